Source: an optimization exercise on an open RTL-to-GDS flow (aim: small area and a short achievable clock period). Production flows keep margins and buffers that such runs may drop. Where RTL was checked, it was by simulation tests only, not by an equivalence proof against the original. Runs are listed by start time; runs that overlapped did not see each other's results, and the first one shown may already differ from the original design. The series may have gaps, and a smaller design here may also do less where the tests do not look. Function not checked in runs 2 to 5, 10 to 12, 14, 19, 27 and 28: the RTL went through the layout flow alone. Power and IR drop assume default switching activity.

File: config.mk
export PLATFORM = sky130hd
export DESIGN_NAME = cic_iq_decim
export DESIGN_NICKNAME = cic_iq_decim
export VERILOG_FILES = /design/flow/design.v
export SDC_FILE = /design/flow/constraint.sdc
export NUM_CORES = 4
export LEC_CHECK = 0
export CAP_MARGIN = 20
export CORE_MARGIN = 2
export CORE_UTILIZATION = 40
export SLEW_MARGIN = 20
File: constraint.sdc
create_clock -name core_clock -period 9.5 [get_ports {clk}]
set_input_delay 1.9000 -clock core_clock [delete_from_list [all_inputs] [get_ports {clk}]]
set_output_delay 1.9000 -clock core_clock [all_outputs]
set_load 0.01 [all_outputs]
File: design.v
module cic_iq_decim #(
  parameter int DIN_W    = 16,
  parameter int DOUT_W   = 16,
  parameter int STAGES   = 4,
  parameter int MAX_RATE = 16,
  parameter int GAIN_W   = 16,
  localparam int RATE_W  = $clog2(MAX_RATE + 1),
  localparam int ACC_W   = DIN_W + STAGES * $clog2(MAX_RATE),
  localparam int SHIFT_W = $clog2(ACC_W)
) (
  input  logic                     clk,
  input  logic                     rst,
  input  logic                     s_axis_data_tvalid,
  input  logic signed [DIN_W-1:0]  s_axis_data_tdata_real,
  input  logic signed [DIN_W-1:0]  s_axis_data_tdata_imag,
  input  logic                     cfg_load,
  input  logic [RATE_W-1:0]        cfg_rate,
  input  logic [SHIFT_W-1:0]       cfg_shift,
  input  logic [GAIN_W-1:0]        cfg_gain,
  output logic                     m_axis_data_tvalid,
  output logic signed [DOUT_W-1:0] m_axis_data_tdata_real,
  output logic signed [DOUT_W-1:0] m_axis_data_tdata_imag
);
  localparam int SH_W  = ACC_W + 1;
  localparam int MUL_W = SH_W + GAIN_W + 1;
  localparam logic signed [MUL_W-1:0] P_RND = MUL_W'(2 ** (GAIN_W - 3));
  logic [RATE_W-1:0]  rate_r;
  logic [SHIFT_W-1:0] shift_r;
  logic [GAIN_W-1:0]  gain_r;
  logic [SHIFT_W:0]   shift_ext;
  logic               flush;
  logic [RATE_W-1:0]  cnt;
  logic               stb;
  logic               v_cap;
  logic [STAGES-1:0]  v_cmb;
  logic               v_sh;
  logic               v_mul;
  logic signed [DIN_W-1:0]  din       [2];
  logic signed [ACC_W-1:0]  integ     [2][STAGES];
  logic signed [ACC_W-1:0]  integ_nxt [2][STAGES];
  logic signed [ACC_W-1:0]  cap       [2];
  logic signed [ACC_W-1:0]  dly       [2][STAGES];
  logic signed [ACC_W-1:0]  cmb       [2][STAGES];
  logic signed [SH_W-1:0]   sh_nxt    [2];
  logic signed [SH_W-1:0]   sh        [2];
  logic signed [SH_W-1:0]   sh_rnd;
  logic signed [MUL_W-1:0]  mul       [2];
  logic signed [DOUT_W-1:0] dout_nxt  [2];
  assign flush     = rst | cfg_load;
  assign shift_ext = {1'b0, cfg_shift};
  assign din[0]    = s_axis_data_tdata_real;
  assign din[1]    = s_axis_data_tdata_imag;
  always_ff @(posedge clk) begin
    if (rst) begin
      rate_r  <= RATE_W'(2);
      shift_r <= '0;
      gain_r  <= GAIN_W'(2 ** (GAIN_W - 2));
    end else if (cfg_load) begin
      if (cfg_rate < RATE_W'(2))
        rate_r <= RATE_W'(2);
      else if (cfg_rate > RATE_W'(MAX_RATE))
        rate_r <= RATE_W'(MAX_RATE);
      else
        rate_r <= cfg_rate;
      if (shift_ext > (SHIFT_W + 1)'(ACC_W - 1))
        shift_r <= SHIFT_W'(ACC_W - 1);
      else
        shift_r <= cfg_shift;
      gain_r <= cfg_gain;
    end
  end
  always_comb begin
    sh_rnd = '0;
    if (shift_r != '0)
      sh_rnd = SH_W'(1) << (shift_r - 1'b1);
    for (int c = 0; c < 2; c++) begin
      integ_nxt[c][0] = integ[c][0] + ACC_W'(din[c]);
      for (int k = 1; k < STAGES; k++)
        integ_nxt[c][k] = integ[c][k] + integ_nxt[c][k-1];
      sh_nxt[c] = (SH_W'(cmb[c][STAGES-1]) + sh_rnd) >>> shift_r;
      dout_nxt[c] = DOUT_W'((mul[c] + P_RND) >>> (GAIN_W - 2));
    end
  end
  always_ff @(posedge clk) begin
    if (flush) begin
      cnt   <= '0;
      stb   <= 1'b0;
      v_cap <= 1'b0;
      v_cmb <= '0;
      v_sh  <= 1'b0;
      v_mul <= 1'b0;
      for (int c = 0; c < 2; c++) begin
        cap[c] <= '0;
        sh[c]  <= '0;
        mul[c] <= '0;
        for (int k = 0; k < STAGES; k++) begin
          integ[c][k] <= '0;
          dly[c][k]   <= '0;
          cmb[c][k]   <= '0;
        end
      end
    end else begin
      stb <= 1'b0;
      if (s_axis_data_tvalid) begin
        for (int c = 0; c < 2; c++)
          for (int k = 0; k < STAGES; k++)
            integ[c][k] <= integ_nxt[c][k];
        if (cnt == rate_r - 1'b1) begin
          cnt <= '0;
          stb <= 1'b1;
        end else begin
          cnt <= cnt + 1'b1;
        end
      end
      v_cap    <= stb;
      v_cmb[0] <= v_cap;
      for (int k = 1; k < STAGES; k++)
        v_cmb[k] <= v_cmb[k-1];
      v_sh  <= v_cmb[STAGES-1];
      v_mul <= v_sh;
      for (int c = 0; c < 2; c++) begin
        if (stb)
          cap[c] <= integ[c][STAGES-1];
        if (v_cap) begin
          cmb[c][0] <= cap[c] - dly[c][0];
          dly[c][0] <= cap[c];
        end
        for (int k = 1; k < STAGES; k++) begin
          if (v_cmb[k-1]) begin
            cmb[c][k] <= cmb[c][k-1] - dly[c][k];
            dly[c][k] <= cmb[c][k-1];
          end
        end
        if (v_cmb[STAGES-1])
          sh[c] <= sh_nxt[c];
        if (v_sh)
          mul[c] <= MUL_W'(sh[c]) * MUL_W'($signed({1'b0, gain_r}));
      end
    end
  end
  always_ff @(posedge clk) begin
    if (rst) begin
      m_axis_data_tvalid     <= 1'b0;
      m_axis_data_tdata_real <= '0;
      m_axis_data_tdata_imag <= '0;
    end else if (cfg_load) begin
      m_axis_data_tvalid <= 1'b0;
    end else begin
      m_axis_data_tvalid <= v_mul;
      if (v_mul) begin
        m_axis_data_tdata_real <= dout_nxt[0];
        m_axis_data_tdata_imag <= dout_nxt[1];
      end
    end
  end
endmodule
File: run.sh
#!/bin/bash
# synth_recipe.tcl (not shown) runs the flow's synth.tcl, then flattens the netlist and writes it again
# the make line also repeats each setting of config.mk as NAME=value (left out here)
make -C /OpenROAD-flow-scripts/flow DESIGN_CONFIG=/design/flow/config.mk WORK_HOME=/design/flow/orfs CLKGATE_MAP_FILE= SYNTH_SCRIPT=/design/flow/synth_recipe.tcl finish
==> summary.md, run 1 <==
| Metric | Value |
|---|---|
| Fin area | `0.0962 mm2` |
| Grt ovf | `0` |
| RePlAce Congestion | `0.926` |
| Initial cell density of the core | `0.401` |
| Die extent in y | `467 um` |
| Actual slew at the worst max-slew pin | `1.17 ns` |
| Peak Freq | `109 MHz` |
| Buffer depth of the longest clock path | `3` |
| Worst reg2reg path startpoint | `gain_r[4]` |
| CP dominant cell by count | `buf_4` |
| CTS Root Cell | `clkbuf_16` |
| Number of synthesized flops with an enable pin | `0` |
| Hold endpoint | `integ[1][15]` |
| Hold slack | `0.472 ns` |
| Hold path cells | `2` |
| Width of the die | `467 um` |
| Row count | `170` |
| Post-synth top flop | `dfxtp_1` |
| WP data arrival | `9.84 ns` |
| Crit Path Max Fanout | `4` |
| Area of the multi-input gates | `0.0604 mm2` |
| Vias per Instance | `5.29` |
| Worst r2r dst | `mul[0][29]` |
| Iter 0 DRT Violations | `3885` |
| Synth Cell Area | `0.0859 mm2` |
| Slowest Stage Delay on Critical Path | `0.41 ns` |
| Clk_skew | `0.0475 ns` |
| Mapped Cells | `10200` |
| CTS buffer count | `115` |
| RSZ-0062 raised after global routing | `true` |
| Worst skew pair latency | `0.77 ns` |
| Initial antenna violation count | `0` |
| GRT Total Usage | `0.208` |
| Slew margin rel. | `0.217` |
| Avg Cell Area, Syn | `8.43 um2` |
| Largest net degree at the start of global routing | `182` |
| Final net count | `11700` |
| Register Area | `0.0200 mm2` |
| Crit end category | `flop` |
| Post-place instance area | `0.0917 mm2` |
| Clock net sink count | `998` |
| Min-delay src | `integ[1][15]` |
| Shortest period the worst path allows | `9.15 ns` |
| CP max stage cell | `clkdlybuf4s50_1` |
| Final Slew Violations | `0` |
| Number of max-cap violations | `0` |
| Final Hold Vio Count | `0` |
| Clk slew on worst S/H paths | `0.06 ns` |
| Area grow syn2layout | `12.0%` |
| Hold_buf cts | `0` |
| Required @ worst endpoint | `10.19 ns` |
| Port Buffers | `94` |
| Drt wl/cell | `17.2 um` |
| Synth warn | `11` |
| Fin cells | `13300` |
| Share of cells above drive strength 1 | `0.0752` |
| IR Drop Worst-Case VDD | `0.000182 V` |
| Vias | `70400` |
| Utilization after layout | `0.450` |
| Post-route ant nets | `0` |
| Placement Setup Slack | `-0.943 ns` |
| Pwr per Cell Area | `131 mW/mm2` |
| CP Launch Type | `input pin` |
| Worst Reg-to-Reg Cells | `22` |
| Final count of negative-setup-slack endpoints | `0` |
| Residual DRC count | `0` |
| Fill cells | `21000` |
| CORE AREA | `0.214 mm2` |
| Vias in the first global route | `70000` |
| R2R Setup Slk | `1.37 ns` |
| Tot Pwr | `12.6 mW` |
| Global-route wire length before repair | `374 mm` |
| Sequential share of the synthesized area | `0.233` |
| Final TNS setup | `0 ns` |
| Setup CP Type | `in2reg` |
| Post-Route WL | `229 mm` |
| Die Footprint | `0.218 mm2` |
| Post-synth ARST share | `0` |
| Placed Cells | `13100` |
| Min-Delay Path Class | `reg2reg` |
| Synth cell types | `107` |
| Setup WS post-layout | `0.350 ns` |
| TritonCTS clock tree | `done` |
| I/O Pins | `95` |
| #FFs+latches synth | `998` |
| Post-DP HPWL | `173 mm` |
| Max H-tree Level | `3` |
| DRT Pass-1 Iters | `6` |
| Outcome | `complete, no violations` |
| Tcrit/Tclk final | `0.963` |
| Static Leak | `40.6 nW` |
-- registers in the layout, summed over array words and instances, names as in the netlist, 4 cells and up --
register,cells
cmb,256
m_axis_data_tdata_real,16
dly,256
v_cmb,4
mul,34
shift_r,5
sh,60
cap,64
integ,256
m_axis_data_tdata_imag,16
rate_r,5
gain_r,16
cnt,5
-- metal layers --
metal / up-vias / part of all wire / global-route usage
li1: 34700 / - / -
met1: 33900 / 0.45 / 0.269
met2: 1360 / 0.47 / 0.353
met3: 403 / 0.041 / 0.0255
met4: 0 / 0.039 / 0.0747
met5: - / 0 / 0
-- power breakdown --
group          switching [mW]  internal, mW
registers               0.121          4.30
clock network            1.96          2.91
logic                    1.75          1.57
-- cell families after synthesis --
group | synth area share
AND/OR/NAND/NOR | 0.161
AO/OA/AOI/OAI | 0.145
buffers and inverters | 0.0676
adder cells (fa/ha/maj) | 0.238
flip-flops | 0.233
multiplexers | 0.0927
XOR/XNOR | 0.0627
other | 0.0000437
-- placed cells by master, fill, tap and decap left out, types with 407 or more instances in the layout --
cell type / Yosys / final
ha_1: 726 / 722
fa_1: 566 / 565
mux2i_1: 744 / 744
dfxtp_1: 998 / 985
xnor2_1: 409 / 407
nor2_1: 1287 / 1284
inv_1: 1048 / 1048
buf_4: 6 / 416
a21oi_1: 563 / 548
nand2_1: 857 / 856
-- how the worst max path moves through the flow --
stage	from	end	slack, ns	cells after the start
4_1_cts	s_axis_data_tdata_imag[0]	integ[7][31]	0.007	44
6_report	s_axis_data_tdata_imag[0]	integ[7][31]	0.35	45
5_1_grt	s_axis_data_tdata_imag[0]	integ[7][31]	-0.04	45
3_3_place_gp	s_axis_data_tdata_imag[0]	integ[7][31]	-0.79	39
3_5_place_dp	s_axis_data_tdata_imag[0]	integ[7][31]	-0.94	39
2_1_floorplan	s_axis_data_tdata_imag[0]	integ[7][31]	0.34	37
-- critical path, delay by kind of cell --
kind / cells / cell delay [ns]
xor+xnor: 3 / 0.52
compound gates: 17 / 2.49
fa+ha+maj: 5 / 1.36
buf+inv: 10 / 1.54
simple gates: 10 / 2.00
-- synthesized netlist by cell type, drive strengths merged, types with 15 or more instances --
master / n / area (um2)
nor2b: 105 / 657
dfxtp: 998 / 20000
nand3: 121 / 606
nand2b: 74 / 463
a211oi: 148 / 1120
o22ai: 25 / 156
ha: 726 / 9080
a21oi: 567 / 2850
clkbuf: 379 / 1510
xnor2: 409 / 3580
o31ai: 26 / 200
inv: 1049 / 3940
o21bai: 69 / 518
nor2: 1289 / 4840
a21boi: 38 / 285
nor3b: 18 / 135
a211o: 31 / 273
buf: 75 / 337
nand2: 857 / 3220
o21ai: 331 / 1660
o21a: 96 / 721
mux2: 24 / 270
xor2: 197 / 1730
a221o: 18 / 180
nor3: 133 / 666
a32oi: 15 / 131
a21o: 253 / 1900
fa: 566 / 11300
or2: 15 / 93.9
and3: 64 / 403
a31oi: 51 / 334
o211ai: 56 / 425
and2: 274 / 1720
mux2i: 744 / 7450
nand4: 34 / 213
and4: 17 / 149
or3: 53 / 332
-- final cells by class --
cell class,instances,area share
Clock buffer,158,0.0345
Clock inverter,57,0.00888
Antenna cell,1,0.0000260
Inverter,1052,0.0410
Tap cell,2838,0.0369
Sequential cell,998,0.208
Timing Repair Buffer,514,0.0429
Multi-Input combinational cell,7691,0.628
-- timing repair --
item	CTS	global route
resized for setup	4	59
setup buffers	9	4
pin swaps	4	25
setup endpoints to repair	1	10
hold endpoints to repair	0	0
==> run 2, diff against run 1 <==
==> design.v (replaced) <==
module cic_iq_decim #(
  parameter int DIN_W    = 16,
  parameter int DOUT_W   = 16,
  parameter int STAGES   = 4,
  parameter int MAX_RATE = 16,
  parameter int GAIN_W   = 16,
  localparam int RATE_W  = $clog2(MAX_RATE + 1),
  localparam int ACC_W   = DIN_W + STAGES * $clog2(MAX_RATE),
  localparam int SHIFT_W = $clog2(ACC_W)
) (
  input  logic                     clk,
  input  logic                     rst,
  input  logic                     s_axis_data_tvalid,
  input  logic signed [DIN_W-1:0]  s_axis_data_tdata_real,
  input  logic signed [DIN_W-1:0]  s_axis_data_tdata_imag,
  input  logic                     cfg_load,
  input  logic [RATE_W-1:0]        cfg_rate,
  input  logic [SHIFT_W-1:0]       cfg_shift,
  input  logic [GAIN_W-1:0]        cfg_gain,
  output logic                     m_axis_data_tvalid,
  output logic signed [DOUT_W-1:0] m_axis_data_tdata_real,
  output logic signed [DOUT_W-1:0] m_axis_data_tdata_imag
);
  localparam int W   = 8;            
  localparam int L   = 32 / W;       
  localparam int NVV = L + 4;        
  localparam int NFV = L + 8;        
  logic [3:0]  rm1;                  
  logic [4:0]  shift_r;
  logic [15:0] gain_r;
  always_ff @(posedge clk) begin
    if (rst) begin
      rm1     <= 4'd1;
      shift_r <= '0;
      gain_r  <= 16'd16384;
    end else if (cfg_load) begin
      if (cfg_rate < 5'd2)
        rm1 <= 4'd1;
      else if (cfg_rate > 5'd16)
        rm1 <= 4'd15;
      else
        rm1 <= 4'(cfg_rate - 5'd1);
      shift_r <= cfg_shift;
      gain_r  <= cfg_gain;
    end
  end
  logic        flush_q;
  logic        v_q;
  logic [15:0] xr_q, xi_q, xi_d;
  always_ff @(posedge clk) begin
    flush_q <= rst | cfg_load;
    v_q     <= s_axis_data_tvalid;
    xr_q    <= s_axis_data_tvalid ? s_axis_data_tdata_real : 16'd0;
    xi_q    <= s_axis_data_tvalid ? s_axis_data_tdata_imag : 16'd0;
    xi_d    <= flush_q ? 16'd0 : xi_q;
  end
  logic [NVV-1:0] vv;
  assign vv[0] = v_q;
  always_ff @(posedge clk) begin
    if (flush_q) vv[NVV-1:1] <= '0;
    else         vv[NVV-1:1] <= vv[NVV-2:0];
  end
  logic [31:0] xd [2][L];
  assign xd[0][0] = {{16{xr_q[15]}}, xr_q};
  assign xd[1][0] = {{16{xi_d[15]}}, xi_d};
  always_ff @(posedge clk) begin
    for (int c = 0; c < 2; c++)
      for (int j = 1; j < L; j++)
        xd[c][j] <= flush_q ? 32'd0 : xd[c][j-1];
  end
  logic [W-1:0] integ  [2][4][L];
  logic         icar   [2][4][L];   
  logic [W:0]   isum   [2][4][L];
  always_comb begin
    for (int c = 0; c < 2; c++)
      for (int k = 0; k < 4; k++)
        for (int j = 0; j < L; j++)
          isum[c][k][j] = {1'b0, integ[c][k][j]}
                        + {1'b0, (k == 0) ? xd[c][j][j*W +: W]
                                          : (vv[k + j + c] ? integ[c][k-1][j] : {W{1'b0}})}
                        + (W+1)'((j == 0) ? 1'b0 : icar[c][k][j-1]);
  end
  always_ff @(posedge clk) begin
    for (int c = 0; c < 2; c++)
      for (int k = 0; k < 4; k++)
        for (int j = 0; j < L; j++) begin
          integ[c][k][j] <= flush_q ? {W{1'b0}} : isum[c][k][j][W-1:0];
          icar[c][k][j]  <= flush_q ? 1'b0 : isum[c][k][j][W];
        end
  end
  logic [3:0]     cnt;
  logic           fe;
  logic [NFV-1:0] fv;               
  assign fe = v_q & (cnt == rm1);
  always_ff @(posedge clk) begin
    if (flush_q) begin
      cnt <= '0;
      fv  <= '0;
    end else begin
      if (v_q)
        cnt <= fe ? 4'd0 : cnt + 4'd1;
      fv <= {fv[NFV-2:0], fe};
    end
  end
  logic [W-1:0] da  [4][L];         
  logic [W-1:0] db  [4][L];         
  logic         cbr [4][L];         
  logic [W-1:0] cin [5][L];         
  logic [W:0]   csum [4][L];
  logic [W-1:0] cmid [L];           
  always_comb begin
    for (int j = 0; j < L; j++) begin
      cin[0][j] = fv[4 + j] ? integ[1][3][j] : integ[0][3][j];
      cin[2][j] = cmid[j];
      for (int k = 0; k < 4; k++) begin
        csum[k][j] = {1'b0, cin[k][j]} + {1'b0, ~da[k][j]}
                   + (W+1)'((j == 0) ? 1'b1 : cbr[k][j-1]);
        if (k != 1)
          cin[k+1][j] = csum[k][j][W-1:0];
      end
    end
  end
  always_ff @(posedge clk) begin
    for (int j = 0; j < L; j++) begin
      cmid[j] <= csum[1][j][W-1:0];
      for (int k = 0; k < 4; k++) begin
        cbr[k][j] <= csum[k][j][W];
        if (flush_q) begin
          da[k][j] <= '0;
          db[k][j] <= '0;
        end else if (k < 2 ? (fv[3 + j] | fv[4 + j]) : (fv[4 + j] | fv[5 + j])) begin
          da[k][j] <= db[k][j];
          db[k][j] <= cin[k][j];
        end
      end
    end
  end
  logic [W-1:0] dsk [L][L];
  logic [31:0]  z;
  always_ff @(posedge clk) begin
    for (int j = 0; j < L; j++) begin
      dsk[j][0] <= cin[4][j];
      for (int d = 1; d < L - j; d++)
        dsk[j][d] <= dsk[j][d-1];
    end
  end
  always_comb
    for (int j = 0; j < L; j++)
      z[j*W +: W] = dsk[j][L-1-j];
  logic [30:0] ur;
  always_ff @(posedge clk)
    ur <= 31'(($signed({z, 1'b0})) >>> shift_r);
  logic [17:0] g3;
  always_ff @(posedge clk)
    g3 <= {2'b0, gain_r} + {1'b0, gain_r, 1'b0};
  logic bneg0, bs1_0, bs2_0, bs3_0, bs4_0;
  logic [17:0] bm0;
  logic bneg1, bs1_1, bs2_1, bs3_1, bs4_1;
  logic [17:0] bm1;
  logic bneg2, bs1_2, bs2_2, bs3_2, bs4_2;
  logic [17:0] bm2;
  logic bneg3, bs1_3, bs2_3, bs3_3, bs4_3;
  logic [17:0] bm3;
  logic bneg4, bs1_4, bs2_4, bs3_4, bs4_4;
  logic [17:0] bm4;
  logic bneg5, bs1_5, bs2_5, bs3_5, bs4_5;
  logic [17:0] bm5;
  logic bneg6, bs1_6, bs2_6, bs3_6, bs4_6;
  logic [17:0] bm6;
  logic bneg7, bs1_7, bs2_7, bs3_7, bs4_7;
  logic [17:0] bm7;
  logic bneg8, bs1_8, bs2_8, bs3_8, bs4_8;
  logic [17:0] bm8;
  logic bneg9, bs1_9, bs2_9, bs3_9, bs4_9;
  logic [17:0] bm9;
  logic ma0_s1, ma0_c2;
  logic ma0_s3, ma0_c4;
  logic ma0_s5, ma0_c6;
  logic ma0_s7, ma0_c8;
  logic ma0_s9, ma0_c10;
  logic ma0_s11, ma0_c12;
  logic ma0_s13, ma0_c14;
  logic ma0_s15, ma0_c16;
  logic ma0_s17, ma0_c18;
  logic ma0_s19, ma0_c20;
  logic ma0_s21, ma0_c22;
  logic ma0_s23, ma0_c24;
  logic ma0_s25, ma0_c26;
  logic ma0_s27, ma0_c28;
  logic ma0_s29, ma0_c30;
  logic ma0_s31, ma0_c32;
  logic ma0_s33, ma0_c34;
  logic ma0_s35, ma0_c36;
  logic ma0_s37, ma0_c38;
  logic ma0_s39, ma0_c40;
  logic ma0_s41, ma0_c42;
  logic ma0_s43, ma0_c44;
  logic ma0_s45, ma0_c46;
  logic ma0_s47, ma0_c48;
  logic ma0_s49, ma0_c50;
  logic ma0_s51, ma0_c52;
  logic ma0_s53, ma0_c54;
  logic ma1_s55, ma1_c56;
  logic ma1_s57, ma1_c58;
  logic ma1_s59, ma1_c60;
  logic ma1_s61, ma1_c62;
  logic ma1_s63, ma1_c64;
  logic ma1_s65, ma1_c66;
  logic ma1_s67, ma1_c68;
  logic ma1_s69, ma1_c70;
  logic ma1_s71, ma1_c72;
  logic ma1_s73, ma1_c74;
  logic ma1_s75, ma1_c76;
  logic ma1_s77, ma1_c78;
  logic ma1_s79, ma1_c80;
  logic ma1_s81, ma1_c82;
  logic ma1_s83, ma1_c84;
  logic ma1_s85, ma1_c86;
  logic ma1_s87, ma1_c88;
  logic ma1_s89, ma1_c90;
  logic ma1_s91, ma1_c92;
  logic ma1_s93, ma1_c94;
  logic ma1_s95, ma1_c96;
  logic ma1_s97, ma1_c98;
  logic ma1_s99, ma1_c100;
  logic ma1_s101, ma1_c102;
  logic ma1_s103, ma1_c104;
  logic ma1_s105, ma1_c106;
  logic ma1_s107, ma1_c108;
  logic ma1_s109, ma1_c110;
  logic ma1_s111, ma1_c112;
  logic ma1_s113, ma1_c114;
  logic ma1_s115, ma1_c116;
  logic ma1_s117, ma1_c118;
  logic ma1_s119, ma1_c120;
  logic ma1_s121, ma1_c122;
  logic ma1_s123, ma1_c124;
  logic ma1_s125, ma1_c126;
  logic ma1_s127, ma1_c128;
  logic ma1_s129, ma1_c130;
  logic ma1_s131, ma1_c132;
  logic [29:0] mr0;
  logic [29:0] mr1;
  logic [29:0] mr2;
  logic [29:0] mr3;
  logic mb0_s133, mb0_c134;
  logic mb0_s135, mb0_c136;
  logic mb0_s137, mb0_c138;
  logic mb0_s139, mb0_c140;
  logic mb0_s141, mb0_c142;
  logic mb0_s143, mb0_c144;
  logic mb0_s145, mb0_c146;
  logic mb0_s147, mb0_c148;
  logic mb0_s149, mb0_c150;
  logic mb0_s151, mb0_c152;
  logic mb0_s153, mb0_c154;
  logic mb0_s155, mb0_c156;
  logic mb0_s157, mb0_c158;
  logic mb0_s159, mb0_c160;
  logic mb0_s161, mb0_c162;
  logic mb0_s163, mb0_c164;
  logic mb0_s165, mb0_c166;
  logic mb0_s167, mb0_c168;
  logic mb0_s169, mb0_c170;
  logic mb0_s171, mb0_c172;
  logic mb0_s173, mb0_c174;
  logic mb0_s175, mb0_c176;
  logic mb0_s177, mb0_c178;
  logic mb0_s179, mb0_c180;
  logic mb1_s181, mb1_c182;
  logic mb1_s183, mb1_c184;
  logic mb1_s185, mb1_c186;
  logic mb1_s187, mb1_c188;
  logic mb1_s189, mb1_c190;
  logic mb1_s191, mb1_c192;
  logic mb1_s193, mb1_c194;
  logic mb1_s195, mb1_c196;
  logic mb1_s197, mb1_c198;
  logic mb1_s199, mb1_c200;
  logic mb1_s201, mb1_c202;
  logic mb1_s203, mb1_c204;
  logic mb1_s205, mb1_c206;
  logic mb1_s207, mb1_c208;
  logic mb1_s209, mb1_c210;
  logic mb1_s211, mb1_c212;
  logic mb1_s213, mb1_c214;
  logic mb1_s215, mb1_c216;
  logic mb1_s217, mb1_c218;
  logic mb1_s219, mb1_c220;
  logic mb1_s221, mb1_c222;
  logic mb1_s223, mb1_c224;
  logic mb1_s225, mb1_c226;
  logic mb1_s227, mb1_c228;
  logic mb1_s229, mb1_c230;
  logic mb1_s231, mb1_c232;
  logic mb1_s233, mb1_c234;
  logic [29:0] mx, my, p;
  assign bneg0 = ur[3];
  assign bs1_0 = ur[3] ? (ur[2] & (ur[1] ^ ur[0])) : (~ur[2] & (ur[1] ^ ur[0]));
  assign bs2_0 = (~ur[2] & ur[1] & ur[0]) | (ur[2] & ~ur[1] & ~ur[0]);
  assign bs3_0 = ur[3] ? (~ur[2] & (ur[1] ^ ur[0])) : (ur[2] & (ur[1] ^ ur[0]));
  assign bs4_0 = ur[3] ? (~ur[2] & ~ur[1] & ~ur[0]) : (ur[2] & ur[1] & ur[0]);
  assign bm0 = (({18{bs1_0}} & {2'b0, gain_r}) | ({18{bs2_0}} & {1'b0, gain_r, 1'b0}) | ({18{bs3_0}} & g3) | ({18{bs4_0}} & {gain_r, 2'b0})) ^ {18{bneg0}};
  assign bneg1 = ur[6];
  assign bs1_1 = ur[6] ? (ur[5] & (ur[4] ^ ur[3])) : (~ur[5] & (ur[4] ^ ur[3]));
  assign bs2_1 = (~ur[5] & ur[4] & ur[3]) | (ur[5] & ~ur[4] & ~ur[3]);
  assign bs3_1 = ur[6] ? (~ur[5] & (ur[4] ^ ur[3])) : (ur[5] & (ur[4] ^ ur[3]));
  assign bs4_1 = ur[6] ? (~ur[5] & ~ur[4] & ~ur[3]) : (ur[5] & ur[4] & ur[3]);
  assign bm1 = (({18{bs1_1}} & {2'b0, gain_r}) | ({18{bs2_1}} & {1'b0, gain_r, 1'b0}) | ({18{bs3_1}} & g3) | ({18{bs4_1}} & {gain_r, 2'b0})) ^ {18{bneg1}};
  assign bneg2 = ur[9];
  assign bs1_2 = ur[9] ? (ur[8] & (ur[7] ^ ur[6])) : (~ur[8] & (ur[7] ^ ur[6]));
  assign bs2_2 = (~ur[8] & ur[7] & ur[6]) | (ur[8] & ~ur[7] & ~ur[6]);
  assign bs3_2 = ur[9] ? (~ur[8] & (ur[7] ^ ur[6])) : (ur[8] & (ur[7] ^ ur[6]));
  assign bs4_2 = ur[9] ? (~ur[8] & ~ur[7] & ~ur[6]) : (ur[8] & ur[7] & ur[6]);
  assign bm2 = (({18{bs1_2}} & {2'b0, gain_r}) | ({18{bs2_2}} & {1'b0, gain_r, 1'b0}) | ({18{bs3_2}} & g3) | ({18{bs4_2}} & {gain_r, 2'b0})) ^ {18{bneg2}};
  assign bneg3 = ur[12];
  assign bs1_3 = ur[12] ? (ur[11] & (ur[10] ^ ur[9])) : (~ur[11] & (ur[10] ^ ur[9]));
  assign bs2_3 = (~ur[11] & ur[10] & ur[9]) | (ur[11] & ~ur[10] & ~ur[9]);
  assign bs3_3 = ur[12] ? (~ur[11] & (ur[10] ^ ur[9])) : (ur[11] & (ur[10] ^ ur[9]));
  assign bs4_3 = ur[12] ? (~ur[11] & ~ur[10] & ~ur[9]) : (ur[11] & ur[10] & ur[9]);
  assign bm3 = (({18{bs1_3}} & {2'b0, gain_r}) | ({18{bs2_3}} & {1'b0, gain_r, 1'b0}) | ({18{bs3_3}} & g3) | ({18{bs4_3}} & {gain_r, 2'b0})) ^ {18{bneg3}};
  assign bneg4 = ur[15];
  assign bs1_4 = ur[15] ? (ur[14] & (ur[13] ^ ur[12])) : (~ur[14] & (ur[13] ^ ur[12]));
  assign bs2_4 = (~ur[14] & ur[13] & ur[12]) | (ur[14] & ~ur[13] & ~ur[12]);
  assign bs3_4 = ur[15] ? (~ur[14] & (ur[13] ^ ur[12])) : (ur[14] & (ur[13] ^ ur[12]));
  assign bs4_4 = ur[15] ? (~ur[14] & ~ur[13] & ~ur[12]) : (ur[14] & ur[13] & ur[12]);
  assign bm4 = (({18{bs1_4}} & {2'b0, gain_r}) | ({18{bs2_4}} & {1'b0, gain_r, 1'b0}) | ({18{bs3_4}} & g3) | ({18{bs4_4}} & {gain_r, 2'b0})) ^ {18{bneg4}};
  assign bneg5 = ur[18];
  assign bs1_5 = ur[18] ? (ur[17] & (ur[16] ^ ur[15])) : (~ur[17] & (ur[16] ^ ur[15]));
  assign bs2_5 = (~ur[17] & ur[16] & ur[15]) | (ur[17] & ~ur[16] & ~ur[15]);
  assign bs3_5 = ur[18] ? (~ur[17] & (ur[16] ^ ur[15])) : (ur[17] & (ur[16] ^ ur[15]));
  assign bs4_5 = ur[18] ? (~ur[17] & ~ur[16] & ~ur[15]) : (ur[17] & ur[16] & ur[15]);
  assign bm5 = (({18{bs1_5}} & {2'b0, gain_r}) | ({18{bs2_5}} & {1'b0, gain_r, 1'b0}) | ({18{bs3_5}} & g3) | ({18{bs4_5}} & {gain_r, 2'b0})) ^ {18{bneg5}};
  assign bneg6 = ur[21];
  assign bs1_6 = ur[21] ? (ur[20] & (ur[19] ^ ur[18])) : (~ur[20] & (ur[19] ^ ur[18]));
  assign bs2_6 = (~ur[20] & ur[19] & ur[18]) | (ur[20] & ~ur[19] & ~ur[18]);
  assign bs3_6 = ur[21] ? (~ur[20] & (ur[19] ^ ur[18])) : (ur[20] & (ur[19] ^ ur[18]));
  assign bs4_6 = ur[21] ? (~ur[20] & ~ur[19] & ~ur[18]) : (ur[20] & ur[19] & ur[18]);
  assign bm6 = (({18{bs1_6}} & {2'b0, gain_r}) | ({18{bs2_6}} & {1'b0, gain_r, 1'b0}) | ({18{bs3_6}} & g3) | ({18{bs4_6}} & {gain_r, 2'b0})) ^ {18{bneg6}};
  assign bneg7 = ur[24];
  assign bs1_7 = ur[24] ? (ur[23] & (ur[22] ^ ur[21])) : (~ur[23] & (ur[22] ^ ur[21]));
  assign bs2_7 = (~ur[23] & ur[22] & ur[21]) | (ur[23] & ~ur[22] & ~ur[21]);
  assign bs3_7 = ur[24] ? (~ur[23] & (ur[22] ^ ur[21])) : (ur[23] & (ur[22] ^ ur[21]));
  assign bs4_7 = ur[24] ? (~ur[23] & ~ur[22] & ~ur[21]) : (ur[23] & ur[22] & ur[21]);
  assign bm7 = (({18{bs1_7}} & {2'b0, gain_r}) | ({18{bs2_7}} & {1'b0, gain_r, 1'b0}) | ({18{bs3_7}} & g3) | ({18{bs4_7}} & {gain_r, 2'b0})) ^ {18{bneg7}};
  assign bneg8 = ur[27];
  assign bs1_8 = ur[27] ? (ur[26] & (ur[25] ^ ur[24])) : (~ur[26] & (ur[25] ^ ur[24]));
  assign bs2_8 = (~ur[26] & ur[25] & ur[24]) | (ur[26] & ~ur[25] & ~ur[24]);
  assign bs3_8 = ur[27] ? (~ur[26] & (ur[25] ^ ur[24])) : (ur[26] & (ur[25] ^ ur[24]));
  assign bs4_8 = ur[27] ? (~ur[26] & ~ur[25] & ~ur[24]) : (ur[26] & ur[25] & ur[24]);
  assign bm8 = (({18{bs1_8}} & {2'b0, gain_r}) | ({18{bs2_8}} & {1'b0, gain_r, 1'b0}) | ({18{bs3_8}} & g3) | ({18{bs4_8}} & {gain_r, 2'b0})) ^ {18{bneg8}};
  assign bneg9 = ur[30];
  assign bs1_9 = ur[30] ? (ur[29] & (ur[28] ^ ur[27])) : (~ur[29] & (ur[28] ^ ur[27]));
  assign bs2_9 = (~ur[29] & ur[28] & ur[27]) | (ur[29] & ~ur[28] & ~ur[27]);
  assign bs3_9 = ur[30] ? (~ur[29] & (ur[28] ^ ur[27])) : (ur[29] & (ur[28] ^ ur[27]));
  assign bs4_9 = ur[30] ? (~ur[29] & ~ur[28] & ~ur[27]) : (ur[29] & ur[28] & ur[27]);
  assign bm9 = (({18{bs1_9}} & {2'b0, gain_r}) | ({18{bs2_9}} & {1'b0, gain_r, 1'b0}) | ({18{bs3_9}} & g3) | ({18{bs4_9}} & {gain_r, 2'b0})) ^ {18{bneg9}};
  assign ma0_s1 = bm0[15] ^ bm1[12];
  assign ma0_c2 = bm0[15] & bm1[12];
  assign ma0_s3 = bm0[16] ^ bm1[13];
  assign ma0_c4 = bm0[16] & bm1[13];
  assign ma0_s5 = bm0[17] ^ bm1[14];
  assign ma0_c6 = bm0[17] & bm1[14];
  assign ma0_s7 = ~bneg0 ^ bm1[15] ^ bm2[12];
  assign ma0_c8 = (~bneg0 & bm1[15]) | (~bneg0 & bm2[12]) | (bm1[15] & bm2[12]);
  assign ma0_s9 = bm3[9] ^ bm4[6] ^ bm5[3];
  assign ma0_c10 = (bm3[9] & bm4[6]) | (bm3[9] & bm5[3]) | (bm4[6] & bm5[3]);
  assign ma0_s11 = bm1[16] ^ bm2[13] ^ bm3[10];
  assign ma0_c12 = (bm1[16] & bm2[13]) | (bm1[16] & bm3[10]) | (bm2[13] & bm3[10]);
  assign ma0_s13 = bm4[7] ^ bm5[4];
  assign ma0_c14 = bm4[7] & bm5[4];
  assign ma0_s15 = bm1[17] ^ bm2[14] ^ bm3[11];
  assign ma0_c16 = (bm1[17] & bm2[14]) | (bm1[17] & bm3[11]) | (bm2[14] & bm3[11]);
  assign ma0_s17 = bm4[8] ^ bm5[5];
  assign ma0_c18 = bm4[8] & bm5[5];
  assign ma0_s19 = ~bneg1 ^ bm2[15] ^ bm3[12];
  assign ma0_c20 = (~bneg1 & bm2[15]) | (~bneg1 & bm3[12]) | (bm2[15] & bm3[12]);
  assign ma0_s21 = bm4[9] ^ bm5[6] ^ bm6[3];
  assign ma0_c22 = (bm4[9] & bm5[6]) | (bm4[9] & bm6[3]) | (bm5[6] & bm6[3]);
  assign ma0_s23 = bm2[16] ^ bm3[13] ^ bm4[10];
  assign ma0_c24 = (bm2[16] & bm3[13]) | (bm2[16] & bm4[10]) | (bm3[13] & bm4[10]);
  assign ma0_s25 = bm5[7] ^ bm6[4];
  assign ma0_c26 = bm5[7] & bm6[4];
  assign ma0_s27 = bm2[17] ^ bm3[14] ^ bm4[11];
  assign ma0_c28 = (bm2[17] & bm3[14]) | (bm2[17] & bm4[11]) | (bm3[14] & bm4[11]);
  assign ma0_s29 = bm5[8] ^ bm6[5];
  assign ma0_c30 = bm5[8] & bm6[5];
  assign ma0_s31 = ~bneg2 ^ bm3[15] ^ bm4[12];
  assign ma0_c32 = (~bneg2 & bm3[15]) | (~bneg2 & bm4[12]) | (bm3[15] & bm4[12]);
  assign ma0_s33 = bm5[9] ^ bm6[6] ^ bm7[3];
  assign ma0_c34 = (bm5[9] & bm6[6]) | (bm5[9] & bm7[3]) | (bm6[6] & bm7[3]);
  assign ma0_s35 = bm3[16] ^ bm4[13] ^ bm5[10];
  assign ma0_c36 = (bm3[16] & bm4[13]) | (bm3[16] & bm5[10]) | (bm4[13] & bm5[10]);
  assign ma0_s37 = bm6[7] ^ bm7[4];
  assign ma0_c38 = bm6[7] & bm7[4];
  assign ma0_s39 = bm3[17] ^ bm4[14] ^ bm5[11];
  assign ma0_c40 = (bm3[17] & bm4[14]) | (bm3[17] & bm5[11]) | (bm4[14] & bm5[11]);
  assign ma0_s41 = bm6[8] ^ bm7[5];
  assign ma0_c42 = bm6[8] & bm7[5];
  assign ma0_s43 = ~bneg3 ^ bm4[15] ^ bm5[12];
  assign ma0_c44 = (~bneg3 & bm4[15]) | (~bneg3 & bm5[12]) | (bm4[15] & bm5[12]);
  assign ma0_s45 = bm6[9] ^ bm7[6] ^ bm8[3];
  assign ma0_c46 = (bm6[9] & bm7[6]) | (bm6[9] & bm8[3]) | (bm7[6] & bm8[3]);
  assign ma0_s47 = bm4[16] ^ bm5[13] ^ bm6[10];
  assign ma0_c48 = (bm4[16] & bm5[13]) | (bm4[16] & bm6[10]) | (bm5[13] & bm6[10]);
  assign ma0_s49 = bm7[7] ^ bm8[4];
  assign ma0_c50 = bm7[7] & bm8[4];
  assign ma0_s51 = bm4[17] ^ bm5[14] ^ bm6[11];
  assign ma0_c52 = (bm4[17] & bm5[14]) | (bm4[17] & bm6[11]) | (bm5[14] & bm6[11]);
  assign ma0_s53 = bm7[8] ^ bm8[5];
  assign ma0_c54 = bm7[8] & bm8[5];
  assign ma1_s55 = bm0[9] ^ bm1[6];
  assign ma1_c56 = bm0[9] & bm1[6];
  assign ma1_s57 = bm0[10] ^ bm1[7];
  assign ma1_c58 = bm0[10] & bm1[7];
  assign ma1_s59 = bm0[11] ^ bm1[8];
  assign ma1_c60 = bm0[11] & bm1[8];
  assign ma1_s61 = bm0[12] ^ bm1[9] ^ bm2[6];
  assign ma1_c62 = (bm0[12] & bm1[9]) | (bm0[12] & bm2[6]) | (bm1[9] & bm2[6]);
  assign ma1_s63 = bm3[3] ^ bm4[0];
  assign ma1_c64 = bm3[3] & bm4[0];
  assign ma1_s65 = bm0[13] ^ bm1[10] ^ bm2[7];
  assign ma1_c66 = (bm0[13] & bm1[10]) | (bm0[13] & bm2[7]) | (bm1[10] & bm2[7]);
  assign ma1_s67 = bm3[4] ^ bm4[1] ^ 1'b1;
  assign ma1_c68 = (bm3[4] & bm4[1]) | (bm3[4] & 1'b1) | (bm4[1] & 1'b1);
  assign ma1_s69 = bm0[14] ^ bm1[11] ^ bm2[8];
  assign ma1_c70 = (bm0[14] & bm1[11]) | (bm0[14] & bm2[8]) | (bm1[11] & bm2[8]);
  assign ma1_s71 = bm3[5] ^ bm4[2];
  assign ma1_c72 = bm3[5] & bm4[2];
  assign ma1_s73 = ma0_s1 ^ bm2[9] ^ bm3[6];
  assign ma1_c74 = (ma0_s1 & bm2[9]) | (ma0_s1 & bm3[6]) | (bm2[9] & bm3[6]);
  assign ma1_s75 = bm4[3] ^ bm5[0] ^ bneg5;
  assign ma1_c76 = (bm4[3] & bm5[0]) | (bm4[3] & bneg5) | (bm5[0] & bneg5);
  assign ma1_s77 = ma0_s3 ^ bm2[10] ^ bm3[7];
  assign ma1_c78 = (ma0_s3 & bm2[10]) | (ma0_s3 & bm3[7]) | (bm2[10] & bm3[7]);
  assign ma1_s79 = bm4[4] ^ bm5[1] ^ ma0_c2;
  assign ma1_c80 = (bm4[4] & bm5[1]) | (bm4[4] & ma0_c2) | (bm5[1] & ma0_c2);
  assign ma1_s81 = ma0_s5 ^ bm2[11] ^ bm3[8];
  assign ma1_c82 = (ma0_s5 & bm2[11]) | (ma0_s5 & bm3[8]) | (bm2[11] & bm3[8]);
  assign ma1_s83 = bm4[5] ^ bm5[2] ^ ma0_c4;
  assign ma1_c84 = (bm4[5] & bm5[2]) | (bm4[5] & ma0_c4) | (bm5[2] & ma0_c4);
  assign ma1_s85 = ma0_s7 ^ ma0_s9 ^ bm6[0];
  assign ma1_c86 = (ma0_s7 & ma0_s9) | (ma0_s7 & bm6[0]) | (ma0_s9 & bm6[0]);
  assign ma1_s87 = bneg6 ^ 1'b1 ^ ma0_c6;
  assign ma1_c88 = (bneg6 & 1'b1) | (bneg6 & ma0_c6) | (1'b1 & ma0_c6);
  assign ma1_s89 = ma0_s11 ^ ma0_s13 ^ bm6[1];
  assign ma1_c90 = (ma0_s11 & ma0_s13) | (ma0_s11 & bm6[1]) | (ma0_s13 & bm6[1]);
  assign ma1_s91 = 1'b1 ^ ma0_c8 ^ ma0_c10;
  assign ma1_c92 = (1'b1 & ma0_c8) | (1'b1 & ma0_c10) | (ma0_c8 & ma0_c10);
  assign ma1_s93 = ma0_s15 ^ ma0_s17 ^ bm6[2];
  assign ma1_c94 = (ma0_s15 & ma0_s17) | (ma0_s15 & bm6[2]) | (ma0_s17 & bm6[2]);
  assign ma1_s95 = 1'b1 ^ ma0_c12 ^ ma0_c14;
  assign ma1_c96 = (1'b1 & ma0_c12) | (1'b1 & ma0_c14) | (ma0_c12 & ma0_c14);
  assign ma1_s97 = ma0_s19 ^ ma0_s21 ^ bm7[0];
  assign ma1_c98 = (ma0_s19 & ma0_s21) | (ma0_s19 & bm7[0]) | (ma0_s21 & bm7[0]);
  assign ma1_s99 = bneg7 ^ ma0_c16 ^ ma0_c18;
  assign ma1_c100 = (bneg7 & ma0_c16) | (bneg7 & ma0_c18) | (ma0_c16 & ma0_c18);
  assign ma1_s101 = ma0_s23 ^ ma0_s25 ^ bm7[1];
  assign ma1_c102 = (ma0_s23 & ma0_s25) | (ma0_s23 & bm7[1]) | (ma0_s25 & bm7[1]);
  assign ma1_s103 = 1'b1 ^ ma0_c20 ^ ma0_c22;
  assign ma1_c104 = (1'b1 & ma0_c20) | (1'b1 & ma0_c22) | (ma0_c20 & ma0_c22);
  assign ma1_s105 = ma0_s27 ^ ma0_s29 ^ bm7[2];
  assign ma1_c106 = (ma0_s27 & ma0_s29) | (ma0_s27 & bm7[2]) | (ma0_s29 & bm7[2]);
  assign ma1_s107 = 1'b1 ^ ma0_c24 ^ ma0_c26;
  assign ma1_c108 = (1'b1 & ma0_c24) | (1'b1 & ma0_c26) | (ma0_c24 & ma0_c26);
  assign ma1_s109 = ma0_s31 ^ ma0_s33 ^ bm8[0];
  assign ma1_c110 = (ma0_s31 & ma0_s33) | (ma0_s31 & bm8[0]) | (ma0_s33 & bm8[0]);
  assign ma1_s111 = bneg8 ^ ma0_c28 ^ ma0_c30;
  assign ma1_c112 = (bneg8 & ma0_c28) | (bneg8 & ma0_c30) | (ma0_c28 & ma0_c30);
  assign ma1_s113 = ma0_s35 ^ ma0_s37 ^ bm8[1];
  assign ma1_c114 = (ma0_s35 & ma0_s37) | (ma0_s35 & bm8[1]) | (ma0_s37 & bm8[1]);
  assign ma1_s115 = 1'b1 ^ ma0_c32 ^ ma0_c34;
  assign ma1_c116 = (1'b1 & ma0_c32) | (1'b1 & ma0_c34) | (ma0_c32 & ma0_c34);
  assign ma1_s117 = ma0_s39 ^ ma0_s41 ^ bm8[2];
  assign ma1_c118 = (ma0_s39 & ma0_s41) | (ma0_s39 & bm8[2]) | (ma0_s41 & bm8[2]);
  assign ma1_s119 = 1'b1 ^ ma0_c36 ^ ma0_c38;
  assign ma1_c120 = (1'b1 & ma0_c36) | (1'b1 & ma0_c38) | (ma0_c36 & ma0_c38);
  assign ma1_s121 = ma0_s43 ^ ma0_s45 ^ bm9[0];
  assign ma1_c122 = (ma0_s43 & ma0_s45) | (ma0_s43 & bm9[0]) | (ma0_s45 & bm9[0]);
  assign ma1_s123 = bneg9 ^ ma0_c40 ^ ma0_c42;
  assign ma1_c124 = (bneg9 & ma0_c40) | (bneg9 & ma0_c42) | (ma0_c40 & ma0_c42);
  assign ma1_s125 = ma0_s47 ^ ma0_s49 ^ bm9[1];
  assign ma1_c126 = (ma0_s47 & ma0_s49) | (ma0_s47 & bm9[1]) | (ma0_s49 & bm9[1]);
  assign ma1_s127 = 1'b1 ^ ma0_c44 ^ ma0_c46;
  assign ma1_c128 = (1'b1 & ma0_c44) | (1'b1 & ma0_c46) | (ma0_c44 & ma0_c46);
  assign ma1_s129 = ma0_s51 ^ ma0_s53 ^ bm9[2];
  assign ma1_c130 = (ma0_s51 & ma0_s53) | (ma0_s51 & bm9[2]) | (ma0_s53 & bm9[2]);
  assign ma1_s131 = 1'b1 ^ ma0_c48 ^ ma0_c50;
  assign ma1_c132 = (1'b1 & ma0_c48) | (1'b1 & ma0_c50) | (ma0_c48 & ma0_c50);
  assign mb0_s133 = mr0[6] ^ mr1[6];
  assign mb0_c134 = mr0[6] & mr1[6];
  assign mb0_s135 = mr0[7] ^ mr1[7];
  assign mb0_c136 = mr0[7] & mr1[7];
  assign mb0_s137 = mr0[8] ^ mr1[8];
  assign mb0_c138 = mr0[8] & mr1[8];
  assign mb0_s139 = mr0[9] ^ mr1[9] ^ mr2[9];
  assign mb0_c140 = (mr0[9] & mr1[9]) | (mr0[9] & mr2[9]) | (mr1[9] & mr2[9]);
  assign mb0_s141 = mr0[10] ^ mr1[10] ^ mr2[10];
  assign mb0_c142 = (mr0[10] & mr1[10]) | (mr0[10] & mr2[10]) | (mr1[10] & mr2[10]);
  assign mb0_s143 = mr0[11] ^ mr1[11] ^ mr2[11];
  assign mb0_c144 = (mr0[11] & mr1[11]) | (mr0[11] & mr2[11]) | (mr1[11] & mr2[11]);
  assign mb0_s145 = mr0[12] ^ mr1[12] ^ mr2[12];
  assign mb0_c146 = (mr0[12] & mr1[12]) | (mr0[12] & mr2[12]) | (mr1[12] & mr2[12]);
  assign mb0_s147 = mr0[13] ^ mr1[13] ^ mr2[13];
  assign mb0_c148 = (mr0[13] & mr1[13]) | (mr0[13] & mr2[13]) | (mr1[13] & mr2[13]);
  assign mb0_s149 = mr0[14] ^ mr1[14] ^ mr2[14];
  assign mb0_c150 = (mr0[14] & mr1[14]) | (mr0[14] & mr2[14]) | (mr1[14] & mr2[14]);
  assign mb0_s151 = mr0[15] ^ mr1[15] ^ mr2[15];
  assign mb0_c152 = (mr0[15] & mr1[15]) | (mr0[15] & mr2[15]) | (mr1[15] & mr2[15]);
  assign mb0_s153 = mr0[16] ^ mr1[16] ^ mr2[16];
  assign mb0_c154 = (mr0[16] & mr1[16]) | (mr0[16] & mr2[16]) | (mr1[16] & mr2[16]);
  assign mb0_s155 = mr0[17] ^ mr1[17] ^ mr2[17];
  assign mb0_c156 = (mr0[17] & mr1[17]) | (mr0[17] & mr2[17]) | (mr1[17] & mr2[17]);
  assign mb0_s157 = mr0[18] ^ mr1[18] ^ mr2[18];
  assign mb0_c158 = (mr0[18] & mr1[18]) | (mr0[18] & mr2[18]) | (mr1[18] & mr2[18]);
  assign mb0_s159 = mr0[19] ^ mr1[19] ^ mr2[19];
  assign mb0_c160 = (mr0[19] & mr1[19]) | (mr0[19] & mr2[19]) | (mr1[19] & mr2[19]);
  assign mb0_s161 = mr0[20] ^ mr1[20] ^ mr2[20];
  assign mb0_c162 = (mr0[20] & mr1[20]) | (mr0[20] & mr2[20]) | (mr1[20] & mr2[20]);
  assign mb0_s163 = mr0[21] ^ mr1[21] ^ mr2[21];
  assign mb0_c164 = (mr0[21] & mr1[21]) | (mr0[21] & mr2[21]) | (mr1[21] & mr2[21]);
  assign mb0_s165 = mr0[22] ^ mr1[22] ^ mr2[22];
  assign mb0_c166 = (mr0[22] & mr1[22]) | (mr0[22] & mr2[22]) | (mr1[22] & mr2[22]);
  assign mb0_s167 = mr0[23] ^ mr1[23] ^ mr2[23];
  assign mb0_c168 = (mr0[23] & mr1[23]) | (mr0[23] & mr2[23]) | (mr1[23] & mr2[23]);
  assign mb0_s169 = mr0[24] ^ mr1[24] ^ mr2[24];
  assign mb0_c170 = (mr0[24] & mr1[24]) | (mr0[24] & mr2[24]) | (mr1[24] & mr2[24]);
  assign mb0_s171 = mr0[25] ^ mr1[25] ^ mr2[25];
  assign mb0_c172 = (mr0[25] & mr1[25]) | (mr0[25] & mr2[25]) | (mr1[25] & mr2[25]);
  assign mb0_s173 = mr0[26] ^ mr1[26] ^ mr2[26];
  assign mb0_c174 = (mr0[26] & mr1[26]) | (mr0[26] & mr2[26]) | (mr1[26] & mr2[26]);
  assign mb0_s175 = mr0[27] ^ mr1[27] ^ mr2[27];
  assign mb0_c176 = (mr0[27] & mr1[27]) | (mr0[27] & mr2[27]) | (mr1[27] & mr2[27]);
  assign mb0_s177 = mr0[28] ^ mr1[28] ^ mr2[28];
  assign mb0_c178 = (mr0[28] & mr1[28]) | (mr0[28] & mr2[28]) | (mr1[28] & mr2[28]);
  assign mb0_s179 = mr0[29] ^ mr1[29] ^ mr2[29];
  assign mb0_c180 = (mr0[29] & mr1[29]) | (mr0[29] & mr2[29]) | (mr1[29] & mr2[29]);
  assign mb1_s181 = mr0[3] ^ mr1[3];
  assign mb1_c182 = mr0[3] & mr1[3];
  assign mb1_s183 = mr0[4] ^ mr1[4];
  assign mb1_c184 = mr0[4] & mr1[4];
  assign mb1_s185 = mr0[5] ^ mr1[5];
  assign mb1_c186 = mr0[5] & mr1[5];
  assign mb1_s187 = mb0_s133 ^ mr2[6] ^ mr3[6];
  assign mb1_c188 = (mb0_s133 & mr2[6]) | (mb0_s133 & mr3[6]) | (mr2[6] & mr3[6]);
  assign mb1_s189 = mb0_s135 ^ mr2[7] ^ mb0_c134;
  assign mb1_c190 = (mb0_s135 & mr2[7]) | (mb0_s135 & mb0_c134) | (mr2[7] & mb0_c134);
  assign mb1_s191 = mb0_s137 ^ mr2[8] ^ mb0_c136;
  assign mb1_c192 = (mb0_s137 & mr2[8]) | (mb0_s137 & mb0_c136) | (mr2[8] & mb0_c136);
  assign mb1_s193 = mb0_s139 ^ mr3[9] ^ mb0_c138;
  assign mb1_c194 = (mb0_s139 & mr3[9]) | (mb0_s139 & mb0_c138) | (mr3[9] & mb0_c138);
  assign mb1_s195 = mb0_s141 ^ mr3[10] ^ mb0_c140;
  assign mb1_c196 = (mb0_s141 & mr3[10]) | (mb0_s141 & mb0_c140) | (mr3[10] & mb0_c140);
  assign mb1_s197 = mb0_s143 ^ mr3[11] ^ mb0_c142;
  assign mb1_c198 = (mb0_s143 & mr3[11]) | (mb0_s143 & mb0_c142) | (mr3[11] & mb0_c142);
  assign mb1_s199 = mb0_s145 ^ mr3[12] ^ mb0_c144;
  assign mb1_c200 = (mb0_s145 & mr3[12]) | (mb0_s145 & mb0_c144) | (mr3[12] & mb0_c144);
  assign mb1_s201 = mb0_s147 ^ mr3[13] ^ mb0_c146;
  assign mb1_c202 = (mb0_s147 & mr3[13]) | (mb0_s147 & mb0_c146) | (mr3[13] & mb0_c146);
  assign mb1_s203 = mb0_s149 ^ mr3[14] ^ mb0_c148;
  assign mb1_c204 = (mb0_s149 & mr3[14]) | (mb0_s149 & mb0_c148) | (mr3[14] & mb0_c148);
  assign mb1_s205 = mb0_s151 ^ mr3[15] ^ mb0_c150;
  assign mb1_c206 = (mb0_s151 & mr3[15]) | (mb0_s151 & mb0_c150) | (mr3[15] & mb0_c150);
  assign mb1_s207 = mb0_s153 ^ mr3[16] ^ mb0_c152;
  assign mb1_c208 = (mb0_s153 & mr3[16]) | (mb0_s153 & mb0_c152) | (mr3[16] & mb0_c152);
  assign mb1_s209 = mb0_s155 ^ mr3[17] ^ mb0_c154;
  assign mb1_c210 = (mb0_s155 & mr3[17]) | (mb0_s155 & mb0_c154) | (mr3[17] & mb0_c154);
  assign mb1_s211 = mb0_s157 ^ mr3[18] ^ mb0_c156;
  assign mb1_c212 = (mb0_s157 & mr3[18]) | (mb0_s157 & mb0_c156) | (mr3[18] & mb0_c156);
  assign mb1_s213 = mb0_s159 ^ mr3[19] ^ mb0_c158;
  assign mb1_c214 = (mb0_s159 & mr3[19]) | (mb0_s159 & mb0_c158) | (mr3[19] & mb0_c158);
  assign mb1_s215 = mb0_s161 ^ mr3[20] ^ mb0_c160;
  assign mb1_c216 = (mb0_s161 & mr3[20]) | (mb0_s161 & mb0_c160) | (mr3[20] & mb0_c160);
  assign mb1_s217 = mb0_s163 ^ mr3[21] ^ mb0_c162;
  assign mb1_c218 = (mb0_s163 & mr3[21]) | (mb0_s163 & mb0_c162) | (mr3[21] & mb0_c162);
  assign mb1_s219 = mb0_s165 ^ mr3[22] ^ mb0_c164;
  assign mb1_c220 = (mb0_s165 & mr3[22]) | (mb0_s165 & mb0_c164) | (mr3[22] & mb0_c164);
  assign mb1_s221 = mb0_s167 ^ mr3[23] ^ mb0_c166;
  assign mb1_c222 = (mb0_s167 & mr3[23]) | (mb0_s167 & mb0_c166) | (mr3[23] & mb0_c166);
  assign mb1_s223 = mb0_s169 ^ mr3[24] ^ mb0_c168;
  assign mb1_c224 = (mb0_s169 & mr3[24]) | (mb0_s169 & mb0_c168) | (mr3[24] & mb0_c168);
  assign mb1_s225 = mb0_s171 ^ mr3[25] ^ mb0_c170;
  assign mb1_c226 = (mb0_s171 & mr3[25]) | (mb0_s171 & mb0_c170) | (mr3[25] & mb0_c170);
  assign mb1_s227 = mb0_s173 ^ mr3[26] ^ mb0_c172;
  assign mb1_c228 = (mb0_s173 & mr3[26]) | (mb0_s173 & mb0_c172) | (mr3[26] & mb0_c172);
  assign mb1_s229 = mb0_s175 ^ mr3[27] ^ mb0_c174;
  assign mb1_c230 = (mb0_s175 & mr3[27]) | (mb0_s175 & mb0_c174) | (mr3[27] & mb0_c174);
  assign mb1_s231 = mb0_s177 ^ mr3[28] ^ mb0_c176;
  assign mb1_c232 = (mb0_s177 & mr3[28]) | (mb0_s177 & mb0_c176) | (mr3[28] & mb0_c176);
  assign mb1_s233 = mb0_s179 ^ mr3[29] ^ mb0_c178;
  assign mb1_c234 = (mb0_s179 & mr3[29]) | (mb0_s179 & mb0_c178) | (mr3[29] & mb0_c178);
  assign mx[0] = mr0[0];
  assign my[0] = mr1[0];
  assign mx[1] = mr0[1];
  assign my[1] = 1'b0;
  assign mx[2] = mr0[2];
  assign my[2] = 1'b0;
  assign mx[3] = mb1_s181;
  assign my[3] = mr2[3];
  assign mx[4] = mb1_s183;
  assign my[4] = mb1_c182;
  assign mx[5] = mb1_s185;
  assign my[5] = mb1_c184;
  assign mx[6] = mb1_s187;
  assign my[6] = mb1_c186;
  assign mx[7] = mb1_s189;
  assign my[7] = mb1_c188;
  assign mx[8] = mb1_s191;
  assign my[8] = mb1_c190;
  assign mx[9] = mb1_s193;
  assign my[9] = mb1_c192;
  assign mx[10] = mb1_s195;
  assign my[10] = mb1_c194;
  assign mx[11] = mb1_s197;
  assign my[11] = mb1_c196;
  assign mx[12] = mb1_s199;
  assign my[12] = mb1_c198;
  assign mx[13] = mb1_s201;
  assign my[13] = mb1_c200;
  assign mx[14] = mb1_s203;
  assign my[14] = mb1_c202;
  assign mx[15] = mb1_s205;
  assign my[15] = mb1_c204;
  assign mx[16] = mb1_s207;
  assign my[16] = mb1_c206;
  assign mx[17] = mb1_s209;
  assign my[17] = mb1_c208;
  assign mx[18] = mb1_s211;
  assign my[18] = mb1_c210;
  assign mx[19] = mb1_s213;
  assign my[19] = mb1_c212;
  assign mx[20] = mb1_s215;
  assign my[20] = mb1_c214;
  assign mx[21] = mb1_s217;
  assign my[21] = mb1_c216;
  assign mx[22] = mb1_s219;
  assign my[22] = mb1_c218;
  assign mx[23] = mb1_s221;
  assign my[23] = mb1_c220;
  assign mx[24] = mb1_s223;
  assign my[24] = mb1_c222;
  assign mx[25] = mb1_s225;
  assign my[25] = mb1_c224;
  assign mx[26] = mb1_s227;
  assign my[26] = mb1_c226;
  assign mx[27] = mb1_s229;
  assign my[27] = mb1_c228;
  assign mx[28] = mb1_s231;
  assign my[28] = mb1_c230;
  assign mx[29] = mb1_s233;
  assign my[29] = mb1_c232;
  assign p = mx + my;
  always_ff @(posedge clk) begin
    mr0[0] <= bm0[0];
    mr1[0] <= bneg0;
    mr2[0] <= 1'b0;
    mr3[0] <= 1'b0;
    mr0[1] <= bm0[1];
    mr1[1] <= 1'b0;
    mr2[1] <= 1'b0;
    mr3[1] <= 1'b0;
    mr0[2] <= bm0[2];
    mr1[2] <= 1'b0;
    mr2[2] <= 1'b0;
    mr3[2] <= 1'b0;
    mr0[3] <= bm0[3];
    mr1[3] <= bm1[0];
    mr2[3] <= bneg1;
    mr3[3] <= 1'b0;
    mr0[4] <= bm0[4];
    mr1[4] <= bm1[1];
    mr2[4] <= 1'b0;
    mr3[4] <= 1'b0;
    mr0[5] <= bm0[5];
    mr1[5] <= bm1[2];
    mr2[5] <= 1'b0;
    mr3[5] <= 1'b0;
    mr0[6] <= bm0[6];
    mr1[6] <= bm1[3];
    mr2[6] <= bm2[0];
    mr3[6] <= bneg2;
    mr0[7] <= bm0[7];
    mr1[7] <= bm1[4];
    mr2[7] <= bm2[1];
    mr3[7] <= 1'b0;
    mr0[8] <= bm0[8];
    mr1[8] <= bm1[5];
    mr2[8] <= bm2[2];
    mr3[8] <= 1'b0;
    mr0[9] <= ma1_s55;
    mr1[9] <= bm2[3];
    mr2[9] <= bm3[0];
    mr3[9] <= bneg3;
    mr0[10] <= ma1_s57;
    mr1[10] <= bm2[4];
    mr2[10] <= bm3[1];
    mr3[10] <= ma1_c56;
    mr0[11] <= ma1_s59;
    mr1[11] <= bm2[5];
    mr2[11] <= bm3[2];
    mr3[11] <= ma1_c58;
    mr0[12] <= ma1_s61;
    mr1[12] <= ma1_s63;
    mr2[12] <= bneg4;
    mr3[12] <= ma1_c60;
    mr0[13] <= ma1_s65;
    mr1[13] <= ma1_s67;
    mr2[13] <= ma1_c62;
    mr3[13] <= ma1_c64;
    mr0[14] <= ma1_s69;
    mr1[14] <= ma1_s71;
    mr2[14] <= ma1_c66;
    mr3[14] <= ma1_c68;
    mr0[15] <= ma1_s73;
    mr1[15] <= ma1_s75;
    mr2[15] <= ma1_c70;
    mr3[15] <= ma1_c72;
    mr0[16] <= ma1_s77;
    mr1[16] <= ma1_s79;
    mr2[16] <= ma1_c74;
    mr3[16] <= ma1_c76;
    mr0[17] <= ma1_s81;
    mr1[17] <= ma1_s83;
    mr2[17] <= ma1_c78;
    mr3[17] <= ma1_c80;
    mr0[18] <= ma1_s85;
    mr1[18] <= ma1_s87;
    mr2[18] <= ma1_c82;
    mr3[18] <= ma1_c84;
    mr0[19] <= ma1_s89;
    mr1[19] <= ma1_s91;
    mr2[19] <= ma1_c86;
    mr3[19] <= ma1_c88;
    mr0[20] <= ma1_s93;
    mr1[20] <= ma1_s95;
    mr2[20] <= ma1_c90;
    mr3[20] <= ma1_c92;
    mr0[21] <= ma1_s97;
    mr1[21] <= ma1_s99;
    mr2[21] <= ma1_c94;
    mr3[21] <= ma1_c96;
    mr0[22] <= ma1_s101;
    mr1[22] <= ma1_s103;
    mr2[22] <= ma1_c98;
    mr3[22] <= ma1_c100;
    mr0[23] <= ma1_s105;
    mr1[23] <= ma1_s107;
    mr2[23] <= ma1_c102;
    mr3[23] <= ma1_c104;
    mr0[24] <= ma1_s109;
    mr1[24] <= ma1_s111;
    mr2[24] <= ma1_c106;
    mr3[24] <= ma1_c108;
    mr0[25] <= ma1_s113;
    mr1[25] <= ma1_s115;
    mr2[25] <= ma1_c110;
    mr3[25] <= ma1_c112;
    mr0[26] <= ma1_s117;
    mr1[26] <= ma1_s119;
    mr2[26] <= ma1_c114;
    mr3[26] <= ma1_c116;
    mr0[27] <= ma1_s121;
    mr1[27] <= ma1_s123;
    mr2[27] <= ma1_c118;
    mr3[27] <= ma1_c120;
    mr0[28] <= ma1_s125;
    mr1[28] <= ma1_s127;
    mr2[28] <= ma1_c122;
    mr3[28] <= ma1_c124;
    mr0[29] <= ma1_s129;
    mr1[29] <= ma1_s131;
    mr2[29] <= ma1_c126;
    mr3[29] <= ma1_c128;
  end
  always_ff @(posedge clk) begin
    if (fv[L + 6])
      m_axis_data_tdata_real <= p[29:14];
    m_axis_data_tdata_imag <= p[29:14];
    m_axis_data_tvalid <= fv[L + 7] & ~flush_q & ~rst & ~cfg_load;
  end
endmodule
--- a/config.mk
+++ b/config.mk
@@ -9,3 +9,4 @@
 export CORE_MARGIN = 2
 export CORE_UTILIZATION = 40
+export SETUP_SLACK_MARGIN = 5
 export SLEW_MARGIN = 20
==> summary.md, run 2 <==
| Metric | Value |
|---|---|
| Outcome | `complete, no violations` |
| RSZ-0062 raised after global routing | `false` |
| Number of synthesized flops with an enable pin | `16 (+16)` |
| Post-synth top flop | `dfxtp_1` |
| I/O Pins | `95 (unchanged)` |
| Required @ worst endpoint | `10.06 ns (-0.13 ns)` |
| Max H-tree Level | `3 (unchanged)` |
| Buffer depth of the longest clock path | `3 (unchanged)` |
| Initial antenna violation count | `0 (unchanged)` |
| Actual slew at the worst max-slew pin | `1.11 ns (-0.0638 ns)` |
| Largest net degree at the start of global routing | `200 (+9.9%)` |
| Pwr per Cell Area | `200 mW/mm2 (+52%)` |
| Tcrit/Tclk final | `0.402 (-0.561)` |
| Shortest period the worst path allows | `3.82 ns (-5.33 ns)` |
| #FFs+latches synth | `965 (-3.3%)` |
| Share of cells above drive strength 1 | `0.0579 (-0.0173)` |
| Row count | `130 (-24%)` |
| Min-Delay Path Class | `reg2reg` |
| Static Leak | `22.8 nW (-44%)` |
| Max reg flops | `256` |
| Most common cell after layout, fill and taps aside | `dfxtp_1` |
| Diodes inserted | `0 (-1)` |
| CTS Root Cell | `clkbuf_16` |
| Port Buffers | `94 (unchanged)` |
| Iter 0 DRT Violations | `2453 (-37%)` |
| TritonCTS clock tree | `done` |
| Clk slew on worst S/H paths | `0.07 ns (about the same)` |
| Post-synth ARST share | `0 (unchanged)` |
| IR Drop Worst-Case VDD | `0.000144 V (-21%)` |
| Clock net sink count | `965 (-3.3%)` |
| Hold_buf cts | `0 (unchanged)` |
| Global-route wire length before repair | `175 mm (-53%)` |
| Residual DRC count | `0 (unchanged)` |
| Area share of the largest cell type after synthesis | `0.373 (+0.140)` |
| Peak Freq | `262 MHz (+140%)` |
| Slew margin rel. | `0.261 (+0.0444)` |
| Synth cell types | `68 (-36%)` |
| Setup CP Type | `reg2reg` |
| Final count of negative-setup-slack endpoints | `0 (unchanged)` |
| Crit end category | `flop` |
| WP data arrival | `4.38 ns (-5.46 ns)` |
| Synth area leaders | `dfxtp_1, ha_1, fa_1` |
| Commonest non-fill, non-tap cells in the layout | `dfxtp_1, nand2_1, inv_1` |
| Initial cell density of the core | `0.404 (+0.00268)` |
| Setup Buffers After CTS | `0 (-9)` |
| Die extent in y | `361 um (-23%)` |
| Sequential share of the synthesized area | `0.382 (+0.150)` |
| Synth warn | `12 (+1)` |
| Cells resized by post-CTS repair | `0 (-4)` |
| Worst Reg-to-Reg Cells | `8 (-64%)` |
| GRT Total Usage | `0.159 (-0.0483)` |
| CP Launch Type | `flop` |
| Placement Setup Slack | `5.70 ns (+6.64 ns)` |
| Vias in the first global route | `35500 (-49%)` |
| Worst skew pair latency | `0.72 ns (-0.05 ns)` |
| Area grow syn2layout | `12.3%` |
| Post-synth top cells | `dfxtp_1, nand2_1, inv_1` |
| Post-DP HPWL | `72.6 mm (-58%)` |
| Avg Cell Area, Syn | `8.98 um2 (+6.5%)` |
| Die Footprint | `0.130 mm2 (-40%)` |
| DRT Pass-1 Iters | `9 (+3)` |
| Grt ovf | `0 (unchanged)` |
| Vias per Instance | `4.97 (-5.9%)` |
| Vias | `36700 (-48%)` |
| Synth Cell Area | `0.0509 mm2 (-41%)` |
| Final Slew Violations | `0 (unchanged)` |
| Crit Path Max Fanout | `23 (+19)` |
| Largest Register | `integ` |
| Final Hold Vio Count | `0 (unchanged)` |
| Regs by FF count | `integ: 256 flops, da: 128 flops, db: 128 flops` |
| CTS buffer count | `106 (-7.8%)` |
| Mapped Cells | `5675 (-44%)` |
| RePlAce Congestion | `0.874 (-5.6%)` |
| CORE AREA | `0.126 mm2 (-41%)` |
| Setup WS post-layout | `5.68 ns (+5.33 ns)` |
| Drt wl/cell | `14.1 um (-18%)` |
| Final TNS setup | `0 ns (unchanged)` |
| Post-Route WL | `104 mm (-55%)` |
| Final net count | `6281 (-46%)` |
| Clk_skew | `0.0417 ns (-0.00582 ns)` |
| Post-route ant nets | `0 (unchanged)` |
| Cell taking the most area after synthesis | `dfxtp_1` |
| Width of the die | `361 um (-23%)` |
| Most common cell in the netlist | `dfxtp_1` |
| Hold path cells | `0 (-2)` |
| Number of max-cap violations | `0 (unchanged)` |
run 2: cell count changes in the layout (fill, tap and decap cells not counted), sizes merged, moves of 122 or more:
cell,before,now
nor2,1289,436
mux2i,744,71
inv,1056,481
fa,566,165
buf,423,49
ha,726,411
a21o,253,52
nand2,857,656
a21oi,567,410
a211oi,148,26
run 2: cell families (layout without fill, tap and decap cells):
group	after synthesis	in the layout	share of synthesized area
AND/OR/NAND/NOR	1734	1734	0.158
AO/OA/AOI/OAI	1126	1126	0.142
flip-flops	965	965	0.382
buffers and inverters	760	820	0.0565
adder cells (fa/ha/maj)	576	576	0.166
XOR/XNOR	390	390	0.0670
multiplexers	124	124	0.0283
run 2: report_power, final:
part / internal, mW / total [mW] / switching [mW]
combinational: 1.06 / 2.41 / 1.35
sequential: 4.41 / 4.58 / 0.171
clock: 2.70 / 4.44 / 1.75
total: 8.16 / 11.4 / 3.27
run 2: cell type report:
type | count | area, um2
well taps | 1650 | 2060
multi-input cells | 3950 | 28600
clock inverters | 65 | 906
inverters | 477 | 1790
clock buffers | 135 | 2970
flip-flops and latches | 965 | 19500
fillers | 12000 | 68900
repair buffers | 143 | 1330
run 2: critical path, stage by stage (launching register included):
cell      delay, ns
dfxtp_1        1.03
xnor2_1        0.21
nor2b_1        0.84
a22o_1         0.26
a221oi_1       0.06
xor2_1         0.20
fa_1           0.58
inv_1          0.06
fa_1           0.44
run 2: metal layers:
metal | global-route usage | part of all wire | up-vias
li1 | - | - | 18900
met1 | 0.206 | 0.46 | 16800
met2 | 0.264 | 0.45 | 826
met3 | 0.0297 | 0.052 | 247
met4 | 0.0586 | 0.038 | 0
met5 | 0 | 0 | -
run 2: path summary, 6_finish.rpt:
| kind | slack [ns] | end | startpoint |
|---|---|---|---|
| max | 5.68 | mr0[24] | ur[18] |
| min | 0.32 | dsk[6][6] | dsk[5][6] |
| max reg2reg | 5.68 | mr0[24] | ur[18] |
| min reg2reg | 0.32 | dsk[6][6] | dsk[5][6] |
run 2: per-stage QoR:
| step | utilization | total power [mW] | std cells | hold slack [ns] | area [um2] |
|---|---|---|---|---|---|
| after floorplan | - | 6.40 | 5675 | 0.310 | 50900 |
| after global placement | 0.423 | 7.01 | 7184 | 0.310 | 53300 |
| after detailed placement | 0.423 | 7.08 | 7185 | 0.312 | 53300 |
| after CTS | 0.454 | 11.6 | 7385 | 0.325 | 57200 |
| after global routing | 0.454 | 12.1 | 7385 | 0.330 | 57200 |
| final | 0.454 | 11.4 | 7385 | 0.322 | 57200 |
==> run 3, diff against run 2 <==
==> flow/run.sh (new file) <==
#!/bin/bash
# Standard ORFS layout, with repair_timing asked to reach a larger setup slack than the
# constraint needs (the SDC is unchanged). Each tool's output stays in orfs/logs/.
set -euo pipefail
cd "$(dirname "$0")/.."
export SETUP_SLACK_MARGIN=${MARGIN:-6.4}
bash standard.sh > standard.log 2>&1
==> standard.sh (new file) <==
#!/bin/bash
# synth_recipe.tcl (not shown) runs the flow's synth.tcl, then flattens the netlist and writes it again
# the make line also repeats each setting of config.mk as NAME=value (left out here)
make -C /OpenROAD-flow-scripts/flow DESIGN_CONFIG=/design/flow/config.mk WORK_HOME=/design/flow/orfs CLKGATE_MAP_FILE= SYNTH_SCRIPT=/design/flow/synth_recipe.tcl "${@:-finish}"
--- a/config.mk
+++ b/config.mk
@@ -9,4 +9,3 @@
 export CORE_MARGIN = 2
 export CORE_UTILIZATION = 40
-export SETUP_SLACK_MARGIN = 5
 export SLEW_MARGIN = 20
removed: run.sh
==> summary.md, run 3 <==
| Metric | Value |
|---|---|
| Worst skew pair latency | `0.72 ns (about the same)` |
| WP data arrival | `4.01 ns (-0.37 ns)` |
| Port Buffers | `94 (unchanged)` |
| Synth warn | `12 (unchanged)` |
| Tot Pwr | `11.5 mW (+0.69%)` |
| Min-Delay Path Class | `reg2reg` |
| Width of the die | `361 um (unchanged)` |
| Synth Cell Area | `0.0509 mm2 (unchanged)` |
| Sequential share of the synthesized area | `0.382 (unchanged)` |
| Initial cell density of the core | `0.404 (unchanged)` |
| Hold_buf cts | `0 (unchanged)` |
| CTS Root Cell | `clkbuf_16` |
| Post-synth top flop | `dfxtp_1` |
| Number of synthesized flops with an enable pin | `16 (unchanged)` |
| Area of the multi-input gates | `0.0292 mm2 (+1.8%)` |
| Utilization after layout | `0.457 (+0.00291)` |
| Hold endpoint | `dsk[5][6]` |
| Largest net degree at the start of global routing | `214 (+7.0%)` |
| CORE AREA | `0.126 mm2 (unchanged)` |
| Peak Freq | `279 MHz (+6.6%)` |
| Hold slack | `0.278 ns (-0.0437 ns)` |
| RePlAce Congestion | `0.878 (+0.45%)` |
| Outcome | `complete, no violations` |
| Clk_skew | `0.0591 ns (+0.0174 ns)` |
| Max reg flops | `256 (unchanged)` |
| Share of cells above drive strength 1 | `0.0807 (+0.0228)` |
| DRT Pass-1 Iters | `6 (-3)` |
| Final TNS setup | `0 ns (unchanged)` |
| CP max stage cell | `fa_1` |
| Pint | `8.11 mW (-0.59%)` |
| RSZ-0062 raised after global routing | `true` |
| Global-route wire length before repair | `175 mm (-0.40%)` |
| Residual DRC count | `0 (unchanged)` |
| Die Footprint | `0.130 mm2 (unchanged)` |
| Avg Cell Area, Syn | `8.98 um2 (unchanged)` |
| Final net count | `6309 (+0.45%)` |
| Min-delay src | `dsk[4][6]` |
| Switching Fraction | `0.295 (+0.00909)` |
| Shortest period the worst path allows | `3.59 ns (-0.235 ns)` |
| Required @ worst endpoint | `9.92 ns (-0.14 ns)` |
| Worst r2r dst | `m_axis_data_tdata_real[2]` |
| Clock net sink count | `965 (unchanged)` |
| Clk slew on worst S/H paths | `0.06 ns (about the same)` |
| Register Area | `0.0195 mm2 (+0.14%)` |
| CP dominant cell by count | `fa_1` |
| Grt ovf | `0 (unchanged)` |
| Setup CP Type | `reg2reg` |
| R2R Setup Slk | `5.91 ns (+0.24 ns)` |
| Initial antenna violation count | `0 (unchanged)` |
| #FFs+latches synth | `965 (unchanged)` |
| Crit Path Max Fanout | `3 (-87%)` |
| Placement Setup Slack | `5.83 ns (+0.136 ns)` |
| Vias | `36800 (+0.10%)` |
| Synth area leaders | `dfxtp_1, ha_1, fa_1` |
| P_sw | `3.40 mW (+3.9%)` |
| Pwr per Cell Area | `200 mW/mm2 (about the same)` |
| Slew margin rel. | `0.281 (+0.0202)` |
| Post-synth top cells | `dfxtp_1, nand2_1, inv_1` |
| Largest Register | `integ` |
| Post-Route WL | `104 mm (+0.15%)` |
| Tcrit/Tclk final | `0.378 (-0.0248)` |
| Vias per Instance | `4.96 (-0.28%)` |
| Buffer depth of the longest clock path | `3 (unchanged)` |
| Commonest non-fill, non-tap cells in the layout | `dfxtp_1, nand2_1, inv_1` |
| TritonCTS clock tree | `done` |
| Cell taking the most area after synthesis | `dfxtp_1` |
| Final count of negative-setup-slack endpoints | `0 (unchanged)` |
| Crit path max-delay family | `adder cells` |
| IR Drop Worst-Case VDD | `0.000191 V (+32%)` |
| Static Leak | `23.0 nW (+0.73%)` |
| Final Hold Vio Count | `0 (unchanged)` |
| Crit end category | `flop` |
| Area share of the largest cell type after synthesis | `0.373 (unchanged)` |
| Final Slew Violations | `0 (unchanged)` |
| Post-synth ARST share | `0 (unchanged)` |
| Worst reg2reg path startpoint | `mr0[11]` |
| Mapped Cells | `5675 (unchanged)` |
| CP Launch Type | `flop` |
| Regs by FF count | `integ: 256 flops, da: 128 flops, db: 128 flops` |
| Worst path bufs/invs | `2 (+1)` |
| Max H-tree Level | `3 (unchanged)` |
| Row count | `130 (unchanged)` |
| Post-route ant nets | `0 (unchanged)` |
| Iter 0 DRT Violations | `2512 (+2.4%)` |
| Post-DP HPWL | `72.6 mm (about the same)` |
| Drt wl/cell | `14.1 um (-0.22%)` |
| Diodes inserted | `0 (unchanged)` |
| Sequential Power Share | `0.397 (-0.003)` |
| Actual slew at the worst max-slew pin | `1.08 ns (-0.0288 ns)` |
| Most common cell after layout, fill and taps aside | `dfxtp_1` |
| Slowest Stage Delay on Critical Path | `0.55 ns (-0.48 ns)` |
| GRT Total Usage | `0.159 (-0.000181)` |
| Synth cell types | `68 (unchanged)` |
| CP Cell Sequence | `fa_1, fa_1, ha_4, and2_4, a221oi_4, nand3_2, buf_4, buf_6, o211a_1, o21a_1, o21a_4, nor2_4, xnor2_2` |
| Fill cells | `12000 (+0.15%)` |
| I/O Pins | `95 (unchanged)` |
| Die extent in y | `361 um (unchanged)` |
| Number of max-cap violations | `0 (unchanged)` |
| Worst Reg-to-Reg Cells | `13 (+5)` |
| Area grow syn2layout | `13.0%` |
| Hold path cells | `0 (unchanged)` |
| Setup WS post-layout | `5.91 ns (+0.235 ns)` |
| Vias in the first global route | `35000 (-1.5%)` |
| Combinational share of power | `0.241 (+0.030)` |
| Clock share of power | `0.362 (-0.027)` |
| Most common cell in the netlist | `dfxtp_1` |
| CTS buffer count | `106 (unchanged)` |
## run 3: cell counts after synthesis
No cell type changed its count.
## run 3: how the worst max path moves through the flow
stage	from	to	slack [ns]	cells past startpoint
2_1_floorplan	mr0[11]	m_axis_data_tdata_real[15]	6.23	11
6_report	mr0[11]	m_axis_data_tdata_real[2]	5.91	13
4_1_cts	mr0[11]	m_axis_data_tdata_real[15]	5.97	11
3_5_place_dp	fv[5]	cmid[1][7]	5.83	13
5_1_grt	mr0[11]	m_axis_data_tdata_real[2]	5.79	13
3_3_place_gp	fv[6]	cmid[2][7]	5.85	13
## run 3: logic make-up (layout without fill, tap and decap cells)
group / count (synthesis) / in the layout / synth area share
DFF: 965 / 965 / 0.382
xor gates and xnor gates: 390 / 390 / 0.0670
muxes: 124 / 124 / 0.0283
adders and majority gates: 576 / 576 / 0.166
AOI/OAI and AO/OA: 1126 / 1126 / 0.142
buffers and inverters: 760 / 848 / 0.0565
and+or+nand+nor: 1734 / 1734 / 0.158
## run 3: metal layers
metal | GRT usage | up-vias | part of all wire
li1 | - | 18900 | -
met1 | 0.209 | 16800 | 0.46
met2 | 0.264 | 791 | 0.46
met3 | 0.0267 | 252 | 0.047
met4 | 0.0549 | 0 | 0.035
met5 | 0 | - | 0
## run 3: power groups by stage
stage | sequential [mW] | combinational (mW) | clock [mW]
4_1_cts | 4.56 | 2.62 | 4.31
2_1_floorplan | 4.60 | 1.85 | 0
6_report | 4.57 | 2.78 | 4.17
5_1_grt | 4.59 | 3.06 | 4.47
3_5_place_dp | 4.66 | 2.49 | 0
3_3_place_gp | 4.65 | 2.42 | 0
## run 3: per-stage QoR
step | cell area [um2] | cells
global placement | 53300 | 7184
floorplan | 51000 | 5675
detailed placement | 53400 | 7185
finish | 57600 | 7413
CTS | 57200 | 7398
global route | 57600 | 7413
## run 3: what timing repair did
item / 4_1_cts / 5_1_grt
gates resized for setup: 195 / 101
endpoints found under the hold margin: 0 / 0
setup endpoints to repair: 134 / 94
pin swaps: 6 / 33
gates cloned: 0 / 0
setup buffers: 13 / 15
## run 3: area by class of cell
class                      count  area share
clock buffer                 153      0.0524
tap                         1650      0.0359
clock inverter                47      0.0102
timing repair buffer         171      0.0248
inverter                     477      0.0312
sequential                   965       0.339
multi-input combinational   3950       0.507
==> run 4, diff against run 3 <==
--- a/design.v
+++ b/design.v
@@ -25,5 +25,5 @@
   localparam int L   = 32 / W;       
   localparam int NVV = L + 4;        
-  localparam int NFV = L + 8;        
+  localparam int NFV = L + 9;        
   logic [3:0]  rm1;                  
   logic [4:0]  shift_r;
@@ -295,5 +295,8 @@
   logic mb1_s231, mb1_c232;
   logic mb1_s233, mb1_c234;
-  logic [29:0] mx, my, p;
+  logic [29:0] mx, my;
+  logic [14:0] plo;
+  logic [15:0] mxh, myh, p;
+  logic        pc14;
   assign bneg0 = ur[3];
   assign bs1_0 = ur[3] ? (ur[2] & (ur[1] ^ ur[0])) : (~ur[2] & (ur[1] ^ ur[0]));
@@ -650,5 +653,6 @@
   assign mx[29] = mb1_s233;
   assign my[29] = mb1_c232;
-  assign p = mx + my;
+  assign plo = {1'b0, mx[13:0]} + {1'b0, my[13:0]};
+  assign p = mxh + myh + 16'(pc14);
   always_ff @(posedge clk) begin
     mr0[0] <= bm0[0];
@@ -772,10 +776,13 @@
     mr2[29] <= ma1_c126;
     mr3[29] <= ma1_c128;
+    mxh <= mx[29:14];
+    myh <= my[29:14];
+    pc14 <= plo[14];
   end
   always_ff @(posedge clk) begin
-    if (fv[L + 6])
-      m_axis_data_tdata_real <= p[29:14];
-    m_axis_data_tdata_imag <= p[29:14];
-    m_axis_data_tvalid <= fv[L + 7] & ~flush_q & ~rst & ~cfg_load;
+    if (fv[L + 7])
+      m_axis_data_tdata_real <= p;
+    m_axis_data_tdata_imag <= p;
+    m_axis_data_tvalid <= fv[L + 8] & ~flush_q & ~rst & ~cfg_load;
   end
 endmodule
==> summary.md, run 4 <==
| Metric | Value |
|---|---|
| Worst Reg-to-Reg Cells | `13 (unchanged)` |
| Residual DRC count | `0 (unchanged)` |
| Placed Cells | `7344 (+2.2%)` |
| Final Hold Vio Count | `0 (unchanged)` |
| CTS Root Cell | `clkbuf_16` |
| Area grow syn2layout | `13.1% (about the same)` |
| Static Leak | `23.7 nW (+3.0%)` |
| Diodes inserted | `0 (unchanged)` |
| Buffer depth of the longest clock path | `3 (unchanged)` |
| Share of cells above drive strength 1 | `0.0782 (-0.00247)` |
| Synth Cell Area | `0.0520 mm2 (+2.0%)` |
| Sequential share of the synthesized area | `0.388 (+0.00555)` |
| Synth warn | `12 (unchanged)` |
| Crit Path Max Fanout | `5 (+2)` |
| CORE AREA | `0.129 mm2 (+2.5%)` |
| RSZ-0062 raised after global routing | `true` |
| Clk_skew | `0.0516 ns (-0.00743 ns)` |
| Outcome | `complete, no violations` |
| Avg Cell Area, Syn | `9.05 um2 (+0.86%)` |
| WP data arrival | `3.75 ns (-0.26 ns)` |
| Tcrit/Tclk final | `0.331 (-0.0461)` |
| Crit end category | `flop` |
| Max reg flops | `256 (unchanged)` |
| Final Slew Violations | `0 (unchanged)` |
| Pwr per Cell Area | `182 mW/mm2 (-9.2%)` |
| Hold path cells | `0 (unchanged)` |
| Drt wl/cell | `14.4 um (+2.3%)` |
| Initial antenna violation count | `2 (+2)` |
| Area share of the largest cell type after synthesis | `0.379 (+0.00573)` |
| Vias | `37800 (+2.8%)` |
| Synth area leaders | `dfxtp_1, ha_1, fa_1` |
| Post-synth top flop | `dfxtp_1` |
| Tot Pwr | `10.7 mW (-7.2%)` |
| Setup CP Type | `reg2reg` |
| Die extent in y | `364 um (+0.99%)` |
| Hold slack | `0.324 ns (+0.0461 ns)` |
| Initial cell density of the core | `0.402 (-0.00174)` |
| Area of the multi-input gates | `0.0293 mm2 (+0.36%)` |
| Post-DP HPWL | `75.8 mm (+4.3%)` |
| Min-Delay Path Class | `reg2reg` |
| Post-place instance area | `0.0545 mm2 (+2.1%)` |
| Regs by FF count | `integ: 256 flops, da: 128 flops, db: 128 flops` |
| Mapped Cells | `5740 (+1.1%)` |
| Peak Freq | `318 MHz (+14%)` |
| Most common cell after layout, fill and taps aside | `dfxtp_1` |
| Grt ovf | `0 (unchanged)` |
| Number of max-cap violations | `0 (unchanged)` |
| Shortest period the worst path allows | `3.15 ns (-0.438 ns)` |
| Post-route ant nets | `0 (unchanged)` |
| Worst skew pair latency | `0.73 ns (about the same)` |
| Post-synth ARST share | `0 (unchanged)` |
| Final TNS setup | `0 ns (unchanged)` |
| TritonCTS clock tree | `done` |
| Slew margin rel. | `0.380 (+0.0987)` |
| Largest net degree at the start of global routing | `172 (-20%)` |
| Max H-tree Level | `3 (unchanged)` |
| Die Footprint | `0.133 mm2 (+2.0%)` |
| Clock net sink count | `999 (+3.5%)` |
| Required @ worst endpoint | `10.11 ns (+0.19 ns)` |
| Width of the die | `364 um (+0.99%)` |
| Synth cell types | `72 (+5.9%)` |
| CP Launch Type | `flop` |
| Hold_buf cts | `0 (unchanged)` |
| Final count of negative-setup-slack endpoints | `0 (unchanged)` |
| RePlAce Congestion | `0.853 (-2.9%)` |
| Vias per Instance | `4.99 (+0.61%)` |
| Iter 0 DRT Violations | `2133 (-15%)` |
| Cell taking the most area after synthesis | `dfxtp_1` |
| Fill cells | `12400 (+3.4%)` |
| I/O Pins | `95 (unchanged)` |
| Number of synthesized flops with an enable pin | `16 (unchanged)` |
| Global-route wire length before repair | `180 mm (+3.0%)` |
| Commonest non-fill, non-tap cells in the layout | `dfxtp_1, nand2_1, inv_1` |
| DRT Pass-1 Iters | `9 (+3)` |
| Fin cells | `7572 (+2.1%)` |
| Port Buffers | `94 (unchanged)` |
| Final net count | `6380 (+1.1%)` |
| Largest Register | `integ` |
| Clk slew on worst S/H paths | `0.06 ns (about the same)` |
| CTS buffer count | `106 (unchanged)` |
| Actual slew at the worst max-slew pin | `0.930 ns (-0.148 ns)` |
| #FFs+latches synth | `999 (+3.5%)` |
| IR Drop Worst-Case VDD | `0.000153 V (-20%)` |
| GRT Total Usage | `0.163 (+0.00395)` |
| Row count | `132 (+1.5%)` |
| Most common cell in the netlist | `dfxtp_1` |
| Fin area | `0.0588 mm2 (+2.1%)` |
| Vias in the first global route | `36300 (+3.8%)` |
| Register Area | `0.0202 mm2 (+3.5%)` |
| Post-synth top cells | `dfxtp_1, nand2_1, inv_1` |
| Post-Route WL | `109 mm (+4.5%)` |
run 4: changes by cell type in the layout (fill, tap and decap cells not counted), sizes merged, moves of 14 or more:
cell,before,now
a21o,52,105
xor2,83,125
nor2,436,396
dfxtp,949,983
xnor2,307,273
a21oi,410,434
nor3,121,97
inv,478,495
a21boi,74,60
clkinv,36,22
nand3,20,34
run 4: routing by layer:
metal,GRT usage,wire (um),vias up
met2,0.284,52500,783
met5,0,13,-
li1,-,-,19200
met4,0.0587,3810,2
met1,0.198,46800,17600
met3,0.0340,5820,250
run 4: power by group:
group | internal (mW) | switching, mW | total, mW
sequential | 4.53 | 0.185 | 4.72
combinational | 0.670 | 0.891 | 1.56
clock | 2.64 | 1.76 | 4.40
total | 7.84 | 2.84 | 10.7
run 4: cell families (layout without fill, tap and decap cells):
group / after synthesis / count (layout) / synth area share
buf+inv: 779 / 869 / 0.0574
xor+xnor: 399 / 399 / 0.0675
simple gates: 1678 / 1678 / 0.151
compound gates: 1192 / 1192 / 0.147
mux: 116 / 116 / 0.0269
flops: 999 / 999 / 0.388
fa+ha+maj: 577 / 577 / 0.163
run 4: layout make-up:
| cell class | instances | share of cell area |
|---|---|---|
| multi-input combinational | 3962 | 0.498 |
| sequential | 999 | 0.344 |
| clock buffer | 155 | 0.0529 |
| tap | 1742 | 0.0371 |
| inverter | 491 | 0.0314 |
| timing repair buffer | 181 | 0.0257 |
| clock inverter | 42 | 0.0116 |
run 4: through the flow:
stage	setup WS, ns	util
global placement	5.67	0.421
global route	6.17	0.455
CTS	6.28	0.452
floorplan	6.33	-
detailed placement	5.62	0.422
finish	6.35	0.455
run 4: worst paths after layout:
path                  start         end  slack, ns
hold / removal    dsk[1][2]   dsk[2][2]       0.32
hold reg to reg   dsk[1][2]   dsk[2][2]       0.32
setup reg to reg      fv[7]  cmid[3][7]       6.35
setup / recovery      fv[7]  cmid[3][7]       6.35
run 4: worst max-delay path, cell delays in order (launching register included):
cell and delay, ns:
dfxtp_4 0.40, buf_4 0.15, mux2_2 0.35, ha_1 0.34
a21boi_1 0.17, o21ai_2 0.21, nor3b_4 0.25, nor2_1 0.07
ha_1 0.30, or3_1 0.39, o21ai_2 0.08, a21oi_2 0.05
xnor2_1 0.14, xnor2_1 0.12
run 4: what timing repair did:
item	CTS	global route
setup endpoints to repair	185	134
gates resized for setup	188	90
pin swaps	9	24
setup buffers	20	11
==> run 5, diff against run 4 <==
--- a/config.mk
+++ b/config.mk
@@ -6,4 +6,5 @@
 export NUM_CORES = 4
 export LEC_CHECK = 0
+export ABC_AREA = 1
 export CAP_MARGIN = 20
 export CORE_MARGIN = 2
==> summary.md, run 5 <==
| Metric | Value |
|---|---|
| Worst reg2reg path startpoint | `fv[7]` |
| I/O Pins | `95 (unchanged)` |
| Post-synthesis xor/xnor area fraction | `0.0452 (-0.0223)` |
| Synth Cell Area | `0.0519 mm2 (about the same)` |
| Synth area leaders | `dfxtp_1, ha_1, inv_1` |
| Share of cells above drive strength 1 | `0.0674 (-0.0109)` |
| Post-Route WL | `123 mm (+13%)` |
| Placed Cells | `8067 (+9.8%)` |
| Fill cells | `12900 (+4.2%)` |
| Max H-tree Level | `3 (unchanged)` |
| Drt wl/cell | `14.9 um (+3.4%)` |
| Worst r2r dst | `cmid[3][7]` |
| Required @ worst endpoint | `7.60 ns (-2.51 ns)` |
| CTS Root Cell | `clkbuf_16` |
| Global-route wire length before repair | `201 mm (+12%)` |
| Area share of the largest cell type after synthesis | `0.379 (about the same)` |
| Slew margin rel. | `0.227 (-0.153)` |
| Clk_skew | `0.0361 ns (-0.0156 ns)` |
| Iter 0 DRT Violations | `2469 (+16%)` |
| Diodes inserted | `0 (unchanged)` |
| Vias | `41000 (+8.4%)` |
| R2R Setup Slk | `6.46 ns (+0.11 ns)` |
| Final TNS setup | `0 ns (unchanged)` |
| Post-synthesis simple-gate area fraction | `0.129 (-0.0221)` |
| Sequential share of the synthesized area | `0.388 (about the same)` |
| Actual slew at the worst max-slew pin | `1.16 ns (+0.230 ns)` |
| IR Drop Worst-Case VDD | `0.000153 V (+0.13%)` |
| Most common cell in the netlist | `inv_1` |
| Commonest non-fill, non-tap cells in the layout | `inv_1, dfxtp_1, nand2_1` |
| Number of max-cap violations | `0 (unchanged)` |
| Slowest Stage Delay on Critical Path | `0.36 ns (-0.04 ns)` |
| Hold endpoint | `dsk[5][2]` |
| Peak Freq | `321 MHz (+1.2%)` |
| Initial cell density of the core | `0.402 (about the same)` |
| Residual DRC count | `0 (unchanged)` |
| Final Slew Violations | `0 (unchanged)` |
| Crit end category | `primary output` |
| #FFs+latches synth | `999 (unchanged)` |
| Worst path bufs/invs | `1 (unchanged)` |
| CP Launch Type | `flop` |
| Utilization after layout | `0.452 (-0.00306)` |
| RSZ-0062 raised after global routing | `true` |
| Post-synth top flop | `dfxtp_1` |
| Largest net degree at the start of global routing | `260 (+51%)` |
| Avg Cell Area, Syn | `8.06 um2 (-11%)` |
| Largest Register | `integ` |
| Hold_buf cts | `0 (unchanged)` |
| Clock net sink count | `999 (unchanged)` |
| Die extent in y | `364 um (about the same)` |
| Crit path max-delay family | `flip-flops` |
| Min-delay src | `dsk[4][2]` |
| Width of the die | `364 um (about the same)` |
| Register Area | `0.0202 mm2 (about the same)` |
| WP data arrival | `1.21 ns (-2.54 ns)` |
| CORE AREA | `0.129 mm2 (unchanged)` |
| Fin area | `0.0584 mm2 (-0.67%)` |
| Regs by FF count | `integ: 256 flops, da: 128 flops, db: 128 flops` |
| Post-DP HPWL | `86.9 mm (+15%)` |
| Worst skew pair latency | `0.72 ns (about the same)` |
| Fin cells | `8289 (+9.5%)` |
| Initial antenna violation count | `0 (-2)` |
| Crit Path Max Fanout | `1 (-4)` |
| Post-synth ARST share | `0 (unchanged)` |
| Port Buffers | `94 (unchanged)` |
| Grt ovf | `0 (unchanged)` |
| Placement Setup Slack | `5.78 ns (+0.159 ns)` |
| Die Footprint | `0.133 mm2 (about the same)` |
| Hold slack | `0.326 ns (+0.00181 ns)` |
| Vias in the first global route | `39700 (+9.4%)` |
| Area of the multi-input gates | `0.0268 mm2 (-8.5%)` |
| RePlAce Congestion | `0.941 (+10%)` |
| Number of synthesized flops with an enable pin | `16 (unchanged)` |
| Tot Pwr | `13.5 mW (+27%)` |
| Min-Delay Path Class | `reg2reg` |
| GRT Total Usage | `0.186 (+0.0228)` |
| Outcome | `complete, no violations` |
| Buffer depth of the longest clock path | `3 (unchanged)` |
| Setup WS post-layout | `6.39 ns (+0.0373 ns)` |
| Pwr per Cell Area | `232 mW/mm2 (+28%)` |
| Post-synthesis adder-cell area fraction | `0.163 (about the same)` |
| Max reg flops | `256 (unchanged)` |
| Cell taking the most area after synthesis | `dfxtp_1` |
| Setup CP Type | `reg2out` |
| Final count of negative-setup-slack endpoints | `0 (unchanged)` |
| Most common cell after layout, fill and taps aside | `inv_1` |
| CP max stage cell | `edfxtp_1` |
| Post-place instance area | `0.0542 mm2 (-0.42%)` |
| Worst Reg-to-Reg Cells | `18 (+5)` |
| Vias per Instance | `4.94 (-0.97%)` |
| Compound-Gate Fraction of Synth Area | `0.172 (+0.0255)` |
| Clk slew on worst S/H paths | `0.06 ns (about the same)` |
| Post-synth top cells | `inv_1, dfxtp_1, nand2_1` |
| Final Hold Vio Count | `0 (unchanged)` |
| Mux share of post-synthesis cell area | `0.00116 (-0.0258)` |
| Shortest period the worst path allows | `3.11 ns (-0.0373 ns)` |
| Largest family of logic cells by synthesized area | `compound AO/OA/AOI/OAI gates` |
| TritonCTS clock tree | `done` |
| DRT Pass-1 Iters | `6 (-3)` |
| Hold path cells | `0 (unchanged)` |
| Final net count | `7097 (+11%)` |
| Synth warn | `12 (unchanged)` |
| Mapped Cells | `6447 (+12%)` |
| Tcrit/Tclk final | `0.328 (-0.00393)` |
| CP Cell Sequence | `buf_2` |
| CTS buffer count | `106 (unchanged)` |
| Synth cell types | `56 (-22%)` |
| Area grow syn2layout | `12.4%` |
| CP Launch Point | `m_axis_data_tdata_real[8]` |
| Static Leak | `27.6 nW (+17%)` |
| Row count | `132 (unchanged)` |
| Post-route ant nets | `0 (unchanged)` |
## run 5: cell types whose count changed after synthesis, moves of 123 or more
| cell | delta |
|---|---|
| inv_1 | +590 |
| o21ai_0 | +440 |
| nand3_1 | +134 |
| a21oi_1 | +154 |
| nor2b_1 | -168 |
| and2_1 | -204 |
| nand2_1 | +299 |
| o22ai_1 | +123 |
| xnor2_1 | -246 |
## run 5: report_power, final
part	total [mW]	internal, mW	leakage, nW	switching (mW)
registers	5.17	4.81	8.17	0.359
clock network	4.39	2.63	1.83	1.76
logic	3.98	1.51	17.6	2.47
## run 5: repair_timing
item,in CTS,in global routing
setup buffers,1,22
cloned,0,2
gates resized for setup,165,83
setup endpoints to repair,98,70
pin swaps,1,17
## run 5: how the worst max path moves through the flow
stage | slack, ns | end | cells after the start
3_5_place_dp | 5.78 | cmid[3][7] | 18
6_report | 6.39 | m_axis_data_tdata_real[8] | 1
3_3_place_gp | 5.67 | gain_r[14] | 6
5_1_grt | 6.24 | cmid[3][7] | 18
2_1_floorplan | 6.44 | cmid[3][7] | 17
4_1_cts | 6.30 | cmid[3][7] | 16
## run 5: area by class of cell
| class | instances | share of cell area |
|---|---|---|
| Multi-Input combinational cell | 4097 | 0.459 |
| Sequential cell | 999 | 0.346 |
| Timing Repair Buffer | 147 | 0.0211 |
| Clock inverter | 41 | 0.0104 |
| Clock buffer | 156 | 0.0540 |
| Inverter | 1105 | 0.0723 |
| Timing Repair inverter | 2 | 0.000171 |
| Tap cell | 1742 | 0.0373 |
## run 5: cells by family after synthesis
logic type	Yosys count
flip-flops	999
buffers and inverters	1351
AND/OR/NAND/NOR	1672
AO/OA/AOI/OAI	1574
multiplexers	6
XOR/XNOR	268
adder cells (fa/ha/maj)	577
## run 5: per-layer routing
layer	share of wire	up-vias	track usage
met4	0.045	0	0.0797
met5	0	-	0
met3	0.048	302	0.0297
li1	-	20900	-
met2	0.48	855	0.327
met1	0.43	18900	0.224
==> run 6, diff against run 5 <==
--- a/design.v
+++ b/design.v
@@ -76,5 +76,5 @@
       for (int k = 0; k < 4; k++)
         for (int j = 0; j < L; j++)
-          isum[c][k][j] = {1'b0, integ[c][k][j]}
+          isum[c][k][j] = {1'b0, (k == 3 && fv[3 + j + c]) ? {W{1'b0}} : integ[c][k][j]}
                         + {1'b0, (k == 0) ? xd[c][j][j*W +: W]
                                           : (vv[k + j + c] ? integ[c][k-1][j] : {W{1'b0}})}
@@ -103,15 +103,15 @@
     end
   end
-  logic [W-1:0] da  [4][L];         
-  logic [W-1:0] db  [4][L];         
-  logic         cbr [4][L];         
-  logic [W-1:0] cin [5][L];         
-  logic [W:0]   csum [4][L];
+  logic [W-1:0] da  [1:3][L];       
+  logic [W-1:0] db  [1:3][L];       
+  logic         cbr [1:3][L];       
+  logic [W-1:0] cin [1:4][L];       
+  logic [W:0]   csum [1:3][L];
   logic [W-1:0] cmid [L];           
   always_comb begin
     for (int j = 0; j < L; j++) begin
-      cin[0][j] = fv[4 + j] ? integ[1][3][j] : integ[0][3][j];
+      cin[1][j] = fv[4 + j] ? integ[1][3][j] : integ[0][3][j];
       cin[2][j] = cmid[j];
-      for (int k = 0; k < 4; k++) begin
+      for (int k = 1; k < 4; k++) begin
         csum[k][j] = {1'b0, cin[k][j]} + {1'b0, ~da[k][j]}
                    + (W+1)'((j == 0) ? 1'b1 : cbr[k][j-1]);
@@ -124,5 +124,5 @@
     for (int j = 0; j < L; j++) begin
       cmid[j] <= csum[1][j][W-1:0];
-      for (int k = 0; k < 4; k++) begin
+      for (int k = 1; k < 4; k++) begin
         cbr[k][j] <= csum[k][j][W];
         if (flush_q) begin
--- a/config.mk
+++ b/config.mk
@@ -10,3 +10,5 @@
 export CORE_MARGIN = 2
 export CORE_UTILIZATION = 40
+export CTS_BUF_LIST = sky130_fd_sc_hd__clkbuf_8
+export CTS_CLUSTER_SIZE = 30
 export SLEW_MARGIN = 20
==> summary.md, run 6 <==
| Metric | Value |
|---|---|
| Outcome | `complete, no violations` |
| Slew margin rel. | `0.283 (+0.0560)` |
| Required @ worst endpoint | `7.60 ns (about the same)` |
| Crit path max-delay family | `flip-flops` |
| Shortest period the worst path allows | `3.28 ns (+0.172 ns)` |
| #FFs+latches synth | `932 (-6.7%)` |
| Avg Cell Area, Syn | `8.00 um2 (-0.75%)` |
| Hold slack | `0.321 ns (-0.00500 ns)` |
| Synth area leaders | `dfxtp_1, ha_1, inv_1` |
| Post-Route WL | `115 mm (-6.7%)` |
| Area grow syn2layout | `11.3%` |
| Vias in the first global route | `38100 (-4.0%)` |
| Iter 0 DRT Violations | `2279 (-7.7%)` |
| Min-delay src | `dsk[0][2]` |
| Initial antenna violation count | `4 (+4)` |
| DRT Pass-1 Iters | `6 (unchanged)` |
| Slowest Stage Delay on Critical Path | `0.37 ns (about the same)` |
| GRT Total Usage | `0.182 (-0.00369)` |
| Fin cells | `7983 (-3.7%)` |
| Worst path bufs/invs | `1 (unchanged)` |
| Final Slew Violations | `0 (unchanged)` |
| Crit Path Max Fanout | `1 (unchanged)` |
| Peak Freq | `305 MHz (-5.2%)` |
| Port Buffers | `94 (unchanged)` |
| Row count | `128 (-3.0%)` |
| Area share of the largest cell type after synthesis | `0.371 (-0.00744)` |
| Vias per Instance | `4.92 (-0.38%)` |
| Post-synth ARST share | `0 (unchanged)` |
| Clk slew on worst S/H paths | `0.06 ns (about the same)` |
| Post-route ant nets | `0 (unchanged)` |
| Global-route wire length before repair | `189 mm (-6.2%)` |
| Die Footprint | `0.126 mm2 (-4.9%)` |
| WP data arrival | `1.38 ns (+0.17 ns)` |
| CTS Root Cell | `clkbuf_8` |
| Register Area | `0.0188 mm2 (-6.7%)` |
| RePlAce Congestion | `0.923 (-1.9%)` |
| CP Launch Type | `flop` |
| Min-Delay Path Class | `reg2reg` |
| Final TNS setup | `0 ns (unchanged)` |
| RSZ-0062 raised after global routing | `true` |
| Synth warn | `12 (unchanged)` |
| Fill cells | `12200 (-5.3%)` |
| Placement Setup Slack | `5.64 ns (-0.134 ns)` |
| Synth cell types | `60 (+7.1%)` |
| Placed Cells | `7690 (-4.7%)` |
| TritonCTS clock tree | `done` |
| Mapped Cells | `6174 (-4.2%)` |
| CORE AREA | `0.122 mm2 (-5.4%)` |
| Largest net degree at the start of global routing | `165 (-37%)` |
| Drt wl/cell | `14.4 um (-3.2%)` |
| Grt ovf | `0 (unchanged)` |
| Final count of negative-setup-slack endpoints | `0 (unchanged)` |
| I/O Pins | `95 (unchanged)` |
| Tcrit/Tclk final | `0.346 (+0.0181)` |
| Residual DRC count | `0 (unchanged)` |
| Number of synthesized flops with an enable pin | `16 (unchanged)` |
| Static Leak | `26.0 nW (-6.0%)` |
| Width of the die | `355 um (-2.5%)` |
| Setup WS post-layout | `6.22 ns (-0.172 ns)` |
| Worst skew pair latency | `0.87 ns (+0.15 ns)` |
| Actual slew at the worst max-slew pin | `1.07 ns (-0.0852 ns)` |
| Initial cell density of the core | `0.404 (+0.00186)` |
| Most common cell after layout, fill and taps aside | `inv_1` |
| Cell taking the most area after synthesis | `dfxtp_1` |
| Post-synth top flop | `dfxtp_1` |
| Crit end category | `primary output` |
| CTS buffer count | `159 (+50%)` |
| IR Drop Worst-Case VDD | `0.000237 V (+55%)` |
| CP Cell Sequence | `buf_2` |
| Clk_skew | `0.0376 ns (+0.00155 ns)` |
| Commonest non-fill, non-tap cells in the layout | `inv_1, dfxtp_1, nand2_1` |
| Synth Cell Area | `0.0494 mm2 (-4.9%)` |
| Number of max-cap violations | `0 (unchanged)` |
| Final Hold Vio Count | `0 (unchanged)` |
| Max H-tree Level | `4 (+1)` |
| Max reg flops | `256 (unchanged)` |
| Most common cell in the netlist | `inv_1` |
| Vias | `39300 (-4.1%)` |
| CP Launch Point | `m_axis_data_tdata_real[1]` |
| Area of the multi-input gates | `0.0257 mm2 (-4.2%)` |
| Hold_buf cts | `0 (unchanged)` |
| Die extent in y | `355 um (-2.5%)` |
| Worst reg2reg path startpoint | `gain_r[12]` |
| CP max stage cell | `edfxtp_1` |
| Clock net sink count | `932 (-6.7%)` |
| Setup CP Type | `reg2out` |
| Share of cells above drive strength 1 | `0.0703 (+0.00297)` |
| Buffer depth of the longest clock path | `3 (unchanged)` |
| Regs by FF count | `integ: 256 flops, da: 96 flops, db: 96 flops` |
| Pwr per Cell Area | `203 mW/mm2 (-12%)` |
| Largest Register | `integ` |
| Post-synth top cells | `inv_1, dfxtp_1, nand2_1` |
| Post-DP HPWL | `82.5 mm (-5.1%)` |
| Tot Pwr | `11.2 mW (-18%)` |
| Final net count | `6849 (-3.5%)` |
| Sequential share of the synthesized area | `0.381 (-0.00696)` |
-- run 6: cell types whose count changed after synthesis, sizes merged, moves of 17 or more --
cell and change:
o21ai -17, nand2 -62, xor2 -18, o22ai +46, ha -28, a21o +30
inv -65, nand3 -44, nor2 +39, a221oi -45, dfxtp -67, a21oi -61
-- run 6: repair_timing --
action,in CTS,in global routing
setup buffers,7,9
pin swaps,1,5
setup endpoints to repair,71,69
cloned,0,1
gates resized for setup,144,42
-- run 6: cell type report --
type / instances / area share
well taps: 1625 / 0.0370
multi-input cells: 3970 / 0.467
clock inverters: 78 / 0.00998
flip-flops and latches: 932 / 0.343
repair inverters: 1 / 0.0000911
inverters: 1039 / 0.0720
diodes: 2 / 0.0000911
clock buffers: 194 / 0.0486
repair buffers: 142 / 0.0222
-- run 6: path summary, 6_finish.rpt --
path	to	slack [ns]	cells past startpoint
setup / recovery	m_axis_data_tdata_real[1]	6.22	1
hold / removal	dsk[1][2]	0.32	0
setup reg to reg	mr0[28]	6.50	7
hold reg to reg	dsk[1][2]	0.32	0
-- run 6: layer usage --
| layer | GRT usage | share of wire |
|---|---|---|
| met5 | 0 | 0 |
| met1 | 0.213 | 0.43 |
| met4 | 0.0848 | 0.043 |
| met3 | 0.0349 | 0.052 |
| met2 | 0.321 | 0.48 |
-- run 6: cells by family (layout without fill, tap and decap cells) --
kind of cell | Yosys count | after routing | share of synthesized area
buf+inv | 1272 | 1454 | 0.101
fa+ha+maj | 542 | 542 | 0.162
simple gates | 1615 | 1615 | 0.131
compound gates | 1556 | 1556 | 0.179
xor+xnor | 252 | 252 | 0.0447
flops | 932 | 932 | 0.381
mux | 5 | 5 | 0.00101
other cells | 0 | 2 | 0
-- run 6: report_power, final --
| part | switching (mW) | total, mW | internal (mW) |
|---|---|---|---|
| Sequential | 0.284 | 4.70 | 4.41 |
| Clock | 1.66 | 3.65 | 1.99 |
| Combinational | 1.73 | 2.82 | 1.09 |
-- run 6: per-stage QoR --
| step | instance area [um2] | utilization |
|---|---|---|
| 2_1_floorplan | 49400 | - |
| 3_3_place_gp | 51500 | 0.422 |
| 3_5_place_dp | 51500 | 0.422 |
| 4_1_cts | 54600 | 0.447 |
| 5_1_grt | 54900 | 0.450 |
| 6_report | 54900 | 0.450 |
==> run 7, diff against run 6 <==
--- a/config.mk
+++ b/config.mk
@@ -10,5 +10,3 @@
 export CORE_MARGIN = 2
 export CORE_UTILIZATION = 40
-export CTS_BUF_LIST = sky130_fd_sc_hd__clkbuf_8
-export CTS_CLUSTER_SIZE = 30
 export SLEW_MARGIN = 20
==> summary.md, run 7 <==
| Metric | Value |
|---|---|
| Placed Cells | `7690 (unchanged)` |
| CTS Root Cell | `clkbuf_16` |
| Sequential Power Share | `0.405 (-0.016)` |
| IR Drop Worst-Case VDD | `0.000199 V (-16%)` |
| R2R Setup Slk | `6.45 ns (-0.05 ns)` |
| Share of cells above drive strength 1 | `0.0621 (-0.00827)` |
| Port Buffers | `94 (unchanged)` |
| Min-delay src | `dsk[2][5]` |
| CP Cell Sequence | `buf_2` |
| Shortest period the worst path allows | `3.11 ns (-0.176 ns)` |
| Post-synth top cells | `inv_1, dfxtp_1, nand2_1` |
| Post-Route WL | `114 mm (-0.86%)` |
| Area grow syn2layout | `11.8%` |
| Setup WS post-layout | `6.39 ns (+0.176 ns)` |
| Pwr per Cell Area | `210 mW/mm2 (+3.1%)` |
| Worst reg2reg path startpoint | `gain_r[12]` |
| Vias in the first global route | `37600 (-1.4%)` |
| Number of synthesized flops with an enable pin | `16 (unchanged)` |
| Post-synth top flop | `dfxtp_1` |
| Initial antenna violation count | `2 (-2)` |
| CP Launch Type | `flop` |
| Crit Path Max Fanout | `1 (unchanged)` |
| Post-DP HPWL | `82.5 mm (unchanged)` |
| Combinational share of power | `0.242 (-0.010)` |
| Final Hold Vio Count | `0 (unchanged)` |
| Mapped Cells | `6174 (unchanged)` |
| Synth warn | `12 (unchanged)` |
| Hold_buf cts | `0 (unchanged)` |
| Max H-tree Level | `3 (-1)` |
| Commonest non-fill, non-tap cells in the layout | `inv_1, dfxtp_1, nand2_1` |
| Hold slack | `0.325 ns (+0.00465 ns)` |
| Area share of the largest cell type after synthesis | `0.371 (unchanged)` |
| CORE AREA | `0.122 mm2 (unchanged)` |
| Post-synthesis adder-cell area fraction | `0.162 (unchanged)` |
| CP max stage cell | `edfxtp_1` |
| Width of the die | `355 um (unchanged)` |
| Post-synthesis simple-gate area fraction | `0.131 (unchanged)` |
| Crit end category | `primary output` |
| Fin area | `0.0552 mm2 (+0.50%)` |
| Crit path max-delay family | `flip-flops` |
| Min-Delay Path Class | `reg2reg` |
| Clock net sink count | `932 (unchanged)` |
| Largest family of logic cells by synthesized area | `compound AO/OA/AOI/OAI gates` |
| Initial cell density of the core | `0.404 (unchanged)` |
| Clock share of power | `0.353 (+0.026)` |
| Diodes inserted | `0 (-2)` |
| Register Area | `0.0188 mm2 (about the same)` |
| RePlAce Congestion | `0.923 (unchanged)` |
| Critical path depth in cells | `1 (unchanged)` |
| Area of the multi-input gates | `0.0256 mm2 (about the same)` |
| Fin cells | `7893 (-1.1%)` |
| Setup CP Type | `reg2out` |
| Clk slew on worst S/H paths | `0.06 ns (about the same)` |
| Iter 0 DRT Violations | `2284 (+0.22%)` |
| Peak Freq | `322 MHz (+5.7%)` |
| Mux share of post-synthesis cell area | `0.00101 (unchanged)` |
| Utilization after layout | `0.452 (+0.00223)` |
| Final net count | `6788 (-0.89%)` |
| Slew margin rel. | `0.280 (-0.00270)` |
| #FFs+latches synth | `932 (unchanged)` |
| Sequential share of the synthesized area | `0.381 (unchanged)` |
| DRT Pass-1 Iters | `6 (unchanged)` |
| Largest net degree at the start of global routing | `165 (unchanged)` |
| Post-place instance area | `0.0515 mm2 (unchanged)` |
| Final Slew Violations | `0 (unchanged)` |
| Worst path bufs/invs | `1 (unchanged)` |
| Largest Register | `integ` |
| Hold endpoint | `dsk[3][5]` |
| Drt wl/cell | `14.4 um (+0.27%)` |
| Compound-Gate Fraction of Synth Area | `0.179 (unchanged)` |
| Synth Cell Area | `0.0494 mm2 (unchanged)` |
| Buffer depth of the longest clock path | `3 (unchanged)` |
| Vias per Instance | `4.93 (about the same)` |
| Residual DRC count | `0 (unchanged)` |
| Hold path cells | `0 (unchanged)` |
| Row count | `128 (unchanged)` |
| Synth cell types | `60 (unchanged)` |
| Slowest Stage Delay on Critical Path | `0.36 ns (about the same)` |
| Die extent in y | `355 um (unchanged)` |
| Synth area leaders | `dfxtp_1, ha_1, inv_1` |
| Vias | `38900 (-1.0%)` |
| Regs by FF count | `integ: 256 flops, da: 96 flops, db: 96 flops` |
| Number of max-cap violations | `0 (unchanged)` |
| Post-route ant nets | `0 (unchanged)` |
| Global-route wire length before repair | `188 mm (-0.49%)` |
| Required @ worst endpoint | `7.60 ns (about the same)` |
| Switching Fraction | `0.318 (-0.0108)` |
| Avg Cell Area, Syn | `8.00 um2 (unchanged)` |
| GRT Total Usage | `0.180 (-0.00239)` |
| Most common cell in the netlist | `inv_1` |
| Worst r2r dst | `mr0[25]` |
| I/O Pins | `95 (unchanged)` |
| RSZ-0062 raised after global routing | `true` |
| Outcome | `complete, no violations` |
| Max reg flops | `256 (unchanged)` |
| Placement Setup Slack | `5.64 ns (unchanged)` |
| CTS buffer count | `100 (-37%)` |
| TritonCTS clock tree | `done` |
| Fill cells | `12200 (-0.65%)` |
| Post-synth ARST share | `0 (unchanged)` |
| Final TNS setup | `0 ns (unchanged)` |
| Tcrit/Tclk final | `0.327 (-0.0185)` |
| Post-synthesis xor/xnor area fraction | `0.0447 (unchanged)` |
| Most common cell after layout, fill and taps aside | `inv_1` |
| Die Footprint | `0.126 mm2 (unchanged)` |
| Actual slew at the worst max-slew pin | `1.08 ns (+0.00404 ns)` |
| Grt ovf | `0 (unchanged)` |
| Pint | `7.89 mW (+5.3%)` |
| Worst Reg-to-Reg Cells | `7 (unchanged)` |
| Clk_skew | `0.0566 ns (+0.0190 ns)` |
| Tot Pwr | `11.6 mW (+3.6%)` |
| Cell taking the most area after synthesis | `dfxtp_1` |
| P_sw | `3.69 mW (+0.26%)` |
| Worst skew pair latency | `0.71 ns (-0.16 ns)` |
| Static Leak | `25.9 nW (-0.41%)` |
| Final count of negative-setup-slack endpoints | `0 (unchanged)` |
| WP data arrival | `1.21 ns (-0.17 ns)` |
[run 7: cell counts after synthesis]
No cell type changed its count.
[run 7: timing repair]
action / 4_1_cts / 5_1_grt
setup buffers: 5 / 9
pin swaps: 1 / 5
cloned: 0 / 1
resized for setup: 142 / 40
setup endpoints to repair: 74 / 54
[run 7: logic make-up (layout without fill, tap and decap cells)]
| kind of cell | after synthesis | count (layout) |
|---|---|---|
| simple gates | 1615 | 1615 |
| fa+ha+maj | 542 | 542 |
| flops | 932 | 932 |
| mux | 5 | 5 |
| buf+inv | 1272 | 1366 |
| compound gates | 1556 | 1556 |
| xor+xnor | 252 | 252 |
[run 7: power by group through the flow]
stage | Combinational, mW | Sequential [mW] | Clock, mW
3_5_place_dp | 2.83 | 4.78 | 0
6_report | 2.80 | 4.69 | 4.08
5_1_grt | 3.22 | 4.73 | 4.37
2_1_floorplan | 2.06 | 4.68 | 0
4_1_cts | 2.82 | 4.69 | 4.21
3_3_place_gp | 2.76 | 4.77 | 0
[run 7: worst max-delay path by stage]
stage / start / to / slack (ns)
floorplan: cfg_rate[2] / rm1[1] / 6.79
global placement: cfg_load / rm1[3] / 5.67
detailed placement: cfg_load / rm1[3] / 5.64
CTS: m_axis_data_tvalid / m_axis_data_tvalid / 6.22
global route: m_axis_data_tdata_real[9] / m_axis_data_tdata_real[9] / 6.33
finish: m_axis_data_tdata_real[10] / m_axis_data_tdata_real[10] / 6.39
[run 7: layout make-up]
type | instances | share of cell area
clock inverter | 51 | 0.0119
clock buffer | 135 | 0.0521
tap | 1625 | 0.0368
timing repair buffer | 140 | 0.0216
timing repair inverter | 1 | 0.0000907
inverter | 1039 | 0.0716
multi-input combinational | 3970 | 0.465
sequential | 932 | 0.341
[run 7: metal layers]
layer / global-route usage / vias up / share of wire
met4: 0.0715 / 0 / 0.041
met1: 0.214 / 17700 / 0.43
met2: 0.322 / 838 / 0.48
li1: - / 20100 / -
met5: 0 / - / 0
met3: 0.0282 / 263 / 0.049
==> run 8, diff against run 7 <==
--- a/flow/run.sh
+++ b/flow/run.sh
@@ -4,4 +4,4 @@
 set -euo pipefail
 cd "$(dirname "$0")/.."
-export SETUP_SLACK_MARGIN=${MARGIN:-6.4}
+export SETUP_SLACK_MARGIN=${MARGIN:-6.6}
 bash standard.sh > standard.log 2>&1
==> summary.md, run 8 <==
| Metric | Value |
|---|---|
| Outcome | `complete, no violations` |
| Largest net degree at the start of global routing | `165 (unchanged)` |
| Commonest non-fill, non-tap cells in the layout | `inv_1, dfxtp_1, nand2_1` |
| Crit Path Max Fanout | `1 (unchanged)` |
| Final net count | `6811 (+0.34%)` |
| Met1 Use GR | `0.215 (+0.000902)` |
| Post-route ant nets | `0 (unchanged)` |
| RSZ-0062 raised after global routing | `true` |
| Post-synthesis xor/xnor area fraction | `0.0447 (unchanged)` |
| Register Area | `0.0189 mm2 (+0.11%)` |
| TritonCTS clock tree | `done` |
| Slowest Stage Delay on Critical Path | `0.36 ns (about the same)` |
| Number of max-cap violations | `0 (unchanged)` |
| Port Buffers | `94 (unchanged)` |
| Peak Freq | `321 MHz (about the same)` |
| I/O Pins | `95 (unchanged)` |
| Max H-tree Level | `3 (unchanged)` |
| Die extent in y | `355 um (unchanged)` |
| Initial cell density of the core | `0.404 (unchanged)` |
| Setup WS post-layout | `6.39 ns (-0.00220 ns)` |
| Final TNS setup | `0 ns (unchanged)` |
| Compound-Gate Fraction of Synth Area | `0.179 (unchanged)` |
| Synth Cell Area | `0.0494 mm2 (unchanged)` |
| Regs by FF count | `integ: 256 flops, da: 96 flops, db: 96 flops` |
| Area of the multi-input gates | `0.0258 mm2 (+0.78%)` |
| Avg Cell Area, Syn | `8.00 um2 (unchanged)` |
| Post-DP HPWL | `82.5 mm (unchanged)` |
| Worst path bufs/invs | `1 (unchanged)` |
| Required @ worst endpoint | `7.60 ns (about the same)` |
| Post-place instance area | `0.0515 mm2 (unchanged)` |
| Min-Delay Path Class | `reg2reg` |
| Most common cell after layout, fill and taps aside | `inv_1` |
| Row count | `128 (unchanged)` |
| Final Slew Violations | `0 (unchanged)` |
| Clk_skew | `0.0576 ns (+0.00103 ns)` |
| GRT Total Usage | `0.180 (+0.000441)` |
| Final count of negative-setup-slack endpoints | `0 (unchanged)` |
| Post-synth top cells | `inv_1, dfxtp_1, nand2_1` |
| Static Leak | `26.0 nW (+0.68%)` |
| Worst reg2reg path startpoint | `gain_r[11]` |
| Clock net sink count | `932 (unchanged)` |
| Fin area | `0.0557 mm2 (+0.94%)` |
| Drt wl/cell | `14.5 um (+0.46%)` |
| Placement Setup Slack | `5.64 ns (unchanged)` |
| Largest family of logic cells by synthesized area | `compound AO/OA/AOI/OAI gates` |
| Actual slew at the worst max-slew pin | `1.07 ns (-0.00463 ns)` |
| Mux share of post-synthesis cell area | `0.00101 (unchanged)` |
| Min-delay src | `dsk[2][5]` |
| CORE AREA | `0.122 mm2 (unchanged)` |
| Share of cells above drive strength 1 | `0.0720 (+0.00995)` |
| Cell taking the most area after synthesis | `dfxtp_1` |
| Global-route wire length before repair | `188 mm (+0.20%)` |
| Hold path cells | `0 (unchanged)` |
| Crit path max-delay family | `flip-flops` |
| CTS Root Cell | `clkbuf_16` |
| Mapped Cells | `6174 (unchanged)` |
| Post-synthesis simple-gate area fraction | `0.131 (unchanged)` |
| RePlAce Congestion | `0.923 (unchanged)` |
| Max reg flops | `256 (unchanged)` |
| Crit end category | `primary output` |
| CP Cell Sequence | `buf_2` |
| Initial antenna violation count | `1 (-1)` |
| Post-Route WL | `115 mm (+0.75%)` |
| Synth warn | `12 (unchanged)` |
| Buffer depth of the longest clock path | `3 (unchanged)` |
| Hold endpoint | `dsk[3][5]` |
| Diodes inserted | `0 (unchanged)` |
| Vias in the first global route | `37600 (+0.15%)` |
| Clk slew on worst S/H paths | `0.06 ns (about the same)` |
| GRT busiest layer | `met2` |
| Slew margin rel. | `0.283 (+0.00309)` |
| Post-synth ARST share | `0 (unchanged)` |
| Worst skew pair latency | `0.71 ns (about the same)` |
| Width of the die | `355 um (unchanged)` |
| Area grow syn2layout | `12.9%` |
| Worst Reg-to-Reg Cells | `6 (-1)` |
| Number of synthesized flops with an enable pin | `16 (unchanged)` |
| Setup CP Type | `reg2out` |
| Synth cell types | `60 (unchanged)` |
| Grt ovf | `0 (unchanged)` |
| #FFs+latches synth | `932 (unchanged)` |
| Iter 0 DRT Violations | `2169 (-5.0%)` |
| CTS buffer count | `100 (unchanged)` |
| WP data arrival | `1.21 ns (about the same)` |
| Post-synthesis adder-cell area fraction | `0.162 (unchanged)` |
| Met2 GRT Util | `0.323 (+0.00129)` |
| CP max stage cell | `edfxtp_1` |
| Residual DRC count | `0 (unchanged)` |
| Tcrit/Tclk final | `0.327 (about the same)` |
| Post-synth top flop | `dfxtp_1` |
| Pwr per Cell Area | `209 mW/mm2 (-0.38%)` |
| R2R Setup Slk | `6.62 ns (+0.17 ns)` |
| Vias per Instance | `4.94 (+0.30%)` |
| Largest Register | `integ` |
| Most common cell in the netlist | `inv_1` |
| CP Launch Type | `flop` |
| Met3 Usage GRT | `0.0278 (-0.000359)` |
| Sequential share of the synthesized area | `0.381 (unchanged)` |
| Final Hold Vio Count | `0 (unchanged)` |
| Vias | `39100 (+0.59%)` |
| Fill cells | `12100 (-0.48%)` |
| DRT Pass-1 Iters | `6 (unchanged)` |
| Worst r2r dst | `mr0[23]` |
| Synth area leaders | `dfxtp_1, ha_1, inv_1` |
| Die Footprint | `0.126 mm2 (unchanged)` |
| IR Drop Worst-Case VDD | `0.000199 V (about the same)` |
| Critical path depth in cells | `1 (unchanged)` |
| Area share of the largest cell type after synthesis | `0.371 (unchanged)` |
| Shortest period the worst path allows | `3.11 ns (+0.00220 ns)` |
run 8: cell counts after synthesis:
Identical to the previous run, type by type.
run 8: worst max-delay path by stage:
stage / startpoint / endpoint
after floorplan: cfg_rate[2] / rm1[1]
after global placement: cfg_load / rm1[3]
after detailed placement: cfg_load / rm1[3]
after CTS: m_axis_data_tdata_real[10] / m_axis_data_tdata_real[10]
after global routing: m_axis_data_tdata_real[9] / m_axis_data_tdata_real[9]
final: m_axis_data_tdata_real[10] / m_axis_data_tdata_real[10]
run 8: through the flow:
stage	std cells	total power, mW	hold slack, ns	utilization
6_report	7916	11.6	0.325	0.456
5_1_grt	7916	12.4	0.330	0.456
4_1_cts	7894	11.7	0.326	0.451
3_5_place_dp	7690	7.60	0.312	0.422
3_3_place_gp	7690	7.53	0.310	0.422
2_1_floorplan	6174	6.74	0.310	-
run 8: area by class of cell:
cell class	count	share of cell area
timing repair inverter	1	0.0000898
multi-input combinational	3970	0.464
tap	1625	0.0365
clock buffer	135	0.0516
clock inverter	51	0.0118
timing repair buffer	163	0.0263
inverter	1039	0.0713
sequential	932	0.339
run 8: metal layers:
metal  up-vias  part of all wire
met5         -                 0
li1      20200                 -
met1     17800              0.43
met2       903              0.48
met3       265             0.048
met4         0             0.042
run 8: power by group:
part | internal, mW | total [mW] | leakage [nW] | switching [mW]
registers | 4.41 | 4.69 | 7.62 | 0.281
clock network | 2.40 | 4.08 | 1.73 | 1.69
logic | 1.12 | 2.86 | 16.7 | 1.74
run 8: cells by family after synthesis:
group | Yosys count
flops | 932
compound gates | 1556
simple gates | 1615
mux | 5
xor+xnor | 252
buf+inv | 1272
fa+ha+maj | 542
run 8: repair_timing:
action	4_1_cts	5_1_grt
setup buffers	17	18
hold buffers	0	0
gates cloned	1	2
endpoints found under the setup margin	112	203
gates resized for setup	175	87
pin swaps	5	24
==> run 9, diff against run 8 <==
--- a/flow/run.sh
+++ b/flow/run.sh
@@ -4,4 +4,4 @@
 set -euo pipefail
 cd "$(dirname "$0")/.."
-export SETUP_SLACK_MARGIN=${MARGIN:-6.6}
+export SETUP_SLACK_MARGIN=${MARGIN:-6.4}
 bash standard.sh > standard.log 2>&1
--- a/config.mk
+++ b/config.mk
@@ -9,4 +9,4 @@
 export CAP_MARGIN = 20
 export CORE_MARGIN = 2
-export CORE_UTILIZATION = 40
+export CORE_UTILIZATION = 60
 export SLEW_MARGIN = 20
==> summary.md, run 9 <==
| Metric | Value |
|---|---|
| R2R Setup Slk | `6.46 ns (-0.16 ns)` |
| Worst reg2reg path startpoint | `gain_r[14]` |
| Hold path cells | `0 (unchanged)` |
| Synth warn | `12 (unchanged)` |
| Share of cells above drive strength 1 | `0.0604 (-0.0116)` |
| Vias per Instance | `5.35 (+8.2%)` |
| DRT Pass-1 Iters | `5 (-1)` |
| Post-synth top cells | `inv_1, dfxtp_1, nand2_1` |
| Crit Path Max Fanout | `1 (unchanged)` |
| Post-Route WL | `116 mm (+0.84%)` |
| Clock share of power | `0.352 (about the same)` |
| Outcome | `complete, no violations` |
| Commonest non-fill, non-tap cells in the layout | `inv_1, dfxtp_1, nand2_1` |
| Initial cell density of the core | `0.604 (+0.200)` |
| Grt ovf | `0 (unchanged)` |
| Worst r2r dst | `mr0[18]` |
| Met3 WL post-DR | `6.64 mm (+20%)` |
| Post-route ant nets | `0 (unchanged)` |
| Regs by FF count | `integ: 256 flops, da: 96 flops, db: 96 flops` |
| Pint | `7.96 mW (+0.40%)` |
| IR Drop Worst-Case VDD | `0.000164 V (-17%)` |
| Clock net sink count | `932 (unchanged)` |
| RePlAce Congestion | `0.979 (+6.1%)` |
| Number of synthesized flops with an enable pin | `16 (unchanged)` |
| Met2 wire length | `54.1 mm (-1.4%)` |
| Mapped Cells | `6174 (unchanged)` |
| Post-synth ARST share | `0 (unchanged)` |
| Clk slew on worst S/H paths | `0.06 ns (about the same)` |
| Residual DRC count | `0 (unchanged)` |
| Synth area leaders | `dfxtp_1, ha_1, inv_1` |
| Buffer depth of the longest clock path | `3 (unchanged)` |
| CTS Root Cell | `clkbuf_16` |
| DR top layer | `met4` |
| Pwr per Cell Area | `215 mW/mm2 (+2.9%)` |
| Number of max-cap violations | `0 (unchanged)` |
| Setup CP Type | `reg2out` |
| Fin cells | `7332 (-7.4%)` |
| Sequential Power Share | `0.402 (about the same)` |
| Hold_buf cts | `0 (unchanged)` |
| Width of the die | `291 um (-18%)` |
| CORE AREA | `0.0817 mm2 (-33%)` |
| WP data arrival | `1.24 ns (+0.03 ns)` |
| Placed Cells | `7131 (-7.3%)` |
| Switching Fraction | `0.320 (+0.00161)` |
| Area share of the largest cell type after synthesis | `0.371 (unchanged)` |
| I/O Pins | `95 (unchanged)` |
| Worst Reg-to-Reg Cells | `7 (+1)` |
| Worst path bufs/invs | `1 (unchanged)` |
| Avg Cell Area, Syn | `8.00 um2 (unchanged)` |
| Largest net degree at the start of global routing | `242 (+47%)` |
| Cell taking the most area after synthesis | `dfxtp_1` |
| Synth cell types | `60 (unchanged)` |
| Initial antenna violation count | `0 (-1)` |
| Die extent in y | `291 um (-18%)` |
| Global-route wire length before repair | `189 mm (+0.54%)` |
| RSZ-0062 raised after global routing | `true` |
| Die Footprint | `0.0846 mm2 (-33%)` |
| Min-Delay Path Class | `reg2reg` |
| Shortest period the worst path allows | `3.14 ns (+0.0322 ns)` |
| Vias | `39200 (+0.20%)` |
| Diodes inserted | `0 (unchanged)` |
| Final net count | `6779 (-0.47%)` |
| Post-synth top flop | `dfxtp_1` |
| Tcrit/Tclk final | `0.331 (+0.00339)` |
| Required @ worst endpoint | `7.60 ns (about the same)` |
| Worst skew pair latency | `0.68 ns (-0.03 ns)` |
| Largest Register | `integ` |
| Most common cell in the netlist | `inv_1` |
| Final Slew Violations | `0 (unchanged)` |
| Most common cell after layout, fill and taps aside | `inv_1` |
| GRT Total Usage | `0.272 (+0.0918)` |
| Slowest Stage Delay on Critical Path | `0.41 ns (+0.05 ns)` |
| #FFs+latches synth | `932 (unchanged)` |
| Static Leak | `25.9 nW (-0.70%)` |
| CTS buffer count | `100 (unchanged)` |
| Peak Freq | `318 MHz (-1.0%)` |
| Max H-tree Level | `3 (unchanged)` |
| Crit end category | `primary output` |
| Hold endpoint | `dsk[9][2]` |
| CP max stage cell | `edfxtp_1` |
| Row count | `105 (-18%)` |
| Iter 0 DRT Violations | `2870 (+32%)` |
| CP Cell Sequence | `buf_2` |
| Combinational share of power | `0.246 (about the same)` |
| Min-delay src | `dsk[8][2]` |
| Final TNS setup | `0 ns (unchanged)` |
| Max reg flops | `256 (unchanged)` |
| Port Buffers | `94 (unchanged)` |
| Sequential share of the synthesized area | `0.381 (unchanged)` |
| Crit path max-delay family | `flip-flops` |
| Area grow syn2layout | `10.4%` |
| Slew margin rel. | `0.322 (+0.0382)` |
| TritonCTS clock tree | `done` |
| Final Hold Vio Count | `0 (unchanged)` |
| CP Launch Type | `flop` |
| Actual slew at the worst max-slew pin | `1.02 ns (-0.0572 ns)` |
| Metal-1 WL | `50.1 mm (+0.92%)` |
| P_sw | `3.75 mW (+1.1%)` |
| Clk_skew | `0.0307 ns (-0.0269 ns)` |
| Synth Cell Area | `0.0494 mm2 (unchanged)` |
| Post-DP HPWL | `83.6 mm (+1.4%)` |
| Final count of negative-setup-slack endpoints | `0 (unchanged)` |
| Drt wl/cell | `15.8 um (+8.9%)` |
| Vias in the first global route | `37500 (-0.40%)` |
## run 9: cell types whose count changed in the layout (fill, tap and decap cells not counted), sizes merged
cell	before	now
inv	1029	1031
buf	100	68
clkinvlp	15	14
bufinv	9	11
clkbuf	137	141
clkinv	38	34
## run 9: kinds of logic after synthesis
kind of cell / synth area share
buffers and inverters: 0.101
AO/OA/AOI/OAI: 0.179
AND/OR/NAND/NOR: 0.131
adder cells (fa/ha/maj): 0.162
XOR/XNOR: 0.0447
flip-flops: 0.381
multiplexers: 0.00101
## run 9: how the worst max path moves through the flow
stage | startpoint | end | slack, ns | cells past startpoint
5_1_grt | m_axis_data_tdata_real[15] | m_axis_data_tdata_real[15] | 6.30 | 1
6_report | m_axis_data_tdata_real[15] | m_axis_data_tdata_real[15] | 6.36 | 1
3_3_place_gp | ur[9] | mr0[20] | 5.89 | 9
2_1_floorplan | cfg_rate[2] | rm1[1] | 6.79 | 5
3_5_place_dp | cfg_load | rm1[3] | 5.82 | 6
4_1_cts | m_axis_data_tdata_real[15] | m_axis_data_tdata_real[15] | 6.30 | 1
## run 9: layout make-up
type / count / area, um2
repair inverters: 3 / 15.0
repair buffers: 129 / 1120
multi-input cells: 3970 / 25600
clock inverters: 48 / 683
flip-flops and latches: 932 / 18800
inverters: 1039 / 3950
fillers: 7163 / 27200
clock buffers: 141 / 2900
well taps: 1070 / 1340
## run 9: routing by layer
metal  GRT usage  vias up
met2       0.465      984
met5           0        -
met1       0.346    17900
met3      0.0421      291
met4       0.105        0
li1            -    20100
## run 9: stage by stage
| step | hold slack, ns | instance area, um2 | setup WS, ns | power (mW) | utilization |
|---|---|---|---|---|---|
| final | 0.318 | 54500 | 6.36 | 11.7 | 0.667 |
| after floorplan | 0.310 | 49400 | 6.79 | 6.74 | - |
| after detailed placement | 0.312 | 50800 | 5.82 | 7.66 | 0.622 |
| after CTS | 0.319 | 54300 | 6.30 | 11.8 | 0.664 |
| after global placement | 0.312 | 50800 | 5.89 | 7.56 | 0.622 |
| after global routing | 0.325 | 54500 | 6.30 | 12.4 | 0.667 |
## run 9: power by group through the flow
stage / registers, mW / clock network (mW) / logic, mW
2_1_floorplan: 4.68 / 0 / 2.06
3_3_place_gp: 4.78 / 0 / 2.78
3_5_place_dp: 4.79 / 0 / 2.87
4_1_cts: 4.71 / 4.21 / 2.86
5_1_grt: 4.75 / 4.38 / 3.28
6_report: 4.71 / 4.12 / 2.88
## run 9: timing repair
item,in CTS,in global routing
setup buffers,6,0
setup endpoints to repair,75,42
pin swaps,1,1
resized for setup,143,28
cloned,1,2
==> run 10, diff against run 9 <==
--- a/design.v
+++ b/design.v
@@ -780,7 +780,8 @@
     pc14 <= plo[14];
   end
+  logic [15:0] p_hold;
   always_ff @(posedge clk) begin
-    if (fv[L + 7])
-      m_axis_data_tdata_real <= p;
+    p_hold <= p;
+    m_axis_data_tdata_real <= p_hold;
     m_axis_data_tdata_imag <= p;
     m_axis_data_tvalid <= fv[L + 8] & ~flush_q & ~rst & ~cfg_load;
--- a/flow/run.sh
+++ b/flow/run.sh
@@ -4,4 +4,4 @@
 set -euo pipefail
 cd "$(dirname "$0")/.."
-export SETUP_SLACK_MARGIN=${MARGIN:-6.4}
+export SETUP_SLACK_MARGIN=${MARGIN:-6.5}
 bash standard.sh > standard.log 2>&1
--- a/config.mk
+++ b/config.mk
@@ -9,4 +9,4 @@
 export CAP_MARGIN = 20
 export CORE_MARGIN = 2
-export CORE_UTILIZATION = 60
+export CORE_UTILIZATION = 40
 export SLEW_MARGIN = 20
==> summary.md, run 10 <==
| Metric | Value |
|---|---|
| Sequential Power Share | `0.404 (+0.002)` |
| IR Drop Worst-Case VDD | `0.000209 V (+27%)` |
| Largest family of logic cells by synthesized area | `compound AO/OA/AOI/OAI gates` |
| Post-synth top flop | `dfxtp_1` |
| Peak Freq | `328 MHz (+3.1%)` |
| Met3 WL post-DR | `6.24 mm (-6.1%)` |
| Pint | `8.00 mW (+0.54%)` |
| Met2 wire length | `56.0 mm (+3.4%)` |
| CORE AREA | `0.122 mm2 (+49%)` |
| Slew margin rel. | `0.300 (-0.0213)` |
| Required @ worst endpoint | `7.60 ns (about the same)` |
| Post-synthesis adder-cell area fraction | `0.162 (+0.000213)` |
| I/O Pins | `95 (unchanged)` |
| Post-route ant nets | `0 (unchanged)` |
| Synth warn | `12 (unchanged)` |
| Most common cell after layout, fill and taps aside | `inv_1` |
| Area share of the largest cell type after synthesis | `0.378 (+0.00699)` |
| Sequential share of the synthesized area | `0.378 (-0.00275)` |
| Final TNS setup | `0 ns (unchanged)` |
| Min-Delay Path Class | `reg2reg` |
| Static Leak | `26.1 nW (+0.95%)` |
| Regs by FF count | `integ: 256 flops, da: 96 flops, db: 96 flops` |
| CP Launch Type | `flop` |
| TritonCTS clock tree | `done` |
| Post-synth top cells | `inv_1, dfxtp_1, nand2_1` |
| Max H-tree Level | `3 (unchanged)` |
| Post-synth ARST share | `0 (unchanged)` |
| Iter 0 DRT Violations | `2537 (-12%)` |
| Compound-Gate Fraction of Synth Area | `0.177 (-0.00245)` |
| CP Cell Sequence | `buf_6` |
| RePlAce Congestion | `0.936 (-4.4%)` |
| Commonest non-fill, non-tap cells in the layout | `inv_1, nand2_1, dfxtp_1` |
| WP data arrival | `1.15 ns (-0.09 ns)` |
| Crit Path Max Fanout | `2 (+1)` |
| Clock share of power | `0.343 (-0.009)` |
| #FFs+latches synth | `932 (unchanged)` |
| Clk_skew | `0.0203 ns (-0.0104 ns)` |
| Setup CP Type | `reg2out` |
| Number of max-cap violations | `0 (unchanged)` |
| Area grow syn2layout | `12.7%` |
| Die Footprint | `0.126 mm2 (+49%)` |
| Register Area | `0.0187 mm2 (-0.61%)` |
| Actual slew at the worst max-slew pin | `1.05 ns (+0.0316 ns)` |
| Final Slew Violations | `0 (unchanged)` |
| CTS Root Cell | `clkbuf_16` |
| Global-route wire length before repair | `194 mm (+2.5%)` |
| RSZ-0062 raised after global routing | `true` |
| Switching Fraction | `0.318 (-0.00270)` |
| Largest net degree at the start of global routing | `159 (-34%)` |
| Diodes inserted | `0 (unchanged)` |
| Crit end category | `primary output` |
| Metal-1 WL | `51.0 mm (+1.8%)` |
| Number of synthesized flops with an enable pin | `0 (-16)` |
| P_sw | `3.73 mW (-0.70%)` |
| Cell taking the most area after synthesis | `dfxtp_1` |
| Most common cell in the netlist | `inv_1` |
| Fin area | `0.0556 mm2 (+2.0%)` |
| Max reg flops | `256 (unchanged)` |
| Synth cell types | `58 (-3.3%)` |
| Post-synthesis xor/xnor area fraction | `0.0444 (-0.000296)` |
| Port Buffers | `94 (unchanged)` |
| Die extent in y | `355 um (+22%)` |
| Fill cells | `12200 (+71%)` |
| CTS buffer count | `101 (+1.0%)` |
| Shortest period the worst path allows | `3.05 ns (-0.0956 ns)` |
| Post-place instance area | `0.0515 mm2 (+1.3%)` |
| Pwr per Cell Area | `211 mW/mm2 (-1.8%)` |
| Final net count | `6871 (+1.4%)` |
| Area of the multi-input gates | `0.0258 mm2 (+0.55%)` |
| Final count of negative-setup-slack endpoints | `0 (unchanged)` |
| Initial cell density of the core | `0.404 (-0.200)` |
| Tcrit/Tclk final | `0.321 (-0.0101)` |
| Grt ovf | `0 (unchanged)` |
| Mapped Cells | `6228 (+0.87%)` |
| Initial antenna violation count | `3 (+3)` |
| GRT Total Usage | `0.188 (-0.0844)` |
| Fin cells | `7966 (+8.6%)` |
| DR top layer | `met4` |
| Avg Cell Area, Syn | `7.92 um2 (-1.0%)` |
| Synth Cell Area | `0.0493 mm2 (-0.13%)` |
| Worst path bufs/invs | `1 (unchanged)` |
| Row count | `128 (+22%)` |
| Synth area leaders | `dfxtp_1, ha_1, inv_1` |
| Mux share of post-synthesis cell area | `0.00101 (+0.00000134)` |
| Crit path max-delay family | `flip-flops` |
| Clk slew on worst S/H paths | `0.06 ns (about the same)` |
| Vias in the first global route | `37800 (+0.91%)` |
| Post-DP HPWL | `85.0 mm (+1.7%)` |
| Outcome | `complete, no violations` |
| Final Hold Vio Count | `0 (unchanged)` |
| Post-synthesis simple-gate area fraction | `0.136 (+0.00477)` |
| Tot Pwr | `11.7 mW (+0.14%)` |
| Placed Cells | `7742 (+8.6%)` |
| Clock net sink count | `932 (unchanged)` |
| Share of cells above drive strength 1 | `0.0684 (+0.00808)` |
| Residual DRC count | `0 (unchanged)` |
| Vias | `39400 (+0.53%)` |
| CP max stage cell | `dfxtp_2` |
| Vias per Instance | `4.95 (-7.5%)` |
| Combinational share of power | `0.254 (+0.008)` |
| Buffer depth of the longest clock path | `3 (unchanged)` |
| Width of the die | `355 um (+22%)` |
| Slowest Stage Delay on Critical Path | `0.36 ns (-0.05 ns)` |
| Drt wl/cell | `14.9 um (-5.9%)` |
| Worst skew pair latency | `0.70 ns (+0.02 ns)` |
| Post-Route WL | `118 mm (+2.2%)` |
| DRT Pass-1 Iters | `5 (unchanged)` |
| Largest Register | `integ` |
-- run 10: cell count changes after synthesis, sizes merged, moves of 11 or more --
cell	change
buf	-11
clkbuf	+13
dfxtp	+16
edfxtp	-16
inv	+17
nand2	+44
nor2	+13
-- run 10: power by group through the flow --
| stage | registers, mW | logic (mW) | clock network [mW] |
|---|---|---|---|
| after floorplan | 4.69 | 2.04 | 0 |
| after global placement | 4.79 | 2.86 | 0 |
| after detailed placement | 4.80 | 2.92 | 0 |
| after CTS | 4.73 | 2.96 | 4.15 |
| after global routing | 4.78 | 3.41 | 4.31 |
| final | 4.74 | 2.97 | 4.02 |
-- run 10: layer usage --
metal  global-route usage  vias to the layer above
li1                     -                    20200
met1                0.230                    18100
met2                0.326                      861
met3               0.0313                      251
met4               0.0769                        0
met5                    0                        -
-- run 10: repair_timing --
action | 4_1_cts | 5_1_grt
gates cloned | 1 | 0
setup buffers | 19 | 27
hold buffers | 0 | 0
gates resized for setup | 202 | 57
endpoints found under the setup margin | 92 | 80
pin swaps | 3 | 11
-- run 10: final timing paths --
path | startpoint | endpoint | depth (start not counted) | slack [ns]
worst max register to register | gain_r[10] | mr0[23] | 7 | 6.51
worst min register to register | dsk[8][4] | dsk[9][4] | 0 | 0.33
worst min-delay path | dsk[8][4] | dsk[9][4] | 0 | 0.33
worst max-delay path | p_hold[9] | m_axis_data_tdata_imag[9] | 1 | 6.45
-- run 10: cells by family (layout without fill, tap and decap cells) --
kind of cell | after synthesis | after routing
AO/OA/AOI/OAI | 1534 | 1534
XOR/XNOR | 250 | 250
multiplexers | 5 | 5
buffers and inverters | 1288 | 1401
adder cells (fa/ha/maj) | 542 | 542
flip-flops | 932 | 932
AND/OR/NAND/NOR | 1677 | 1677
-- run 10: per-stage QoR --
stage	hold slack, ns	setup slack, ns	utilization
final	0.325	6.45	0.455
after global routing	0.327	6.40	0.455
after CTS	0.326	6.40	0.452
after detailed placement	0.312	5.69	0.422
after global placement	0.310	5.70	0.422
after floorplan	0.310	6.79	-
-- run 10: layout make-up --
class | instances | share of cell area
clock buffers | 140 | 0.0525
clock inverters | 37 | 0.00903
inverters | 1053 | 0.0724
multi-input cells | 4008 | 0.464
flip-flops and latches | 932 | 0.337
well taps | 1625 | 0.0366
repair buffers | 170 | 0.0285
repair inverters | 1 | 0.0000901
==> run 11, diff against run 10 <==
--- a/config.mk
+++ b/config.mk
@@ -10,3 +10,5 @@
 export CORE_MARGIN = 2
 export CORE_UTILIZATION = 40
+export CTS_CLUSTER_DIAMETER = 200
+export CTS_CLUSTER_SIZE = 30
 export SLEW_MARGIN = 20
==> summary.md, run 11 <==
| Metric | Value |
|---|---|
| CTS Root Cell | `clkbuf_16` |
| IR Drop Worst-Case VDD | `0.000213 V (+1.7%)` |
| Crit path max-delay family | `flip-flops` |
| Clk slew on worst S/H paths | `0.10 ns (+0.04 ns)` |
| Width of the die | `355 um (unchanged)` |
| Static Leak | `24.9 nW (-4.4%)` |
| Buffer depth of the longest clock path | `3 (unchanged)` |
| Final Slew Violations | `0 (unchanged)` |
| WP data arrival | `1.13 ns (-0.02 ns)` |
| Metal-1 WL | `51.0 mm (about the same)` |
| Critical path depth in cells | `1 (unchanged)` |
| Final TNS setup | `0 ns (unchanged)` |
| Combinational share of power | `0.307 (+0.053)` |
| Actual slew at the worst max-slew pin | `1.04 ns (-0.00762 ns)` |
| Clk_skew | `0.0458 ns (+0.0255 ns)` |
| Largest family of logic cells by synthesized area | `compound AO/OA/AOI/OAI gates` |
| Worst path bufs/invs | `1 (unchanged)` |
| Peak Freq | `330 MHz (+0.43%)` |
| Final count of negative-setup-slack endpoints | `0 (unchanged)` |
| RePlAce Congestion | `0.936 (unchanged)` |
| Commonest non-fill, non-tap cells in the layout | `inv_1, nand2_1, dfxtp_1` |
| Clock net sink count | `932 (unchanged)` |
| Crit end category | `primary output` |
| Residual DRC count | `0 (unchanged)` |
| Post-synth top cells | `inv_1, dfxtp_1, nand2_1` |
| Met3 WL post-DR | `5.62 mm (-10%)` |
| Slowest Stage Delay on Critical Path | `0.38 ns (+0.02 ns)` |
| Met2 wire length | `55.6 mm (-0.67%)` |
| Port Buffers | `94 (unchanged)` |
| I/O Pins | `95 (unchanged)` |
| Worst r2r dst | `mr0[23]` |
| Worst skew pair latency | `0.67 ns (-0.03 ns)` |
| Max reg flops | `256 (unchanged)` |
| Synth Cell Area | `0.0493 mm2 (unchanged)` |
| Global-route wire length before repair | `191 mm (-1.5%)` |
| Setup crit end | `m_axis_data_tdata_imag[9]` |
| Compound-Gate Fraction of Synth Area | `0.177 (unchanged)` |
| Final net count | `6815 (-0.82%)` |
| P_sw | `3.35 mW (-10%)` |
| Vias | `38900 (-1.4%)` |
| CP Cell Sequence | `buf_6` |
| Initial antenna violation count | `3 (unchanged)` |
| TritonCTS clock tree | `done` |
| Sequential share of the synthesized area | `0.378 (unchanged)` |
| Required @ worst endpoint | `7.60 ns (about the same)` |
| CP max stage cell | `dfxtp_2` |
| Clock share of power | `0.207 (-0.136)` |
| GRT Total Usage | `0.184 (-0.00339)` |
| Initial cell density of the core | `0.404 (unchanged)` |
| Post-synthesis xor/xnor area fraction | `0.0444 (unchanged)` |
| CORE AREA | `0.122 mm2 (unchanged)` |
| Synth cell types | `58 (unchanged)` |
| Vias per Instance | `4.96 (+0.22%)` |
| Mux share of post-synthesis cell area | `0.00101 (unchanged)` |
| Shortest period the worst path allows | `3.03 ns (-0.0129 ns)` |
| Post-synth top flop | `dfxtp_1` |
| Largest Register | `integ` |
| CTS buffer count | `37 (-63%)` |
| Vias in the first global route | `37100 (-1.8%)` |
| Setup CP Type | `reg2out` |
| Post-route ant nets | `0 (unchanged)` |
| CP Launch Point | `p_hold[9]` |
| R2R Setup Slk | `6.53 ns (+0.02 ns)` |
| Worst reg2reg path startpoint | `gain_r[10]` |
| Outcome | `complete, no violations` |
| Slew margin rel. | `0.306 (+0.00604)` |
| Avg Cell Area, Syn | `7.92 um2 (unchanged)` |
| Min-Delay Path Class | `reg2reg` |
| Post-DP HPWL | `85.0 mm (unchanged)` |
| Grt ovf | `0 (unchanged)` |
| Hold path cells | `0 (unchanged)` |
| Regs by FF count | `integ: 256 flops, da: 96 flops, db: 96 flops` |
| Crit Path Max Fanout | `2 (unchanged)` |
| Tcrit/Tclk final | `0.319 (-0.00136)` |
| Sequential Power Share | `0.487 (+0.083)` |
| Final Hold Vio Count | `0 (unchanged)` |
| Most common cell in the netlist | `inv_1` |
| Post-synthesis adder-cell area fraction | `0.162 (unchanged)` |
| Most common cell after layout, fill and taps aside | `inv_1` |
| Pint | `6.35 mW (-21%)` |
| Max H-tree Level | `2 (-1)` |
| Synth warn | `12 (unchanged)` |
| Tot Pwr | `9.70 mW (-17%)` |
| Synth area leaders | `dfxtp_1, ha_1, inv_1` |
| RSZ-0062 raised after global routing | `true` |
| Switching Fraction | `0.346 (+0.0279)` |
| CP Launch Type | `flop` |
| Largest net degree at the start of global routing | `159 (unchanged)` |
| #FFs+latches synth | `932 (unchanged)` |
| Die Footprint | `0.126 mm2 (unchanged)` |
| Number of synthesized flops with an enable pin | `0 (unchanged)` |
| Share of cells above drive strength 1 | `0.0520 (-0.0165)` |
| Mapped Cells | `6228 (unchanged)` |
| DRT Pass-1 Iters | `6 (+1)` |
| DR top layer | `met4` |
| Pwr per Cell Area | `182 mW/mm2 (-14%)` |
| Drt wl/cell | `14.9 um (+0.13%)` |
| Post-synth ARST share | `0 (unchanged)` |
| Number of max-cap violations | `0 (unchanged)` |
| Row count | `128 (unchanged)` |
| Post-Route WL | `117 mm (-1.5%)` |
| Post-synthesis simple-gate area fraction | `0.136 (unchanged)` |
| Area share of the largest cell type after synthesis | `0.378 (unchanged)` |
| Die extent in y | `355 um (unchanged)` |
| Cell taking the most area after synthesis | `dfxtp_1` |
| Iter 0 DRT Violations | `2453 (-3.3%)` |
| Worst Reg-to-Reg Cells | `7 (unchanged)` |
| Area grow syn2layout | `7.91%` |
-- run 11: through the flow --
step | util | instance area, um2 | worst slack [ns] | hold WS (ns) | cells
detailed placement | 0.422 | 51500 | 5.69 | 0.312 | 7742
CTS | 0.432 | 52800 | 6.42 | 0.337 | 7807
global placement | 0.422 | 51500 | 5.70 | 0.310 | 7742
finish | 0.436 | 53200 | 6.47 | 0.335 | 7840
floorplan | - | 49300 | 6.79 | 0.310 | 6228
global route | 0.436 | 53200 | 6.43 | 0.341 | 7839
-- run 11: worst min-delay path by stage --
stage	from	end	slack (ns)
5_1_grt	dsk[1][0]	dsk[2][0]	0.34
3_5_place_dp	dsk[0][2]	dsk[1][2]	0.31
3_3_place_gp	dsk[2][7]	dsk[3][7]	0.31
2_1_floorplan	dsk[0][0]	dsk[1][0]	0.31
4_1_cts	dsk[1][1]	dsk[2][1]	0.34
6_report	dsk[1][0]	dsk[2][0]	0.33
-- run 11: what timing repair did --
action                                  in CTS  in global routing
pin swaps                                    4                  9
gates resized for setup                    206                 52
endpoints found under the setup margin      98                 75
hold buffers                                 0                  0
cloned                                       1                  0
setup buffers                               22                 32
-- run 11: layout make-up --
cell class              instances  area (um2)
diodes                          1        2.50
clock buffers                  39         955
clock inverters                 3        66.3
fillers                     12500       68800
inverters                    1053        4030
multi-input cells            4008       25800
flip-flops and latches        932       18700
well taps                    1625        2030
repair buffers                178        1610
repair inverters                1        5.00
-- run 11: logic make-up (layout without fill, tap and decap cells) --
family,Yosys count,in the layout
fa+ha+maj,542,542
mux,5,5
buf+inv,1288,1274
xor+xnor,250,250
simple gates,1677,1677
compound gates,1534,1534
other cells,0,1
flops,932,932
-- run 11: routing by layer --
metal  vias up  global-route usage
met1     17800               0.228
met4         0              0.0659
met3       205              0.0244
met2       780               0.327
li1      20100                   -
met5         -                   0
-- run 11: power by group through the flow --
stage / Sequential, mW / Clock, mW / Combinational, mW
after floorplan: 4.69 / 0 / 2.04
after global placement: 4.79 / 0 / 2.86
after detailed placement: 4.80 / 0 / 2.92
after CTS: 4.73 / 2.10 / 2.95
after global routing: 4.77 / 2.23 / 3.40
final: 4.72 / 2.01 / 2.97
==> run 12, diff against run 11 <==
--- a/design.v
+++ b/design.v
@@ -151,7 +151,14 @@
   always_ff @(posedge clk)
     ur <= 31'(($signed({z, 1'b0})) >>> shift_r);
-  logic [17:0] g3;
-  always_ff @(posedge clk)
-    g3 <= {2'b0, gain_r} + {1'b0, gain_r, 1'b0};
+  logic [17:0] g3, g3n;
+  logic [15:0] gain_n;
+  always_ff @(posedge clk) begin
+    g3  <= {2'b0, gain_r} + {1'b0, gain_r, 1'b0};
+    g3n <= ~({2'b0, gain_r} + {1'b0, gain_r, 1'b0});
+    if (rst)
+      gain_n <= ~16'd16384;
+    else if (cfg_load)
+      gain_n <= ~cfg_gain;
+  end
   logic bneg0, bs1_0, bs2_0, bs3_0, bs4_0;
   logic [17:0] bm0;
@@ -328,5 +335,5 @@
   assign bs3_4 = ur[15] ? (~ur[14] & (ur[13] ^ ur[12])) : (ur[14] & (ur[13] ^ ur[12]));
   assign bs4_4 = ur[15] ? (~ur[14] & ~ur[13] & ~ur[12]) : (ur[14] & ur[13] & ur[12]);
-  assign bm4 = (({18{bs1_4}} & {2'b0, gain_r}) | ({18{bs2_4}} & {1'b0, gain_r, 1'b0}) | ({18{bs3_4}} & g3) | ({18{bs4_4}} & {gain_r, 2'b0})) ^ {18{bneg4}};
+  assign bm4 = (({18{bs1_4}} & {2'b0, ~gain_n}) | ({18{bs2_4}} & {1'b0, ~gain_n, 1'b0}) | ({18{bs3_4}} & ~g3n) | ({18{bs4_4}} & {~gain_n, 2'b0})) ^ {18{bneg4}};
   assign bneg5 = ur[18];
   assign bs1_5 = ur[18] ? (ur[17] & (ur[16] ^ ur[15])) : (~ur[17] & (ur[16] ^ ur[15]));
@@ -334,5 +341,5 @@
   assign bs3_5 = ur[18] ? (~ur[17] & (ur[16] ^ ur[15])) : (ur[17] & (ur[16] ^ ur[15]));
   assign bs4_5 = ur[18] ? (~ur[17] & ~ur[16] & ~ur[15]) : (ur[17] & ur[16] & ur[15]);
-  assign bm5 = (({18{bs1_5}} & {2'b0, gain_r}) | ({18{bs2_5}} & {1'b0, gain_r, 1'b0}) | ({18{bs3_5}} & g3) | ({18{bs4_5}} & {gain_r, 2'b0})) ^ {18{bneg5}};
+  assign bm5 = (({18{bs1_5}} & {2'b0, ~gain_n}) | ({18{bs2_5}} & {1'b0, ~gain_n, 1'b0}) | ({18{bs3_5}} & ~g3n) | ({18{bs4_5}} & {~gain_n, 2'b0})) ^ {18{bneg5}};
   assign bneg6 = ur[21];
   assign bs1_6 = ur[21] ? (ur[20] & (ur[19] ^ ur[18])) : (~ur[20] & (ur[19] ^ ur[18]));
@@ -340,5 +347,5 @@
   assign bs3_6 = ur[21] ? (~ur[20] & (ur[19] ^ ur[18])) : (ur[20] & (ur[19] ^ ur[18]));
   assign bs4_6 = ur[21] ? (~ur[20] & ~ur[19] & ~ur[18]) : (ur[20] & ur[19] & ur[18]);
-  assign bm6 = (({18{bs1_6}} & {2'b0, gain_r}) | ({18{bs2_6}} & {1'b0, gain_r, 1'b0}) | ({18{bs3_6}} & g3) | ({18{bs4_6}} & {gain_r, 2'b0})) ^ {18{bneg6}};
+  assign bm6 = (({18{bs1_6}} & {2'b0, ~gain_n}) | ({18{bs2_6}} & {1'b0, ~gain_n, 1'b0}) | ({18{bs3_6}} & ~g3n) | ({18{bs4_6}} & {~gain_n, 2'b0})) ^ {18{bneg6}};
   assign bneg7 = ur[24];
   assign bs1_7 = ur[24] ? (ur[23] & (ur[22] ^ ur[21])) : (~ur[23] & (ur[22] ^ ur[21]));
@@ -346,5 +353,5 @@
   assign bs3_7 = ur[24] ? (~ur[23] & (ur[22] ^ ur[21])) : (ur[23] & (ur[22] ^ ur[21]));
   assign bs4_7 = ur[24] ? (~ur[23] & ~ur[22] & ~ur[21]) : (ur[23] & ur[22] & ur[21]);
-  assign bm7 = (({18{bs1_7}} & {2'b0, gain_r}) | ({18{bs2_7}} & {1'b0, gain_r, 1'b0}) | ({18{bs3_7}} & g3) | ({18{bs4_7}} & {gain_r, 2'b0})) ^ {18{bneg7}};
+  assign bm7 = (({18{bs1_7}} & {2'b0, ~gain_n}) | ({18{bs2_7}} & {1'b0, ~gain_n, 1'b0}) | ({18{bs3_7}} & ~g3n) | ({18{bs4_7}} & {~gain_n, 2'b0})) ^ {18{bneg7}};
   assign bneg8 = ur[27];
   assign bs1_8 = ur[27] ? (ur[26] & (ur[25] ^ ur[24])) : (~ur[26] & (ur[25] ^ ur[24]));
@@ -352,5 +359,5 @@
   assign bs3_8 = ur[27] ? (~ur[26] & (ur[25] ^ ur[24])) : (ur[26] & (ur[25] ^ ur[24]));
   assign bs4_8 = ur[27] ? (~ur[26] & ~ur[25] & ~ur[24]) : (ur[26] & ur[25] & ur[24]);
-  assign bm8 = (({18{bs1_8}} & {2'b0, gain_r}) | ({18{bs2_8}} & {1'b0, gain_r, 1'b0}) | ({18{bs3_8}} & g3) | ({18{bs4_8}} & {gain_r, 2'b0})) ^ {18{bneg8}};
+  assign bm8 = (({18{bs1_8}} & {2'b0, ~gain_n}) | ({18{bs2_8}} & {1'b0, ~gain_n, 1'b0}) | ({18{bs3_8}} & ~g3n) | ({18{bs4_8}} & {~gain_n, 2'b0})) ^ {18{bneg8}};
   assign bneg9 = ur[30];
   assign bs1_9 = ur[30] ? (ur[29] & (ur[28] ^ ur[27])) : (~ur[29] & (ur[28] ^ ur[27]));
@@ -358,5 +365,5 @@
   assign bs3_9 = ur[30] ? (~ur[29] & (ur[28] ^ ur[27])) : (ur[29] & (ur[28] ^ ur[27]));
   assign bs4_9 = ur[30] ? (~ur[29] & ~ur[28] & ~ur[27]) : (ur[29] & ur[28] & ur[27]);
-  assign bm9 = (({18{bs1_9}} & {2'b0, gain_r}) | ({18{bs2_9}} & {1'b0, gain_r, 1'b0}) | ({18{bs3_9}} & g3) | ({18{bs4_9}} & {gain_r, 2'b0})) ^ {18{bneg9}};
+  assign bm9 = (({18{bs1_9}} & {2'b0, ~gain_n}) | ({18{bs2_9}} & {1'b0, ~gain_n, 1'b0}) | ({18{bs3_9}} & ~g3n) | ({18{bs4_9}} & {~gain_n, 2'b0})) ^ {18{bneg9}};
   assign ma0_s1 = bm0[15] ^ bm1[12];
   assign ma0_c2 = bm0[15] & bm1[12];
--- a/config.mk
+++ b/config.mk
@@ -10,5 +10,3 @@
 export CORE_MARGIN = 2
 export CORE_UTILIZATION = 40
-export CTS_CLUSTER_DIAMETER = 200
-export CTS_CLUSTER_SIZE = 30
 export SLEW_MARGIN = 20
==> summary.md, run 12 <==
| Metric | Value |
|---|---|
| Peak Freq | `320 MHz (-3.0%)` |
| Number of max-cap violations | `0 (unchanged)` |
| Mapped Cells | `6232 (+0.064%)` |
| Final TNS setup | `0 ns (unchanged)` |
| Worst skew pair latency | `0.73 ns (+0.06 ns)` |
| Cell taking the most area after synthesis | `dfxtp_1` |
| Switching Fraction | `0.320 (-0.0257)` |
| Combinational share of power | `0.252 (-0.055)` |
| Grt ovf | `0 (unchanged)` |
| Slowest Stage Delay on Critical Path | `0.65 ns (+0.27 ns)` |
| Clock share of power | `0.350 (+0.143)` |
| I/O Pins | `95 (unchanged)` |
| Crit Path Max Fanout | `11 (+9)` |
| Post-synth top flop | `dfxtp_1` |
| Post-synth ARST share | `0 (unchanged)` |
| Pwr per Cell Area | `217 mW/mm2 (+19%)` |
| CP Launch Type | `input pin` |
| Pint | `8.33 mW (+31%)` |
| Synth warn | `12 (unchanged)` |
| Most common cell after layout, fill and taps aside | `inv_1` |
| RSZ-0062 raised after global routing | `true` |
| Clk slew on worst S/H paths | `0.06 ns (-0.04 ns)` |
| Vias | `39400 (+1.3%)` |
| CTS Root Cell | `clkbuf_16` |
| Largest Register | `integ` |
| Post-synth top cells | `inv_1, dfxtp_1, nand2_1` |
| Shortest period the worst path allows | `3.13 ns (+0.0943 ns)` |
| P_sw | `3.92 mW (+17%)` |
| Outcome | `complete, no violations` |
| Worst path bufs/invs | `2 (+1)` |
| Setup CP Type | `in2reg` |
| Area grow syn2layout | `13.3%` |
| Crit end category | `flop` |
| RePlAce Congestion | `0.907 (-3.2%)` |
| Width of the die | `357 um (+0.55%)` |
| Commonest non-fill, non-tap cells in the layout | `inv_1, nand2_1, dfxtp_1` |
| Final Slew Violations | `0 (unchanged)` |
| Sequential Power Share | `0.398 (-0.089)` |
| Sequential share of the synthesized area | `0.388 (+0.00949)` |
| Tcrit/Tclk final | `0.329 (+0.00993)` |
| DRT Pass-1 Iters | `6 (unchanged)` |
| Share of cells above drive strength 1 | `0.0691 (+0.0171)` |
| IR Drop Worst-Case VDD | `0.000247 V (+16%)` |
| Number of synthesized flops with an enable pin | `0 (unchanged)` |
| Hold slack | `0.325 ns (-0.0101 ns)` |
| Diodes inserted | `0 (-1)` |
| Crit path max-delay family | `buffers and inverters` |
| CTS buffer count | `105 (+180%)` |
| TritonCTS clock tree | `done` |
| Post-DP HPWL | `87.2 mm (+2.6%)` |
| Required @ worst endpoint | `10.11 ns (+2.51 ns)` |
| CP Cell Sequence | `clkdlybuf4s50_1, inv_1, nor2_2, nand2_1, o21a_1` |
| Max reg flops | `256 (unchanged)` |
| Iter 0 DRT Violations | `2195 (-11%)` |
| Initial antenna violation count | `0 (-3)` |
| Vias in the first global route | `38100 (+2.5%)` |
| Residual DRC count | `0 (unchanged)` |
| CP max stage cell | `nor2_2` |
| Hold_buf cts | `0 (unchanged)` |
| Drt wl/cell | `14.9 um (+0.22%)` |
| Row count | `129 (+0.78%)` |
| Clk_skew | `0.0827 ns (+0.0369 ns)` |
| Synth Cell Area | `0.0499 mm2 (+1.1%)` |
| CORE AREA | `0.124 mm2 (+1.3%)` |
| #FFs+latches synth | `966 (+3.6%)` |
| Fill cells | `12400 (-0.90%)` |
| Final Hold Vio Count | `0 (unchanged)` |
| Avg Cell Area, Syn | `8.00 um2 (+1.0%)` |
| Largest net degree at the start of global routing | `162 (+1.9%)` |
| Die extent in y | `357 um (+0.55%)` |
| Max H-tree Level | `3 (+1)` |
| Regs by FF count | `integ: 256 flops, da: 96 flops, db: 96 flops` |
| Global-route wire length before repair | `194 mm (+1.6%)` |
| Post-route ant nets | `0 (unchanged)` |
| Initial cell density of the core | `0.403 (-0.000793)` |
| GRT Total Usage | `0.187 (+0.00230)` |
| Actual slew at the worst max-slew pin | `1.07 ns (+0.0299 ns)` |
| Most common cell in the netlist | `inv_1` |
| Port Buffers | `94 (unchanged)` |
| Synth area leaders | `dfxtp_1, ha_1, inv_1` |
| Final count of negative-setup-slack endpoints | `0 (unchanged)` |
| Min-Delay Path Class | `reg2reg` |
| Post-Route WL | `120 mm (+2.5%)` |
| Synth cell types | `62 (+6.9%)` |
| Die Footprint | `0.127 mm2 (+1.1%)` |
| Final net count | `6896 (+1.2%)` |
| WP data arrival | `3.74 ns (+2.61 ns)` |
| Clock net sink count | `966 (+3.6%)` |
| Vias per Instance | `4.91 (-0.96%)` |
| Buffer depth of the longest clock path | `3 (unchanged)` |
| Slew margin rel. | `0.287 (-0.0199)` |
| Area share of the largest cell type after synthesis | `0.388 (+0.00949)` |
| Static Leak | `26.7 nW (+7.2%)` |
run 12: cell count changes after synthesis, sizes merged, moves of 32 or more:
cell    delta
o311ai    +32
nor2      -57
o22ai     -33
dfxtp     +34
o21ai     -36
a21oi     +68
nor3      +33
run 12: final cells by class:
type	instances	area, um2	share of cell area
Clock buffer	139	2980	0.0527
Clock inverter	57	727	0.0129
Inverter	1074	4080	0.0722
Multi-Input combinational cell	3984	25800	0.456
Sequential cell	966	19400	0.343
Tap cell	1637	2050	0.0363
Timing Repair Buffer	161	1490	0.0264
run 12: metal layers:
| layer | wire length, um | track usage | part of all wire | vias to the layer above |
|---|---|---|---|---|
| met3 | 5450 | 0.0325 | 0.046 | 253 |
| met4 | 4460 | 0.0687 | 0.037 | 0 |
| met1 | 51800 | 0.223 | 0.43 | 18000 |
| met2 | 57800 | 0.334 | 0.48 | 774 |
| met5 | 0 | 0 | 0 | - |
| li1 | - | - | - | 20400 |
run 12: power groups by stage:
stage	Sequential [mW]	Clock (mW)	Combinational (mW)
after floorplan	4.86	0	2.05
after global placement	4.96	0	2.89
after detailed placement	4.97	0	2.99
after CTS	4.88	4.41	3.03
after global routing	4.93	4.57	3.51
final	4.88	4.29	3.08
run 12: path summary, 6_finish.rpt:
kind                                  from    endpoint  slack (ns)  cells past startpoint
worst max-delay path              cfg_load  gain_n[11]        6.37                      5
worst min-delay path             dsk[2][0]   dsk[3][0]        0.32                      0
worst max register to register  gain_r[14]     mr0[22]        6.49                      6
worst min register to register   dsk[2][0]   dsk[3][0]        0.32                      0
run 12: cell families (layout without fill, tap and decap cells):
family	Yosys count	count (layout)	synth area share
xor+xnor	244	244	0.0429
buf+inv	1283	1431	0.100
compound gates	1555	1555	0.177
mux	5	5	0.00100
flops	966	966	0.388
simple gates	1637	1638	0.131
fa+ha+maj	542	542	0.160
run 12: timing repair:
item,CTS,global route
endpoints found under the setup margin,127,77
gates resized for setup,198,57
cloned,0,1
setup buffers,14,24
pin swaps,6,15
run 12: stage by stage:
stage / instances / area [um2] / setup slack, ns / power [mW] / utilization
floorplan: 6232 / 49900 / 6.77 / 6.91 / -
global placement: 7782 / 52200 / 5.55 / 7.85 / 0.422
detailed placement: 7782 / 52200 / 5.54 / 7.95 / 0.422
finish: 8018 / 56500 / 6.37 / 12.2 / 0.457
global route: 8018 / 56500 / 6.34 / 13.0 / 0.457
CTS: 7992 / 56000 / 6.37 / 12.3 / 0.453
run 12: worst reg2reg max path, stage by stage, from the launching register on:
cell	delay, ns
dfxtp_1	0.76
clkinv_2	0.42
o221ai_1	0.40
xor2_2	0.19
fa_1	0.58
inv_1	0.07
fa_1	0.46
==> run 13, diff against run 12 <==
--- a/design.v
+++ b/design.v
@@ -26,24 +26,33 @@
   localparam int NVV = L + 4;        
   localparam int NFV = L + 9;        
+  logic        rst_q;
+  logic        flush_q;
+  logic [4:0]  cfg_rate_q, cfg_shift_q;
+  logic [15:0] cfg_gain_q;
   logic [3:0]  rm1;                  
   logic [4:0]  shift_r;
   logic [15:0] gain_r;
   always_ff @(posedge clk) begin
-    if (rst) begin
+    rst_q       <= rst;
+    cfg_rate_q  <= cfg_rate;
+    cfg_shift_q <= cfg_shift;
+    cfg_gain_q  <= cfg_gain;
+  end
+  always_ff @(posedge clk) begin
+    if (rst_q) begin
       rm1     <= 4'd1;
       shift_r <= '0;
       gain_r  <= 16'd16384;
-    end else if (cfg_load) begin
-      if (cfg_rate < 5'd2)
+    end else if (flush_q) begin
+      if (cfg_rate_q < 5'd2)
         rm1 <= 4'd1;
-      else if (cfg_rate > 5'd16)
+      else if (cfg_rate_q > 5'd16)
         rm1 <= 4'd15;
       else
-        rm1 <= 4'(cfg_rate - 5'd1);
-      shift_r <= cfg_shift;
-      gain_r  <= cfg_gain;
+        rm1 <= 4'(cfg_rate_q - 5'd1);
+      shift_r <= cfg_shift_q;
+      gain_r  <= cfg_gain_q;
     end
   end
-  logic        flush_q;
   logic        v_q;
   logic [15:0] xr_q, xi_q, xi_d;
@@ -156,8 +165,8 @@
     g3  <= {2'b0, gain_r} + {1'b0, gain_r, 1'b0};
     g3n <= ~({2'b0, gain_r} + {1'b0, gain_r, 1'b0});
-    if (rst)
+    if (rst_q)
       gain_n <= ~16'd16384;
-    else if (cfg_load)
-      gain_n <= ~cfg_gain;
+    else if (flush_q)
+      gain_n <= ~cfg_gain_q;
   end
   logic bneg0, bs1_0, bs2_0, bs3_0, bs4_0;
@@ -335,5 +344,5 @@
   assign bs3_4 = ur[15] ? (~ur[14] & (ur[13] ^ ur[12])) : (ur[14] & (ur[13] ^ ur[12]));
   assign bs4_4 = ur[15] ? (~ur[14] & ~ur[13] & ~ur[12]) : (ur[14] & ur[13] & ur[12]);
-  assign bm4 = (({18{bs1_4}} & {2'b0, ~gain_n}) | ({18{bs2_4}} & {1'b0, ~gain_n, 1'b0}) | ({18{bs3_4}} & ~g3n) | ({18{bs4_4}} & {~gain_n, 2'b0})) ^ {18{bneg4}};
+  assign bm4 = (({18{bs1_4}} & {2'b0, gain_r}) | ({18{bs2_4}} & {1'b0, gain_r, 1'b0}) | ({18{bs3_4}} & g3) | ({18{bs4_4}} & {gain_r, 2'b0})) ^ {18{bneg4}};
   assign bneg5 = ur[18];
   assign bs1_5 = ur[18] ? (ur[17] & (ur[16] ^ ur[15])) : (~ur[17] & (ur[16] ^ ur[15]));
@@ -341,5 +350,5 @@
   assign bs3_5 = ur[18] ? (~ur[17] & (ur[16] ^ ur[15])) : (ur[17] & (ur[16] ^ ur[15]));
   assign bs4_5 = ur[18] ? (~ur[17] & ~ur[16] & ~ur[15]) : (ur[17] & ur[16] & ur[15]);
-  assign bm5 = (({18{bs1_5}} & {2'b0, ~gain_n}) | ({18{bs2_5}} & {1'b0, ~gain_n, 1'b0}) | ({18{bs3_5}} & ~g3n) | ({18{bs4_5}} & {~gain_n, 2'b0})) ^ {18{bneg5}};
+  assign bm5 = (({18{bs1_5}} & {2'b0, gain_r}) | ({18{bs2_5}} & {1'b0, gain_r, 1'b0}) | ({18{bs3_5}} & g3) | ({18{bs4_5}} & {gain_r, 2'b0})) ^ {18{bneg5}};
   assign bneg6 = ur[21];
   assign bs1_6 = ur[21] ? (ur[20] & (ur[19] ^ ur[18])) : (~ur[20] & (ur[19] ^ ur[18]));
@@ -347,5 +356,5 @@
   assign bs3_6 = ur[21] ? (~ur[20] & (ur[19] ^ ur[18])) : (ur[20] & (ur[19] ^ ur[18]));
   assign bs4_6 = ur[21] ? (~ur[20] & ~ur[19] & ~ur[18]) : (ur[20] & ur[19] & ur[18]);
-  assign bm6 = (({18{bs1_6}} & {2'b0, ~gain_n}) | ({18{bs2_6}} & {1'b0, ~gain_n, 1'b0}) | ({18{bs3_6}} & ~g3n) | ({18{bs4_6}} & {~gain_n, 2'b0})) ^ {18{bneg6}};
+  assign bm6 = (({18{bs1_6}} & {2'b0, gain_r}) | ({18{bs2_6}} & {1'b0, gain_r, 1'b0}) | ({18{bs3_6}} & g3) | ({18{bs4_6}} & {gain_r, 2'b0})) ^ {18{bneg6}};
   assign bneg7 = ur[24];
   assign bs1_7 = ur[24] ? (ur[23] & (ur[22] ^ ur[21])) : (~ur[23] & (ur[22] ^ ur[21]));
@@ -353,5 +362,5 @@
   assign bs3_7 = ur[24] ? (~ur[23] & (ur[22] ^ ur[21])) : (ur[23] & (ur[22] ^ ur[21]));
   assign bs4_7 = ur[24] ? (~ur[23] & ~ur[22] & ~ur[21]) : (ur[23] & ur[22] & ur[21]);
-  assign bm7 = (({18{bs1_7}} & {2'b0, ~gain_n}) | ({18{bs2_7}} & {1'b0, ~gain_n, 1'b0}) | ({18{bs3_7}} & ~g3n) | ({18{bs4_7}} & {~gain_n, 2'b0})) ^ {18{bneg7}};
+  assign bm7 = (({18{bs1_7}} & {2'b0, gain_r}) | ({18{bs2_7}} & {1'b0, gain_r, 1'b0}) | ({18{bs3_7}} & g3) | ({18{bs4_7}} & {gain_r, 2'b0})) ^ {18{bneg7}};
   assign bneg8 = ur[27];
   assign bs1_8 = ur[27] ? (ur[26] & (ur[25] ^ ur[24])) : (~ur[26] & (ur[25] ^ ur[24]));
@@ -359,5 +368,5 @@
   assign bs3_8 = ur[27] ? (~ur[26] & (ur[25] ^ ur[24])) : (ur[26] & (ur[25] ^ ur[24]));
   assign bs4_8 = ur[27] ? (~ur[26] & ~ur[25] & ~ur[24]) : (ur[26] & ur[25] & ur[24]);
-  assign bm8 = (({18{bs1_8}} & {2'b0, ~gain_n}) | ({18{bs2_8}} & {1'b0, ~gain_n, 1'b0}) | ({18{bs3_8}} & ~g3n) | ({18{bs4_8}} & {~gain_n, 2'b0})) ^ {18{bneg8}};
+  assign bm8 = (({18{bs1_8}} & {2'b0, gain_r}) | ({18{bs2_8}} & {1'b0, gain_r, 1'b0}) | ({18{bs3_8}} & g3) | ({18{bs4_8}} & {gain_r, 2'b0})) ^ {18{bneg8}};
   assign bneg9 = ur[30];
   assign bs1_9 = ur[30] ? (ur[29] & (ur[28] ^ ur[27])) : (~ur[29] & (ur[28] ^ ur[27]));
@@ -365,5 +374,5 @@
   assign bs3_9 = ur[30] ? (~ur[29] & (ur[28] ^ ur[27])) : (ur[29] & (ur[28] ^ ur[27]));
   assign bs4_9 = ur[30] ? (~ur[29] & ~ur[28] & ~ur[27]) : (ur[29] & ur[28] & ur[27]);
-  assign bm9 = (({18{bs1_9}} & {2'b0, ~gain_n}) | ({18{bs2_9}} & {1'b0, ~gain_n, 1'b0}) | ({18{bs3_9}} & ~g3n) | ({18{bs4_9}} & {~gain_n, 2'b0})) ^ {18{bneg9}};
+  assign bm9 = (({18{bs1_9}} & {2'b0, gain_r}) | ({18{bs2_9}} & {1'b0, gain_r, 1'b0}) | ({18{bs3_9}} & g3) | ({18{bs4_9}} & {gain_r, 2'b0})) ^ {18{bneg9}};
   assign ma0_s1 = bm0[15] ^ bm1[12];
   assign ma0_c2 = bm0[15] & bm1[12];
--- a/flow/run.sh
+++ b/flow/run.sh
@@ -4,4 +4,4 @@
 set -euo pipefail
 cd "$(dirname "$0")/.."
-export SETUP_SLACK_MARGIN=${MARGIN:-6.5}
+export SETUP_SLACK_MARGIN=${MARGIN:-6.55}
 bash standard.sh > standard.log 2>&1
--- a/config.mk
+++ b/config.mk
@@ -10,3 +10,5 @@
 export CORE_MARGIN = 2
 export CORE_UTILIZATION = 40
+export CTS_CLUSTER_DIAMETER = 200
+export CTS_CLUSTER_SIZE = 25
 export SLEW_MARGIN = 20
==> summary.md, run 13 <==
| Metric | Value |
|---|---|
| Outcome | `complete, no violations` |
| Worst reg2reg path startpoint | `gain_r[10]` |
| Post-synth ARST share | `0 (unchanged)` |
| R2R Setup Slk | `6.56 ns (+0.07 ns)` |
| Sequential share of the synthesized area | `0.386 (-0.00185)` |
| Clk slew on worst S/H paths | `0.09 ns (+0.03 ns)` |
| Synth warn | `12 (unchanged)` |
| Switching Fraction | `0.354 (+0.0343)` |
| CP Launch Point | `p_hold[6]` |
| Avg Cell Area, Syn | `8.00 um2 (about the same)` |
| Cell taking the most area after synthesis | `dfxtp_1` |
| Global-route wire length before repair | `191 mm (-1.6%)` |
| Post-synth top flop | `dfxtp_1` |
| Post-Route WL | `117 mm (-1.7%)` |
| Number of max-cap violations | `0 (unchanged)` |
| Crit Path Max Fanout | `2 (-9)` |
| CP max stage cell | `dfxtp_2` |
| Number of synthesized flops with an enable pin | `0 (unchanged)` |
| Min-delay src | `dsk[4][2]` |
| CTS Root Cell | `clkbuf_16` |
| P_sw | `3.74 mW (-4.6%)` |
| Static Leak | `25.4 nW (-5.0%)` |
| Post-route ant nets | `0 (unchanged)` |
| Clock net sink count | `959 (-0.72%)` |
| Utilization after layout | `0.438 (-0.0192)` |
| Residual DRC count | `0 (unchanged)` |
| Area grow syn2layout | `8.69%` |
| Port Buffers | `94 (unchanged)` |
| Row count | `129 (unchanged)` |
| Iter 0 DRT Violations | `2298 (+4.7%)` |
| Fill cells | `12400 (+0.23%)` |
| Post-synth top cells | `inv_1, dfxtp_1, nand2_1` |
| Min-Delay Path Class | `reg2reg` |
| Most common cell in the netlist | `inv_1` |
| Grt ovf | `0 (unchanged)` |
| Pint | `6.82 mW (-18%)` |
| CP Cell Sequence | `buf_6` |
| Synth Cell Area | `0.0497 mm2 (-0.25%)` |
| RSZ-0062 raised after global routing | `true` |
| Buffer depth of the longest clock path | `3 (unchanged)` |
| Slew margin rel. | `0.307 (+0.0208)` |
| Tcrit/Tclk final | `0.316 (-0.0134)` |
| Worst skew pair latency | `0.69 ns (-0.04 ns)` |
| Slowest Stage Delay on Critical Path | `0.34 ns (-0.31 ns)` |
| Clock share of power | `0.206 (-0.144)` |
| TritonCTS clock tree | `done` |
| Commonest non-fill, non-tap cells in the layout | `inv_1, dfxtp_1, nand2_1` |
| Peak Freq | `333 MHz (+4.2%)` |
| Final net count | `6811 (-1.2%)` |
| Synth cell types | `56 (-9.7%)` |
| Most common cell after layout, fill and taps aside | `inv_1` |
| GRT Total Usage | `0.183 (-0.00347)` |
| Clk_skew | `0.0423 ns (-0.0404 ns)` |
| Area share of the largest cell type after synthesis | `0.386 (-0.00185)` |
| Largest Register | `integ` |
| Die Footprint | `0.127 mm2 (-0.25%)` |
| #FFs+latches synth | `959 (-0.72%)` |
| Vias in the first global route | `37600 (-1.3%)` |
| Vias | `38800 (-1.5%)` |
| Final Slew Violations | `0 (unchanged)` |
| Drt wl/cell | `15.0 um (+0.41%)` |
| Worst Reg-to-Reg Cells | `8 (+2)` |
| Die extent in y | `357 um (-0.12%)` |
| I/O Pins | `95 (unchanged)` |
| CTS buffer count | `44 (-58%)` |
| IR Drop Worst-Case VDD | `0.000245 V (-1.0%)` |
| Required @ worst endpoint | `7.60 ns (-2.51 ns)` |
| CP Launch Type | `flop` |
| Critical path depth in cells | `1 (-4)` |
| Hold endpoint | `dsk[5][2]` |
| Post-DP HPWL | `85.4 mm (-2.0%)` |
| Crit path max-delay family | `flip-flops` |
| Actual slew at the worst max-slew pin | `1.04 ns (-0.0311 ns)` |
| Max H-tree Level | `2 (-1)` |
| Mapped Cells | `6215 (-0.27%)` |
| Worst r2r dst | `mr0[28]` |
| Hold_buf cts | `0 (unchanged)` |
| Max reg flops | `256 (unchanged)` |
| Regs by FF count | `integ: 256 flops, da: 96 flops, db: 96 flops` |
| Crit end category | `primary output` |
| Width of the die | `357 um (-0.12%)` |
| Sequential Power Share | `0.464 (+0.066)` |
| RePlAce Congestion | `0.976 (+7.7%)` |
| CORE AREA | `0.123 mm2 (-0.13%)` |
| Area of the multi-input gates | `0.0258 mm2 (about the same)` |
| Combinational share of power | `0.330 (+0.078)` |
| Hold path cells | `0 (unchanged)` |
| Shortest period the worst path allows | `3.00 ns (-0.127 ns)` |
| DRT Pass-1 Iters | `6 (unchanged)` |
| Register Area | `0.0193 mm2 (-0.66%)` |
| Vias per Instance | `4.94 (+0.61%)` |
| Final count of negative-setup-slack endpoints | `0 (unchanged)` |
| Final Hold Vio Count | `0 (unchanged)` |
| Diodes inserted | `0 (unchanged)` |
| Share of cells above drive strength 1 | `0.0552 (-0.0139)` |
| Setup CP Type | `reg2out` |
| Worst path bufs/invs | `1 (-1)` |
| Initial antenna violation count | `1 (+1)` |
| Initial cell density of the core | `0.403 (-0.000476)` |
| Synth area leaders | `dfxtp_1, ha_1, inv_1` |
| Final TNS setup | `0 ns (unchanged)` |
| Largest net degree at the start of global routing | `122 (-25%)` |
| Pwr per Cell Area | `195 mW/mm2 (-9.9%)` |
| WP data arrival | `1.10 ns (-2.64 ns)` |
## run 13: cell count changes after synthesis, moves of 14 or more
cell      change
o21ai_0      +38
nand4_1      +15
nand3_1      +32
o311ai_0     -31
clkbuf_1     +16
a21o_1       +24
o22ai_1      +14
nor3_1       -34
nand2_1      -89
a21oi_1      -39
nor2_1       +27
## run 13: cell families after synthesis
group,Yosys count,synth area share
simple gates,1585,0.127
compound gates,1578,0.180
buf+inv,1297,0.101
flops,959,0.386
fa+ha+maj,542,0.161
xor+xnor,251,0.0442
mux,3,0.000604
## run 13: power groups by stage
stage / clock network [mW] / registers, mW / logic, mW
after floorplan: 0 / 4.86 / 2.34
after global placement: 0 / 4.97 / 3.31
after detailed placement: 0 / 4.98 / 3.38
after CTS: 2.28 / 4.90 / 3.41
after global routing: 2.41 / 4.95 / 3.95
final: 2.18 / 4.90 / 3.48
## run 13: repair_timing
action                                 in CTS  in global routing
gates resized for setup                   222                 78
endpoints found under the hold margin       0                  0
pin swaps                                   2                 14
setup endpoints to repair                 210                196
setup buffers                              14                 40
## run 13: worst reg2reg max path, cell delays in order (launching register included)
cell,delay [ns]
dfxtp_1,0.84
clkinvlp_4,0.27
buf_4,0.22
o22ai_1,0.19
a221oi_2,0.06
xor2_1,0.18
fa_1,0.53
inv_1,0.07
fa_1,0.47
## run 13: worst max path at each step
stage | to | slack [ns]
global placement | mr0[28] | 6.02
CTS | m_axis_data_tdata_imag[6] | 6.45
global route | icar[30] | 6.45
detailed placement | mr0[28] | 5.97
floorplan | icar[13] | 6.85
finish | m_axis_data_tdata_imag[6] | 6.50
## run 13: area by class of cell
type / count / area share
inverters: 1060 / 0.0752
well taps: 1637 / 0.0379
clock buffers: 45 / 0.0204
clock inverters: 3 / 0.00123
repair buffers: 183 / 0.0319
flip-flops and latches: 959 / 0.356
multi-input cells: 3959 / 0.477
## run 13: per-stage QoR
step | instances | total power, mW | instance area (um2) | worst slack, ns | hold slack (ns)
final | 7846 | 10.6 | 54100 | 6.50 | 0.329
after global routing | 7846 | 11.3 | 54100 | 6.45 | 0.339
after CTS | 7805 | 10.6 | 53400 | 6.45 | 0.333
after detailed placement | 7743 | 8.36 | 52000 | 5.97 | 0.312
after global placement | 7743 | 8.28 | 52000 | 6.02 | 0.310
after floorplan | 6215 | 7.21 | 49700 | 6.85 | 0.310
## run 13: routing by layer
metal	GRT usage	wire, um	vias to the layer above
li1	-	-	20100
met1	0.224	51900	17700
met2	0.328	55900	728
met3	0.0231	5130	208
met4	0.0668	4440	0
met5	0	0	-
==> run 14, diff against run 13 <==
--- a/design.v
+++ b/design.v
@@ -344,5 +344,5 @@
   assign bs3_4 = ur[15] ? (~ur[14] & (ur[13] ^ ur[12])) : (ur[14] & (ur[13] ^ ur[12]));
   assign bs4_4 = ur[15] ? (~ur[14] & ~ur[13] & ~ur[12]) : (ur[14] & ur[13] & ur[12]);
-  assign bm4 = (({18{bs1_4}} & {2'b0, gain_r}) | ({18{bs2_4}} & {1'b0, gain_r, 1'b0}) | ({18{bs3_4}} & g3) | ({18{bs4_4}} & {gain_r, 2'b0})) ^ {18{bneg4}};
+  assign bm4 = (({18{bs1_4}} & {2'b0, ~gain_n}) | ({18{bs2_4}} & {1'b0, ~gain_n, 1'b0}) | ({18{bs3_4}} & ~g3n) | ({18{bs4_4}} & {~gain_n, 2'b0})) ^ {18{bneg4}};
   assign bneg5 = ur[18];
   assign bs1_5 = ur[18] ? (ur[17] & (ur[16] ^ ur[15])) : (~ur[17] & (ur[16] ^ ur[15]));
@@ -350,5 +350,5 @@
   assign bs3_5 = ur[18] ? (~ur[17] & (ur[16] ^ ur[15])) : (ur[17] & (ur[16] ^ ur[15]));
   assign bs4_5 = ur[18] ? (~ur[17] & ~ur[16] & ~ur[15]) : (ur[17] & ur[16] & ur[15]);
-  assign bm5 = (({18{bs1_5}} & {2'b0, gain_r}) | ({18{bs2_5}} & {1'b0, gain_r, 1'b0}) | ({18{bs3_5}} & g3) | ({18{bs4_5}} & {gain_r, 2'b0})) ^ {18{bneg5}};
+  assign bm5 = (({18{bs1_5}} & {2'b0, ~gain_n}) | ({18{bs2_5}} & {1'b0, ~gain_n, 1'b0}) | ({18{bs3_5}} & ~g3n) | ({18{bs4_5}} & {~gain_n, 2'b0})) ^ {18{bneg5}};
   assign bneg6 = ur[21];
   assign bs1_6 = ur[21] ? (ur[20] & (ur[19] ^ ur[18])) : (~ur[20] & (ur[19] ^ ur[18]));
@@ -356,5 +356,5 @@
   assign bs3_6 = ur[21] ? (~ur[20] & (ur[19] ^ ur[18])) : (ur[20] & (ur[19] ^ ur[18]));
   assign bs4_6 = ur[21] ? (~ur[20] & ~ur[19] & ~ur[18]) : (ur[20] & ur[19] & ur[18]);
-  assign bm6 = (({18{bs1_6}} & {2'b0, gain_r}) | ({18{bs2_6}} & {1'b0, gain_r, 1'b0}) | ({18{bs3_6}} & g3) | ({18{bs4_6}} & {gain_r, 2'b0})) ^ {18{bneg6}};
+  assign bm6 = (({18{bs1_6}} & {2'b0, ~gain_n}) | ({18{bs2_6}} & {1'b0, ~gain_n, 1'b0}) | ({18{bs3_6}} & ~g3n) | ({18{bs4_6}} & {~gain_n, 2'b0})) ^ {18{bneg6}};
   assign bneg7 = ur[24];
   assign bs1_7 = ur[24] ? (ur[23] & (ur[22] ^ ur[21])) : (~ur[23] & (ur[22] ^ ur[21]));
@@ -362,5 +362,5 @@
   assign bs3_7 = ur[24] ? (~ur[23] & (ur[22] ^ ur[21])) : (ur[23] & (ur[22] ^ ur[21]));
   assign bs4_7 = ur[24] ? (~ur[23] & ~ur[22] & ~ur[21]) : (ur[23] & ur[22] & ur[21]);
-  assign bm7 = (({18{bs1_7}} & {2'b0, gain_r}) | ({18{bs2_7}} & {1'b0, gain_r, 1'b0}) | ({18{bs3_7}} & g3) | ({18{bs4_7}} & {gain_r, 2'b0})) ^ {18{bneg7}};
+  assign bm7 = (({18{bs1_7}} & {2'b0, ~gain_n}) | ({18{bs2_7}} & {1'b0, ~gain_n, 1'b0}) | ({18{bs3_7}} & ~g3n) | ({18{bs4_7}} & {~gain_n, 2'b0})) ^ {18{bneg7}};
   assign bneg8 = ur[27];
   assign bs1_8 = ur[27] ? (ur[26] & (ur[25] ^ ur[24])) : (~ur[26] & (ur[25] ^ ur[24]));
@@ -368,5 +368,5 @@
   assign bs3_8 = ur[27] ? (~ur[26] & (ur[25] ^ ur[24])) : (ur[26] & (ur[25] ^ ur[24]));
   assign bs4_8 = ur[27] ? (~ur[26] & ~ur[25] & ~ur[24]) : (ur[26] & ur[25] & ur[24]);
-  assign bm8 = (({18{bs1_8}} & {2'b0, gain_r}) | ({18{bs2_8}} & {1'b0, gain_r, 1'b0}) | ({18{bs3_8}} & g3) | ({18{bs4_8}} & {gain_r, 2'b0})) ^ {18{bneg8}};
+  assign bm8 = (({18{bs1_8}} & {2'b0, ~gain_n}) | ({18{bs2_8}} & {1'b0, ~gain_n, 1'b0}) | ({18{bs3_8}} & ~g3n) | ({18{bs4_8}} & {~gain_n, 2'b0})) ^ {18{bneg8}};
   assign bneg9 = ur[30];
   assign bs1_9 = ur[30] ? (ur[29] & (ur[28] ^ ur[27])) : (~ur[29] & (ur[28] ^ ur[27]));
@@ -374,5 +374,5 @@
   assign bs3_9 = ur[30] ? (~ur[29] & (ur[28] ^ ur[27])) : (ur[29] & (ur[28] ^ ur[27]));
   assign bs4_9 = ur[30] ? (~ur[29] & ~ur[28] & ~ur[27]) : (ur[29] & ur[28] & ur[27]);
-  assign bm9 = (({18{bs1_9}} & {2'b0, gain_r}) | ({18{bs2_9}} & {1'b0, gain_r, 1'b0}) | ({18{bs3_9}} & g3) | ({18{bs4_9}} & {gain_r, 2'b0})) ^ {18{bneg9}};
+  assign bm9 = (({18{bs1_9}} & {2'b0, ~gain_n}) | ({18{bs2_9}} & {1'b0, ~gain_n, 1'b0}) | ({18{bs3_9}} & ~g3n) | ({18{bs4_9}} & {~gain_n, 2'b0})) ^ {18{bneg9}};
   assign ma0_s1 = bm0[15] ^ bm1[12];
   assign ma0_c2 = bm0[15] & bm1[12];
==> summary.md, run 14 <==
| Metric | Value |
|---|---|
| Min-Delay Path Class | `reg2reg` |
| Share of cells above drive strength 1 | `0.0491 (-0.00612)` |
| Critical path depth in cells | `1 (unchanged)` |
| Fill cells | `12800 (+3.2%)` |
| Required @ worst endpoint | `7.60 ns (about the same)` |
| Placement Setup Slack | `5.96 ns (-0.0157 ns)` |
| RePlAce Congestion | `0.929 (-4.8%)` |
| Regs by FF count | `integ: 256 flops, da: 96 flops, db: 96 flops` |
| Hold_buf cts | `0 (unchanged)` |
| Die extent in y | `361 um (+1.2%)` |
| Width of the die | `361 um (+1.2%)` |
| Post-synth ARST share | `0 (unchanged)` |
| Vias | `39600 (+2.2%)` |
| DRT Pass-1 Iters | `6 (unchanged)` |
| Synth area leaders | `dfxtp_1, ha_1, inv_1` |
| Crit end category | `primary output` |
| Mapped Cells | `6344 (+2.1%)` |
| CORE AREA | `0.126 mm2 (+2.0%)` |
| Residual DRC count | `0 (unchanged)` |
| Hold slack | `0.326 ns (-0.00241 ns)` |
| GRT Total Usage | `0.183 (about the same)` |
| Fin cells | `7961 (+1.5%)` |
| Sequential share of the synthesized area | `0.391 (+0.00453)` |
| Placed Cells | `7880 (+1.8%)` |
| Final net count | `6912 (+1.5%)` |
| Setup CP Type | `reg2out` |
| Largest net degree at the start of global routing | `150 (+23%)` |
| Outcome | `complete, no violations` |
| Avg Cell Area, Syn | `8.02 um2 (+0.26%)` |
| Grt ovf | `0 (unchanged)` |
| Final TNS setup | `0 ns (unchanged)` |
| Actual slew at the worst max-slew pin | `1.15 ns (+0.111 ns)` |
| CTS buffer count | `45 (+2.3%)` |
| Number of max-cap violations | `0 (unchanged)` |
| Synth Cell Area | `0.0509 mm2 (+2.3%)` |
| Post-place instance area | `0.0531 mm2 (+2.2%)` |
| Worst path bufs/invs | `1 (unchanged)` |
| Setup WS post-layout | `6.49 ns (-0.0111 ns)` |
| Utilization after layout | `0.435 (-0.00236)` |
| Final Slew Violations | `0 (unchanged)` |
| Iter 0 DRT Violations | `2540 (+11%)` |
| Most common cell after layout, fill and taps aside | `inv_1` |
| Most common cell in the netlist | `inv_1` |
| Pwr per Cell Area | `197 mW/mm2 (+0.97%)` |
| Area grow syn2layout | `7.70%` |
| Tot Pwr | `10.8 mW (+2.4%)` |
| Row count | `130 (+0.78%)` |
| TritonCTS clock tree | `done` |
| #FFs+latches synth | `993 (+3.5%)` |
| Vias per Instance | `4.98 (+0.75%)` |
| Synth cell types | `58 (+3.6%)` |
| Area of the multi-input gates | `0.0260 mm2 (+0.98%)` |
| Clock net sink count | `993 (+3.5%)` |
| Post-synth top flop | `dfxtp_1` |
| Drt wl/cell | `15.1 um (+0.82%)` |
| Number of synthesized flops with an enable pin | `0 (unchanged)` |
| Worst skew pair latency | `0.68 ns (about the same)` |
| Hold path cells | `0 (unchanged)` |
| RSZ-0062 raised after global routing | `true` |
| Port Buffers | `94 (unchanged)` |
| Crit path max-delay family | `flip-flops` |
| Peak Freq | `332 MHz (-0.37%)` |
| Tcrit/Tclk final | `0.317 (+0.00117)` |
| Initial antenna violation count | `1 (unchanged)` |
| CP max stage cell | `dfxtp_2` |
| Commonest non-fill, non-tap cells in the layout | `inv_1, dfxtp_1, nand2_1` |
| Shortest period the worst path allows | `3.01 ns (+0.0111 ns)` |
| CP Launch Point | `p_hold[6]` |
| CP Launch Type | `flop` |
| Worst Reg-to-Reg Cells | `6 (-2)` |
| IR Drop Worst-Case VDD | `0.000158 V (-35%)` |
| Initial cell density of the core | `0.404 (+0.00152)` |
| Post-Route WL | `120 mm (+2.3%)` |
| Global-route wire length before repair | `196 mm (+2.7%)` |
| Diodes inserted | `0 (unchanged)` |
| Synth warn | `12 (unchanged)` |
| Cell taking the most area after synthesis | `dfxtp_1` |
| Largest Register | `integ` |
| Area share of the largest cell type after synthesis | `0.391 (+0.00453)` |
| Fin area | `0.0548 mm2 (+1.4%)` |
| Vias in the first global route | `38000 (+1.1%)` |
| Register Area | `0.0199 mm2 (+3.5%)` |
| Max H-tree Level | `2 (unchanged)` |
| Post-DP HPWL | `89.1 mm (+4.3%)` |
| Buffer depth of the longest clock path | `3 (unchanged)` |
| CP Cell Sequence | `buf_6` |
| Post-route ant nets | `0 (unchanged)` |
| Max reg flops | `256 (unchanged)` |
| WP data arrival | `1.11 ns (about the same)` |
| Post-synth top cells | `inv_1, dfxtp_1, nand2_1` |
| Final count of negative-setup-slack endpoints | `0 (unchanged)` |
| Worst reg2reg path startpoint | `gain_n[1]` |
| Clk_skew | `0.0352 ns (-0.00714 ns)` |
| Slowest Stage Delay on Critical Path | `0.34 ns (about the same)` |
| Die Footprint | `0.130 mm2 (+2.3%)` |
| Static Leak | `25.9 nW (+2.1%)` |
| CTS Root Cell | `clkbuf_16` |
| Min-delay src | `dsk[0][2]` |
| I/O Pins | `95 (unchanged)` |
| Slew margin rel. | `0.225 (-0.0824)` |
| Crit Path Max Fanout | `2 (unchanged)` |
| Clk slew on worst S/H paths | `0.10 ns (about the same)` |
| Final Hold Vio Count | `0 (unchanged)` |
==> run 14: changes by cell type in the layout (fill, tap and decap cells not counted), sizes merged, moves of 5 or more <==
cell / previous run / this run
inv: 1048 / 1094
buf: 123 / 91
o211ai: 18 / 23
a221oi: 70 / 43
o22ai: 148 / 179
nand2: 879 / 920
o21bai: 17 / 33
o21ai: 655 / 644
xor2: 227 / 219
clkinvlp: 7 / 1
dfxtp: 959 / 993
==> run 14: repair_timing <==
action | 4_1_cts | 5_1_grt
setup buffers | 6 | 24
pin swaps | 0 | 4
cloned | 0 | 0
endpoints found under the hold margin | 0 | 0
endpoints found under the setup margin | 175 | 100
resized for setup | 195 | 53
==> run 14: layer usage <==
layer  vias to the layer above  track usage  part of all wire
met5                         -            0           0.00012
met2                       772        0.322              0.48
met4                         2       0.0594             0.032
li1                      20400            -                 -
met3                       188       0.0231             0.045
met1                     18200        0.232              0.45
==> run 14: power by group <==
group | internal, mW | switching [mW]
logic | 1.40 | 2.12
clock network | 0.881 | 1.35
registers | 4.72 | 0.346
==> run 14: layout make-up <==
type                    count  area share
clock buffers              47      0.0211
clock inverters             3    0.000822
inverters                1097      0.0758
multi-input cells        4019       0.475
flip-flops and latches    993       0.364
well taps                1650      0.0377
repair buffers            152      0.0259
==> run 14: final timing paths <==
| path | slack (ns) | end |
|---|---|---|
| max reg2reg | 6.59 | mr0[24] |
| min reg2reg | 0.33 | dsk[1][2] |
| max | 6.49 | m_axis_data_tdata_imag[6] |
| min | 0.33 | dsk[1][2] |
==> run 14: cell families after synthesis <==
group	after synthesis	share of synthesized area
simple gates	1634	0.129
compound gates	1589	0.178
buf+inv	1332	0.101
flops	993	0.391
fa+ha+maj	542	0.157
xor+xnor	247	0.0425
mux	7	0.00138
==> run 15, diff against run 14 <==
==> design.v: back to that of run 13 <==
--- a/config.mk
+++ b/config.mk
@@ -7,8 +7,8 @@
 export LEC_CHECK = 0
 export ABC_AREA = 1
-export CAP_MARGIN = 20
+export CAP_MARGIN = 0
 export CORE_MARGIN = 2
 export CORE_UTILIZATION = 40
 export CTS_CLUSTER_DIAMETER = 200
 export CTS_CLUSTER_SIZE = 25
-export SLEW_MARGIN = 20
+export SLEW_MARGIN = 0
==> summary.md, run 15 <==
| Metric | Value |
|---|---|
| Largest Register | `integ` |
| GRT Total Usage | `0.183 (about the same)` |
| Avg Cell Area, Syn | `8.00 um2 (-0.26%)` |
| Buffer depth of the longest clock path | `3 (unchanged)` |
| Crit end category | `primary output` |
| Post-Route WL | `117 mm (-2.3%)` |
| Residual DRC count | `0 (unchanged)` |
| Met2 GRT Util | `0.328 (+0.00591)` |
| Post-route ant nets | `0 (unchanged)` |
| Final count of negative-setup-slack endpoints | `0 (unchanged)` |
| Area share of the largest cell type after synthesis | `0.386 (-0.00453)` |
| Vias in the first global route | `37600 (-1.1%)` |
| Static Leak | `25.4 nW (-2.1%)` |
| Clock net sink count | `959 (-3.4%)` |
| Tcrit/Tclk final | `0.316 (-0.00124)` |
| Area grow syn2layout | `8.65%` |
| #FFs+latches synth | `959 (-3.4%)` |
| Outcome | `complete, no violations` |
| Clk_skew | `0.0421 ns (+0.00693 ns)` |
| Mapped Cells | `6215 (-2.0%)` |
| Synth cell types | `56 (-3.4%)` |
| RSZ-0062 raised after global routing | `true` |
| Met1 Use GR | `0.224 (-0.00738)` |
| Setup CP Type | `reg2out` |
| Diodes inserted | `0 (unchanged)` |
| Area of the multi-input gates | `0.0258 mm2 (-0.97%)` |
| Crit path max-delay family | `flip-flops` |
| CORE AREA | `0.123 mm2 (-1.9%)` |
| Post-synth ARST share | `0 (unchanged)` |
| Cell taking the most area after synthesis | `dfxtp_1` |
| Slew margin rel. | `0.275 (+0.0499)` |
| CTS Root Cell | `clkbuf_16` |
| Fill cells | `12400 (-3.1%)` |
| Final TNS setup | `0 ns (unchanged)` |
| CP Launch Type | `flop` |
| Regs by FF count | `integ: 256 flops, da: 96 flops, db: 96 flops` |
| Max reg flops | `256 (unchanged)` |
| Actual slew at the worst max-slew pin | `1.08 ns (-0.0662 ns)` |
| Synth area leaders | `dfxtp_1, ha_1, inv_1` |
| Hold_buf cts | `0 (unchanged)` |
| CTS buffer count | `44 (-2.2%)` |
| Post-synth top flop | `dfxtp_1` |
| Global-route wire length before repair | `191 mm (-2.6%)` |
| Shortest period the worst path allows | `3.00 ns (-0.0118 ns)` |
| Fin cells | `7845 (-1.5%)` |
| I/O Pins | `95 (unchanged)` |
| Placed Cells | `7743 (-1.7%)` |
| Register Area | `0.0193 mm2 (-3.4%)` |
| Grt ovf | `0 (unchanged)` |
| Drt wl/cell | `15.0 um (-0.85%)` |
| Worst path bufs/invs | `1 (unchanged)` |
| Required @ worst endpoint | `7.60 ns (about the same)` |
| Vias | `38700 (-2.3%)` |
| Die extent in y | `357 um (-1.1%)` |
| Initial cell density of the core | `0.403 (-0.00152)` |
| GRT busiest layer | `met2` |
| DRT Pass-1 Iters | `5 (-1)` |
| Final net count | `6810 (-1.5%)` |
| Number of synthesized flops with an enable pin | `0 (unchanged)` |
| Pwr per Cell Area | `195 mW/mm2 (-0.98%)` |
| WP data arrival | `1.10 ns (about the same)` |
| Sequential share of the synthesized area | `0.386 (-0.00453)` |
| Most common cell in the netlist | `inv_1` |
| Peak Freq | `333 MHz (+0.39%)` |
| Share of cells above drive strength 1 | `0.0551 (+0.00597)` |
| Width of the die | `357 um (-1.1%)` |
| Final Slew Violations | `0 (unchanged)` |
| Max H-tree Level | `2 (unchanged)` |
| Synth Cell Area | `0.0497 mm2 (-2.3%)` |
| Min-Delay Path Class | `reg2reg` |
| IR Drop Worst-Case VDD | `0.000245 V (+55%)` |
| Iter 0 DRT Violations | `2328 (-8.3%)` |
| Crit Path Max Fanout | `2 (unchanged)` |
| Synth warn | `12 (unchanged)` |
| Initial antenna violation count | `1 (unchanged)` |
| Vias per Instance | `4.93 (-0.85%)` |
| Met3 Usage GRT | `0.0231 (about the same)` |
| Number of max-cap violations | `0 (unchanged)` |
| Port Buffers | `94 (unchanged)` |
| TritonCTS clock tree | `done` |
| Clk slew on worst S/H paths | `0.09 ns (about the same)` |
| Die Footprint | `0.127 mm2 (-2.3%)` |
| Post-synth top cells | `inv_1, dfxtp_1, nand2_1` |
| CP Cell Sequence | `buf_6` |
| Row count | `129 (-0.77%)` |
| Final Hold Vio Count | `0 (unchanged)` |
| Slowest Stage Delay on Critical Path | `0.34 ns (about the same)` |
| RePlAce Congestion | `0.976 (+5.0%)` |
| Largest net degree at the start of global routing | `122 (-19%)` |
| Worst skew pair latency | `0.69 ns (about the same)` |
| Most common cell after layout, fill and taps aside | `inv_1` |
| Post-DP HPWL | `85.4 mm (-4.1%)` |
| CP max stage cell | `dfxtp_2` |
| Commonest non-fill, non-tap cells in the layout | `inv_1, dfxtp_1, nand2_1` |
run 15: changes by cell type in the layout (fill, tap and decap cells not counted), sizes merged, moves of 27 or more:
| cell | before | now |
|---|---|---|
| dfxtp | 993 | 959 |
| inv | 1094 | 1048 |
| o22ai | 179 | 148 |
| buf | 91 | 121 |
| a221oi | 43 | 70 |
| nand2 | 920 | 879 |
run 15: metal layers:
layer,share of wire,wire length (um)
met5,0,0
met4,0.037,4380
met3,0.042,4970
met2,0.48,55900
met1,0.44,52100
run 15: cell type report:
class                   count  area share
well taps                1637      0.0379
multi-input cells        3959       0.477
clock inverters             3     0.00123
clock buffers              45      0.0204
inverters                1060      0.0753
repair buffers            182      0.0314
flip-flops and latches    959       0.356
run 15: through the flow:
step / util / setup slack, ns / power [mW] / hold WS, ns / cell area, um2
finish: 0.438 / 6.50 / 10.6 / 0.329 / 54000
global route: 0.438 / 6.45 / 11.3 / 0.339 / 54000
CTS: 0.432 / 6.45 / 10.6 / 0.333 / 53400
detailed placement: 0.421 / 5.97 / 8.36 / 0.312 / 52000
global placement: 0.421 / 6.02 / 8.28 / 0.310 / 52000
floorplan: - / 6.85 / 7.21 / 0.310 / 49700
run 15: worst paths after layout:
check                           cells after the start  slack, ns        from                   endpoint
worst max register to register                      8       6.52  gain_r[10]                    mr0[28]
worst max-delay path                                1       6.50   p_hold[6]  m_axis_data_tdata_imag[6]
worst min register to register                      0       0.33   dsk[4][2]                  dsk[5][2]
worst min-delay path                                0       0.33   dsk[4][2]                  dsk[5][2]
run 15: where the power goes:
part           switching (mW)  internal, mW
combinational            2.07          1.41
clock                    1.32         0.850
sequential              0.342          4.56
run 15: what timing repair did:
item | 4_1_cts | 5_1_grt
gates resized for setup | 222 | 79
endpoints found under the setup margin | 210 | 211
pin swaps | 2 | 14
setup buffers | 14 | 40
run 15: logic make-up after synthesis:
kind of cell | share of synthesized area
AOI/OAI and AO/OA | 0.180
adders and majority gates | 0.161
xor gates and xnor gates | 0.0442
muxes | 0.000604
buffers and inverters | 0.101
DFF | 0.386
and+or+nand+nor | 0.127
==> run 16, diff against run 15 <==
--- a/config.mk
+++ b/config.mk
@@ -7,8 +7,9 @@
 export LEC_CHECK = 0
 export ABC_AREA = 1
-export CAP_MARGIN = 0
+export CAP_MARGIN = 20
 export CORE_MARGIN = 2
-export CORE_UTILIZATION = 40
+export CORE_UTILIZATION = 55
 export CTS_CLUSTER_DIAMETER = 200
 export CTS_CLUSTER_SIZE = 25
-export SLEW_MARGIN = 0
+export PLACE_DENSITY = 0.7
+export SLEW_MARGIN = 20
==> summary.md, run 16 <==
| Metric | Value |
|---|---|
| Outcome | `complete, no violations` |
| GRT Total Usage | `0.251 (+0.0674)` |
| Clk slew on worst S/H paths | `0.10 ns (about the same)` |
| CTS buffer count | `44 (unchanged)` |
| Area of the multi-input gates | `0.0258 mm2 (about the same)` |
| Slowest Stage Delay on Critical Path | `0.34 ns (about the same)` |
| RSZ-0062 raised after global routing | `true` |
| Max reg flops | `256 (unchanged)` |
| Post-synthesis adder-cell area fraction | `0.161 (unchanged)` |
| Post-DP HPWL | `86.4 mm (+1.1%)` |
| Sequential share of the synthesized area | `0.386 (unchanged)` |
| Fill cells | `8281 (-33%)` |
| Port Buffers | `94 (unchanged)` |
| CP Launch Type | `flop` |
| Number of max-cap violations | `0 (unchanged)` |
| Post-synthesis xor/xnor area fraction | `0.0442 (unchanged)` |
| Fin cells | `7370 (-6.1%)` |
| Clock net sink count | `959 (unchanged)` |
| Worst skew pair latency | `0.65 ns (-0.04 ns)` |
| Placed Cells | `7279 (-6.0%)` |
| Slew margin rel. | `0.305 (+0.0304)` |
| Post-synthesis simple-gate area fraction | `0.127 (unchanged)` |
| Worst path bufs/invs | `1 (unchanged)` |
| I/O Pins | `95 (unchanged)` |
| Shortest period the worst path allows | `2.98 ns (-0.0213 ns)` |
| #FFs+latches synth | `959 (unchanged)` |
| Peak Freq | `336 MHz (+0.71%)` |
| Row count | `110 (-15%)` |
| Crit Path Max Fanout | `2 (unchanged)` |
| Post-synth top cells | `inv_1, dfxtp_1, nand2_1` |
| Iter 0 DRT Violations | `2714 (+17%)` |
| Vias per Instance | `5.33 (+8.0%)` |
| Min-delay src | `dsk[2][2]` |
| Vias in the first global route | `37300 (-0.75%)` |
| Post-synth top flop | `dfxtp_1` |
| Placement Setup Slack | `6.00 ns (+0.0283 ns)` |
| Area grow syn2layout | `7.15%` |
| TritonCTS clock tree | `done` |
| Compound-Gate Fraction of Synth Area | `0.180 (unchanged)` |
| Setup CP Type | `reg2out` |
| Synth Cell Area | `0.0497 mm2 (unchanged)` |
| Final Slew Violations | `0 (unchanged)` |
| Crit path max-delay family | `flip-flops` |
| Buffer depth of the longest clock path | `3 (unchanged)` |
| Synth warn | `12 (unchanged)` |
| Setup WS post-layout | `6.52 ns (+0.0213 ns)` |
| Commonest non-fill, non-tap cells in the layout | `inv_1, dfxtp_1, nand2_1` |
| Clk_skew | `0.0325 ns (-0.00959 ns)` |
| CP Launch Point | `p_hold[15]` |
| Avg Cell Area, Syn | `8.00 um2 (unchanged)` |
| Regs by FF count | `integ: 256 flops, da: 96 flops, db: 96 flops` |
| Mux share of post-synthesis cell area | `0.000604 (unchanged)` |
| Initial antenna violation count | `1 (unchanged)` |
| Actual slew at the worst max-slew pin | `1.04 ns (-0.0422 ns)` |
| Crit end category | `primary output` |
| Number of synthesized flops with an enable pin | `0 (unchanged)` |
| WP data arrival | `1.08 ns (-0.02 ns)` |
| Required @ worst endpoint | `7.60 ns (about the same)` |
| Area share of the largest cell type after synthesis | `0.386 (unchanged)` |
| Final net count | `6794 (-0.23%)` |
| Share of cells above drive strength 1 | `0.0536 (-0.00148)` |
| Residual DRC count | `0 (unchanged)` |
| CORE AREA | `0.0899 mm2 (-27%)` |
| Width of the die | `305 um (-15%)` |
| Most common cell after layout, fill and taps aside | `inv_1` |
| Global-route wire length before repair | `190 mm (-0.40%)` |
| Pwr per Cell Area | `200 mW/mm2 (+2.2%)` |
| Tcrit/Tclk final | `0.314 (-0.00224)` |
| Register Area | `0.0193 mm2 (about the same)` |
| Die Footprint | `0.0928 mm2 (-27%)` |
| Static Leak | `25.3 nW (-0.35%)` |
| Post-synth ARST share | `0 (unchanged)` |
| Initial cell density of the core | `0.553 (+0.151)` |
| Post-route ant nets | `0 (unchanged)` |
| CP max stage cell | `dfxtp_2` |
| Vias | `39300 (+1.5%)` |
| Mapped Cells | `6215 (unchanged)` |
| Grt ovf | `0 (unchanged)` |
| Max H-tree Level | `2 (unchanged)` |
| Synth area leaders | `dfxtp_1, ha_1, inv_1` |
| IR Drop Worst-Case VDD | `0.000142 V (-42%)` |
| Largest Register | `integ` |
| Worst reg2reg path startpoint | `gain_r[15]` |
| CTS Root Cell | `clkbuf_16` |
| Largest net degree at the start of global routing | `150 (+23%)` |
| Final count of negative-setup-slack endpoints | `0 (unchanged)` |
| Final Hold Vio Count | `0 (unchanged)` |
| RePlAce Congestion | `0.972 (-0.42%)` |
| CP Cell Sequence | `buf_6` |
| Drt wl/cell | `16.0 um (+6.9%)` |
| Most common cell in the netlist | `inv_1` |
| Largest family of logic cells by synthesized area | `compound AO/OA/AOI/OAI gates` |
| Die extent in y | `305 um (-15%)` |
| Final TNS setup | `0 ns (unchanged)` |
| Synth cell types | `56 (unchanged)` |
| Min-Delay Path Class | `reg2reg` |
| Cell taking the most area after synthesis | `dfxtp_1` |
| Post-Route WL | `118 mm (+0.41%)` |
| DRT Pass-1 Iters | `8 (+3)` |
## run 16: changes by cell type in the layout (fill, tap and decap cells not counted), moves of 4 or more
cell	before	now
buf_12	10	5
dfxtp_2	30	38
buf_4	74	59
nor2_1	507	503
dfxtp_1	922	916
## run 16: worst paths after layout
| kind | to | slack, ns | depth (start not counted) |
|---|---|---|---|
| max | m_axis_data_tdata_imag[15] | 6.52 | 1 |
| min | dsk[3][2] | 0.32 | 0 |
| max reg2reg | mr0[22] | 6.53 | 7 |
| min reg2reg | dsk[3][2] | 0.32 | 0 |
## run 16: repair_timing
item                       CTS  global route
pin swaps                    3            22
setup endpoints to repair   87           106
hold buffers                 0             0
setup buffers               15            23
gates cloned                 0             2
gates resized for setup    215            79
## run 16: layer usage
| layer | vias to the layer above | wire length, um | GRT usage | share of wire |
|---|---|---|---|---|
| met1 | 18000 | 49400 | 0.301 | 0.42 |
| met2 | 918 | 57200 | 0.450 | 0.48 |
| li1 | 20100 | - | - | - |
| met4 | 0 | 5820 | 0.110 | 0.049 |
| met5 | - | 0 | 0 | 0 |
| met3 | 273 | 5490 | 0.0289 | 0.047 |
## run 16: power by group
group | total (mW) | switching, mW | internal [mW] | leakage (nW)
clock | 2.16 | 1.28 | 0.876 | 0.582
combinational | 3.55 | 2.14 | 1.41 | 16.9
sequential | 4.93 | 0.371 | 4.56 | 7.84
## run 16: layout make-up
type,instances,area share
Sequential cell,959,0.362
Inverter,1060,0.0760
Clock inverter,2,0.000610
Tap cell,1176,0.0276
Timing Repair Buffer,164,0.0286
Multi-Input combinational cell,3960,0.484
Timing Repair inverter,1,0.0000939
Clock buffer,47,0.0217
Antenna cell,1,0.0000470
## run 16: stage by stage
step	util	power [mW]	hold WS (ns)	instance area (um2)
6_report	0.593	10.6	0.321	53300
5_1_grt	0.593	11.3	0.328	53300
4_1_cts	0.587	10.6	0.319	52800
3_5_place_dp	0.572	8.44	0.312	51400
3_3_place_gp	0.572	8.34	0.310	51400
2_1_floorplan	-	7.21	0.310	49700
## run 16: logic make-up after synthesis
group | after synthesis
fa+ha+maj | 542
mux | 3
simple gates | 1585
xor+xnor | 251
flops | 959
compound gates | 1578
buf+inv | 1297
==> run 17, diff against run 16 <==
--- a/config.mk
+++ b/config.mk
@@ -6,10 +6,8 @@
 export NUM_CORES = 4
 export LEC_CHECK = 0
-export ABC_AREA = 1
 export CAP_MARGIN = 20
 export CORE_MARGIN = 2
-export CORE_UTILIZATION = 55
+export CORE_UTILIZATION = 40
 export CTS_CLUSTER_DIAMETER = 200
 export CTS_CLUSTER_SIZE = 25
-export PLACE_DENSITY = 0.7
 export SLEW_MARGIN = 20
==> summary.md, run 17 <==
| Metric | Value |
|---|---|
| Post-synth top flop | `dfxtp_1` |
| Post-place instance area | `0.0515 mm2 (+0.32%)` |
| Regs by FF count | `integ: 256 flops, da: 96 flops, db: 96 flops` |
| Crit Path Max Fanout | `2 (unchanged)` |
| Clk_skew | `0.0358 ns (+0.00331 ns)` |
| Avg Cell Area, Syn | `9.32 um2 (+17%)` |
| Peak Freq | `330 MHz (-1.7%)` |
| Placement Setup Slack | `5.62 ns (-0.385 ns)` |
| Final Slew Violations | `0 (unchanged)` |
| Setup CP Type | `reg2out` |
| GRT Total Usage | `0.162 (-0.0890)` |
| Static Leak | `22.0 nW (-13%)` |
| Setup WS post-layout | `6.47 ns (-0.0501 ns)` |
| Largest Register | `integ` |
| Most common cell in the netlist | `dfxtp_1` |
| Shortest period the worst path allows | `3.03 ns (+0.0501 ns)` |
| Number of synthesized flops with an enable pin | `0 (unchanged)` |
| CTS buffer count | `44 (unchanged)` |
| Residual DRC count | `0 (unchanged)` |
| Area grow syn2layout | `8.78%` |
| Mux share of post-synthesis cell area | `0.0318 (+0.0312)` |
| Crit end category | `primary output` |
| Synth warn | `12 (unchanged)` |
| RePlAce Congestion | `0.867 (-11%)` |
| Utilization after layout | `0.440 (-0.153)` |
| IR Drop Worst-Case VDD | `0.000257 V (+82%)` |
| Outcome | `complete, no violations` |
| TritonCTS clock tree | `done` |
| Initial antenna violation count | `0 (-1)` |
| Post-DP HPWL | `71.6 mm (-17%)` |
| Register Area | `0.0193 mm2 (unchanged)` |
| Post-synth top cells | `dfxtp_1, nand2_1, nor2_1` |
| Worst skew pair latency | `0.67 ns (+0.02 ns)` |
| Hold path cells | `0 (unchanged)` |
| Tcrit/Tclk final | `0.319 (+0.00527)` |
| Die Footprint | `0.126 mm2 (+36%)` |
| DRT Pass-1 Iters | `7 (-1)` |
| Most common cell after layout, fill and taps aside | `dfxtp_1` |
| CORE AREA | `0.122 mm2 (+36%)` |
| Post-route ant nets | `0 (unchanged)` |
| Area of the multi-input gates | `0.0280 mm2 (+8.5%)` |
| Min-delay src | `dsk[2][1]` |
| Synth Cell Area | `0.0493 mm2 (-0.83%)` |
| RSZ-0062 raised after global routing | `true` |
| Iter 0 DRT Violations | `2117 (-22%)` |
| CP Cell Sequence | `buf_6` |
| Pwr per Cell Area | `157 mW/mm2 (-21%)` |
| Slew margin rel. | `0.243 (-0.0624)` |
| Post-Route WL | `103 mm (-12%)` |
| WP data arrival | `1.13 ns (+0.05 ns)` |
| Largest family of logic cells by synthesized area | `adder cells` |
| Worst path bufs/invs | `1 (unchanged)` |
| Fin area | `0.0537 mm2 (+0.68%)` |
| Required @ worst endpoint | `7.60 ns (about the same)` |
| Synth cell types | `79 (+41%)` |
| #FFs+latches synth | `959 (unchanged)` |
| Area share of the largest cell type after synthesis | `0.389 (+0.00321)` |
| Final net count | `5850 (-14%)` |
| Initial cell density of the core | `0.404 (-0.149)` |
| Drt wl/cell | `15.1 um (-5.9%)` |
| Crit path max-delay family | `flip-flops` |
| Post-synthesis xor/xnor area fraction | `0.0755 (+0.0313)` |
| Number of max-cap violations | `0 (unchanged)` |
| Max reg flops | `256 (unchanged)` |
| Post-synthesis simple-gate area fraction | `0.157 (+0.0297)` |
| Buffer depth of the longest clock path | `3 (unchanged)` |
| Min-Delay Path Class | `reg2reg` |
| R2R Setup Slk | `6.56 ns (+0.03 ns)` |
| CP Launch Type | `flop` |
| Synth area leaders | `dfxtp_1, ha_1, fa_1` |
| Hold endpoint | `dsk[3][1]` |
| CP Launch Point | `p_hold[3]` |
| Worst Reg-to-Reg Cells | `10 (+3)` |
| Final Hold Vio Count | `0 (unchanged)` |
| Max H-tree Level | `2 (unchanged)` |
| Port Buffers | `94 (unchanged)` |
| Compound-Gate Fraction of Synth Area | `0.134 (-0.0465)` |
| Tot Pwr | `8.41 mW (-21%)` |
| Grt ovf | `0 (unchanged)` |
| Commonest non-fill, non-tap cells in the layout | `dfxtp_1, nand2_1, nor2_1` |
| Actual slew at the worst max-slew pin | `1.13 ns (+0.0921 ns)` |
| I/O Pins | `95 (unchanged)` |
| Vias | `34700 (-12%)` |
| Vias per Instance | `5.04 (-5.4%)` |
| Row count | `128 (+16%)` |
| Diodes inserted | `0 (-1)` |
| Largest net degree at the start of global routing | `190 (+27%)` |
| CTS Root Cell | `clkbuf_16` |
| Global-route wire length before repair | `171 mm (-10%)` |
| Final TNS setup | `0 ns (unchanged)` |
| Mapped Cells | `5290 (-15%)` |
| Vias in the first global route | `34000 (-9.0%)` |
| Post-synth ARST share | `0 (unchanged)` |
| Post-synthesis adder-cell area fraction | `0.162 (+0.00134)` |
| Clock net sink count | `959 (unchanged)` |
| Slowest Stage Delay on Critical Path | `0.36 ns (+0.02 ns)` |
| Final count of negative-setup-slack endpoints | `0 (unchanged)` |
| Worst reg2reg path startpoint | `ur[12]` |
| Clk slew on worst S/H paths | `0.10 ns (about the same)` |
| Die extent in y | `355 um (+17%)` |
| Width of the die | `355 um (+17%)` |
| Cell taking the most area after synthesis | `dfxtp_1` |
| CP max stage cell | `dfxtp_2` |
| Share of cells above drive strength 1 | `0.0676 (+0.0140)` |
| Sequential share of the synthesized area | `0.389 (+0.00321)` |
| Fill cells | `11800 (+43%)` |
| Worst r2r dst | `mr0[21]` |
run 17: changes by cell type after synthesis, sizes merged, moves of 118 or more:
| cell | before | now |
|---|---|---|
| xnor2 | 24 | 317 |
| nor2b | 0 | 238 |
| o21ai | 655 | 176 |
| a21oi | 547 | 341 |
| nand3 | 135 | 17 |
| nand2 | 879 | 448 |
| xor2 | 227 | 108 |
| inv | 1050 | 359 |
| o22ai | 148 | 1 |
| and2 | 0 | 197 |
run 17: timing repair:
item / CTS / global route
endpoints found under the setup margin: 98 / 100
gates resized for setup: 223 / 83
hold buffers: 0 / 0
endpoints found under the hold margin: 0 / 0
setup buffers: 8 / 28
pin swaps: 4 / 24
cloned: 1 / 6
run 17: power breakdown:
| group | total [mW] | internal, mW | switching [mW] |
|---|---|---|---|
| Sequential | 4.60 | 4.37 | 0.231 |
| Clock | 2.16 | 0.851 | 1.31 |
| Combinational | 1.66 | 0.764 | 0.893 |
run 17: cells by family (layout without fill, tap and decap cells):
logic type / Yosys count / in the layout
fa+ha+maj: 542 / 542
compound gates: 1002 / 1002
mux: 125 / 125
simple gates: 1602 / 1603
flops: 959 / 959
xor+xnor: 425 / 425
buf+inv: 635 / 594
run 17: how the worst max path moves through the flow:
stage,end,slack [ns],cells after the start
2_1_floorplan,icar[14],6.59,14
3_3_place_gp,mr0[21],5.70,8
5_1_grt,m_axis_data_tdata_imag[3],6.42,1
3_5_place_dp,mr0[21],5.62,8
6_report,m_axis_data_tdata_imag[3],6.47,1
4_1_cts,m_axis_data_tdata_imag[3],6.40,1
run 17: layer usage:
| layer | global-route usage | routed length [um] |
|---|---|---|
| met1 | 0.212 | 47400 |
| met2 | 0.281 | 49100 |
| met3 | 0.0192 | 4600 |
| met4 | 0.0420 | 2370 |
| met5 | 0 | 0 |
run 17: cell type report:
cell class | count | area share
clock buffers | 46 | 0.0207
clock inverters | 4 | 0.00114
inverters | 360 | 0.0252
multi-input cells | 3697 | 0.522
flip-flops and latches | 959 | 0.359
well taps | 1625 | 0.0379
repair buffers | 184 | 0.0345
run 17: metrics by stage:
stage / std cells / hold WS [ns]
after global routing: 6875 / 0.318
after CTS: 6840 / 0.311
after detailed placement: 6781 / 0.312
after floorplan: 5290 / 0.310
after global placement: 6781 / 0.310
final: 6875 / 0.299
==> run 18, diff against run 17 <==
==> flow/run.sh (replaced) <==
#!/bin/bash
# Standard ORFS layout, with repair_timing asked to reach a larger setup slack than the
# constraint needs (the SDC is unchanged), and plain buffers on the ports.
# Each tool's output stays in orfs/logs/; make's output goes to standard.log.
set -euo pipefail
cd "$(dirname "$0")/.."
export SETUP_SLACK_MARGIN=${MARGIN:-6.55}
export BUFFER_PORTS_ARGS="-buffer_cell sky130_fd_sc_hd__buf_1"
bash standard.sh > standard.log 2>&1
--- a/config.mk
+++ b/config.mk
@@ -6,4 +6,5 @@
 export NUM_CORES = 4
 export LEC_CHECK = 0
+export ABC_AREA = 1
 export CAP_MARGIN = 20
 export CORE_MARGIN = 2
==> summary.md, run 18 <==
| Metric | Value |
|---|---|
| Outcome | `complete, no violations` |
| Slew margin rel. | `0.281 (+0.0386)` |
| Met2 GRT Util | `0.315 (+0.0337)` |
| Post-route ant nets | `0 (unchanged)` |
| Clock share of power | `0.207 (-0.050)` |
| Min-Delay Path Class | `reg2reg` |
| Regs by FF count | `integ: 256 flops, da: 96 flops, db: 96 flops` |
| Synth warn | `12 (unchanged)` |
| Fill cells | `12400 (+4.6%)` |
| Slowest Stage Delay on Critical Path | `0.34 ns (-0.02 ns)` |
| GRT Total Usage | `0.180 (+0.0182)` |
| Area share of the largest cell type after synthesis | `0.386 (-0.00321)` |
| CTS Root Cell | `clkbuf_16` |
| Worst skew pair latency | `0.67 ns (about the same)` |
| Clk_skew | `0.0328 ns (-0.00309 ns)` |
| Switching Fraction | `0.352 (+0.0632)` |
| Vias | `38900 (+12%)` |
| Shortest period the worst path allows | `3.00 ns (-0.0254 ns)` |
| Mux share of post-synthesis cell area | `0.000604 (-0.0312)` |
| CP max stage cell | `dfxtp_2` |
| Static Leak | `25.1 nW (+14%)` |
| Share of cells above drive strength 1 | `0.0557 (-0.0120)` |
| Final Slew Violations | `0 (unchanged)` |
| #FFs+latches synth | `959 (unchanged)` |
| CP Cell Sequence | `buf_6` |
| TritonCTS clock tree | `done` |
| Pint | `6.84 mW (+14%)` |
| Synth Cell Area | `0.0497 mm2 (+0.83%)` |
| Diodes inserted | `0 (unchanged)` |
| Hold slack | `0.323 ns (+0.0242 ns)` |
| Most common cell after layout, fill and taps aside | `inv_1` |
| CORE AREA | `0.123 mm2 (+1.2%)` |
| Actual slew at the worst max-slew pin | `1.08 ns (-0.0564 ns)` |
| Global-route wire length before repair | `189 mm (+10%)` |
| Area grow syn2layout | `7.77%` |
| Most common cell in the netlist | `inv_1` |
| Met1 Use GR | `0.224 (+0.0122)` |
| Crit Path Max Fanout | `2 (unchanged)` |
| Crit path max-delay family | `flip-flops` |
| I/O Pins | `95 (unchanged)` |
| Final net count | `6800 (+16%)` |
| Drt wl/cell | `14.8 um (-2.0%)` |
| Die extent in y | `357 um (+0.41%)` |
| CTS buffer count | `44 (unchanged)` |
| Initial antenna violation count | `0 (unchanged)` |
| Synth cell types | `56 (-29%)` |
| Die Footprint | `0.127 mm2 (+0.82%)` |
| Max reg flops | `256 (unchanged)` |
| Final Hold Vio Count | `0 (unchanged)` |
| P_sw | `3.72 mW (+53%)` |
| Post-synthesis adder-cell area fraction | `0.161 (-0.00134)` |
| DRT Pass-1 Iters | `8 (+1)` |
| CP Launch Type | `flop` |
| Grt ovf | `0 (unchanged)` |
| Number of max-cap violations | `0 (unchanged)` |
| Worst path bufs/invs | `1 (unchanged)` |
| Iter 0 DRT Violations | `2605 (+23%)` |
| Crit end category | `primary output` |
| Final count of negative-setup-slack endpoints | `0 (unchanged)` |
| Required @ worst endpoint | `7.60 ns (about the same)` |
| Post-synthesis simple-gate area fraction | `0.127 (-0.0297)` |
| Clock net sink count | `959 (unchanged)` |
| Sequential Power Share | `0.467 (-0.080)` |
| Cell taking the most area after synthesis | `dfxtp_1` |
| Max H-tree Level | `2 (unchanged)` |
| Combinational share of power | `0.327 (+0.130)` |
| Residual DRC count | `0 (unchanged)` |
| Post-synthesis xor/xnor area fraction | `0.0442 (-0.0313)` |
| Compound-Gate Fraction of Synth Area | `0.180 (+0.0465)` |
| Largest net degree at the start of global routing | `205 (+7.9%)` |
| Vias per Instance | `4.96 (-1.6%)` |
| Number of synthesized flops with an enable pin | `0 (unchanged)` |
| Buffer depth of the longest clock path | `3 (unchanged)` |
| WP data arrival | `1.10 ns (-0.03 ns)` |
| Setup CP Type | `reg2out` |
| Largest family of logic cells by synthesized area | `compound AO/OA/AOI/OAI gates` |
| Post-synth ARST share | `0 (unchanged)` |
| Post-Route WL | `116 mm (+12%)` |
| RePlAce Congestion | `0.945 (+9.0%)` |
| Avg Cell Area, Syn | `8.00 um2 (-14%)` |
| IR Drop Worst-Case VDD | `0.000269 V (+4.6%)` |
| Post-synth top cells | `inv_1, dfxtp_1, nand2_1` |
| Met3 Usage GRT | `0.0250 (+0.00583)` |
| Hold_buf cts | `0 (unchanged)` |
| Width of the die | `357 um (+0.41%)` |
| Commonest non-fill, non-tap cells in the layout | `inv_1, dfxtp_1, nand2_1` |
| Vias in the first global route | `37200 (+9.5%)` |
| RSZ-0062 raised after global routing | `true` |
| Largest Register | `integ` |
| Synth area leaders | `dfxtp_1, ha_1, inv_1` |
| Pwr per Cell Area | `197 mW/mm2 (+26%)` |
| Initial cell density of the core | `0.403 (-0.00138)` |
| Clk slew on worst S/H paths | `0.10 ns (about the same)` |
| Mapped Cells | `6215 (+17%)` |
| Port Buffers | `94 (unchanged)` |
| Post-synth top flop | `dfxtp_1` |
| Sequential share of the synthesized area | `0.386 (-0.00321)` |
| Tcrit/Tclk final | `0.316 (-0.00267)` |
| GRT busiest layer | `met2` |
| Peak Freq | `333 MHz (+0.84%)` |
| Row count | `129 (+0.78%)` |
| Final TNS setup | `0 ns (unchanged)` |
| Post-DP HPWL | `84.0 mm (+17%)` |
-- run 18: changes by cell type after synthesis, sizes merged, moves of 111 or more --
cell | before | now
nand3 | 17 | 135
xor2 | 108 | 227
o21ai | 176 | 655
nand2 | 448 | 879
a21oi | 341 | 547
and2 | 197 | 0
inv | 359 | 1050
nor2b | 238 | 0
xnor2 | 317 | 24
nor3 | 121 | 10
o22ai | 1 | 148
-- run 18: path summary, 6_finish.rpt --
kind / start / end / slack, ns / cells past startpoint
max: p_hold[9] / m_axis_data_tdata_imag[9] / 6.50 / 1
min: dsk[8][7] / dsk[9][7] / 0.32 / 0
max reg2reg: ur[15] / mr0[26] / 6.64 / 10
min reg2reg: dsk[8][7] / dsk[9][7] / 0.32 / 0
-- run 18: area by class of cell --
type | instances | area (um2) | share of cell area
Clock buffer | 46 | 1130 | 0.0211
Clock inverter | 3 | 56.3 | 0.00105
Inverter | 1060 | 4070 | 0.0760
Multi-Input combinational cell | 3959 | 25800 | 0.481
Sequential cell | 959 | 19300 | 0.360
Tap cell | 1637 | 2050 | 0.0382
Timing Repair Buffer | 170 | 1250 | 0.0233
Timing Repair inverter | 2 | 10.0 | 0.000187
-- run 18: metal layers --
metal	vias up	routed length, um
li1	20100	-
met1	17700	51400
met2	818	53900
met3	282	5610
met4	0	4670
met5	-	0
-- run 18: metrics by stage --
stage,setup slack (ns),power (mW),area [um2],utilization,cells
floorplan,6.85,7.21,49700,-,6215
global placement,5.86,8.15,51300,0.416,7734
detailed placement,5.89,8.23,51300,0.416,7734
CTS,6.44,10.6,53000,0.429,7804
global route,6.41,11.3,53600,0.434,7836
finish,6.50,10.6,53600,0.434,7836
-- run 18: cells by family after synthesis --
group           after synthesis
mux                           3
buf+inv                    1297
simple gates               1585
xor+xnor                    251
compound gates             1578
fa+ha+maj                   542
flops                       959
-- run 18: timing repair --
item	4_1_cts	5_1_grt
pin swaps	4	17
setup buffers	19	32
gates resized for setup	119	97
cloned	2	0
endpoints found under the setup margin	101	91
-- run 18: power by group through the flow --
stage	registers, mW	logic (mW)	clock network (mW)
after floorplan	4.86	2.34	0
after global placement	4.99	3.16	0
after detailed placement	5.00	3.23	0
after CTS	4.92	3.36	2.29
after global routing	4.98	3.92	2.42
final	4.93	3.45	2.18
==> run 19, diff against run 18 <==
--- a/design.v
+++ b/design.v
@@ -26,33 +26,24 @@
   localparam int NVV = L + 4;        
   localparam int NFV = L + 9;        
-  logic        rst_q;
-  logic        flush_q;
-  logic [4:0]  cfg_rate_q, cfg_shift_q;
-  logic [15:0] cfg_gain_q;
   logic [3:0]  rm1;                  
   logic [4:0]  shift_r;
   logic [15:0] gain_r;
   always_ff @(posedge clk) begin
-    rst_q       <= rst;
-    cfg_rate_q  <= cfg_rate;
-    cfg_shift_q <= cfg_shift;
-    cfg_gain_q  <= cfg_gain;
-  end
-  always_ff @(posedge clk) begin
-    if (rst_q) begin
+    if (rst) begin
       rm1     <= 4'd1;
       shift_r <= '0;
       gain_r  <= 16'd16384;
-    end else if (flush_q) begin
-      if (cfg_rate_q < 5'd2)
+    end else if (cfg_load) begin
+      if (cfg_rate < 5'd2)
         rm1 <= 4'd1;
-      else if (cfg_rate_q > 5'd16)
+      else if (cfg_rate > 5'd16)
         rm1 <= 4'd15;
       else
-        rm1 <= 4'(cfg_rate_q - 5'd1);
-      shift_r <= cfg_shift_q;
-      gain_r  <= cfg_gain_q;
+        rm1 <= 4'(cfg_rate - 5'd1);
+      shift_r <= cfg_shift;
+      gain_r  <= cfg_gain;
     end
   end
+  logic        flush_q;
   logic        v_q;
   logic [15:0] xr_q, xi_q, xi_d;
@@ -160,14 +151,7 @@
   always_ff @(posedge clk)
     ur <= 31'(($signed({z, 1'b0})) >>> shift_r);
-  logic [17:0] g3, g3n;
-  logic [15:0] gain_n;
-  always_ff @(posedge clk) begin
-    g3  <= {2'b0, gain_r} + {1'b0, gain_r, 1'b0};
-    g3n <= ~({2'b0, gain_r} + {1'b0, gain_r, 1'b0});
-    if (rst_q)
-      gain_n <= ~16'd16384;
-    else if (flush_q)
-      gain_n <= ~cfg_gain_q;
-  end
+  logic [17:0] g3;
+  always_ff @(posedge clk)
+    g3 <= {2'b0, gain_r} + {1'b0, gain_r, 1'b0};
   logic bneg0, bs1_0, bs2_0, bs3_0, bs4_0;
   logic [17:0] bm0;
==> summary.md, run 19 <==
| Metric | Value |
|---|---|
| Outcome | `complete, no violations` |
| Min-Delay Path Class | `reg2reg` |
| Fill cells | `12400 (+0.19%)` |
| Actual slew at the worst max-slew pin | `1.02 ns (-0.0553 ns)` |
| Synth area leaders | `dfxtp_1, ha_1, inv_1` |
| Regs by FF count | `integ: 256 flops, da: 96 flops, db: 96 flops` |
| Crit end category | `primary output` |
| Largest net degree at the start of global routing | `165 (-20%)` |
| Most common cell after layout, fill and taps aside | `inv_1` |
| IR Drop Worst-Case VDD | `0.000199 V (-26%)` |
| Grt ovf | `0 (unchanged)` |
| Residual DRC count | `0 (unchanged)` |
| Post-synthesis adder-cell area fraction | `0.162 (+0.00138)` |
| Pwr per Cell Area | `184 mW/mm2 (-6.4%)` |
| Synth cell types | `58 (+3.6%)` |
| Width of the die | `355 um (-0.42%)` |
| Global-route wire length before repair | `190 mm (+0.84%)` |
| Final Hold Vio Count | `0 (unchanged)` |
| Final Slew Violations | `0 (unchanged)` |
| Final count of negative-setup-slack endpoints | `0 (unchanged)` |
| Vias per Instance | `4.94 (-0.45%)` |
| CP Launch Point | `p_hold[9]` |
| Vias | `38900 (-0.11%)` |
| Post-Route WL | `117 mm (+1.5%)` |
| TritonCTS clock tree | `done` |
| Worst path bufs/invs | `1 (unchanged)` |
| CTS buffer count | `43 (-2.3%)` |
| Die extent in y | `355 um (-0.42%)` |
| Tot Pwr | `9.81 mW (-7.1%)` |
| Worst reg2reg path startpoint | `gain_r[15]` |
| Post-route ant nets | `0 (unchanged)` |
| Initial cell density of the core | `0.404 (+0.00127)` |
| Final net count | `6839 (+0.57%)` |
| Placed Cells | `7748 (+0.18%)` |
| Post-synthesis xor/xnor area fraction | `0.0444 (+0.000203)` |
| GRT Total Usage | `0.184 (+0.00369)` |
| Post-synth top cells | `inv_1, dfxtp_1, nand2_1` |
| Area grow syn2layout | `7.87% (about the same)` |
| Die Footprint | `0.126 mm2 (-0.84%)` |
| Diodes inserted | `0 (unchanged)` |
| Compound-Gate Fraction of Synth Area | `0.177 (-0.00365)` |
| Clock net sink count | `932 (-2.8%)` |
| RePlAce Congestion | `0.945 (about the same)` |
| Setup CP Type | `reg2out` |
| Final TNS setup | `0 ns (unchanged)` |
| CP max stage cell | `dfxtp_2` |
| Row count | `128 (-0.78%)` |
| Iter 0 DRT Violations | `2467 (-5.3%)` |
| Share of cells above drive strength 1 | `0.0571 (+0.00142)` |
| Shortest period the worst path allows | `3.00 ns (-0.00839 ns)` |
| Switching Fraction | `0.344 (-0.00834)` |
| CTS Root Cell | `clkbuf_16` |
| Avg Cell Area, Syn | `7.92 um2 (-1.1%)` |
| Crit path max-delay family | `flip-flops` |
| Worst skew pair latency | `0.66 ns (about the same)` |
| Setup WS post-layout | `6.50 ns (+0.00839 ns)` |
| Area of the multi-input gates | `0.0258 mm2 (+0.33%)` |
| Fin cells | `7863 (+0.34%)` |
| DRT Pass-1 Iters | `6 (-2)` |
| Combinational share of power | `0.307 (-0.020)` |
| Clk slew on worst S/H paths | `0.09 ns (about the same)` |
| CORE AREA | `0.122 mm2 (-1.2%)` |
| Post-synth ARST share | `0 (unchanged)` |
| R2R Setup Slk | `6.59 ns (-0.05 ns)` |
| I/O Pins | `95 (unchanged)` |
| Post-synthesis simple-gate area fraction | `0.136 (+0.00873)` |
| Setup crit end | `m_axis_data_tdata_imag[9]` |
| Cell taking the most area after synthesis | `dfxtp_1` |
| Placement Setup Slack | `5.77 ns (-0.125 ns)` |
| Worst r2r dst | `mr0[22]` |
| Number of synthesized flops with an enable pin | `0 (unchanged)` |
| Slowest Stage Delay on Critical Path | `0.34 ns (about the same)` |
| Most common cell in the netlist | `inv_1` |
| Post-synth top flop | `dfxtp_1` |
| Synth warn | `12 (unchanged)` |
| Static Leak | `25.0 nW (-0.72%)` |
| Tcrit/Tclk final | `0.315 (-0.000883)` |
| Number of max-cap violations | `0 (unchanged)` |
| Clk_skew | `0.0419 ns (+0.00918 ns)` |
| Worst Reg-to-Reg Cells | `7 (-3)` |
| Critical path depth in cells | `1 (unchanged)` |
| Mapped Cells | `6228 (+0.21%)` |
| RSZ-0062 raised after global routing | `true` |
| Vias in the first global route | `37200 (+0.14%)` |
| Area share of the largest cell type after synthesis | `0.378 (-0.00764)` |
| Max H-tree Level | `2 (unchanged)` |
| Utilization after layout | `0.436 (+0.00176)` |
| Required @ worst endpoint | `7.60 ns (about the same)` |
| P_sw | `3.37 mW (-9.3%)` |
| Slew margin rel. | `0.318 (+0.0361)` |
| CP Cell Sequence | `buf_6` |
| Crit Path Max Fanout | `2 (unchanged)` |
| #FFs+latches synth | `932 (-2.8%)` |
| Port Buffers | `94 (unchanged)` |
| WP data arrival | `1.10 ns (about the same)` |
| Largest Register | `integ` |
| Max reg flops | `256 (unchanged)` |
| Sequential share of the synthesized area | `0.378 (-0.00764)` |
| Sequential Power Share | `0.480 (+0.013)` |
| Hold_buf cts | `0 (unchanged)` |
| Largest family of logic cells by synthesized area | `compound AO/OA/AOI/OAI gates` |
| Peak Freq | `334 MHz (+0.28%)` |
| Drt wl/cell | `14.9 um (+1.1%)` |
| Pint | `6.43 mW (-5.9%)` |
| Commonest non-fill, non-tap cells in the layout | `inv_1, nand2_1, dfxtp_1` |
| Mux share of post-synthesis cell area | `0.00101 (+0.000411)` |
| Buffer depth of the longest clock path | `3 (unchanged)` |
| Register Area | `0.0187 mm2 (-2.8%)` |
| CP Launch Type | `flop` |
| Post-DP HPWL | `85.2 mm (+1.4%)` |
| Initial antenna violation count | `2 (+2)` |
| Synth Cell Area | `0.0493 mm2 (-0.85%)` |
| Clock share of power | `0.213 (+0.006)` |
-- run 19: worst min-delay path by stage --
stage / startpoint / to / cells after the start / slack (ns)
after global routing: dsk[5][7] / dsk[6][7] / 0 / 0.33
after global placement: dsk[0][5] / dsk[1][5] / 0 / 0.31
after CTS: dsk[5][5] / dsk[6][5] / 0 / 0.32
after detailed placement: dsk[0][0] / dsk[1][0] / 0 / 0.31
after floorplan: dsk[0][0] / dsk[1][0] / 0 / 0.31
final: dsk[8][4] / dsk[9][4] / 0 / 0.33
-- run 19: metrics by stage --
step / hold WS (ns) / instance area (um2)
floorplan: 0.310 / 49300
global placement: 0.310 / 50900
detailed placement: 0.312 / 50900
CTS: 0.325 / 52600
global route: 0.327 / 53200
finish: 0.331 / 53200
-- run 19: cell families after synthesis --
logic type / count (synthesis)
compound gates: 1534
flops: 932
fa+ha+maj: 542
xor+xnor: 250
simple gates: 1677
mux: 5
buf+inv: 1288
-- run 19: layout make-up --
type                    instances  share of cell area
clock buffers                  45              0.0206
clock inverters                 3            0.000917
inverters                    1053              0.0761
multi-input cells            4009               0.486
flip-flops and latches        932               0.352
well taps                    1625              0.0382
repair buffers                195              0.0260
repair inverters                1           0.0000941
-- run 19: power groups by stage --
stage / Clock (mW) / Sequential [mW] / Combinational (mW)
after CTS: 2.20 / 4.72 / 2.97
final: 2.09 / 4.71 / 3.01
after global routing: 2.33 / 4.75 / 3.43
after floorplan: 0 / 4.69 / 2.04
after detailed placement: 0 / 4.79 / 2.86
after global placement: 0 / 4.79 / 2.78
-- run 19: metal layers --
metal,up-vias,GRT usage,share of wire
li1,20100,-,-
met1,17700,0.230,0.44
met5,-,0,0
met3,236,0.0226,0.045
met2,784,0.324,0.47
met4,0,0.0619,0.036
-- run 19: what timing repair did --
action                                  4_1_cts  5_1_grt
gates resized for setup                     111       64
endpoints found under the setup margin      101       77
gates cloned                                  0        3
setup buffers                                19       44
pin swaps                                     6       11
==> run 20, diff against run 19 <==
--- a/design.v
+++ b/design.v
@@ -25,5 +25,5 @@
   localparam int L   = 32 / W;       
   localparam int NVV = L + 4;        
-  localparam int NFV = L + 9;        
+  localparam int NFV = L + 8;        
   logic [3:0]  rm1;                  
   logic [4:0]  shift_r;
@@ -296,7 +296,6 @@
   logic mb1_s233, mb1_c234;
   logic [29:0] mx, my;
-  logic [14:0] plo;
-  logic [15:0] mxh, myh, p;
-  logic        pc14;
+  logic [29:0] psum;
+  logic [15:0] p;
   assign bneg0 = ur[3];
   assign bs1_0 = ur[3] ? (ur[2] & (ur[1] ^ ur[0])) : (~ur[2] & (ur[1] ^ ur[0]));
@@ -653,6 +652,6 @@
   assign mx[29] = mb1_s233;
   assign my[29] = mb1_c232;
-  assign plo = {1'b0, mx[13:0]} + {1'b0, my[13:0]};
-  assign p = mxh + myh + 16'(pc14);
+  assign psum = mx + my;
+  assign p = psum[29:14];
   always_ff @(posedge clk) begin
     mr0[0] <= bm0[0];
@@ -776,7 +775,4 @@
     mr2[29] <= ma1_c126;
     mr3[29] <= ma1_c128;
-    mxh <= mx[29:14];
-    myh <= my[29:14];
-    pc14 <= plo[14];
   end
   logic [15:0] p_hold;
@@ -785,5 +781,5 @@
     m_axis_data_tdata_real <= p_hold;
     m_axis_data_tdata_imag <= p;
-    m_axis_data_tvalid <= fv[L + 8] & ~flush_q & ~rst & ~cfg_load;
+    m_axis_data_tvalid <= fv[L + 7] & ~flush_q & ~rst & ~cfg_load;
   end
 endmodule
==> summary.md, run 20 <==
| Metric | Value |
|---|---|
| Width of the die | `353 um (-0.48%)` |
| Actual slew at the worst max-slew pin | `1.05 ns (+0.0314 ns)` |
| Area share of the largest cell type after synthesis | `0.368 (-0.0102)` |
| #FFs+latches synth | `898 (-3.6%)` |
| Register Area | `0.0180 mm2 (-3.7%)` |
| Die extent in y | `353 um (-0.48%)` |
| Most common cell in the netlist | `inv_1` |
| Sequential share of the synthesized area | `0.368 (-0.0102)` |
| DRT Pass-1 Iters | `8 (+2)` |
| Min-delay src | `dsk[8][4]` |
| Largest Register | `integ` |
| Pwr per Cell Area | `234 mW/mm2 (+27%)` |
| Initial antenna violation count | `2 (unchanged)` |
| Clk_skew | `0.0273 ns (-0.0146 ns)` |
| Setup CP Type | `reg2out` |
| CP Launch Point | `p_hold[3]` |
| Slowest Stage Delay on Critical Path | `0.36 ns (+0.02 ns)` |
| Worst reg2reg path startpoint | `gain_r[7]` |
| Max H-tree Level | `2 (unchanged)` |
| Post-synth top cells | `inv_1, nand2_1, dfxtp_1` |
| GRT Total Usage | `0.183 (-0.000547)` |
| Global-route wire length before repair | `190 mm (-0.18%)` |
| Tcrit/Tclk final | `0.317 (+0.00156)` |
| CP Cell Sequence | `buf_6` |
| Final Slew Violations | `0 (unchanged)` |
| Synth area leaders | `dfxtp_1, ha_1, inv_1` |
| Worst path bufs/invs | `1 (unchanged)` |
| Static Leak | `24.6 nW (-1.4%)` |
| Vias in the first global route | `37500 (+0.67%)` |
| Outcome | `complete, no violations` |
| Post-Route WL | `116 mm (-0.72%)` |
| IR Drop Worst-Case VDD | `0.000433 V (+120%)` |
| RePlAce Congestion | `0.919 (-2.7%)` |
| Drt wl/cell | `14.7 um (-1.6%)` |
| Die Footprint | `0.125 mm2 (-0.97%)` |
| Crit Path Max Fanout | `2 (unchanged)` |
| Share of cells above drive strength 1 | `0.0493 (-0.00779)` |
| TritonCTS clock tree | `done` |
| Commonest non-fill, non-tap cells in the layout | `inv_1, nand2_1, dfxtp_1` |
| Post-place instance area | `0.0504 mm2 (-0.98%)` |
| CORE AREA | `0.121 mm2 (-0.53%)` |
| Synth warn | `12 (unchanged)` |
| Post-synth ARST share | `0 (unchanged)` |
| CP Launch Type | `flop` |
| Tot Pwr | `12.3 mW (+25%)` |
| Crit end category | `primary output` |
| Number of synthesized flops with an enable pin | `0 (unchanged)` |
| Residual DRC count | `0 (unchanged)` |
| Cell taking the most area after synthesis | `dfxtp_1` |
| Post-DP HPWL | `84.2 mm (-1.3%)` |
| Diodes inserted | `0 (unchanged)` |
| Port Buffers | `94 (unchanged)` |
| Largest net degree at the start of global routing | `175 (+6.1%)` |
| Slew margin rel. | `0.297 (-0.0209)` |
| Hold slack | `0.308 ns (-0.0228 ns)` |
| Clock net sink count | `898 (-3.6%)` |
| Initial cell density of the core | `0.402 (-0.00184)` |
| Number of max-cap violations | `0 (unchanged)` |
| WP data arrival | `1.11 ns (about the same)` |
| Post-route ant nets | `0 (unchanged)` |
| Avg Cell Area, Syn | `7.71 um2 (-2.6%)` |
| Final net count | `6911 (+1.1%)` |
| Required @ worst endpoint | `7.60 ns (about the same)` |
| Area of the multi-input gates | `0.0263 mm2 (+1.8%)` |
| Peak Freq | `332 MHz (-0.49%)` |
| Vias | `39500 (+1.7%)` |
| Final TNS setup | `0 ns (unchanged)` |
| Hold_buf cts | `0 (unchanged)` |
| Crit path max-delay family | `flip-flops` |
| Worst skew pair latency | `0.66 ns (about the same)` |
| RSZ-0062 raised after global routing | `true` |
| Iter 0 DRT Violations | `2502 (+1.4%)` |
| Utilization after layout | `0.433 (-0.00265)` |
| Fin area | `0.0526 mm2 (-1.1%)` |
| I/O Pins | `95 (unchanged)` |
| Area grow syn2layout | `7.70%` |
| Max reg flops | `256 (unchanged)` |
| Grt ovf | `0 (unchanged)` |
| Row count | `128 (unchanged)` |
| CTS buffer count | `41 (-4.7%)` |
| Mapped Cells | `6333 (+1.7%)` |
| Synth cell types | `53 (-8.6%)` |
| CP max stage cell | `dfxtp_4` |
| Buffer depth of the longest clock path | `3 (unchanged)` |
| Most common cell after layout, fill and taps aside | `inv_1` |
| Vias per Instance | `4.98 (+0.74%)` |
| Shortest period the worst path allows | `3.01 ns (+0.0148 ns)` |
| Final count of negative-setup-slack endpoints | `0 (unchanged)` |
| Fill cells | `12500 (+0.35%)` |
| Regs by FF count | `integ: 256 flops, da: 96 flops, db: 96 flops` |
| Final Hold Vio Count | `0 (unchanged)` |
| CTS Root Cell | `clkbuf_16` |
| Clk slew on worst S/H paths | `0.10 ns (about the same)` |
| Min-Delay Path Class | `reg2reg` |
| Post-synth top flop | `dfxtp_1` |
| Synth Cell Area | `0.0488 mm2 (-0.98%)` |
## run 20: cell types whose count changed after synthesis, sizes merged, moves of 13 or more
cell,before,now
a21oi,518,589
a221oi,49,9
dfxtp,932,898
inv,1048,1025
nand2,944,960
nand3,131,195
nor2,555,593
nor3,11,27
o21ai,650,618
o22ai,166,216
o31ai,14,1
## run 20: layer usage
| layer | track usage | vias up | share of wire | routed length, um |
|---|---|---|---|---|
| li1 | - | 20500 | - | - |
| met1 | 0.227 | 18000 | 0.44 | 51100 |
| met2 | 0.326 | 772 | 0.48 | 56000 |
| met3 | 0.0247 | 194 | 0.045 | 5260 |
| met4 | 0.0587 | 0 | 0.035 | 4040 |
| met5 | 0 | - | 0 | 0 |
## run 20: metrics by stage
step	worst slack, ns	cells
6_report	6.49	7936
5_1_grt	6.41	7936
4_1_cts	6.41	7900
3_5_place_dp	5.78	7845
3_3_place_gp	5.89	7845
2_1_floorplan	6.79	6333
## run 20: what timing repair did
item / 4_1_cts / 5_1_grt
setup endpoints to repair: 192 / 174
resized for setup: 104 / 89
setup buffers: 9 / 32
gates cloned: 0 / 2
pin swaps: 3 / 19
## run 20: cells by family (layout without fill, tap and decap cells)
logic type | Yosys count | after routing | synth area share
AO/OA/AOI/OAI | 1565 | 1565 | 0.175
XOR/XNOR | 241 | 241 | 0.0432
adder cells (fa/ha/maj) | 541 | 541 | 0.163
buffers and inverters | 1268 | 1246 | 0.100
flip-flops | 898 | 898 | 0.368
multiplexers | 4 | 4 | 0.000820
AND/OR/NAND/NOR | 1816 | 1816 | 0.149
## run 20: worst paths after layout
check                                                  to  slack (ns)  depth (start not counted)
worst min-delay path                            dsk[9][4]        0.31                          0
worst min register to register                  dsk[9][4]        0.31                          0
worst max register to register                    mr0[27]        6.57                          7
worst max-delay path            m_axis_data_tdata_imag[3]        6.49                          1
## run 20: layout make-up
| cell class | count | area share |
|---|---|---|
| timing repair buffer | 163 | 0.0214 |
| inverter | 1035 | 0.0752 |
| multi-input combinational | 4167 | 0.500 |
| timing repair inverter | 2 | 0.000190 |
| clock inverter | 2 | 0.000690 |
| sequential | 898 | 0.343 |
| tap | 1625 | 0.0387 |
| clock buffer | 44 | 0.0203 |
## run 20: report_power, final
group	total [mW]	switching, mW	internal [mW]
Combinational	5.77	3.58	2.19
Clock	2.05	1.24	0.814
Sequential	4.47	0.266	4.21
==> run 21, diff against run 20 <==
--- a/config.mk
+++ b/config.mk
@@ -6,5 +6,4 @@
 export NUM_CORES = 4
 export LEC_CHECK = 0
-export ABC_AREA = 1
 export CAP_MARGIN = 20
 export CORE_MARGIN = 2
==> summary.md, run 21 <==
| Metric | Value |
|---|---|
| Outcome | `complete, no violations` |
| GRT Total Usage | `0.164 (-0.0191)` |
| Post-route ant nets | `0 (unchanged)` |
| Post-place instance area | `0.0493 mm2 (-2.4%)` |
| Post-synthesis simple-gate area fraction | `0.152 (+0.00263)` |
| Initial antenna violation count | `1 (-1)` |
| Residual DRC count | `0 (unchanged)` |
| Post-synth ARST share | `0 (unchanged)` |
| Post-Route WL | `101 mm (-13%)` |
| Diodes inserted | `0 (unchanged)` |
| Placed Cells | `6594 (-16%)` |
| Final net count | `5753 (-17%)` |
| CORE AREA | `0.118 mm2 (-2.7%)` |
| Crit end category | `flop` |
| Die extent in y | `349 um (-1.2%)` |
| Slowest Stage Delay on Critical Path | `0.55 ns (+0.19 ns)` |
| Vias per Instance | `5.06 (+1.7%)` |
| Slew margin rel. | `0.232 (-0.0645)` |
| Regs by FF count | `integ: 256 flops, da: 96 flops, db: 96 flops` |
| Max reg flops | `256 (unchanged)` |
| RSZ-0062 raised after global routing | `true` |
| Die Footprint | `0.122 mm2 (-2.5%)` |
| Fill cells | `11400 (-8.5%)` |
| Tot Pwr | `9.08 mW (-26%)` |
| Final count of negative-setup-slack endpoints | `0 (unchanged)` |
| Largest family of logic cells by synthesized area | `adder cells` |
| CTS buffer count | `41 (unchanged)` |
| Area grow syn2layout | `8.84%` |
| I/O Pins | `95 (unchanged)` |
| WP data arrival | `3.87 ns (+2.76 ns)` |
| Grt ovf | `0 (unchanged)` |
| Peak Freq | `303 MHz (-8.9%)` |
| Fin cells | `6689 (-16%)` |
| Fin area | `0.0518 mm2 (-1.5%)` |
| Post-synthesis adder-cell area fraction | `0.167 (+0.00415)` |
| Static Leak | `21.3 nW (-13%)` |
| Placement Setup Slack | `5.74 ns (-0.0426 ns)` |
| Setup WS post-layout | `6.20 ns (-0.294 ns)` |
| Post-synth top cells | `dfxtp_1, nand2_1, nor2_1` |
| Pwr per Cell Area | `175 mW/mm2 (-25%)` |
| Utilization after layout | `0.439 (+0.00569)` |
| Synth Cell Area | `0.0476 mm2 (-2.5%)` |
| Vias in the first global route | `33300 (-11%)` |
| Most common cell in the netlist | `dfxtp_1` |
| Avg Cell Area, Syn | `9.18 um2 (+19%)` |
| Initial cell density of the core | `0.403 (+0.00102)` |
| CP max stage cell | `fa_1` |
| Row count | `126 (-1.6%)` |
| Final TNS setup | `0 ns (unchanged)` |
| Mux share of post-synthesis cell area | `0.0338 (+0.0330)` |
| TritonCTS clock tree | `done` |
| Global-route wire length before repair | `168 mm (-12%)` |
| Area share of the largest cell type after synthesis | `0.378 (+0.00939)` |
| Crit Path Max Fanout | `3 (+1)` |
| Vias | `33900 (-14%)` |
| Largest Register | `integ` |
| Synth cell types | `69 (+30%)` |
| Final Hold Vio Count | `0 (unchanged)` |
| Area of the multi-input gates | `0.0279 mm2 (+5.8%)` |
| IR Drop Worst-Case VDD | `0.000229 V (-47%)` |
| #FFs+latches synth | `898 (unchanged)` |
| Number of max-cap violations | `0 (unchanged)` |
| Most common cell after layout, fill and taps aside | `dfxtp_1` |
| Cell taking the most area after synthesis | `dfxtp_1` |
| Share of cells above drive strength 1 | `0.0790 (+0.0297)` |
| Post-synth top flop | `dfxtp_1` |
| Mapped Cells | `5188 (-18%)` |
| Final Slew Violations | `0 (unchanged)` |
| Compound-Gate Fraction of Synth Area | `0.145 (-0.0300)` |
| CP Cell Sequence | `fa_1, fa_1, ha_4, nand2_2, a211o_1, nor2b_1, a311o_2, a211oi_4, a311o_2, a21oi_2, xnor2_1` |
| Clk_skew | `0.0611 ns (+0.0338 ns)` |
| Port Buffers | `94 (unchanged)` |
| Post-DP HPWL | `69.6 mm (-17%)` |
| Tcrit/Tclk final | `0.348 (+0.0310)` |
| Commonest non-fill, non-tap cells in the layout | `dfxtp_1, nand2_1, nor2_1` |
| Largest net degree at the start of global routing | `92 (-47%)` |
| Max H-tree Level | `2 (unchanged)` |
| Synth warn | `12 (unchanged)` |
| Actual slew at the worst max-slew pin | `1.15 ns (+0.0964 ns)` |
| CTS Root Cell | `clkbuf_16` |
| Iter 0 DRT Violations | `2582 (+3.2%)` |
| DRT Pass-1 Iters | `7 (-1)` |
| Synth area leaders | `dfxtp_1, ha_1, fa_1` |
| Clock net sink count | `898 (unchanged)` |
| Register Area | `0.0181 mm2 (about the same)` |
| Worst skew pair latency | `0.67 ns (about the same)` |
| Hold slack | `0.290 ns (-0.0185 ns)` |
| Clk slew on worst S/H paths | `0.10 ns (about the same)` |
| RePlAce Congestion | `0.884 (-3.8%)` |
| Sequential share of the synthesized area | `0.378 (+0.00939)` |
| Post-synthesis xor/xnor area fraction | `0.0736 (+0.0303)` |
| Drt wl/cell | `15.1 um (+2.8%)` |
| R2R Setup Slk | `6.20 ns (-0.37 ns)` |
| Min-Delay Path Class | `reg2reg` |
| CP Launch Type | `flop` |
| Setup CP Type | `reg2reg` |
| Required @ worst endpoint | `10.06 ns (+2.46 ns)` |
| Shortest period the worst path allows | `3.30 ns (+0.294 ns)` |
| Number of synthesized flops with an enable pin | `0 (unchanged)` |
| Width of the die | `349 um (-1.2%)` |
| Buffer depth of the longest clock path | `3 (unchanged)` |
-- run 21: power by group --
group	switching [mW]	internal (mW)
Sequential	0.205	4.05
Clock	1.23	0.799
Combinational	1.48	1.31
-- run 21: worst max-delay path, delay by kind of cell, from the launching register on --
family / cells / cell delay (ns)
xor+xnor: 1 / 0.12
fa+ha+maj: 3 / 1.30
simple gates: 2 / 0.19
compound gates: 5 / 1.24
flops: 1 / 0.33
-- run 21: what timing repair did --
| item | 4_1_cts | 5_1_grt |
|---|---|---|
| setup buffers | 15 | 27 |
| cloned | 2 | 4 |
| setup endpoints to repair | 125 | 157 |
| gates resized for setup | 163 | 109 |
| pin swaps | 15 | 32 |
| hold buffers | 0 | 0 |
-- run 21: area by class of cell --
| class | instances | area share |
|---|---|---|
| timing repair buffer | 188 | 0.0293 |
| sequential | 898 | 0.348 |
| tap | 1536 | 0.0371 |
| clock buffer | 43 | 0.0201 |
| multi-input combinational | 3659 | 0.537 |
| inverter | 362 | 0.0263 |
| clock inverter | 3 | 0.00121 |
-- run 21: metal layers --
| metal | track usage | part of all wire |
|---|---|---|
| met5 | 0 | 0 |
| met4 | 0.0441 | 0.025 |
| met3 | 0.0203 | 0.045 |
| met2 | 0.282 | 0.47 |
| met1 | 0.215 | 0.46 |
-- run 21: logic make-up after synthesis --
group | after synthesis
adders and majority gates | 541
xor gates and xnor gates | 400
buffers and inverters | 632
muxes | 139
AOI/OAI and AO/OA | 1047
and+or+nand+nor | 1531
DFF | 898
-- run 21: worst paths after layout --
kind,start,to,cells after the start
max reg2reg,mr0[12],p_hold[15],11
max,mr0[12],p_hold[15],11
min,dsk[4][5],dsk[5][5],0
min reg2reg,dsk[4][5],dsk[5][5],0
==> run 22, diff against run 21 <==
--- a/flow/run.sh
+++ b/flow/run.sh
@@ -5,5 +5,5 @@
 set -euo pipefail
 cd "$(dirname "$0")/.."
-export SETUP_SLACK_MARGIN=${MARGIN:-6.55}
+export SETUP_SLACK_MARGIN=${MARGIN:-6.45}
 export BUFFER_PORTS_ARGS="-buffer_cell sky130_fd_sc_hd__buf_1"
 bash standard.sh > standard.log 2>&1
--- a/config.mk
+++ b/config.mk
@@ -6,4 +6,5 @@
 export NUM_CORES = 4
 export LEC_CHECK = 0
+export ABC_AREA = 1
 export CAP_MARGIN = 20
 export CORE_MARGIN = 2
==> summary.md, run 22 <==
| Metric | Value |
|---|---|
| Outcome | `complete, no violations` |
| Buffer depth of the longest clock path | `3 (unchanged)` |
| Shortest period the worst path allows | `3.01 ns (-0.292 ns)` |
| Final count of negative-setup-slack endpoints | `0 (unchanged)` |
| Post-synth ARST share | `0 (unchanged)` |
| Cell taking the most area after synthesis | `dfxtp_1` |
| Number of max-cap violations | `0 (unchanged)` |
| Synth cell types | `53 (-23%)` |
| Post-synth top flop | `dfxtp_1` |
| Vias in the first global route | `37500 (+13%)` |
| Synth area leaders | `dfxtp_1, ha_1, inv_1` |
| Area share of the largest cell type after synthesis | `0.368 (-0.00939)` |
| Peak Freq | `332 MHz (+9.7%)` |
| CORE AREA | `0.121 mm2 (+2.8%)` |
| CTS Root Cell | `clkbuf_16` |
| Width of the die | `353 um (+1.3%)` |
| Global-route wire length before repair | `190 mm (+13%)` |
| Slew margin rel. | `0.270 (+0.0378)` |
| Post-place instance area | `0.0504 mm2 (+2.4%)` |
| Worst path bufs/invs | `1 (+1)` |
| Worst Reg-to-Reg Cells | `6 (-5)` |
| Clk slew on worst S/H paths | `0.10 ns (about the same)` |
| Row count | `128 (+1.6%)` |
| Initial antenna violation count | `1 (unchanged)` |
| Iter 0 DRT Violations | `2498 (-3.3%)` |
| DRT Pass-1 Iters | `8 (+1)` |
| Vias | `39300 (+16%)` |
| Clock net sink count | `898 (unchanged)` |
| WP data arrival | `1.11 ns (-2.76 ns)` |
| Regs by FF count | `integ: 256 flops, da: 96 flops, db: 96 flops` |
| Hold path cells | `0 (unchanged)` |
| Initial cell density of the core | `0.402 (-0.00102)` |
| #FFs+latches synth | `898 (unchanged)` |
| Tcrit/Tclk final | `0.317 (-0.0308)` |
| Static Leak | `24.4 nW (+15%)` |
| Synth warn | `12 (unchanged)` |
| Largest Register | `integ` |
| Crit end category | `primary output` |
| Final TNS setup | `0 ns (unchanged)` |
| Crit path max-delay family | `flip-flops` |
| Drt wl/cell | `14.6 um (-3.2%)` |
| Die extent in y | `353 um (+1.3%)` |
| Share of cells above drive strength 1 | `0.0393 (-0.0397)` |
| CTS buffer count | `41 (unchanged)` |
| Most common cell after layout, fill and taps aside | `inv_1` |
| Avg Cell Area, Syn | `7.71 um2 (-16%)` |
| Post-Route WL | `116 mm (+14%)` |
| Post-route ant nets | `0 (unchanged)` |
| Hold slack | `0.312 ns (+0.0216 ns)` |
| Clk_skew | `0.0250 ns (-0.0361 ns)` |
| Min-delay src | `dsk[8][4]` |
| Grt ovf | `0 (unchanged)` |
| TritonCTS clock tree | `done` |
| Sequential share of the synthesized area | `0.368 (-0.00939)` |
| Setup CP Type | `reg2out` |
| I/O Pins | `95 (unchanged)` |
| Vias per Instance | `4.97 (-1.7%)` |
| Worst r2r dst | `mr0[19]` |
| CP max stage cell | `dfxtp_4` |
| Crit Path Max Fanout | `2 (-1)` |
| Hold endpoint | `dsk[9][4]` |
| Final Slew Violations | `0 (unchanged)` |
| Max reg flops | `256 (unchanged)` |
| Worst reg2reg path startpoint | `gain_r[9]` |
| Mapped Cells | `6333 (+22%)` |
| RSZ-0062 raised after global routing | `true` |
| Utilization after layout | `0.430 (-0.00932)` |
| Slowest Stage Delay on Critical Path | `0.36 ns (-0.19 ns)` |
| Worst skew pair latency | `0.66 ns (about the same)` |
| Number of synthesized flops with an enable pin | `0 (unchanged)` |
| Final Hold Vio Count | `0 (unchanged)` |
| Max H-tree Level | `2 (unchanged)` |
| Min-Delay Path Class | `reg2reg` |
| Final net count | `6885 (+20%)` |
| Commonest non-fill, non-tap cells in the layout | `inv_1, nand2_1, dfxtp_1` |
| Largest net degree at the start of global routing | `175 (+90%)` |
| Hold_buf cts | `0 (unchanged)` |
| Synth Cell Area | `0.0488 mm2 (+2.5%)` |
| Placement Setup Slack | `5.78 ns (+0.0426 ns)` |
| R2R Setup Slk | `6.56 ns (+0.36 ns)` |
| Fin area | `0.0521 mm2 (+0.63%)` |
| IR Drop Worst-Case VDD | `0.000394 V (+72%)` |
| Most common cell in the netlist | `inv_1` |
| Setup WS post-layout | `6.49 ns (+0.292 ns)` |
| GRT Total Usage | `0.183 (+0.0191)` |
| Post-DP HPWL | `84.2 mm (+21%)` |
| Required @ worst endpoint | `7.60 ns (-2.46 ns)` |
| Residual DRC count | `0 (unchanged)` |
| Area grow syn2layout | `6.80%` |
| Port Buffers | `94 (unchanged)` |
| Pwr per Cell Area | `228 mW/mm2 (+30%)` |
| CP Cell Sequence | `buf_6` |
| Die Footprint | `0.125 mm2 (+2.5%)` |
| RePlAce Congestion | `0.919 (+4.0%)` |
| Actual slew at the worst max-slew pin | `1.10 ns (-0.0551 ns)` |
| Post-synth top cells | `inv_1, nand2_1, dfxtp_1` |
| CP Launch Type | `flop` |
==> run 22: final cells by class <==
class / count / area (um2)
repair buffers: 139 / 897
fillers: 12500 / 69300
diodes: 1 / 2.50
flip-flops and latches: 898 / 18000
clock buffers: 44 / 1070
clock inverters: 2 / 36.3
well taps: 1625 / 2030
inverters: 1035 / 3940
multi-input cells: 4167 / 26100
==> run 22: how the worst max path moves through the flow <==
stage	from	end	slack, ns	depth (start not counted)
after CTS	p_hold[3]	m_axis_data_tdata_imag[3]	6.41	1
after global routing	m_axis_data_tdata_real[1]	m_axis_data_tdata_real[1]	6.41	1
after detailed placement	ur[12]	mr0[27]	5.78	9
after floorplan	cfg_rate[1]	rm1[1]	6.79	5
final	p_hold[3]	m_axis_data_tdata_imag[3]	6.49	1
after global placement	ur[12]	mr0[27]	5.89	9
==> run 22: per-stage QoR <==
step	power, mW	std cells
2_1_floorplan	8.02	6333
3_3_place_gp	9.65	7845
3_5_place_dp	9.69	7845
4_1_cts	11.9	7899
5_1_grt	12.8	7910
6_report	11.9	7911
==> run 22: logic make-up after synthesis <==
logic type | Yosys count | share of synthesized area
and+or+nand+nor | 1816 | 0.149
AOI/OAI and AO/OA | 1565 | 0.175
buffers and inverters | 1268 | 0.100
DFF | 898 | 0.368
adders and majority gates | 541 | 0.163
xor gates and xnor gates | 241 | 0.0432
muxes | 4 | 0.000820
==> run 22: power breakdown <==
part,internal (mW),switching [mW],leakage [nW]
clock network,0.814,1.24,0.543
logic,1.96,3.40,16.6
registers,4.20,0.265,7.32
==> run 22: metal layers <==
layer  up-vias  GRT usage  share of wire
met1     17900      0.227           0.44
met5         -          0              0
met2       788      0.326           0.48
met3       196     0.0253          0.045
li1      20400          -              -
met4         0     0.0572          0.033
==> run 22: what timing repair did <==
action                     CTS  global route
setup buffers                8             9
gates resized for setup     84            50
hold endpoints to repair     0             0
pin swaps                    2             5
setup endpoints to repair  180           141
==> run 23, diff against run 22 <==
--- a/flow/run.sh
+++ b/flow/run.sh
@@ -5,5 +5,5 @@
 set -euo pipefail
 cd "$(dirname "$0")/.."
-export SETUP_SLACK_MARGIN=${MARGIN:-6.45}
+export SETUP_SLACK_MARGIN=${MARGIN:-6.62}
 export BUFFER_PORTS_ARGS="-buffer_cell sky130_fd_sc_hd__buf_1"
 bash standard.sh > standard.log 2>&1
==> summary.md, run 23 <==
| Metric | Value |
|---|---|
| Clk_skew | `0.0312 ns (+0.00623 ns)` |
| #FFs+latches synth | `898 (unchanged)` |
| CTS buffer count | `41 (unchanged)` |
| Min-Delay Path Class | `reg2reg` |
| Row count | `128 (unchanged)` |
| Slew margin rel. | `0.299 (+0.0289)` |
| Vias | `39600 (+0.72%)` |
| Synth warn | `12 (unchanged)` |
| Worst path bufs/invs | `1 (unchanged)` |
| Setup WS post-layout | `6.49 ns (+0.00146 ns)` |
| Final Slew Violations | `0 (unchanged)` |
| Static Leak | `24.7 nW (+0.96%)` |
| Placement Setup Slack | `5.78 ns (unchanged)` |
| Synth Cell Area | `0.0488 mm2 (unchanged)` |
| Post-Route WL | `117 mm (+1.4%)` |
| Shortest period the worst path allows | `3.01 ns (-0.00146 ns)` |
| Post-synthesis xor/xnor area fraction | `0.0432 (unchanged)` |
| Most common cell after layout, fill and taps aside | `inv_1` |
| Slowest Stage Delay on Critical Path | `0.36 ns (about the same)` |
| Post-route ant nets | `0 (unchanged)` |
| WP data arrival | `1.11 ns (about the same)` |
| RePlAce Congestion | `0.919 (unchanged)` |
| I/O Pins | `95 (unchanged)` |
| Largest Register | `integ` |
| DRT Pass-1 Iters | `6 (-2)` |
| Buffer depth of the longest clock path | `3 (unchanged)` |
| Regs by FF count | `integ: 256 flops, da: 96 flops, db: 96 flops` |
| Met3 Usage GRT | `0.0245 (-0.000775)` |
| Final net count | `6926 (+0.60%)` |
| IR Drop Worst-Case VDD | `0.000511 V (+30%)` |
| Initial antenna violation count | `1 (unchanged)` |
| TritonCTS clock tree | `done` |
| Post-DP HPWL | `84.2 mm (unchanged)` |
| Drt wl/cell | `14.7 um (+0.85%)` |
| Max reg flops | `256 (unchanged)` |
| Largest net degree at the start of global routing | `175 (unchanged)` |
| Peak Freq | `332 MHz (about the same)` |
| Compound-Gate Fraction of Synth Area | `0.175 (unchanged)` |
| Vias per Instance | `4.98 (+0.21%)` |
| Post-synth top flop | `dfxtp_1` |
| Final count of negative-setup-slack endpoints | `0 (unchanged)` |
| Met1 Use GR | `0.227 (+0.000390)` |
| Mux share of post-synthesis cell area | `0.000820 (unchanged)` |
| Tcrit/Tclk final | `0.317 (about the same)` |
| Area share of the largest cell type after synthesis | `0.368 (unchanged)` |
| CP Cell Sequence | `buf_6` |
| Post-synthesis simple-gate area fraction | `0.149 (unchanged)` |
| Met2 GRT Util | `0.326 (unchanged)` |
| Initial cell density of the core | `0.402 (unchanged)` |
| Outcome | `complete, no violations` |
| Die Footprint | `0.125 mm2 (unchanged)` |
| Width of the die | `353 um (unchanged)` |
| Die extent in y | `353 um (unchanged)` |
| Fill cells | `12500 (-0.35%)` |
| Number of synthesized flops with an enable pin | `0 (unchanged)` |
| Post-synthesis adder-cell area fraction | `0.163 (unchanged)` |
| CTS Root Cell | `clkbuf_16` |
| Vias in the first global route | `37600 (+0.28%)` |
| GRT busiest layer | `met2` |
| CP Launch Type | `flop` |
| Number of max-cap violations | `0 (unchanged)` |
| Setup CP Type | `reg2out` |
| Post-place instance area | `0.0504 mm2 (unchanged)` |
| Cell taking the most area after synthesis | `dfxtp_1` |
| Actual slew at the worst max-slew pin | `1.05 ns (-0.0444 ns)` |
| Worst skew pair latency | `0.66 ns (about the same)` |
| CORE AREA | `0.121 mm2 (unchanged)` |
| Largest family of logic cells by synthesized area | `compound AO/OA/AOI/OAI gates` |
| Crit path max-delay family | `flip-flops` |
| Sequential share of the synthesized area | `0.368 (unchanged)` |
| Commonest non-fill, non-tap cells in the layout | `inv_1, nand2_1, dfxtp_1` |
| Clk slew on worst S/H paths | `0.10 ns (about the same)` |
| Required @ worst endpoint | `7.60 ns (about the same)` |
| Max H-tree Level | `2 (unchanged)` |
| Crit end category | `primary output` |
| Pwr per Cell Area | `239 mW/mm2 (+4.7%)` |
| Fin area | `0.0529 mm2 (+1.4%)` |
| Clock net sink count | `898 (unchanged)` |
| Final Hold Vio Count | `0 (unchanged)` |
| Final TNS setup | `0 ns (unchanged)` |
| Synth cell types | `53 (unchanged)` |
| Grt ovf | `0 (unchanged)` |
| Hold slack | `0.307 ns (-0.00483 ns)` |
| Crit Path Max Fanout | `2 (unchanged)` |
| GRT Total Usage | `0.183 (+0.000311)` |
| Port Buffers | `94 (unchanged)` |
| RSZ-0062 raised after global routing | `true` |
| Residual DRC count | `0 (unchanged)` |
| Avg Cell Area, Syn | `7.71 um2 (unchanged)` |
| Global-route wire length before repair | `190 mm (+0.20%)` |
| Post-synth ARST share | `0 (unchanged)` |
| Most common cell in the netlist | `inv_1` |
| Post-synth top cells | `inv_1, nand2_1, dfxtp_1` |
| Iter 0 DRT Violations | `2454 (-1.8%)` |
| Area grow syn2layout | `8.33%` |
| Share of cells above drive strength 1 | `0.0561 (+0.0168)` |
| CP max stage cell | `dfxtp_4` |
| Mapped Cells | `6333 (unchanged)` |
| Synth area leaders | `dfxtp_1, ha_1, inv_1` |
| Utilization after layout | `0.436 (+0.00614)` |
-- run 23: changes by cell type in the layout (fill, tap and decap cells not counted), sizes merged --
cell and delta:
buf +37, clkinvlp +7, inv -5, clkinv +2
-- run 23: timing repair --
item | 4_1_cts | 5_1_grt
endpoints found under the setup margin | 214 | 182
setup buffers | 16 | 38
hold buffers | 0 | 0
cloned | 0 | 4
resized for setup | 123 | 119
pin swaps | 4 | 32
-- run 23: through the flow --
stage	power [mW]	std cells
after CTS	12.0	7907
after global routing	13.5	7951
after detailed placement	9.69	7845
after floorplan	8.02	6333
after global placement	9.65	7845
final	12.6	7952
-- run 23: area by class of cell --
type	count	area (um2)	share of cell area
Clock buffer	44	1070	0.0202
Timing Repair Buffer	176	1220	0.0231
Antenna cell	1	2.50	0.0000473
Timing Repair inverter	4	25.0	0.000473
Clock inverter	2	36.3	0.000686
Tap cell	1625	2030	0.0384
Multi-Input combinational cell	4167	26500	0.501
Sequential cell	898	18000	0.341
Inverter	1035	3960	0.0748
-- run 23: logic make-up (layout without fill, tap and decap cells) --
logic type / count (synthesis) / in the layout
compound gates: 1565 / 1565
flops: 898 / 898
fa+ha+maj: 541 / 541
simple gates: 1816 / 1816
other cells: 0 / 1
buf+inv: 1268 / 1261
xor+xnor: 241 / 241
mux: 4 / 4
-- run 23: routing by layer --
layer,share of wire,wire length (um),vias up
met1,0.44,51300,18100
met5,0,0,-
met4,0.038,4410,0
met3,0.045,5280,206
li1,-,-,20500
met2,0.48,56100,778
-- run 23: final timing paths --
| check | start | endpoint | slack [ns] | cells past startpoint |
|---|---|---|---|---|
| max | p_hold[3] | m_axis_data_tdata_imag[3] | 6.49 | 1 |
| min | dsk[8][4] | dsk[9][4] | 0.31 | 0 |
| max reg2reg | gain_r[10] | mr0[20] | 6.65 | 7 |
| min reg2reg | dsk[8][4] | dsk[9][4] | 0.31 | 0 |
-- run 23: report_power, final --
part	switching, mW	internal, mW	leakage [nW]
logic	3.68	2.43	16.8
clock network	1.24	0.814	0.543
registers	0.259	4.21	7.32
total	5.18	7.45	24.7
==> run 24, diff against run 23 <==
--- a/flow/run.sh
+++ b/flow/run.sh
@@ -5,5 +5,5 @@
 set -euo pipefail
 cd "$(dirname "$0")/.."
-export SETUP_SLACK_MARGIN=${MARGIN:-6.62}
+export SETUP_SLACK_MARGIN=${MARGIN:-6.38}
 export BUFFER_PORTS_ARGS="-buffer_cell sky130_fd_sc_hd__buf_1"
 bash standard.sh > standard.log 2>&1
==> summary.md, run 24 <==
| Metric | Value |
|---|---|
| Outcome | `complete, no violations` |
| Met2 wire length | `55.2 mm (-1.5%)` |
| Tcrit/Tclk final | `0.321 (+0.00410)` |
| Vias | `39300 (-0.76%)` |
| Min-Delay Path Class | `reg2reg` |
| Synth Cell Area | `0.0488 mm2 (unchanged)` |
| Iter 0 DRT Violations | `2490 (+1.5%)` |
| Setup WS post-layout | `6.45 ns (-0.0389 ns)` |
| Post-synth top flop | `dfxtp_1` |
| Metal-1 WL | `50.9 mm (-0.82%)` |
| Final count of negative-setup-slack endpoints | `0 (unchanged)` |
| Most common cell in the netlist | `inv_1` |
| I/O Pins | `95 (unchanged)` |
| Mapped Cells | `6333 (unchanged)` |
| Static Leak | `24.3 nW (-1.6%)` |
| Critical path depth in cells | `1 (unchanged)` |
| #FFs+latches synth | `898 (unchanged)` |
| CP Launch Point | `p_hold[15]` |
| RSZ-0062 raised after global routing | `true` |
| Slew margin rel. | `0.292 (-0.00720)` |
| Commonest non-fill, non-tap cells in the layout | `inv_1, nand2_1, dfxtp_1` |
| Crit Path Max Fanout | `2 (unchanged)` |
| Number of synthesized flops with an enable pin | `0 (unchanged)` |
| Hold slack | `0.309 ns (+0.00204 ns)` |
| Min-delay src | `dsk[8][4]` |
| Post-place instance area | `0.0504 mm2 (unchanged)` |
| Post-synth top cells | `inv_1, nand2_1, dfxtp_1` |
| Most common cell after layout, fill and taps aside | `inv_1` |
| Regs by FF count | `integ: 256 flops, da: 96 flops, db: 96 flops` |
| Crit end category | `primary output` |
| Required @ worst endpoint | `7.60 ns (about the same)` |
| Met3 WL post-DR | `5.33 mm (+1.1%)` |
| Vias per Instance | `4.98 (-0.16%)` |
| Final Slew Violations | `0 (unchanged)` |
| CTS buffer count | `41 (unchanged)` |
| Crit path max-delay family | `flip-flops` |
| Die Footprint | `0.125 mm2 (unchanged)` |
| Residual DRC count | `0 (unchanged)` |
| Shortest period the worst path allows | `3.05 ns (+0.0389 ns)` |
| Post-route ant nets | `0 (unchanged)` |
| Final TNS setup | `0 ns (unchanged)` |
| Post-DP HPWL | `84.2 mm (unchanged)` |
| Largest net degree at the start of global routing | `175 (unchanged)` |
| Tot Pwr | `11.7 mW (-7.0%)` |
| Setup CP Type | `reg2out` |
| TritonCTS clock tree | `done` |
| Sequential share of the synthesized area | `0.368 (unchanged)` |
| Buffer depth of the longest clock path | `3 (unchanged)` |
| RePlAce Congestion | `0.919 (unchanged)` |
| Hold_buf cts | `0 (unchanged)` |
| Share of cells above drive strength 1 | `0.0298 (-0.0263)` |
| Pwr per Cell Area | `226 mW/mm2 (-5.1%)` |
| Max reg flops | `256 (unchanged)` |
| R2R Setup Slk | `6.47 ns (-0.18 ns)` |
| Area share of the largest cell type after synthesis | `0.368 (unchanged)` |
| WP data arrival | `1.15 ns (+0.04 ns)` |
| Worst Reg-to-Reg Cells | `11 (+4)` |
| Number of max-cap violations | `0 (unchanged)` |
| Row count | `128 (unchanged)` |
| Hold endpoint | `dsk[9][4]` |
| Post-Route WL | `115 mm (-1.4%)` |
| Worst reg2reg path startpoint | `mr2[12]` |
| Final Hold Vio Count | `0 (unchanged)` |
| Worst skew pair latency | `0.66 ns (about the same)` |
| Port Buffers | `94 (unchanged)` |
| Synth cell types | `53 (unchanged)` |
| Synth area leaders | `dfxtp_1, ha_1, inv_1` |
| Placement Setup Slack | `5.78 ns (unchanged)` |
| Final net count | `6879 (-0.68%)` |
| CP Launch Type | `flop` |
| Vias in the first global route | `37400 (-0.51%)` |
| Width of the die | `353 um (unchanged)` |
| Avg Cell Area, Syn | `7.71 um2 (unchanged)` |
| Clock net sink count | `898 (unchanged)` |
| Slowest Stage Delay on Critical Path | `0.35 ns (about the same)` |
| CTS Root Cell | `clkbuf_16` |
| Area grow syn2layout | `6.20%` |
| Diodes inserted | `0 (-1)` |
| DRT Pass-1 Iters | `8 (+2)` |
| IR Drop Worst-Case VDD | `0.000399 V (-22%)` |
| Global-route wire length before repair | `190 mm (-0.34%)` |
| Worst r2r dst | `p_hold[15]` |
| Worst path bufs/invs | `1 (unchanged)` |
| Fin area | `0.0519 mm2 (-2.0%)` |
| Clk slew on worst S/H paths | `0.10 ns (about the same)` |
| GRT Total Usage | `0.183 (-0.000511)` |
| CP Cell Sequence | `buf_1` |
| Clk_skew | `0.0271 ns (-0.00411 ns)` |
| Grt ovf | `0 (unchanged)` |
| Cell taking the most area after synthesis | `dfxtp_1` |
| CORE AREA | `0.121 mm2 (unchanged)` |
| DR top layer | `met4` |
| Die extent in y | `353 um (unchanged)` |
| CP max stage cell | `dfxtp_1` |
| Post-synth ARST share | `0 (unchanged)` |
| Actual slew at the worst max-slew pin | `1.06 ns (+0.0108 ns)` |
| Drt wl/cell | `14.6 um (-0.79%)` |
| Max H-tree Level | `2 (unchanged)` |
| Hold path cells | `0 (unchanged)` |
| Peak Freq | `328 MHz (-1.3%)` |
| Initial cell density of the core | `0.402 (unchanged)` |
| Initial antenna violation count | `1 (unchanged)` |
| Synth warn | `12 (unchanged)` |
| Largest Register | `integ` |
==> run 24: cell count changes in the layout (fill, tap and decap cells not counted), moves of 11 or more <==
cell | before | now
ha_4 | 16 | 1
dfxtp_1 | 864 | 882
buf_2 | 16 | 5
buf_4 | 72 | 34
inv_1 | 996 | 1008
dfxtp_2 | 22 | 10
ha_1 | 366 | 382
buf_6 | 20 | 3
a21oi_2 | 11 | 0
a21oi_1 | 578 | 589
buf_1 | 60 | 86
==> run 24: report_power, final <==
| part | internal (mW) | switching, mW | total [mW] |
|---|---|---|---|
| Combinational | 1.88 | 3.36 | 5.24 |
| Clock | 0.814 | 1.24 | 2.05 |
| Sequential | 4.20 | 0.254 | 4.45 |
| Total | 6.89 | 4.85 | 11.7 |
==> run 24: final cells by class <==
cell class	count	area (um2)
repair buffers	133	707
multi-input cells	4167	26100
well taps	1625	2030
inverters	1035	3920
clock buffers	44	1070
clock inverters	2	36.3
fillers	12500	69500
flip-flops and latches	898	18000
==> run 24: logic make-up after synthesis <==
logic type,synth area share
buffers and inverters,0.100
DFF,0.368
AOI/OAI and AO/OA,0.175
muxes,0.000820
xor gates and xnor gates,0.0432
and+or+nand+nor,0.149
adders and majority gates,0.163
==> run 24: through the flow <==
step	instances	util
after global routing	7904	0.427
after floorplan	6333	-
after detailed placement	7845	0.416
after CTS	7898	0.426
after global placement	7845	0.416
final	7904	0.427
==> run 24: per-layer routing <==
metal / vias up / track usage
met2: 763 / 0.324
met3: 199 / 0.0247
met1: 18000 / 0.228
li1: 20400 / -
met5: - / 0
met4: 0 / 0.0592
==> run 24: what timing repair did <==
action / in CTS / in global routing
setup buffers: 7 / 4
endpoints found under the setup margin: 147 / 116
gates resized for setup: 26 / 27
cloned: 0 / 0
pin swaps: 2 / 1
endpoints found under the hold margin: 0 / 0
==> run 24: worst max path at each step <==
stage,slack (ns),end
2_1_floorplan,6.79,rm1[1]
3_3_place_gp,5.89,mr0[27]
3_5_place_dp,5.78,mr0[27]
4_1_cts,6.37,mr0[27]
5_1_grt,6.38,mr0[22]
6_report,6.45,m_axis_data_tdata_imag[15]
==> run 25, diff against run 24 <==
--- a/flow/run.sh
+++ b/flow/run.sh
@@ -5,5 +5,5 @@
 set -euo pipefail
 cd "$(dirname "$0")/.."
-export SETUP_SLACK_MARGIN=${MARGIN:-6.38}
+export SETUP_SLACK_MARGIN=${MARGIN:-6.3}
 export BUFFER_PORTS_ARGS="-buffer_cell sky130_fd_sc_hd__buf_1"
 bash standard.sh > standard.log 2>&1
==> summary.md, run 25 <==
| Metric | Value |
|---|---|
| Outcome | `complete, no violations` |
| Initial cell density of the core | `0.402 (unchanged)` |
| Sequential share of the synthesized area | `0.368 (unchanged)` |
| Worst reg2reg path startpoint | `mr2[12]` |
| Min-delay src | `dsk[8][4]` |
| Hold_buf cts | `0 (unchanged)` |
| Vias | `39300 (-0.18%)` |
| Post-synth top cells | `inv_1, nand2_1, dfxtp_1` |
| Crit end category | `flop` |
| GRT Total Usage | `0.183 (about the same)` |
| Largest Register | `integ` |
| Most common cell in the netlist | `inv_1` |
| I/O Pins | `95 (unchanged)` |
| RSZ-0062 raised after global routing | `false` |
| Max reg flops | `256 (unchanged)` |
| RePlAce Congestion | `0.919 (unchanged)` |
| R2R Setup Slk | `6.40 ns (-0.07 ns)` |
| Commonest non-fill, non-tap cells in the layout | `inv_1, nand2_1, dfxtp_1` |
| Worst r2r dst | `p_hold[15]` |
| Die Footprint | `0.125 mm2 (unchanged)` |
| Synth cell types | `53 (unchanged)` |
| Crit Path Max Fanout | `3 (+1)` |
| Final Hold Vio Count | `0 (unchanged)` |
| Clk slew on worst S/H paths | `0.10 ns (about the same)` |
| CP max stage cell | `fa_1` |
| Slew margin rel. | `0.295 (+0.00330)` |
| Combinational share of power | `0.442 (-0.005)` |
| WP data arrival | `3.70 ns (+2.55 ns)` |
| Peak Freq | `322 MHz (-1.7%)` |
| Global-route wire length before repair | `190 mm (about the same)` |
| #FFs+latches synth | `898 (unchanged)` |
| Share of cells above drive strength 1 | `0.0268 (-0.00301)` |
| Avg Cell Area, Syn | `7.71 um2 (unchanged)` |
| Synth area leaders | `dfxtp_1, ha_1, inv_1` |
| Drt wl/cell | `14.6 um (-0.10%)` |
| Sequential Power Share | `0.382 (+0.003)` |
| Iter 0 DRT Violations | `2353 (-5.5%)` |
| Static Leak | `24.2 nW (-0.19%)` |
| CP Cell Sequence | `fa_1, fa_1, ha_1, nand2_1, nor2_1, nand2_1, o211ai_1, nand3_1, nand2_1, xor2_1` |
| Diodes inserted | `0 (unchanged)` |
| Min-Delay Path Class | `reg2reg` |
| CTS buffer count | `41 (unchanged)` |
| Pwr per Cell Area | `225 mW/mm2 (-0.61%)` |
| Row count | `128 (unchanged)` |
| Hold endpoint | `dsk[9][4]` |
| Mapped Cells | `6333 (unchanged)` |
| P_sw | `4.81 mW (-0.90%)` |
| Shortest period the worst path allows | `3.10 ns (+0.0524 ns)` |
| Port Buffers | `94 (unchanged)` |
| Setup CP Type | `reg2reg` |
| Clock share of power | `0.176 (about the same)` |
| Synth Cell Area | `0.0488 mm2 (unchanged)` |
| Slowest Stage Delay on Critical Path | `0.46 ns (+0.11 ns)` |
| Final Slew Violations | `0 (unchanged)` |
| Fill cells | `12500 (+0.12%)` |
| Grt ovf | `0 (unchanged)` |
| Area of the multi-input gates | `0.0260 mm2 (-0.18%)` |
| Max H-tree Level | `2 (unchanged)` |
| Worst skew pair latency | `0.66 ns (about the same)` |
| Regs by FF count | `integ: 256 flops, da: 96 flops, db: 96 flops` |
| Synth warn | `12 (unchanged)` |
| Clock net sink count | `898 (unchanged)` |
| DRT Pass-1 Iters | `5 (-3)` |
| Post-synth ARST share | `0 (unchanged)` |
| Most common cell after layout, fill and taps aside | `inv_1` |
| Post-route ant nets | `0 (unchanged)` |
| Initial antenna violation count | `1 (unchanged)` |
| Hold path cells | `0 (unchanged)` |
| Largest net degree at the start of global routing | `175 (unchanged)` |
| Post-DP HPWL | `84.2 mm (unchanged)` |
| Area share of the largest cell type after synthesis | `0.368 (unchanged)` |
| Switching Fraction | `0.413 (-0.000422)` |
| CP dominant cell by count | `nand2_1` |
| Clk_skew | `0.0261 ns (-0.000988 ns)` |
| Register Area | `0.0180 mm2 (about the same)` |
| Die extent in y | `353 um (unchanged)` |
| Vias in the first global route | `37400 (+0.019%)` |
| Area grow syn2layout | `6.00%` |
| Vias per Instance | `4.97 (-0.14%)` |
| CP Launch Type | `flop` |
| Final TNS setup | `0 ns (unchanged)` |
| Post-Route WL | `115 mm (-0.14%)` |
| Worst path bufs/invs | `0 (-1)` |
| Required @ worst endpoint | `10.10 ns (+2.50 ns)` |
| Hold slack | `0.308 ns (-0.000321 ns)` |
| Post-synth top flop | `dfxtp_1` |
| Cell taking the most area after synthesis | `dfxtp_1` |
| Number of max-cap violations | `0 (unchanged)` |
| Residual DRC count | `0 (unchanged)` |
| Pint | `6.84 mW (-0.73%)` |
| Crit path max-delay family | `adder cells` |
| CORE AREA | `0.121 mm2 (unchanged)` |
| TritonCTS clock tree | `done` |
| Buffer depth of the longest clock path | `3 (unchanged)` |
| Actual slew at the worst max-slew pin | `1.06 ns (-0.00494 ns)` |
| Tcrit/Tclk final | `0.327 (+0.00552)` |
| IR Drop Worst-Case VDD | `0.000396 V (-0.93%)` |
| CTS Root Cell | `clkbuf_16` |
| Number of synthesized flops with an enable pin | `0 (unchanged)` |
| Width of the die | `353 um (unchanged)` |
| Final net count | `6876 (-0.044%)` |
| Worst Reg-to-Reg Cells | `10 (-1)` |
| Final count of negative-setup-slack endpoints | `0 (unchanged)` |
run 25: cell counts after synthesis:
No cell type changed its count.
run 25: logic make-up (layout without fill, tap and decap cells):
family                     Yosys count  count (layout)  share of synthesized area
muxes                                4               4                   0.000820
DFF                                898             898                      0.368
xor gates and xnor gates           241             241                     0.0432
and+or+nand+nor                   1816            1816                      0.149
adders and majority gates          541             541                      0.163
buffers and inverters             1268            1211                      0.100
AOI/OAI and AO/OA                 1565            1565                      0.175
run 25: power by group through the flow:
| stage | Sequential (mW) | Clock, mW | Combinational [mW] |
|---|---|---|---|
| 2_1_floorplan | 4.47 | 0 | 3.55 |
| 3_3_place_gp | 4.54 | 0 | 5.11 |
| 3_5_place_dp | 4.54 | 0 | 5.15 |
| 4_1_cts | 4.46 | 2.16 | 5.18 |
| 5_1_grt | 4.49 | 2.28 | 5.77 |
| 6_report | 4.45 | 2.05 | 5.15 |
run 25: what timing repair did:
action                     CTS  global route
resized for setup           13            15
pin swaps                    1             1
setup buffers                5             3
setup endpoints to repair  137           119
run 25: worst max-delay path by stage:
stage / start / endpoint / slack [ns] / cells after the start
2_1_floorplan: cfg_rate[1] / rm1[1] / 6.79 / 5
3_3_place_gp: ur[12] / mr0[27] / 5.89 / 9
3_5_place_dp: ur[12] / mr0[27] / 5.78 / 9
4_1_cts: p_hold[3] / m_axis_data_tdata_imag[3] / 6.32 / 1
5_1_grt: mr0[10] / p_hold[15] / 6.31 / 10
6_report: mr2[12] / p_hold[15] / 6.40 / 10
run 25: through the flow:
stage / setup WS, ns / total power [mW] / util / std cells / cell area (um2)
floorplan: 6.79 / 8.02 / - / 6333 / 48800
global route: 6.31 / 12.6 / 0.426 / 7901 / 51800
finish: 6.40 / 11.6 / 0.426 / 7901 / 51800
CTS: 6.32 / 11.8 / 0.425 / 7896 / 51600
global placement: 5.89 / 9.65 / 0.416 / 7845 / 50400
detailed placement: 5.78 / 9.69 / 0.416 / 7845 / 50400
run 25: layer usage:
| layer | GRT usage | routed length [um] |
|---|---|---|
| met5 | 0 | 0 |
| met4 | 0.0587 | 3760 |
| met3 | 0.0252 | 5130 |
| met2 | 0.325 | 55200 |
| met1 | 0.227 | 51200 |
run 25: final cells by class:
type / instances / area share
Sequential cell: 898 / 0.348
Timing Repair Buffer: 130 / 0.0130
Clock inverter: 2 / 0.000701
Clock buffer: 44 / 0.0206
Multi-Input combinational cell: 4167 / 0.503
Inverter: 1035 / 0.0756
Tap cell: 1625 / 0.0393
==> run 26, diff against run 25 <==
--- a/design.v
+++ b/design.v
@@ -776,8 +776,6 @@
     mr3[29] <= ma1_c128;
   end
-  logic [15:0] p_hold;
   always_ff @(posedge clk) begin
-    p_hold <= p;
-    m_axis_data_tdata_real <= p_hold;
+    m_axis_data_tdata_real <= m_axis_data_tdata_imag;
     m_axis_data_tdata_imag <= p;
     m_axis_data_tvalid <= fv[L + 7] & ~flush_q & ~rst & ~cfg_load;
--- a/flow/run.sh
+++ b/flow/run.sh
@@ -5,5 +5,5 @@
 set -euo pipefail
 cd "$(dirname "$0")/.."
-export SETUP_SLACK_MARGIN=${MARGIN:-6.3}
+export SETUP_SLACK_MARGIN=${MARGIN:-6.45}
 export BUFFER_PORTS_ARGS="-buffer_cell sky130_fd_sc_hd__buf_1"
 bash standard.sh > standard.log 2>&1
==> summary.md, run 26 <==
| Metric | Value |
|---|---|
| Setup WS post-layout | `6.45 ns (+0.0557 ns)` |
| Share of cells above drive strength 1 | `0.0357 (+0.00889)` |
| Placement Setup Slack | `5.72 ns (-0.0628 ns)` |
| Final count of negative-setup-slack endpoints | `0 (unchanged)` |
| Number of synthesized flops with an enable pin | `0 (unchanged)` |
| Synth Cell Area | `0.0488 mm2 (about the same)` |
| Max reg flops | `256 (unchanged)` |
| Final net count | `6825 (-0.74%)` |
| CP Launch Point | `gain_r[8]` |
| Synth warn | `12 (unchanged)` |
| Post-Route WL | `115 mm (-0.69%)` |
| Worst reg2reg path startpoint | `gain_r[8]` |
| Grt ovf | `0 (unchanged)` |
| Crit Path Max Fanout | `20 (+17)` |
| Post-DP HPWL | `84.3 mm (+0.22%)` |
| Final Slew Violations | `0 (unchanged)` |
| CP Launch Type | `flop` |
| Synth cell types | `61 (+15%)` |
| Die Footprint | `0.125 mm2 (about the same)` |
| Tcrit/Tclk final | `0.321 (-0.00587)` |
| #FFs+latches synth | `898 (unchanged)` |
| Most common cell in the netlist | `inv_1` |
| Hold slack | `0.326 ns (+0.0179 ns)` |
| Clock net sink count | `898 (unchanged)` |
| Initial cell density of the core | `0.402 (about the same)` |
| Initial antenna violation count | `1 (unchanged)` |
| Clk slew on worst S/H paths | `0.11 ns (about the same)` |
| Vias | `39100 (-0.47%)` |
| Mapped Cells | `6282 (-0.81%)` |
| Post-synth top cells | `inv_1, nand2_1, dfxtp_1` |
| Vias per Instance | `4.98 (+0.16%)` |
| Slowest Stage Delay on Critical Path | `0.65 ns (+0.19 ns)` |
| Peak Freq | `328 MHz (+1.8%)` |
| Global-route wire length before repair | `188 mm (-0.71%)` |
| Shortest period the worst path allows | `3.05 ns (-0.0557 ns)` |
| RSZ-0062 raised after global routing | `true` |
| Fin cells | `7852 (-0.62%)` |
| Max H-tree Level | `2 (unchanged)` |
| Final TNS setup | `0 ns (unchanged)` |
| Required @ worst endpoint | `10.03 ns (-0.07 ns)` |
| Most common cell after layout, fill and taps aside | `inv_1` |
| Static Leak | `24.1 nW (-0.47%)` |
| IR Drop Worst-Case VDD | `0.000307 V (-22%)` |
| Vias in the first global route | `37500 (+0.24%)` |
| Fill cells | `12400 (-0.84%)` |
| CP Cell Sequence | `clkinvlp_4, o22ai_1, a221oi_2, xor2_1, fa_1, inv_1, fa_1` |
| Final Hold Vio Count | `0 (unchanged)` |
| TritonCTS clock tree | `done` |
| Sequential share of the synthesized area | `0.368 (about the same)` |
| Actual slew at the worst max-slew pin | `1.07 ns (+0.00907 ns)` |
| WP data arrival | `3.58 ns (-0.12 ns)` |
| CP dominant cell by count | `fa_1` |
| Iter 0 DRT Violations | `2348 (-0.21%)` |
| Slew margin rel. | `0.289 (-0.00605)` |
| Drt wl/cell | `14.6 um (about the same)` |
| Clk_skew | `0.0317 ns (+0.00556 ns)` |
| Post-synth ARST share | `0 (unchanged)` |
| Number of max-cap violations | `0 (unchanged)` |
| Avg Cell Area, Syn | `7.77 um2 (+0.80%)` |
| Die extent in y | `353 um (about the same)` |
| CTS Root Cell | `clkbuf_16` |
| Port Buffers | `94 (unchanged)` |
| Min-delay src | `dsk[5][1]` |
| Residual DRC count | `0 (unchanged)` |
| Buffer depth of the longest clock path | `3 (unchanged)` |
| Synth area leaders | `dfxtp_1, ha_1, inv_1` |
| CTS buffer count | `41 (unchanged)` |
| RePlAce Congestion | `0.918 (-0.14%)` |
| Post-route ant nets | `0 (unchanged)` |
| DRT Pass-1 Iters | `6 (+1)` |
| Width of the die | `353 um (about the same)` |
| Cell taking the most area after synthesis | `dfxtp_1` |
| CORE AREA | `0.121 mm2 (unchanged)` |
| Crit end category | `flop` |
| Area share of the largest cell type after synthesis | `0.368 (about the same)` |
| Placed Cells | `7784 (-0.78%)` |
| I/O Pins | `95 (unchanged)` |
| Worst skew pair latency | `0.65 ns (about the same)` |
| Post-synth top flop | `dfxtp_1` |
| Commonest non-fill, non-tap cells in the layout | `inv_1, nand2_1, dfxtp_1` |
| Regs by FF count | `integ: 256 flops, da: 96 flops, db: 96 flops` |
| Row count | `128 (unchanged)` |
| Setup CP Type | `reg2reg` |
| CP max stage cell | `dfxtp_1` |
| Hold_buf cts | `0 (unchanged)` |
| Min-Delay Path Class | `reg2reg` |
| Area grow syn2layout | `6.08% (about the same)` |
| GRT Total Usage | `0.181 (-0.00225)` |
| Largest net degree at the start of global routing | `177 (+1.1%)` |
| Largest Register | `integ` |
| Pwr per Cell Area | `226 mW/mm2 (+0.61%)` |
| Outcome | `complete, no violations` |
## run 26: cell types whose count changed in the layout (fill, tap and decap cells not counted), sizes merged, moves of 5 or more
cell	change
a211oi	+5
nor2	-19
nand2	-20
o22ai	-21
clkinvlp	+11
nand3	-12
o211ai	-9
a221oi	+18
o21ai	+7
clkinv	-5
inv	-17
## run 26: area by class of cell
class,count,area [um2],share of cell area
inverters,1022,3900,0.0754
repair buffers,132,703,0.0136
flip-flops and latches,898,18000,0.348
multi-input cells,4124,26000,0.502
repair inverters,3,15.0,0.000290
clock buffers,45,1090,0.0211
clock inverters,1,8.76,0.000169
well taps,1625,2030,0.0393
diodes,2,5.00,0.0000966
## run 26: where the power goes
group	leakage [nW]	internal (mW)	switching (mW)
Clock	0.543	0.825	1.22
Combinational	16.3	1.87	3.33
Sequential	7.32	4.20	0.278
## run 26: path summary, 6_finish.rpt
kind / cells past startpoint / end / slack, ns
worst min-delay path: 0 / dsk[6][1] / 0.33
worst max-delay path: 7 / mr0[27] / 6.45
worst min register to register: 0 / dsk[6][1] / 0.33
worst max register to register: 7 / mr0[27] / 6.45
## run 26: logic make-up (layout without fill, tap and decap cells)
| logic type | after synthesis | count (layout) | synth area share |
|---|---|---|---|
| adders and majority gates | 541 | 541 | 0.163 |
| AOI/OAI and AO/OA | 1572 | 1572 | 0.178 |
| DFF | 898 | 898 | 0.368 |
| and+or+nand+nor | 1764 | 1764 | 0.145 |
| xor gates and xnor gates | 242 | 242 | 0.0436 |
| buffers and inverters | 1260 | 1203 | 0.101 |
| muxes | 5 | 5 | 0.00103 |
| other | 0 | 2 | 0 |
## run 26: timing repair
action,4_1_cts,5_1_grt
gates resized for setup,51,33
pin swaps,2,1
setup endpoints to repair,79,71
setup buffers,7,10
cloned,0,3
## run 26: worst max-delay path, delay by kind of cell (launching register included)
kind,cells,cell delay [ns]
AO/OA/AOI/OAI,2,0.42
XOR/XNOR,1,0.19
adder cells (fa/ha/maj),2,1.03
buffers and inverters,2,0.65
flip-flops,1,0.65
## run 26: stage by stage
step	instance area (um2)	total power, mW	util
6_report	51800	11.7	0.427
5_1_grt	51800	12.6	0.427
4_1_cts	51600	11.8	0.425
3_5_place_dp	50300	9.67	0.414
3_3_place_gp	50300	9.61	0.414
2_1_floorplan	48800	8.02	-
## run 26: layer usage
layer,part of all wire,GRT usage,up-vias,routed length (um)
met4,0.035,0.0593,0,4020
met2,0.49,0.329,725,56000
met5,0,0,-,0
met3,0.034,0.0161,189,3890
li1,-,-,20300,-
met1,0.44,0.223,17900,50700
==> run 27, diff against run 26 <==
--- a/design.v
+++ b/design.v
@@ -152,6 +152,9 @@
     ur <= 31'(($signed({z, 1'b0})) >>> shift_r);
   logic [17:0] g3;
-  always_ff @(posedge clk)
-    g3 <= {2'b0, gain_r} + {1'b0, gain_r, 1'b0};
+  logic [15:0] gain_c;
+  always_ff @(posedge clk) begin
+    g3     <= {2'b0, gain_r} + {1'b0, gain_r, 1'b0};
+    gain_c <= gain_r;
+  end
   logic bneg0, bs1_0, bs2_0, bs3_0, bs4_0;
   logic [17:0] bm0;
@@ -327,5 +330,5 @@
   assign bs3_4 = ur[15] ? (~ur[14] & (ur[13] ^ ur[12])) : (ur[14] & (ur[13] ^ ur[12]));
   assign bs4_4 = ur[15] ? (~ur[14] & ~ur[13] & ~ur[12]) : (ur[14] & ur[13] & ur[12]);
-  assign bm4 = (({18{bs1_4}} & {2'b0, gain_r}) | ({18{bs2_4}} & {1'b0, gain_r, 1'b0}) | ({18{bs3_4}} & g3) | ({18{bs4_4}} & {gain_r, 2'b0})) ^ {18{bneg4}};
+  assign bm4 = (({18{bs1_4}} & {2'b0, gain_c}) | ({18{bs2_4}} & {1'b0, gain_c, 1'b0}) | ({18{bs3_4}} & g3) | ({18{bs4_4}} & {gain_c, 2'b0})) ^ {18{bneg4}};
   assign bneg5 = ur[18];
   assign bs1_5 = ur[18] ? (ur[17] & (ur[16] ^ ur[15])) : (~ur[17] & (ur[16] ^ ur[15]));
@@ -333,5 +336,5 @@
   assign bs3_5 = ur[18] ? (~ur[17] & (ur[16] ^ ur[15])) : (ur[17] & (ur[16] ^ ur[15]));
   assign bs4_5 = ur[18] ? (~ur[17] & ~ur[16] & ~ur[15]) : (ur[17] & ur[16] & ur[15]);
-  assign bm5 = (({18{bs1_5}} & {2'b0, gain_r}) | ({18{bs2_5}} & {1'b0, gain_r, 1'b0}) | ({18{bs3_5}} & g3) | ({18{bs4_5}} & {gain_r, 2'b0})) ^ {18{bneg5}};
+  assign bm5 = (({18{bs1_5}} & {2'b0, gain_c}) | ({18{bs2_5}} & {1'b0, gain_c, 1'b0}) | ({18{bs3_5}} & g3) | ({18{bs4_5}} & {gain_c, 2'b0})) ^ {18{bneg5}};
   assign bneg6 = ur[21];
   assign bs1_6 = ur[21] ? (ur[20] & (ur[19] ^ ur[18])) : (~ur[20] & (ur[19] ^ ur[18]));
@@ -339,5 +342,5 @@
   assign bs3_6 = ur[21] ? (~ur[20] & (ur[19] ^ ur[18])) : (ur[20] & (ur[19] ^ ur[18]));
   assign bs4_6 = ur[21] ? (~ur[20] & ~ur[19] & ~ur[18]) : (ur[20] & ur[19] & ur[18]);
-  assign bm6 = (({18{bs1_6}} & {2'b0, gain_r}) | ({18{bs2_6}} & {1'b0, gain_r, 1'b0}) | ({18{bs3_6}} & g3) | ({18{bs4_6}} & {gain_r, 2'b0})) ^ {18{bneg6}};
+  assign bm6 = (({18{bs1_6}} & {2'b0, gain_c}) | ({18{bs2_6}} & {1'b0, gain_c, 1'b0}) | ({18{bs3_6}} & g3) | ({18{bs4_6}} & {gain_c, 2'b0})) ^ {18{bneg6}};
   assign bneg7 = ur[24];
   assign bs1_7 = ur[24] ? (ur[23] & (ur[22] ^ ur[21])) : (~ur[23] & (ur[22] ^ ur[21]));
@@ -345,5 +348,5 @@
   assign bs3_7 = ur[24] ? (~ur[23] & (ur[22] ^ ur[21])) : (ur[23] & (ur[22] ^ ur[21]));
   assign bs4_7 = ur[24] ? (~ur[23] & ~ur[22] & ~ur[21]) : (ur[23] & ur[22] & ur[21]);
-  assign bm7 = (({18{bs1_7}} & {2'b0, gain_r}) | ({18{bs2_7}} & {1'b0, gain_r, 1'b0}) | ({18{bs3_7}} & g3) | ({18{bs4_7}} & {gain_r, 2'b0})) ^ {18{bneg7}};
+  assign bm7 = (({18{bs1_7}} & {2'b0, gain_c}) | ({18{bs2_7}} & {1'b0, gain_c, 1'b0}) | ({18{bs3_7}} & g3) | ({18{bs4_7}} & {gain_c, 2'b0})) ^ {18{bneg7}};
   assign bneg8 = ur[27];
   assign bs1_8 = ur[27] ? (ur[26] & (ur[25] ^ ur[24])) : (~ur[26] & (ur[25] ^ ur[24]));
@@ -351,5 +354,5 @@
   assign bs3_8 = ur[27] ? (~ur[26] & (ur[25] ^ ur[24])) : (ur[26] & (ur[25] ^ ur[24]));
   assign bs4_8 = ur[27] ? (~ur[26] & ~ur[25] & ~ur[24]) : (ur[26] & ur[25] & ur[24]);
-  assign bm8 = (({18{bs1_8}} & {2'b0, gain_r}) | ({18{bs2_8}} & {1'b0, gain_r, 1'b0}) | ({18{bs3_8}} & g3) | ({18{bs4_8}} & {gain_r, 2'b0})) ^ {18{bneg8}};
+  assign bm8 = (({18{bs1_8}} & {2'b0, gain_c}) | ({18{bs2_8}} & {1'b0, gain_c, 1'b0}) | ({18{bs3_8}} & g3) | ({18{bs4_8}} & {gain_c, 2'b0})) ^ {18{bneg8}};
   assign bneg9 = ur[30];
   assign bs1_9 = ur[30] ? (ur[29] & (ur[28] ^ ur[27])) : (~ur[29] & (ur[28] ^ ur[27]));
@@ -357,5 +360,5 @@
   assign bs3_9 = ur[30] ? (~ur[29] & (ur[28] ^ ur[27])) : (ur[29] & (ur[28] ^ ur[27]));
   assign bs4_9 = ur[30] ? (~ur[29] & ~ur[28] & ~ur[27]) : (ur[29] & ur[28] & ur[27]);
-  assign bm9 = (({18{bs1_9}} & {2'b0, gain_r}) | ({18{bs2_9}} & {1'b0, gain_r, 1'b0}) | ({18{bs3_9}} & g3) | ({18{bs4_9}} & {gain_r, 2'b0})) ^ {18{bneg9}};
+  assign bm9 = (({18{bs1_9}} & {2'b0, gain_c}) | ({18{bs2_9}} & {1'b0, gain_c, 1'b0}) | ({18{bs3_9}} & g3) | ({18{bs4_9}} & {gain_c, 2'b0})) ^ {18{bneg9}};
   assign ma0_s1 = bm0[15] ^ bm1[12];
   assign ma0_c2 = bm0[15] & bm1[12];
==> summary.md, run 27 <==
| Metric | Value |
|---|---|
| DRT Pass-1 Iters | `8 (+2)` |
| Max reg flops | `256 (unchanged)` |
| TritonCTS clock tree | `done` |
| Diodes inserted | `0 (-2)` |
| Most common cell in the netlist | `inv_1` |
| Pint | `6.97 mW (+1.2%)` |
| Vias in the first global route | `37700 (+0.70%)` |
| Tcrit/Tclk final | `0.316 (-0.00499)` |
| Compound-Gate Fraction of Synth Area | `0.176 (-0.00251)` |
| Avg Cell Area, Syn | `7.79 um2 (+0.20%)` |
| Synth Cell Area | `0.0496 mm2 (+1.5%)` |
| Post-synthesis adder-cell area fraction | `0.160 (-0.00245)` |
| CTS Root Cell | `clkbuf_16` |
| Final Hold Vio Count | `0 (unchanged)` |
| Regs by FF count | `integ: 256 flops, da: 96 flops, db: 96 flops` |
| RSZ-0062 raised after global routing | `true` |
| Required @ worst endpoint | `7.60 ns (-2.43 ns)` |
| Slowest Stage Delay on Critical Path | `0.35 ns (-0.30 ns)` |
| Synth cell types | `62 (+1.6%)` |
| Setup CP Type | `reg2out` |
| RePlAce Congestion | `0.947 (+3.2%)` |
| Shortest period the worst path allows | `3.00 ns (-0.0474 ns)` |
| CTS buffer count | `42 (+2.4%)` |
| Share of cells above drive strength 1 | `0.0357 (about the same)` |
| Switching Fraction | `0.406 (-0.00577)` |
| Outcome | `complete, no violations` |
| Post-synthesis simple-gate area fraction | `0.148 (+0.00350)` |
| Largest net degree at the start of global routing | `161 (-9.0%)` |
| Residual DRC count | `0 (unchanged)` |
| Die Footprint | `0.127 mm2 (+1.5%)` |
| Post-synth top flop | `dfxtp_1` |
| Max H-tree Level | `2 (unchanged)` |
| Hold slack | `0.333 ns (+0.00643 ns)` |
| Post-route ant nets | `0 (unchanged)` |
| Sequential Power Share | `0.387 (+0.005)` |
| Actual slew at the worst max-slew pin | `1.02 ns (-0.0492 ns)` |
| Global-route wire length before repair | `192 mm (+2.2%)` |
| Clock net sink count | `913 (+1.7%)` |
| Initial antenna violation count | `0 (-1)` |
| WP data arrival | `1.10 ns (-2.48 ns)` |
| Worst reg2reg path startpoint | `ur[6]` |
| Crit end category | `primary output` |
| Number of synthesized flops with an enable pin | `0 (unchanged)` |
| Number of max-cap violations | `0 (unchanged)` |
| #FFs+latches synth | `913 (+1.7%)` |
| Drt wl/cell | `14.9 um (+2.0%)` |
| Final Slew Violations | `0 (unchanged)` |
| Mapped Cells | `6365 (+1.3%)` |
| Row count | `129 (+0.78%)` |
| Buffer depth of the longest clock path | `3 (unchanged)` |
| Commonest non-fill, non-tap cells in the layout | `inv_1, nand2_1, dfxtp_1` |
| Post-synthesis xor/xnor area fraction | `0.0438 (+0.000253)` |
| Combinational share of power | `0.437 (-0.007)` |
| Min-delay src | `dsk[4][0]` |
| Static Leak | `24.6 nW (+2.0%)` |
| Post-synth top cells | `inv_1, nand2_1, dfxtp_1` |
| CORE AREA | `0.123 mm2 (+1.6%)` |
| R2R Setup Slk | `6.60 ns (+0.15 ns)` |
| Worst path bufs/invs | `1 (-1)` |
| Port Buffers | `94 (unchanged)` |
| Post-synth ARST share | `0 (unchanged)` |
| P_sw | `4.78 mW (-1.2%)` |
| Sequential share of the synthesized area | `0.369 (+0.000518)` |
| Fill cells | `12700 (+2.2%)` |
| Synth warn | `12 (unchanged)` |
| Worst Reg-to-Reg Cells | `8 (+1)` |
| Vias per Instance | `4.98 (about the same)` |
| Most common cell after layout, fill and taps aside | `inv_1` |
| Area share of the largest cell type after synthesis | `0.369 (+0.000518)` |
| Width of the die | `356 um (+0.75%)` |
| Crit path max-delay family | `flip-flops` |
| Crit Path Max Fanout | `2 (-90%)` |
| Initial cell density of the core | `0.402 (about the same)` |
| Final TNS setup | `0 ns (unchanged)` |
| Hold_buf cts | `0 (unchanged)` |
| Final net count | `6907 (+1.2%)` |
| Pwr per Cell Area | `224 mW/mm2 (-1.1%)` |
| Post-Route WL | `118 mm (+3.2%)` |
| Hold endpoint | `dsk[5][0]` |
| Worst skew pair latency | `0.67 ns (+0.02 ns)` |
| Clk_skew | `0.0311 ns (-0.000524 ns)` |
| Clock share of power | `0.176 (about the same)` |
| Grt ovf | `0 (unchanged)` |
| GRT Total Usage | `0.184 (+0.00388)` |
| Area grow syn2layout | `5.86%` |
| Final count of negative-setup-slack endpoints | `0 (unchanged)` |
| IR Drop Worst-Case VDD | `0.000310 V (+1.0%)` |
| CP max stage cell | `dfxtp_2` |
| Mux share of post-synthesis cell area | `0.00101 (-0.0000154)` |
| Clk slew on worst S/H paths | `0.10 ns (about the same)` |
| CP Cell Sequence | `buf_6` |
| Min-Delay Path Class | `reg2reg` |
| Vias | `39500 (+1.2%)` |
| Hold path cells | `0 (unchanged)` |
| Largest family of logic cells by synthesized area | `compound AO/OA/AOI/OAI gates` |
| Synth area leaders | `dfxtp_1, ha_1, inv_1` |
| CP Launch Type | `flop` |
| Worst r2r dst | `mr0[22]` |
| Die extent in y | `356 um (+0.75%)` |
| Post-DP HPWL | `88.4 mm (+4.8%)` |
| Slew margin rel. | `0.322 (+0.0329)` |
| Cell taking the most area after synthesis | `dfxtp_1` |
| Largest Register | `integ` |
| Iter 0 DRT Violations | `2479 (+5.6%)` |
| I/O Pins | `95 (unchanged)` |
| Peak Freq | `333 MHz (+1.6%)` |
## run 27: worst max path at each step
stage                                 to  cells after the start                       from  slack [ns]
3_5_place_dp                     mr0[28]                      9                     ur[15]        6.04
4_1_cts        m_axis_data_tdata_imag[3]                      1  m_axis_data_tdata_imag[3]        6.43
3_3_place_gp                      rm1[3]                      5                   cfg_load        6.01
6_report       m_axis_data_tdata_imag[3]                      1  m_axis_data_tdata_imag[3]        6.50
2_1_floorplan                     rm1[1]                      5                cfg_rate[1]        6.79
5_1_grt        m_axis_data_tdata_imag[3]                      1  m_axis_data_tdata_imag[3]        6.44
## run 27: per-stage QoR
stage / area, um2 / std cells / setup slack, ns / util / power, mW
after floorplan: 49600 / 6365 / 6.79 / - / 8.18
after global placement: 51100 / 7888 / 6.01 / 0.414 / 9.62
after detailed placement: 51100 / 7888 / 6.04 / 0.414 / 9.67
after CTS: 52300 / 7942 / 6.43 / 0.424 / 11.8
after global routing: 52500 / 7943 / 6.44 / 0.426 / 12.7
final: 52500 / 7943 / 6.50 / 0.426 / 11.8
## run 27: timing repair
item                       in CTS  in global routing
gates resized for setup        42                 42
setup endpoints to repair      56                 62
pin swaps                       2                  0
setup buffers                   8                  0
## run 27: cell type report
class                           instances  area [um2]  share of cell area
Multi-Input combinational cell       4171       26300               0.502
Inverter                             1051        3980              0.0758
Tap cell                             1637        2050              0.0390
Sequential cell                       913       18300               0.349
Timing Repair Buffer                  125         693              0.0132
Clock inverter                          3        52.6             0.00100
Clock buffer                           43        1050              0.0201
## run 27: power by group through the flow
stage                     logic (mW)  clock network [mW]  registers [mW]
final                           5.13                2.07            4.54
after global routing            5.79                2.29            4.59
after CTS                       5.09                2.18            4.54
after detailed placement        5.04                   0            4.63
after global placement          5.00                   0            4.62
after floorplan                 3.63                   0            4.54
## run 27: per-layer routing
metal | global-route usage | share of wire | up-vias
li1 | - | - | 20500
met1 | 0.231 | 0.45 | 18100
met2 | 0.332 | 0.48 | 767
met3 | 0.0201 | 0.040 | 170
met4 | 0.0531 | 0.028 | 0
met5 | 0 | 0 | -
## run 27: cell families after synthesis
kind of cell	Yosys count
compound gates	1580
xor+xnor	248
fa+ha+maj	541
buf+inv	1281
flops	913
mux	5
simple gates	1797
==> run 28, diff against run 27 <==
--- a/flow/run.sh
+++ b/flow/run.sh
@@ -5,5 +5,5 @@
 set -euo pipefail
 cd "$(dirname "$0")/.."
-export SETUP_SLACK_MARGIN=${MARGIN:-6.45}
+export SETUP_SLACK_MARGIN=${MARGIN:-6.5}
 export BUFFER_PORTS_ARGS="-buffer_cell sky130_fd_sc_hd__buf_1"
 bash standard.sh > standard.log 2>&1
==> summary.md, run 28 <==
| Metric | Value |
|---|---|
| Outcome | `complete, no violations` |
| I/O Pins | `95 (unchanged)` |
| CTS buffer count | `42 (unchanged)` |
| Global-route wire length before repair | `193 mm (about the same)` |
| Mapped Cells | `6365 (unchanged)` |
| Clk_skew | `0.0275 ns (-0.00363 ns)` |
| Pwr per Cell Area | `225 mW/mm2 (+0.51%)` |
| Post-Route WL | `119 mm (+0.37%)` |
| Placement Setup Slack | `6.04 ns (unchanged)` |
| Shortest period the worst path allows | `3.00 ns (+0.00584 ns)` |
| Vias in the first global route | `37800 (+0.17%)` |
| DRT Pass-1 Iters | `6 (-2)` |
| CORE AREA | `0.123 mm2 (unchanged)` |
| Final TNS setup | `0 ns (unchanged)` |
| Row count | `129 (unchanged)` |
| Area share of the largest cell type after synthesis | `0.369 (unchanged)` |
| R2R Setup Slk | `6.59 ns (about the same)` |
| Max H-tree Level | `2 (unchanged)` |
| Min-Delay Path Class | `reg2reg` |
| Commonest non-fill, non-tap cells in the layout | `inv_1, nand2_1, dfxtp_1` |
| Max reg flops | `256 (unchanged)` |
| Number of synthesized flops with an enable pin | `0 (unchanged)` |
| RSZ-0062 raised after global routing | `true` |
| Avg Cell Area, Syn | `7.79 um2 (unchanged)` |
| Tcrit/Tclk final | `0.316 (+0.000615)` |
| Post-synth ARST share | `0 (unchanged)` |
| Worst Reg-to-Reg Cells | `5 (-3)` |
| Required @ worst endpoint | `7.60 ns (about the same)` |
| Final Slew Violations | `0 (unchanged)` |
| Min-delay src | `dsk[4][0]` |
| Setup CP Type | `reg2out` |
| Actual slew at the worst max-slew pin | `1.02 ns (+0.00510 ns)` |
| Static Leak | `24.7 nW (+0.25%)` |
| Number of max-cap violations | `0 (unchanged)` |
| CP Cell Sequence | `buf_6` |
| Width of the die | `356 um (unchanged)` |
| Area grow syn2layout | `6.24%` |
| Cell taking the most area after synthesis | `dfxtp_1` |
| Final count of negative-setup-slack endpoints | `0 (unchanged)` |
| Sequential share of the synthesized area | `0.369 (unchanged)` |
| TritonCTS clock tree | `done` |
| Final Hold Vio Count | `0 (unchanged)` |
| Slew margin rel. | `0.318 (-0.00341)` |
| Synth warn | `12 (unchanged)` |
| WP data arrival | `1.10 ns (about the same)` |
| Residual DRC count | `0 (unchanged)` |
| Clk slew on worst S/H paths | `0.10 ns (about the same)` |
| Largest Register | `integ` |
| Initial cell density of the core | `0.402 (unchanged)` |
| Peak Freq | `333 MHz (-0.19%)` |
| IR Drop Worst-Case VDD | `0.000352 V (+14%)` |
| CP Launch Type | `flop` |
| Iter 0 DRT Violations | `2520 (+1.7%)` |
| Hold path cells | `0 (unchanged)` |
| Buffer depth of the longest clock path | `3 (unchanged)` |
| Post-synth top cells | `inv_1, nand2_1, dfxtp_1` |
| Clock net sink count | `913 (unchanged)` |
| CTS Root Cell | `clkbuf_16` |
| Worst r2r dst | `mr0[25]` |
| Worst path bufs/invs | `1 (unchanged)` |
| Most common cell after layout, fill and taps aside | `inv_1` |
| Crit Path Max Fanout | `2 (unchanged)` |
| Crit path max-delay family | `flip-flops` |
| Crit end category | `primary output` |
| #FFs+latches synth | `913 (unchanged)` |
| RePlAce Congestion | `0.947 (unchanged)` |
| Port Buffers | `94 (unchanged)` |
| Share of cells above drive strength 1 | `0.0392 (+0.00347)` |
| Post-DP HPWL | `88.4 mm (unchanged)` |
| Synth cell types | `62 (unchanged)` |
| GRT Total Usage | `0.184 (about the same)` |
| Post-synth top flop | `dfxtp_1` |
| Regs by FF count | `integ: 256 flops, da: 96 flops, db: 96 flops` |
| Vias per Instance | `4.98 (about the same)` |
| Final net count | `6910 (+0.043%)` |
| Hold endpoint | `dsk[5][0]` |
| Worst skew pair latency | `0.66 ns (about the same)` |
| Drt wl/cell | `14.9 um (+0.31%)` |
| Synth area leaders | `dfxtp_1, ha_1, inv_1` |
| Grt ovf | `0 (unchanged)` |
| Initial antenna violation count | `0 (unchanged)` |
| Setup WS post-layout | `6.50 ns (-0.00584 ns)` |
| Die Footprint | `0.127 mm2 (unchanged)` |
| Die extent in y | `356 um (unchanged)` |
| Post-route ant nets | `0 (unchanged)` |
| Vias | `39600 (+0.11%)` |
| CP max stage cell | `dfxtp_2` |
| Worst reg2reg path startpoint | `gain_c[0]` |
| Slowest Stage Delay on Critical Path | `0.35 ns (about the same)` |
| Largest net degree at the start of global routing | `161 (unchanged)` |
| Most common cell in the netlist | `inv_1` |
| Synth Cell Area | `0.0496 mm2 (unchanged)` |
run 28: cell counts after synthesis:
No cell type changed its count.
run 28: how the worst max path moves through the flow:
| stage | slack (ns) | startpoint | end | depth (start not counted) |
|---|---|---|---|---|
| 6_report | 6.50 | m_axis_data_tdata_imag[3] | m_axis_data_tdata_imag[3] | 1 |
| 5_1_grt | 6.44 | m_axis_data_tdata_imag[3] | m_axis_data_tdata_imag[3] | 1 |
| 4_1_cts | 6.43 | m_axis_data_tdata_imag[3] | m_axis_data_tdata_imag[3] | 1 |
| 3_5_place_dp | 6.04 | ur[15] | mr0[28] | 9 |
| 3_3_place_gp | 6.01 | cfg_load | rm1[3] | 5 |
| 2_1_floorplan | 6.79 | cfg_rate[1] | rm1[1] | 5 |
run 28: cell families after synthesis:
group                    count (synthesis)  share of synthesized area
XOR/XNOR                               248                     0.0438
adder cells (fa/ha/maj)                541                      0.160
AND/OR/NAND/NOR                       1797                      0.148
AO/OA/AOI/OAI                         1580                      0.176
flip-flops                             913                      0.369
multiplexers                             5                    0.00101
buffers and inverters                 1281                      0.102
run 28: routing by layer:
metal,GRT usage,vias to the layer above,part of all wire
met2,0.332,753,0.48
met3,0.0201,160,0.040
met1,0.231,18200,0.45
met5,0,-,0
li1,-,20500,-
met4,0.0531,0,0.028
run 28: report_power, final:
part	switching, mW	internal, mW	total [mW]
logic	3.26	1.96	5.22
clock network	1.26	0.810	2.07
registers	0.287	4.27	4.56
total	4.81	7.05	11.9
run 28: repair_timing:
item,in CTS,in global routing
pin swaps,2,4
hold buffers,0,0
setup buffers,8,3
gates resized for setup,73,48
setup endpoints to repair,72,85
run 28: final cells by class:
cell class	instances	area (um2)
antenna	2	5.00
clock buffer	43	1050
clock inverter	3	52.6
fill	12700	70700
inverter	1051	3980
multi-input combinational	4171	26300
sequential	913	18300
tap	1637	2050
timing repair buffer	128	843
run 28: per-stage QoR:
step / cells / total power [mW] / utilization / hold slack [ns] / cell area, um2
after global routing: 7946 / 12.8 / 0.427 / 0.338 / 52700
final: 7948 / 11.9 / 0.427 / 0.333 / 52700
after floorplan: 6365 / 8.18 / - / 0.310 / 49600
after detailed placement: 7888 / 9.67 / 0.414 / 0.312 / 51100
after CTS: 7942 / 11.9 / 0.425 / 0.335 / 52400
after global placement: 7888 / 9.62 / 0.414 / 0.310 / 51100
==> run 29, diff against run 28 <==
==> design.v: back to that of run 26 <==
==> summary.md, run 29 <==
| Metric | Value |
|---|---|
| WP data arrival | `1.09 ns (about the same)` |
| RePlAce Congestion | `0.918 (-3.1%)` |
| Min-Delay Path Class | `reg2reg` |
| Largest family of logic cells by synthesized area | `compound AO/OA/AOI/OAI gates` |
| CORE AREA | `0.121 mm2 (-1.6%)` |
| Final TNS setup | `0 ns (unchanged)` |
| GRT Total Usage | `0.181 (-0.00383)` |
| Synth warn | `12 (unchanged)` |
| Avg Cell Area, Syn | `7.77 um2 (-0.20%)` |
| Tcrit/Tclk final | `0.315 (-0.00172)` |
| Most common cell after layout, fill and taps aside | `inv_1` |
| Max reg flops | `256 (unchanged)` |
| Port Buffers | `94 (unchanged)` |
| Largest Register | `integ` |
| Most common cell in the netlist | `inv_1` |
| Number of synthesized flops with an enable pin | `0 (unchanged)` |
| Row count | `128 (-0.78%)` |
| Post-synth top cells | `inv_1, nand2_1, dfxtp_1` |
| Final net count | `6838 (-1.0%)` |
| Fill cells | `12400 (-2.2%)` |
| Initial cell density of the core | `0.402 (about the same)` |
| Final Hold Vio Count | `0 (unchanged)` |
| I/O Pins | `95 (unchanged)` |
| Crit Path Max Fanout | `2 (unchanged)` |
| Area share of the largest cell type after synthesis | `0.368 (-0.000518)` |
| #FFs+latches synth | `898 (-1.6%)` |
| Sequential share of the synthesized area | `0.368 (-0.000518)` |
| Shortest period the worst path allows | `2.99 ns (-0.0163 ns)` |
| Final count of negative-setup-slack endpoints | `0 (unchanged)` |
| Synth cell types | `61 (-1.6%)` |
| Commonest non-fill, non-tap cells in the layout | `inv_1, nand2_1, dfxtp_1` |
| Slowest Stage Delay on Critical Path | `0.36 ns (about the same)` |
| Clock net sink count | `898 (-1.6%)` |
| Regs by FF count | `integ: 256 flops, da: 96 flops, db: 96 flops` |
| Post-synth top flop | `dfxtp_1` |
| Max H-tree Level | `2 (unchanged)` |
| Buffer depth of the longest clock path | `3 (unchanged)` |
| Post-Route WL | `116 mm (-2.5%)` |
| Largest net degree at the start of global routing | `177 (+9.9%)` |
| Post-route ant nets | `0 (unchanged)` |
| CP Launch Type | `flop` |
| Crit end category | `primary output` |
| Die Footprint | `0.125 mm2 (-1.5%)` |
| Residual DRC count | `0 (unchanged)` |
| Grt ovf | `0 (unchanged)` |
| TritonCTS clock tree | `done` |
| Post-synthesis adder-cell area fraction | `0.163 (+0.00245)` |
| RSZ-0062 raised after global routing | `true` |
| Crit path max-delay family | `flip-flops` |
| Post-place instance area | `0.0503 mm2 (-1.5%)` |
| CP Cell Sequence | `buf_6` |
| CTS buffer count | `41 (-2.4%)` |
| Area grow syn2layout | `6.62%` |
| Vias in the first global route | `37500 (-0.76%)` |
| R2R Setup Slk | `6.52 ns (-0.07 ns)` |
| Vias per Instance | `4.99 (+0.18%)` |
| Actual slew at the worst max-slew pin | `1.09 ns (+0.0689 ns)` |
| Clk_skew | `0.0320 ns (+0.00449 ns)` |
| Vias | `39200 (-0.86%)` |
| Fin area | `0.0521 mm2 (-1.1%)` |
| Drt wl/cell | `14.7 um (-1.5%)` |
| Cell taking the most area after synthesis | `dfxtp_1` |
| DRT Pass-1 Iters | `8 (+2)` |
| Slew margin rel. | `0.272 (-0.0460)` |
| Die extent in y | `353 um (-0.75%)` |
| Pwr per Cell Area | `228 mW/mm2 (+1.3%)` |
| Worst path bufs/invs | `1 (unchanged)` |
| Post-synth ARST share | `0 (unchanged)` |
| Peak Freq | `335 MHz (+0.55%)` |
| Synth Cell Area | `0.0488 mm2 (-1.5%)` |
| CP max stage cell | `dfxtp_2` |
| CTS Root Cell | `clkbuf_16` |
| Initial antenna violation count | `1 (+1)` |
| Worst reg2reg path startpoint | `mr0[27]` |
| Clk slew on worst S/H paths | `0.10 ns (about the same)` |
| Compound-Gate Fraction of Synth Area | `0.178 (+0.00251)` |
| Final Slew Violations | `0 (unchanged)` |
| Share of cells above drive strength 1 | `0.0428 (+0.00365)` |
| Mapped Cells | `6282 (-1.3%)` |
| Global-route wire length before repair | `189 mm (-2.1%)` |
| Post-synthesis simple-gate area fraction | `0.145 (-0.00350)` |
| Required @ worst endpoint | `7.60 ns (about the same)` |
| Setup CP Type | `reg2out` |
| Hold_buf cts | `0 (unchanged)` |
| Number of max-cap violations | `0 (unchanged)` |
| Worst skew pair latency | `0.65 ns (about the same)` |
| Min-delay src | `dsk[5][1]` |
| Post-synthesis xor/xnor area fraction | `0.0436 (-0.000253)` |
| Static Leak | `24.2 nW (-1.8%)` |
| Synth area leaders | `dfxtp_1, ha_1, inv_1` |
| Outcome | `complete, no violations` |
| Iter 0 DRT Violations | `2262 (-10%)` |
| IR Drop Worst-Case VDD | `0.000309 V (-12%)` |
| Post-DP HPWL | `84.3 mm (-4.6%)` |
| CP Launch Point | `m_axis_data_tdata_imag[0]` |
| Width of the die | `353 um (-0.75%)` |
| Mux share of post-synthesis cell area | `0.00103 (+0.0000154)` |
## run 29: layout make-up
| class | count | area (um2) | share of cell area |
|---|---|---|---|
| antenna | 3 | 7.51 | 0.000144 |
| clock buffer | 45 | 1090 | 0.0210 |
| sequential | 898 | 18000 | 0.347 |
| multi-input combinational | 4124 | 26000 | 0.500 |
| timing repair buffer | 140 | 883 | 0.0170 |
| inverter | 1022 | 3910 | 0.0751 |
| clock inverter | 1 | 8.76 | 0.000168 |
| tap | 1625 | 2030 | 0.0391 |
| timing repair inverter | 8 | 42.5 | 0.000817 |
## run 29: per-layer routing
layer | vias to the layer above | global-route usage | part of all wire
met5 | - | 0 | 0
met4 | 0 | 0.0598 | 0.039
met3 | 216 | 0.0161 | 0.034
met2 | 771 | 0.329 | 0.49
met1 | 17900 | 0.223 | 0.44
li1 | 20300 | - | -
## run 29: logic make-up after synthesis
family                   Yosys count
buffers and inverters           1260
AND/OR/NAND/NOR                 1764
XOR/XNOR                         242
AO/OA/AOI/OAI                   1572
multiplexers                       5
flip-flops                       898
adder cells (fa/ha/maj)          541
## run 29: power breakdown
part | switching (mW) | internal [mW]
Clock | 1.23 | 0.825
Combinational | 3.38 | 1.96
Sequential | 0.284 | 4.20
## run 29: timing repair
item / CTS / global route
setup buffers: 4 / 21
setup endpoints to repair: 91 / 110
endpoints found under the hold margin: 0 / 0
pin swaps: 2 / 4
cloned: 0 / 8
gates resized for setup: 89 / 53
## run 29: worst paths after layout
check,end,cells after the start
setup / recovery,m_axis_data_tdata_imag[0],1
hold / removal,dsk[6][1],0
setup reg to reg,m_axis_data_tdata_imag[14],8
hold reg to reg,dsk[6][1],0
## run 29: stage by stage
step           power [mW]  hold slack [ns]   util  setup slack [ns]  instances
5_1_grt              12.7            0.333  0.429              6.45       7863
4_1_cts              11.8            0.320  0.426              6.43       7834
6_report             11.9            0.327  0.429              6.51       7866
3_5_place_dp         9.67            0.312  0.414              5.72       7784
3_3_place_gp         9.61            0.310  0.414              5.75       7784
2_1_floorplan        8.02            0.310      -              6.79       6282
==> run 30, diff against run 29 <==
--- a/config.mk
+++ b/config.mk
@@ -10,5 +10,5 @@
 export CORE_MARGIN = 2
 export CORE_UTILIZATION = 40
-export CTS_CLUSTER_DIAMETER = 200
+export CTS_CLUSTER_DIAMETER = 100
 export CTS_CLUSTER_SIZE = 25
 export SLEW_MARGIN = 20
==> summary.md, run 30 <==
| Metric | Value |
|---|---|
| Final Slew Violations | `0 (unchanged)` |
| Tot Pwr | `12.2 mW (+2.5%)` |
| IR Drop Worst-Case VDD | `0.000309 V (about the same)` |
| Avg Cell Area, Syn | `7.77 um2 (unchanged)` |
| Post-synthesis simple-gate area fraction | `0.145 (unchanged)` |
| Mux share of post-synthesis cell area | `0.00103 (unchanged)` |
| Synth warn | `12 (unchanged)` |
| Die Footprint | `0.125 mm2 (unchanged)` |
| Hold path cells | `0 (unchanged)` |
| Worst skew pair latency | `0.68 ns (+0.03 ns)` |
| Actual slew at the worst max-slew pin | `1.07 ns (-0.0253 ns)` |
| Setup CP Type | `reg2out` |
| Worst r2r dst | `mr0[18]` |
| Most common cell after layout, fill and taps aside | `inv_1` |
| Number of max-cap violations | `0 (unchanged)` |
| Global-route wire length before repair | `189 mm (+0.24%)` |
| CP max stage cell | `dfxtp_2` |
| Share of cells above drive strength 1 | `0.0454 (+0.00259)` |
| Slew margin rel. | `0.289 (+0.0169)` |
| Most common cell in the netlist | `inv_1` |
| Final net count | `6841 (+0.044%)` |
| Area share of the largest cell type after synthesis | `0.368 (unchanged)` |
| Number of synthesized flops with an enable pin | `0 (unchanged)` |
| #FFs+latches synth | `898 (unchanged)` |
| Port Buffers | `94 (unchanged)` |
| Row count | `128 (unchanged)` |
| Outcome | `complete, no violations` |
| Shortest period the worst path allows | `3.01 ns (+0.0244 ns)` |
| Post-synth top flop | `dfxtp_1` |
| Residual DRC count | `0 (unchanged)` |
| Regs by FF count | `integ: 256 flops, da: 96 flops, db: 96 flops` |
| Min-delay src | `dsk[8][2]` |
| Hold_buf cts | `0 (unchanged)` |
| Slowest Stage Delay on Critical Path | `0.36 ns (about the same)` |
| Required @ worst endpoint | `7.60 ns (about the same)` |
| Die extent in y | `353 um (unchanged)` |
| Initial antenna violation count | `1 (unchanged)` |
| Synth area leaders | `dfxtp_1, ha_1, inv_1` |
| Mapped Cells | `6282 (unchanged)` |
| Iter 0 DRT Violations | `2307 (+2.0%)` |
| CP Launch Type | `flop` |
| Fin area | `0.0524 mm2 (+0.62%)` |
| Max H-tree Level | `2 (unchanged)` |
| Utilization after layout | `0.431 (+0.00268)` |
| Width of the die | `353 um (unchanged)` |
| RePlAce Congestion | `0.918 (unchanged)` |
| Crit path max-delay family | `flip-flops` |
| Clk slew on worst S/H paths | `0.10 ns (about the same)` |
| TritonCTS clock tree | `done` |
| Min-Delay Path Class | `reg2reg` |
| Buffer depth of the longest clock path | `3 (unchanged)` |
| Post-synth ARST share | `0 (unchanged)` |
| Hold endpoint | `dsk[9][2]` |
| Peak Freq | `332 MHz (-0.81%)` |
| Worst path bufs/invs | `1 (unchanged)` |
| Vias | `39300 (+0.12%)` |
| Crit Path Max Fanout | `2 (unchanged)` |
| Static Leak | `24.4 nW (+0.62%)` |
| CTS Root Cell | `clkbuf_16` |
| Largest net degree at the start of global routing | `177 (unchanged)` |
| Crit end category | `primary output` |
| Commonest non-fill, non-tap cells in the layout | `inv_1, nand2_1, dfxtp_1` |
| Synth cell types | `61 (unchanged)` |
| Sequential share of the synthesized area | `0.368 (unchanged)` |
| Drt wl/cell | `14.7 um (+0.26%)` |
| WP data arrival | `1.11 ns (+0.02 ns)` |
| Area grow syn2layout | `7.29%` |
| Worst Reg-to-Reg Cells | `7 (-1)` |
| Tcrit/Tclk final | `0.317 (+0.00256)` |
| Fill cells | `12400 (-0.15%)` |
| Max reg flops | `256 (unchanged)` |
| Clock net sink count | `898 (unchanged)` |
| I/O Pins | `95 (unchanged)` |
| Synth Cell Area | `0.0488 mm2 (unchanged)` |
| Post-synthesis xor/xnor area fraction | `0.0436 (unchanged)` |
| Post-DP HPWL | `84.3 mm (unchanged)` |
| GRT Total Usage | `0.181 (+0.000480)` |
| Final Hold Vio Count | `0 (unchanged)` |
| Critical path depth in cells | `1 (unchanged)` |
| CORE AREA | `0.121 mm2 (unchanged)` |
| Post-route ant nets | `0 (unchanged)` |
| R2R Setup Slk | `6.50 ns (-0.02 ns)` |
| Vias per Instance | `4.98 (about the same)` |
| Worst reg2reg path startpoint | `gain_r[7]` |
| RSZ-0062 raised after global routing | `true` |
| DRT Pass-1 Iters | `6 (-2)` |
| Grt ovf | `0 (unchanged)` |
| Largest family of logic cells by synthesized area | `compound AO/OA/AOI/OAI gates` |
| CTS buffer count | `46 (+12%)` |
| Final TNS setup | `0 ns (unchanged)` |
| Compound-Gate Fraction of Synth Area | `0.178 (unchanged)` |
| Diodes inserted | `0 (-3)` |
| Pwr per Cell Area | `232 mW/mm2 (+1.9%)` |
| Cell taking the most area after synthesis | `dfxtp_1` |
| Post-synth top cells | `inv_1, nand2_1, dfxtp_1` |
| Final count of negative-setup-slack endpoints | `0 (unchanged)` |
| CP Cell Sequence | `buf_6` |
| Largest Register | `integ` |
| Post-synthesis adder-cell area fraction | `0.163 (unchanged)` |
| Clk_skew | `0.0452 ns (+0.0132 ns)` |
| Vias in the first global route | `37500 (+0.083%)` |
| Initial cell density of the core | `0.402 (unchanged)` |
| Post-Route WL | `116 mm (+0.45%)` |
| Post-place instance area | `0.0503 mm2 (unchanged)` |
-- run 30: area by class of cell --
class                           count  area, um2  share of cell area
Clock buffer                       52       1210              0.0232
Tap cell                         1625       2030              0.0388
Timing Repair inverter              9       47.5            0.000908
Clock inverter                     14        230             0.00440
Sequential cell                   898      18000               0.345
Inverter                         1022       3910              0.0747
Multi-Input combinational cell   4124      26000               0.497
Timing Repair Buffer              137        861              0.0164
-- run 30: what timing repair did --
item,CTS,global route
endpoints found under the hold margin,0,0
gates resized for setup,90,53
setup endpoints to repair,91,107
pin swaps,2,5
setup buffers,4,18
cloned,0,9
-- run 30: per-layer routing --
layer  vias to the layer above  wire [um]  GRT usage
li1                      20300          -          -
met1                     18000      50900      0.222
met2                       743      56200      0.329
met3                       233       4260     0.0180
met4                         0       4670     0.0625
met5                         -          0          0
-- run 30: cell families after synthesis --
family / count (synthesis)
buffers and inverters: 1260
DFF: 898
adders and majority gates: 541
and+or+nand+nor: 1764
xor gates and xnor gates: 242
AOI/OAI and AO/OA: 1572
muxes: 5
-- run 30: power breakdown --
| part | switching (mW) | internal, mW |
|---|---|---|
| Sequential | 0.284 | 4.20 |
| Clock | 1.34 | 1.00 |
| Combinational | 3.39 | 1.96 |
-- run 30: worst max-delay path by stage --
stage	from	to	slack, ns
2_1_floorplan	cfg_rate[1]	rm1[1]	6.79
3_3_place_gp	ur[12]	mr0[18]	5.75
3_5_place_dp	ur[12]	mr0[18]	5.72
4_1_cts	m_axis_data_tdata_imag[0]	m_axis_data_tdata_imag[0]	6.40
5_1_grt	m_axis_data_tdata_imag[2]	m_axis_data_tdata_imag[2]	6.42
6_report	m_axis_data_tdata_imag[0]	m_axis_data_tdata_imag[0]	6.49
-- run 30: worst reg2reg max path, stage by stage, from the launching register on --
cell        delay (ns)
dfxtp_1           0.77
clkinvlp_4        0.53
o22ai_1           0.28
nor2_1            0.07
xor2_1            0.16
fa_1              0.56
inv_1             0.06
fa_1              0.45
-- run 30: stage by stage --
step                      hold slack, ns  setup slack (ns)  std cells
after floorplan                    0.310              6.79       6282
after global placement             0.310              5.75       7784
after detailed placement           0.312              5.72       7784
after CTS                          0.333              6.40       7854
after global routing               0.337              6.42       7881
final                              0.331              6.49       7881
==> run 31, diff against run 30 <==
--- a/config.mk
+++ b/config.mk
@@ -10,5 +10,5 @@
 export CORE_MARGIN = 2
 export CORE_UTILIZATION = 40
-export CTS_CLUSTER_DIAMETER = 100
-export CTS_CLUSTER_SIZE = 25
+export CTS_CLUSTER_DIAMETER = 200
+export CTS_CLUSTER_SIZE = 28
 export SLEW_MARGIN = 20
==> summary.md, run 31 <==
| Metric | Value |
|---|---|
| Pwr per Cell Area | `227 mW/mm2 (-2.4%)` |
| DR top layer | `met4` |
| CP Cell Sequence | `buf_6` |
| Outcome | `complete, no violations` |
| Required @ worst endpoint | `7.60 ns (about the same)` |
| RePlAce Congestion | `0.918 (unchanged)` |
| Drt wl/cell | `14.7 um (-0.16%)` |
| Tcrit/Tclk final | `0.317 (about the same)` |
| Clock share of power | `0.168 (-0.024)` |
| Hold_buf cts | `0 (unchanged)` |
| TritonCTS clock tree | `done` |
| Peak Freq | `332 MHz (about the same)` |
| Setup CP Type | `reg2out` |
| Mapped Cells | `6282 (unchanged)` |
| CTS Root Cell | `clkbuf_16` |
| Sequential Power Share | `0.380 (+0.011)` |
| Combinational share of power | `0.452 (+0.013)` |
| Worst skew pair latency | `0.65 ns (-0.03 ns)` |
| Post-Route WL | `116 mm (-0.40%)` |
| Share of cells above drive strength 1 | `0.0430 (-0.00243)` |
| Met3 WL post-DR | `4.48 mm (+5.2%)` |
| Area grow syn2layout | `6.50%` |
| Clk_skew | `0.0405 ns (-0.00463 ns)` |
| Switching Fraction | `0.415 (+0.00407)` |
| #FFs+latches synth | `898 (unchanged)` |
| Initial cell density of the core | `0.402 (unchanged)` |
| Clock net sink count | `898 (unchanged)` |
| IR Drop Worst-Case VDD | `0.000309 V (+0.22%)` |
| Actual slew at the worst max-slew pin | `1.08 ns (+0.0104 ns)` |
| Most common cell after layout, fill and taps aside | `inv_1` |
| Post-route ant nets | `0 (unchanged)` |
| Global-route wire length before repair | `188 mm (-0.32%)` |
| Post-synth top cells | `inv_1, nand2_1, dfxtp_1` |
| Largest net degree at the start of global routing | `177 (unchanged)` |
| Static Leak | `24.2 nW (-0.75%)` |
| Final Slew Violations | `0 (unchanged)` |
| Iter 0 DRT Violations | `2469 (+7.0%)` |
| Vias per Instance | `4.99 (+0.15%)` |
| Die extent in y | `353 um (unchanged)` |
| Largest Register | `integ` |
| Shortest period the worst path allows | `3.01 ns (-0.000380 ns)` |
| Setup WS post-layout | `6.49 ns (+0.000380 ns)` |
| Vias in the first global route | `37500 (-0.19%)` |
| Regs by FF count | `integ: 256 flops, da: 96 flops, db: 96 flops` |
| Min-Delay Path Class | `reg2reg` |
| CP max stage cell | `dfxtp_2` |
| Synth Cell Area | `0.0488 mm2 (unchanged)` |
| Row count | `128 (unchanged)` |
| DRT Pass-1 Iters | `6 (unchanged)` |
| Clk slew on worst S/H paths | `0.11 ns (about the same)` |
| Avg Cell Area, Syn | `7.77 um2 (unchanged)` |
| Final count of negative-setup-slack endpoints | `0 (unchanged)` |
| Buffer depth of the longest clock path | `3 (unchanged)` |
| Area share of the largest cell type after synthesis | `0.368 (unchanged)` |
| Width of the die | `353 um (unchanged)` |
| Number of synthesized flops with an enable pin | `0 (unchanged)` |
| Post-DP HPWL | `84.3 mm (unchanged)` |
| I/O Pins | `95 (unchanged)` |
| Synth cell types | `61 (unchanged)` |
| Vias | `39200 (-0.087%)` |
| Worst path bufs/invs | `1 (unchanged)` |
| Max reg flops | `256 (unchanged)` |
| Final TNS setup | `0 ns (unchanged)` |
| GRT Total Usage | `0.181 (-0.000554)` |
| Met2 wire length | `55.7 mm (-0.99%)` |
| CP Launch Type | `flop` |
| Port Buffers | `94 (unchanged)` |
| Most common cell in the netlist | `inv_1` |
| Synth warn | `12 (unchanged)` |
| Post-synth ARST share | `0 (unchanged)` |
| Crit end category | `primary output` |
| Commonest non-fill, non-tap cells in the layout | `inv_1, nand2_1, dfxtp_1` |
| Die Footprint | `0.125 mm2 (unchanged)` |
| Final Hold Vio Count | `0 (unchanged)` |
| P_sw | `4.90 mW (-2.1%)` |
| Crit path max-delay family | `flip-flops` |
| Final net count | `6838 (-0.044%)` |
| Diodes inserted | `0 (unchanged)` |
| Sequential share of the synthesized area | `0.368 (unchanged)` |
| Slew margin rel. | `0.282 (-0.00692)` |
| Max H-tree Level | `2 (unchanged)` |
| Synth area leaders | `dfxtp_1, ha_1, inv_1` |
| Initial antenna violation count | `1 (unchanged)` |
| Slowest Stage Delay on Critical Path | `0.37 ns (about the same)` |
| Grt ovf | `0 (unchanged)` |
| Crit Path Max Fanout | `2 (unchanged)` |
| Post-synth top flop | `dfxtp_1` |
| Residual DRC count | `0 (unchanged)` |
| RSZ-0062 raised after global routing | `true` |
| Hold slack | `0.331 ns (-0.0000160 ns)` |
| WP data arrival | `1.11 ns (about the same)` |
| Metal-1 WL | `50.5 mm (-0.80%)` |
| Pint | `6.90 mW (-3.7%)` |
| CTS buffer count | `38 (-17%)` |
| CORE AREA | `0.121 mm2 (unchanged)` |
| Placement Setup Slack | `5.72 ns (unchanged)` |
| Number of max-cap violations | `0 (unchanged)` |
| Cell taking the most area after synthesis | `dfxtp_1` |
-- run 31: cell types whose count changed in the layout (fill, tap and decap cells not counted), sizes merged --
cell    change
inv         -5
buf         +5
clkbuf     -13
bufinv      -2
clkinv      -4
-- run 31: power by group through the flow --
stage	Sequential [mW]	Clock, mW	Combinational [mW]
after floorplan	4.47	0	3.56
after global placement	4.56	0	5.05
after detailed placement	4.56	0	5.10
after CTS	4.49	2.08	5.20
after global routing	4.53	2.19	5.89
final	4.49	1.98	5.33
-- run 31: final cells by class --
type	count	area, um2
inverter	1022	3910
clock inverter	3	66.3
tap	1625	2030
fill	12400	69400
timing repair buffer	142	898
clock buffer	39	955
multi-input combinational	4124	26000
timing repair inverter	9	47.5
sequential	898	18000
-- run 31: repair_timing --
| action | CTS | global route |
|---|---|---|
| pin swaps | 2 | 4 |
| resized for setup | 90 | 53 |
| cloned | 0 | 9 |
| setup buffers | 4 | 23 |
| setup endpoints to repair | 91 | 110 |
-- run 31: final timing paths --
kind                                           startpoint                          to  slack, ns  depth (start not counted)
worst min-delay path                            dsk[1][0]                   dsk[2][0]       0.33                          0
worst max register to register                    mr0[27]  m_axis_data_tdata_imag[14]       6.54                          8
worst min register to register                  dsk[1][0]                   dsk[2][0]       0.33                          0
worst max-delay path            m_axis_data_tdata_imag[0]   m_axis_data_tdata_imag[0]       6.49                          1
-- run 31: kinds of logic after synthesis --
group,after synthesis,synth area share
AND/OR/NAND/NOR,1764,0.145
multiplexers,5,0.00103
adder cells (fa/ha/maj),541,0.163
XOR/XNOR,242,0.0436
AO/OA/AOI/OAI,1572,0.178
flip-flops,898,0.368
buffers and inverters,1260,0.101
-- run 31: per-stage QoR --
stage          utilization  total power [mW]  area (um2)  instances
4_1_cts              0.425              11.8       51600       7830
6_report             0.428              11.8       52000       7862
3_3_place_gp         0.414              9.61       50300       7784
3_5_place_dp         0.414              9.67       50300       7784
5_1_grt              0.428              12.6       52000       7862
2_1_floorplan            -              8.02       48800       6282
-- run 31: per-layer routing --
layer / GRT usage / vias to the layer above
met1: 0.222 / 17900
met4: 0.0584 / 0
met5: 0 / -
met3: 0.0195 / 242
li1: - / 20300
met2: 0.328 / 782

[re-timing with driven ports]
In the flow no input, the clock included, has a driving cell. The finished layouts below were timed again as built, in two steps.
Step 1 assumes that a clkbuf_16 drives the clock port and a buf_2 every other input.
Step 2 moves the port delays by t, midway between the first and last clock arrival at a register: inputs arrive t later, outputs are due t later. That takes back most of the time a late clock gives input paths.
Slacks: no drivers / after step 1 / after step 2; pairs: no drivers / after step 1.
| run | t, ns | slack for setup (ns) | worst data-port slew with drivers (ns) | pins driven straight from the clock port |
|---|---|---|---|---|
| run 1 | 0.828 | 0.350 / 0.410 / -0.418 | 0.11 | 1 |
| run 2 | 0.770 | 5.677 / 5.677 / 5.677 | 0.05 | 1 |
| run 3 | 0.767 | 5.913 / 5.913 / 5.912 | 0.05 | 1 |
| run 4 | 0.780 | 6.351 / 6.332 / 6.038 | 0.06 | 1 |
| run 5 | 0.778 | 6.388 / 6.315 / 5.822 | 0.06 | 1 |
| run 6 | 0.922 | 6.216 / 6.148 / 5.889 | 0.09 | 1 |
| run 7 | 0.748 | 6.392 / 6.324 / 5.898 | 0.09 | 1 |
| run 8 | 0.748 | 6.390 / 6.322 / 5.919 | 0.09 | 1 |
| run 9 | 0.728 | 6.357 / 6.290 / 5.766 | 0.05 | 1 |
| run 10 | 0.761 | 6.453 / 6.380 / 5.986 | 0.07 | 1 |
| run 11 | 0.718 | 6.466 / 6.395 / 5.979 | 0.06 | 1 |
| run 12 | 0.760 | 6.372 / 6.370 / 5.646 | 0.06 | 1 |
| run 13 | 0.737 | 6.498 / 6.432 / 6.562 | 0.06 | 1 |
| run 14 | 0.736 | 6.487 / 6.414 / 6.575 | 0.06 | 1 |
| run 15 | 0.737 | 6.499 / 6.433 / 6.117 | 0.06 | 1 |
| run 16 | 0.698 | 6.520 / 6.453 / 6.532 | 0.08 | 1 |
| run 17 | 0.724 | 6.470 / 6.403 / 6.219 | 0.06 | 1 |
| run 18 | 0.722 | 6.496 / 6.429 / 6.643 | 0.04 | 1 |
| run 19 | 0.707 | 6.504 / 6.435 / 6.223 | 0.12 | 1 |
| run 20 | 0.714 | 6.489 / 6.420 / 6.266 | 0.07 | 1 |
| run 21 | 0.708 | 6.195 / 6.195 / 6.195 | 0.05 | 1 |
| run 22 | 0.714 | 6.488 / 6.418 / 6.263 | 0.07 | 1 |
| run 23 | 0.714 | 6.489 / 6.420 / 6.282 | 0.06 | 1 |
| run 24 | 0.714 | 6.450 / 6.381 / 6.294 | 0.06 | 1 |
| run 25 | 0.716 | 6.398 / 6.356 / 6.263 | 0.06 | 1 |
| run 26 | 0.700 | 6.454 / 6.440 / 6.166 | 0.07 | 1 |
| run 27 | 0.719 | 6.501 / 6.432 / 6.365 | 0.06 | 1 |
| run 28 | 0.718 | 6.495 / 6.426 / 6.373 | 0.06 | 1 |
| run 29 | 0.699 | 6.511 / 6.445 / 6.149 | 0.07 | 1 |
| run 30 | 0.724 | 6.487 / 6.420 / 6.183 | 0.07 | 1 |
| run 31 | 0.703 | 6.487 / 6.420 / 6.157 | 0.07 | 1 |
With both steps, setup timing fails in run 1, where it was met with ideal ports. For run 1, which loses most, drivers alone change the setup slack by +0.060 ns; drivers and shift together by -0.768 ns.
